What follows belongs to an exercise in optimizing a design on an open flow for small area, a short achievable clock period and few clock cycles per item; a production flow would make more cautious choices. Where RTL was checked, it was by simulation tests only, not by an equivalence proof against the original. The runs stand in the order in which they began. Some may have run side by side, so a run need not build on the results above it, and the first need not be the original design. The series may have gaps, and a smaller design here may also do less where the tests do not look. For runs 5 to 9, 11, 12, 14 to 16, 21, 22 and 27, only the layout was checked, not whether the RTL still works. In runs 17, 18, 20, 22, 23 and 25 to 32 the design's own scripts or RTL, not TritonCTS, make the clock network. No driver is modelled on the clock port, so clock power and skew are understated where the tree is cut down; a real chip needs a root buffer or a tree. Power figures rest on the tool's default switching activity, not on a simulated workload.

<file path="design/flow/design.v">
`default_nettype none
package fbpm_pkg;
    localparam int POOL_BUFFERS_DEF = 4;
    localparam logic [2:0] ACT_PAINT      = 3'd0;
    localparam logic [2:0] ACT_CONSUME    = 3'd1;
    localparam logic [2:0] ACT_RETURN     = 3'd2;
    localparam logic [2:0] ACT_CLEAR_PEND = 3'd3;
    localparam logic [2:0] ACT_RESET_POOL = 3'd4;
    typedef struct packed {
        logic [2:0]  action;
        logic [14:0] frame_width;
        logic [14:0] frame_height;
        logic [1:0]  buffer_index;
    } fbpm_req_t;
    typedef struct packed {
        logic        accepted;
        logic [1:0]  buffer_index_res;
        logic [31:0] generation;
        logic        replaced_ready;
        logic        reinitialized;
        logic [2:0]  free_count;
        logic        ready_valid;
        logic [2:0]  in_flight_count;
        logic        fresh_pending;
    } fbpm_res_t;
    typedef struct packed {
        logic load;
        logic search;
        logic commit;
    } fbpm_cmd_t;
endpackage
`default_nettype wire
`default_nettype none
import fbpm_pkg::*;
module fbpm_ctrl
(
    input  wire logic      clk,
    input  wire logic      rst_n,
    input  wire logic      start,
    output logic           busy,
    output fbpm_pkg::fbpm_cmd_t      cmd
);
    typedef enum logic [2:0] {
        ST_IDLE   = 3'b001,
        ST_SEARCH = 3'b010,
        ST_UPDATE = 3'b100
    } fbpm_state_t;
    fbpm_state_t state_reg;
    fbpm_state_t state_next;
    logic        take;
    assign busy = (state_reg == ST_SEARCH);
    assign take = start && !busy;
    always_comb
    begin
        case (state_reg)
            ST_IDLE:   state_next = take ? ST_SEARCH : ST_IDLE;
            ST_SEARCH: state_next = ST_UPDATE;
            ST_UPDATE: state_next = take ? ST_SEARCH : ST_IDLE;
            default:   state_next = ST_IDLE;
        endcase
    end
    always_ff @(posedge clk or negedge rst_n)
    begin
        if (!rst_n)
        begin
            state_reg <= ST_IDLE;
        end
        else
        begin
            state_reg <= state_next;
        end
    end
    assign cmd.load   = take;
    assign cmd.search = (state_reg == ST_SEARCH);
    assign cmd.commit = (state_reg == ST_UPDATE);
endmodule
`default_nettype wire
`default_nettype none
import fbpm_pkg::*;
module fbpm_datapath
#(
    parameter int POOL_BUFFERS = fbpm_pkg::POOL_BUFFERS_DEF
)
(
    input  wire logic      clk,
    input  wire logic      rst_n,
    input  wire fbpm_pkg::fbpm_cmd_t cmd,
    input  wire fbpm_pkg::fbpm_req_t request,
    output logic           done,
    output fbpm_pkg::fbpm_res_t      result
);
    localparam int SLOT_W = (POOL_BUFFERS > 1) ? $clog2(POOL_BUFFERS) : 1;
    localparam int CNT_W  = $clog2(POOL_BUFFERS + 1);
    localparam int IDX_W  = SLOT_W + 2;
    localparam logic [CNT_W-1:0]  POOL_CNT  = CNT_W'(POOL_BUFFERS);
    localparam logic [SLOT_W-1:0] LAST_SLOT = SLOT_W'(POOL_BUFFERS - 1);
    localparam logic [IDX_W-1:0]  POOL_IDX  = IDX_W'(POOL_BUFFERS);
    logic [SLOT_W-1:0] free_stack_reg  [POOL_BUFFERS];
    logic [SLOT_W-1:0] free_stack_next [POOL_BUFFERS];
    logic [SLOT_W-1:0] flight_list_reg [POOL_BUFFERS];
    logic [SLOT_W-1:0] flight_list_next[POOL_BUFFERS];
    logic [31:0]       slot_gen_reg    [POOL_BUFFERS];
    logic [31:0]       slot_gen_next   [POOL_BUFFERS];
    logic [CNT_W-1:0]  free_top_reg,     free_top_next;
    logic [CNT_W-1:0]  flight_count_reg, flight_count_next;
    logic              ready_flag_reg,   ready_flag_next;
    logic [SLOT_W-1:0] ready_slot_reg,   ready_slot_next;
    logic [31:0]       paint_gen_reg,    paint_gen_next;
    logic [31:0]       uploaded_gen_reg, uploaded_gen_next;
    logic [14:0]       alloc_width_reg,  alloc_width_next;
    logic [14:0]       alloc_height_reg, alloc_height_next;
    fbpm_pkg::fbpm_req_t req_reg;
    logic [SLOT_W-1:0] pop_entry_reg;
    logic              ready_hit_reg;
    logic              idx_hit_reg;
    logic              fl_hit_reg;
    logic [SLOT_W-1:0] fl_pos_reg;
    logic [SLOT_W-1:0] fl_last_reg;
    logic [31:0]       ready_gen_reg;
    logic              gen_gt_reg;
    logic              size_diff_reg;
    fbpm_pkg::fbpm_res_t result_reg;
    fbpm_pkg::fbpm_res_t result_next;
    logic              done_reg;
    logic [CNT_W-1:0]  top_m1;
    logic [CNT_W-1:0]  fl_m1;
    logic [IDX_W-1:0]  idx_wide;
    logic [SLOT_W-1:0] idx_slot;
    logic              idx_ok;
    logic              ready_hit;
    logic              idx_hit;
    logic              fl_hit;
    logic [SLOT_W-1:0] fl_pos;
    logic [CNT_W+2:0]  free_wide;
    logic [CNT_W+2:0]  flight_wide;
    logic [SLOT_W+1:0] grant_wide;
    logic [SLOT_W-1:0] grant_slot;
    logic              grant;
    logic              replaced;
    logic              reinit;
    logic [31:0]       grant_gen;
    assign top_m1   = free_top_reg - CNT_W'(1);
    assign fl_m1    = flight_count_reg - CNT_W'(1);
    assign idx_wide = {{SLOT_W{1'b0}}, req_reg.buffer_index};
    assign idx_slot = idx_wide[SLOT_W-1:0];
    assign idx_ok   = (idx_wide < POOL_IDX);
    always_comb
    begin
        ready_hit = 1'b0;
        idx_hit   = 1'b0;
        fl_hit    = 1'b0;
        fl_pos    = '0;
        for (int i = 0; i < POOL_BUFFERS; i++)
        begin
            if ((CNT_W'(i) < top_m1) && (free_stack_reg[i] == ready_slot_reg))
            begin
                ready_hit = 1'b1;
            end
            if ((CNT_W'(i) < free_top_reg) && (free_stack_reg[i] == idx_slot))
            begin
                idx_hit = 1'b1;
            end
        end
        for (int i = POOL_BUFFERS - 1; i >= 0; i--)
        begin
            if ((CNT_W'(i) < flight_count_reg) && (flight_list_reg[i] == idx_slot))
            begin
                fl_hit = 1'b1;
                fl_pos = SLOT_W'(i);
            end
        end
    end
    always_ff @(posedge clk)
    begin
        if (cmd.load)
        begin
            req_reg <= request;
        end
        if (cmd.search)
        begin
            pop_entry_reg <= free_stack_reg[top_m1[SLOT_W-1:0]];
            ready_hit_reg <= ready_hit;
            idx_hit_reg   <= idx_hit;
            fl_hit_reg    <= fl_hit;
            fl_pos_reg    <= fl_pos;
            fl_last_reg   <= flight_list_reg[fl_m1[SLOT_W-1:0]];
            ready_gen_reg <= slot_gen_reg[ready_slot_reg];
            gen_gt_reg    <= (paint_gen_reg > uploaded_gen_reg);
            size_diff_reg <= (req_reg.frame_width != alloc_width_reg) ||
                             (req_reg.frame_height != alloc_height_reg);
        end
    end
    always_comb
    begin
        for (int i = 0; i < POOL_BUFFERS; i++)
        begin
            free_stack_next[i]  = free_stack_reg[i];
            flight_list_next[i] = flight_list_reg[i];
            slot_gen_next[i]    = slot_gen_reg[i];
        end
        free_top_next     = free_top_reg;
        flight_count_next = flight_count_reg;
        ready_flag_next   = ready_flag_reg;
        ready_slot_next   = ready_slot_reg;
        paint_gen_next    = paint_gen_reg;
        uploaded_gen_next = uploaded_gen_reg;
        alloc_width_next  = alloc_width_reg;
        alloc_height_next = alloc_height_reg;
        grant             = 1'b0;
        grant_slot        = '0;
        grant_gen         = '0;
        replaced          = 1'b0;
        reinit            = 1'b0;
        case (req_reg.action)
            ACT_PAINT:
            begin
                if (size_diff_reg)
                begin
                    for (int i = 0; i < POOL_BUFFERS; i++)
                    begin
                        free_stack_next[i] = SLOT_W'(i);
                        slot_gen_next[i]   = (SLOT_W'(i) == LAST_SLOT) ? 32'd1 : 32'd0;
                    end
                    free_top_next     = POOL_CNT - CNT_W'(1);
                    flight_count_next = '0;
                    ready_flag_next   = 1'b1;
                    ready_slot_next   = LAST_SLOT;
                    paint_gen_next    = 32'd1;
                    uploaded_gen_next = '0;
                    alloc_width_next  = req_reg.frame_width;
                    alloc_height_next = req_reg.frame_height;
                    grant             = 1'b1;
                    grant_slot        = LAST_SLOT;
                    grant_gen         = 32'd1;
                    reinit            = 1'b1;
                end
                else
                begin
                    if (free_top_reg != '0)
                    begin
                        grant         = 1'b1;
                        grant_slot    = pop_entry_reg;
                        free_top_next = top_m1;
                        if (ready_flag_reg)
                        begin
                            replaced = 1'b1;
                            if (!ready_hit_reg)
                            begin
                                for (int i = 0; i < POOL_BUFFERS; i++)
                                begin
                                    if (SLOT_W'(i) == top_m1[SLOT_W-1:0])
                                    begin
                                        free_stack_next[i] = ready_slot_reg;
                                    end
                                end
                                free_top_next = free_top_reg;
                            end
                        end
                    end
                    else if (ready_flag_reg)
                    begin
                        grant      = 1'b1;
                        grant_slot = ready_slot_reg;
                        replaced   = 1'b1;
                    end
                    if (grant)
                    begin
                        paint_gen_next            = paint_gen_reg + 32'd1;
                        for (int i = 0; i < POOL_BUFFERS; i++)
                        begin
                            if (SLOT_W'(i) == grant_slot)
                            begin
                                slot_gen_next[i] = paint_gen_reg + 32'd1;
                            end
                        end
                        ready_flag_next           = 1'b1;
                        ready_slot_next           = grant_slot;
                        grant_gen                 = paint_gen_reg + 32'd1;
                    end
                end
            end
            ACT_CONSUME:
            begin
                if (ready_flag_reg && gen_gt_reg)
                begin
                    grant           = 1'b1;
                    grant_slot      = ready_slot_reg;
                    grant_gen       = ready_gen_reg;
                    ready_flag_next = 1'b0;
                    uploaded_gen_next = ready_gen_reg;
                    if (flight_count_reg < POOL_CNT)
                    begin
                        for (int i = 0; i < POOL_BUFFERS; i++)
                        begin
                            if (SLOT_W'(i) == flight_count_reg[SLOT_W-1:0])
                            begin
                                flight_list_next[i] = ready_slot_reg;
                            end
                        end
                        flight_count_next = flight_count_reg + CNT_W'(1);
                    end
                end
            end
            ACT_RETURN:
            begin
                if (idx_ok)
                begin
                    for (int i = 0; i < POOL_BUFFERS; i++)
                    begin
                        if (SLOT_W'(i) == idx_slot)
                        begin
                            slot_gen_next[i] = '0;
                        end
                    end
                    if (fl_hit_reg)
                    begin
                        flight_count_next          = fl_m1;
                        for (int i = 0; i < POOL_BUFFERS; i++)
                        begin
                            if (SLOT_W'(i) == fl_pos_reg)
                            begin
                                flight_list_next[i] = fl_last_reg;
                            end
                        end
                    end
                    if (!idx_hit_reg && (free_top_reg < POOL_CNT))
                    begin
                        for (int i = 0; i < POOL_BUFFERS; i++)
                        begin
                            if (SLOT_W'(i) == free_top_reg[SLOT_W-1:0])
                            begin
                                free_stack_next[i] = idx_slot;
                            end
                        end
                        free_top_next = free_top_reg + CNT_W'(1);
                    end
                end
            end
            ACT_CLEAR_PEND:
            begin
                uploaded_gen_next = paint_gen_reg;
            end
            ACT_RESET_POOL:
            begin
                for (int i = 0; i < POOL_BUFFERS; i++)
                begin
                    slot_gen_next[i] = '0;
                end
                free_top_next     = '0;
                flight_count_next = '0;
                ready_flag_next   = 1'b0;
                ready_slot_next   = '0;
                paint_gen_next    = '0;
                uploaded_gen_next = '0;
                alloc_width_next  = '0;
                alloc_height_next = '0;
            end
            default:
            begin
            end
        endcase
    end
    assign free_wide   = {3'b000, free_top_next};
    assign flight_wide = {3'b000, flight_count_next};
    assign grant_wide  = {2'b00, grant_slot};
    always_comb
    begin
        result_next.accepted         = grant;
        result_next.buffer_index_res = grant ? grant_wide[1:0] : 2'b00;
        result_next.generation       = grant_gen;
        result_next.replaced_ready   = replaced;
        result_next.reinitialized    = reinit;
        result_next.free_count       = free_wide[2:0];
        result_next.ready_valid      = ready_flag_next;
        result_next.in_flight_count  = flight_wide[2:0];
        result_next.fresh_pending    = ready_flag_next &&
                                       (paint_gen_next > uploaded_gen_next);
    end
    always_ff @(posedge clk or negedge rst_n)
    begin
        if (!rst_n)
        begin
            free_top_reg     <= '0;
            flight_count_reg <= '0;
            ready_flag_reg   <= 1'b0;
            ready_slot_reg   <= '0;
            paint_gen_reg    <= '0;
            uploaded_gen_reg <= '0;
            alloc_width_reg  <= '0;
            alloc_height_reg <= '0;
            for (int i = 0; i < POOL_BUFFERS; i++)
            begin
                slot_gen_reg[i] <= '0;
            end
            done_reg         <= 1'b0;
        end
        else
        begin
            done_reg <= cmd.commit;
            if (cmd.commit)
            begin
                free_top_reg     <= free_top_next;
                flight_count_reg <= flight_count_next;
                ready_flag_reg   <= ready_flag_next;
                ready_slot_reg   <= ready_slot_next;
                paint_gen_reg    <= paint_gen_next;
                uploaded_gen_reg <= uploaded_gen_next;
                alloc_width_reg  <= alloc_width_next;
                alloc_height_reg <= alloc_height_next;
                for (int i = 0; i < POOL_BUFFERS; i++)
                begin
                    slot_gen_reg[i] <= slot_gen_next[i];
                end
            end
        end
    end
    always_ff @(posedge clk)
    begin
        if (cmd.commit)
        begin
            for (int i = 0; i < POOL_BUFFERS; i++)
            begin
                free_stack_reg[i]  <= free_stack_next[i];
                flight_list_reg[i] <= flight_list_next[i];
            end
            result_reg      <= result_next;
        end
    end
    assign done   = done_reg;
    assign result = result_reg;
endmodule
`default_nettype wire
`default_nettype none
import fbpm_pkg::*;
module frame_buffer_pool_manager_top
#(
    parameter int POOL_BUFFERS = fbpm_pkg::POOL_BUFFERS_DEF
)
(
    input  wire logic        clk,
    input  wire logic        rst_n,
    input  wire logic        start,
    output logic             busy,
    input  wire logic [34:0] request,
    output logic             done,
    output logic [44:0]      result
);
    fbpm_pkg::fbpm_cmd_t cmd;
    fbpm_pkg::fbpm_req_t request_s;
    fbpm_pkg::fbpm_res_t result_s;
    assign request_s = request;
    assign result    = result_s;
    fbpm_ctrl u_ctrl (
        .clk   (clk),
        .rst_n (rst_n),
        .start (start),
        .busy  (busy),
        .cmd   (cmd)
    );
    fbpm_datapath #(
        .POOL_BUFFERS (POOL_BUFFERS)
    ) u_datapath (
        .clk     (clk),
        .rst_n   (rst_n),
        .cmd     (cmd),
        .request (request_s),
        .done    (done),
        .result  (result_s)
    );
endmodule
`default_nettype wire
</file>
<file path="design/flow/run.sh">
#!/bin/bash
# synth_recipe.tcl (not shown) runs the flow's synth.tcl, then flattens the netlist and writes it again
# the make line also repeats each setting of config.mk as NAME=value (left out here)
make -C /OpenROAD-flow-scripts/flow DESIGN_CONFIG=/design/flow/config.mk WORK_HOME=/design/flow/orfs CLKGATE_MAP_FILE= SYNTH_SCRIPT=/design/flow/synth_recipe.tcl finish
</file>
<file path="design/flow/config.mk">
export PLATFORM = sky130hd
export DESIGN_NAME = frame_buffer_pool_manager_top
export DESIGN_NICKNAME = frame_buffer_pool_manager_top
export VERILOG_FILES = /design/flow/design.v
export SDC_FILE = /design/flow/constraint.sdc
export NUM_CORES = 4
export LEC_CHECK = 0
export CAP_MARGIN = 20
export CORE_MARGIN = 2
export CORE_UTILIZATION = 40
export SLEW_MARGIN = 20
</file>
<file path="design/flow/constraint.sdc">
create_clock -name core_clock -period 6.0 [get_ports {clk}]
set_input_delay 1.2000 -clock core_clock [delete_from_list [all_inputs] [get_ports {clk}]]
set_output_delay 1.2000 -clock core_clock [all_outputs]
set_load 0.01 [all_outputs]
</file>
==> results of run 1 <==
[layout by cell type (no fill, tap or decap), types with 11 or more instances in the layout]
master           instances
nand4_1                 22
nand2_1                286
mux4_2                  32
o21ai_0                187
o31ai_1                 38
mux2_2                  75
dfrtp_1                232
and4_1                  11
clkdlybuf4s50_1         83
xor2_1                  41
buf_4                   20
a21oi_1                 48
a222oi_1                36
edfxtp_1               139
o21ai_1                 35
nand3_1                 24
clkbuf_16               43
inv_1                   55
xnor2_1                 58
nand2b_1                13
nor3_1                  13
ha_1                    78
nor2_1                  96
[Yosys cell counts (35+ instances only)]
library cell	instances
nand2_1	288
dfrtp_1	234
o21ai_0	188
edfxtp_1	139
nor2_1	98
ha_1	78
mux2_2	75
xnor2_1	58
clkbuf_1	56
inv_1	55
a21oi_1	48
xor2_1	41
buf_2	40
o31ai_1	38
a222oi_1	36
o21ai_1	35
[power by group through the flow]
stage	Sequential, mW	Clock, mW	Combinational [mW]
global route	3.12	2.87	1.23
global placement	3.13	0	1.11
CTS	3.09	2.77	1.12
floorplan	3.06	0	0.772
detailed placement	3.14	0	1.12
finish	3.09	2.71	1.11
[routing by layer]
layer | share of wire | routed length, µm
met4 | 0.029 | 1472
met3 | 0.070 | 3593
met2 | 0.45 | 22820
met5 | 0 | 0
met1 | 0.45 | 23240
[layout make-up]
type | instances | area, µm² | area share
sequential | 374 | 10060 | 0.4518
multi-input combinational | 1242 | 8731 | 0.3922
clock buffer | 59 | 1196 | 0.05373
timing repair buffer | 105 | 1016 | 0.04564
tap | 615 | 769.5 | 0.03456
clock inverter | 21 | 274.0 | 0.01231
inverter | 58 | 217.7 | 0.009779
[cells by family after synthesis]
family          after synthesis
simple gates                545
compound gates              401
flops                       374
buf+inv                     173
mux                         119
xor+xnor                     99
fa+ha+maj                    78
[critical path, stage by stage, from the launching register on]
cell and delay [ns]:
dfrtp_1 0.51, inv_1 0.17, ha_1 0.27, nor3b_2 0.44
inv_2 0.11, nand2_1 0.52, nand2_1 0.53, o21ai_0 0.21
nand2_1 0.09, o31ai_1 0.11, ha_1 0.20, nand4_1 0.14
or4_1 0.54, or4_1 0.54, o311a_1 0.14
[worst max path at each step]
stage	start	to	slack [ns]
floorplan	u_ctrl.state_reg[2]	u_datapath.req_reg[0]	1.81
global placement	u_datapath.free_top_reg[0]	u_datapath.result_reg[0]	1.51
detailed placement	u_datapath.free_top_reg[0]	u_datapath.result_reg[0]	1.37
CTS	u_datapath.free_top_reg[0]	u_datapath.result_reg[0]	1.34
global route	u_datapath.free_top_reg[0]	u_datapath.result_reg[0]	0.98
finish	u_datapath.free_top_reg[0]	u_datapath.result_reg[0]	1.22
==> flow_metrics.env, run 1 <==
export IMPL_worst_endpoint_required_ns=6.33
export IMPL_overflow=0
export IMPL_fmax_mhz=209.2
export IMPL_port_buffers=84
export IMPL_start_kind="flip-flop"
export IMPL_synth_edf_count=139
export IMPL_min_to="u_ctrl.state_reg[1]"
export IMPL_yosysTopAreaCell="dfrtp_1"
export IMPL_fin_crit_ns=4.779
export IMPL_synth_top_cell_area_share=0.3007
export IMPL_p_comb_frac=0.161
export IMPL_diodes=0
export IMPL_syn2layout_area_growth_pct=14.32
export IMPL_use_met1=0.2951
export IMPL_synthCells=1789
export IMPL_slew_headroom=0.3111
export IMPL_synth_xor_area_frac=0.04453
export IMPL_r2r_start="u_datapath.free_top_reg[0]"
export IMPL_postLayoutCellArea_um2=22260
export IMPL_fin_nets=1940
export IMPL_seqPwrFrac=0.448
export IMPL_clockPowerShare=0.392
export IMPL_ys_flop_type="dfrtp_1"
export IMPL_cts_buffer_depth=3
export IMPL_clock_latency_ns=0.58
export IMPL_cts_tree="built"
export IMPL_r2r_cells=14
export IMPL_drc_errors=0
export IMPL_grt_max_degree=105
export IMPL_synth_comb_area_leader="simple AND/OR/NAND/NOR gates"
export IMPL_final_antenna_net_count=0
export IMPL_min_period_over_period=0.7966
export IMPL_cp_end_kind="flip-flop"
export IMPL_crit_fanout=15
export IMPL_arrival_ns=5.11
export IMPL_busiest_layer="met2"
export IMPL_avgSynthCellArea_um2=10.89
export IMPL_wl_per_cell_um=20.67
export IMPL_finalHoldViolations=0
export IMPL_synthMuxAreaShare=0.08667
export IMPL_fillerInstances=4344
export IMPL_dieWidth_um=224.6
export IMPL_dr_pass1_iters=5
export IMPL_dpl_worst_slack_ns=1.372
export IMPL_swShare=0.2840
export IMPL_use_met2=0.3135
export IMPL_rr_endpoint="u_datapath.result_reg[0]"
export IMPL_ys_warn_count=8
export IMPL_outcome="finished clean"
export IMPL_largest_reg_flops=128
export IMPL_hold_ws_ns=0.4635
export IMPL_clk_pin_slew_ns=0.06
export IMPL_clock_skew_ns=0.02235
export IMPL_holdPathStages=1
export IMPL_grt_setup_unrepaired="no"
export IMPL_cts_root_buf="clkbuf_16"
export IMPL_place_congestion=0.9336
export IMPL_setup_viol=0
export IMPL_async_reset_ff_frac=0.6283
export IMPL_synthTopCellsByArea="dfrtp_1 30%, edfxtp_1 21%, nand2_1 5.6%"
export IMPL_io_pin_count=85
export IMPL_synth_compound_area_frac=0.1279
export IMPL_postLayoutCoreUtil=0.4643
export IMPL_antenna_found_initial=1
export IMPL_drive_gt1_frac=0.1345
export IMPL_netSwitchingPower_mw=1.962
export IMPL_setup_tns_final_ns=0
export IMPL_critical_path_class="reg2reg"
export IMPL_place_inst=2394
export IMPL_vias=13980
export IMPL_p_leak_nw=8.987
export IMPL_grt_pass1_vias=14000
export IMPL_die_area_um2=50470
export IMPL_postCtsSetupRepairBufs=0
export IMPL_synth_area_um2=19470
export IMPL_post_drt_via_cell_ratio=5.650
export IMPL_ys_types=72
export IMPL_cts_resized=0
export IMPL_worst_slew_pin_slew_ns=1.031
export IMPL_p_total_mw=6.908
export IMPL_cts_sinks=374
export IMPL_hpwlAfterDp_um=34940
export IMPL_num_rows=80
export IMPL_core_um2=47950
export IMPL_reg2reg_slack_ns=1.22
export IMPL_grtUsageTotal=0.2059
export IMPL_synthSimpleGateAreaFrac=0.1367
export IMPL_die_y_um=224.6
export IMPL_synth_seq_area_share=0.5164
export IMPL_min_delay_start="u_ctrl.state_reg[1]"
export IMPL_holdBufCountCts=0
export IMPL_fin_ws_ns=1.221
export IMPL_cts_buffers=43
export IMPL_min_path_type="reg2reg"
export IMPL_ir_drop_v=0.0002620
export IMPL_stdcell_count=2474
export IMPL_drt_iter0_drc=1117
export IMPL_syn_nets=1905
export IMPL_drv_cap=0
export IMPL_drv_slew=0
export IMPL_routed_wl_um=51130
export IMPL_synth_seq_cells=374
export IMPL_start_util=0.4062
export IMPL_htreeDepth=2
export IMPL_grt_use_met3=0.04024
export IMPL_dpl_cell_area_um2=20790
export IMPL_synth_fa_ha_area_frac=0.05012
export IMPL_grt_pass1_wl_um=80400
export IMPL_power_density_nw_per_um2=310.3
export IMPL_intPower_mw=4.946
Testbench counts, summed over its fixed seeds: cycles 19,216, items 9,600.
==> run 2, diff against run 1 <==
==> design/flow/design.v (replaced) <==
`default_nettype none
package fbpm_pkg;
    localparam logic [2:0] ACT_PAINT      = 3'd0;
    localparam logic [2:0] ACT_CONSUME    = 3'd1;
    localparam logic [2:0] ACT_RETURN     = 3'd2;
    localparam logic [2:0] ACT_CLEAR_PEND = 3'd3;
    localparam logic [2:0] ACT_RESET_POOL = 3'd4;
endpackage
`default_nettype wire
`default_nettype none
import fbpm_pkg::*;
module fbpm_ctrl
(
    input  wire logic        clk,
    input  wire logic        rst_n,
    input  wire logic        start,
    output logic             busy,
    input  wire logic [34:0] request,
    output logic             v,       
    output logic             pn,      
    output logic             ps,      
    output logic             cs,      
    output logic             rt,      
    output logic             cl,      
    output logic             rp,      
    output logic [1:0]       idx
);
    logic [2:0]  act;
    logic [14:0] w;
    logic [14:0] h;
    logic [14:0] alloc_w;
    logic [14:0] alloc_h;
    logic        size_diff;
    logic        is_paint;
    logic        is_reset;
    assign busy      = 1'b0;
    assign act       = request[34:32];
    assign w         = request[31:17];
    assign h         = request[16:2];
    assign size_diff = (w != alloc_w) || (h != alloc_h);
    assign is_paint  = (act == ACT_PAINT);
    assign is_reset  = (act == ACT_RESET_POOL);
    always_ff @(posedge clk or negedge rst_n)
    begin
        if (!rst_n)
        begin
            alloc_w <= '0;
            alloc_h <= '0;
        end
        else if (start)
        begin
            if (is_paint)
            begin
                alloc_w <= w;
                alloc_h <= h;
            end
            else if (is_reset)
            begin
                alloc_w <= '0;
                alloc_h <= '0;
            end
        end
    end
    always_ff @(posedge clk)
    begin
        v   <= start;
        pn  <= start && is_paint && size_diff;
        ps  <= start && is_paint && !size_diff;
        cs  <= start && (act == ACT_CONSUME);
        rt  <= start && (act == ACT_RETURN);
        cl  <= start && (act == ACT_CLEAR_PEND);
        rp  <= start && is_reset;
        idx <= request[1:0];
    end
endmodule
`default_nettype wire
`default_nettype none
module fbpm_datapath
(
    input  wire logic        clk,
    input  wire logic        rst_n,
    input  wire logic        v,
    input  wire logic        pn,
    input  wire logic        ps,
    input  wire logic        cs,
    input  wire logic        rt,
    input  wire logic        cl,
    input  wire logic        rp,
    input  wire logic [1:0]  idx,
    output logic             done,
    output logic [44:0]      result
);
    logic [1:0]  free_stack  [4];
    logic [2:0]  free_top;
    logic [1:0]  flight_list [4];
    logic [2:0]  flight_count;
    logic        ready_flag;
    logic [1:0]  ready_slot;
    logic        ready_zero;
    logic [31:0] paint_gen;
    logic [31:0] uploaded_gen;
    logic        gen_gt;
    logic        acc_q;
    logic        gen_nz_q;
    logic        repl_q;
    logic        reinit_q;
    logic [1:0]  free_stack_n  [4];
    logic [2:0]  free_top_n;
    logic [1:0]  flight_list_n [4];
    logic [2:0]  flight_count_n;
    logic        ready_flag_n;
    logic [1:0]  ready_slot_n;
    logic        ready_zero_n;
    logic [31:0] paint_gen_n;
    logic [31:0] uploaded_gen_n;
    logic        gen_gt_n;
    logic [2:0]  top_m1;
    logic [2:0]  fl_m1;
    logic        ready_hit;
    logic        idx_hit;
    logic        fl_hit;
    logic [1:0]  fl_pos;
    logic [1:0]  pop_entry;
    logic [1:0]  fl_last;
    logic        has_free;
    logic        grant_pop;
    logic        grant_paint;
    logic        grant_cons;
    logic        push_ready;
    logic        ret_push;
    logic        ret_fl;
    logic        append;
    logic        gen_eq;
    assign top_m1    = free_top - 3'd1;
    assign fl_m1     = flight_count - 3'd1;
    assign pop_entry = free_stack[top_m1[1:0]];
    assign fl_last   = flight_list[fl_m1[1:0]];
    assign has_free  = (free_top != 3'd0);
    assign gen_eq    = (paint_gen == uploaded_gen);
    always_comb
    begin
        ready_hit = 1'b0;
        idx_hit   = 1'b0;
        fl_hit    = 1'b0;
        fl_pos    = '0;
        for (int i = 0; i < 4; i++)
        begin
            if ((3'(i) < top_m1) && (free_stack[i] == ready_slot))
                ready_hit = 1'b1;
            if ((3'(i) < free_top) && (free_stack[i] == idx))
                idx_hit = 1'b1;
        end
        for (int i = 3; i >= 0; i--)
        begin
            if ((3'(i) < flight_count) && (flight_list[i] == idx))
            begin
                fl_hit = 1'b1;
                fl_pos = 2'(i);
            end
        end
    end
    assign grant_pop   = ps && has_free;
    assign grant_paint = ps && (has_free || ready_flag);
    assign grant_cons  = cs && ready_flag && gen_gt;
    assign push_ready  = grant_pop && ready_flag && !ready_hit;
    assign ret_push    = rt && !idx_hit && !free_top[2];
    assign ret_fl      = rt && fl_hit;
    assign append      = grant_cons && !flight_count[2];
    always_comb
    begin
        for (int i = 0; i < 4; i++)
        begin
            free_stack_n[i] = free_stack[i];
            if (pn)
                free_stack_n[i] = 2'(i);
            else if (push_ready && (2'(i) == top_m1[1:0]))
                free_stack_n[i] = ready_slot;
            else if (ret_push && (2'(i) == free_top[1:0]))
                free_stack_n[i] = idx;
        end
        if (pn)
            free_top_n = 3'd3;
        else if (rp)
            free_top_n = 3'd0;
        else if (grant_pop && !push_ready)
            free_top_n = top_m1;
        else if (ret_push)
            free_top_n = free_top + 3'd1;
        else
            free_top_n = free_top;
        for (int i = 0; i < 4; i++)
        begin
            flight_list_n[i] = flight_list[i];
            if (append && (2'(i) == flight_count[1:0]))
                flight_list_n[i] = ready_slot;
            else if (ret_fl && (2'(i) == fl_pos))
                flight_list_n[i] = fl_last;
        end
        if (pn || rp)
            flight_count_n = 3'd0;
        else if (append)
            flight_count_n = flight_count + 3'd1;
        else if (ret_fl)
            flight_count_n = fl_m1;
        else
            flight_count_n = flight_count;
        if (pn || grant_paint)
            ready_flag_n = 1'b1;
        else if (grant_cons || rp)
            ready_flag_n = 1'b0;
        else
            ready_flag_n = ready_flag;
        if (pn)
            ready_slot_n = 2'd3;
        else if (grant_pop)
            ready_slot_n = pop_entry;
        else
            ready_slot_n = ready_slot;
        if (pn || grant_paint)
            ready_zero_n = 1'b0;
        else if (rt && (idx == ready_slot))
            ready_zero_n = 1'b1;
        else
            ready_zero_n = ready_zero;
        if (pn)
            paint_gen_n = 32'd1;
        else if (rp)
            paint_gen_n = 32'd0;
        else
            paint_gen_n = paint_gen + {31'd0, grant_paint};
        if (pn || rp || (grant_cons && ready_zero))
            uploaded_gen_n = 32'd0;
        else if (cl || grant_cons)
            uploaded_gen_n = paint_gen;
        else
            uploaded_gen_n = uploaded_gen;
        if (pn)
            gen_gt_n = 1'b1;
        else if (rp || cl)
            gen_gt_n = 1'b0;
        else if (grant_cons)
            gen_gt_n = ready_zero;
        else if (grant_paint)
            gen_gt_n = (paint_gen != 32'hffff_ffff) && (gen_gt || gen_eq);
        else
            gen_gt_n = gen_gt;
    end
    always_ff @(posedge clk or negedge rst_n)
    begin
        if (!rst_n)
        begin
            free_top     <= '0;
            flight_count <= '0;
            ready_flag   <= 1'b0;
            paint_gen    <= '0;
            uploaded_gen <= '0;
            gen_gt       <= 1'b0;
            done         <= 1'b0;
        end
        else
        begin
            free_top     <= free_top_n;
            flight_count <= flight_count_n;
            ready_flag   <= ready_flag_n;
            paint_gen    <= paint_gen_n;
            uploaded_gen <= uploaded_gen_n;
            gen_gt       <= gen_gt_n;
            done         <= v;
        end
    end
    always_ff @(posedge clk)
    begin
        for (int i = 0; i < 4; i++)
        begin
            free_stack[i]  <= free_stack_n[i];
            flight_list[i] <= flight_list_n[i];
        end
        ready_slot <= ready_slot_n;
        ready_zero <= ready_zero_n;
        acc_q      <= pn || grant_paint || grant_cons;
        gen_nz_q   <= pn || grant_paint || (grant_cons && !ready_zero);
        repl_q     <= ps && ready_flag;
        reinit_q   <= pn;
    end
    assign result = {acc_q,
                     ready_slot & {2{acc_q}},
                     paint_gen & {32{gen_nz_q}},
                     repl_q,
                     reinit_q,
                     free_top,
                     ready_flag,
                     flight_count,
                     ready_flag && gen_gt};
endmodule
`default_nettype wire
`default_nettype none
module frame_buffer_pool_manager_top
(
    input  wire logic        clk,
    input  wire logic        rst_n,
    input  wire logic        start,
    output logic             busy,
    input  wire logic [34:0] request,
    output logic             done,
    output logic [44:0]      result
);
    logic       v;
    logic       pn;
    logic       ps;
    logic       cs;
    logic       rt;
    logic       cl;
    logic       rp;
    logic [1:0] idx;
    fbpm_ctrl u_ctrl (
        .clk     (clk),
        .rst_n   (rst_n),
        .start   (start),
        .busy    (busy),
        .request (request),
        .v       (v),
        .pn      (pn),
        .ps      (ps),
        .cs      (cs),
        .rt      (rt),
        .cl      (cl),
        .rp      (rp),
        .idx     (idx)
    );
    fbpm_datapath u_datapath (
        .clk     (clk),
        .rst_n   (rst_n),
        .v       (v),
        .pn      (pn),
        .ps      (ps),
        .cs      (cs),
        .rt      (rt),
        .cl      (cl),
        .rp      (rp),
        .idx     (idx),
        .done    (done),
        .result  (result)
    );
endmodule
`default_nettype wire
==> run 2 against run 1 <==
  * Still clean
  * Count of clock-buffer cells in the layout is 34 lower
  * Clock skew down 0.017 ns
  * Setup slack better by 1.5 ns
  * Die area shrank 62%
  * Critical path depth is 12 lower
  * Synthesized cell count down 59%
  * Critical path type is now reg2out
  * Critical endpoint is now result[41]
  * Largest power group unchanged
==> flow_metrics.env, run 2 <==
export IMPL_wl_per_cell_um=16.57
export IMPL_vias=5486
export IMPL_synthTopCellsByArea="dfrtp_1 36%, xor2_1 7.3%, xnor2_1 6.7%"
export IMPL_layout_commonest_cell="dfrtp_1"
export IMPL_cp_end_kind="output pin"
export IMPL_fin_crit_ns=3.282
export IMPL_syn2layout_area_growth_pct=20.41
export IMPL_r2r_cells=10
export IMPL_ys_flop_type="dfrtp_1"
export IMPL_synth_top_cell_area_share=0.3573
export IMPL_cts_sinks=135
export IMPL_port_buffers=83
export IMPL_grt_pass1_vias=5669
export IMPL_dieWidth_um=138.3
export IMPL_diodes=0
export IMPL_place_congestion=0.9087
export IMPL_synth_seq_cells=135
export IMPL_drc_errors=0
export IMPL_min_path_type="reg2reg"
export IMPL_num_rows=49
export IMPL_postCtsSetupRepairBufs=0
export IMPL_start_util=0.4044
export IMPL_final_antenna_net_count=0
export IMPL_ys_warn_count=6
export IMPL_yosys_top_cells_count="103 x dfrtp_1, 94 x nand2_1, 60 x xor2_1"
export IMPL_synth_seq_area_share=0.4572
export IMPL_die_area_um2=19130
export IMPL_clock_skew_ns=0.005749
export IMPL_setup_viol=0
export IMPL_yosysMostFrequentCell="dfrtp_1"
export IMPL_clk_pin_slew_ns=0.06
export IMPL_holdPathStages=0
export IMPL_setup_tns_final_ns=0
export IMPL_drt_iter0_drc=354
export IMPL_async_reset_ff_frac=0.7630
export IMPL_fin_nets=854
export IMPL_overflow=0
export IMPL_worst_slew_pin_slew_ns=0.9730
export IMPL_cts_root_buf="clkbuf_16"
export IMPL_clock_latency_ns=0.42
export IMPL_final_cell_mix="103 x dfrtp_1, 94 x nand2_1, 82 x clkdlybuf4s50_1"
export IMPL_cts_resized=0
export IMPL_drv_cap=0
export IMPL_min_period_over_period=0.5471
export IMPL_synthCells=741
export IMPL_power_density_nw_per_um2=298.8
export IMPL_slew_headroom=0.3506
export IMPL_cts_buffers=17
export IMPL_grt_setup_unrepaired="no"
export IMPL_outcome="finished clean"
export IMPL_core_um2=17840
export IMPL_reg2reg_slack_ns=2.73
export IMPL_synth_area_um2=7214
export IMPL_io_pin_count=85
export IMPL_hpwlAfterDp_um=12180
export IMPL_ir_drop_v=0.0002198
export IMPL_critical_path_class="reg2out"
export IMPL_avgSynthCellArea_um2=9.736
export IMPL_htreeDepth=4
export IMPL_post_drt_via_cell_ratio=5.270
export IMPL_drv_slew=0
export IMPL_grt_pass1_wl_um=28840
export IMPL_crit_fanout=32
export IMPL_arrival_ns=2.08
export IMPL_synth_edf_count=8
export IMPL_fmax_mhz=304.6
export IMPL_cts_tree="built"
export IMPL_grtUsageTotal=0.1860
export IMPL_drive_gt1_frac=0.06650
export IMPL_routed_wl_um=17250
export IMPL_die_y_um=138.3
export IMPL_syn_nets=796
export IMPL_grt_max_degree=54
export IMPL_start_kind="flip-flop"
export IMPL_worst_endpoint_required_ns=4.80
export IMPL_dr_pass1_iters=5
export IMPL_postLayoutCoreUtil=0.4869
export IMPL_cts_buffer_depth=2
export IMPL_finalHoldViolations=0
export IMPL_antenna_found_initial=0
export IMPL_p_leak_nw=3.747
export IMPL_ys_types=64
export IMPL_holdBufCountCts=0
export IMPL_yosysTopAreaCell="dfrtp_1"
==> run 2: cell types whose count changed after synthesis, sizes merged, moves of 36 or more <==
cell | previous run | this run
a21oi | 48 | 11
buf | 58 | 17
dfrtp | 234 | 103
edfxtp | 139 | 8
ha | 78 | 17
inv | 58 | 17
mux2 | 77 | 2
nand2 | 291 | 94
nor2 | 102 | 42
o21ai | 226 | 50
o31ai | 38 | 2
==> run 2: final timing paths <==
path,start,endpoint
max in group asynchronous,rst_n,u_datapath.paint_gen[16]
worst min-delay path,u_ctrl.v,u_datapath.done
worst max-delay path,u_datapath.gen_nz_q,result[41]
worst min register to register,u_ctrl.v,u_datapath.done
min in group asynchronous,rst_n,u_datapath.uploaded_gen[10]
worst max register to register,u_datapath.free_top[0],u_datapath.paint_gen[18]
==> run 2: stage by stage <==
step / cells / power, mW / setup WS [ns] / hold WS [ns] / cell area, µm²
floorplan: 741 / 1.422 / 3.114 / 0.3163 / 7214
global placement: 1009 / 1.596 / 2.974 / 0.3244 / 8114
detailed placement: 1009 / 1.608 / 2.780 / 0.3338 / 8114
CTS: 1041 / 2.621 / 2.620 / 0.3410 / 8687
global route: 1041 / 2.732 / 2.511 / 0.3475 / 8687
finish: 1041 / 2.596 / 2.718 / 0.3367 / 8687
==> run 2: routing by layer <==
metal | up-vias | wire length [µm] | GRT usage
met3 | 25 | 705 | 0.04053
met4 | 0 | 264 | 0.05747
li1 | 2670 | - | -
met5 | - | 0 | 0
met2 | 119 | 8554 | 0.3184
met1 | 2672 | 7723 | 0.2364
==> run 2: cells by family (layout without fill, tap and decap cells) <==
family	Yosys count	in the layout	synth area share
compound gates	133	133	0.1301
xor+xnor	116	116	0.1419
fa+ha+maj	17	17	0.02948
buf+inv	66	137	0.04492
flops	135	135	0.4572
mux	7	7	0.01006
other cells	1	1	0.0005198
simple gates	266	266	0.1859
==> run 2: layout make-up <==
| cell class | count | area (µm²) |
|---|---|---|
| clock buffers | 25 | 506.7 |
| clock inverters | 7 | 66.31 |
| well taps | 229 | 286.5 |
| multi-input cells | 540 | 3600 |
| repair buffers | 88 | 865.8 |
| flip-flops and latches | 135 | 3298 |
| fillers | 1623 | 9154 |
| inverters | 17 | 63.81 |
==> run 2: critical path, cell delays in order (launching register included) <==
cell             delay (ns)
dfxtp_1                0.84
and2_1                 0.28
clkdlybuf4s50_1        0.55
==> run 2: power breakdown <==
| group | internal, mW | leakage, nW | switching [mW] |
|---|---|---|---|
| clock | 0.625 | 0.282 | 0.374 |
| sequential | 0.995 | 1.67 | 0.102 |
| combinational | 0.232 | 1.80 | 0.267 |
Testbench counts for the RTL of run 2, summed over its fixed seeds: cycles 9,616, items 9,600.
==> run 3, diff against run 2 <==
--- a/design/flow/config.mk
+++ b/design/flow/config.mk
@@ -10,2 +10,3 @@
 export CORE_UTILIZATION = 40
+export SETUP_SLACK_MARGIN = 3.0
 export SLEW_MARGIN = 20
==> run 3 against run 2 <==
  * Worst hold slack barely moved
  * Critical path depth did not move
  * Die area did not move
  * Sequential share of layout area fell by 0.11 points
  * Sequential power barely moved
  * Setup slack improved by 0.36 ns
  * Power rose by 0.62%
  * Maximum frequency rose by 12%
  * Clock skew barely moved
  * Register-to-register slack improved by 0.49 ns
  * Combinational power rose by 3%
  * Critical endpoint is now result[42]
  * Largest power group unchanged
==> flow_metrics.env, run 3 <==
export IMPL_dr_pass1_iters=6
export IMPL_grt_max_degree=54
export IMPL_synth_top_cell_area_share=0.3573
export IMPL_async_reset_ff_frac=0.7630
export IMPL_yosysTopAreaCell="dfrtp_1"
export IMPL_syn_nets=796
export IMPL_yosysMostFrequentCell="dfrtp_1"
export IMPL_ir_drop_v=0.0002206
export IMPL_ys_flop_type="dfrtp_1"
export IMPL_clock_latency_ns=0.42
export IMPL_critPathMaxStageDelay_ns=0.59
export IMPL_worst_endpoint_required_ns=4.80
export IMPL_rr_endpoint="u_datapath.paint_gen[18]"
export IMPL_cp_depth=2
export IMPL_diodes=0
export IMPL_cts_sinks=135
export IMPL_crit_slowest_cell="dfxtp_1"
export IMPL_crit_chain="and2_1 > clkdlybuf4s50_1"
export IMPL_clock_skew_ns=0.005938
export IMPL_port_buffers=83
export IMPL_io_pin_count=85
export IMPL_layout_commonest_cell="dfrtp_1"
export IMPL_stdcell_count=1044
export IMPL_synthCells=741
export IMPL_outcome="finished clean"
export IMPL_crit_buf_inv=1
export IMPL_min_period_over_period=0.4872
export IMPL_setup_viol=0
export IMPL_antenna_found_initial=0
export IMPL_p_leak_nw=3.761
export IMPL_clockPowerShare=0.383
export IMPL_wl_per_cell_um=16.53
export IMPL_final_antenna_net_count=0
export IMPL_grt_setup_unrepaired="no"
export IMPL_min_path_type="reg2reg"
export IMPL_hpwlAfterDp_um=12180
export IMPL_intPower_mw=1.866
export IMPL_postLayoutCoreUtil=0.4893
export IMPL_start_kind="flip-flop"
export IMPL_synth_area_um2=7214
export IMPL_dieWidth_um=138.3
export IMPL_routed_wl_um=17260
export IMPL_worst_slew_pin_slew_ns=0.9732
export IMPL_synth_seq_cells=135
export IMPL_grt_pass1_vias=5654
export IMPL_clk_pin_slew_ns=0.05
export IMPL_synth_edf_count=8
export IMPL_cp_startpoint="u_datapath.ready_slot[0]"
export IMPL_cp_end_kind="output pin"
export IMPL_crit_fanout=9
export IMPL_seqPwrFrac=0.419
export IMPL_r2r_cells=10
export IMPL_die_y_um=138.3
export IMPL_vias=5494
export IMPL_cts_buffer_depth=2
export IMPL_ys_types=64
export IMPL_power_density_nw_per_um2=299.2
export IMPL_swShare=0.2854
export IMPL_drc_errors=0
export IMPL_grt_pass1_wl_um=28870
export IMPL_r2r_start="u_datapath.free_top[1]"
export IMPL_yosys_top_cells_count="103 x dfrtp_1, 94 x nand2_1, 60 x xor2_1"
export IMPL_finalHoldViolations=0
export IMPL_final_cell_mix="101 x dfrtp_1, 94 x nand2_1, 82 x clkdlybuf4s50_1"
export IMPL_core_um2=17840
export IMPL_cts_root_buf="clkbuf_16"
export IMPL_fin_ws_ns=3.077
export IMPL_place_inst=1009
export IMPL_ys_warn_count=6
export IMPL_cts_buffers=17
export IMPL_place_congestion=0.9087
export IMPL_grtUsageTotal=0.1863
export IMPL_drv_cap=0
export IMPL_crit_family="flip-flops"
export IMPL_p_comb_frac=0.198
export IMPL_die_area_um2=19130
export IMPL_fin_crit_ns=2.923
export IMPL_drv_slew=0
export IMPL_reg2reg_slack_ns=3.22
export IMPL_htreeDepth=4
export IMPL_dpl_cell_area_um2=8114
export IMPL_drt_iter0_drc=283
export IMPL_fmax_mhz=342.1
export IMPL_start_util=0.4044
export IMPL_synth_seq_area_share=0.4572
export IMPL_syn2layout_area_growth_pct=21.00
export IMPL_synthTopCellsByArea="dfrtp_1 36%, xor2_1 7.3%, xnor2_1 6.7%"
export IMPL_overflow=0
export IMPL_critical_path_class="reg2out"
export IMPL_avgSynthCellArea_um2=9.736
export IMPL_setup_tns_final_ns=0
export IMPL_holdBufCountCts=0
export IMPL_arrival_ns=1.72
export IMPL_post_drt_via_cell_ratio=5.262
export IMPL_fin_nets=857
export IMPL_postLayoutCellArea_um2=8730
export IMPL_dpl_worst_slack_ns=2.780
export IMPL_slew_headroom=0.3505
export IMPL_endpoint="result[42]"
export IMPL_netSwitchingPower_uw=745.5
export IMPL_num_rows=49
export IMPL_cts_tree="built"
export IMPL_drive_gt1_frac=0.07853
[run 3: layout make-up]
class | count | area (µm²)
fillers | 1623 | 9111
multi-input cells | 540 | 3613
flip-flops and latches | 135 | 3304
repair buffers | 91 | 888.4
clock buffers | 25 | 506.7
well taps | 229 | 286.5
clock inverters | 7 | 66.31
inverters | 17 | 63.81
[run 3: metrics by stage]
step	hold slack (ns)	power [mW]
6_report	0.3367	2.612
5_1_grt	0.3475	2.749
4_1_cts	0.3410	2.623
3_5_place_dp	0.3338	1.608
3_3_place_gp	0.3244	1.596
2_1_floorplan	0.3163	1.422
[run 3: power groups by stage]
stage,combinational (mW),clock (mW),sequential (mW)
3_3_place_gp,0.488,0,1.11
5_1_grt,0.575,1.07,1.11
3_5_place_dp,0.496,0,1.11
2_1_floorplan,0.336,0,1.09
4_1_cts,0.500,1.02,1.10
6_report,0.516,1.00,1.10
[run 3: per-layer routing]
metal / wire length, µm / share of wire / vias to the layer above / track usage
li1: - / - / 2678 / -
met1: 7698 / 0.45 / 2666 / 0.2377
met2: 8530 / 0.49 / 129 / 0.3187
met3: 787 / 0.046 / 21 / 0.04053
met4: 239 / 0.014 / 0 / 0.05532
met5: 0 / 0 / - / 0
[run 3: worst min-delay path by stage]
stage / from / endpoint / slack [ns] / depth (start not counted)
3_5_place_dp: u_ctrl.v / u_datapath.done / 0.33 / 0
5_1_grt: u_ctrl.v / u_datapath.done / 0.35 / 0
6_report: u_ctrl.v / u_datapath.done / 0.34 / 0
3_3_place_gp: u_ctrl.v / u_datapath.done / 0.32 / 0
2_1_floorplan: u_ctrl.v / u_datapath.done / 0.32 / 0
4_1_cts: u_ctrl.v / u_datapath.done / 0.34 / 0
[run 3: logic make-up (layout without fill, tap and decap cells)]
group,after synthesis,in the layout,synth area share
and+or+nand+nor,266,266,0.1859
muxes,7,7,0.01006
AOI/OAI and AO/OA,133,133,0.1301
other,1,1,0.0005198
buffers and inverters,66,140,0.04492
DFF,135,135,0.4572
xor gates and xnor gates,116,116,0.1419
adders and majority gates,17,17,0.02948
[run 3: worst register-to-register path, cell delays in order, from the launching register on]
cell and delay [ns]:
dfrtp_2 0.44, inv_1 0.14, ha_2 0.24, or2b_2 0.19, o21a_2 0.18, ha_1 0.20
ha_1 0.20, nand3_2 0.16, or3_4 0.46, or3_1 0.33, a21oi_1 0.16
[run 3: what timing repair did]
action / 4_1_cts / 5_1_grt
gates cloned: 0 / 0
resized for setup: 6 / 2
endpoints found under the hold margin: 0 / 0
setup buffers: 0 / 3
endpoints found under the setup margin: 35 / 13
==> run 4, diff against run 3 <==
--- a/design/flow/config.mk
+++ b/design/flow/config.mk
@@ -10,3 +10,3 @@
 export CORE_UTILIZATION = 40
-export SETUP_SLACK_MARGIN = 3.0
+export SETUP_SLACK_MARGIN = 3.8
 export SLEW_MARGIN = 20
==> run 4 against run 3 <==
  * Area after synthesis unchanged
  * Sequential power about the same
  * Worst hold slack worse by 0.0077 ns
  * Maximum frequency up 19%
  * Largest power group unchanged
  * Routed wire length up 16%
  * Still clean
  * Highest routed layer unchanged
  * Global-route usage up 1.6 points
==> flow_metrics.env, run 4 <==
export IMPL_outcome="finished clean"
export IMPL_critical_path_class="reg2out"
export IMPL_dpl_cell_area_um2=8172
export IMPL_slew_headroom=0.5446
export IMPL_wl_per_cell_um=17.88
export IMPL_yosysMostFrequentCell="dfrtp_1"
export IMPL_worst_slew_pin_slew_ns=0.6831
export IMPL_ys_types=64
export IMPL_synthTopCellsByArea="dfrtp_1 36%, xor2_1 7.3%, xnor2_1 6.7%"
export IMPL_dieWidth_um=138.3
export IMPL_final_cell_mix="90 x nand2_1, 72 x dfrtp_1, 60 x xor2_1"
export IMPL_power_density_nw_per_um2=292.7
export IMPL_htreeDepth=4
export IMPL_start_kind="flip-flop"
export IMPL_synthCells=741
export IMPL_holdBufCountCts=0
export IMPL_dr_pass1_iters=5
export IMPL_drt_iter0_drc=379
export IMPL_cts_tree="built"
export IMPL_yosysTopAreaCell="dfrtp_1"
export IMPL_ys_flop_type="dfrtp_1"
export IMPL_grt_pass1_vias=5917
export IMPL_grt_setup_unrepaired="yes"
export IMPL_synth_top_cell_area_share=0.3573
export IMPL_cts_buffers=17
export IMPL_drv_slew=0
export IMPL_async_reset_ff_frac=0.7630
export IMPL_antenna_found_initial=0
export IMPL_setup_viol=0
export IMPL_grt_pass1_wl_um=31280
export IMPL_p_total_mw=2.905
export IMPL_core_um2=17840
export IMPL_avgSynthCellArea_um2=9.736
export IMPL_cts_buffer_depth=2
export IMPL_die_area_um2=19130
export IMPL_port_buffers=83
export IMPL_synth_seq_area_share=0.4572
export IMPL_synth_seq_cells=135
export IMPL_grt_max_degree=72
export IMPL_yosys_top_cells_count="103 x dfrtp_1, 94 x nand2_1, 60 x xor2_1"
export IMPL_min_path_type="reg2reg"
export IMPL_synth_edf_count=8
export IMPL_cts_root_buf="clkbuf_16"
export IMPL_drv_cap=0
export IMPL_io_pin_count=85
export IMPL_dpl_worst_slack_ns=3.063
export IMPL_setup_tns_final_ns=0
export IMPL_cts_sinks=135
export IMPL_overflow=0
export IMPL_syn2layout_area_growth_pct=37.58
export IMPL_cp_end_kind="output pin"
export IMPL_min_period_over_period=0.4094
export IMPL_drc_errors=0
export IMPL_final_antenna_net_count=0
export IMPL_clock_latency_ns=0.42
export IMPL_fin_crit_ns=2.457
export IMPL_p_leak_nw=4.390
export IMPL_drive_gt1_frac=0.3604
export IMPL_worst_endpoint_required_ns=4.80
export IMPL_vias=5976
export IMPL_ys_warn_count=6
export IMPL_crit_fanout=8
export IMPL_syn_nets=796
export IMPL_clock_skew_ns=0.008072
export IMPL_ir_drop_v=0.0002405
export IMPL_post_drt_via_cell_ratio=5.350
export IMPL_die_y_um=138.3
export IMPL_grtUsageTotal=0.2026
export IMPL_crit_family="flip-flops"
export IMPL_hpwlAfterDp_um=12000
export IMPL_routed_wl_um=19970
export IMPL_crit_slowest_cell="dfxtp_4"
export IMPL_diodes=0
export IMPL_fin_nets=930
export IMPL_arrival_ns=1.26
export IMPL_clk_pin_slew_ns=0.06
export IMPL_fin_ws_ns=3.543
export IMPL_layout_commonest_cell="nand2_1"
export IMPL_crit_chain="clkbuf_16 > and2_4 > buf_6"
export IMPL_num_rows=49
export IMPL_finalHoldViolations=0
export IMPL_place_congestion=0.8801
export IMPL_start_util=0.4044
export IMPL_fmax_mhz=407.1
export IMPL_crit_buf_inv=2
export IMPL_postLayoutCellArea_um2=9926
export IMPL_synth_area_um2=7214
export IMPL_critPathMaxStageDelay_ns=0.42
-- run 4: cell counts after synthesis --
No cell type changed its count.
-- run 4: cells by family after synthesis --
group                    synth area share
buffers and inverters             0.04492
adder cells (fa/ha/maj)           0.02948
XOR/XNOR                           0.1419
AO/OA/AOI/OAI                      0.1301
multiplexers                      0.01006
other                           0.0005198
flip-flops                         0.4572
AND/OR/NAND/NOR                    0.1859
-- run 4: cell type report --
type / count / area, µm²
clock buffer: 18 / 439.2
fill: 1527 / 7915
tap: 229 / 286.5
clock inverter: 14 / 143.9
timing repair inverter: 1 / 7.507
sequential: 135 / 3353
inverter: 17 / 76.32
timing repair buffer: 162 / 1510
multi-input combinational: 541 / 4109
-- run 4: through the flow --
stage / hold slack [ns] / utilization / cells
floorplan: 0.3163 / - / 741
global placement: 0.3243 / 0.4580 / 1009
detailed placement: 0.3247 / 0.4580 / 1009
CTS: 0.3325 / 0.5242 / 1101
global route: 0.3408 / 0.5564 / 1117
finish: 0.3289 / 0.5564 / 1117
-- run 4: worst paths after layout --
path,slack (ns),startpoint,end,cells past startpoint
min in group asynchronous,0.77,rst_n,u_datapath.paint_gen[10],1
max reg2reg,3.64,u_datapath.free_top[0],u_datapath.paint_gen[14],10
max,3.54,u_datapath.gen_nz_q,result[10],3
min,0.33,u_ctrl.v,u_datapath.done,0
min reg2reg,0.33,u_ctrl.v,u_datapath.done,0
max in group asynchronous,4.23,rst_n,u_datapath.paint_gen[5],2
-- run 4: worst reg2reg max path: cells and delay by family (launching register included) --
kind / cells / cell delay, ns
AOI/OAI and AO/OA: 2 / 0.27
adders and majority gates: 3 / 0.47
buffers and inverters: 1 / 0.06
DFF: 1 / 0.42
and+or+nand+nor: 4 / 1.07
-- run 4: repair_timing --
item	CTS	global route
pin swaps	37	60
setup endpoints to repair	154	146
gates resized for setup	309	152
gates cloned	2	2
setup buffers	58	14
-- run 4: power breakdown --
| part | switching (mW) | internal, mW |
|---|---|---|
| combinational | 0.411 | 0.390 |
| clock | 0.431 | 0.592 |
| sequential | 0.0834 | 0.998 |
-- run 4: metal layers --
layer	part of all wire	vias to the layer above	wire length (µm)	track usage
li1	-	2828	-	-
met1	0.44	2936	8850	0.2685
met2	0.48	187	9677	0.3257
met3	0.055	25	1091	0.05369
met4	0.018	0	351	0.06445
met5	0	-	0	0
==> run 5, diff against run 4 <==
--- a/design/flow/design.v
+++ b/design/flow/design.v
@@ -102,2 +102,3 @@
     logic        gen_gt;
+    logic        gens_zero;
     logic        acc_q;
@@ -116,2 +117,4 @@
     logic        gen_gt_n;
+    logic        gens_zero_n;
+    logic [31:0] paint_gen_inc;
     logic [2:0]  top_m1;
@@ -139,2 +142,3 @@
     assign gen_eq    = (paint_gen == uploaded_gen);
+    assign paint_gen_inc = paint_gen + 32'd1;
     always_comb
@@ -224,9 +228,9 @@
             ready_zero_n = ready_zero;
-        if (pn)
+        if (pn || (grant_paint && gens_zero))
             paint_gen_n = 32'd1;
-        else if (rp)
-            paint_gen_n = 32'd0;
+        else if (grant_paint)
+            paint_gen_n = paint_gen_inc;
         else
-            paint_gen_n = paint_gen + {31'd0, grant_paint};
-        if (pn || rp || (grant_cons && ready_zero))
+            paint_gen_n = paint_gen;
+        if (pn || (grant_paint && gens_zero) || (grant_cons && ready_zero))
             uploaded_gen_n = 32'd0;
@@ -236,5 +240,11 @@
             uploaded_gen_n = uploaded_gen;
+        if (rp)
+            gens_zero_n = 1'b1;
+        else if (pn || grant_paint)
+            gens_zero_n = 1'b0;
+        else
+            gens_zero_n = gens_zero;
         if (pn)
             gen_gt_n = 1'b1;
-        else if (rp || cl)
+        else if (cl)
             gen_gt_n = 1'b0;
@@ -243,3 +253,4 @@
         else if (grant_paint)
-            gen_gt_n = (paint_gen != 32'hffff_ffff) && (gen_gt || gen_eq);
+            gen_gt_n = gens_zero ||
+                       ((paint_gen != 32'hffff_ffff) && (gen_gt || gen_eq));
         else
@@ -254,5 +265,3 @@
             ready_flag   <= 1'b0;
-            paint_gen    <= '0;
-            uploaded_gen <= '0;
-            gen_gt       <= 1'b0;
+            gens_zero    <= 1'b1;
             done         <= 1'b0;
@@ -264,5 +273,3 @@
             ready_flag   <= ready_flag_n;
-            paint_gen    <= paint_gen_n;
-            uploaded_gen <= uploaded_gen_n;
-            gen_gt       <= gen_gt_n;
+            gens_zero    <= gens_zero_n;
             done         <= v;
@@ -272,2 +279,5 @@
     begin
+        paint_gen    <= paint_gen_n;
+        uploaded_gen <= uploaded_gen_n;
+        gen_gt       <= gen_gt_n;
         for (int i = 0; i < 4; i++)
==> design/flow/flow/run.sh (new file) <==
#!/bin/bash
# Standard layout, with the ports buffered by buf_2 cells.
export BUFFER_PORTS_ARGS="-buffer_cell sky130_fd_sc_hd__buf_2"
bash standard.sh > standard.log 2>&1
==> design/flow/standard.sh (new file) <==
#!/bin/bash
# synth_recipe.tcl (not shown) runs the flow's synth.tcl, then flattens the netlist and writes it again
# the make line also repeats each setting of config.mk as NAME=value (left out here)
make -C /OpenROAD-flow-scripts/flow DESIGN_CONFIG=/design/flow/config.mk WORK_HOME=/design/flow/orfs CLKGATE_MAP_FILE= SYNTH_SCRIPT=/design/flow/synth_recipe.tcl "${@:-finish}"
--- a/design/flow/config.mk
+++ b/design/flow/config.mk
@@ -10,3 +10,3 @@
 export CORE_UTILIZATION = 40
-export SETUP_SLACK_MARGIN = 3.8
+export SETUP_SLACK_MARGIN = 3.6
 export SLEW_MARGIN = 20
removed: design/flow/run.sh
==> run 5 against run 4 <==
  * Non-clock buffer count decreased by 68
  * Highest routed layer is now met5
  * Sequential share of layout area increased by 0.57 points
  * Critical path type unchanged
  * Die area up 0.64%
  * Routed wire length is 9.9% lower
  * Worst hold slack better by 0.0016 ns
  * Count of clock-buffer cells in the layout grew 5
==> flow_metrics.env, run 5 <==
export IMPL_place_congestion=0.8456
export IMPL_wl_per_cell_um=15.98
export IMPL_die_area_um2=19250
export IMPL_vias=5732
export IMPL_syn2layout_area_growth_pct=21.52
export IMPL_holdPathStages=0
export IMPL_antenna_found_initial=3
export IMPL_synth_seq_area_share=0.4130
export IMPL_ys_types=75
export IMPL_drc_errors=0
export IMPL_dr_pass1_iters=5
export IMPL_critical_path_class="reg2out"
export IMPL_start_kind="flip-flop"
export IMPL_grt_setup_unrepaired="yes"
export IMPL_worst_endpoint_required_ns=4.80
export IMPL_setup_viol=0
export IMPL_post_drt_via_cell_ratio=5.091
export IMPL_fillerInstances=1675
export IMPL_reg2reg_slack_ns=3.77
export IMPL_grt_pass1_wl_um=29750
export IMPL_hpwlAfterDp_um=11750
export IMPL_synth_seq_cells=136
export IMPL_yosysTopAreaCell="dfxtp_1"
export IMPL_fin_nets=937
export IMPL_port_buffers=83
export IMPL_power_density_nw_per_um2=317.8
export IMPL_synthCells=823
export IMPL_finalHoldViolations=0
export IMPL_fin_crit_ns=2.464
export IMPL_syn_nets=877
export IMPL_num_rows=49
export IMPL_routed_wl_um=17990
export IMPL_drt_iter0_drc=379
export IMPL_outcome="finished clean"
export IMPL_layout_commonest_cell="nand2_1"
export IMPL_overflow=0
export IMPL_postLayoutCoreUtil=0.4929
export IMPL_min_delay_start="u_ctrl.v"
export IMPL_cp_end_kind="output pin"
export IMPL_clk_pin_slew_ns=0.06
export IMPL_htreeDepth=4
export IMPL_slew_headroom=0.3329
export IMPL_arrival_ns=1.26
export IMPL_holdBufCountCts=0
export IMPL_grt_max_degree=64
export IMPL_synth_top_cell_area_share=0.2453
export IMPL_multi_input_area_um2=4069
export IMPL_synthTopCellsByArea="dfxtp_1 25%, dfrtp_1 13%, nand2_1 8.0%"
export IMPL_cts_sinks=136
export IMPL_start_util=0.4056
export IMPL_min_period_over_period=0.4106
export IMPL_crit_slowest_cell="dfxtp_4"
export IMPL_cts_buffers=17
export IMPL_synth_area_um2=7262
export IMPL_cts_root_buf="clkbuf_16"
export IMPL_final_antenna_net_count=0
export IMPL_grtUsageTotal=0.1917
export IMPL_clock_skew_ns=0.006792
export IMPL_min_path_type="reg2reg"
export IMPL_r2r_cells=8
export IMPL_regArea_um2=3032
export IMPL_min_to="u_datapath.done"
export IMPL_yosysMostFrequentCell="nand2_1"
export IMPL_dieWidth_um=138.7
export IMPL_r2r_start="u_datapath.free_top[1]"
export IMPL_drv_cap=0
export IMPL_crit_chain="buf_8 > and2_4 > buf_6"
export IMPL_crit_family="flip-flops"
export IMPL_cts_tree="built"
export IMPL_clock_latency_ns=0.42
export IMPL_grt_pass1_vias=5585
export IMPL_cts_buffer_depth=2
export IMPL_fmax_mhz=405.9
export IMPL_yosys_top_cells_count="155 x nand2_1, 89 x dfxtp_1, 64 x xnor2_1"
export IMPL_p_leak_nw=3.699
export IMPL_crit_buf_inv=2
export IMPL_drive_gt1_frac=0.2321
export IMPL_ir_drop_v=0.0002085
export IMPL_critPathMaxStageDelay_ns=0.43
export IMPL_ys_flop_type="dfxtp_1"
export IMPL_synth_edf_count=8
export IMPL_die_y_um=138.7
export IMPL_ys_warn_count=6
export IMPL_io_pin_count=85
export IMPL_setup_tns_final_ns=0
export IMPL_core_um2=17900
export IMPL_worst_slew_pin_slew_ns=0.9995
export IMPL_avgSynthCellArea_um2=8.824
export IMPL_drv_slew=0
export IMPL_hold_ws_ns=0.3306
export IMPL_async_reset_ff_frac=0.2868
export IMPL_rr_endpoint="u_datapath.free_top[2]"
export IMPL_crit_fanout=8
export IMPL_final_cell_mix="155 x nand2_1, 75 x dfxtp_1, 64 x xnor2_1"
run 5: where the power goes:
part	internal (mW)	leakage [nW]	switching (mW)
Combinational	0.250	2.08	0.293
Sequential	1.00	1.30	0.110
Clock	0.768	0.321	0.381
run 5: logic make-up (layout without fill, tap and decap cells):
logic type	count (synthesis)	after routing	synth area share
AND/OR/NAND/NOR	344	344	0.2422
flip-flops	136	136	0.4130
AO/OA/AOI/OAI	127	130	0.1120
XOR/XNOR	118	118	0.1423
buffers and inverters	72	142	0.04910
adder cells (fa/ha/maj)	16	16	0.02757
multiplexers	9	9	0.01327
other	1	2	0.0005164
run 5: worst max path at each step:
stage | from | endpoint | slack, ns | cells after the start
floorplan | u_datapath.free_top[0] | u_datapath.free_top[2] | 3.66 | 7
global placement | u_datapath.free_top[0] | u_datapath.uploaded_gen[11] | 3.33 | 8
detailed placement | u_datapath.free_top[0] | u_datapath.uploaded_gen[2] | 3.21 | 8
CTS | u_datapath.gen_nz_q | result[27] | 3.53 | 3
global route | u_datapath.gen_nz_q | result[16] | 3.51 | 3
finish | u_datapath.gen_nz_q | result[16] | 3.54 | 3
run 5: routing by layer:
layer,vias to the layer above,global-route usage,part of all wire
li1,2909,-,-
met2,137,0.2999,0.45
met4,2,0.05901,0.014
met1,2662,0.2579,0.47
met3,22,0.05559,0.061
met5,-,0,0.00039
run 5: what timing repair did:
action | 4_1_cts | 5_1_grt
gates resized for setup | 34 | 68
setup buffers | 6 | 1
pin swaps | 0 | 2
cloned | 4 | 0
endpoints found under the setup margin | 94 | 92
run 5: per-stage QoR:
stage | cell area [µm²] | cells | setup WS [ns] | total power, mW
floorplan | 7262 | 823 | 3.656 | 1.474
global placement | 7692 | 1082 | 3.333 | 1.611
detailed placement | 7692 | 1082 | 3.207 | 1.621
global route | 8825 | 1126 | 3.508 | 2.950
CTS | 8551 | 1124 | 3.525 | 2.804
finish | 8825 | 1126 | 3.536 | 2.804
run 5: area by class of cell:
cell class                      instances  share of cell area
Clock buffer                           23             0.05416
Tap cell                              229             0.03247
Sequential cell                       136              0.3435
Inverter                               16            0.007089
Antenna cell                            1           0.0002836
Timing Repair Buffer                   94             0.08209
Multi-Input combinational cell        618              0.4611
Clock inverter                          9             0.01928
==> run 6, diff against run 5 <==
==> design/flow/run.sh (new file) <==
#!/bin/bash
# synth_recipe.tcl (not shown) runs the flow's synth.tcl, then flattens the netlist and writes it again
# the make line also repeats each setting of config.mk as NAME=value (left out here)
make -C /OpenROAD-flow-scripts/flow DESIGN_CONFIG=/design/flow/config.mk WORK_HOME=/design/flow/orfs CLKGATE_MAP_FILE= SYNTH_SCRIPT=/design/flow/synth_recipe.tcl finish
removed: design/flow/flow/run.sh
removed: design/flow/standard.sh
==> run 6 against run 5 <==
  * Maximum frequency decreased by 2.9%
  * Die area is the same
  * Sequential share of layout area decreased by 1.5 points
  * Critical endpoint is now result[14]
  * Global-route usage fell by 0.24 points
  * Highest routed layer is now met4
  * Largest cell class unchanged
  * Sequential power hardly changed
  * Combinational power grew about 20%
  * Clock skew down 0.00054 ns
==> flow_metrics.env, run 6 <==
export IMPL_diodes=0
export IMPL_p_leak_nw=3.916
export IMPL_routed_wl_um=18220
export IMPL_synth_area_um2=7262
export IMPL_syn2layout_area_growth_pct=27.69
export IMPL_worst_slew_pin_slew_ns=0.9053
export IMPL_dr_pass1_iters=5
export IMPL_die_y_um=138.7
export IMPL_clk_pin_slew_ns=0.06
export IMPL_ys_flop_type="dfxtp_1"
export IMPL_yosysTopAreaCell="dfxtp_1"
export IMPL_fin_crit_ns=2.536
export IMPL_fin_nets=954
export IMPL_drc_errors=0
export IMPL_dieWidth_um=138.7
export IMPL_grt_pass1_wl_um=29210
export IMPL_min_path_type="reg2reg"
export IMPL_reg2reg_slack_ns=3.69
export IMPL_cts_buffers=17
export IMPL_crit_slowest_cell="dfxtp_4"
export IMPL_async_reset_ff_frac=0.2868
export IMPL_yosysMostFrequentCell="nand2_1"
export IMPL_layout_commonest_cell="nand2_1"
export IMPL_synth_seq_cells=136
export IMPL_setup_tns_final_ns=0
export IMPL_cts_root_buf="clkbuf_16"
export IMPL_fmax_mhz=394.3
export IMPL_grt_max_degree=46
export IMPL_cts_tree="built"
export IMPL_post_drt_via_cell_ratio=5.115
export IMPL_power_density_nw_per_um2=297.8
export IMPL_vias=5841
export IMPL_critPathMaxStageDelay_ns=0.40
export IMPL_place_congestion=0.8274
export IMPL_drt_iter0_drc=431
export IMPL_cts_buffer_depth=2
export IMPL_seqPwrFrac=0.392
export IMPL_avgSynthCellArea_um2=8.824
export IMPL_io_pin_count=85
export IMPL_r2r_cells=8
export IMPL_synth_edf_count=8
export IMPL_netSwitchingPower_uw=804.4
export IMPL_grt_pass1_vias=5529
export IMPL_slew_headroom=0.3964
export IMPL_synthTopCellsByArea="dfxtp_1 25%, dfrtp_1 13%, nand2_1 8.0%"
export IMPL_overflow=0
export IMPL_worst_endpoint_required_ns=4.80
export IMPL_synth_top_cell_area_share=0.2453
export IMPL_wl_per_cell_um=15.96
export IMPL_drv_cap=0
export IMPL_critical_path_class="reg2out"
export IMPL_die_area_um2=19250
export IMPL_core_um2=17900
export IMPL_antenna_found_initial=0
export IMPL_ys_types=75
export IMPL_clockPowerShare=0.372
export IMPL_yosys_top_cells_count="155 x nand2_1, 89 x dfxtp_1, 64 x xnor2_1"
export IMPL_p_total_mw=2.761
export IMPL_final_antenna_net_count=0
export IMPL_drive_gt1_frac=0.2212
export IMPL_start_util=0.4056
export IMPL_hpwlAfterDp_um=11670
export IMPL_grt_setup_unrepaired="yes"
export IMPL_ys_warn_count=6
export IMPL_setup_viol=0
export IMPL_min_period_over_period=0.4227
export IMPL_drv_slew=0
export IMPL_synthCells=823
export IMPL_intPower_mw=1.957
export IMPL_holdPathStages=0
export IMPL_arrival_ns=1.34
export IMPL_port_buffers=83
export IMPL_p_comb_frac=0.235
export IMPL_ir_drop_v=0.0002097
export IMPL_final_cell_mix="154 x nand2_1, 67 x dfxtp_1, 64 x xnor2_1"
export IMPL_finalHoldViolations=0
export IMPL_num_rows=49
export IMPL_cp_end_kind="output pin"
export IMPL_clock_latency_ns=0.42
export IMPL_cts_sinks=136
export IMPL_crit_chain="buf_6 > buf_6 > and2_4 > buf_6"
export IMPL_start_kind="flip-flop"
export IMPL_grtUsageTotal=0.1892
export IMPL_clock_skew_ns=0.006249
export IMPL_htreeDepth=4
export IMPL_fillerInstances=1657
export IMPL_crit_top_cell="buf_6"
export IMPL_syn_nets=877
export IMPL_synth_seq_area_share=0.4130
export IMPL_swShare=0.2913
export IMPL_crit_fanout=5
export IMPL_outcome="finished clean"
export IMPL_holdBufCountCts=0
-- run 6: cell counts after synthesis --
Identical to the previous run, type by type.
-- run 6: cell families after synthesis --
| family | share of synthesized area |
|---|---|
| multiplexers | 0.01327 |
| buffers and inverters | 0.04910 |
| flip-flops | 0.4130 |
| adder cells (fa/ha/maj) | 0.02757 |
| XOR/XNOR | 0.1423 |
| AO/OA/AOI/OAI | 0.1120 |
| other | 0.0005164 |
| AND/OR/NAND/NOR | 0.2422 |
-- run 6: repair_timing --
| item | 4_1_cts | 5_1_grt |
|---|---|---|
| hold endpoints to repair | 0 | 0 |
| gates resized for setup | 172 | 120 |
| pin swaps | 0 | 9 |
| cloned | 2 | 4 |
| setup buffers | 17 | 5 |
| setup endpoints to repair | 140 | 105 |
-- run 6: per-stage QoR --
step / instances / setup WS (ns) / hold WS, ns / util / area [µm²]
after floorplan: 823 / 3.656 / 0.3163 / - / 7262
after CTS: 1133 / 3.397 / 0.3279 / 0.5003 / 8956
after global placement: 1082 / 3.049 / 0.3165 / 0.4526 / 8103
after detailed placement: 1082 / 3.046 / 0.3202 / 0.4526 / 8103
after global routing: 1142 / 3.420 / 0.3341 / 0.5180 / 9273
final: 1142 / 3.464 / 0.3268 / 0.5180 / 9273
-- run 6: worst paths after layout --
| check | from | to |
|---|---|---|
| setup / recovery | u_datapath.gen_nz_q | result[14] |
| hold / removal | u_ctrl.v | u_datapath.done |
| setup reg to reg | u_datapath.free_top[0] | u_datapath.uploaded_gen[2] |
| hold reg to reg | u_ctrl.v | u_datapath.done |
| max in group asynchronous | rst_n | u_datapath.free_top[2] |
| min in group asynchronous | rst_n | u_ctrl.alloc_h[1] |
-- run 6: worst max-delay path, delay by kind of cell, from the launching register on --
family                 cells  cell delay [ns]
buffers and inverters      3             0.37
flip-flops                 1             0.40
AND/OR/NAND/NOR            1             0.15
-- run 6: layout make-up --
class | instances | area (µm²) | area share
repair inverters | 1 | 7.507 | 0.0008096
inverters | 16 | 67.56 | 0.007286
clock buffers | 28 | 569.3 | 0.06140
well taps | 229 | 286.5 | 0.03090
multi-input cells | 618 | 4126 | 0.4450
flip-flops and latches | 136 | 3043 | 0.3282
clock inverters | 4 | 26.28 | 0.002834
repair buffers | 110 | 1146 | 0.1236
-- run 6: power by group through the flow --
stage / logic (mW) / registers (mW) / clock network [mW]
2_1_floorplan: 0.379 / 1.09 / 0
3_3_place_gp: 0.513 / 1.13 / 0
3_5_place_dp: 0.520 / 1.13 / 0
4_1_cts: 0.608 / 1.08 / 1.05
5_1_grt: 0.723 / 1.09 / 1.09
6_report: 0.650 / 1.08 / 1.03
-- run 6: metal layers --
metal / vias up / part of all wire / GRT usage
li1: 2939 / - / -
met1: 2746 / 0.49 / 0.2582
met2: 130 / 0.44 / 0.2895
met3: 26 / 0.050 / 0.04834
met4: 0 / 0.020 / 0.07283
met5: - / 0 / 0
==> run 7, diff against run 6 <==
==> design/flow/flow/run.sh (new file) <==
#!/bin/bash
# Standard layout, with the ports buffered by buf_2 cells.
export BUFFER_PORTS_ARGS="-buffer_cell sky130_fd_sc_hd__buf_2"
bash standard.sh > standard.log 2>&1
==> design/flow/standard.sh (new file) <==
#!/bin/bash
# synth_recipe.tcl (not shown) runs the flow's synth.tcl, then flattens the netlist and writes it again
# the make line also repeats each setting of config.mk as NAME=value (left out here)
make -C /OpenROAD-flow-scripts/flow DESIGN_CONFIG=/design/flow/config.mk WORK_HOME=/design/flow/orfs CLKGATE_MAP_FILE= SYNTH_SCRIPT=/design/flow/synth_recipe.tcl "${@:-finish}"
--- a/design/flow/config.mk
+++ b/design/flow/config.mk
@@ -10,2 +10,4 @@
 export CORE_UTILIZATION = 40
+export CTS_BUF_LIST = sky130_fd_sc_hd__clkbuf_8
+export CTS_CLUSTER_SIZE = 30
 export SETUP_SLACK_MARGIN = 3.6
removed: design/flow/run.sh
==> run 7 against run 6 <==
  * Still clean on timing, DRC and antenna
  * Global-route usage is essentially flat
  * Flip-flop and latch count stayed put
  * Maximum frequency increased by 3.7%
  * Setup slack improved by 0.090 ns
  * Count of clock-buffer cells in the layout is 8 lower
  * Register-to-register slack about the same
  * Utilization decreased by 3.8 points
  * Via count is 1.3% lower
  * Area after synthesis unchanged
==> flow_metrics.env, run 7 <==
export IMPL_fillerInstances=1712
export IMPL_vias=5764
export IMPL_wl_met3_um=1090
export IMPL_port_buffers=83
export IMPL_place_inst=1082
export IMPL_cp_startpoint="u_datapath.gen_nz_q"
export IMPL_setup_tns_final_ns=0
export IMPL_drc_errors=0
export IMPL_setup_viol=0
export IMPL_cts_buffer_depth=2
export IMPL_stdcell_count=1134
export IMPL_drt_iter0_drc=337
export IMPL_outcome="finished clean"
export IMPL_fmax_mhz=408.7
export IMPL_hpwlAfterDp_um=11750
export IMPL_ys_warn_count=6
export IMPL_clock_skew_ns=0.01019
export IMPL_synthTopCellsByArea="dfxtp_1 25%, dfrtp_1 13%, nand2_1 8.0%"
export IMPL_final_antenna_net_count=0
export IMPL_slew_headroom=0.3398
export IMPL_dr_pass1_iters=6
export IMPL_critical_path_class="reg2out"
export IMPL_htreeDepth=4
export IMPL_fin_nets=945
export IMPL_start_kind="flip-flop"
export IMPL_synth_seq_cells=136
export IMPL_min_delay_start="u_ctrl.v"
export IMPL_wl_met1_um=8484
export IMPL_clk_pin_slew_ns=0.07
export IMPL_rr_endpoint="u_datapath.free_top[2]"
export IMPL_p_leak_nw=3.637
export IMPL_synth_seq_area_share=0.4130
export IMPL_fin_crit_ns=2.447
export IMPL_clock_latency_ns=0.45
export IMPL_ys_flop_type="dfxtp_1"
export IMPL_synth_area_um2=7262
export IMPL_worst_endpoint_required_ns=4.80
export IMPL_avgSynthCellArea_um2=8.824
export IMPL_layout_commonest_cell="nand2_1"
export IMPL_antenna_found_initial=2
export IMPL_post_drt_via_cell_ratio=5.083
export IMPL_cts_buffers=17
export IMPL_dieWidth_um=138.7
export IMPL_wl_per_cell_um=15.65
export IMPL_syn_nets=877
export IMPL_holdBufCountCts=0
export IMPL_drive_gt1_frac=0.2412
export IMPL_grt_pass1_wl_um=29320
export IMPL_yosysTopAreaCell="dfxtp_1"
export IMPL_routed_wl_met2_um=7995
export IMPL_worst_slew_pin_slew_ns=0.9892
export IMPL_dr_max_layer_used="met5"
export IMPL_place_congestion=0.8456
export IMPL_core_um2=17900
export IMPL_power_density_nw_per_um2=298.5
export IMPL_synthCells=823
export IMPL_min_path_type="reg2reg"
export IMPL_min_period_over_period=0.4078
export IMPL_cts_root_buf="clkbuf_8"
export IMPL_crit_fanout=16
export IMPL_routed_wl_um=17740
export IMPL_drv_slew=0
export IMPL_grt_setup_unrepaired="yes"
export IMPL_yosys_top_cells_count="155 x nand2_1, 89 x dfxtp_1, 64 x xnor2_1"
export IMPL_r2r_cells=8
export IMPL_async_reset_ff_frac=0.2868
export IMPL_overflow=0
export IMPL_postLayoutCoreUtil=0.4799
export IMPL_ir_drop_v=0.0001442
export IMPL_synth_edf_count=8
export IMPL_cts_sinks=136
export IMPL_endpoint="result[16]"
export IMPL_arrival_ns=1.25
export IMPL_final_cell_mix="155 x nand2_1, 67 x buf_2, 64 x xnor2_1, 64 x dfxtp_1, 54 x xor2_1"
export IMPL_drv_cap=0
export IMPL_num_rows=49
export IMPL_grt_max_degree=64
export IMPL_die_area_um2=19250
export IMPL_grtUsageTotal=0.1888
export IMPL_start_util=0.4056
export IMPL_ys_types=75
export IMPL_grt_pass1_vias=5551
export IMPL_synth_top_cell_area_share=0.2453
export IMPL_yosysMostFrequentCell="nand2_1"
export IMPL_syn2layout_area_growth_pct=18.31
export IMPL_die_y_um=138.7
export IMPL_cp_end_kind="output pin"
export IMPL_reg2reg_slack_ns=3.69
export IMPL_io_pin_count=85
export IMPL_finalHoldViolations=0
export IMPL_r2r_start="u_datapath.free_top[1]"
export IMPL_cts_tree="built"
run 7: cell counts after synthesis:
Identical to the previous run, type by type.
run 7: worst min-delay path by stage:
stage / to / slack, ns / cells past startpoint
2_1_floorplan: u_datapath.done / 0.32 / 0
3_3_place_gp: u_datapath.done / 0.32 / 0
3_5_place_dp: u_datapath.done / 0.32 / 0
4_1_cts: u_datapath.done / 0.34 / 0
5_1_grt: u_datapath.done / 0.34 / 0
6_report: u_datapath.done / 0.33 / 0
run 7: cell type report:
cell class	count	area, µm²	share of cell area
multi-input combinational	618	4053	0.4717
sequential	136	3045	0.3544
timing repair buffer	102	681.9	0.07937
tap	229	286.5	0.03335
clock buffer	20	275.3	0.03204
clock inverter	12	181.4	0.02112
inverter	16	66.31	0.007718
antenna	1	2.502	0.0002912
run 7: worst max-delay path, stage by stage, from the launching register on:
cell     delay [ns]
dfxtp_4        0.37
buf_12         0.14
and2_1         0.15
buf_2          0.13
run 7: cells by family after synthesis:
group                      after synthesis  synth area share
xor gates and xnor gates               118            0.1423
adders and majority gates               16           0.02757
other                                    1         0.0005164
DFF                                    136            0.4130
buffers and inverters                   72           0.04910
muxes                                    9           0.01327
and+or+nand+nor                        344            0.2422
AOI/OAI and AO/OA                      127            0.1120
run 7: what timing repair did:
item                                    CTS  global route
endpoints found under the setup margin   92            79
gates resized for setup                  70            23
setup buffers                             7             9
endpoints found under the hold margin     0             0
pin swaps                                 1             3
cloned                                    3             0
run 7: where the power goes:
group	leakage, nW	internal (mW)	switching (mW)
logic	2.09	0.281	0.309
registers	1.30	1.00	0.107
clock network	0.246	0.521	0.346
run 7: per-layer routing:
metal | global-route usage | up-vias
li1 | - | 2914
met1 | 0.2559 | 2702
met2 | 0.2936 | 131
met3 | 0.05732 | 15
met4 | 0.05369 | 2
met5 | 0 | -
run 7: metrics by stage:
step / worst slack [ns] / total power [mW] / area [µm²] / hold slack, ns
floorplan: 3.656 / 1.474 / 7262 / 0.3163
global placement: 3.333 / 1.611 / 7692 / 0.3197
detailed placement: 3.207 / 1.621 / 7692 / 0.3230
CTS: 3.530 / 2.512 / 8441 / 0.3360
global route: 3.489 / 2.708 / 8589 / 0.3419
finish: 3.553 / 2.565 / 8592 / 0.3323
==> run 8, diff against run 7 <==
--- a/design/flow/design.v
+++ b/design/flow/design.v
@@ -104,5 +104,9 @@
     logic        acc_q;
-    logic        gen_nz_q;
+    logic [1:0]  idx_q;
+    logic [31:0] gen_q;
     logic        repl_q;
     logic        reinit_q;
+    logic        fresh_q;
+    logic        acc_n;
+    logic        gen_nz_n;
     logic [1:0]  free_stack_n  [4];
@@ -289,10 +293,14 @@
         ready_zero <= ready_zero_n;
-        acc_q      <= pn || grant_paint || grant_cons;
-        gen_nz_q   <= pn || grant_paint || (grant_cons && !ready_zero);
+        acc_q      <= acc_n;
+        idx_q      <= ready_slot_n & {2{acc_n}};
+        gen_q      <= paint_gen_n & {32{gen_nz_n}};
         repl_q     <= ps && ready_flag;
         reinit_q   <= pn;
+        fresh_q    <= ready_flag_n && gen_gt_n;
     end
+    assign acc_n    = pn || grant_paint || grant_cons;
+    assign gen_nz_n = pn || grant_paint || (grant_cons && !ready_zero);
     assign result = {acc_q,
-                     ready_slot & {2{acc_q}},
-                     paint_gen & {32{gen_nz_q}},
+                     idx_q,
+                     gen_q,
                      repl_q,
@@ -302,3 +310,3 @@
                      flight_count,
-                     ready_flag && gen_gt};
+                     fresh_q};
 endmodule
==> design/flow/flow/run.sh (replaced) <==
#!/bin/bash
# The standard layout, with these ORFS settings changed:
export BUFFER_PORTS_ARGS="-buffer_cell sky130_fd_sc_hd__buf_2"
export CTS_ARGS="-sink_clustering_enable -repair_clock_nets -dont_use_dummy_load -buf_list sky130_fd_sc_hd__clkbuf_8 -sink_clustering_size 30 -sink_clustering_max_diameter 60"
bash standard.sh > standard.log 2>&1
--- a/design/flow/config.mk
+++ b/design/flow/config.mk
@@ -10,5 +10,3 @@
 export CORE_UTILIZATION = 40
-export CTS_BUF_LIST = sky130_fd_sc_hd__clkbuf_8
-export CTS_CLUSTER_SIZE = 30
-export SETUP_SLACK_MARGIN = 3.6
+export SETUP_SLACK_MARGIN = 3.9
 export SLEW_MARGIN = 20
==> run 8 against run 7 <==
  * Sequential share of layout area increased by 2.0 points
  * Via count is 9.3% higher
  * Utilization grew 3.5 points
  * Count of clock-buffer cells in the layout down 3
  * Maximum frequency is 8.6% higher
  * Sequential power up 18%
  * Setup slack improved by 0.19 ns
  * Largest power group unchanged
  * Routed wire length grew 13%
  * Design area increased by 16%
  * Largest cell class unchanged
==> flow_metrics.env, run 8 <==
export IMPL_finalHoldViolations=0
export IMPL_synth_seq_area_share=0.4725
export IMPL_start_util=0.4041
export IMPL_crit_slowest_cell="dfrtp_2"
export IMPL_fmax_mhz=443.7
export IMPL_cts_sinks=170
export IMPL_clock_skew_ns=0.02206
export IMPL_drv_cap=0
export IMPL_postLayoutCoreUtil=0.5151
export IMPL_start_kind="flip-flop"
export IMPL_cp_end_kind="flip-flop"
export IMPL_crit_chain="clkinv_4 > ha_4 > or2_4 > a211oi_4 > nor4_4 > buf_4 > a21oi_4 > mux2_4 > o21ai_2"
export IMPL_min_period_over_period=0.3756
export IMPL_cts_root_buf="clkbuf_8"
export IMPL_clockPowerShare=0.234
export IMPL_final_antenna_net_count=0
export IMPL_ys_types=62
export IMPL_syn_nets=915
export IMPL_r2r_start="u_datapath.free_top[0]"
export IMPL_io_pin_count=85
export IMPL_layout_commonest_cell="nand2_1"
export IMPL_synthTopCellsByArea="dfxtp_1 32%, dfrtp_1 12%, xor2_1 7.8%"
export IMPL_synth_seq_cells=170
export IMPL_regArea_um2=3721
export IMPL_worst_slew_pin_slew_ns=0.9393
export IMPL_routed_wl_um=20030
export IMPL_synth_area_um2=7787
export IMPL_setup_viol=0
export IMPL_vias=6300
export IMPL_place_inst=1163
export IMPL_syn2layout_area_growth_pct=27.47
export IMPL_setup_tns_final_ns=0
export IMPL_dr_pass1_iters=5
export IMPL_outcome="finished clean"
export IMPL_min_path_type="reg2reg"
export IMPL_place_congestion=0.8378
export IMPL_p_leak_nw=4.114
export IMPL_swShare=0.2992
export IMPL_ys_flop_type="dfxtp_1"
export IMPL_grt_max_degree=64
export IMPL_synth_edf_count=8
export IMPL_diodes=0
export IMPL_crit_buf_inv=2
export IMPL_synth_top_cell_area_share=0.3162
export IMPL_min_to="u_datapath.done"
export IMPL_synthCells=861
export IMPL_crit_fanout=5
export IMPL_cts_tree="built"
export IMPL_reg2reg_slack_ns=3.75
export IMPL_clock_latency_ns=0.47
export IMPL_netSwitchingPower_uw=782.9
export IMPL_die_area_um2=20600
export IMPL_post_drt_via_cell_ratio=5.101
export IMPL_grt_setup_unrepaired="yes"
export IMPL_overflow=0
export IMPL_drt_iter0_drc=346
export IMPL_r2r_cells=9
export IMPL_fin_nets=1026
export IMPL_cts_buffers=17
export IMPL_fin_ws_ns=3.746
export IMPL_dieWidth_um=143.5
export IMPL_crit_family="compound AO/OA/AOI/OAI gates"
export IMPL_fin_crit_ns=2.254
export IMPL_antenna_found_initial=0
export IMPL_arrival_ns=2.62
export IMPL_yosysMostFrequentCell="nand2_1"
export IMPL_async_reset_ff_frac=0.2294
export IMPL_core_um2=19270
export IMPL_ys_warn_count=6
export IMPL_stdcell_count=1235
export IMPL_grt_pass1_vias=5886
export IMPL_grt_pass1_wl_um=31410
export IMPL_cts_buffer_depth=2
export IMPL_htreeDepth=4
export IMPL_avgSynthCellArea_um2=9.045
export IMPL_num_rows=51
export IMPL_p_comb_frac=0.267
export IMPL_intPower_mw=1.834
export IMPL_p_total_mw=2.617
export IMPL_drc_errors=0
export IMPL_die_y_um=143.5
export IMPL_drive_gt1_frac=0.3206
export IMPL_final_cell_mix="152 x nand2_1, 97 x dfxtp_1, 67 x xor2_1"
export IMPL_port_buffers=83
export IMPL_slew_headroom=0.3738
export IMPL_seqPwrFrac=0.499
export IMPL_critical_path_class="reg2reg"
export IMPL_clk_pin_slew_ns=0.08
export IMPL_hpwlAfterDp_um=12320
export IMPL_drv_slew=0
export IMPL_min_delay_start="u_ctrl.v"
export IMPL_wl_per_cell_um=16.22
export IMPL_yosys_top_cells_count="157 x nand2_1, 123 x dfxtp_1, 83 x nor2_1"
export IMPL_holdPathStages=0
export IMPL_power_density_nw_per_um2=263.6
export IMPL_dpl_worst_slack_ns=3.228
export IMPL_fillerInstances=1813
export IMPL_grtUsageTotal=0.1947
export IMPL_ir_drop_v=0.0001830
export IMPL_yosysTopAreaCell="dfxtp_1"
export IMPL_critPathMaxStageDelay_ns=0.44
export IMPL_multi_input_area_um2=4437
export IMPL_worst_endpoint_required_ns=6.36
export IMPL_rr_endpoint="u_datapath.free_top[1]"
export IMPL_holdBufCountCts=0
run 8: what timing repair did:
item,CTS,global route
cloned,5,4
setup buffers,29,17
pin swaps,9,36
endpoints found under the setup margin,137,187
resized for setup,63,134
run 8: kinds of logic after synthesis:
group,Yosys count,share of synthesized area
adder cells (fa/ha/maj),16,0.02571
AO/OA/AOI/OAI,115,0.09158
XOR/XNOR,118,0.1327
AND/OR/NAND/NOR,356,0.2103
flip-flops,170,0.4725
multiplexers,20,0.02747
buffers and inverters,65,0.03920
other,1,0.0004815
run 8: through the flow:
| stage | instance area [µm²] | hold WS, ns |
|---|---|---|
| final | 9927 | 0.3534 |
| after detailed placement | 8378 | 0.3335 |
| after floorplan | 7865 | 0.3163 |
| after global placement | 8378 | 0.3197 |
| after CTS | 9198 | 0.3544 |
| after global routing | 9927 | 0.3602 |
run 8: worst max path at each step:
stage,end,from,slack (ns),cells after the start
CTS,result[5],u_datapath.free_top[0],3.72,1
detailed placement,u_datapath.gen_q[31],u_datapath.free_top[1],3.23,8
global placement,u_datapath.gen_q[7],u_datapath.free_top[1],3.35,8
finish,u_datapath.free_top[1],u_datapath.free_top[0],3.75,9
global route,u_datapath.free_top[1],u_datapath.free_top[0],3.67,9
floorplan,u_datapath.fresh_q,u_datapath.free_top[0],3.82,10
run 8: area by class of cell:
class                   instances  area share
repair buffers                136      0.1144
well taps                     265     0.03340
inverters                      15    0.006806
flip-flops and latches        170      0.3748
clock buffers                  17     0.02357
multi-input cells             632      0.4469
run 8: metal layers:
| metal | global-route usage | share of wire | vias to the layer above |
|---|---|---|---|
| met1 | 0.2572 | 0.45 | 3022 |
| met3 | 0.04998 | 0.055 | 26 |
| li1 | - | - | 3107 |
| met4 | 0.05728 | 0.018 | 0 |
| met2 | 0.3150 | 0.47 | 145 |
| met5 | 0 | 0 | - |
run 8: power groups by stage:
stage	Combinational (mW)	Clock [mW]	Sequential, mW
2_1_floorplan	0.370	0	1.32
3_3_place_gp	0.459	0	1.35
3_5_place_dp	0.461	0	1.35
4_1_cts	0.593	0.630	1.31
5_1_grt	0.771	0.674	1.32
6_report	0.699	0.612	1.31
==> run 9, diff against run 8 <==
--- a/design/flow/design.v
+++ b/design/flow/design.v
@@ -104,9 +104,5 @@
     logic        acc_q;
-    logic [1:0]  idx_q;
-    logic [31:0] gen_q;
+    logic        gen_nz_q;
     logic        repl_q;
     logic        reinit_q;
-    logic        fresh_q;
-    logic        acc_n;
-    logic        gen_nz_n;
     logic [1:0]  free_stack_n  [4];
@@ -293,14 +289,10 @@
         ready_zero <= ready_zero_n;
-        acc_q      <= acc_n;
-        idx_q      <= ready_slot_n & {2{acc_n}};
-        gen_q      <= paint_gen_n & {32{gen_nz_n}};
+        acc_q      <= pn || grant_paint || grant_cons;
+        gen_nz_q   <= pn || grant_paint || (grant_cons && !ready_zero);
         repl_q     <= ps && ready_flag;
         reinit_q   <= pn;
-        fresh_q    <= ready_flag_n && gen_gt_n;
     end
-    assign acc_n    = pn || grant_paint || grant_cons;
-    assign gen_nz_n = pn || grant_paint || (grant_cons && !ready_zero);
     assign result = {acc_q,
-                     idx_q,
-                     gen_q,
+                     ready_slot & {2{acc_q}},
+                     paint_gen & {32{gen_nz_q}},
                      repl_q,
@@ -310,3 +302,3 @@
                      flight_count,
-                     fresh_q};
+                     ready_flag && gen_gt};
 endmodule
==> run 9 against run 8 <==
  * Cell count is 6.6% lower
  * Power is 5.4% lower
  * Largest cell class unchanged
  * Design area is 10% lower
==> flow_metrics.env, run 9 <==
export IMPL_cts_buffers=17
export IMPL_finalHoldViolations=0
export IMPL_fin_nets=980
export IMPL_drt_iter0_drc=504
export IMPL_yosysTopAreaCell="dfxtp_1"
export IMPL_crit_buf_inv=2
export IMPL_die_y_um=138.7
export IMPL_grt_pass1_vias=5426
export IMPL_crit_chain="buf_12 > and2_1 > buf_2"
export IMPL_yosys_top_cells_count="155 x nand2_1, 89 x dfxtp_1, 64 x xnor2_1"
export IMPL_overflow=0
export IMPL_port_buffers=83
export IMPL_critPathMaxStageDelay_ns=0.36
export IMPL_r2r_cells=8
export IMPL_cts_buffer_depth=2
export IMPL_holdBufCountCts=0
export IMPL_reg2reg_slack_ns=3.82
export IMPL_r2r_start="u_datapath.free_top[2]"
export IMPL_worst_slew_pin_slew_ns=0.8871
export IMPL_fin_crit_ns=2.432
export IMPL_ir_drop_v=0.0001472
export IMPL_start_util=0.4056
export IMPL_htreeDepth=4
export IMPL_vias=5964
export IMPL_dr_pass1_iters=5
export IMPL_postLayoutCoreUtil=0.4976
export IMPL_dpl_worst_slack_ns=3.384
export IMPL_synth_top_cell_area_share=0.2453
export IMPL_outcome="finished clean"
export IMPL_min_period_over_period=0.4053
export IMPL_fmax_mhz=411.2
export IMPL_avgSynthCellArea_um2=8.824
export IMPL_synth_xor_area_frac=0.1423
export IMPL_p_leak_nw=3.734
export IMPL_hpwlAfterDp_um=11500
export IMPL_min_to="u_datapath.done"
export IMPL_diodes=0
export IMPL_worst_endpoint_required_ns=4.80
export IMPL_hold_ws_ns=0.3422
export IMPL_min_delay_start="u_ctrl.v"
export IMPL_power_density_nw_per_um2=277.8
export IMPL_synth_edf_count=8
export IMPL_rr_endpoint="u_datapath.free_top[2]"
export IMPL_cts_root_buf="clkbuf_8"
export IMPL_synthSimpleGateAreaFrac=0.2422
export IMPL_routed_wl_um=18770
export IMPL_drive_gt1_frac=0.2998
export IMPL_setup_viol=0
export IMPL_setup_tns_final_ns=0
export IMPL_final_antenna_net_count=0
export IMPL_synth_seq_cells=136
export IMPL_min_path_type="reg2reg"
export IMPL_synth_comb_area_leader="simple AND/OR/NAND/NOR gates"
export IMPL_slew_headroom=0.4086
export IMPL_clock_latency_ns=0.45
export IMPL_synthTopCellsByArea="dfxtp_1 25%, dfrtp_1 13%, nand2_1 8.0%"
export IMPL_clk_pin_slew_ns=0.07
export IMPL_ys_warn_count=6
export IMPL_synth_seq_area_share=0.4130
export IMPL_grt_max_degree=40
export IMPL_place_congestion=0.8711
export IMPL_layout_commonest_cell="nand2_1"
export IMPL_dieWidth_um=138.7
export IMPL_async_reset_ff_frac=0.2868
export IMPL_synth_area_um2=7262
export IMPL_grt_pass1_wl_um=29560
export IMPL_start_kind="flip-flop"
export IMPL_io_pin_count=85
export IMPL_drv_slew=0
export IMPL_critical_path_class="reg2out"
export IMPL_fin_ws_ns=3.568
export IMPL_grt_setup_unrepaired="yes"
export IMPL_core_um2=17900
export IMPL_num_rows=49
export IMPL_ys_flop_type="dfxtp_1"
export IMPL_cp_end_kind="output pin"
export IMPL_clock_skew_ns=0.02401
export IMPL_ys_types=75
export IMPL_synth_compound_area_frac=0.1120
export IMPL_final_cell_mix="152 x nand2_1, 66 x buf_2, 64 x xnor2_1"
export IMPL_dpl_cell_area_um2=7725
export IMPL_cts_tree="built"
export IMPL_p_total_mw=2.475
export IMPL_syn_nets=877
export IMPL_synth_fa_ha_area_frac=0.02757
export IMPL_crit_family="flip-flops"
export IMPL_crit_slowest_cell="dfxtp_4"
export IMPL_wl_per_cell_um=16.28
export IMPL_drv_cap=0
export IMPL_yosysMostFrequentCell="nand2_1"
export IMPL_grtUsageTotal=0.1917
export IMPL_syn2layout_area_growth_pct=22.66
export IMPL_postLayoutCellArea_um2=8907
export IMPL_place_inst=1081
export IMPL_arrival_ns=1.23
export IMPL_stdcell_count=1153
export IMPL_antenna_found_initial=0
export IMPL_drc_errors=0
export IMPL_die_area_um2=19250
export IMPL_holdPathStages=0
export IMPL_synthCells=823
export IMPL_cts_sinks=136
export IMPL_post_drt_via_cell_ratio=5.173
export IMPL_synthMuxAreaShare=0.01327
export IMPL_crit_fanout=10
## run 9: changes by cell type after synthesis, moves of 7 or more
cell     change
nor2_1      -41
dfxtp_1     -34
and2_1      +32
nor3_1      -17
xnor2_1     +15
xor2_1      -15
o21ai_0      +7
## run 9: worst reg2reg max path: stages, from the launching register on
cell,delay [ns]
dfrtp_2,0.44
buf_4,0.14
buf_4,0.16
xor2_2,0.19
or2_1,0.24
a22oi_2,0.24
a21oi_4,0.12
mux2_4,0.31
o2111a_1,0.22
## run 9: cells by family after synthesis
| group | count (synthesis) |
|---|---|
| buf+inv | 72 |
| mux | 9 |
| simple gates | 344 |
| other cells | 1 |
| compound gates | 127 |
| fa+ha+maj | 16 |
| xor+xnor | 118 |
| flops | 136 |
## run 9: power by group
group | internal [mW] | total [mW] | switching [mW]
combinational | 0.420 | 0.820 | 0.400
clock | 0.249 | 0.560 | 0.310
sequential | 1.00 | 1.10 | 0.0944
## run 9: worst max-delay path by stage
stage                              startpoint                 to  slack, ns  cells past startpoint
after floorplan                    request[8]          u_ctrl.ps       3.83                      5
after global placement            request[33]  u_ctrl.alloc_h[8]       3.43                      5
after detailed placement          request[33]  u_ctrl.alloc_h[1]       3.38                      5
after CTS                 u_datapath.gen_nz_q         result[25]       3.55                      3
after global routing      u_datapath.gen_nz_q         result[38]       3.51                      3
final                     u_datapath.gen_nz_q         result[38]       3.57                      3
## run 9: timing repair
action                                  CTS  global route
gates resized for setup                  84            63
pin swaps                                11            21
setup buffers                            30            20
gates cloned                              4             1
endpoints found under the setup margin  129           113
## run 9: per-layer routing
layer | up-vias | GRT usage | routed length, µm
met3 | 30 | 0.04213 | 1017
li1 | 2981 | - | -
met2 | 184 | 0.2822 | 8383
met4 | 0 | 0.07496 | 370
met1 | 2769 | 0.2746 | 9000
met5 | - | 0 | 0
## run 9: cell type report
type / instances / area [µm²]
sequential: 136 / 3059
timing repair buffer: 135 / 989.7
clock buffer: 17 / 234.0
tap: 229 / 286.5
fill: 1712 / 8995
inverter: 16 / 76.32
multi-input combinational: 620 / 4262
==> run 10, diff against run 9 <==
--- a/design/flow/design.v
+++ b/design/flow/design.v
@@ -32,2 +32,3 @@
     logic [14:0] alloc_h;
+    logic        alloc_zero;
     logic        size_diff;
@@ -39,5 +40,6 @@
     assign h         = request[16:2];
-    assign size_diff = (w != alloc_w) || (h != alloc_h);
     assign is_paint  = (act == ACT_PAINT);
     assign is_reset  = (act == ACT_RESET_POOL);
+    assign size_diff = alloc_zero ? ((w != 15'd0) || (h != 15'd0))
+                                  : ((w != alloc_w) || (h != alloc_h));
     always_ff @(posedge clk or negedge rst_n)
@@ -46,4 +48,3 @@
         begin
-            alloc_w <= '0;
-            alloc_h <= '0;
+            alloc_zero <= 1'b1;
         end
@@ -52,11 +53,13 @@
             if (is_paint)
-            begin
-                alloc_w <= w;
-                alloc_h <= h;
-            end
+                alloc_zero <= 1'b0;
             else if (is_reset)
-            begin
-                alloc_w <= '0;
-                alloc_h <= '0;
-            end
+                alloc_zero <= 1'b1;
+        end
+    end
+    always_ff @(posedge clk)
+    begin
+        if (start && is_paint)
+        begin
+            alloc_w <= w;
+            alloc_h <= h;
         end
@@ -93,5 +96,5 @@
     logic [1:0]  free_stack  [4];
-    logic [2:0]  free_top;
+    logic [3:0]  free_v;
     logic [1:0]  flight_list [4];
-    logic [2:0]  flight_count;
+    logic [3:0]  flight_v;
     logic        ready_flag;
@@ -104,9 +107,11 @@
     logic        acc_q;
-    logic        gen_nz_q;
+    logic [1:0]  idx_q;
+    logic [31:0] gen_q;
     logic        repl_q;
     logic        reinit_q;
+    logic        fresh_q;
     logic [1:0]  free_stack_n  [4];
-    logic [2:0]  free_top_n;
+    logic [3:0]  free_v_n;
     logic [1:0]  flight_list_n [4];
-    logic [2:0]  flight_count_n;
+    logic [3:0]  flight_v_n;
     logic        ready_flag_n;
@@ -119,11 +124,8 @@
     logic [31:0] paint_gen_inc;
-    logic [2:0]  top_m1;
-    logic [2:0]  fl_m1;
+    logic        acc_n;
+    logic        gen_nz_n;
     logic        ready_hit;
     logic        idx_hit;
-    logic        fl_hit;
-    logic [1:0]  fl_pos;
-    logic [1:0]  pop_entry;
-    logic [1:0]  fl_last;
-    logic        has_free;
+    logic [3:0]  fl_match;
+    logic [3:0]  fl_kill;
     logic        grant_pop;
@@ -132,2 +134,3 @@
     logic        push_ready;
+    logic        pop_shift;
     logic        ret_push;
@@ -136,8 +139,3 @@
     logic        gen_eq;
-    assign top_m1    = free_top - 3'd1;
-    assign fl_m1     = flight_count - 3'd1;
-    assign pop_entry = free_stack[top_m1[1:0]];
-    assign fl_last   = flight_list[fl_m1[1:0]];
-    assign has_free  = (free_top != 3'd0);
-    assign gen_eq    = (paint_gen == uploaded_gen);
+    assign gen_eq        = (paint_gen == uploaded_gen);
     assign paint_gen_inc = paint_gen + 32'd1;
@@ -147,27 +145,22 @@
         idx_hit   = 1'b0;
-        fl_hit    = 1'b0;
-        fl_pos    = '0;
         for (int i = 0; i < 4; i++)
         begin
-            if ((3'(i) < top_m1) && (free_stack[i] == ready_slot))
+            if ((i > 0) && free_v[i] && (free_stack[i] == ready_slot))
                 ready_hit = 1'b1;
-            if ((3'(i) < free_top) && (free_stack[i] == idx))
+            if (free_v[i] && (free_stack[i] == idx))
                 idx_hit = 1'b1;
+            fl_match[i] = flight_v[i] && (flight_list[i] == idx);
         end
-        for (int i = 3; i >= 0; i--)
-        begin
-            if ((3'(i) < flight_count) && (flight_list[i] == idx))
-            begin
-                fl_hit = 1'b1;
-                fl_pos = 2'(i);
-            end
-        end
+        fl_kill[0] = fl_match[0];
+        for (int i = 1; i < 4; i++)
+            fl_kill[i] = fl_kill[i-1] || fl_match[i];
     end
-    assign grant_pop   = ps && has_free;
-    assign grant_paint = ps && (has_free || ready_flag);
+    assign grant_pop   = ps && free_v[0];
+    assign grant_paint = ps && (free_v[0] || ready_flag);
     assign grant_cons  = cs && ready_flag && gen_gt;
     assign push_ready  = grant_pop && ready_flag && !ready_hit;
-    assign ret_push    = rt && !idx_hit && !free_top[2];
-    assign ret_fl      = rt && fl_hit;
-    assign append      = grant_cons && !flight_count[2];
+    assign pop_shift   = grant_pop && !push_ready;
+    assign ret_push    = rt && !idx_hit && !free_v[3];
+    assign ret_fl      = rt && fl_kill[3];
+    assign append      = grant_cons && !flight_v[3];
     always_comb
@@ -175,37 +168,53 @@
         for (int i = 0; i < 4; i++)
-        begin
             free_stack_n[i] = free_stack[i];
-            if (pn)
-                free_stack_n[i] = 2'(i);
-            else if (push_ready && (2'(i) == top_m1[1:0]))
-                free_stack_n[i] = ready_slot;
-            else if (ret_push && (2'(i) == free_top[1:0]))
-                free_stack_n[i] = idx;
-        end
+        free_v_n = free_v;
         if (pn)
-            free_top_n = 3'd3;
+        begin
+            free_stack_n[0] = 2'd2;
+            free_stack_n[1] = 2'd1;
+            free_stack_n[2] = 2'd0;
+            free_v_n        = 4'b0111;
+        end
         else if (rp)
-            free_top_n = 3'd0;
-        else if (grant_pop && !push_ready)
-            free_top_n = top_m1;
+        begin
+            free_v_n = 4'b0000;
+        end
+        else if (push_ready)
+        begin
+            free_stack_n[0] = ready_slot;
+        end
+        else if (pop_shift)
+        begin
+            for (int i = 0; i < 3; i++)
+                free_stack_n[i] = free_stack[i+1];
+            free_v_n = {1'b0, free_v[3:1]};
+        end
         else if (ret_push)
-            free_top_n = free_top + 3'd1;
-        else
-            free_top_n = free_top;
-        for (int i = 0; i < 4; i++)
         begin
-            flight_list_n[i] = flight_list[i];
-            if (append && (2'(i) == flight_count[1:0]))
-                flight_list_n[i] = ready_slot;
-            else if (ret_fl && (2'(i) == fl_pos))
-                flight_list_n[i] = fl_last;
+            for (int i = 1; i < 4; i++)
+                free_stack_n[i] = free_stack[i-1];
+            free_stack_n[0] = idx;
+            free_v_n = {free_v[2:0], 1'b1};
         end
+        for (int i = 0; i < 4; i++)
+            flight_list_n[i] = flight_list[i];
+        flight_v_n = flight_v;
         if (pn || rp)
-            flight_count_n = 3'd0;
+        begin
+            flight_v_n = 4'b0000;
+        end
         else if (append)
-            flight_count_n = flight_count + 3'd1;
+        begin
+            for (int i = 1; i < 4; i++)
+                flight_list_n[i] = flight_list[i-1];
+            flight_list_n[0] = ready_slot;
+            flight_v_n = {flight_v[2:0], 1'b1};
+        end
         else if (ret_fl)
-            flight_count_n = fl_m1;
-        else
-            flight_count_n = flight_count;
+        begin
+            for (int i = 0; i < 3; i++)
+                if (fl_kill[i])
+                    flight_list_n[i] = flight_list[i+1];
+            flight_v_n = {1'b0, flight_v[3:1]};
+        end
         if (pn || grant_paint)
@@ -219,3 +228,3 @@
         else if (grant_pop)
-            ready_slot_n = pop_entry;
+            ready_slot_n = free_stack[0];
         else
@@ -258,2 +267,4 @@
     end
+    assign acc_n    = pn || grant_paint || grant_cons;
+    assign gen_nz_n = pn || grant_paint || (grant_cons && !ready_zero);
     always_ff @(posedge clk or negedge rst_n)
@@ -262,7 +273,7 @@
         begin
-            free_top     <= '0;
-            flight_count <= '0;
-            ready_flag   <= 1'b0;
-            gens_zero    <= 1'b1;
-            done         <= 1'b0;
+            free_v     <= '0;
+            flight_v   <= '0;
+            ready_flag <= 1'b0;
+            gens_zero  <= 1'b1;
+            done       <= 1'b0;
         end
@@ -270,7 +281,7 @@
         begin
-            free_top     <= free_top_n;
-            flight_count <= flight_count_n;
-            ready_flag   <= ready_flag_n;
-            gens_zero    <= gens_zero_n;
-            done         <= v;
+            free_v     <= free_v_n;
+            flight_v   <= flight_v_n;
+            ready_flag <= ready_flag_n;
+            gens_zero  <= gens_zero_n;
+            done       <= v;
         end
@@ -279,5 +290,2 @@
     begin
-        paint_gen    <= paint_gen_n;
-        uploaded_gen <= uploaded_gen_n;
-        gen_gt       <= gen_gt_n;
         for (int i = 0; i < 4; i++)
@@ -287,18 +295,25 @@
         end
-        ready_slot <= ready_slot_n;
-        ready_zero <= ready_zero_n;
-        acc_q      <= pn || grant_paint || grant_cons;
-        gen_nz_q   <= pn || grant_paint || (grant_cons && !ready_zero);
-        repl_q     <= ps && ready_flag;
-        reinit_q   <= pn;
+        ready_slot   <= ready_slot_n;
+        ready_zero   <= ready_zero_n;
+        paint_gen    <= paint_gen_n;
+        uploaded_gen <= uploaded_gen_n;
+        gen_gt       <= gen_gt_n;
+        acc_q        <= acc_n;
+        idx_q        <= ready_slot_n & {2{acc_n}};
+        gen_q        <= paint_gen_n & {32{gen_nz_n}};
+        repl_q       <= ps && ready_flag;
+        reinit_q     <= pn;
+        fresh_q      <= ready_flag_n && gen_gt_n;
     end
     assign result = {acc_q,
-                     ready_slot & {2{acc_q}},
-                     paint_gen & {32{gen_nz_q}},
+                     idx_q,
+                     gen_q,
                      repl_q,
                      reinit_q,
-                     free_top,
+                     free_v[3], free_v[1] && !free_v[3],
+                     (free_v[0] && !free_v[1]) || (free_v[2] && !free_v[3]),
                      ready_flag,
-                     flight_count,
-                     ready_flag && gen_gt};
+                     flight_v[3], flight_v[1] && !flight_v[3],
+                     (flight_v[0] && !flight_v[1]) || (flight_v[2] && !flight_v[3]),
+                     fresh_q};
 endmodule
==> design/flow/flow/run.sh (replaced) <==
#!/bin/bash
# The standard layout, with these ORFS settings changed:
export BUFFER_PORTS_ARGS="-buffer_cell sky130_fd_sc_hd__buf_2"
export CTS_ARGS="-sink_clustering_enable -repair_clock_nets -dont_use_dummy_load -buf_list sky130_fd_sc_hd__clkbuf_8"
bash standard.sh > standard.log 2>&1
==> run 10 against run 9 <==
  * Routed wire length fell by 17%
  * Area after synthesis down 0.40%
  * Synthesized cell count is 10% lower
  * Critical path type unchanged
  * Highest routed layer unchanged
==> flow_metrics.env, run 10 <==
export IMPL_grt_max_degree=33
export IMPL_synthMuxAreaShare=0.006919
export IMPL_crit_chain="o22ai_2 > buf_2"
export IMPL_drv_cap=0
export IMPL_p_leak_nw=3.468
export IMPL_core_um2=17840
export IMPL_cts_buffer_depth=2
export IMPL_min_path_type="reg2reg"
export IMPL_dr_pass1_iters=5
export IMPL_final_cell_mix="107 x nand2_1, 96 x dfxtp_1, 77 x xor2_1"
export IMPL_synth_edf_count=40
export IMPL_drv_slew=0
export IMPL_dieWidth_um=138.5
export IMPL_synth_seq_cells=173
export IMPL_r2r_cells=6
export IMPL_yosysTopAreaCell="dfxtp_1"
export IMPL_fin_crit_ns=2.417
export IMPL_ys_flop_type="dfxtp_1"
export IMPL_cp_depth=2
export IMPL_fin_nets=858
export IMPL_critical_path_class="reg2out"
export IMPL_post_drt_via_cell_ratio=5.035
export IMPL_synth_seq_area_share=0.5428
export IMPL_final_antenna_net_count=0
export IMPL_antenna_found_initial=0
export IMPL_ir_drop_v=0.0001765
export IMPL_start_util=0.4054
export IMPL_min_period_over_period=0.4028
export IMPL_drc_errors=0
export IMPL_hold_ws_ns=0.3434
export IMPL_worst_slew_pin_slew_ns=0.6036
export IMPL_clock_latency_ns=0.45
export IMPL_synth_compound_area_frac=0.06400
export IMPL_clk_pin_slew_ns=0.10
export IMPL_syn_nets=780
export IMPL_avgSynthCellArea_um2=9.761
export IMPL_drt_iter0_drc=369
export IMPL_holdPathStages=0
export IMPL_yosys_top_cells_count="121 x dfxtp_1, 108 x nand2_1, 77 x nor2_1, 77 x xor2_1, 41 x a21oi_1"
export IMPL_cp_end_kind="output pin"
export IMPL_die_area_um2=19170
export IMPL_start_kind="flip-flop"
export IMPL_grt_setup_unrepaired="yes"
export IMPL_die_y_um=138.5
export IMPL_worst_endpoint_required_ns=4.80
export IMPL_synth_comb_area_leader="simple AND/OR/NAND/NOR gates"
export IMPL_cts_buffers=17
export IMPL_hpwlAfterDp_um=10650
export IMPL_synth_top_cell_area_share=0.3349
export IMPL_critPathMaxStageDelay_ns=0.44
export IMPL_yosysMostFrequentCell="dfxtp_1"
export IMPL_routed_wl_um=15670
export IMPL_p_total_mw=2.210
export IMPL_grt_pass1_wl_um=25950
export IMPL_drive_gt1_frac=0.2130
export IMPL_cts_sinks=173
export IMPL_power_density_nw_per_um2=264.8
export IMPL_synthCells=741
export IMPL_num_rows=49
export IMPL_synthTopCellsByArea="dfxtp_1 33%, edfxtp_1 17%, xor2_1 9.3%"
export IMPL_wl_per_cell_um=14.98
export IMPL_synth_area_um2=7233
export IMPL_port_buffers=83
export IMPL_cts_tree="built"
export IMPL_synth_xor_area_frac=0.1380
export IMPL_fillerInstances=1706
export IMPL_crit_fanout=4
export IMPL_overflow=0
export IMPL_setup_viol=0
export IMPL_async_reset_ff_frac=0.06936
export IMPL_diodes=0
export IMPL_ys_warn_count=6
export IMPL_ys_types=55
export IMPL_grt_pass1_vias=4983
export IMPL_fmax_mhz=413.8
export IMPL_holdBufCountCts=0
export IMPL_arrival_ns=1.22
export IMPL_htreeDepth=4
export IMPL_synth_fa_ha_area_frac=0.001730
export IMPL_cts_root_buf="clkbuf_8"
export IMPL_crit_buf_inv=1
export IMPL_clock_skew_ns=0.03057
export IMPL_io_pin_count=85
export IMPL_crit_family="flip-flops"
export IMPL_dpl_worst_slack_ns=3.505
export IMPL_place_congestion=0.8604
export IMPL_vias=5267
export IMPL_outcome="finished clean"
export IMPL_layout_commonest_cell="nand2_1"
export IMPL_synthSimpleGateAreaFrac=0.2098
export IMPL_slew_headroom=0.5961
export IMPL_finalHoldViolations=0
export IMPL_setup_tns_final_ns=0
export IMPL_crit_slowest_cell="dfrtp_2"
export IMPL_fin_ws_ns=3.583
export IMPL_syn2layout_area_growth_pct=15.38
export IMPL_grtUsageTotal=0.1672
==> run 10: changes by cell type after synthesis, sizes merged, moves of 15 or more <==
cell,previous run,this run
nor2,42,77
dfxtp,89,121
dfrtp,38,10
nor3,5,25
and2,42,12
xnor2,64,37
ha,16,1
xor2,54,77
nand2,157,108
edfxtp,8,40
o21ai,45,6
==> run 10: per-stage QoR <==
step / utilization / instance area, µm² / cells
6_report: 0.4678 / 8346 / 1046
5_1_grt: 0.4678 / 8346 / 1046
4_1_cts: 0.4595 / 8198 / 1043
3_5_place_dp: 0.4342 / 7746 / 1013
3_3_place_gp: 0.4342 / 7746 / 1013
2_1_floorplan: - / 7236 / 741
==> run 10: final timing paths <==
path	startpoint	to	slack (ns)
worst max-delay path	u_datapath.free_v[1]	result[5]	3.58
worst max register to register	u_datapath.free_v[3]	u_datapath.free_stack[1][1]	4.00
min in group asynchronous	rst_n	u_datapath.done	0.60
worst min register to register	u_ctrl.v	u_datapath.done	0.34
worst min-delay path	u_ctrl.v	u_datapath.done	0.34
max in group asynchronous	rst_n	u_datapath.gens_zero	5.08
==> run 10: where the power goes <==
part,internal [mW],total [mW],switching [mW]
logic,0.143,0.280,0.137
registers,1.25,1.32,0.0662
clock network,0.251,0.612,0.362
==> run 10: layout make-up <==
cell class / count / area, µm² / share of cell area
Sequential cell: 173 / 3965 / 0.4751
Multi-Input combinational cell: 514 / 3126 / 0.3745
Timing Repair Buffer: 103 / 696.9 / 0.08351
Tap cell: 229 / 286.5 / 0.03433
Clock buffer: 17 / 234.0 / 0.02804
Inverter: 10 / 37.54 / 0.004498
==> run 10: cell families after synthesis <==
logic type	Yosys count
compound gates	74
xor+xnor	114
fa+ha+maj	1
buf+inv	54
flops	173
mux	5
other cells	1
simple gates	319
==> run 10: what timing repair did <==
action / 4_1_cts / 5_1_grt
setup endpoints to repair: 106 / 125
gates resized for setup: 36 / 36
pin swaps: 3 / 3
setup buffers: 13 / 3
==> run 10: metal layers <==
| layer | share of wire | routed length (µm) | vias up | track usage |
|---|---|---|---|---|
| met5 | 0 | 0 | - | 0 |
| met4 | 0.012 | 183 | 0 | 0.04672 |
| met3 | 0.044 | 691 | 14 | 0.04157 |
| met2 | 0.44 | 6912 | 125 | 0.2491 |
| met1 | 0.50 | 7879 | 2478 | 0.2423 |
| li1 | - | - | 2650 | - |
Testbench counts for the RTL of run 10, summed over its fixed seeds: cycles 9,616, items 9,600.
==> run 11, diff against run 10 <==
--- a/design/flow/design.v
+++ b/design/flow/design.v
@@ -106,2 +106,4 @@
     logic        gens_zero;
+    logic [2:0]  free_cnt;       
+    logic [2:0]  flight_cnt;     
     logic        acc_q;
@@ -123,2 +125,4 @@
     logic        gens_zero_n;
+    logic [2:0]  free_cnt_n;
+    logic [2:0]  flight_cnt_n;
     logic [31:0] paint_gen_inc;
@@ -170,2 +174,3 @@
         free_v_n = free_v;
+        free_cnt_n = free_cnt;
         if (pn)
@@ -176,2 +181,3 @@
             free_v_n        = 4'b0111;
+            free_cnt_n      = 3'd3;
         end
@@ -179,3 +185,4 @@
         begin
-            free_v_n = 4'b0000;
+            free_v_n   = 4'b0000;
+            free_cnt_n = 3'd0;
         end
@@ -189,3 +196,4 @@
                 free_stack_n[i] = free_stack[i+1];
-            free_v_n = {1'b0, free_v[3:1]};
+            free_v_n   = {1'b0, free_v[3:1]};
+            free_cnt_n = free_cnt - 3'd1;
         end
@@ -196,3 +204,4 @@
             free_stack_n[0] = idx;
-            free_v_n = {free_v[2:0], 1'b1};
+            free_v_n   = {free_v[2:0], 1'b1};
+            free_cnt_n = free_cnt + 3'd1;
         end
@@ -201,5 +210,7 @@
         flight_v_n = flight_v;
+        flight_cnt_n = flight_cnt;
         if (pn || rp)
         begin
-            flight_v_n = 4'b0000;
+            flight_v_n   = 4'b0000;
+            flight_cnt_n = 3'd0;
         end
@@ -210,3 +221,4 @@
             flight_list_n[0] = ready_slot;
-            flight_v_n = {flight_v[2:0], 1'b1};
+            flight_v_n   = {flight_v[2:0], 1'b1};
+            flight_cnt_n = flight_cnt + 3'd1;
         end
@@ -217,3 +229,4 @@
                     flight_list_n[i] = flight_list[i+1];
-            flight_v_n = {1'b0, flight_v[3:1]};
+            flight_v_n   = {1'b0, flight_v[3:1]};
+            flight_cnt_n = flight_cnt - 3'd1;
         end
@@ -275,2 +288,4 @@
             flight_v   <= '0;
+            free_cnt   <= '0;
+            flight_cnt <= '0;
             ready_flag <= 1'b0;
@@ -283,2 +298,4 @@
             flight_v   <= flight_v_n;
+            free_cnt   <= free_cnt_n;
+            flight_cnt <= flight_cnt_n;
             ready_flag <= ready_flag_n;
@@ -312,7 +329,5 @@
                      reinit_q,
-                     free_v[3], free_v[1] && !free_v[3],
-                     (free_v[0] && !free_v[1]) || (free_v[2] && !free_v[3]),
+                     free_cnt,
                      ready_flag,
-                     flight_v[3], flight_v[1] && !flight_v[3],
-                     (flight_v[0] && !flight_v[1]) || (flight_v[2] && !flight_v[3]),
+                     flight_cnt,
                      fresh_q};
==> run 11 against run 10 <==
  * Non-clock buffer count grew 3
  * Global-route usage increased by 1.1 points
  * Register-to-register slack worse by 0.08 ns
  * Combinational power increased by 24%
  * Setup slack improved by 0.18 ns
  * Die area is 6.1% higher
  * Via count up 10%
  * Still clean
  * Routed wire length is 13% higher
==> flow_metrics.env, run 11 <==
export IMPL_place_congestion=0.8678
export IMPL_die_y_um=142.6
export IMPL_min_path_type="reg2reg"
export IMPL_htreeDepth=4
export IMPL_clk_pin_slew_ns=0.08
export IMPL_yosysTopAreaCell="dfxtp_1"
export IMPL_final_cell_mix="124 x nand2_1, 94 x dfxtp_1, 69 x xnor2_1"
export IMPL_num_rows=50
export IMPL_synthTopCellsByArea="dfxtp_1 32%, edfxtp_1 16%, xnor2_1 7.9%"
export IMPL_synth_edf_count=40
export IMPL_drive_gt1_frac=0.2162
export IMPL_synth_top_cell_area_share=0.3152
export IMPL_drv_slew=0
export IMPL_fillerInstances=1820
export IMPL_cp_end_kind="output pin"
export IMPL_drv_cap=0
export IMPL_clock_skew_ns=0.02490
export IMPL_start_kind="flip-flop"
export IMPL_finalHoldViolations=0
export IMPL_ys_warn_count=6
export IMPL_reg2reg_slack_ns=3.92
export IMPL_syn_nets=841
export IMPL_p_total_mw=2.369
export IMPL_critPathMaxStageDelay_ns=0.45
export IMPL_power_density_nw_per_um2=265.9
export IMPL_diodes=0
export IMPL_layout_commonest_cell="nand2_1"
export IMPL_seqPwrFrac=0.589
export IMPL_intPower_mw=1.732
export IMPL_postLayoutCoreUtil=0.4748
export IMPL_grt_pass1_vias=5556
export IMPL_clockPowerShare=0.264
export IMPL_cts_buffer_depth=2
export IMPL_fmax_mhz=446.5
export IMPL_setup_tns_final_ns=0
export IMPL_worst_slew_pin_slew_ns=0.6992
export IMPL_grtUsageTotal=0.1785
export IMPL_arrival_ns=1.04
export IMPL_syn2layout_area_growth_pct=15.96
export IMPL_grt_setup_unrepaired="yes"
export IMPL_grt_pass1_wl_um=28550
export IMPL_dieWidth_um=142.6
export IMPL_antenna_found_initial=0
export IMPL_synth_area_um2=7685
export IMPL_routed_wl_um=17630
export IMPL_core_um2=18770
export IMPL_ys_types=64
export IMPL_fin_crit_ns=2.240
export IMPL_outcome="finished clean"
export IMPL_synthCells=800
export IMPL_cts_buffers=17
export IMPL_avgSynthCellArea_um2=9.606
export IMPL_p_leak_nw=3.344
export IMPL_cts_root_buf="clkbuf_8"
export IMPL_netSwitchingPower_uw=637.3
export IMPL_p_comb_frac=0.147
export IMPL_crit_family="flip-flops"
export IMPL_async_reset_ff_frac=0.1006
export IMPL_synth_seq_area_share=0.5304
export IMPL_post_drt_via_cell_ratio=5.236
export IMPL_drc_errors=0
export IMPL_critical_path_class="reg2out"
export IMPL_wl_per_cell_um=15.91
export IMPL_dr_pass1_iters=4
export IMPL_grt_max_degree=33
export IMPL_yosysMostFrequentCell="nand2_1"
export IMPL_fin_nets=917
export IMPL_ir_drop_v=0.0001686
export IMPL_min_period_over_period=0.3733
export IMPL_start_util=0.4095
export IMPL_crit_fanout=6
export IMPL_hpwlAfterDp_um=11980
export IMPL_crit_buf_inv=1
export IMPL_slew_headroom=0.5307
export IMPL_crit_slowest_cell="dfrtp_2"
export IMPL_clock_latency_ns=0.46
export IMPL_drt_iter0_drc=308
export IMPL_io_pin_count=85
export IMPL_crit_chain="buf_6"
export IMPL_swShare=0.2690
export IMPL_vias=5801
export IMPL_synth_seq_cells=179
export IMPL_overflow=0
export IMPL_die_area_um2=20340
export IMPL_ys_flop_type="dfxtp_1"
export IMPL_yosys_top_cells_count="126 x nand2_1, 121 x dfxtp_1, 69 x xnor2_1"
export IMPL_port_buffers=83
export IMPL_setup_viol=0
export IMPL_cts_sinks=179
export IMPL_worst_endpoint_required_ns=4.80
export IMPL_final_antenna_net_count=0
export IMPL_cts_tree="built"
[run 11: final timing paths]
check | end | startpoint | cells past startpoint
max in group asynchronous | u_datapath.ready_flag | rst_n | 1
worst max-delay path | result[4] | u_datapath.ready_flag | 1
worst min register to register | u_datapath.done | u_ctrl.v | 0
worst min-delay path | u_datapath.done | u_ctrl.v | 0
min in group asynchronous | u_datapath.flight_cnt[2] | rst_n | 1
worst max register to register | u_datapath.flight_cnt[2] | u_datapath.ready_flag | 8
[run 11: logic make-up after synthesis]
family                     Yosys count  share of synthesized area
xor gates and xnor gates           111                     0.1265
buffers and inverters               60                    0.03484
other                                1                  0.0004880
and+or+nand+nor                    338                     0.2110
adders and majority gates            3                   0.006838
AOI/OAI and AO/OA                  102                    0.08190
muxes                                6                   0.007978
DFF                                179                     0.5304
[run 11: metrics by stage]
stage | hold slack, ns | instance area, µm² | worst slack [ns] | std cells
after CTS | 0.3350 | 8712 | 3.729 | 1102
after global routing | 0.3370 | 8911 | 3.710 | 1108
final | 0.3323 | 8911 | 3.760 | 1108
after global placement | 0.3209 | 8232 | 3.398 | 1074
after floorplan | 0.3163 | 7717 | 3.867 | 800
after detailed placement | 0.3227 | 8232 | 3.341 | 1074
[run 11: what timing repair did]
item,CTS,global route
setup endpoints to repair,149,100
setup buffers,11,6
pin swaps,2,3
resized for setup,46,41
hold buffers,0,0
[run 11: power groups by stage]
stage | clock network (mW) | registers, mW | logic [mW]
2_1_floorplan | 0 | 1.39 | 0.205
3_3_place_gp | 0 | 1.42 | 0.274
3_5_place_dp | 0 | 1.42 | 0.275
4_1_cts | 0.643 | 1.39 | 0.322
5_1_grt | 0.684 | 1.41 | 0.383
6_report | 0.625 | 1.40 | 0.348
[run 11: area by class of cell]
cell class                      instances  area [µm²]  share of cell area
Sequential cell                       179        4125              0.4629
Multi-Input combinational cell        561        3496              0.3923
Timing Repair Buffer                  106       713.2             0.08003
Tap cell                              234       292.8             0.03286
Clock buffer                           17       234.0             0.02626
Inverter                               11       50.05            0.005616
[run 11: metal layers]
metal,global-route usage,up-vias,part of all wire
met5,0,-,0
met4,0.05732,0,0.014
met3,0.04879,20,0.051
met2,0.2753,136,0.45
met1,0.2438,2754,0.48
li1,-,2891,-
==> run 12, diff against run 11 <==
--- a/design/flow/config.mk
+++ b/design/flow/config.mk
@@ -9,3 +9,4 @@
 export CORE_MARGIN = 2
-export CORE_UTILIZATION = 40
+export CORE_UTILIZATION = 65
+export PLACE_DENSITY = 0.75
 export SETUP_SLACK_MARGIN = 3.9
==> run 12 against run 11 <==
  * First-iteration DRC count grew 23%
  * Power shrank 0.87%
  * Count of clock-buffer cells in the layout is the same
  * Via count grew 3.6%
  * Die area down 38%
  * Synthesized cell count unchanged
  * Highest routed layer unchanged
  * Maximum frequency rose by 0.81%
  * Still clean
  * Combinational power about the same
  * Design area shrank 1.7%
  * Non-clock buffer count rose by 1
==> flow_metrics.env, run 12 <==
export IMPL_die_y_um=112.7
export IMPL_htreeDepth=4
export IMPL_min_path_type="reg2reg"
export IMPL_postLayoutCellArea_um2=8763
export IMPL_crit_slowest_cell="dfrtp_2"
export IMPL_hpwlAfterDp_um=11750
export IMPL_crit_buf_inv=1
export IMPL_synth_seq_area_share=0.5304
export IMPL_slew_headroom=0.6364
export IMPL_netSwitchingPower_uw=615.5
export IMPL_power_density_nw_per_um2=268.0
export IMPL_start_kind="flip-flop"
export IMPL_synthTopCellsByArea="dfxtp_1 32%, edfxtp_1 16%, xnor2_1 7.9%"
export IMPL_synthCells=800
export IMPL_grt_pass1_vias=5630
export IMPL_swShare=0.2621
export IMPL_synth_seq_cells=179
export IMPL_grt_use_met3=0.06213
export IMPL_crit_fanout=4
export IMPL_crit_family="flip-flops"
export IMPL_outcome="finished clean"
export IMPL_async_reset_ff_frac=0.1006
export IMPL_cts_tree="built"
export IMPL_ys_warn_count=6
export IMPL_crit_chain="buf_6"
export IMPL_yosys_top_cells_count="126 x nand2_1, 121 x dfxtp_1, 69 x xnor2_1"
export IMPL_diodes=0
export IMPL_hold_ws_ns=0.3405
export IMPL_die_area_um2=12710
export IMPL_cts_buffers=17
export IMPL_port_buffers=83
export IMPL_post_drt_via_cell_ratio=5.901
export IMPL_cts_buffer_depth=2
export IMPL_synth_edf_count=40
export IMPL_critPathMaxStageDelay_ns=0.43
export IMPL_yosysMostFrequentCell="nand2_1"
export IMPL_antenna_found_initial=0
export IMPL_clock_latency_ns=0.46
export IMPL_core_um2=11470
export IMPL_seqPwrFrac=0.595
export IMPL_clockPowerShare=0.257
export IMPL_p_leak_nw=3.346
export IMPL_r2r_start="u_datapath.ready_flag"
export IMPL_cts_root_buf="clkbuf_8"
export IMPL_min_delay_start="u_ctrl.v"
export IMPL_clock_skew_ns=0.02237
export IMPL_grt_setup_unrepaired="yes"
export IMPL_drive_gt1_frac=0.2069
export IMPL_use_met2=0.4711
export IMPL_ir_drop_v=0.0002457
export IMPL_dpl_cell_area_um2=8108
export IMPL_drt_iter0_drc=380
export IMPL_synth_area_um2=7685
export IMPL_setup_viol=0
export IMPL_final_cell_mix="125 x nand2_1, 99 x dfxtp_1, 69 x xnor2_1"
export IMPL_cp_end_kind="output pin"
export IMPL_drv_cap=0
export IMPL_p_comb_frac=0.148
export IMPL_io_pin_count=85
export IMPL_setup_tns_final_ns=0
export IMPL_worst_slew_pin_slew_ns=0.5412
export IMPL_busiest_layer="met2"
export IMPL_vias=6007
export IMPL_synth_top_cell_area_share=0.3152
export IMPL_syn2layout_area_growth_pct=14.03
export IMPL_syn_nets=841
export IMPL_grtUsageTotal=0.2716
export IMPL_intPower_mw=1.733
export IMPL_final_antenna_net_count=0
export IMPL_fin_nets=918
export IMPL_yosysTopAreaCell="dfxtp_1"
export IMPL_cp_startpoint="u_datapath.ready_flag"
export IMPL_postLayoutCoreUtil=0.7642
export IMPL_grt_max_degree=42
export IMPL_layout_commonest_cell="nand2_1"
export IMPL_arrival_ns=1.02
export IMPL_avgSynthCellArea_um2=9.606
export IMPL_cts_sinks=179
export IMPL_clk_pin_slew_ns=0.08
export IMPL_finalHoldViolations=0
export IMPL_dr_pass1_iters=5
export IMPL_drc_errors=0
export IMPL_holdBufCountCts=0
export IMPL_wl_per_cell_um=16.78
export IMPL_routed_wl_um=17090
export IMPL_worst_endpoint_required_ns=4.80
export IMPL_critical_path_class="reg2out"
export IMPL_start_util=0.6702
export IMPL_grt_pass1_wl_um=27500
export IMPL_num_rows=39
export IMPL_ys_types=64
export IMPL_place_congestion=0.8895
export IMPL_drv_slew=0
export IMPL_ys_flop_type="dfxtp_1"
export IMPL_fin_crit_ns=2.222
export IMPL_min_period_over_period=0.3703
export IMPL_use_met1=0.3386
export IMPL_dieWidth_um=112.7
export IMPL_overflow=0
export IMPL_fmax_mhz=450.1
## run 12: cell counts after synthesis
Identical to the previous run, type by type.
## run 12: timing repair
item / CTS / global route
setup buffers: 12 / 7
gates resized for setup: 35 / 38
setup endpoints to repair: 120 / 95
pin swaps: 3 / 4
## run 12: cells by family after synthesis
logic type / count (synthesis) / share of synthesized area
xor+xnor: 111 / 0.1265
buf+inv: 60 / 0.03484
mux: 6 / 0.007978
compound gates: 102 / 0.08190
fa+ha+maj: 3 / 0.006838
other cells: 1 / 0.0004880
simple gates: 338 / 0.2110
flops: 179 / 0.5304
## run 12: cell type report
class | instances | area, µm²
tap | 143 | 178.9
fill | 836 | 2704
clock buffer | 17 | 234.0
inverter | 11 | 46.29
multi-input combinational | 561 | 3493
timing repair buffer | 107 | 699.4
sequential | 179 | 4111
## run 12: metrics by stage
| stage | power [mW] | worst slack [ns] | std cells |
|---|---|---|---|
| 2_1_floorplan | 1.598 | 3.867 | 800 |
| 3_3_place_gp | 1.680 | 3.222 | 982 |
| 3_5_place_dp | 1.693 | 3.141 | 982 |
| 4_1_cts | 2.327 | 3.768 | 1011 |
| 5_1_grt | 2.441 | 3.753 | 1018 |
| 6_report | 2.349 | 3.778 | 1018 |
## run 12: power by group through the flow
stage / Combinational [mW] / Sequential (mW) / Clock (mW)
floorplan: 0.205 / 1.39 / 0
global placement: 0.264 / 1.42 / 0
detailed placement: 0.274 / 1.42 / 0
CTS: 0.323 / 1.39 / 0.614
global route: 0.384 / 1.41 / 0.652
finish: 0.348 / 1.40 / 0.603
## run 12: routing by layer
layer | vias to the layer above | routed length (µm)
met5 | - | 0
met1 | 2878 | 7059
li1 | 2888 | -
met2 | 209 | 8746
met4 | 0 | 346
met3 | 32 | 932
## run 12: worst paths after layout
path,to,slack [ns],cells past startpoint
min reg2reg,u_datapath.done,0.34,0
max reg2reg,u_datapath.free_cnt[1],3.84,8
min in group asynchronous,u_datapath.ready_flag,0.68,1
min,u_datapath.done,0.34,0
max in group asynchronous,u_datapath.free_v[0],4.97,1
max,result[4],3.78,1
==> run 13, diff against run 12 <==
==> design/flow/design.v: back to that of run 10 <==
--- a/design/flow/config.mk
+++ b/design/flow/config.mk
@@ -9,5 +9,4 @@
 export CORE_MARGIN = 2
-export CORE_UTILIZATION = 65
-export PLACE_DENSITY = 0.75
-export SETUP_SLACK_MARGIN = 3.9
+export CORE_UTILIZATION = 40
+export SETUP_SLACK_MARGIN = 3.6
 export SLEW_MARGIN = 20
==> run 13 against run 12 <==
  * Cell count is 2.1% higher
  * Clock skew is 0.012 ns higher
  * Design area is 7.8% lower
==> flow_metrics.env, run 13 <==
export IMPL_io_pin_count=85
export IMPL_drv_slew=0
export IMPL_ys_warn_count=6
export IMPL_avgSynthCellArea_um2=9.761
export IMPL_start_util=0.4054
export IMPL_synth_seq_area_share=0.5428
export IMPL_grt_pass1_vias=4892
export IMPL_synth_top_cell_area_share=0.3349
export IMPL_cts_sinks=173
export IMPL_overflow=0
export IMPL_dr_pass1_iters=5
export IMPL_multi_input_area_um2=3072
export IMPL_diodes=0
export IMPL_syn_nets=780
export IMPL_async_reset_ff_frac=0.06936
export IMPL_arrival_ns=1.23
export IMPL_regArea_um2=3931
export IMPL_core_um2=17840
export IMPL_ys_types=55
export IMPL_synth_edf_count=40
export IMPL_cts_buffers=17
export IMPL_port_buffers=83
export IMPL_grt_max_degree=44
export IMPL_synthTopCellsByArea="dfxtp_1 33%, edfxtp_1 17%, xor2_1 9.3%"
export IMPL_grt_setup_unrepaired="yes"
export IMPL_place_inst=1013
export IMPL_die_area_um2=19170
export IMPL_outcome="finished clean"
export IMPL_final_cell_mix="121 x dfxtp_1, 107 x nand2_1, 83 x buf_2"
export IMPL_fillerInstances=1731
export IMPL_start_kind="flip-flop"
export IMPL_rr_endpoint="u_datapath.fresh_q"
export IMPL_final_antenna_net_count=0
export IMPL_grtUsageTotal=0.1629
export IMPL_r2r_cells=7
export IMPL_r2r_start="u_datapath.paint_gen[0]"
export IMPL_routed_wl_um=15350
export IMPL_cp_startpoint="u_datapath.free_v[1]"
export IMPL_hpwlAfterDp_um=10520
export IMPL_syn2layout_area_growth_pct=11.68
export IMPL_p_leak_nw=3.407
export IMPL_drt_iter0_drc=296
export IMPL_critical_path_class="reg2out"
export IMPL_dieWidth_um=138.5
export IMPL_endpoint="result[5]"
export IMPL_layout_commonest_cell="dfxtp_1"
export IMPL_yosys_top_cells_count="121 x dfxtp_1, 108 x nand2_1, 77 x nor2_1, 77 x xor2_1, 41 x a21oi_1"
export IMPL_grt_pass1_wl_um=25210
export IMPL_clock_skew_ns=0.03468
export IMPL_yosysTopAreaCell="dfxtp_1"
export IMPL_wl_per_cell_um=14.77
export IMPL_setup_viol=0
export IMPL_clock_latency_ns=0.46
export IMPL_antenna_found_initial=0
export IMPL_fmax_mhz=411.5
export IMPL_min_path_type="reg2reg"
export IMPL_drive_gt1_frac=0.1642
export IMPL_clk_pin_slew_ns=0.09
export IMPL_cts_root_buf="clkbuf_8"
export IMPL_htreeDepth=4
export IMPL_cp_end_kind="output pin"
export IMPL_post_drt_via_cell_ratio=4.988
export IMPL_fin_crit_ns=2.430
export IMPL_ys_flop_type="dfxtp_1"
export IMPL_num_rows=49
export IMPL_power_density_nw_per_um2=270.1
export IMPL_stdcell_count=1039
export IMPL_fin_ws_ns=3.570
export IMPL_min_period_over_period=0.4051
export IMPL_dpl_worst_slack_ns=3.416
export IMPL_synth_seq_cells=173
export IMPL_drv_cap=0
export IMPL_setup_tns_final_ns=0
export IMPL_synth_area_um2=7233
export IMPL_reg2reg_slack_ns=3.83
export IMPL_slew_headroom=0.4935
export IMPL_ir_drop_v=0.0001896
export IMPL_cts_buffer_depth=2
export IMPL_yosysMostFrequentCell="dfxtp_1"
export IMPL_finalHoldViolations=0
export IMPL_cts_tree="built"
export IMPL_drc_errors=0
export IMPL_place_congestion=0.8264
export IMPL_vias=5183
export IMPL_worst_endpoint_required_ns=4.80
export IMPL_worst_slew_pin_slew_ns=0.7587
export IMPL_fin_nets=851
export IMPL_crit_fanout=4
export IMPL_die_y_um=138.5
export IMPL_synthCells=741
run 13: changes by cell type after synthesis, moves of 4 or more:
cell      before  now
a21oi_1       55   41
nand4_1       22   16
and2_1         7   12
nor3_1        32   24
buf_4          7   14
clkbuf_1      31   25
o31ai_1        6    0
o21ai_0        9    4
nand2_1      126  108
xor2_1        42   77
a31oi_1        5    1
dfrtp_1       16   10
xnor2_1       69   37
nor2_1        67   77
run 13: worst min path at each step:
stage | depth (start not counted) | start | endpoint
after floorplan | 0 | u_ctrl.v | u_datapath.done
after global placement | 0 | u_ctrl.v | u_datapath.done
after detailed placement | 0 | u_ctrl.v | u_datapath.done
after CTS | 0 | u_ctrl.v | u_datapath.done
after global routing | 0 | u_ctrl.v | u_datapath.done
final | 0 | u_ctrl.v | u_datapath.done
run 13: through the flow:
stage	instance area, µm²	hold slack (ns)	total power, mW	util
finish	8078	0.3601	2.182	0.4528
floorplan	7234	0.3163	1.494	-
CTS	8060	0.3606	2.201	0.4518
detailed placement	7745	0.3269	1.573	0.4341
global placement	7745	0.3176	1.571	0.4341
global route	8078	0.3659	2.288	0.4528
run 13: layout make-up:
class / instances / share of cell area
inverter: 10 / 0.004647
multi-input combinational: 514 / 0.3803
timing repair buffer: 96 / 0.06397
sequential: 173 / 0.4867
clock buffer: 17 / 0.02897
tap: 229 / 0.03547
run 13: timing repair:
item,CTS,global route
gates cloned,0,0
setup endpoints to repair,20,19
hold buffers,0,0
gates resized for setup,8,4
setup buffers,8,1
pin swaps,1,1
run 13: where the power goes:
| part | leakage [nW] | internal, mW | total (mW) | switching [mW] |
|---|---|---|---|---|
| Sequential | 1.48 | 1.25 | 1.32 | 0.0668 |
| Combinational | 1.80 | 0.127 | 0.256 | 0.130 |
| Clock | 0.122 | 0.250 | 0.607 | 0.357 |
run 13: critical path: stages, from the launching register on:
cell     delay (ns)
dfrtp_2        0.44
o22ai_2        0.20
buf_2          0.16
run 13: metal layers:
metal,global-route usage,vias to the layer above,wire length [µm]
met5,0,-,0
met4,0.04189,0,159
met3,0.04191,11,463
met2,0.2439,84,6705
met1,0.2357,2462,8019
li1,-,2626,-
run 13: kinds of logic after synthesis:
group | Yosys count | synth area share
multiplexers | 5 | 0.006919
AND/OR/NAND/NOR | 319 | 0.2098
XOR/XNOR | 114 | 0.1380
other | 1 | 0.0005184
AO/OA/AOI/OAI | 74 | 0.06401
adder cells (fa/ha/maj) | 1 | 0.001730
flip-flops | 173 | 0.5428
buffers and inverters | 54 | 0.03615
Testbench counts for the RTL of run 13, summed over its fixed seeds: cycles 9,616, items 9,600.
==> run 14, diff against run 13 <==
--- a/design/flow/design.v
+++ b/design/flow/design.v
@@ -96,5 +96,5 @@
     logic [1:0]  free_stack  [4];
-    logic [3:0]  free_v;
+    logic [3:0]  free_v;         
     logic [1:0]  flight_list [4];
-    logic [3:0]  flight_v;
+    logic [3:0]  flight_v;       
     logic        ready_flag;
@@ -106,2 +106,4 @@
     logic        gens_zero;
+    logic [2:0]  free_cnt;
+    logic [2:0]  flight_cnt;
     logic        acc_q;
@@ -113,5 +115,3 @@
     logic [1:0]  free_stack_n  [4];
-    logic [3:0]  free_v_n;
     logic [1:0]  flight_list_n [4];
-    logic [3:0]  flight_v_n;
     logic        ready_flag_n;
@@ -123,2 +123,4 @@
     logic        gens_zero_n;
+    logic [2:0]  free_cnt_n;
+    logic [2:0]  flight_cnt_n;
     logic [31:0] paint_gen_inc;
@@ -139,2 +141,10 @@
     logic        gen_eq;
+    assign free_v   = {free_cnt[2],
+                       free_cnt[2] || (free_cnt[1] && free_cnt[0]),
+                       free_cnt[2] || free_cnt[1],
+                       free_cnt != 3'd0};
+    assign flight_v = {flight_cnt[2],
+                       flight_cnt[2] || (flight_cnt[1] && flight_cnt[0]),
+                       flight_cnt[2] || flight_cnt[1],
+                       flight_cnt != 3'd0};
     assign gen_eq        = (paint_gen == uploaded_gen);
@@ -169,3 +179,3 @@
             free_stack_n[i] = free_stack[i];
-        free_v_n = free_v;
+        free_cnt_n = free_cnt;
         if (pn)
@@ -175,3 +185,3 @@
             free_stack_n[2] = 2'd0;
-            free_v_n        = 4'b0111;
+            free_cnt_n      = 3'd3;
         end
@@ -179,3 +189,3 @@
         begin
-            free_v_n = 4'b0000;
+            free_cnt_n = 3'd0;
         end
@@ -189,3 +199,3 @@
                 free_stack_n[i] = free_stack[i+1];
-            free_v_n = {1'b0, free_v[3:1]};
+            free_cnt_n = free_cnt - 3'd1;
         end
@@ -196,3 +206,3 @@
             free_stack_n[0] = idx;
-            free_v_n = {free_v[2:0], 1'b1};
+            free_cnt_n = free_cnt + 3'd1;
         end
@@ -200,6 +210,6 @@
             flight_list_n[i] = flight_list[i];
-        flight_v_n = flight_v;
+        flight_cnt_n = flight_cnt;
         if (pn || rp)
         begin
-            flight_v_n = 4'b0000;
+            flight_cnt_n = 3'd0;
         end
@@ -210,3 +220,3 @@
             flight_list_n[0] = ready_slot;
-            flight_v_n = {flight_v[2:0], 1'b1};
+            flight_cnt_n = flight_cnt + 3'd1;
         end
@@ -217,3 +227,3 @@
                     flight_list_n[i] = flight_list[i+1];
-            flight_v_n = {1'b0, flight_v[3:1]};
+            flight_cnt_n = flight_cnt - 3'd1;
         end
@@ -273,4 +283,4 @@
         begin
-            free_v     <= '0;
-            flight_v   <= '0;
+            free_cnt   <= '0;
+            flight_cnt <= '0;
             ready_flag <= 1'b0;
@@ -281,4 +291,4 @@
         begin
-            free_v     <= free_v_n;
-            flight_v   <= flight_v_n;
+            free_cnt   <= free_cnt_n;
+            flight_cnt <= flight_cnt_n;
             ready_flag <= ready_flag_n;
@@ -312,7 +322,5 @@
                      reinit_q,
-                     free_v[3], free_v[1] && !free_v[3],
-                     (free_v[0] && !free_v[1]) || (free_v[2] && !free_v[3]),
+                     free_cnt,
                      ready_flag,
-                     flight_v[3], flight_v[1] && !flight_v[3],
-                     (flight_v[0] && !flight_v[1]) || (flight_v[2] && !flight_v[3]),
+                     flight_cnt,
                      fresh_q};
--- a/design/flow/config.mk
+++ b/design/flow/config.mk
@@ -10,3 +10,3 @@
 export CORE_UTILIZATION = 40
-export SETUP_SLACK_MARGIN = 3.6
+export SETUP_SLACK_MARGIN = 3.9
 export SLEW_MARGIN = 20
==> run 14 against run 13 <==
  * Still clean
  * Die area rose by 2.3%
  * Power increased by 8.0%
  * Clock power is essentially flat
  * Flip-flop and latch count shrank 2
  * First-iteration DRC count fell by 9.8%
  * Design area up 10%
  * Worst hold slack worse by 0.028 ns
  * Cell count up 3.9%
  * Clock skew increased by 0.0015 ns
  * Register-to-register slack got worse by 0.03 ns
  * Maximum frequency grew 8.6%
  * Largest cell class unchanged
==> flow_metrics.env, run 14 <==
export IMPL_die_y_um=140.1
export IMPL_worst_slew_pin_slew_ns=0.7047
export IMPL_regArea_um2=3924
export IMPL_outcome="finished clean"
export IMPL_p_leak_nw=3.656
export IMPL_finalHoldViolations=0
export IMPL_yosysMostFrequentCell="dfxtp_1"
export IMPL_core_um2=18090
export IMPL_fin_crit_ns=2.237
export IMPL_stdcell_count=1080
export IMPL_die_area_um2=19620
export IMPL_cts_tree="built"
export IMPL_synth_edf_count=40
export IMPL_io_pin_count=85
export IMPL_syn2layout_area_growth_pct=19.99
export IMPL_dr_pass1_iters=16
export IMPL_r2r_cells=7
export IMPL_syn_nets=793
export IMPL_ys_flop_type="dfxtp_1"
export IMPL_place_inst=1022
export IMPL_drc_errors=0
export IMPL_cp_end_kind="output pin"
export IMPL_crit_chain="buf_6"
export IMPL_ys_warn_count=6
export IMPL_place_congestion=0.8103
export IMPL_synth_area_um2=7405
export IMPL_diodes=0
export IMPL_cts_buffer_depth=2
export IMPL_antenna_found_initial=0
export IMPL_crit_family="flip-flops"
export IMPL_fin_nets=894
export IMPL_clock_latency_ns=0.45
export IMPL_min_path_type="reg2reg"
export IMPL_vias=5619
export IMPL_arrival_ns=1.04
export IMPL_slew_headroom=0.5285
export IMPL_routed_wl_um=17570
export IMPL_power_density_nw_per_um2=265.1
export IMPL_dieWidth_um=140.1
export IMPL_num_rows=49
export IMPL_grt_pass1_vias=5424
export IMPL_synth_seq_cells=171
export IMPL_async_reset_ff_frac=0.05848
export IMPL_drive_gt1_frac=0.2620
export IMPL_cp_depth=1
export IMPL_wl_per_cell_um=16.27
export IMPL_overflow=0
export IMPL_fmax_mhz=447.0
export IMPL_critPathMaxStageDelay_ns=0.46
export IMPL_multi_input_area_um2=3488
export IMPL_hpwlAfterDp_um=11340
export IMPL_yosys_top_cells_count="121 x dfxtp_1, 113 x nand2_1, 94 x xor2_1"
export IMPL_grtUsageTotal=0.1762
export IMPL_final_antenna_net_count=0
export IMPL_crit_fanout=7
export IMPL_ys_types=72
export IMPL_grt_pass1_wl_um=27680
export IMPL_worst_endpoint_required_ns=4.80
export IMPL_synth_seq_area_share=0.5235
export IMPL_drv_slew=0
export IMPL_ir_drop_v=0.0001367
export IMPL_setup_tns_final_ns=0
export IMPL_min_period_over_period=0.3729
export IMPL_crit_buf_inv=1
export IMPL_grt_setup_unrepaired="yes"
export IMPL_fillerInstances=1674
export IMPL_htreeDepth=4
export IMPL_holdPathStages=0
export IMPL_grt_max_degree=37
export IMPL_avgSynthCellArea_um2=9.847
export IMPL_final_cell_mix="112 x nand2_1, 96 x dfxtp_1, 93 x xor2_1"
export IMPL_layout_commonest_cell="nand2_1"
export IMPL_yosysTopAreaCell="dfxtp_1"
export IMPL_synthCells=752
export IMPL_post_drt_via_cell_ratio=5.203
export IMPL_clock_skew_ns=0.03620
export IMPL_clk_pin_slew_ns=0.09
export IMPL_port_buffers=83
export IMPL_crit_slowest_cell="dfrtp_2"
export IMPL_drv_cap=0
export IMPL_setup_viol=0
export IMPL_synth_top_cell_area_share=0.3271
export IMPL_start_kind="flip-flop"
export IMPL_cts_root_buf="clkbuf_8"
export IMPL_cts_buffers=17
export IMPL_start_util=0.4094
export IMPL_holdBufCountCts=0
export IMPL_cts_sinks=171
export IMPL_critical_path_class="reg2out"
export IMPL_synthTopCellsByArea="dfxtp_1 33%, edfxtp_1 16%, xor2_1 11%"
export IMPL_drt_iter0_drc=267
## run 14: cell types whose count changed in the layout (fill, tap and decap cells not counted), moves of 8 or more
cell / delta
xnor2_1: -19
dfxtp_1: -25
nor3_1: -12
buf_4: +27
buf_2: -22
a21oi_1: +10
buf_6: +23
xor2_1: +16
dfxtp_2: +22
nand3_1: -8
nor2_1: -9
## run 14: cell families after synthesis
family,share of synthesized area
compound gates,0.07959
xor+xnor,0.1325
fa+ha+maj,0.007097
buf+inv,0.04072
flops,0.5235
mux,0.01081
other cells,0.0005064
simple gates,0.2053
## run 14: power by group
part	internal [mW]	total [mW]	switching, mW	leakage, nW
sequential	1.24	1.33	0.0872	1.47
combinational	0.210	0.419	0.209	2.07
clock	0.251	0.610	0.359	0.122
## run 14: cell type report
cell class | instances | area share
Tap cell | 229 | 0.03225
Timing Repair Buffer | 127 | 0.1045
Multi-Input combinational cell | 530 | 0.3926
Inverter | 6 | 0.002676
Clock buffer | 17 | 0.02633
Sequential cell | 171 | 0.4416
## run 14: metrics by stage
stage,power [mW],hold WS [ns],area (µm²),worst slack (ns),utilization
6_report,2.355,0.3321,8885,3.763,0.4912
5_1_grt,2.457,0.3449,8885,3.684,0.4912
4_1_cts,2.264,0.3351,8448,3.709,0.4671
3_5_place_dp,1.599,0.3227,7901,3.473,0.4369
3_3_place_gp,1.596,0.3175,7899,3.454,0.4367
2_1_floorplan,1.528,0.3163,7435,3.742,-
## run 14: per-layer routing
metal	vias up	track usage	routed length (µm)
met4	0	0.04944	199
met1	2703	0.2416	8472
met2	122	0.2715	8089
met5	-	0	0
li1	2777	-	-
met3	17	0.05368	811
## run 14: final timing paths
check | slack (ns) | endpoint | start
max reg2reg | 3.80 | u_datapath.free_cnt[1] | u_datapath.free_stack[3][0]
min in group asynchronous | 0.60 | u_datapath.flight_cnt[2] | rst_n
min | 0.33 | u_datapath.done | u_ctrl.v
min reg2reg | 0.33 | u_datapath.done | u_ctrl.v
max in group asynchronous | 5.09 | u_datapath.gens_zero | rst_n
max | 3.76 | result[5] | u_datapath.free_cnt[0]
## run 14: repair_timing
item,in CTS,in global routing
hold endpoints to repair,0,0
cloned,1,1
setup endpoints to repair,113,145
gates resized for setup,47,52
pin swaps,3,13
setup buffers,18,21
==> run 15, diff against run 14 <==
--- a/design/flow/config.mk
+++ b/design/flow/config.mk
@@ -7,2 +7,3 @@
 export LEC_CHECK = 0
+export ABC_CLOCK_PERIOD_IN_PS = 2000
 export CAP_MARGIN = 20
==> run 15 against run 14 <==
  * Via count unchanged
  * Synthesized cell count unchanged
  * Register-to-register slack about the same
  * Clock power about the same
  * Sequential share of layout area unchanged
  * Die area unchanged
  * Non-clock buffer count unchanged
  * Largest cell class unchanged
==> flow_metrics.env, run 15 <==
export IMPL_layout_commonest_cell="nand2_1"
export IMPL_setup_tns_final_ns=0
export IMPL_final_antenna_net_count=0
export IMPL_overflow=0
export IMPL_fillerInstances=1674
export IMPL_setup_viol=0
export IMPL_min_path_type="reg2reg"
export IMPL_wl_per_cell_um=16.27
export IMPL_diodes=0
export IMPL_p_leak_nw=3.656
export IMPL_worst_endpoint_required_ns=4.80
export IMPL_postLayoutCoreUtil=0.4912
export IMPL_vias=5619
export IMPL_hpwlAfterDp_um=11340
export IMPL_antenna_found_initial=0
export IMPL_crit_buf_inv=1
export IMPL_drv_slew=0
export IMPL_post_drt_via_cell_ratio=5.203
export IMPL_clk_pin_slew_ns=0.09
export IMPL_fin_ws_ns=3.763
export IMPL_p_total_mw=2.355
export IMPL_holdBufCountCts=0
export IMPL_crit_family="flip-flops"
export IMPL_synth_edf_count=40
export IMPL_die_area_um2=19620
export IMPL_yosysTopAreaCell="dfxtp_1"
export IMPL_synthCells=752
export IMPL_synth_area_um2=7405
export IMPL_cp_end_kind="output pin"
export IMPL_multi_input_area_um2=3488
export IMPL_critPathMaxStageDelay_ns=0.46
export IMPL_fmax_mhz=447.0
export IMPL_crit_fanout=7
export IMPL_dpl_worst_slack_ns=3.473
export IMPL_port_buffers=83
export IMPL_grt_pass1_wl_um=27680
export IMPL_stdcell_count=1080
export IMPL_crit_chain="buf_6"
export IMPL_cts_tree="built"
export IMPL_yosysMostFrequentCell="dfxtp_1"
export IMPL_ys_types=72
export IMPL_critical_path_class="reg2out"
export IMPL_dieWidth_um=140.1
export IMPL_yosys_top_cells_count="121 x dfxtp_1, 113 x nand2_1, 94 x xor2_1"
export IMPL_synth_seq_cells=171
export IMPL_ys_flop_type="dfxtp_1"
export IMPL_final_cell_mix="112 x nand2_1, 96 x dfxtp_1, 93 x xor2_1"
export IMPL_num_rows=49
export IMPL_die_y_um=140.1
export IMPL_min_period_over_period=0.3729
export IMPL_crit_slowest_cell="dfrtp_2"
export IMPL_avgSynthCellArea_um2=9.847
export IMPL_cts_root_buf="clkbuf_8"
export IMPL_ir_drop_v=0.0001367
export IMPL_slew_headroom=0.5285
export IMPL_fin_nets=894
export IMPL_place_inst=1022
export IMPL_regArea_um2=3924
export IMPL_drive_gt1_frac=0.2620
export IMPL_postLayoutCellArea_um2=8885
export IMPL_place_congestion=0.8103
export IMPL_start_kind="flip-flop"
export IMPL_synthTopCellsByArea="dfxtp_1 33%, edfxtp_1 16%, xor2_1 11%"
export IMPL_dpl_cell_area_um2=7901
export IMPL_fin_crit_ns=2.237
export IMPL_async_reset_ff_frac=0.05848
export IMPL_syn2layout_area_growth_pct=19.99
export IMPL_io_pin_count=85
export IMPL_drt_iter0_drc=267
export IMPL_start_util=0.4094
export IMPL_worst_slew_pin_slew_ns=0.7047
export IMPL_core_um2=18090
export IMPL_power_density_nw_per_um2=265.1
export IMPL_syn_nets=793
export IMPL_ys_warn_count=6
export IMPL_cts_sinks=171
export IMPL_arrival_ns=1.04
export IMPL_finalHoldViolations=0
export IMPL_grt_max_degree=37
export IMPL_drv_cap=0
export IMPL_cts_buffer_depth=2
export IMPL_clock_latency_ns=0.45
export IMPL_grtUsageTotal=0.1762
export IMPL_grt_pass1_vias=5424
export IMPL_synth_top_cell_area_share=0.3271
export IMPL_routed_wl_um=17570
export IMPL_outcome="finished clean"
export IMPL_cts_buffers=17
export IMPL_synth_seq_area_share=0.5235
export IMPL_grt_setup_unrepaired="yes"
export IMPL_hold_ws_ns=0.3321
export IMPL_dr_pass1_iters=16
export IMPL_drc_errors=0
export IMPL_htreeDepth=4
export IMPL_clock_skew_ns=0.03620
## run 15: cell counts after synthesis
Identical to the previous run, type by type.
## run 15: worst paths after layout
path,startpoint,endpoint,slack (ns),cells past startpoint
max,u_datapath.free_cnt[0],result[5],3.76,1
min,u_ctrl.v,u_datapath.done,0.33,0
max reg2reg,u_datapath.free_stack[3][0],u_datapath.free_cnt[1],3.80,7
min reg2reg,u_ctrl.v,u_datapath.done,0.33,0
max in group asynchronous,rst_n,u_datapath.gens_zero,5.09,1
min in group asynchronous,rst_n,u_datapath.flight_cnt[2],0.60,1
## run 15: metal layers
metal / wire (µm) / up-vias / global-route usage / share of wire
met2: 8089 / 122 / 0.2715 / 0.46
met1: 8472 / 2703 / 0.2416 / 0.48
met3: 811 / 17 / 0.05368 / 0.046
met5: 0 / - / 0 / 0
li1: - / 2777 / - / -
met4: 199 / 0 / 0.04944 / 0.011
## run 15: cell type report
type                    instances  share of cell area
flip-flops and latches        171              0.4416
multi-input cells             530              0.3926
repair buffers                127              0.1045
well taps                     229             0.03225
clock buffers                  17             0.02633
inverters                       6            0.002676
## run 15: cell families after synthesis
kind of cell / after synthesis / share of synthesized area
xor+xnor: 112 / 0.1325
other cells: 1 / 0.0005064
compound gates: 91 / 0.07959
buf+inv: 53 / 0.04072
flops: 171 / 0.5235
simple gates: 313 / 0.2053
fa+ha+maj: 3 / 0.007097
mux: 8 / 0.01081
## run 15: power breakdown
group	internal, mW	total (mW)	leakage, nW	switching, mW
sequential	1.24	1.33	1.47	0.0872
combinational	0.210	0.419	2.07	0.209
clock	0.251	0.610	0.122	0.359
## run 15: what timing repair did
action,4_1_cts,5_1_grt
cloned,1,1
pin swaps,3,13
gates resized for setup,47,52
hold endpoints to repair,0,0
setup buffers,18,21
endpoints found under the setup margin,113,145
==> run 16, diff against run 15 <==
--- a/design/flow/config.mk
+++ b/design/flow/config.mk
@@ -7,3 +7,2 @@
 export LEC_CHECK = 0
-export ABC_CLOCK_PERIOD_IN_PS = 2000
 export CAP_MARGIN = 20
@@ -11,3 +10,3 @@
 export CORE_UTILIZATION = 40
-export SETUP_SLACK_MARGIN = 3.9
+export SETUP_SLACK_MARGIN = 3.6
 export SLEW_MARGIN = 20
==> run 16 against run 15 <==
  * Worst hold slack better by 0.0018 ns
  * Utilization fell by 3.9 points
  * Routed wire length decreased by 7.4%
  * Register-to-register slack got worse by 0.16 ns
  * Clock power fell by 1%
  * Flip-flop and latch count unchanged
  * Sequential power about the same
  * Clock skew fell by 0.012 ns
  * Setup slack worse by 0.13 ns
  * Sequential share of layout area up 3.3 points
  * Critical endpoint is now u_datapath.free_cnt[1]
  * Largest power group unchanged
==> flow_metrics.env, run 16 <==
export IMPL_synthTopCellsByArea="dfxtp_1 33%, edfxtp_1 16%, xor2_1 11%"
export IMPL_intPower_mw=1.598
export IMPL_clock_skew_ns=0.02384
export IMPL_arrival_ns=2.74
export IMPL_worst_endpoint_required_ns=6.37
export IMPL_num_rows=49
export IMPL_drv_slew=0
export IMPL_synth_seq_cells=171
export IMPL_critical_path_class="reg2reg"
export IMPL_vias=5325
export IMPL_drc_errors=0
export IMPL_synthCells=752
export IMPL_min_period_over_period=0.3941
export IMPL_cts_sinks=171
export IMPL_fmax_mhz=422.9
export IMPL_seqPwrFrac=0.609
export IMPL_syn2layout_area_growth_pct=10.41
export IMPL_slew_headroom=0.3679
export IMPL_place_congestion=0.8236
export IMPL_post_drt_via_cell_ratio=5.120
export IMPL_postCtsSetupRepairBufs=0
export IMPL_synth_area_um2=7405
export IMPL_hpwlAfterDp_um=11380
export IMPL_clk_pin_slew_ns=0.09
export IMPL_drt_iter0_drc=273
export IMPL_diodes=0
export IMPL_fin_crit_ns=2.365
export IMPL_final_antenna_net_count=0
export IMPL_io_pin_count=85
export IMPL_layout_commonest_cell="dfxtp_1"
export IMPL_wl_per_cell_um=15.64
export IMPL_postLayoutCellArea_um2=8175
export IMPL_netSwitchingPower_uw=580.1
export IMPL_grtUsageTotal=0.1725
export IMPL_dpl_cell_area_um2=7889
export IMPL_ys_flop_type="dfxtp_1"
export IMPL_grt_pass1_wl_um=26710
export IMPL_fin_nets=854
export IMPL_cp_end_kind="flip-flop"
export IMPL_dieWidth_um=140.1
export IMPL_yosysTopAreaCell="dfxtp_1"
export IMPL_outcome="finished clean"
export IMPL_async_reset_ff_frac=0.05848
export IMPL_avgSynthCellArea_um2=9.847
export IMPL_die_area_um2=19620
export IMPL_final_cell_mix="119 x dfxtp_1, 112 x nand2_1, 94 x xor2_1"
export IMPL_min_path_type="reg2reg"
export IMPL_antenna_found_initial=0
export IMPL_p_leak_nw=3.395
export IMPL_overflow=0
export IMPL_p_comb_frac=0.114
export IMPL_die_y_um=140.1
export IMPL_grt_setup_unrepaired="yes"
export IMPL_dr_pass1_iters=22
export IMPL_finalHoldViolations=0
export IMPL_routed_wl_um=16270
export IMPL_ys_types=72
export IMPL_synth_seq_area_share=0.5235
export IMPL_drv_cap=0
export IMPL_cts_tree="built"
export IMPL_core_um2=18090
export IMPL_cts_buffer_depth=2
export IMPL_ys_warn_count=6
export IMPL_clock_latency_ns=0.46
export IMPL_holdBufCountCts=0
export IMPL_worst_slew_pin_slew_ns=0.9440
export IMPL_yosysMostFrequentCell="dfxtp_1"
export IMPL_power_density_nw_per_um2=266.5
export IMPL_setup_viol=0
export IMPL_grt_max_degree=37
export IMPL_crit_fanout=12
export IMPL_grt_pass1_vias=5063
export IMPL_port_buffers=83
export IMPL_drive_gt1_frac=0.1702
export IMPL_ir_drop_v=0.0001203
export IMPL_cts_root_buf="clkbuf_8"
export IMPL_swShare=0.2663
export IMPL_yosys_top_cells_count="121 x dfxtp_1, 113 x nand2_1, 94 x xor2_1"
export IMPL_setup_tns_final_ns=0
export IMPL_clockPowerShare=0.277
export IMPL_cts_buffers=17
export IMPL_syn_nets=793
export IMPL_synth_edf_count=40
export IMPL_htreeDepth=4
export IMPL_start_kind="flip-flop"
export IMPL_start_util=0.4094
export IMPL_synth_top_cell_area_share=0.3271
==> run 16: cell counts after synthesis <==
Identical to the previous run, type by type.
==> run 16: kinds of logic (layout without fill, tap and decap cells) <==
logic type / Yosys count / count (layout) / synth area share
simple gates: 313 / 313 / 0.2053
other cells: 1 / 1 / 0.0005064
flops: 171 / 171 / 0.5235
buf+inv: 53 / 111 / 0.04072
fa+ha+maj: 3 / 3 / 0.007097
mux: 8 / 8 / 0.01081
xor+xnor: 112 / 112 / 0.1325
compound gates: 91 / 92 / 0.07959
==> run 16: layer usage <==
metal	vias to the layer above	part of all wire	track usage
met2	124	0.44	0.2600
met1	2488	0.50	0.2442
met4	0	0.013	0.04625
met5	-	0	0
li1	2696	-	-
met3	17	0.048	0.04923
==> run 16: power groups by stage <==
stage	registers [mW]	clock network, mW	logic, mW
6_report	1.33	0.603	0.248
5_1_grt	1.34	0.673	0.280
4_1_cts	1.33	0.630	0.250
3_5_place_dp	1.35	0	0.246
3_3_place_gp	1.35	0	0.243
2_1_floorplan	1.31	0	0.206
==> run 16: through the flow <==
step / setup WS [ns] / util / cells / total power [mW] / hold WS [ns]
after detailed placement: 3.364 / 0.4362 / 1022 / 1.596 / 0.3364
after floorplan: 3.619 / - / 752 / 1.520 / 0.3163
final: 3.635 / 0.4520 / 1040 / 2.178 / 0.3339
after CTS: 3.568 / 0.4506 / 1040 / 2.205 / 0.3356
after global placement: 3.432 / 0.4354 / 1021 / 1.591 / 0.3259
after global routing: 3.513 / 0.4520 / 1040 / 2.291 / 0.3539
==> run 16: worst max-delay path: stages, from the launching register on <==
cell and delay, ns:
dfrtp_2 0.49, nor2_1 0.20, nor3_1 0.11, nor3_2 0.36
nor2_1 0.11, fa_1 0.48, or4b_1 0.42, nand3_1 0.09
==> run 16: area by class of cell <==
class / count / area [µm²]
fillers: 1723 / 9911
flip-flops and latches: 171 / 3884
multi-input cells: 529 / 3288
repair buffers: 88 / 460.4
well taps: 229 / 286.5
clock buffers: 17 / 234.0
inverters: 6 / 22.52
==> run 16: final timing paths <==
kind | cells past startpoint | endpoint | slack [ns] | from
max in group asynchronous | 1 | u_datapath.gens_zero | 5.10 | rst_n
hold reg to reg | 0 | u_datapath.done | 0.33 | u_ctrl.v
min in group asynchronous | 1 | u_datapath.free_cnt[2] | 0.60 | rst_n
hold / removal | 0 | u_datapath.done | 0.33 | u_ctrl.v
setup reg to reg | 7 | u_datapath.free_cnt[1] | 3.64 | u_datapath.free_cnt[2]
setup / recovery | 7 | u_datapath.free_cnt[1] | 3.64 | u_datapath.free_cnt[2]
==> run 16: repair_timing <==
action                     4_1_cts  5_1_grt
setup endpoints to repair       48       23
pin swaps                        1        1
cloned                           1        0
hold endpoints to repair         0        0
resized for setup                7        8
==> run 17, diff against run 16 <==
--- a/design/flow/design.v
+++ b/design/flow/design.v
@@ -109,7 +109,5 @@
     logic        acc_q;
-    logic [1:0]  idx_q;
-    logic [31:0] gen_q;
+    logic        gen_nz_q;
     logic        repl_q;
     logic        reinit_q;
-    logic        fresh_q;
     logic [1:0]  free_stack_n  [4];
@@ -311,11 +309,9 @@
         acc_q        <= acc_n;
-        idx_q        <= ready_slot_n & {2{acc_n}};
-        gen_q        <= paint_gen_n & {32{gen_nz_n}};
+        gen_nz_q     <= gen_nz_n;
         repl_q       <= ps && ready_flag;
         reinit_q     <= pn;
-        fresh_q      <= ready_flag_n && gen_gt_n;
     end
     assign result = {acc_q,
-                     idx_q,
-                     gen_q,
+                     ready_slot & {2{acc_q}},
+                     paint_gen & {32{gen_nz_q}},
                      repl_q,
@@ -325,3 +321,3 @@
                      flight_cnt,
-                     fresh_q};
+                     ready_flag && gen_gt};
 endmodule
==> design/flow/flow/run.sh (replaced) <==
#!/bin/bash
# The standard layout (standard.sh), with two changes:
#  - ports are buffered by buf_2 cells;
#  - the clock tree is flow/cts.tcl's: the clock port drives 4 clkbuf_16
#    cells, each driving one cluster of flip-flops.
# ORFS writes each step's full log under orfs/logs/; make's output goes to
# standard.log.
export BUFFER_PORTS_ARGS="-buffer_cell sky130_fd_sc_hd__buf_2"
export PRE_CTS_TCL="$PWD/flow/cts.tcl"
export MYCTS_NBUF=4
bash standard.sh > standard.log 2>&1
==> design/flow/flow/cts.tcl (new file) <==
# Clock tree, sourced by ORFS's CTS step (PRE_CTS_TCL) in place of its own
# clock_tree_synthesis: the clock port drives NBUF clkbuf_16 cells directly,
# each of which drives the flip-flops of one cluster, the clusters being
# equal-sized groups of nearby flip-flops (balanced k-means on placement).
# Every flip-flop is one buffer away from the clock port.
set nbuf 4
if {[info exists ::env(MYCTS_NBUF)]} { set nbuf $::env(MYCTS_NBUF) }
set block [ord::get_db_block]
set clk_net [$block findNet clk]
set master [[ord::get_db] findMaster sky130_fd_sc_hd__clkbuf_16]
set sinks {}
foreach it [$clk_net getITerms] {
  set inst [$it getInst]
  set bb [$inst getBBox]
  lappend sinks [list $it [expr {([$bb xMin]+[$bb xMax])/2}] [expr {([$bb yMin]+[$bb yMax])/2}]]
}
puts "mycts: [llength $sinks] sinks"
# k-means on positions, seeded by splitting along x
set n [llength $sinks]
set sorted [lsort -integer -index 1 $sinks]
set cx {}; set cy {}
for {set k 0} {$k < $nbuf} {incr k} {
  set s [lindex $sorted [expr {int(($k + 0.5) * $n / $nbuf)}]]
  lappend cx [lindex $s 1]; lappend cy [lindex $s 2]
}
# balanced k-means: each cluster holds at most cap sinks
set cap [expr {int(ceil(double($n) / $nbuf))}]
for {set iter 0} {$iter < 30} {incr iter} {
  # assign greedily by distance, respecting capacity
  set pairs {}
  set i 0
  foreach s $sinks {
    for {set k 0} {$k < $nbuf} {incr k} {
      set d [expr {abs([lindex $s 1]-[lindex $cx $k]) + abs([lindex $s 2]-[lindex $cy $k])}]
      lappend pairs [list $d $i $k]
    }
    incr i
  }
  set pairs [lsort -integer -index 0 $pairs]
  set assign [lrepeat $n -1]
  set cnt [lrepeat $nbuf 0]
  foreach p $pairs {
    lassign $p d i k
    if {[lindex $assign $i] >= 0} continue
    if {[lindex $cnt $k] >= $cap} continue
    lset assign $i $k
    lset cnt $k [expr {[lindex $cnt $k] + 1}]
  }
  set sx [lrepeat $nbuf 0]; set sy [lrepeat $nbuf 0]
  set i 0
  foreach s $sinks {
    set k [lindex $assign $i]
    lset sx $k [expr {[lindex $sx $k] + [lindex $s 1]}]
    lset sy $k [expr {[lindex $sy $k] + [lindex $s 2]}]
    incr i
  }
  for {set k 0} {$k < $nbuf} {incr k} {
    lset cx $k [expr {[lindex $sx $k] / max(1,[lindex $cnt $k])}]
    lset cy $k [expr {[lindex $sy $k] / max(1,[lindex $cnt $k])}]
  }
}
puts "mycts: cluster sizes $cnt"
for {set k 0} {$k < $nbuf} {incr k} {
  set inst [odb::dbInst_create $block $master "clkbuf_my_$k"]
  set net [odb::dbNet_create $block "clk_my_$k"]
  $net setSigType CLOCK
  [$inst findITerm A] connect $clk_net
  [$inst findITerm X] connect $net
  $inst setLocation [expr {[lindex $cx $k] - 2000}] [expr {[lindex $cy $k]}]
  $inst setPlacementStatus PLACED
  set i 0
  foreach s $sinks {
    if {[lindex $assign $i] == $k} {
      set it [lindex $s 0]
      $it disconnect
      $it connect $net
    }
    incr i
  }
}
$clk_net setSigType CLOCK

# The CTS step calls clock_tree_synthesis next: the tree is built, so it only
# has to switch timing to the propagated clock.
rename clock_tree_synthesis {}
proc clock_tree_synthesis {args} {
  set_propagated_clock [all_clocks]
  puts "mycts: clock tree built by PRE_CTS_TCL"
}
==> run 17 against run 16 <==
  * Via count fell by 9.6%
  * Flip-flop and latch count fell by 34
  * Utilization fell by 0.73 points
  * Power fell by 23%
  * Design area fell by 11%
  * Setup slack improved by 0.024 ns
  * Synthesized cell count fell by 7.7%
  * Cell count fell by 7.2%
  * Worst hold slack improved by 0.010 ns
  * Critical path depth rose by 2
  * Maximum frequency rose by 1.0%
  * Largest cell class is now multi-input combinational cells
==> flow_metrics.env, run 17 <==
export IMPL_clockPowerShare=0.212
export IMPL_clk_pin_slew_ns=0.12
export IMPL_place_congestion=0.8194
export IMPL_synth_top_cell_area_share=0.2622
export IMPL_rr_endpoint="u_datapath.free_cnt[2]"
export IMPL_clock_latency_ns=0.18
export IMPL_async_reset_ff_frac=0.07299
export IMPL_vias=4814
export IMPL_fmax_mhz=427.3
export IMPL_synth_seq_area_share=0.4812
export IMPL_start_util=0.4048
export IMPL_synthTopCellsByArea="dfxtp_1 26%, edfxtp_1 18%, xor2_1 9.2%"
export IMPL_setup_viol=0
export IMPL_fin_nets=788
export IMPL_grt_pass1_vias=4641
export IMPL_start_kind="flip-flop"
export IMPL_ir_drop_v=0.0001548
export IMPL_holdPathStages=0
export IMPL_yosys_top_cells_count="106 x nand2_1, 87 x dfxtp_1, 70 x xor2_1"
export IMPL_clock_skew_ns=0.008918
export IMPL_ys_types=63
export IMPL_layout_commonest_cell="nand2_1"
export IMPL_swShare=0.2548
export IMPL_core_um2=16410
export IMPL_grt_pass1_wl_um=23750
export IMPL_yosysMostFrequentCell="nand2_1"
export IMPL_antenna_found_initial=0
export IMPL_syn_nets=735
export IMPL_seqPwrFrac=0.648
export IMPL_ys_warn_count=6
export IMPL_intPower_mw=1.246
export IMPL_avgSynthCellArea_um2=9.570
export IMPL_ys_flop_type="dfxtp_1"
export IMPL_dieWidth_um=132.9
export IMPL_grtUsageTotal=0.1603
export IMPL_dr_pass1_iters=5
export IMPL_post_drt_via_cell_ratio=4.989
export IMPL_overflow=0
export IMPL_outcome="finished clean"
export IMPL_min_period_over_period=0.3900
export IMPL_dpl_cell_area_um2=7144
export IMPL_setup_tns_final_ns=0
export IMPL_crit_slowest_cell="dfrtp_1"
export IMPL_slew_headroom=0.5870
export IMPL_num_rows=47
export IMPL_drv_cap=0
export IMPL_die_y_um=132.9
export IMPL_io_pin_count=85
export IMPL_drv_slew=0
export IMPL_worst_slew_pin_slew_ns=0.6187
export IMPL_drc_errors=0
export IMPL_crit_top_cell="a21oi_1"
export IMPL_drive_gt1_frac=0.1705
export IMPL_arrival_ns=2.47
export IMPL_worst_endpoint_required_ns=6.13
export IMPL_min_to="u_datapath.done"
export IMPL_synth_edf_count=40
export IMPL_cp_end_kind="flip-flop"
export IMPL_r2r_start="u_datapath.free_cnt[0]"
export IMPL_netSwitchingPower_uw=425.9
export IMPL_p_comb_frac=0.140
export IMPL_synth_area_um2=6641
export IMPL_routed_wl_um=14640
export IMPL_grt_max_degree=36
export IMPL_place_inst=959
export IMPL_final_antenna_net_count=0
export IMPL_synth_seq_cells=137
export IMPL_die_area_um2=17650
export IMPL_hpwlAfterDp_um=10600
export IMPL_stdcell_count=965
export IMPL_crit_fanout=7
export IMPL_critPathMaxStageDelay_ns=0.49
export IMPL_yosysTopAreaCell="dfxtp_1"
export IMPL_wl_per_cell_um=15.17
export IMPL_fin_crit_ns=2.340
export IMPL_min_path_type="reg2reg"
export IMPL_drt_iter0_drc=218
export IMPL_min_delay_start="u_ctrl.v"
export IMPL_reg2reg_slack_ns=3.66
export IMPL_grt_setup_unrepaired="yes"
export IMPL_postLayoutCellArea_um2=7297
export IMPL_synthCells=694
export IMPL_final_cell_mix="106 x nand2_1, 83 x buf_2, 83 x dfxtp_1"
export IMPL_port_buffers=83
export IMPL_power_density_nw_per_um2=229.1
export IMPL_r2r_cells=9
export IMPL_crit_chain="a21oi_1 > o31a_1 > a31oi_4 > xor2_1 > ha_1 > nor2_1 > mux2_1 > a21oi_1 > a31o_1"
export IMPL_finalHoldViolations=0
export IMPL_diodes=0
export IMPL_p_leak_nw=2.907
export IMPL_syn2layout_area_growth_pct=9.872
export IMPL_critical_path_class="reg2reg"
run 17: changes by cell type after synthesis, moves of 8 or more:
cell | before | now
a21oi_1 | 53 | 41
and2_1 | 8 | 37
dfxtp_1 | 121 | 87
nor2_1 | 70 | 62
nor4_1 | 25 | 17
xnor2_1 | 18 | 47
xor2_1 | 94 | 70
run 17: cell families (layout without fill, tap and decap cells):
family                   after synthesis  count (layout)  synth area share
adder cells (fa/ha/maj)                3               3          0.006782
flip-flops                           137             137            0.4812
multiplexers                          12              12           0.01884
AND/OR/NAND/NOR                      308             308            0.2372
buffers and inverters                 44              95           0.03334
other                                  1               1         0.0005646
XOR/XNOR                             117             117            0.1543
AO/OA/AOI/OAI                         72              72           0.06782
run 17: worst max path at each step:
stage | from | to | depth (start not counted)
after floorplan | u_datapath.ready_flag | u_datapath.flight_cnt[2] | 7
after global placement | u_datapath.ready_flag | u_datapath.uploaded_gen[7] | 4
after detailed placement | u_datapath.free_cnt[1] | u_datapath.uploaded_gen[29] | 4
after CTS | u_datapath.free_cnt[1] | u_datapath.free_cnt[2] | 9
after global routing | u_datapath.free_cnt[2] | u_datapath.free_cnt[2] | 9
final | u_datapath.free_cnt[0] | u_datapath.free_cnt[2] | 9
run 17: timing repair:
| action | in CTS | in global routing |
|---|---|---|
| setup buffers | 0 | 2 |
| pin swaps | 0 | 2 |
| hold buffers | 0 | 0 |
| hold endpoints to repair | 0 | 0 |
| resized for setup | 10 | 6 |
| endpoints found under the setup margin | 66 | 77 |
run 17: area by class of cell:
class                   count  area, µm²
repair buffers             87      445.4
plain buffers               4      100.1
flip-flops and latches    137       3206
multi-input cells         513       3252
well taps                 220      275.3
fillers                  1606       9110
inverters                   4      18.77
run 17: worst max-delay path, delay by kind of cell (launching register included):
| family | cells | cell delay, ns |
|---|---|---|
| multiplexers | 1 | 0.31 |
| XOR/XNOR | 1 | 0.19 |
| AO/OA/AOI/OAI | 5 | 1.09 |
| adder cells (fa/ha/maj) | 1 | 0.18 |
| AND/OR/NAND/NOR | 1 | 0.04 |
| flip-flops | 1 | 0.49 |
run 17: through the flow:
| stage | hold WS (ns) | power [mW] | utilization | setup WS, ns |
|---|---|---|---|---|
| 6_report | 0.3442 | 1.672 | 0.4447 | 3.660 |
| 5_1_grt | 0.3550 | 1.756 | 0.4447 | 3.458 |
| 4_1_cts | 0.3450 | 1.687 | 0.4432 | 3.608 |
| 3_5_place_dp | 0.3215 | 1.336 | 0.4354 | 2.874 |
| 3_3_place_gp | 0.3181 | 1.326 | 0.4354 | 3.066 |
| 2_1_floorplan | 0.3163 | 1.248 | - | 3.615 |
run 17: power groups by stage:
stage / Combinational, mW / Clock [mW] / Sequential, mW
after floorplan: 0.172 / 0 / 1.08
after global placement: 0.230 / 0 / 1.10
after detailed placement: 0.234 / 0 / 1.10
after CTS: 0.236 / 0.370 / 1.08
after global routing: 0.265 / 0.398 / 1.09
final: 0.234 / 0.354 / 1.08
run 17: per-layer routing:
layer	share of wire	routed length, µm	vias up	GRT usage
met5	0	0	-	0
met4	0.016	233	0	0.02748
met3	0.026	379	16	0.007663
met2	0.48	6966	67	0.2752
met1	0.48	7064	2298	0.2282
li1	-	-	2433	-
Testbench counts for the RTL of run 17, summed over its fixed seeds: cycles 9,616, items 9,600.
==> run 18, diff against run 17 <==
--- a/design/flow/config.mk
+++ b/design/flow/config.mk
@@ -9,3 +9,4 @@
 export CORE_MARGIN = 2
-export CORE_UTILIZATION = 40
+export CORE_UTILIZATION = 55
+export PLACE_DENSITY = 0.7
 export SETUP_SLACK_MARGIN = 3.6
==> run 18 against run 17 <==
  * Flip-flop and latch count unchanged
  * Sequential share of layout area increased by 0.48 points
  * Clock skew is 0.0023 ns lower
  * Cell count down 7.5%
  * Worst hold slack lost 0.0068 ns
  * Utilization increased by 16 points
  * Highest routed layer unchanged
  * Combinational power about the same
  * First-iteration DRC count is 42% higher
  * Synthesized cell count unchanged
  * Register-to-register slack better by 0.13 ns
  * Routed wire length shrank 5.5%
  * Clock power rose by 2%
==> flow_metrics.env, run 18 <==
export IMPL_synth_edf_count=40
export IMPL_yosys_top_cells_count="106 x nand2_1, 87 x dfxtp_1, 70 x xor2_1"
export IMPL_dpl_cell_area_um2=7048
export IMPL_vias=4898
export IMPL_overflow=0
export IMPL_worst_endpoint_required_ns=4.80
export IMPL_synthMuxAreaShare=0.01884
export IMPL_fin_crit_ns=2.280
export IMPL_cp_end_kind="output pin"
export IMPL_start_util=0.5576
export IMPL_crit_chain="and2_1 > buf_2"
export IMPL_grt_pass1_vias=4715
export IMPL_drive_gt1_frac=0.1702
export IMPL_ys_flop_type="dfxtp_1"
export IMPL_crit_slowest_cell="dfxtp_1"
export IMPL_ys_warn_count=6
export IMPL_fin_nets=789
export IMPL_num_rows=40
export IMPL_power_density_nw_per_um2=232.0
export IMPL_post_drt_via_cell_ratio=5.485
export IMPL_crit_family="flip-flops"
export IMPL_worst_slew_pin_slew_ns=0.6536
export IMPL_crit_fanout=8
export IMPL_drv_slew=0
export IMPL_synth_seq_cells=137
export IMPL_wl_per_cell_um=15.49
export IMPL_synth_area_um2=6641
export IMPL_ir_drop_v=0.0002056
export IMPL_grt_max_degree=36
export IMPL_antenna_found_initial=0
export IMPL_ys_types=63
export IMPL_synth_seq_area_share=0.4812
export IMPL_yosysTopAreaCell="dfxtp_1"
export IMPL_drt_iter0_drc=310
export IMPL_fmax_mhz=438.6
export IMPL_die_area_um2=12970
export IMPL_routed_wl_um=13830
export IMPL_min_path_type="reg2reg"
export IMPL_finalHoldViolations=0
export IMPL_min_period_over_period=0.3800
export IMPL_syn2layout_area_growth_pct=8.610
export IMPL_setup_tns_final_ns=0
export IMPL_crit_buf_inv=1
export IMPL_clock_skew_ns=0.006658
export IMPL_core_um2=11910
export IMPL_start_kind="flip-flop"
export IMPL_final_antenna_net_count=0
export IMPL_clock_latency_ns=0.18
export IMPL_yosysMostFrequentCell="nand2_1"
export IMPL_drc_errors=0
export IMPL_syn_nets=735
export IMPL_diodes=0
export IMPL_async_reset_ff_frac=0.07299
export IMPL_avgSynthCellArea_um2=9.570
export IMPL_synth_fa_ha_area_frac=0.006782
export IMPL_synth_compound_area_frac=0.06782
export IMPL_critPathMaxStageDelay_ns=0.57
export IMPL_io_pin_count=85
export IMPL_postLayoutCellArea_um2=7213
export IMPL_dr_pass1_iters=5
export IMPL_slew_headroom=0.5643
export IMPL_grt_setup_unrepaired="no"
export IMPL_synthCells=694
export IMPL_die_y_um=113.9
export IMPL_dieWidth_um=113.9
export IMPL_setup_viol=0
export IMPL_final_cell_mix="106 x nand2_1, 84 x dfxtp_1, 83 x buf_2"
export IMPL_outcome="finished clean"
export IMPL_arrival_ns=1.08
export IMPL_synth_top_cell_area_share=0.2622
export IMPL_drv_cap=0
export IMPL_layout_commonest_cell="nand2_1"
export IMPL_place_congestion=0.9087
export IMPL_synth_xor_area_frac=0.1543
export IMPL_hpwlAfterDp_um=10000
export IMPL_clk_pin_slew_ns=0.12
export IMPL_critical_path_class="reg2out"
export IMPL_grt_pass1_wl_um=23250
export IMPL_fillerInstances=1025
export IMPL_synthTopCellsByArea="dfxtp_1 26%, edfxtp_1 18%, xor2_1 9.2%"
export IMPL_synthSimpleGateAreaFrac=0.2372
export IMPL_p_leak_nw=2.912
export IMPL_synth_comb_area_leader="simple AND/OR/NAND/NOR gates"
export IMPL_grtUsageTotal=0.2135
export IMPL_port_buffers=83
[run 18: cell counts after synthesis]
Identical to the previous run, type by type.
[run 18: worst paths after layout]
path                                               from                          to  slack, ns  cells after the start
worst max-delay path            u_datapath.paint_gen[2]                  result[12]       3.72                      2
min in group asynchronous                         rst_n             u_datapath.done       0.86                      1
max in group asynchronous                         rst_n        u_datapath.gens_zero       4.88                      1
worst min-delay path                           u_ctrl.v             u_datapath.done       0.34                      0
worst max register to register   u_datapath.free_cnt[1]  u_datapath.uploaded_gen[6]       3.79                      4
worst min register to register                 u_ctrl.v             u_datapath.done       0.34                      0
[run 18: through the flow]
stage               hold slack, ns  instances  power [mW]    util  setup WS, ns
global placement            0.3172        885       1.320  0.5915         3.141
CTS                         0.3387        889       1.679  0.6023         3.610
global route                0.3486        893       1.748  0.6056         3.596
detailed placement          0.3216        885       1.329  0.5917         3.015
floorplan                   0.3163        694       1.248       -         3.615
finish                      0.3373        893       1.673  0.6056         3.720
[run 18: cells by family after synthesis]
| kind of cell | Yosys count |
|---|---|
| buffers and inverters | 44 |
| and+or+nand+nor | 308 |
| adders and majority gates | 3 |
| xor gates and xnor gates | 117 |
| muxes | 12 |
| other | 1 |
| DFF | 137 |
| AOI/OAI and AO/OA | 72 |
[run 18: layer usage]
layer / GRT usage / share of wire
met1: 0.3049 / 0.48
met2: 0.3741 / 0.48
met3: 0.01063 / 0.031
met4: 0.02439 / 0.012
met5: 0 / 0
[run 18: what timing repair did]
| action | CTS | global route |
|---|---|---|
| resized for setup | 9 | 5 |
| setup endpoints to repair | 66 | 49 |
| setup buffers | 0 | 4 |
| hold buffers | 0 | 0 |
| hold endpoints to repair | 0 | 0 |
| pin swaps | 0 | 2 |
[run 18: layout make-up]
type	instances	area [µm²]	area share
plain buffers	4	100.1	0.01388
repair buffers	88	452.9	0.06279
well taps	147	183.9	0.02550
flip-flops and latches	137	3203	0.4441
inverters	4	18.77	0.002602
multi-input cells	513	3254	0.4512
[run 18: report_power, final]
part	leakage (nW)	switching, mW	internal (mW)
registers	1.19	0.0750	1.01
clock network	0.0493	0.235	0.125
logic	1.67	0.119	0.114
total	2.91	0.429	1.24
==> run 19, diff against run 18 <==
==> design/flow/flow/run.sh (replaced) <==
#!/bin/bash
# The standard layout, with these ORFS settings changed:
export BUFFER_PORTS_ARGS="-buffer_cell sky130_fd_sc_hd__buf_2"
export CTS_ARGS="-sink_clustering_enable -repair_clock_nets -dont_use_dummy_load -buf_list sky130_fd_sc_hd__clkbuf_8"
bash standard.sh > standard.log 2>&1
--- a/design/flow/config.mk
+++ b/design/flow/config.mk
@@ -9,4 +9,3 @@
 export CORE_MARGIN = 2
-export CORE_UTILIZATION = 55
-export PLACE_DENSITY = 0.7
+export CORE_UTILIZATION = 40
 export SETUP_SLACK_MARGIN = 3.6
removed: design/flow/flow/cts.tcl
==> run 19 against run 18 <==
  * Sequential share of layout area down 1.8 points
  * Maximum frequency is 7.1% lower
  * Clock skew is 0.019 ns higher
  * Synthesized cell count is the same
  * Setup slack lost 0.17 ns
  * Design area up 5.0%
  * Via count up 1.0%
  * Area after synthesis unchanged
  * First-iteration DRC count decreased by 31%
  * Clock power up 51%
  * Highest routed layer unchanged
==> flow_metrics.env, run 19 <==
export IMPL_outcome="finished clean"
export IMPL_arrival_ns=1.25
export IMPL_drive_gt1_frac=0.2057
export IMPL_intPower_mw=1.382
export IMPL_syn2layout_area_growth_pct=14.00
export IMPL_clk_pin_slew_ns=0.07
export IMPL_yosysTopAreaCell="dfxtp_1"
export IMPL_final_antenna_net_count=0
export IMPL_finalHoldViolations=0
export IMPL_worst_endpoint_required_ns=4.80
export IMPL_overflow=0
export IMPL_clockPowerShare=0.290
export IMPL_antenna_found_initial=0
export IMPL_routed_wl_um=15080
export IMPL_num_rows=47
export IMPL_power_density_nw_per_um2=248.1
export IMPL_synth_top_cell_area_share=0.2622
export IMPL_yosys_top_cells_count="106 x nand2_1, 87 x dfxtp_1, 70 x xor2_1"
export IMPL_dieWidth_um=132.9
export IMPL_synth_edf_count=40
export IMPL_die_y_um=132.9
export IMPL_diodes=0
export IMPL_drc_errors=0
export IMPL_cts_tree="built"
export IMPL_synthCells=694
export IMPL_place_congestion=0.8194
export IMPL_setup_viol=0
export IMPL_crit_buf_inv=2
export IMPL_clock_latency_ns=0.45
export IMPL_ys_warn_count=6
export IMPL_synth_area_um2=6641
export IMPL_grt_pass1_vias=4785
export IMPL_drv_slew=0
export IMPL_vias=4947
export IMPL_p_leak_nw=3.045
export IMPL_crit_fanout=14
export IMPL_grt_pass1_wl_um=24470
export IMPL_critical_path_class="reg2out"
export IMPL_port_buffers=83
export IMPL_cts_sinks=137
export IMPL_synthTopCellsByArea="dfxtp_1 26%, edfxtp_1 18%, xor2_1 9.2%"
export IMPL_post_drt_via_cell_ratio=5.007
export IMPL_die_area_um2=17650
export IMPL_avgSynthCellArea_um2=9.570
export IMPL_cts_buffer_depth=2
export IMPL_crit_family="flip-flops"
export IMPL_grt_max_degree=33
export IMPL_seqPwrFrac=0.575
export IMPL_ys_flop_type="dfxtp_1"
export IMPL_stdcell_count=988
export IMPL_min_period_over_period=0.4091
export IMPL_min_path_type="reg2reg"
export IMPL_wl_per_cell_um=15.26
export IMPL_dr_pass1_iters=5
export IMPL_setup_tns_final_ns=0
export IMPL_fmax_mhz=407.4
export IMPL_place_inst=959
export IMPL_hpwlAfterDp_um=10600
export IMPL_clock_skew_ns=0.02536
export IMPL_final_cell_mix="106 x nand2_1, 81 x buf_2, 74 x dfxtp_1"
export IMPL_fin_nets=811
export IMPL_cts_root_buf="clkbuf_8"
export IMPL_core_um2=16410
export IMPL_netSwitchingPower_uw=496.2
export IMPL_cp_end_kind="output pin"
export IMPL_critPathMaxStageDelay_ns=0.37
export IMPL_synth_seq_area_share=0.4812
export IMPL_crit_chain="buf_12 > and2_1 > buf_2"
export IMPL_grt_setup_unrepaired="yes"
export IMPL_fin_crit_ns=2.455
export IMPL_layout_commonest_cell="nand2_1"
export IMPL_syn_nets=735
export IMPL_swShare=0.2642
export IMPL_worst_slew_pin_slew_ns=0.7427
export IMPL_yosysMostFrequentCell="nand2_1"
export IMPL_crit_slowest_cell="dfxtp_4"
export IMPL_grtUsageTotal=0.1757
export IMPL_async_reset_ff_frac=0.07299
export IMPL_start_kind="flip-flop"
export IMPL_drt_iter0_drc=215
export IMPL_start_util=0.4048
export IMPL_io_pin_count=85
export IMPL_ir_drop_v=0.0001409
export IMPL_drv_cap=0
export IMPL_cts_buffers=17
export IMPL_slew_headroom=0.5049
export IMPL_htreeDepth=4
export IMPL_ys_types=63
export IMPL_synth_seq_cells=137
export IMPL_p_comb_frac=0.135
## run 19: cells by family (layout without fill, tap and decap cells)
logic type / count (synthesis) / in the layout / share of synthesized area
compound gates: 72 / 72 / 0.06782
xor+xnor: 117 / 117 / 0.1543
fa+ha+maj: 3 / 3 / 0.006782
buf+inv: 44 / 118 / 0.03334
flops: 137 / 137 / 0.4812
mux: 12 / 12 / 0.01884
other cells: 1 / 1 / 0.0005646
simple gates: 308 / 308 / 0.2372
## run 19: repair_timing
item | CTS | global route
setup buffers | 4 | 8
pin swaps | 0 | 3
hold buffers | 0 | 0
setup endpoints to repair | 69 | 82
resized for setup | 23 | 12
## run 19: worst paths after layout
kind,start,end,slack (ns),cells after the start
worst max-delay path,u_datapath.gen_nz_q,result[23],3.55,3
worst max register to register,u_datapath.free_cnt[1],u_datapath.free_cnt[2],3.77,9
worst min register to register,u_ctrl.v,u_datapath.done,0.34,0
worst min-delay path,u_ctrl.v,u_datapath.done,0.34,0
min in group asynchronous,rst_n,u_datapath.done,0.61,1
max in group asynchronous,rst_n,u_datapath.gens_zero,5.12,1
## run 19: per-layer routing
layer,global-route usage,part of all wire,vias up,wire length (µm)
li1,-,-,2480,-
met1,0.2337,0.47,2340,7103
met2,0.2786,0.47,106,7133
met3,0.04253,0.037,21,553
met4,0.06452,0.019,0,286
met5,0,0,-,0
## run 19: layout make-up
cell class                 instances  area, µm²
clock buffer                      17      234.0
multi-input combinational        513       3259
timing repair buffer              97      561.8
sequential                       137       3226
tap                              220      275.3
inverter                           4      15.01
fill                            1594       8836
## run 19: power by group through the flow
| stage | combinational [mW] | clock (mW) | sequential, mW |
|---|---|---|---|
| 2_1_floorplan | 0.172 | 0 | 1.08 |
| 3_3_place_gp | 0.230 | 0 | 1.10 |
| 3_5_place_dp | 0.234 | 0 | 1.10 |
| 4_1_cts | 0.248 | 0.568 | 1.08 |
| 5_1_grt | 0.286 | 0.606 | 1.09 |
| 6_report | 0.254 | 0.544 | 1.08 |
## run 19: stage by stage
stage	instance area, µm²	utilization	setup WS (ns)	total power [mW]	hold slack, ns
after global routing	7571	0.4615	3.480	1.980	0.3484
after detailed placement	7144	0.4354	2.874	1.336	0.3215
after floorplan	6643	-	3.615	1.248	0.3163
after CTS	7473	0.4555	3.514	1.894	0.3377
after global placement	7144	0.4354	3.066	1.326	0.3181
final	7571	0.4615	3.545	1.878	0.3377
==> run 20, diff against run 19 <==
==> design/flow/flow/run.sh (replaced) <==
#!/bin/bash
# The standard layout (standard.sh), with two changes:
#  - ports are buffered by buf_2 cells;
#  - the clock tree is flow/cts.tcl's: the clock port drives 4 clkbuf_16
#    cells, each driving 2 clkbuf_8 cells, each driving one cluster of
#    flip-flops.
# ORFS writes each step's full log under orfs/logs/; make's output goes to
# standard.log.
export BUFFER_PORTS_ARGS="-buffer_cell sky130_fd_sc_hd__buf_2"
export PRE_CTS_TCL="$PWD/flow/cts.tcl"
export MYCTS_NROOT=4
export MYCTS_NSUB=2
export MYCTS_ROOT=sky130_fd_sc_hd__clkbuf_16
export MYCTS_LEAF=sky130_fd_sc_hd__clkbuf_8
bash standard.sh > standard.log 2>&1
==> design/flow/flow/cts.tcl (new file) <==
# Clock tree, sourced by ORFS's CTS step (PRE_CTS_TCL) in place of its own
# clock_tree_synthesis. The flip-flops are split into NROOT equal groups of
# nearby flip-flops, each group into NSUB equal subgroups (balanced k-means on
# the placement). The clock port drives one root buffer per group, which
# drives one leaf buffer per subgroup, which drives the subgroup's
# flip-flops: every flip-flop is two buffers away from the clock port.
set nroot 4
set nsub 2
if {[info exists ::env(MYCTS_NROOT)]} { set nroot $::env(MYCTS_NROOT) }
if {[info exists ::env(MYCTS_NSUB)]} { set nsub $::env(MYCTS_NSUB) }
set rootcell sky130_fd_sc_hd__clkbuf_16
set leafcell sky130_fd_sc_hd__clkbuf_16
if {[info exists ::env(MYCTS_ROOT)]} { set rootcell $::env(MYCTS_ROOT) }
if {[info exists ::env(MYCTS_LEAF)]} { set leafcell $::env(MYCTS_LEAF) }

# Balanced k-means of points {id x y} into k groups; returns {groups centres}.
proc mycts_kmeans {pts k} {
  set n [llength $pts]
  set srt [lsort -integer -index 1 $pts]
  set cx {}; set cy {}
  # seeds: sort by x into k slices, each slice's median
  for {set j 0} {$j < $k} {incr j} {
    set a [expr {$j * $n / $k}]; set b [expr {($j + 1) * $n / $k - 1}]
    set sl [lsort -integer -index 2 [lrange $srt $a $b]]
    set m [lindex $sl [expr {[llength $sl] / 2}]]
    lappend cx [lindex $m 1]; lappend cy [lindex $m 2]
  }
  set cap [expr {int(ceil(double($n) / $k))}]
  for {set iter 0} {$iter < 40} {incr iter} {
    set pairs {}
    set i 0
    foreach s $pts {
      for {set j 0} {$j < $k} {incr j} {
        lappend pairs [list [expr {abs([lindex $s 1]-[lindex $cx $j]) + abs([lindex $s 2]-[lindex $cy $j])}] $i $j]
      }
      incr i
    }
    set assign [lrepeat $n -1]
    set cnt [lrepeat $k 0]
    foreach p [lsort -integer -index 0 $pairs] {
      lassign $p d i j
      if {[lindex $assign $i] >= 0 || [lindex $cnt $j] >= $cap} continue
      lset assign $i $j
      lset cnt $j [expr {[lindex $cnt $j] + 1}]
    }
    set groups [lrepeat $k {}]
    set i 0
    foreach s $pts {
      set j [lindex $assign $i]
      lset groups $j [concat [lindex $groups $j] [list $s]]
      incr i
    }
    for {set j 0} {$j < $k} {incr j} {
      set g [lindex $groups $j]
      if {[llength $g] == 0} continue
      lset cx $j [expr {[tcl::mathop::+ {*}[lmap s $g {lindex $s 1}]] / [llength $g]}]
      lset cy $j [expr {[tcl::mathop::+ {*}[lmap s $g {lindex $s 2}]] / [llength $g]}]
    }
  }
  return [list $groups $cx $cy]
}

proc mycts_buffer {block master name in_net x y} {
  set inst [odb::dbInst_create $block $master $name]
  set net [odb::dbNet_create $block "${name}_net"]
  $net setSigType CLOCK
  [$inst findITerm A] connect $in_net
  [$inst findITerm X] connect $net
  $inst setLocation [expr {int($x)}] [expr {int($y)}]
  $inst setPlacementStatus PLACED
  return $net
}

set block [ord::get_db_block]
set clk_net [$block findNet clk]
set root_master [[ord::get_db] findMaster $rootcell]
set leaf_master [[ord::get_db] findMaster $leafcell]
set sinks {}
foreach it [$clk_net getITerms] {
  set bb [[$it getInst] getBBox]
  lappend sinks [list $it [expr {([$bb xMin]+[$bb xMax])/2}] [expr {([$bb yMin]+[$bb yMax])/2}]]
}
puts "mycts: [llength $sinks] sinks, $nroot x $nsub leaves"
lassign [mycts_kmeans $sinks $nroot] groups gx gy
for {set r 0} {$r < $nroot} {incr r} {
  set g [lindex $groups $r]
  if {$nsub > 1} {
    lassign [mycts_kmeans $g $nsub] subs sx sy
  } else {
    set subs [list $g]; set sx [list [lindex $gx $r]]; set sy [list [lindex $gy $r]]
  }
  if {$nsub > 1} {
    set rnet [mycts_buffer $block $root_master "clkbuf_my_r$r" $clk_net [lindex $gx $r] [lindex $gy $r]]
  } else {
    set rnet $clk_net
  }
  for {set j 0} {$j < [llength $subs]} {incr j} {
    set lnet [mycts_buffer $block $leaf_master "clkbuf_my_r${r}_l$j" $rnet [lindex $sx $j] [lindex $sy $j]]
    foreach s [lindex $subs $j] {
      set it [lindex $s 0]
      $it disconnect
      $it connect $lnet
    }
    puts "mycts: root $r leaf $j: [llength [lindex $subs $j]] flip-flops"
  }
}
$clk_net setSigType CLOCK

# The CTS step calls clock_tree_synthesis next: the tree is built, so it only
# has to switch timing to the propagated clock.
rename clock_tree_synthesis {}
proc clock_tree_synthesis {args} {
  set_propagated_clock [all_clocks]
  puts "mycts: clock tree built by PRE_CTS_TCL"
}
--- a/design/flow/config.mk
+++ b/design/flow/config.mk
@@ -9,4 +9,5 @@
 export CORE_MARGIN = 2
-export CORE_UTILIZATION = 40
-export SETUP_SLACK_MARGIN = 3.6
+export CORE_UTILIZATION = 55
+export PLACE_DENSITY = 0.7
+export SETUP_SLACK_MARGIN = 3.7
 export SLEW_MARGIN = 20
==> run 20 against run 19 <==
  * Largest power group unchanged
  * Die area down 27%
  * Setup slack better by 0.14 ns
  * Routed wire length fell by 0.79%
  * First-iteration DRC count grew 46%
  * Via count rose by 2.1%
  * Worst hold slack lost 0.0010 ns
  * Register-to-register slack got worse by 0.08 ns
  * Maximum frequency rose by 6.1%
  * Synthesized cell count did not move
==> flow_metrics.env, run 20 <==
export IMPL_outcome="finished clean"
export IMPL_p_total_mw=1.839
export IMPL_synth_edf_count=40
export IMPL_reg2reg_slack_ns=3.69
export IMPL_r2r_cells=9
export IMPL_core_um2=11910
export IMPL_syn2layout_area_growth_pct=14.11
export IMPL_ys_flop_type="dfxtp_1"
export IMPL_synth_top_cell_area_share=0.2622
export IMPL_synth_seq_cells=137
export IMPL_grtUsageTotal=0.2213
export IMPL_r2r_start="u_datapath.ready_slot[0]"
export IMPL_cp_depth=3
export IMPL_hpwlAfterDp_um=10150
export IMPL_ys_types=63
export IMPL_place_congestion=0.8494
export IMPL_rr_endpoint="u_datapath.free_cnt[2]"
export IMPL_die_y_um=113.9
export IMPL_grt_setup_unrepaired="yes"
export IMPL_fin_nets=802
export IMPL_yosysMostFrequentCell="nand2_1"
export IMPL_regArea_um2=3229
export IMPL_slew_headroom=0.5690
export IMPL_min_path_type="reg2reg"
export IMPL_crit_family="flip-flops"
export IMPL_antenna_found_initial=0
export IMPL_layout_commonest_cell="nand2_1"
export IMPL_dr_pass1_iters=5
export IMPL_wl_per_cell_um=16.51
export IMPL_drv_cap=0
export IMPL_clock_skew_ns=0.02687
export IMPL_clk_pin_slew_ns=0.10
export IMPL_critPathMaxStageDelay_ns=0.40
export IMPL_multi_input_area_um2=3299
export IMPL_arrival_ns=1.11
export IMPL_diodes=0
export IMPL_holdPathStages=0
export IMPL_final_antenna_net_count=0
export IMPL_overflow=0
export IMPL_yosysTopAreaCell="dfxtp_1"
export IMPL_fin_crit_ns=2.313
export IMPL_start_util=0.5576
export IMPL_grt_pass1_wl_um=23840
export IMPL_synth_area_um2=6641
export IMPL_finalHoldViolations=0
export IMPL_synthTopCellsByArea="dfxtp_1 26%, edfxtp_1 18%, xor2_1 9.2%"
export IMPL_synthCells=694
export IMPL_ys_warn_count=6
export IMPL_synth_seq_area_share=0.4812
export IMPL_clock_latency_ns=0.30
export IMPL_power_density_nw_per_um2=242.7
export IMPL_yosys_top_cells_count="106 x nand2_1, 87 x dfxtp_1, 70 x xor2_1"
export IMPL_fillerInstances=1004
export IMPL_grt_max_degree=33
export IMPL_drc_errors=0
export IMPL_post_drt_via_cell_ratio=5.573
export IMPL_endpoint="result[30]"
export IMPL_dieWidth_um=113.9
export IMPL_crit_fanout=16
export IMPL_setup_tns_final_ns=0
export IMPL_die_area_um2=12970
export IMPL_critical_path_class="reg2out"
export IMPL_io_pin_count=85
export IMPL_postLayoutCoreUtil=0.6362
export IMPL_grt_pass1_vias=4815
export IMPL_cp_startpoint="u_datapath.gen_nz_q"
export IMPL_syn_nets=735
export IMPL_routed_wl_um=14960
export IMPL_crit_slowest_cell="dfxtp_4"
export IMPL_crit_chain="buf_12 > and2_1 > buf_2"
export IMPL_vias=5049
export IMPL_avgSynthCellArea_um2=9.570
export IMPL_min_period_over_period=0.3855
export IMPL_async_reset_ff_frac=0.07299
export IMPL_num_rows=40
export IMPL_ir_drop_v=0.0001511
export IMPL_drive_gt1_frac=0.2292
export IMPL_fmax_mhz=432.4
export IMPL_drv_slew=0
export IMPL_worst_slew_pin_slew_ns=0.6465
export IMPL_crit_buf_inv=2
export IMPL_final_cell_mix="106 x nand2_1, 70 x xor2_1, 67 x buf_2, 67 x dfxtp_1, 60 x nor2_1"
export IMPL_port_buffers=83
export IMPL_setup_viol=0
export IMPL_start_kind="flip-flop"
export IMPL_worst_endpoint_required_ns=4.80
export IMPL_p_leak_nw=3.040
export IMPL_hold_ws_ns=0.3366
export IMPL_drt_iter0_drc=313
export IMPL_cp_end_kind="output pin"
[run 20: cell count changes in the layout (fill, tap and decap cells not counted), moves of 7 or more]
cell      delta
dfxtp_2     +10
and2_4      +16
and2_1      -14
buf_2       -14
dfxtp_1      -7
clkbuf_8     -9
buf_6       +14
[run 20: cells by family after synthesis]
group / synth area share
muxes: 0.01884
buffers and inverters: 0.03334
other: 0.0005646
adders and majority gates: 0.006782
AOI/OAI and AO/OA: 0.06782
DFF: 0.4812
and+or+nand+nor: 0.2372
xor gates and xnor gates: 0.1543
[run 20: layout make-up]
class,instances,share of cell area
multi-input combinational,513,0.4354
buffer,12,0.02774
timing repair buffer,93,0.08404
sequential,137,0.4261
tap,147,0.02427
inverter,4,0.002476
[run 20: worst min path at each step]
| stage | endpoint | startpoint |
|---|---|---|
| after floorplan | u_datapath.done | u_ctrl.v |
| after global placement | u_datapath.done | u_ctrl.v |
| after detailed placement | u_datapath.done | u_ctrl.v |
| after CTS | u_datapath.done | u_ctrl.v |
| after global routing | u_datapath.done | u_ctrl.v |
| final | u_datapath.done | u_ctrl.v |
[run 20: layer usage]
layer / share of wire / wire [µm] / vias to the layer above / track usage
met4: 0.015 / 222 / 0 / 0.04228
met3: 0.040 / 605 / 24 / 0.01541
met1: 0.45 / 6774 / 2438 / 0.3092
met2: 0.49 / 7355 / 117 / 0.3840
li1: - / - / 2470 / -
met5: 0 / 0 / - / 0
[run 20: power by group]
part	internal [mW]	switching, mW	leakage [nW]
Combinational	0.118	0.126	1.74
Sequential	1.01	0.0766	1.19
Clock	0.238	0.274	0.107
[run 20: through the flow]
step / worst slack [ns] / instance area [µm²] / cells
global route: 3.581 / 7579 / 906
finish: 3.687 / 7579 / 906
CTS: 3.691 / 7340 / 901
floorplan: 3.725 / 6645 / 694
detailed placement: 3.001 / 7048 / 885
global placement: 3.176 / 7048 / 885
[run 20: timing repair]
item                       4_1_cts  5_1_grt
setup endpoints to repair       76       96
pin swaps                        2        0
setup buffers                    4        4
hold buffers                     0        0
gates cloned                     0        1
resized for setup               18       52
==> run 21, diff against run 20 <==
--- a/design/flow/design.v
+++ b/design/flow/design.v
@@ -96,3 +96,3 @@
     logic [1:0]  free_stack  [4];
-    logic [3:0]  free_v;         
+    logic [3:0]  free_set;       
     logic [1:0]  flight_list [4];
@@ -122,2 +122,3 @@
     logic [2:0]  free_cnt_n;
+    logic [3:0]  free_set_n;
     logic [2:0]  flight_cnt_n;
@@ -139,6 +140,2 @@
     logic        gen_eq;
-    assign free_v   = {free_cnt[2],
-                       free_cnt[2] || (free_cnt[1] && free_cnt[0]),
-                       free_cnt[2] || free_cnt[1],
-                       free_cnt != 3'd0};
     assign flight_v = {flight_cnt[2],
@@ -149,14 +146,8 @@
     assign paint_gen_inc = paint_gen + 32'd1;
+    assign ready_hit = free_set[ready_slot] && (free_stack[0] != ready_slot);
+    assign idx_hit   = free_set[idx];
     always_comb
     begin
-        ready_hit = 1'b0;
-        idx_hit   = 1'b0;
         for (int i = 0; i < 4; i++)
-        begin
-            if ((i > 0) && free_v[i] && (free_stack[i] == ready_slot))
-                ready_hit = 1'b1;
-            if (free_v[i] && (free_stack[i] == idx))
-                idx_hit = 1'b1;
             fl_match[i] = flight_v[i] && (flight_list[i] == idx);
-        end
         fl_kill[0] = fl_match[0];
@@ -165,4 +156,4 @@
     end
-    assign grant_pop   = ps && free_v[0];
-    assign grant_paint = ps && (free_v[0] || ready_flag);
+    assign grant_pop   = ps && (free_cnt != 3'd0);
+    assign grant_paint = ps && ((free_cnt != 3'd0) || ready_flag);
     assign grant_cons  = cs && ready_flag && gen_gt;
@@ -170,3 +161,3 @@
     assign pop_shift   = grant_pop && !push_ready;
-    assign ret_push    = rt && !idx_hit && !free_v[3];
+    assign ret_push    = rt && !idx_hit && !free_cnt[2];
     assign ret_fl      = rt && fl_kill[3];
@@ -178,2 +169,3 @@
         free_cnt_n = free_cnt;
+        free_set_n = free_set;
         if (pn)
@@ -184,2 +176,3 @@
             free_cnt_n      = 3'd3;
+            free_set_n      = 4'b0111;
         end
@@ -188,2 +181,3 @@
             free_cnt_n = 3'd0;
+            free_set_n = 4'b0000;
         end
@@ -192,2 +186,4 @@
             free_stack_n[0] = ready_slot;
+            free_set_n[free_stack[0]] = 1'b0;
+            free_set_n[ready_slot]    = 1'b1;
         end
@@ -198,2 +194,3 @@
             free_cnt_n = free_cnt - 3'd1;
+            free_set_n[free_stack[0]] = 1'b0;
         end
@@ -205,2 +202,3 @@
             free_cnt_n = free_cnt + 3'd1;
+            free_set_n[idx] = 1'b1;
         end
@@ -282,2 +280,3 @@
             free_cnt   <= '0;
+            free_set   <= '0;
             flight_cnt <= '0;
@@ -290,2 +289,3 @@
             free_cnt   <= free_cnt_n;
+            free_set   <= free_set_n;
             flight_cnt <= flight_cnt_n;
==> design/flow/flow/run.sh (replaced) <==
#!/bin/bash
# The standard layout, with these ORFS settings changed:
export BUFFER_PORTS_ARGS="-buffer_cell sky130_fd_sc_hd__buf_2"
export CTS_ARGS="-sink_clustering_enable -repair_clock_nets -dont_use_dummy_load -buf_list sky130_fd_sc_hd__clkbuf_8"
bash standard.sh > standard.log 2>&1
removed: design/flow/flow/cts.tcl
==> run 21 against run 20 <==
  * Synthesized cell count rose by 5.8%
  * Register-to-register slack improved by 0.13 ns
  * Setup slack got worse by 0.13 ns
  * Area after synthesis is 4.5% higher
  * Cell count grew 7.9%
  * Sequential share of layout area decreased by 0.89 points
  * First-iteration DRC count increased by 47%
  * Combinational power rose by 18%
  * Design area grew 5.7%
  * Clock skew shrank 0.0087 ns
  * Flip-flop and latch count grew 4
  * Critical endpoint is now result[11]
==> flow_metrics.env, run 21 <==
export IMPL_drv_slew=0
export IMPL_holdBufCountCts=0
export IMPL_slew_headroom=0.5294
export IMPL_grt_pass1_vias=5250
export IMPL_dpl_worst_slack_ns=3.338
export IMPL_grtUsageTotal=0.2473
export IMPL_dr_pass1_iters=5
export IMPL_die_y_um=116.4
export IMPL_async_reset_ff_frac=0.09929
export IMPL_hold_ws_ns=0.3348
export IMPL_grt_max_degree=33
export IMPL_critical_path_class="reg2out"
export IMPL_drv_cap=0
export IMPL_min_path_type="reg2reg"
export IMPL_port_buffers=83
export IMPL_outcome="finished clean"
export IMPL_cp_end_kind="output pin"
export IMPL_start_kind="flip-flop"
export IMPL_synth_seq_cells=141
export IMPL_ys_types=71
export IMPL_setup_tns_final_ns=0
export IMPL_min_to="u_datapath.done"
export IMPL_yosys_top_cells_count="116 x nand2_1, 87 x dfxtp_1, 49 x xor2_1"
export IMPL_final_cell_mix="114 x nand2_1, 66 x dfxtp_1, 64 x buf_2"
export IMPL_r2r_cells=7
export IMPL_routed_wl_um=16160
export IMPL_arrival_ns=1.24
export IMPL_setup_viol=0
export IMPL_reg2reg_slack_ns=3.82
export IMPL_synth_seq_area_share=0.4747
export IMPL_synth_area_um2=6943
export IMPL_drc_errors=0
export IMPL_syn2layout_area_growth_pct=15.34
export IMPL_cts_buffer_depth=2
export IMPL_min_delay_start="u_ctrl.v"
export IMPL_synthTopCellsByArea="dfxtp_1 25%, edfxtp_1 17%, nand2_1 6.3%"
export IMPL_drt_iter0_drc=461
export IMPL_die_area_um2=13540
export IMPL_synth_top_cell_area_share=0.2509
export IMPL_holdPathStages=0
export IMPL_finalHoldViolations=0
export IMPL_post_drt_via_cell_ratio=5.626
export IMPL_cts_buffers=17
export IMPL_core_um2=12470
export IMPL_vias=5502
export IMPL_fillerInstances=1050
export IMPL_clk_pin_slew_ns=0.07
export IMPL_drive_gt1_frac=0.2444
export IMPL_clock_skew_ns=0.01818
export IMPL_worst_endpoint_required_ns=4.80
export IMPL_ys_flop_type="dfxtp_1"
export IMPL_fin_crit_ns=2.440
export IMPL_r2r_start="u_datapath.free_cnt[2]"
export IMPL_place_inst=941
export IMPL_fin_ws_ns=3.560
export IMPL_yosysMostFrequentCell="nand2_1"
export IMPL_fin_nets=849
export IMPL_ys_warn_count=6
export IMPL_cts_sinks=141
export IMPL_yosysTopAreaCell="dfxtp_1"
export IMPL_min_period_over_period=0.4066
export IMPL_grt_setup_unrepaired="yes"
export IMPL_rr_endpoint="u_datapath.free_stack[2][0]"
export IMPL_worst_slew_pin_slew_ns=0.7059
export IMPL_num_rows=41
export IMPL_synthCells=734
export IMPL_cts_root_buf="clkbuf_8"
export IMPL_stdcell_count=978
export IMPL_syn_nets=775
export IMPL_antenna_found_initial=0
export IMPL_start_util=0.5570
export IMPL_clock_latency_ns=0.44
export IMPL_ir_drop_v=0.0001942
export IMPL_grt_pass1_wl_um=25910
export IMPL_p_leak_nw=3.136
export IMPL_place_congestion=0.8953
export IMPL_diodes=0
export IMPL_fmax_mhz=409.9
export IMPL_postLayoutCoreUtil=0.6424
export IMPL_dieWidth_um=116.4
export IMPL_wl_per_cell_um=16.52
export IMPL_crit_fanout=16
export IMPL_final_antenna_net_count=0
export IMPL_overflow=0
export IMPL_avgSynthCellArea_um2=9.459
export IMPL_hpwlAfterDp_um=10930
export IMPL_io_pin_count=85
export IMPL_synth_edf_count=40
export IMPL_htreeDepth=4
export IMPL_cts_tree="built"
export IMPL_power_density_nw_per_um2=242.7
export IMPL_layout_commonest_cell="nand2_1"
-- run 21: worst max-delay path by stage --
stage | start | end | cells past startpoint
finish | u_datapath.gen_nz_q | result[11] | 3
global route | u_datapath.gen_nz_q | result[11] | 3
CTS | u_datapath.paint_gen[26] | result[36] | 2
detailed placement | u_datapath.ready_flag | u_datapath.paint_gen[27] | 5
global placement | u_datapath.ready_flag | u_datapath.paint_gen[31] | 5
floorplan | u_datapath.ready_slot[0] | u_datapath.free_cnt[2] | 8
-- run 21: repair_timing --
action                                  in CTS  in global routing
pin swaps                                    2                  3
endpoints found under the setup margin     110                 88
setup buffers                               10                  9
resized for setup                           62                 30
gates cloned                                 1                  0
-- run 21: power breakdown --
part | total (mW) | switching, mW | internal [mW] | leakage (nW)
Combinational | 0.288 | 0.143 | 0.144 | 1.78
Sequential | 1.11 | 0.0734 | 1.04 | 1.23
Clock | 0.545 | 0.296 | 0.249 | 0.122
Total | 1.94 | 0.513 | 1.43 | 3.14
-- run 21: layout make-up --
cell class,count,area (µm²),area share
clock buffer,17,234.0,0.02922
inverter,12,48.80,0.006094
multi-input combinational,531,3433,0.4287
sequential,141,3341,0.4172
tap,172,215.2,0.02687
timing repair buffer,105,735.7,0.09188
-- run 21: worst max-delay path: stages (launching register included) --
cell,delay [ns]
dfxtp_4,0.38
buf_12,0.15
and2_1,0.15
buf_2,0.13
-- run 21: logic make-up (layout without fill, tap and decap cells) --
| logic type | count (synthesis) | in the layout | share of synthesized area |
|---|---|---|---|
| xor+xnor | 97 | 97 | 0.1224 |
| flops | 141 | 141 | 0.4747 |
| buf+inv | 62 | 134 | 0.04739 |
| mux | 12 | 12 | 0.02090 |
| simple gates | 307 | 307 | 0.2236 |
| fa+ha+maj | 3 | 3 | 0.006487 |
| compound gates | 111 | 111 | 0.1040 |
| other cells | 1 | 1 | 0.0005401 |
-- run 21: routing by layer --
metal  track usage  wire (µm)  vias to the layer above
li1              -          -                     2678
met1        0.3253       7240                     2641
met2        0.4035       7784                      162
met3       0.06331        862                       21
met4       0.07619        270                        0
met5             0          0                        -
-- run 21: per-stage QoR --
step | instance area (µm²) | total power [mW]
after floorplan | 6944 | 1.272
after global placement | 7308 | 1.338
after CTS | 7826 | 1.925
after detailed placement | 7308 | 1.348
final | 8008 | 1.943
after global routing | 8008 | 2.035
==> run 22, diff against run 21 <==
==> design/flow/flow/run.sh (replaced) <==
#!/bin/bash
# The standard layout (standard.sh), with two changes:
#  - ports are buffered by buf_2 cells;
#  - the clock tree is flow/cts.tcl's: the clock port drives 4 clkbuf_8
#    cells, each driving 3 clkbuf_8 cells, each driving one cluster of
#    flip-flops.
# ORFS writes each step's full log under orfs/logs/; make's output goes to
# standard.log.
export BUFFER_PORTS_ARGS="-buffer_cell sky130_fd_sc_hd__buf_2"
export PRE_CTS_TCL="$PWD/flow/cts.tcl"
export MYCTS_NROOT=4
export MYCTS_NSUB=3
export MYCTS_ROOT=sky130_fd_sc_hd__clkbuf_8
export MYCTS_LEAF=sky130_fd_sc_hd__clkbuf_8
bash standard.sh > standard.log 2>&1
==> design/flow/flow/cts.tcl: back to that of run 20 <==
==> run 22 against run 21 <==
  * Flip-flop and latch count stayed put
  * Routed wire length is 0.41% lower
  * Setup slack better by 0.15 ns
  * Synthesized cell count stayed put
  * Clock power is 0.9% lower
  * Die area stayed put
  * Design area is 2.2% lower
  * Combinational power is 21% lower
  * Critical path depth stayed put
==> flow_metrics.env, run 22 <==
export IMPL_place_congestion=0.8953
export IMPL_vias=5483
export IMPL_ir_drop_v=0.0002339
export IMPL_drv_cap=0
export IMPL_grt_pass1_vias=5243
export IMPL_clock_skew_ns=0.04041
export IMPL_synth_seq_area_share=0.4747
export IMPL_slew_headroom=0.5498
export IMPL_hold_ws_ns=0.3358
export IMPL_synth_top_cell_area_share=0.2509
export IMPL_post_drt_via_cell_ratio=5.647
export IMPL_wl_per_cell_um=16.57
export IMPL_drc_errors=0
export IMPL_setup_tns_final_ns=0
export IMPL_worst_endpoint_required_ns=4.80
export IMPL_holdBufCountCts=0
export IMPL_ys_types=71
export IMPL_place_inst=941
export IMPL_p_leak_nw=3.084
export IMPL_outcome="finished clean"
export IMPL_drv_slew=0
export IMPL_clk_pin_slew_ns=0.08
export IMPL_synth_seq_cells=141
export IMPL_routed_wl_um=16090
export IMPL_final_antenna_net_count=0
export IMPL_hpwlAfterDp_um=10930
export IMPL_num_rows=41
export IMPL_overflow=0
export IMPL_antenna_found_initial=0
export IMPL_critical_path_class="reg2out"
export IMPL_dieWidth_um=116.4
export IMPL_dr_pass1_iters=6
export IMPL_cp_end_kind="output pin"
export IMPL_drt_iter0_drc=396
export IMPL_arrival_ns=1.09
export IMPL_die_area_um2=13540
export IMPL_min_path_type="reg2reg"
export IMPL_avgSynthCellArea_um2=9.459
export IMPL_critPathMaxStageDelay_ns=0.38
export IMPL_drive_gt1_frac=0.2253
export IMPL_power_density_nw_per_um2=240.8
export IMPL_yosysTopAreaCell="dfxtp_1"
export IMPL_worst_slew_pin_slew_ns=0.6698
export IMPL_crit_chain="buf_12 > and2_1 > buf_2"
export IMPL_grt_pass1_wl_um=25940
export IMPL_yosys_top_cells_count="116 x nand2_1, 87 x dfxtp_1, 49 x xor2_1"
export IMPL_synth_area_um2=6943
export IMPL_synthTopCellsByArea="dfxtp_1 25%, edfxtp_1 17%, nand2_1 6.3%"
export IMPL_core_um2=12470
export IMPL_die_y_um=116.4
export IMPL_start_kind="flip-flop"
export IMPL_fin_crit_ns=2.292
export IMPL_grt_setup_unrepaired="yes"
export IMPL_setup_viol=0
export IMPL_io_pin_count=85
export IMPL_fmax_mhz=436.4
export IMPL_fin_nets=842
export IMPL_synthCells=734
export IMPL_crit_slowest_cell="dfxtp_4"
export IMPL_diodes=0
export IMPL_port_buffers=83
export IMPL_start_util=0.5570
export IMPL_grtUsageTotal=0.2356
export IMPL_layout_commonest_cell="nand2_1"
export IMPL_yosysMostFrequentCell="nand2_1"
export IMPL_crit_fanout=16
export IMPL_syn2layout_area_growth_pct=12.81
export IMPL_synth_edf_count=40
export IMPL_clock_latency_ns=0.31
export IMPL_grt_max_degree=33
export IMPL_syn_nets=775
export IMPL_async_reset_ff_frac=0.09929
export IMPL_final_cell_mix="114 x nand2_1, 76 x buf_2, 63 x dfxtp_1"
export IMPL_ys_warn_count=6
export IMPL_stdcell_count=971
export IMPL_ys_flop_type="dfxtp_1"
export IMPL_finalHoldViolations=0
export IMPL_min_period_over_period=0.3819
==> run 22: cell counts after synthesis <==
No cell type changed its count.
==> run 22: where the power goes <==
part	internal (mW)	switching (mW)	total, mW
Combinational	0.108	0.121	0.228
Sequential	1.03	0.0838	1.12
Clock	0.241	0.299	0.540
Total	1.38	0.503	1.89
==> run 22: metal layers <==
metal	GRT usage	vias to the layer above	routed length, µm
met3	0.02750	28	863
met1	0.3259	2614	7129
met5	0	-	0
met4	0.04683	0	276
met2	0.4031	174	7821
li1	-	2667	-
==> run 22: path summary, 6_finish.rpt <==
path	depth (start not counted)	slack, ns	endpoint	start
min	0	0.34	u_datapath.done	u_ctrl.v
min reg2reg	0	0.34	u_datapath.done	u_ctrl.v
max	3	3.71	result[11]	u_datapath.gen_nz_q
max in group asynchronous	1	4.87	u_ctrl.alloc_zero	rst_n
max reg2reg	7	3.80	u_datapath.free_cnt[2]	u_datapath.free_set[0]
min in group asynchronous	1	0.78	u_datapath.flight_cnt[2]	rst_n
==> run 22: per-stage QoR <==
step	total power [mW]	utilization	setup WS, ns	cell area, µm²
2_1_floorplan	1.272	-	3.723	6944
4_1_cts	1.890	0.6122	3.672	7631
5_1_grt	1.976	0.6283	3.660	7833
3_3_place_gp	1.338	0.5863	3.393	7308
3_5_place_dp	1.348	0.5863	3.338	7308
6_report	1.886	0.6283	3.708	7833
==> run 22: cell type report <==
type / instances / area [µm²]
buffer: 16 / 220.2
sequential: 141 / 3333
fill: 1080 / 4633
inverter: 12 / 48.80
multi-input combinational: 531 / 3407
tap: 172 / 215.2
timing repair buffer: 99 / 608.1
==> run 22: kinds of logic after synthesis <==
group | Yosys count | synth area share
AO/OA/AOI/OAI | 111 | 0.1040
XOR/XNOR | 97 | 0.1224
adder cells (fa/ha/maj) | 3 | 0.006487
buffers and inverters | 62 | 0.04739
flip-flops | 141 | 0.4747
multiplexers | 12 | 0.02090
other | 1 | 0.0005401
AND/OR/NAND/NOR | 307 | 0.2236
==> run 22: critical path: cells and delay by family (launching register included) <==
family        cells  cell delay (ns)
flops             1             0.38
buf+inv           2             0.28
simple gates      1             0.15
==> run 22: what timing repair did <==
action | in CTS | in global routing
resized for setup | 29 | 35
pin swaps | 1 | 4
setup buffers | 3 | 11
setup endpoints to repair | 104 | 95
==> run 23, diff against run 22 <==
==> design/flow/design.v: back to that of run 17 <==
==> design/flow/flow/run.sh (replaced) <==
#!/bin/bash
# The standard layout (standard.sh), with two changes:
#  - ports are buffered by buf_2 cells;
#  - the clock tree is flow/cts.tcl's: the clock port drives 4 clkbuf_4
#    cells, each driving 2 clkbuf_16 cells, each driving one cluster of
#    flip-flops.
# ORFS writes each step's full log under orfs/logs/; make's output goes to
# standard.log.
export BUFFER_PORTS_ARGS="-buffer_cell sky130_fd_sc_hd__buf_2"
export PRE_CTS_TCL="$PWD/flow/cts.tcl"
export MYCTS_NROOT=4
export MYCTS_NSUB=2
export MYCTS_ROOT=sky130_fd_sc_hd__clkbuf_4
export MYCTS_LEAF=sky130_fd_sc_hd__clkbuf_16
bash standard.sh > standard.log 2>&1
==> run 23 against run 22 <==
  * Via count is 7.5% lower
  * First-iteration DRC count is 19% lower
  * Sequential share of layout area is 1.0 points lower
  * Sequential power is 4% lower
  * Die area is 4.2% lower
==> flow_metrics.env, run 23 <==
export IMPL_outcome="finished clean"
export IMPL_use_met1=0.3097
export IMPL_overflow=0
export IMPL_endpoint="result[30]"
export IMPL_diodes=0
export IMPL_die_y_um=113.9
export IMPL_dieWidth_um=113.9
export IMPL_r2r_cells=9
export IMPL_crit_slowest_cell="dfxtp_4"
export IMPL_busiest_layer="met2"
export IMPL_vias=5071
export IMPL_critical_path_class="reg2out"
export IMPL_drv_cap=0
export IMPL_drt_iter0_drc=322
export IMPL_port_buffers=83
export IMPL_start_kind="flip-flop"
export IMPL_p_leak_nw=3.087
export IMPL_clk_pin_slew_ns=0.07
export IMPL_worst_endpoint_required_ns=4.80
export IMPL_yosysMostFrequentCell="nand2_1"
export IMPL_antenna_found_initial=0
export IMPL_fin_crit_ns=2.386
export IMPL_ys_types=63
export IMPL_yosys_top_cells_count="106 x nand2_1, 87 x dfxtp_1, 70 x xor2_1"
export IMPL_wl_per_cell_um=16.62
export IMPL_post_drt_via_cell_ratio=5.603
export IMPL_min_path_type="reg2reg"
export IMPL_core_um2=11910
export IMPL_fmax_mhz=419.1
export IMPL_finalHoldViolations=0
export IMPL_syn_nets=735
export IMPL_final_antenna_net_count=0
export IMPL_grtUsageTotal=0.2237
export IMPL_routed_wl_um=15040
export IMPL_drive_gt1_frac=0.2348
export IMPL_synth_area_um2=6641
export IMPL_rr_endpoint="u_datapath.free_cnt[2]"
export IMPL_cp_startpoint="u_datapath.gen_nz_q"
export IMPL_clock_skew_ns=0.02736
export IMPL_place_inst=885
export IMPL_synthTopCellsByArea="dfxtp_1 26%, edfxtp_1 18%, xor2_1 9.2%"
export IMPL_cp_end_kind="output pin"
export IMPL_setup_viol=0
export IMPL_ys_flop_type="dfxtp_1"
export IMPL_avgSynthCellArea_um2=9.570
export IMPL_clock_latency_ns=0.32
export IMPL_grt_pass1_vias=4889
export IMPL_min_period_over_period=0.3977
export IMPL_async_reset_ff_frac=0.07299
export IMPL_setup_tns_final_ns=0
export IMPL_num_rows=40
export IMPL_final_cell_mix="106 x nand2_1, 76 x dfxtp_1, 70 x xor2_1"
export IMPL_synth_seq_area_share=0.4812
export IMPL_grt_max_degree=33
export IMPL_grt_setup_unrepaired="yes"
export IMPL_drv_slew=0
export IMPL_synth_edf_count=40
export IMPL_ys_warn_count=6
export IMPL_arrival_ns=1.19
export IMPL_slew_headroom=0.5481
export IMPL_reg2reg_slack_ns=3.75
export IMPL_yosysTopAreaCell="dfxtp_1"
export IMPL_die_area_um2=12970
export IMPL_syn2layout_area_growth_pct=16.52
export IMPL_worst_slew_pin_slew_ns=0.6770
export IMPL_place_congestion=0.8494
export IMPL_grt_pass1_wl_um=24040
export IMPL_drc_errors=0
export IMPL_synth_top_cell_area_share=0.2622
export IMPL_grt_use_met3=0.01807
export IMPL_stdcell_count=905
export IMPL_fin_nets=801
export IMPL_crit_fanout=8
export IMPL_io_pin_count=85
export IMPL_dr_pass1_iters=5
export IMPL_critPathMaxStageDelay_ns=0.45
export IMPL_use_met2=0.3920
export IMPL_crit_chain="buf_8 > and2_4 > buf_6"
export IMPL_synthCells=694
export IMPL_hpwlAfterDp_um=10150
export IMPL_synth_seq_cells=137
export IMPL_r2r_start="u_datapath.free_cnt[1]"
export IMPL_start_util=0.5576
export IMPL_holdBufCountCts=0
export IMPL_ir_drop_v=0.0001595
export IMPL_power_density_nw_per_um2=243.6
export IMPL_layout_commonest_cell="nand2_1"
==> run 23: cell count changes in the layout (fill, tap and decap cells not counted), sizes merged, moves of 7 or more <==
cell,before,now
o211ai,7,0
nand4,28,20
xor2,49,70
a21oi,50,41
nor2,43,63
nand2,116,106
o21ai,21,7
buf,99,91
==> run 23: repair_timing <==
item                                    in CTS  in global routing
gates cloned                                 1                  1
resized for setup                           35                 57
pin swaps                                    2                  2
setup buffers                                4                  2
endpoints found under the setup margin      76                 87
==> run 23: cell families (layout without fill, tap and decap cells) <==
family / Yosys count / count (layout) / synth area share
fa+ha+maj: 3 / 3 / 0.006782
simple gates: 308 / 308 / 0.2372
buf+inv: 44 / 108 / 0.03334
compound gates: 72 / 72 / 0.06782
xor+xnor: 117 / 117 / 0.1543
mux: 12 / 12 / 0.01884
flops: 137 / 137 / 0.4812
other cells: 1 / 1 / 0.0005646
==> run 23: final cells by class <==
cell class	count	area (µm²)
repair buffers	92	744.5
well taps	147	183.9
flip-flops and latches	137	3216
fillers	977	4173
plain buffers	12	230.2
inverters	4	15.01
multi-input cells	513	3349
==> run 23: worst min path at each step <==
stage | cells after the start | startpoint | to | slack (ns)
6_report | 0 | u_ctrl.v | u_datapath.done | 0.33
5_1_grt | 0 | u_ctrl.v | u_datapath.done | 0.34
4_1_cts | 0 | u_ctrl.v | u_datapath.done | 0.33
3_5_place_dp | 0 | u_ctrl.v | u_datapath.done | 0.32
3_3_place_gp | 0 | u_ctrl.v | u_datapath.done | 0.32
2_1_floorplan | 0 | u_ctrl.v | u_datapath.done | 0.32
==> run 23: routing by layer <==
layer | vias up | share of wire
met2 | 127 | 0.50
met3 | 20 | 0.042
li1 | 2466 | -
met4 | 0 | 0.015
met5 | - | 0
met1 | 2458 | 0.45
==> run 23: critical path: cells and delay by family (launching register included) <==
kind | cells | cell delay, ns
flops | 1 | 0.45
buf+inv | 2 | 0.26
simple gates | 1 | 0.15
==> run 23: power by group <==
| part | internal, mW | switching, mW | leakage (nW) |
|---|---|---|---|
| Combinational | 0.119 | 0.125 | 1.78 |
| Clock | 0.269 | 0.288 | 0.117 |
| Sequential | 1.00 | 0.0786 | 1.19 |
==> run 23: through the flow <==
step                        util  power [mW]  setup slack, ns  cell area (µm²)  hold WS (ns)
after floorplan                -       1.248            3.725             6645        0.3163
after global placement    0.5917       1.322            3.176             7048        0.3177
after detailed placement  0.5917       1.330            3.001             7048        0.3237
after CTS                 0.6265       1.883            3.613             7462        0.3337
after global routing      0.6497       1.957            3.581             7739        0.3402
final                     0.6497       1.885            3.614             7739        0.3350
Testbench counts for the RTL of run 23, summed over its fixed seeds: cycles 9,616, items 9,600.
==> run 24, diff against run 23 <==
==> design/flow/flow/run.sh (replaced) <==
#!/bin/bash
# The standard layout, with these ORFS settings changed:
export BUFFER_PORTS_ARGS="-buffer_cell sky130_fd_sc_hd__buf_2"
export CTS_ARGS="-sink_clustering_enable -repair_clock_nets -dont_use_dummy_load -buf_list sky130_fd_sc_hd__clkbuf_8"
bash standard.sh > standard.log 2>&1
removed: design/flow/flow/cts.tcl
==> run 24 against run 23 <==
  * Maximum frequency shrank 2.7%
  * Synthesized cell count is the same
  * Design area shrank 1.9%
  * Sequential power is essentially flat
  * Worst hold slack gained 0.0061 ns
  * Routed wire length shrank 1.1%
  * Critical path depth is the same
  * Clock skew shrank 0.0013 ns
  * Setup slack lost 0.066 ns
  * Largest cell class unchanged
  * Die area is the same
  * Clock power shrank 2%
  * Area after synthesis is the same
==> flow_metrics.env, run 24 <==
export IMPL_htreeDepth=4
export IMPL_final_antenna_net_count=0
export IMPL_synth_top_cell_area_share=0.2622
export IMPL_drive_gt1_frac=0.2345
export IMPL_ys_types=63
export IMPL_place_congestion=0.8494
export IMPL_grt_pass1_wl_um=24130
export IMPL_stdcell_count=919
export IMPL_cts_buffers=17
export IMPL_port_buffers=83
export IMPL_seqPwrFrac=0.574
export IMPL_yosysTopAreaCell="dfxtp_1"
export IMPL_synth_seq_area_share=0.4812
export IMPL_min_path_type="reg2reg"
export IMPL_vias=5080
export IMPL_start_kind="flip-flop"
export IMPL_swShare=0.2667
export IMPL_cp_startpoint="u_datapath.gen_nz_q"
export IMPL_wl_per_cell_um=16.19
export IMPL_hpwlAfterDp_um=10150
export IMPL_reg2reg_slack_ns=3.81
export IMPL_intPower_mw=1.384
export IMPL_cts_tree="built"
export IMPL_die_y_um=113.9
export IMPL_synth_seq_cells=137
export IMPL_grt_setup_unrepaired="yes"
export IMPL_r2r_start="u_datapath.ready_flag"
export IMPL_grtUsageTotal=0.2376
export IMPL_netSwitchingPower_uw=503.4
export IMPL_rr_endpoint="u_datapath.uploaded_gen[7]"
export IMPL_final_cell_mix="105 x nand2_1, 75 x buf_2, 70 x xor2_1"
export IMPL_syn2layout_area_growth_pct=14.28
export IMPL_cts_buffer_depth=2
export IMPL_clockPowerShare=0.289
export IMPL_cp_end_kind="output pin"
export IMPL_async_reset_ff_frac=0.07299
export IMPL_p_comb_frac=0.137
export IMPL_power_density_nw_per_um2=248.7
export IMPL_synth_area_um2=6641
export IMPL_avgSynthCellArea_um2=9.570
export IMPL_core_um2=11910
export IMPL_clock_skew_ns=0.02601
export IMPL_fin_nets=815
export IMPL_outcome="finished clean"
export IMPL_clock_latency_ns=0.45
export IMPL_synth_edf_count=40
export IMPL_setup_tns_final_ns=0
export IMPL_clk_pin_slew_ns=0.07
export IMPL_worst_endpoint_required_ns=4.80
export IMPL_drv_slew=0
export IMPL_ys_warn_count=6
export IMPL_post_drt_via_cell_ratio=5.528
export IMPL_setup_viol=0
export IMPL_layout_commonest_cell="nand2_1"
export IMPL_syn_nets=735
export IMPL_ys_flop_type="dfxtp_1"
export IMPL_routed_wl_um=14880
export IMPL_grt_max_degree=33
export IMPL_drt_iter0_drc=337
export IMPL_dr_pass1_iters=4
export IMPL_grt_pass1_vias=4889
export IMPL_fmax_mhz=407.8
export IMPL_endpoint="result[10]"
export IMPL_die_area_um2=12970
export IMPL_fin_crit_ns=2.452
export IMPL_yosysMostFrequentCell="nand2_1"
export IMPL_start_util=0.5576
export IMPL_io_pin_count=85
export IMPL_cts_sinks=137
export IMPL_synthCells=694
export IMPL_num_rows=40
export IMPL_fillerInstances=988
export IMPL_finalHoldViolations=0
export IMPL_cts_root_buf="clkbuf_8"
export IMPL_diodes=0
export IMPL_ir_drop_v=0.0001655
export IMPL_p_leak_nw=3.071
export IMPL_place_inst=885
export IMPL_critical_path_class="reg2out"
export IMPL_dieWidth_um=113.9
export IMPL_antenna_found_initial=0
export IMPL_crit_fanout=12
export IMPL_overflow=0
export IMPL_drv_cap=0
export IMPL_yosys_top_cells_count="106 x nand2_1, 87 x dfxtp_1, 70 x xor2_1"
export IMPL_synthTopCellsByArea="dfxtp_1 26%, edfxtp_1 18%, xor2_1 9.2%"
export IMPL_arrival_ns=1.25
export IMPL_drc_errors=0
export IMPL_min_period_over_period=0.4087
export IMPL_slew_headroom=0.5254
export IMPL_worst_slew_pin_slew_ns=0.7120
export IMPL_r2r_cells=5
run 24: cell type report:
cell class | count | area [µm²] | share of cell area
Clock buffer | 17 | 234.0 | 0.03083
Multi-Input combinational cell | 513 | 3286 | 0.4329
Tap cell | 147 | 183.9 | 0.02423
Sequential cell | 137 | 3234 | 0.4261
Inverter | 4 | 18.77 | 0.002473
Timing Repair Buffer | 101 | 633.1 | 0.08342
run 24: how the worst min path moves through the flow:
| stage | start | slack, ns | endpoint | cells past startpoint |
|---|---|---|---|---|
| 4_1_cts | u_ctrl.v | 0.34 | u_datapath.done | 0 |
| 6_report | u_ctrl.v | 0.34 | u_datapath.done | 0 |
| 3_3_place_gp | u_ctrl.v | 0.32 | u_datapath.done | 0 |
| 5_1_grt | u_ctrl.v | 0.35 | u_datapath.done | 0 |
| 3_5_place_dp | u_ctrl.v | 0.32 | u_datapath.done | 0 |
| 2_1_floorplan | u_ctrl.v | 0.32 | u_datapath.done | 0 |
run 24: cells by family (layout without fill, tap and decap cells):
family / count (synthesis) / count (layout) / synth area share
buf+inv: 44 / 122 / 0.03334
mux: 12 / 12 / 0.01884
compound gates: 72 / 72 / 0.06782
flops: 137 / 137 / 0.4812
simple gates: 308 / 308 / 0.2372
xor+xnor: 117 / 117 / 0.1543
fa+ha+maj: 3 / 3 / 0.006782
other cells: 1 / 1 / 0.0005646
run 24: per-layer routing:
| metal | up-vias | GRT usage | wire length [µm] |
|---|---|---|---|
| met5 | - | 0 | 0 |
| met4 | 0 | 0.07642 | 153 |
| met3 | 12 | 0.05579 | 675 |
| met2 | 109 | 0.3940 | 7446 |
| met1 | 2460 | 0.3091 | 6600 |
| li1 | 2499 | - | - |
run 24: timing repair:
item,CTS,global route
hold buffers,0,0
gates resized for setup,42,16
setup buffers,10,7
setup endpoints to repair,73,73
pin swaps,2,2
gates cloned,0,0
run 24: per-stage QoR:
step                hold slack [ns]  cell area (µm²)    util  worst slack, ns  total power, mW
floorplan                    0.3163             6645       -            3.725            1.248
global placement             0.3177             7048  0.5917            3.176            1.322
detailed placement           0.3237             7048  0.5917            3.001            1.330
CTS                          0.3407             7482  0.6282            3.533            1.884
global route                 0.3478             7590  0.6372            3.490            1.969
finish                       0.3411             7590  0.6372            3.548            1.888
run 24: power groups by stage:
stage | clock network, mW | logic [mW] | registers [mW]
after floorplan | 0 | 0.172 | 1.08
after global placement | 0 | 0.226 | 1.10
after detailed placement | 0 | 0.231 | 1.10
after CTS | 0.557 | 0.250 | 1.08
after global routing | 0.592 | 0.285 | 1.09
final | 0.546 | 0.258 | 1.08
run 24: worst max-delay path, stage by stage (launching register included):
cell and delay (ns):
dfxtp_4 0.37, buf_12 0.14, and2_1 0.16, buf_2 0.14
==> run 25, diff against run 24 <==
==> design/flow/flow/run.sh (replaced) <==
#!/bin/bash
# The standard layout (standard.sh), with two changes:
#  - ports are buffered by buf_2 cells;
#  - the clock tree is flow/cts.tcl's: the clock port drives 4 clkbuf_8
#    cells, each driving 3 clkbuf_8 cells, each driving one cluster of
#    flip-flops.
# ORFS writes each step's full log under orfs/logs/; make's output goes to
# standard.log.
export BUFFER_PORTS_ARGS="-buffer_cell sky130_fd_sc_hd__buf_2"
export PRE_CTS_TCL="$PWD/flow/cts.tcl"
export MYCTS_NROOT=4
export MYCTS_NSUB=3
export MYCTS_ROOT=sky130_fd_sc_hd__clkbuf_8
export MYCTS_LEAF=sky130_fd_sc_hd__clkbuf_8
bash standard.sh > standard.log 2>&1
==> design/flow/flow/cts.tcl: back to that of run 20 <==
==> run 25 against run 24 <==
  * Worst hold slack worse by 0.0081 ns
  * Design area shrank 2.4%
  * Register-to-register slack worse by 0.02 ns
  * Maximum frequency increased by 7.3%
  * Largest cell class unchanged
  * Critical endpoint unchanged
  * Still clean
  * Clock power down 2%
  * Sequential share of layout area grew 0.98 points
  * Synthesized cell count unchanged
  * Via count down 1.8%
  * Critical path type unchanged
  * Clock skew shrank 0.0010 ns
  * Die area did not move
  * Global-route usage decreased by 1.8 points
  * Routed wire length down 1.1%
==> flow_metrics.env, run 25 <==
export IMPL_vias=4987
export IMPL_core_um2=11910
export IMPL_drive_gt1_frac=0.2121
export IMPL_p_comb_frac=0.129
export IMPL_final_antenna_net_count=0
export IMPL_seqPwrFrac=0.583
export IMPL_power_density_nw_per_um2=250.8
export IMPL_clockPowerShare=0.288
export IMPL_arrival_ns=1.09
export IMPL_ys_flop_type="dfxtp_1"
export IMPL_io_pin_count=85
export IMPL_syn2layout_area_growth_pct=11.59
export IMPL_place_inst=885
export IMPL_critical_path_class="reg2out"
export IMPL_place_congestion=0.8494
export IMPL_min_to="u_datapath.done"
export IMPL_reg2reg_slack_ns=3.79
export IMPL_min_delay_start="u_ctrl.v"
export IMPL_overflow=0
export IMPL_yosysMostFrequentCell="nand2_1"
export IMPL_ys_warn_count=6
export IMPL_layout_commonest_cell="nand2_1"
export IMPL_drv_slew=0
export IMPL_dr_pass1_iters=4
export IMPL_synth_seq_area_share=0.4812
export IMPL_netSwitchingPower_uw=495.8
export IMPL_synthTopCellsByArea="dfxtp_1 26%, edfxtp_1 18%, xor2_1 9.2%"
export IMPL_wl_per_cell_um=16.24
export IMPL_crit_fanout=16
export IMPL_min_period_over_period=0.3809
export IMPL_drv_cap=0
export IMPL_synth_top_cell_area_share=0.2622
export IMPL_grt_pass1_vias=4839
export IMPL_syn_nets=735
export IMPL_ir_drop_v=0.0001408
export IMPL_hpwlAfterDp_um=10150
export IMPL_synthCells=694
export IMPL_clock_skew_ns=0.02497
export IMPL_grt_pass1_wl_um=23650
export IMPL_yosysTopAreaCell="dfxtp_1"
export IMPL_cp_end_kind="output pin"
export IMPL_r2r_cells=9
export IMPL_diodes=0
export IMPL_stdcell_count=906
export IMPL_intPower_mw=1.363
export IMPL_clk_pin_slew_ns=0.07
export IMPL_die_y_um=113.9
export IMPL_swShare=0.2668
export IMPL_avgSynthCellArea_um2=9.570
export IMPL_synth_area_um2=6641
export IMPL_min_path_type="reg2reg"
export IMPL_drt_iter0_drc=275
export IMPL_grtUsageTotal=0.2192
export IMPL_worst_endpoint_required_ns=4.80
export IMPL_die_area_um2=12970
export IMPL_drc_errors=0
export IMPL_holdBufCountCts=0
export IMPL_setup_viol=0
export IMPL_fmax_mhz=437.5
export IMPL_post_drt_via_cell_ratio=5.504
export IMPL_num_rows=40
export IMPL_rr_endpoint="u_datapath.free_cnt[2]"
export IMPL_p_leak_nw=3.000
export IMPL_slew_headroom=0.5673
export IMPL_start_kind="flip-flop"
export IMPL_antenna_found_initial=0
export IMPL_holdPathStages=0
export IMPL_start_util=0.5576
export IMPL_finalHoldViolations=0
export IMPL_grt_max_degree=33
export IMPL_dieWidth_um=113.9
export IMPL_synth_seq_cells=137
export IMPL_fin_crit_ns=2.286
export IMPL_grt_setup_unrepaired="yes"
export IMPL_fillerInstances=1009
export IMPL_routed_wl_um=14720
export IMPL_ys_types=63
export IMPL_r2r_start="u_datapath.free_cnt[2]"
export IMPL_setup_tns_final_ns=0
export IMPL_p_total_mw=1.859
export IMPL_fin_nets=802
export IMPL_synth_edf_count=40
export IMPL_final_cell_mix="106 x nand2_1, 82 x buf_2, 70 x xor2_1"
export IMPL_outcome="finished clean"
export IMPL_yosys_top_cells_count="106 x nand2_1, 87 x dfxtp_1, 70 x xor2_1"
export IMPL_async_reset_ff_frac=0.07299
export IMPL_port_buffers=83
export IMPL_clock_latency_ns=0.30
export IMPL_worst_slew_pin_slew_ns=0.6482
run 25: cell counts after synthesis:
No cell type changed its count.
run 25: per-layer routing:
layer / vias up / part of all wire / global-route usage
met1: 2399 / 0.45 / 0.3016
met5: - / 0 / 0
met2: 100 / 0.49 / 0.3816
met3: 23 / 0.043 / 0.01913
met4: 0 / 0.016 / 0.04390
li1: 2465 / - / -
run 25: kinds of logic (layout without fill, tap and decap cells):
logic type | after synthesis | in the layout | share of synthesized area
AO/OA/AOI/OAI | 72 | 72 | 0.06782
XOR/XNOR | 117 | 117 | 0.1543
adder cells (fa/ha/maj) | 3 | 3 | 0.006782
buffers and inverters | 44 | 109 | 0.03334
flip-flops | 137 | 137 | 0.4812
multiplexers | 12 | 12 | 0.01884
other | 1 | 1 | 0.0005646
AND/OR/NAND/NOR | 308 | 308 | 0.2372
run 25: stage by stage:
| step | util | cell area [µm²] | hold slack [ns] | setup WS, ns |
|---|---|---|---|---|
| 2_1_floorplan | - | 6645 | 0.3163 | 3.725 |
| 3_3_place_gp | 0.5917 | 7048 | 0.3177 | 3.176 |
| 3_5_place_dp | 0.5917 | 7048 | 0.3237 | 3.001 |
| 4_1_cts | 0.6138 | 7311 | 0.3342 | 3.685 |
| 5_1_grt | 0.6222 | 7411 | 0.3420 | 3.668 |
| 6_report | 0.6222 | 7411 | 0.3331 | 3.714 |
run 25: layout make-up:
cell class,count,area (µm²),share of cell area
plain buffers,16,220.2,0.02971
inverters,4,15.01,0.002026
flip-flops and latches,137,3231,0.4359
multi-input cells,513,3269,0.4412
well taps,147,183.9,0.02482
repair buffers,89,491.7,0.06635
run 25: power groups by stage:
| stage | Sequential [mW] | Clock [mW] | Combinational [mW] |
|---|---|---|---|
| final | 1.08 | 0.535 | 0.239 |
| after global routing | 1.09 | 0.579 | 0.268 |
| after CTS | 1.08 | 0.549 | 0.233 |
| after detailed placement | 1.10 | 0 | 0.231 |
| after global placement | 1.10 | 0 | 0.226 |
| after floorplan | 1.08 | 0 | 0.172 |
run 25: worst max-delay path by stage:
stage | to | cells after the start | from
CTS | result[13] | 2 | u_datapath.gen_nz_q
finish | result[10] | 3 | u_datapath.gen_nz_q
floorplan | u_datapath.flight_cnt[2] | 7 | u_datapath.ready_flag
global placement | u_datapath.uploaded_gen[9] | 4 | u_datapath.ready_flag
global route | u_datapath.free_cnt[2] | 9 | u_datapath.free_cnt[2]
detailed placement | u_datapath.uploaded_gen[7] | 4 | u_datapath.free_cnt[1]
run 25: repair_timing:
action,4_1_cts,5_1_grt
endpoints found under the hold margin,0,0
setup buffers,1,4
resized for setup,17,23
setup endpoints to repair,77,44
pin swaps,2,1
run 25: critical path, cell delays in order (launching register included):
cell and delay, ns:
dfxtp_4 0.36, buf_12 0.14, and2_1 0.16, buf_2 0.14
==> run 26, diff against run 25 <==
--- a/design/flow/config.mk
+++ b/design/flow/config.mk
@@ -11,3 +11,3 @@
 export PLACE_DENSITY = 0.7
-export SETUP_SLACK_MARGIN = 3.7
+export SETUP_SLACK_MARGIN = 3.85
 export SLEW_MARGIN = 20
==> run 26 against run 25 <==
  * Still clean on timing, DRC and antenna
  * Global-route usage up 1.6 points
  * Worst hold slack worse by 0.013 ns
  * Power up 1.8%
  * Clock skew down 0.014 ns
  * Design area up 6.8%
  * Via count up 3.8%
  * Register-to-register slack better by 0.14 ns
  * Clock power down 2%
  * Maximum frequency down 1.9%
  * Critical endpoint is now result[26]
==> flow_metrics.env, run 26 <==
export IMPL_diodes=0
export IMPL_start_util=0.5576
export IMPL_p_leak_nw=3.159
export IMPL_fmax_mhz=429.3
export IMPL_yosysMostFrequentCell="nand2_1"
export IMPL_arrival_ns=1.13
export IMPL_crit_slowest_cell="dfxtp_4"
export IMPL_ir_drop_v=0.0001757
export IMPL_ys_types=63
export IMPL_io_pin_count=85
export IMPL_dr_pass1_iters=5
export IMPL_crit_family="flip-flops"
export IMPL_synth_edf_count=40
export IMPL_power_density_nw_per_um2=239.0
export IMPL_critical_path_class="reg2out"
export IMPL_async_reset_ff_frac=0.07299
export IMPL_holdPathStages=0
export IMPL_drv_slew=0
export IMPL_start_kind="flip-flop"
export IMPL_place_congestion=0.8706
export IMPL_clock_skew_ns=0.01078
export IMPL_holdBufCountCts=0
export IMPL_die_area_um2=12970
export IMPL_grtUsageTotal=0.2347
export IMPL_drc_errors=0
export IMPL_synth_area_um2=6641
export IMPL_synth_top_cell_area_share=0.2622
export IMPL_syn_nets=735
export IMPL_drt_iter0_drc=349
export IMPL_synthCells=694
export IMPL_port_buffers=83
export IMPL_drv_cap=0
export IMPL_crit_buf_inv=2
export IMPL_die_y_um=113.9
export IMPL_clk_pin_slew_ns=0.08
export IMPL_final_cell_mix="104 x nand2_1, 69 x xor2_1, 67 x dfxtp_1"
export IMPL_stdcell_count=925
export IMPL_cp_end_kind="output pin"
export IMPL_post_drt_via_cell_ratio=5.595
export IMPL_postLayoutCellArea_um2=7913
export IMPL_ys_flop_type="dfxtp_1"
export IMPL_avgSynthCellArea_um2=9.570
export IMPL_syn2layout_area_growth_pct=19.14
export IMPL_wl_per_cell_um=17.02
export IMPL_synthTopCellsByArea="dfxtp_1 26%, edfxtp_1 18%, xor2_1 9.2%"
export IMPL_antenna_found_initial=0
export IMPL_clock_latency_ns=0.28
export IMPL_grt_pass1_wl_um=25080
export IMPL_grt_pass1_vias=5084
export IMPL_setup_tns_final_ns=0
export IMPL_yosysTopAreaCell="dfxtp_1"
export IMPL_final_antenna_net_count=0
export IMPL_setup_viol=0
export IMPL_critPathMaxStageDelay_ns=0.44
export IMPL_synth_seq_area_share=0.4812
export IMPL_worst_endpoint_required_ns=4.80
export IMPL_core_um2=11910
export IMPL_overflow=0
export IMPL_grt_setup_unrepaired="yes"
export IMPL_cp_depth=3
export IMPL_ys_warn_count=6
export IMPL_fin_nets=821
export IMPL_routed_wl_um=15740
export IMPL_yosys_top_cells_count="106 x nand2_1, 87 x dfxtp_1, 70 x xor2_1"
export IMPL_outcome="finished clean"
export IMPL_place_inst=886
export IMPL_r2r_cells=8
export IMPL_finalHoldViolations=0
export IMPL_min_path_type="reg2reg"
export IMPL_drive_gt1_frac=0.2853
export IMPL_fillerInstances=952
export IMPL_crit_fanout=8
export IMPL_min_period_over_period=0.3882
export IMPL_slew_headroom=0.5218
export IMPL_fin_crit_ns=2.329
export IMPL_hpwlAfterDp_um=10430
export IMPL_num_rows=40
export IMPL_crit_chain="buf_8 > and2_4 > buf_6"
export IMPL_layout_commonest_cell="nand2_1"
export IMPL_grt_max_degree=33
export IMPL_vias=5175
export IMPL_dieWidth_um=113.9
export IMPL_synth_seq_cells=137
export IMPL_dpl_cell_area_um2=7076
export IMPL_worst_slew_pin_slew_ns=0.7163
==> run 26: what timing repair did <==
item                                    in CTS  in global routing
endpoints found under the setup margin     104                123
pin swaps                                    4                 18
setup buffers                               12                  7
gates resized for setup                     78                 44
gates cloned                                 2                  2
==> run 26: final timing paths <==
path | slack, ns | endpoint | start
max | 3.67 | result[26] | u_datapath.gen_nz_q
min | 0.32 | u_datapath.done | u_ctrl.v
max reg2reg | 3.93 | u_datapath.free_cnt[2] | u_datapath.free_cnt[1]
min reg2reg | 0.32 | u_datapath.done | u_ctrl.v
max in group asynchronous | 4.95 | u_ctrl.alloc_zero | rst_n
min in group asynchronous | 0.77 | u_datapath.flight_cnt[0] | rst_n
==> run 26: cells by family (layout without fill, tap and decap cells) <==
family	count (synthesis)	after routing	synth area share
xor+xnor	117	117	0.1543
buf+inv	44	126	0.03334
mux	12	12	0.01884
compound gates	72	73	0.06782
fa+ha+maj	3	3	0.006782
simple gates	308	309	0.2372
flops	137	137	0.4812
other cells	1	1	0.0005646
==> run 26: per-layer routing <==
| layer | GRT usage | routed length [µm] | vias up |
|---|---|---|---|
| li1 | - | - | 2507 |
| met1 | 0.3088 | 6836 | 2521 |
| met2 | 0.4255 | 7954 | 126 |
| met3 | 0.02391 | 685 | 21 |
| met4 | 0.04146 | 262 | 0 |
| met5 | 0 | 0 | - |
==> run 26: cell type report <==
class,count,area (µm²),area share
buffer,16,220.2,0.02783
multi-input combinational,515,3418,0.4320
tap,147,183.9,0.02324
inverter,4,18.77,0.002372
sequential,137,3236,0.4089
timing repair buffer,106,835.8,0.1056
==> run 26: worst reg2reg max path, delay by kind of cell, from the launching register on <==
family,cells,cell delay (ns)
AO/OA/AOI/OAI,2,0.33
XOR/XNOR,1,0.18
AND/OR/NAND/NOR,3,0.53
flip-flops,1,0.46
adder cells (fa/ha/maj),1,0.19
multiplexers,1,0.27
==> run 26: report_power, final <==
group	leakage, nW	switching (mW)	internal [mW]
clock network	0.115	0.281	0.241
registers	1.19	0.0728	1.01
logic	1.85	0.145	0.145
==> run 26: through the flow <==
step | hold WS (ns) | worst slack, ns | power (mW) | util
3_3_place_gp | 0.3182 | 3.160 | 1.322 | 0.5928
4_1_cts | 0.3194 | 3.669 | 1.876 | 0.6439
6_report | 0.3201 | 3.671 | 1.891 | 0.6643
5_1_grt | 0.3358 | 3.636 | 1.966 | 0.6643
2_1_floorplan | 0.3163 | 3.857 | 1.250 | -
3_5_place_dp | 0.3195 | 2.983 | 1.336 | 0.5940
==> run 27, diff against run 26 <==
--- a/design/flow/design.v
+++ b/design/flow/design.v
@@ -139,2 +139,6 @@
     logic        gen_eq;
+    logic [2:0]  free_cnt_inc;
+    logic [2:0]  free_cnt_dec;
+    logic [2:0]  flight_cnt_inc;
+    logic [2:0]  flight_cnt_dec;
     assign free_v   = {free_cnt[2],
@@ -147,2 +151,10 @@
                        flight_cnt != 3'd0};
+    assign free_cnt_inc   = {free_cnt[1] && free_cnt[0], free_cnt[1] ^ free_cnt[0],
+                             !free_cnt[0]};
+    assign free_cnt_dec   = {1'b0, free_cnt[2] || (free_cnt[1] && free_cnt[0]),
+                             !free_cnt[0]};
+    assign flight_cnt_inc = {flight_cnt[1] && flight_cnt[0],
+                             flight_cnt[1] ^ flight_cnt[0], !flight_cnt[0]};
+    assign flight_cnt_dec = {1'b0, flight_cnt[2] || (flight_cnt[1] && flight_cnt[0]),
+                             !flight_cnt[0]};
     assign gen_eq        = (paint_gen == uploaded_gen);
@@ -197,3 +209,3 @@
                 free_stack_n[i] = free_stack[i+1];
-            free_cnt_n = free_cnt - 3'd1;
+            free_cnt_n = free_cnt_dec;
         end
@@ -204,3 +216,3 @@
             free_stack_n[0] = idx;
-            free_cnt_n = free_cnt + 3'd1;
+            free_cnt_n = free_cnt_inc;
         end
@@ -218,3 +230,3 @@
             flight_list_n[0] = ready_slot;
-            flight_cnt_n = flight_cnt + 3'd1;
+            flight_cnt_n = flight_cnt_inc;
         end
@@ -225,3 +237,3 @@
                     flight_list_n[i] = flight_list[i+1];
-            flight_cnt_n = flight_cnt - 3'd1;
+            flight_cnt_n = flight_cnt_dec;
         end
--- a/design/flow/config.mk
+++ b/design/flow/config.mk
@@ -11,3 +11,3 @@
 export PLACE_DENSITY = 0.7
-export SETUP_SLACK_MARGIN = 3.85
+export SETUP_SLACK_MARGIN = 3.7
 export SLEW_MARGIN = 20
==> run 27 against run 26 <==
  * Largest power group unchanged
  * Worst hold slack improved by 0.042 ns
  * Utilization fell by 3.0 points
  * Register-to-register slack got worse by 0.09 ns
  * Largest cell class unchanged
  * Critical path type unchanged
  * Flip-flop and latch count did not move
  * Maximum frequency rose by 1.0%
  * First-iteration DRC count fell by 15%
  * Combinational power rose by 4%
  * Clock skew rose by 0.013 ns
  * Still clean on timing, DRC and antenna
==> flow_metrics.env, run 27 <==
export IMPL_hold_ws_ns=0.3617
export IMPL_grt_setup_unrepaired="yes"
export IMPL_yosys_top_cells_count="112 x nand2_1, 87 x dfxtp_1, 59 x xnor2_1"
export IMPL_clockPowerShare=0.275
export IMPL_ir_drop_v=0.0001827
export IMPL_fin_crit_ns=2.305
export IMPL_r2r_cells=8
export IMPL_clk_pin_slew_ns=0.08
export IMPL_syn_nets=764
export IMPL_diodes=0
export IMPL_power_density_nw_per_um2=252.8
export IMPL_postLayoutCoreUtil=0.6346
export IMPL_avgSynthCellArea_um2=9.258
export IMPL_min_period_over_period=0.3842
export IMPL_yosysTopAreaCell="dfxtp_1"
export IMPL_grtUsageTotal=0.2192
export IMPL_crit_fanout=16
export IMPL_fin_nets=824
export IMPL_grt_max_degree=34
export IMPL_p_leak_nw=2.944
export IMPL_fillerInstances=986
export IMPL_drc_errors=0
export IMPL_async_reset_ff_frac=0.07299
export IMPL_final_cell_mix="110 x nand2_1, 72 x dfxtp_1, 67 x buf_2"
export IMPL_synthTopCellsByArea="dfxtp_1 26%, edfxtp_1 18%, xnor2_1 7.7%"
export IMPL_synth_edf_count=40
export IMPL_place_congestion=0.8791
export IMPL_fmax_mhz=433.8
export IMPL_drive_gt1_frac=0.2054
export IMPL_core_um2=11910
export IMPL_ys_warn_count=6
export IMPL_reg2reg_slack_ns=3.84
export IMPL_vias=5130
export IMPL_num_rows=40
export IMPL_slew_headroom=0.5907
export IMPL_synth_seq_cells=137
export IMPL_place_inst=902
export IMPL_ys_types=60
export IMPL_worst_slew_pin_slew_ns=0.6139
export IMPL_cp_end_kind="output pin"
export IMPL_worst_endpoint_required_ns=4.80
export IMPL_setup_tns_final_ns=0
export IMPL_outcome="finished clean"
export IMPL_die_area_um2=13030
export IMPL_final_antenna_net_count=0
export IMPL_arrival_ns=1.11
export IMPL_die_y_um=114.2
export IMPL_dr_pass1_iters=5
export IMPL_dieWidth_um=114.2
export IMPL_wl_per_cell_um=16.17
export IMPL_start_kind="flip-flop"
export IMPL_grt_pass1_wl_um=23600
export IMPL_ys_flop_type="dfxtp_1"
export IMPL_synth_seq_area_share=0.4787
export IMPL_antenna_found_initial=0
export IMPL_holdBufCountCts=0
export IMPL_setup_viol=0
export IMPL_synth_area_um2=6675
export IMPL_start_util=0.5604
export IMPL_swShare=0.2681
export IMPL_synth_top_cell_area_share=0.2609
export IMPL_netSwitchingPower_uw=512.2
export IMPL_grt_pass1_vias=4863
export IMPL_r2r_start="u_datapath.free_cnt[1]"
export IMPL_endpoint="result[31]"
export IMPL_syn2layout_area_growth_pct=13.23
export IMPL_intPower_mw=1.398
export IMPL_layout_commonest_cell="nand2_1"
export IMPL_min_path_type="reg2reg"
export IMPL_finalHoldViolations=0
export IMPL_post_drt_via_cell_ratio=5.540
export IMPL_stdcell_count=926
export IMPL_drt_iter0_drc=295
export IMPL_rr_endpoint="u_datapath.paint_gen[17]"
export IMPL_overflow=0
export IMPL_yosysMostFrequentCell="nand2_1"
export IMPL_routed_wl_um=14970
export IMPL_critical_path_class="reg2out"
export IMPL_synthCells=721
export IMPL_cp_startpoint="u_datapath.gen_nz_q"
export IMPL_port_buffers=83
export IMPL_drv_slew=0
export IMPL_p_comb_frac=0.158
export IMPL_hpwlAfterDp_um=10290
export IMPL_io_pin_count=85
export IMPL_seqPwrFrac=0.567
export IMPL_clock_latency_ns=0.29
export IMPL_clock_skew_ns=0.02360
export IMPL_drv_cap=0
## run 27: worst min-delay path by stage
stage                     cells past startpoint     start  slack (ns)         endpoint
after floorplan                               0  u_ctrl.v        0.32  u_datapath.done
after global placement                        0  u_ctrl.v        0.34  u_datapath.done
after detailed placement                      0  u_ctrl.v        0.34  u_datapath.done
after CTS                                     0  u_ctrl.v        0.36  u_datapath.done
after global routing                          0  u_ctrl.v        0.36  u_datapath.done
final                                         0  u_ctrl.v        0.36  u_datapath.done
## run 27: cell families (layout without fill, tap and decap cells)
kind of cell    Yosys count  in the layout  synth area share
xor+xnor                106            106            0.1391
mux                       9              9           0.01368
flops                   137            137            0.4787
buf+inv                  61            118           0.04311
fa+ha+maj                 5              5          0.009372
simple gates            310            311            0.2324
compound gates           92             92           0.08304
other cells               1              1         0.0005618
## run 27: what timing repair did
| item | CTS | global route |
|---|---|---|
| pin swaps | 0 | 3 |
| endpoints found under the setup margin | 98 | 101 |
| gates resized for setup | 12 | 47 |
| setup buffers | 0 | 6 |
| gates cloned | 0 | 2 |
## run 27: critical path: stages, from the launching register on
cell and delay, ns:
dfxtp_4 0.38, buf_12 0.15, and2_1 0.16, buf_2 0.13
## run 27: per-layer routing
| layer | track usage | routed length (µm) |
|---|---|---|
| met5 | 0 | 0 |
| met4 | 0.04146 | 224 |
| met3 | 0.02329 | 725 |
| met2 | 0.3925 | 7560 |
| met1 | 0.2904 | 6463 |
## run 27: metrics by stage
stage / instance area [µm²] / total power [mW] / setup WS [ns]
4_1_cts: 7283 / 1.912 / 3.693
6_report: 7559 / 1.911 / 3.695
5_1_grt: 7559 / 2.001 / 3.638
2_1_floorplan: 6676 / 1.309 / 3.745
3_5_place_dp: 7043 / 1.390 / 3.432
3_3_place_gp: 7043 / 1.378 / 3.491
## run 27: power groups by stage
stage	sequential, mW	combinational [mW]	clock, mW
4_1_cts	1.09	0.286	0.539
6_report	1.08	0.302	0.526
2_1_floorplan	1.08	0.226	0
3_5_place_dp	1.11	0.283	0
5_1_grt	1.09	0.335	0.574
3_3_place_gp	1.10	0.275	0
## run 27: layout make-up
class | instances | area, µm² | area share
flip-flops and latches | 137 | 3218 | 0.4258
inverters | 10 | 37.54 | 0.004966
well taps | 147 | 183.9 | 0.02433
repair buffers | 92 | 625.6 | 0.08277
multi-input cells | 524 | 3273 | 0.4330
plain buffers | 16 | 220.2 | 0.02913
==> run 28, diff against run 27 <==
--- a/design/flow/design.v
+++ b/design/flow/design.v
@@ -139,6 +139,2 @@
     logic        gen_eq;
-    logic [2:0]  free_cnt_inc;
-    logic [2:0]  free_cnt_dec;
-    logic [2:0]  flight_cnt_inc;
-    logic [2:0]  flight_cnt_dec;
     assign free_v   = {free_cnt[2],
@@ -151,10 +147,2 @@
                        flight_cnt != 3'd0};
-    assign free_cnt_inc   = {free_cnt[1] && free_cnt[0], free_cnt[1] ^ free_cnt[0],
-                             !free_cnt[0]};
-    assign free_cnt_dec   = {1'b0, free_cnt[2] || (free_cnt[1] && free_cnt[0]),
-                             !free_cnt[0]};
-    assign flight_cnt_inc = {flight_cnt[1] && flight_cnt[0],
-                             flight_cnt[1] ^ flight_cnt[0], !flight_cnt[0]};
-    assign flight_cnt_dec = {1'b0, flight_cnt[2] || (flight_cnt[1] && flight_cnt[0]),
-                             !flight_cnt[0]};
     assign gen_eq        = (paint_gen == uploaded_gen);
@@ -209,3 +197,3 @@
                 free_stack_n[i] = free_stack[i+1];
-            free_cnt_n = free_cnt_dec;
+            free_cnt_n = free_cnt - 3'd1;
         end
@@ -216,3 +204,3 @@
             free_stack_n[0] = idx;
-            free_cnt_n = free_cnt_inc;
+            free_cnt_n = free_cnt + 3'd1;
         end
@@ -230,3 +218,3 @@
             flight_list_n[0] = ready_slot;
-            flight_cnt_n = flight_cnt_inc;
+            flight_cnt_n = flight_cnt + 3'd1;
         end
@@ -237,3 +225,3 @@
                     flight_list_n[i] = flight_list[i+1];
-            flight_cnt_n = flight_cnt_dec;
+            flight_cnt_n = flight_cnt - 3'd1;
         end
--- a/design/flow/config.mk
+++ b/design/flow/config.mk
@@ -11,3 +11,3 @@
 export PLACE_DENSITY = 0.7
-export SETUP_SLACK_MARGIN = 3.7
+export SETUP_SLACK_MARGIN = 3.55
 export SLEW_MARGIN = 20
==> run 28 against run 27 <==
  * Worst hold slack lost 0.033 ns
  * Routed wire length fell by 5.4%
  * Largest cell class unchanged
  * Die area shrank 0.49%
  * Power down 3.9%
  * Setup slack got worse by 0.069 ns
  * Cell count shrank 2.2%
  * Clock skew grew 0.0026 ns
==> flow_metrics.env, run 28 <==
export IMPL_stdcell_count=906
export IMPL_intPower_mw=1.359
export IMPL_start_util=0.5576
export IMPL_place_congestion=0.9087
export IMPL_layout_commonest_cell="nand2_1"
export IMPL_grt_setup_unrepaired="no"
export IMPL_async_reset_ff_frac=0.07299
export IMPL_r2r_start="u_datapath.ready_flag"
export IMPL_core_um2=11910
export IMPL_finalHoldViolations=0
export IMPL_final_cell_mix="106 x nand2_1, 84 x dfxtp_1, 83 x buf_2"
export IMPL_slew_headroom=0.5166
export IMPL_p_total_mw=1.837
export IMPL_avgSynthCellArea_um2=9.570
export IMPL_fin_nets=802
export IMPL_synth_top_cell_area_share=0.2622
export IMPL_hold_ws_ns=0.3290
export IMPL_port_buffers=83
export IMPL_min_period_over_period=0.3957
export IMPL_yosys_top_cells_count="106 x nand2_1, 87 x dfxtp_1, 70 x xor2_1"
export IMPL_critical_path_class="reg2out"
export IMPL_overflow=0
export IMPL_drv_cap=0
export IMPL_cp_startpoint="u_datapath.paint_gen[2]"
export IMPL_cp_end_kind="output pin"
export IMPL_drv_slew=0
export IMPL_hpwlAfterDp_um=10000
export IMPL_worst_slew_pin_slew_ns=0.7252
export IMPL_busiest_layer="met2"
export IMPL_die_area_um2=12970
export IMPL_outcome="finished clean"
export IMPL_synthTopCellsByArea="dfxtp_1 26%, edfxtp_1 18%, xor2_1 9.2%"
export IMPL_yosysMostFrequentCell="nand2_1"
export IMPL_post_drt_via_cell_ratio=5.493
export IMPL_fillerInstances=1014
export IMPL_synth_edf_count=40
export IMPL_fmax_mhz=421.2
export IMPL_vias=4977
export IMPL_antenna_found_initial=0
export IMPL_grt_pass1_wl_um=23740
export IMPL_netSwitchingPower_uw=477.8
export IMPL_setup_tns_final_ns=0
export IMPL_dieWidth_um=113.9
export IMPL_use_met1=0.3047
export IMPL_p_comb_frac=0.127
export IMPL_holdBufCountCts=0
export IMPL_num_rows=40
export IMPL_die_y_um=113.9
export IMPL_diodes=0
export IMPL_drc_errors=0
export IMPL_start_kind="flip-flop"
export IMPL_swShare=0.2601
export IMPL_routed_wl_um=14160
export IMPL_crit_fanout=8
export IMPL_io_pin_count=85
export IMPL_dr_pass1_iters=5
export IMPL_drt_iter0_drc=358
export IMPL_syn_nets=735
export IMPL_yosysTopAreaCell="dfxtp_1"
export IMPL_grt_pass1_vias=4852
export IMPL_power_density_nw_per_um2=250.4
export IMPL_use_met2=0.3816
export IMPL_grt_max_degree=33
export IMPL_clock_skew_ns=0.02624
export IMPL_fin_crit_ns=2.374
export IMPL_ir_drop_v=0.0001987
export IMPL_ys_warn_count=6
export IMPL_min_path_type="reg2reg"
export IMPL_grtUsageTotal=0.2187
export IMPL_arrival_ns=1.17
export IMPL_setup_viol=0
export IMPL_ys_flop_type="dfxtp_1"
export IMPL_synth_seq_cells=137
export IMPL_grt_use_met3=0.01541
export IMPL_worst_endpoint_required_ns=4.80
export IMPL_ys_types=63
export IMPL_synth_area_um2=6641
export IMPL_final_antenna_net_count=0
export IMPL_clk_pin_slew_ns=0.08
export IMPL_drive_gt1_frac=0.1818
export IMPL_wl_per_cell_um=15.63
export IMPL_synthCells=694
export IMPL_min_delay_start="u_ctrl.v"
export IMPL_synth_seq_area_share=0.4812
export IMPL_seqPwrFrac=0.588
export IMPL_place_inst=885
export IMPL_p_leak_nw=2.985
export IMPL_clock_latency_ns=0.29
export IMPL_clockPowerShare=0.285
export IMPL_syn2layout_area_growth_pct=10.44
[run 28: layout make-up]
type	instances	area [µm²]	share of cell area
repair buffers	89	460.4	0.06278
inverters	4	15.01	0.002047
multi-input cells	513	3253	0.4435
well taps	147	183.9	0.02508
flip-flops and latches	137	3202	0.4365
plain buffers	16	220.2	0.03002
[run 28: path summary, 6_finish.rpt]
check,to,slack (ns),cells past startpoint
max reg2reg,u_datapath.flight_cnt[2],3.72,6
max,result[12],3.63,2
min,u_datapath.done,0.33,0
min in group asynchronous,u_datapath.free_cnt[0],0.76,1
max in group asynchronous,u_ctrl.alloc_zero,4.95,1
min reg2reg,u_datapath.done,0.33,0
[run 28: timing repair]
item                       4_1_cts  5_1_grt
setup buffers                    0        5
setup endpoints to repair       65       44
resized for setup                7        4
pin swaps                        0        2
[run 28: metrics by stage]
stage                     worst slack, ns  instance area (µm²)  utilization
after floorplan                     3.615                 6643            -
after global placement              3.141                 7046       0.5915
after detailed placement            3.015                 7048       0.5917
after CTS                           3.573                 7287       0.6118
after global routing                3.552                 7335       0.6158
final                               3.626                 7335       0.6158
[run 28: critical path: stages (launching register included)]
cell and delay, ns:
dfxtp_1 0.56, and2_1 0.20, buf_2 0.13
[run 28: cell families after synthesis]
group                    Yosys count  share of synthesized area
XOR/XNOR                         117                     0.1543
adder cells (fa/ha/maj)            3                   0.006782
multiplexers                      12                    0.01884
AO/OA/AOI/OAI                     72                    0.06782
AND/OR/NAND/NOR                  308                     0.2372
other                              1                  0.0005646
flip-flops                       137                     0.4812
buffers and inverters             44                    0.03334
[run 28: per-layer routing]
| metal | part of all wire | up-vias |
|---|---|---|
| met5 | 0 | - |
| li1 | - | 2467 |
| met2 | 0.48 | 112 |
| met1 | 0.47 | 2376 |
| met3 | 0.037 | 22 |
| met4 | 0.019 | 0 |
[run 28: power by group through the flow]
stage          clock network, mW  logic, mW  registers (mW)
2_1_floorplan                  0      0.172            1.08
3_3_place_gp                   0      0.227            1.09
3_5_place_dp                   0      0.232            1.10
4_1_cts                    0.542      0.233            1.08
5_1_grt                    0.573      0.260            1.09
6_report                   0.524      0.233            1.08
Testbench counts for the RTL of run 28, summed over its fixed seeds: cycles 9,616, items 9,600.
==> run 29, diff against run 28 <==
--- a/design/flow/flow/run.sh
+++ b/design/flow/flow/run.sh
@@ -2,3 +2,3 @@
 # The standard layout (standard.sh), with two changes:
-#  - ports are buffered by buf_2 cells;
+#  - ports are buffered by buf_1 cells;
 #  - the clock tree is flow/cts.tcl's: the clock port drives 4 clkbuf_8
@@ -8,3 +8,3 @@
 # standard.log.
-export BUFFER_PORTS_ARGS="-buffer_cell sky130_fd_sc_hd__buf_2"
+export BUFFER_PORTS_ARGS="-buffer_cell sky130_fd_sc_hd__buf_1"
 export PRE_CTS_TCL="$PWD/flow/cts.tcl"
--- a/design/flow/config.mk
+++ b/design/flow/config.mk
@@ -11,3 +11,3 @@
 export PLACE_DENSITY = 0.7
-export SETUP_SLACK_MARGIN = 3.55
+export SETUP_SLACK_MARGIN = 3.7
 export SLEW_MARGIN = 20
==> run 29 against run 28 <==
  * Still clean
  * Utilization about the same
  * Synthesized cell count unchanged
  * Power increased by 0.73%
  * Maximum frequency increased by 2.1%
  * Highest routed layer unchanged
==> flow_metrics.env, run 29 <==
export IMPL_outcome="finished clean"
export IMPL_grt_pass1_vias=4922
export IMPL_num_rows=40
export IMPL_syn2layout_area_growth_pct=10.51
export IMPL_dieWidth_um=113.9
export IMPL_yosysMostFrequentCell="nand2_1"
export IMPL_reg2reg_slack_ns=3.86
export IMPL_hpwlAfterDp_um=10070
export IMPL_clock_skew_ns=0.02709
export IMPL_holdPathStages=0
export IMPL_io_pin_count=85
export IMPL_clk_pin_slew_ns=0.09
export IMPL_holdBufCountCts=0
export IMPL_final_antenna_net_count=0
export IMPL_ys_flop_type="dfxtp_1"
export IMPL_core_um2=11910
export IMPL_worst_endpoint_required_ns=4.80
export IMPL_fillerInstances=1035
export IMPL_synthTopCellsByArea="dfxtp_1 26%, edfxtp_1 18%, xor2_1 9.2%"
export IMPL_yosys_top_cells_count="106 x nand2_1, 87 x dfxtp_1, 70 x xor2_1"
export IMPL_synth_seq_cells=137
export IMPL_ys_warn_count=6
export IMPL_min_path_type="reg2reg"
export IMPL_die_y_um=113.9
export IMPL_avgSynthCellArea_um2=9.570
export IMPL_arrival_ns=1.13
export IMPL_start_kind="flip-flop"
export IMPL_setup_tns_final_ns=0
export IMPL_routed_wl_um=14440
export IMPL_fin_ws_ns=3.674
export IMPL_setup_viol=0
export IMPL_cp_end_kind="output pin"
export IMPL_drv_cap=0
export IMPL_rr_endpoint="u_datapath.free_cnt[2]"
export IMPL_die_area_um2=12970
export IMPL_clock_latency_ns=0.30
export IMPL_crit_fanout=16
export IMPL_async_reset_ff_frac=0.07299
export IMPL_diodes=0
export IMPL_grt_pass1_wl_um=24110
export IMPL_synth_top_cell_area_share=0.2622
export IMPL_layout_commonest_cell="nand2_1"
export IMPL_critical_path_class="reg2out"
export IMPL_dpl_worst_slack_ns=2.999
export IMPL_finalHoldViolations=0
export IMPL_drv_slew=0
export IMPL_drc_errors=0
export IMPL_p_leak_nw=2.829
export IMPL_r2r_start="u_datapath.free_cnt[1]"
export IMPL_fin_nets=801
export IMPL_r2r_cells=9
export IMPL_grt_max_degree=33
export IMPL_power_density_nw_per_um2=252.1
export IMPL_synth_seq_area_share=0.4812
export IMPL_overflow=0
export IMPL_port_buffers=83
export IMPL_post_drt_via_cell_ratio=5.503
export IMPL_min_period_over_period=0.3877
export IMPL_grt_setup_unrepaired="yes"
export IMPL_wl_per_cell_um=15.96
export IMPL_place_congestion=0.9238
export IMPL_drt_iter0_drc=328
export IMPL_vias=4980
export IMPL_multi_input_area_um2=3276
export IMPL_synthCells=694
export IMPL_fmax_mhz=429.9
export IMPL_synth_area_um2=6641
export IMPL_ys_types=63
export IMPL_start_util=0.5576
export IMPL_min_delay_start="u_ctrl.v"
export IMPL_synth_edf_count=40
export IMPL_regArea_um2=3228
export IMPL_slew_headroom=0.5713
export IMPL_syn_nets=735
export IMPL_ir_drop_v=0.0001834
export IMPL_yosysTopAreaCell="dfxtp_1"
export IMPL_p_total_mw=1.850
export IMPL_antenna_found_initial=0
export IMPL_postLayoutCoreUtil=0.6162
export IMPL_fin_crit_ns=2.326
export IMPL_final_cell_mix="105 x nand2_1, 70 x xor2_1, 68 x dfxtp_1"
export IMPL_worst_slew_pin_slew_ns=0.6431
export IMPL_dr_pass1_iters=4
export IMPL_grtUsageTotal=0.2234
export IMPL_hold_ws_ns=0.3440
export IMPL_drive_gt1_frac=0.1438
export IMPL_min_to="u_datapath.done"
run 29: area by class of cell:
cell class | count | area share
Multi-Input combinational cell | 513 | 0.4463
Sequential cell | 137 | 0.4398
Timing Repair Buffer | 88 | 0.05677
Buffer | 16 | 0.03000
Tap cell | 147 | 0.02506
Inverter | 4 | 0.002046
run 29: logic make-up after synthesis:
group	after synthesis	synth area share
AOI/OAI and AO/OA	72	0.06782
DFF	137	0.4812
other	1	0.0005646
adders and majority gates	3	0.006782
and+or+nand+nor	308	0.2372
buffers and inverters	44	0.03334
xor gates and xnor gates	117	0.1543
muxes	12	0.01884
run 29: worst max path at each step:
stage	startpoint	endpoint	slack, ns	cells after the start
floorplan	u_datapath.ready_flag	u_datapath.flight_cnt[2]	3.72	7
global placement	u_datapath.ready_flag	u_datapath.uploaded_gen[9]	3.17	4
detailed placement	u_datapath.free_cnt[2]	u_datapath.uploaded_gen[5]	3.00	4
CTS	u_datapath.gen_nz_q	result[13]	3.67	3
global route	u_datapath.gen_nz_q	result[13]	3.64	3
finish	u_datapath.gen_nz_q	result[13]	3.67	3
run 29: through the flow:
step / instance area [µm²] / instances
after floorplan: 6645 / 694
after global placement: 6944 / 885
after detailed placement: 6944 / 885
after CTS: 7283 / 905
after global routing: 7340 / 905
final: 7340 / 905
run 29: timing repair:
action	4_1_cts	5_1_grt
setup buffers	4	0
setup endpoints to repair	104	68
pin swaps	2	0
resized for setup	45	28
run 29: routing by layer:
metal  track usage  vias to the layer above  routed length [µm]
met5             0                        -                   0
met4       0.04715                        0                 337
met3       0.01966                       29                 663
met2        0.3960                      120                7033
met1        0.3002                     2361                6405
li1              -                     2470                   -
run 29: critical path: stages, from the launching register on:
cell and delay [ns]:
dfxtp_4 0.37, buf_12 0.14, and2_2 0.20, buf_6 0.12
run 29: where the power goes:
group          switching [mW]  internal, mW
clock network           0.291         0.241
registers              0.0747          1.01
logic                   0.127         0.111
total                   0.492          1.36
==> run 30, diff against run 29 <==
--- a/design/flow/flow/run.sh
+++ b/design/flow/flow/run.sh
@@ -1,4 +1,7 @@
 #!/bin/bash
-# The standard layout (standard.sh), with two changes:
-#  - ports are buffered by buf_1 cells;
+# The standard layout (standard.sh), with three changes:
+#  - synthesis maps with flow/abc.script, an area-leaning ABC script, in
+#    place of ORFS's abc_speed.script (a copy of ORFS's scripts with only
+#    that file replaced);
+#  - ports are buffered by buf_2 cells;
 #  - the clock tree is flow/cts.tcl's: the clock port drives 4 clkbuf_8
@@ -8,3 +11,8 @@
 # standard.log.
-export BUFFER_PORTS_ARGS="-buffer_cell sky130_fd_sc_hd__buf_1"
+set -e
+rm -rf scripts_abc
+cp -r "$FLOW_HOME/scripts" scripts_abc
+cp flow/abc.script scripts_abc/abc_speed.script
+export SCRIPTS_DIR="$PWD/scripts_abc"
+export BUFFER_PORTS_ARGS="-buffer_cell sky130_fd_sc_hd__buf_2"
 export PRE_CTS_TCL="$PWD/flow/cts.tcl"
==> design/flow/flow/abc.script (new file) <==
&get -n
&st
&syn2
&dch -f
&nf -R 1000
&st
&syn2
&dch -f
&nf -R 1000
&put
buffer -c
topo
stime -c
upsize -c
dnsize -c
==> run 30 against run 29 <==
  * Largest cell class is now registers
  * Power increased by 6.5%
  * Sequential power is essentially flat
  * Flip-flop and latch count stayed put
  * Synthesized cell count is 0.14% lower
  * Clock power about the same
  * Utilization up 4.8 points
  * Cell count grew 2.3%
  * Combinational power grew 38%
  * Die area down 1.9%
  * Highest routed layer unchanged
  * Register-to-register slack lost 0.09 ns
  * Design area grew 3.8%
  * Maximum frequency up 1.3%
==> flow_metrics.env, run 30 <==
export IMPL_io_pin_count=85
export IMPL_ys_flop_type="dfxtp_1"
export IMPL_r2r_start="u_datapath.free_cnt[0]"
export IMPL_yosysMostFrequentCell="dfxtp_1"
export IMPL_vias=5262
export IMPL_final_cell_mix="85 x nand2_1, 79 x buf_2, 64 x dfxtp_1"
export IMPL_grt_setup_unrepaired="yes"
export IMPL_antenna_found_initial=0
export IMPL_num_rows=39
export IMPL_holdPathStages=0
export IMPL_fillerInstances=962
export IMPL_place_congestion=0.8616
export IMPL_crit_fanout=5
export IMPL_fmax_mhz=435.6
export IMPL_drv_slew=0
export IMPL_die_area_um2=12720
export IMPL_drc_errors=0
export IMPL_ys_types=67
export IMPL_arrival_ns=1.10
export IMPL_r2r_cells=10
export IMPL_synth_edf_count=40
export IMPL_synthCells=693
export IMPL_worst_slew_pin_slew_ns=0.6229
export IMPL_dpl_cell_area_um2=6972
export IMPL_drive_gt1_frac=0.2644
export IMPL_overflow=0
export IMPL_drv_cap=0
export IMPL_finalHoldViolations=0
export IMPL_p_total_mw=1.970
export IMPL_cp_startpoint="u_datapath.gen_nz_q"
export IMPL_dr_pass1_iters=4
export IMPL_async_reset_ff_frac=0.07299
export IMPL_slew_headroom=0.5848
export IMPL_cp_end_kind="output pin"
export IMPL_ys_warn_count=6
export IMPL_clk_pin_slew_ns=0.09
export IMPL_outcome="finished clean"
export IMPL_hold_ws_ns=0.3329
export IMPL_yosysTopAreaCell="dfxtp_1"
export IMPL_p_leak_nw=3.106
export IMPL_final_antenna_net_count=0
export IMPL_layout_commonest_cell="nand2_1"
export IMPL_diodes=0
export IMPL_critical_path_class="reg2out"
export IMPL_min_path_type="reg2reg"
export IMPL_dieWidth_um=112.8
export IMPL_postLayoutCoreUtil=0.6642
export IMPL_ir_drop_v=0.0002875
export IMPL_routed_wl_um=15080
export IMPL_syn2layout_area_growth_pct=17.04
export IMPL_syn_nets=734
export IMPL_min_to="u_datapath.done"
export IMPL_reg2reg_slack_ns=3.77
export IMPL_grt_max_degree=33
export IMPL_start_kind="flip-flop"
export IMPL_setup_viol=0
export IMPL_drt_iter0_drc=364
export IMPL_wl_per_cell_um=16.29
export IMPL_port_buffers=83
export IMPL_yosys_top_cells_count="87 x dfxtp_1, 85 x nand2_1, 54 x nor2_1"
export IMPL_clock_latency_ns=0.29
export IMPL_hpwlAfterDp_um=10140
export IMPL_synthTopCellsByArea="dfxtp_1 27%, edfxtp_1 18%, xnor2_1 6.3%"
export IMPL_grtUsageTotal=0.2277
export IMPL_power_density_nw_per_um2=258.7
export IMPL_synth_seq_area_share=0.4911
export IMPL_post_drt_via_cell_ratio=5.683
export IMPL_worst_endpoint_required_ns=4.80
export IMPL_synth_area_um2=6507
export IMPL_start_util=0.5675
export IMPL_clock_skew_ns=0.01897
export IMPL_die_y_um=112.8
export IMPL_setup_tns_final_ns=0
export IMPL_min_period_over_period=0.3826
export IMPL_grt_pass1_wl_um=24250
export IMPL_fin_nets=826
export IMPL_avgSynthCellArea_um2=9.390
export IMPL_rr_endpoint="u_datapath.free_cnt[2]"
export IMPL_synth_top_cell_area_share=0.2676
export IMPL_core_um2=11470
export IMPL_fin_crit_ns=2.296
export IMPL_postLayoutCellArea_um2=7616
export IMPL_synth_seq_cells=137
export IMPL_grt_pass1_vias=5027
export IMPL_min_delay_start="u_ctrl.v"
## run 30: cell types whose count changed after synthesis, moves of 5 or more
cell     previous run  this run
o21ai_0             7        16
nand4_1            18        13
inv_1               4        30
a21oi_1            41        53
nor2_1             62        54
nand2_1           106        85
xor2_1             70        34
o22ai_1             1         7
## run 30: layout make-up
type / count / area, µm² / share of cell area
Sequential cell: 137 / 3249 / 0.4266
Multi-Input combinational cell: 486 / 3166 / 0.4156
Timing Repair Buffer: 113 / 685.7 / 0.09003
Buffer: 16 / 220.2 / 0.02891
Tap cell: 143 / 178.9 / 0.02349
Inverter: 31 / 116.4 / 0.01528
## run 30: per-layer routing
layer | vias to the layer above | wire (µm) | track usage
met2 | 175 | 7544 | 0.4048
li1 | 2561 | - | -
met4 | 0 | 189 | 0.04472
met1 | 2503 | 6515 | 0.3055
met3 | 23 | 835 | 0.02250
met5 | - | 0 | 0
## run 30: what timing repair did
item                       in CTS  in global routing
setup endpoints to repair      83                 63
pin swaps                       3                 12
setup buffers                   8                 18
gates resized for setup        32                 43
hold buffers                    0                  0
## run 30: worst max path at each step
stage,slack (ns),endpoint,cells past startpoint
after floorplan,3.43,u_ctrl.alloc_h[0],2
after global placement,3.39,u_datapath.uploaded_gen[20],7
after detailed placement,3.28,u_datapath.uploaded_gen[26],7
after CTS,3.67,result[35],2
after global routing,3.67,result[40],3
final,3.70,result[19],3
## run 30: power by group
group	switching, mW	leakage [nW]	internal, mW
sequential	0.0967	1.20	1.02
clock	0.287	0.115	0.241
combinational	0.168	1.80	0.160
total	0.552	3.11	1.42
## run 30: worst max-delay path, stage by stage, from the launching register on
cell	delay, ns
dfxtp_4	0.38
buf_4	0.15
and2_1	0.15
buf_2	0.13
## run 30: cells by family (layout without fill, tap and decap cells)
family,after synthesis,in the layout,share of synthesized area
simple gates,267,267,0.2052
mux,14,14,0.02288
buf+inv,70,160,0.04614
flops,137,137,0.4911
other cells,1,1,0.0005763
compound gates,120,120,0.1183
xor+xnor,81,81,0.1090
fa+ha+maj,3,3,0.006921
## run 30: metrics by stage
step / instances / setup WS [ns]
final: 926 / 3.704
after global routing: 926 / 3.666
after CTS: 908 / 3.670
after detailed placement: 884 / 3.276
after global placement: 884 / 3.391
after floorplan: 693 / 3.434
==> run 31, diff against run 30 <==
==> design/flow/flow/run.sh (replaced) <==
#!/bin/bash
# The standard layout (standard.sh), with two changes:
#  - ports are buffered by buf_2 cells;
#  - the clock tree is flow/cts.tcl's: the clock port drives 4 clkbuf_8
#    cells, each driving 3 clkbuf_8 cells, each driving one cluster of
#    flip-flops.
# ORFS writes each step's full log under orfs/logs/; make's output goes to
# standard.log.
export BUFFER_PORTS_ARGS="-buffer_cell sky130_fd_sc_hd__buf_2"
export PRE_CTS_TCL="$PWD/flow/cts.tcl"
export MYCTS_NROOT=4
export MYCTS_NSUB=3
export MYCTS_ROOT=sky130_fd_sc_hd__clkbuf_8
export MYCTS_LEAF=sky130_fd_sc_hd__clkbuf_8
bash standard.sh > standard.log 2>&1
--- a/design/flow/config.mk
+++ b/design/flow/config.mk
@@ -11,3 +11,3 @@
 export PLACE_DENSITY = 0.7
-export SETUP_SLACK_MARGIN = 3.7
+export SETUP_SLACK_MARGIN = 3.75
 export SLEW_MARGIN = 20
removed: design/flow/flow/abc.script
==> run 31 against run 30 <==
  * Largest power group unchanged
  * Via count shrank 4.3%
  * Still clean on timing, DRC and antenna
  * Clock power up 3%
  * Clock skew rose by 0.014 ns
==> flow_metrics.env, run 31 <==
export IMPL_min_period_over_period=0.3845
export IMPL_synth_edf_count=40
export IMPL_drv_slew=0
export IMPL_drt_iter0_drc=286
export IMPL_vias=5035
export IMPL_routed_wl_um=14810
export IMPL_syn_nets=735
export IMPL_dpl_cell_area_um2=7054
export IMPL_worst_slew_pin_slew_ns=0.7489
export IMPL_synth_area_um2=6641
export IMPL_clk_pin_slew_ns=0.08
export IMPL_slew_headroom=0.5001
export IMPL_port_buffers=83
export IMPL_synthTopCellsByArea="dfxtp_1 26%, edfxtp_1 18%, xor2_1 9.2%"
export IMPL_postLayoutCellArea_um2=7448
export IMPL_min_path_type="reg2reg"
export IMPL_post_drt_via_cell_ratio=5.545
export IMPL_num_rows=40
export IMPL_synthCells=694
export IMPL_ir_drop_v=0.0001555
export IMPL_crit_chain="buf_12 > and2_1 > buf_2"
export IMPL_start_kind="flip-flop"
export IMPL_clock_latency_ns=0.30
export IMPL_grt_max_degree=33
export IMPL_die_area_um2=12970
export IMPL_synth_seq_area_share=0.4812
export IMPL_synth_seq_cells=137
export IMPL_fin_crit_ns=2.307
export IMPL_finalHoldViolations=0
export IMPL_clock_skew_ns=0.03259
export IMPL_syn2layout_area_growth_pct=12.15
export IMPL_core_um2=11910
export IMPL_drv_cap=0
export IMPL_crit_fanout=16
export IMPL_grtUsageTotal=0.2276
export IMPL_cp_end_kind="output pin"
export IMPL_crit_slowest_cell="dfxtp_4"
export IMPL_layout_commonest_cell="nand2_1"
export IMPL_power_density_nw_per_um2=252.0
export IMPL_fin_nets=804
export IMPL_hold_ws_ns=0.3460
export IMPL_antenna_found_initial=1
export IMPL_critical_path_class="reg2out"
export IMPL_yosysTopAreaCell="dfxtp_1"
export IMPL_ys_types=63
export IMPL_drive_gt1_frac=0.2155
export IMPL_fmax_mhz=433.5
export IMPL_grt_pass1_wl_um=24330
export IMPL_synth_top_cell_area_share=0.2622
export IMPL_yosys_top_cells_count="106 x nand2_1, 87 x dfxtp_1, 70 x xor2_1"
export IMPL_setup_viol=0
export IMPL_critPathMaxStageDelay_ns=0.37
export IMPL_arrival_ns=1.11
export IMPL_p_leak_nw=3.015
export IMPL_io_pin_count=85
export IMPL_drc_errors=0
export IMPL_hpwlAfterDp_um=10110
export IMPL_setup_tns_final_ns=0
export IMPL_overflow=0
export IMPL_yosysMostFrequentCell="nand2_1"
export IMPL_worst_endpoint_required_ns=4.80
export IMPL_dr_pass1_iters=4
export IMPL_start_util=0.5576
export IMPL_outcome="finished clean"
export IMPL_grt_pass1_vias=4853
export IMPL_final_cell_mix="105 x nand2_1, 82 x buf_2, 70 x xor2_1"
export IMPL_holdBufCountCts=0
export IMPL_avgSynthCellArea_um2=9.570
export IMPL_async_reset_ff_frac=0.07299
export IMPL_ys_flop_type="dfxtp_1"
export IMPL_diodes=0
export IMPL_ys_warn_count=6
export IMPL_dieWidth_um=113.9
export IMPL_place_congestion=0.8863
export IMPL_grt_setup_unrepaired="yes"
export IMPL_die_y_um=113.9
export IMPL_final_antenna_net_count=0
export IMPL_wl_per_cell_um=16.31
[run 31: cell count changes in the layout (fill, tap and decap cells not counted), sizes merged, moves of 11 or more]
cell | before | now
o21ai | 18 | 7
buf | 113 | 90
nand2 | 87 | 106
inv | 31 | 4
a21oi | 53 | 41
xor2 | 34 | 70
[run 31: cells by family after synthesis]
| logic type | Yosys count | synth area share |
|---|---|---|
| multiplexers | 12 | 0.01884 |
| flip-flops | 137 | 0.4812 |
| AO/OA/AOI/OAI | 72 | 0.06782 |
| AND/OR/NAND/NOR | 308 | 0.2372 |
| XOR/XNOR | 117 | 0.1543 |
| buffers and inverters | 44 | 0.03334 |
| other | 1 | 0.0005646 |
| adder cells (fa/ha/maj) | 3 | 0.006782 |
[run 31: power by group]
group | switching (mW) | internal (mW)
clock network | 0.302 | 0.241
registers | 0.0777 | 1.01
logic | 0.127 | 0.122
total | 0.507 | 1.37
[run 31: what timing repair did]
action                                  CTS  global route
setup buffers                             5             1
resized for setup                        27            15
pin swaps                                 2             3
endpoints found under the hold margin     0             0
gates cloned                              0             1
endpoints found under the setup margin   77            65
[run 31: routing by layer]
metal  up-vias  GRT usage  wire (µm)
met1      2403     0.3161       6605
met3        29    0.02657        720
met4         2    0.05691        403
li1       2476          -          -
met2       125     0.3828       7070
met5         -          0          7
[run 31: final timing paths]
kind | from | end | slack [ns] | cells after the start
worst max-delay path | u_datapath.gen_nz_q | result[12] | 3.69 | 3
worst min-delay path | u_ctrl.v | u_datapath.done | 0.35 | 0
worst max register to register | u_datapath.free_cnt[1] | u_datapath.free_cnt[2] | 3.90 | 8
worst min register to register | u_ctrl.v | u_datapath.done | 0.35 | 0
max in group asynchronous | rst_n | u_ctrl.alloc_zero | 4.96 | 1
min in group asynchronous | rst_n | u_datapath.free_cnt[2] | 0.77 | 1
[run 31: cell type report]
| type | instances | area, µm² |
|---|---|---|
| flip-flops and latches | 137 | 3228 |
| repair buffers | 90 | 499.2 |
| fillers | 1009 | 4463 |
| inverters | 4 | 15.01 |
| multi-input cells | 514 | 3302 |
| well taps | 147 | 183.9 |
| plain buffers | 16 | 220.2 |
[run 31: critical path: cells and delay by family, from the launching register on]
family | cells | cell delay [ns]
DFF | 1 | 0.37
and+or+nand+nor | 1 | 0.16
buffers and inverters | 2 | 0.29
[run 31: stage by stage]
stage,std cells,setup slack (ns),util,total power [mW]
after floorplan,694,3.777,-,1.249
after global placement,885,3.160,0.5922,1.320
after detailed placement,885,3.008,0.5922,1.330
after CTS,906,3.665,0.6199,1.876
after global routing,908,3.660,0.6253,1.963
final,908,3.693,0.6253,1.877
==> run 32, diff against run 31 <==
--- a/design/flow/flow/run.sh
+++ b/design/flow/flow/run.sh
@@ -3,3 +3,3 @@
 #  - ports are buffered by buf_2 cells;
-#  - the clock tree is flow/cts.tcl's: the clock port drives 4 clkbuf_8
+#  - the clock tree is flow/cts.tcl's: the clock port drives 4 clkbuf_16
 #    cells, each driving 3 clkbuf_8 cells, each driving one cluster of
@@ -12,3 +12,3 @@
 export MYCTS_NSUB=3
-export MYCTS_ROOT=sky130_fd_sc_hd__clkbuf_8
+export MYCTS_ROOT=sky130_fd_sc_hd__clkbuf_16
 export MYCTS_LEAF=sky130_fd_sc_hd__clkbuf_8
--- a/design/flow/config.mk
+++ b/design/flow/config.mk
@@ -11,3 +11,3 @@
 export PLACE_DENSITY = 0.7
-export SETUP_SLACK_MARGIN = 3.75
+export SETUP_SLACK_MARGIN = 3.7
 export SLEW_MARGIN = 20
==> run 32 against run 31 <==
  * Synthesized cell count is the same
  * Utilization shrank 0.15 points
  * Die area is the same
  * Clock skew down 0.0097 ns
  * Worst hold slack got worse by 0.012 ns
  * Critical path type unchanged
  * Highest routed layer is now met4
==> flow_metrics.env, run 32 <==
export IMPL_netSwitchingPower_uw=496.7
export IMPL_synth_top_cell_area_share=0.2622
export IMPL_crit_slowest_cell="dfxtp_1"
export IMPL_multi_input_area_um2=3268
export IMPL_routed_wl_um=14710
export IMPL_wl_met1_um=6706
export IMPL_num_rows=40
export IMPL_final_cell_mix="106 x nand2_1, 83 x buf_2, 72 x dfxtp_1"
export IMPL_clk_pin_slew_ns=0.07
export IMPL_wl_per_cell_um=16.24
export IMPL_port_buffers=83
export IMPL_holdBufCountCts=0
export IMPL_setup_viol=0
export IMPL_stdcell_count=906
export IMPL_layout_commonest_cell="nand2_1"
export IMPL_setup_tns_final_ns=0
export IMPL_crit_chain="and2_1 > buf_2"
export IMPL_start_kind="flip-flop"
export IMPL_final_antenna_net_count=0
export IMPL_clock_latency_ns=0.29
export IMPL_p_total_mw=1.916
export IMPL_yosys_top_cells_count="106 x nand2_1, 87 x dfxtp_1, 70 x xor2_1"
export IMPL_drive_gt1_frac=0.1989
export IMPL_min_to="u_datapath.done"
export IMPL_die_y_um=113.9
export IMPL_worst_slew_pin_slew_ns=0.6448
export IMPL_wl_met3_um=639
export IMPL_min_period_over_period=0.3834
export IMPL_async_reset_ff_frac=0.07299
export IMPL_min_path_type="reg2reg"
export IMPL_seqPwrFrac=0.565
export IMPL_cp_end_kind="output pin"
export IMPL_diodes=0
export IMPL_outcome="finished clean"
export IMPL_slew_headroom=0.5695
export IMPL_vias=5001
export IMPL_p_comb_frac=0.125
export IMPL_min_delay_start="u_ctrl.v"
export IMPL_finalHoldViolations=0
export IMPL_start_util=0.5576
export IMPL_place_inst=885
export IMPL_antenna_found_initial=0
export IMPL_synthCells=694
export IMPL_drc_errors=0
export IMPL_worst_endpoint_required_ns=4.80
export IMPL_fin_crit_ns=2.300
export IMPL_intPower_mw=1.419
export IMPL_syn_nets=735
export IMPL_drt_iter0_drc=281
export IMPL_clockPowerShare=0.310
export IMPL_fillerInstances=1005
export IMPL_grt_setup_unrepaired="yes"
export IMPL_synth_seq_area_share=0.4812
export IMPL_r2r_cells=9
export IMPL_synthTopCellsByArea="dfxtp_1 26%, edfxtp_1 18%, xor2_1 9.2%"
export IMPL_syn2layout_area_growth_pct=11.89
export IMPL_critPathMaxStageDelay_ns=0.53
export IMPL_holdPathStages=0
export IMPL_overflow=0
export IMPL_grt_pass1_vias=4842
export IMPL_postLayoutCoreUtil=0.6238
export IMPL_grtUsageTotal=0.2187
export IMPL_ys_warn_count=6
export IMPL_crit_buf_inv=1
export IMPL_place_congestion=0.8494
export IMPL_rr_endpoint="u_datapath.free_cnt[2]"
export IMPL_cp_startpoint="u_datapath.paint_gen[13]"
export IMPL_swShare=0.2593
export IMPL_dieWidth_um=113.9
export IMPL_reg2reg_slack_ns=3.76
export IMPL_synth_seq_cells=137
export IMPL_p_leak_nw=3.015
export IMPL_post_drt_via_cell_ratio=5.520
export IMPL_regArea_um2=3218
export IMPL_fmax_mhz=434.7
export IMPL_arrival_ns=1.10
export IMPL_fin_nets=802
export IMPL_dr_pass1_iters=5
export IMPL_die_area_um2=12970
export IMPL_routed_wl_met2_um=7088
export IMPL_ir_drop_v=0.0001812
export IMPL_hpwlAfterDp_um=10150
export IMPL_r2r_start="u_datapath.free_cnt[1]"
export IMPL_drv_cap=0
export IMPL_grt_pass1_wl_um=23620
export IMPL_dr_max_layer_used="met4"
export IMPL_synth_area_um2=6641
export IMPL_ys_types=63
export IMPL_avgSynthCellArea_um2=9.570
export IMPL_grt_max_degree=33
export IMPL_synth_edf_count=40
export IMPL_yosysTopAreaCell="dfxtp_1"
export IMPL_clock_skew_ns=0.02290
export IMPL_ys_flop_type="dfxtp_1"
export IMPL_crit_family="flip-flops"
export IMPL_power_density_nw_per_um2=257.8
export IMPL_crit_fanout=8
export IMPL_io_pin_count=85
export IMPL_core_um2=11910
export IMPL_critical_path_class="reg2out"
export IMPL_drv_slew=0
export IMPL_yosysMostFrequentCell="nand2_1"
[run 32: how the worst max path moves through the flow]
| stage | endpoint | slack (ns) | cells after the start |
|---|---|---|---|
| after global placement | u_datapath.uploaded_gen[9] | 3.18 | 4 |
| after detailed placement | u_datapath.uploaded_gen[7] | 3.00 | 4 |
| after floorplan | u_datapath.flight_cnt[2] | 3.72 | 7 |
| after global routing | u_datapath.free_cnt[2] | 3.62 | 9 |
| after CTS | result[13] | 3.70 | 2 |
| final | result[23] | 3.70 | 2 |
[run 32: final cells by class]
| class | instances | share of cell area |
|---|---|---|
| multi-input combinational | 513 | 0.4398 |
| sequential | 137 | 0.4331 |
| timing repair buffer | 89 | 0.06466 |
| buffer | 16 | 0.03570 |
| tap | 147 | 0.02475 |
| inverter | 4 | 0.002021 |
[run 32: power groups by stage]
stage / logic (mW) / clock network (mW) / registers [mW]
6_report: 0.240 / 0.594 / 1.08
5_1_grt: 0.267 / 0.638 / 1.09
4_1_cts: 0.233 / 0.607 / 1.08
3_5_place_dp: 0.231 / 0 / 1.10
3_3_place_gp: 0.226 / 0 / 1.10
2_1_floorplan: 0.172 / 0 / 1.08
[run 32: stage by stage]
step	setup WS [ns]	hold slack (ns)	instance area, µm²
after CTS	3.698	0.3342	7352
after global routing	3.622	0.3420	7431
after global placement	3.176	0.3177	7048
after detailed placement	3.001	0.3237	7048
after floorplan	3.725	0.3163	6645
final	3.700	0.3342	7431
[run 32: routing by layer]
| layer | track usage | vias to the layer above |
|---|---|---|
| li1 | - | 2470 |
| met1 | 0.3022 | 2395 |
| met2 | 0.3784 | 110 |
| met3 | 0.01860 | 26 |
| met4 | 0.04634 | 0 |
| met5 | 0 | - |
[run 32: cell families (layout without fill, tap and decap cells)]
group / count (synthesis) / after routing / share of synthesized area
and+or+nand+nor: 308 / 308 / 0.2372
adders and majority gates: 3 / 3 / 0.006782
other: 1 / 1 / 0.0005646
xor gates and xnor gates: 117 / 117 / 0.1543
DFF: 137 / 137 / 0.4812
buffers and inverters: 44 / 109 / 0.03334
AOI/OAI and AO/OA: 72 / 72 / 0.06782
muxes: 12 / 12 / 0.01884
[run 32: repair_timing]
action,4_1_cts,5_1_grt
setup endpoints to repair,99,44
pin swaps,2,1
setup buffers,1,4
gates resized for setup,14,13

## static timing again, ports no longer ideal
Ports are ideal in the flow. The routed layouts listed here were re-timed in OpenROAD.
Step 1, drivers: a clkbuf_16 drives clk and a buf_2 each remaining input, both assumed.
Step 2 also shifts input and output timing later by t, the mid clock arrival at the registers, as if the neighbouring blocks saw the same clock.
a / b / c = ideal / step 1 / step 2; a / b = the first two.
| run | t, ns | setup slack, ns | worst setup path at the end | latest minus earliest clock arrival (ns) | cell pins on the clock port's net |
|---|---|---|---|---|---|
| run 1 | 0.625 | 1.221 / 1.221 / 1.221 | register to register | 0.023 / 0.023 | 1 |
| run 2 | 0.456 | 2.718 / 2.676 / 2.731 | register to register | 0.009 / 0.009 | 1 |
| run 3 | 0.458 | 3.077 / 3.035 / 3.017 | input to register | 0.009 / 0.009 | 1 |
| run 4 | 0.461 | 3.543 / 3.498 / 3.437 | input to register | 0.008 / 0.008 | 1 |
| run 5 | 0.465 | 3.536 / 3.491 / 3.333 | input to register | 0.007 / 0.007 | 1 |
| run 6 | 0.464 | 3.464 / 3.421 / 3.220 | input to register | 0.008 / 0.009 | 1 |
| run 7 | 0.486 | 3.553 / 3.512 / 3.338 | input to register | 0.011 / 0.011 | 1 |
| run 8 | 0.493 | 3.746 / 3.723 / 3.452 | input to register | 0.037 / 0.037 | 1 |
| run 9 | 0.478 | 3.568 / 3.529 / 3.533 | input to register | 0.024 / 0.024 | 1 |
| run 10 | 0.483 | 3.583 / 3.546 / 3.569 | input to register | 0.041 / 0.041 | 1 |
| run 11 | 0.488 | 3.760 / 3.722 / 3.577 | input to register | 0.025 / 0.025 | 1 |
| run 12 | 0.484 | 3.778 / 3.744 / 3.509 | input to register | 0.024 / 0.024 | 1 |
| run 13 | 0.483 | 3.570 / 3.532 / 3.431 | input to register | 0.047 / 0.046 | 1 |
| run 14 | 0.471 | 3.763 / 3.725 / 3.540 | input to register | 0.038 / 0.038 | 1 |
| run 15 | 0.471 | 3.763 / 3.725 / 3.540 | input to register | 0.038 / 0.038 | 1 |
| run 16 | 0.488 | 3.635 / 3.632 / 3.431 | input to register | 0.024 / 0.023 | 1 |
| run 17 | 0.270 | 3.660 / 3.630 / 3.564 | input to register | 0.011 / 0.011 | 4 |
| run 18 | 0.258 | 3.720 / 3.643 / 3.539 | input to register | 0.007 / 0.008 | 4 |
| run 19 | 0.472 | 3.545 / 3.510 / 3.390 | input to register | 0.027 / 0.028 | 1 |
| run 20 | 0.366 | 3.687 / 3.603 / 3.563 | input to register | 0.027 / 0.027 | 4 |
| run 21 | 0.470 | 3.560 / 3.524 / 3.436 | input to register | 0.024 / 0.024 | 1 |
| run 22 | 0.362 | 3.708 / 3.634 / 3.545 | input to register | 0.041 / 0.041 | 4 |
| run 23 | 0.370 | 3.614 / 3.553 / 3.554 | input to register | 0.028 / 0.027 | 4 |
| run 24 | 0.474 | 3.548 / 3.512 / 3.437 | input to register | 0.029 / 0.028 | 1 |
| run 25 | 0.352 | 3.714 / 3.647 / 3.551 | input to register | 0.025 / 0.025 | 4 |
| run 26 | 0.349 | 3.671 / 3.598 / 3.541 | input to register | 0.011 / 0.011 | 4 |
| run 27 | 0.345 | 3.695 / 3.625 / 3.538 | input to register | 0.028 / 0.028 | 4 |
| run 28 | 0.346 | 3.626 / 3.559 / 3.427 | input to register | 0.027 / 0.026 | 4 |
| run 29 | 0.355 | 3.674 / 3.602 / 3.511 | input to register | 0.028 / 0.028 | 4 |
| run 30 | 0.347 | 3.704 / 3.634 / 3.462 | input to register | 0.021 / 0.022 | 4 |
| run 31 | 0.359 | 3.693 / 3.622 / 3.548 | input to register | 0.033 / 0.033 | 4 |
| run 32 | 0.356 | 3.700 / 3.617 / 3.551 | input to register | 0.025 / 0.025 | 4 |
After both steps every run listed still meets setup and hold. For run 8, which loses most, drivers alone change the setup slack by -0.023 ns; drivers and shift together by -0.294 ns.
